Background: an optimization exercise with open tools, aiming at small area, a short achievable clock period and few clock cycles per item. Do not read the settings as production practice.
At most, simulation tests tie the RTL to the original design; equivalence was not proved.
The runs stand in the order in which they began. Some may have run side by side, so a run need not build on the results above it, and the first need not be the original design.
Some runs may be left out. An edit can pass the tests and still lose a function that they never use.
Only the layout flow was run in runs 2 to 4, 6, 7, 12 to 14, 16, 17, 24, 25, 30, 32 and 36; the RTL was not checked for function there.
Power figures rest on the tool's default switching activity, not on a simulated workload.

`flow/design.v`:
```
`default_nettype none
package dtfs_pkg;
    localparam int WINDOW = 10;
    localparam int RAW_W    = 16;
    localparam int SAMPLE_W = 15;
    localparam int THRESH_W = 12;
    localparam int LEVEL_W  = 3;
    localparam int CFG_IDX_W  = 4;
    localparam int CFG_DATA_W = 16;
    localparam int WIN_LOG = $clog2(WINDOW);
    localparam int SLOT_W  = (WIN_LOG < 1) ? 1 : WIN_LOG;
    localparam int SUM_W   = SAMPLE_W + WIN_LOG;
    localparam int HOLD_W  = $clog2(WINDOW + 2);
    localparam int RECIP_SHIFT = SUM_W + WIN_LOG;
    localparam int RECIP_W     = SUM_W + 2;
    localparam int unsigned RECIP = ((2 ** RECIP_SHIFT) + WINDOW - 1) / WINDOW;
    localparam int PROD_W      = SUM_W + RECIP_W;
    localparam logic [LEVEL_W-1:0] LVL_OFF  = 3'd0;
    localparam logic [LEVEL_W-1:0] LVL_ONE  = 3'd1;
    localparam logic [LEVEL_W-1:0] LVL_TWO  = 3'd2;
    localparam logic [LEVEL_W-1:0] LVL_THREE = 3'd3;
    localparam logic [LEVEL_W-1:0] LVL_FULL = 3'd4;
    localparam logic [1:0] CAP_NONE = 2'b00;
    localparam logic [1:0] CAP_LOW  = 2'b01;
    localparam logic [1:0] CAP_HIGH = 2'b10;
    localparam logic [1:0] CAP_BOTH = 2'b11;
    localparam logic [CFG_IDX_W-1:0] CFG_LEVEL1 = 4'd0;
    localparam logic [CFG_IDX_W-1:0] CFG_LEVEL2 = 4'd1;
    localparam logic [CFG_IDX_W-1:0] CFG_LEVEL3 = 4'd2;
    localparam logic [CFG_IDX_W-1:0] CFG_LEVEL4 = 4'd3;
    localparam logic [THRESH_W-1:0] LEVEL1_RST = 12'd16;
    localparam logic [THRESH_W-1:0] LEVEL2_RST = 12'd32;
    localparam logic [THRESH_W-1:0] LEVEL3_RST = 12'd48;
    localparam logic [THRESH_W-1:0] LEVEL4_RST = 12'd64;
    typedef enum logic [2:0] {
        ST_IDLE,
        ST_SUM_A,
        ST_DIV_A,
        ST_SUM_B,
        ST_DIV_B,
        ST_EVAL,
        ST_DONE
    } seq_state_t;
    typedef struct packed {
        logic              wr_en;
        logic [SLOT_W-1:0] wr_slot;
        logic [SLOT_W-1:0] rd_idx;
        logic              acc_clr;
        logic              acc_add;
        logic              sel_b;
        logic              div_a;
        logic              div_b;
    } dp_ctrl_t;
endpackage
`default_nettype wire
`default_nettype none
import dtfs_pkg::*;
module dtfs_datapath
(
    input  wire logic                              clk,
    input  wire logic                              rst_n,
    input  wire dtfs_pkg::dp_ctrl_t                ctrl,
    input  wire logic signed [dtfs_pkg::RAW_W-1:0] sample_a,
    input  wire logic signed [dtfs_pkg::RAW_W-1:0] sample_b,
    output logic [dtfs_pkg::SAMPLE_W-1:0]          avg_diff
);
    logic [SAMPLE_W-1:0] ring_a_reg [WINDOW];
    logic [SAMPLE_W-1:0] ring_b_reg [WINDOW];
    logic [SAMPLE_W-1:0] clamp_a;
    logic [SAMPLE_W-1:0] clamp_b;
    logic [SAMPLE_W-1:0] operand;
    logic [SUM_W-1:0]    acc_reg;
    logic [SUM_W-1:0]    acc_next;
    logic [PROD_W-1:0]   product;
    logic [SAMPLE_W-1:0] avg_a_reg;
    logic [SAMPLE_W-1:0] avg_b_reg;
    assign clamp_a = sample_a[RAW_W-1] ? '0 : sample_a[SAMPLE_W-1:0];
    assign clamp_b = sample_b[RAW_W-1] ? '0 : sample_b[SAMPLE_W-1:0];
    always_ff @(posedge clk or negedge rst_n)
    begin
        if (!rst_n)
        begin
            for (int i = 0; i < WINDOW; i++)
            begin
                ring_a_reg[i] <= '0;
                ring_b_reg[i] <= '0;
            end
        end
        else if (ctrl.wr_en)
        begin
            ring_a_reg[ctrl.wr_slot] <= clamp_a;
            ring_b_reg[ctrl.wr_slot] <= clamp_b;
        end
    end
    assign operand = ctrl.sel_b ? ring_b_reg[ctrl.rd_idx] : ring_a_reg[ctrl.rd_idx];
    always_comb
    begin
        acc_next = acc_reg;
        if (ctrl.acc_clr)
            acc_next = '0;
        else if (ctrl.acc_add)
            acc_next = acc_reg + SUM_W'(operand);
    end
    always_ff @(posedge clk or negedge rst_n)
    begin
        if (!rst_n)
            acc_reg <= '0;
        else
            acc_reg <= acc_next;
    end
    assign product = PROD_W'(acc_reg) * PROD_W'(RECIP_W'(RECIP));
    always_ff @(posedge clk)
    begin
        if (ctrl.div_a)
            avg_a_reg <= product[RECIP_SHIFT +: SAMPLE_W];
        if (ctrl.div_b)
            avg_b_reg <= product[RECIP_SHIFT +: SAMPLE_W];
    end
    assign avg_diff = (avg_a_reg >= avg_b_reg) ? (avg_a_reg - avg_b_reg)
                                               : (avg_b_reg - avg_a_reg);
endmodule
`default_nettype wire
`default_nettype none
import dtfs_pkg::*;
module differential_temp_fan_stepper_core
(
    input  wire logic        clk,
    input  wire logic        rst_n,
    input  wire logic        sensor_valid,
    output logic             sensor_ready,
    input  wire logic [15:0] sensor_sample_a,
    input  wire logic [15:0] sensor_sample_b,
    output logic             status_valid,
    input  wire logic        status_ready,
    output logic [2:0]       status_fan_level,
    output logic             status_level_changed,
    output logic             status_compared,
    output logic [14:0]      status_average_difference,
    output logic             status_relay_low_cap,
    output logic             status_relay_high_cap,
    output logic             status_main_relay,
    input  wire logic        cfg_valid,
    output logic             cfg_ready,
    input  wire logic [3:0]  cfg_index,
    input  wire logic [15:0] cfg_data
);
    dtfs_pkg::seq_state_t          state_reg;
    dtfs_pkg::seq_state_t          state_next;
    dtfs_pkg::dp_ctrl_t            ctrl;
    logic [SAMPLE_W-1:0] avg_diff;
    logic [THRESH_W-1:0] thr1_reg;
    logic [THRESH_W-1:0] thr2_reg;
    logic [THRESH_W-1:0] thr3_reg;
    logic [THRESH_W-1:0] thr4_reg;
    logic [SLOT_W-1:0]   slot_reg;
    logic [SLOT_W-1:0]   rd_idx_reg;
    logic [HOLD_W-1:0]   hold_reg;
    logic [HOLD_W-1:0]   hold_inc;
    logic [HOLD_W-1:0]   hold_step;
    logic [LEVEL_W-1:0]  level_reg;
    logic [LEVEL_W-1:0]  new_level;
    logic [1:0]          cap_reg;
    logic [1:0]          cap_next;
    logic                cmp_reg;
    logic                chg_reg;
    logic [SAMPLE_W-1:0] diff_reg;
    logic                in_fire;
    logic                rd_last;
    logic                out_load;
    logic                level_diff;
    logic                out_valid_reg;
    logic [LEVEL_W-1:0]  out_level_reg;
    logic                out_chg_reg;
    logic                out_cmp_reg;
    logic [SAMPLE_W-1:0] out_diff_reg;
    logic [1:0]          out_cap_reg;
    logic                out_main_reg;
    assign sensor_ready = (state_reg == ST_IDLE);
    assign in_fire      = sensor_valid && sensor_ready;
    assign rd_last      = (rd_idx_reg == SLOT_W'(WINDOW - 1));
    assign out_load     = (state_reg == ST_DONE) && (!out_valid_reg || status_ready);
    assign cfg_ready = 1'b1;
    always_ff @(posedge clk or negedge rst_n)
    begin
        if (!rst_n)
        begin
            thr1_reg <= LEVEL1_RST;
            thr2_reg <= LEVEL2_RST;
            thr3_reg <= LEVEL3_RST;
            thr4_reg <= LEVEL4_RST;
        end
        else if (cfg_valid)
        begin
            case (cfg_index)
                CFG_LEVEL1: thr1_reg <= cfg_data[THRESH_W-1:0];
                CFG_LEVEL2: thr2_reg <= cfg_data[THRESH_W-1:0];
                CFG_LEVEL3: thr3_reg <= cfg_data[THRESH_W-1:0];
                CFG_LEVEL4: thr4_reg <= cfg_data[THRESH_W-1:0];
                default:    ;
            endcase
        end
    end
    assign hold_inc  = (hold_reg != '0) ? (hold_reg + HOLD_W'(1)) : '0;
    assign hold_step = (hold_inc > HOLD_W'(WINDOW)) ? '0 : hold_inc;
    always_comb
    begin
        if (SAMPLE_W'(thr4_reg) < avg_diff)
            new_level = LVL_FULL;
        else if (SAMPLE_W'(thr3_reg) < avg_diff)
            new_level = LVL_THREE;
        else if (SAMPLE_W'(thr2_reg) < avg_diff)
            new_level = LVL_TWO;
        else if (SAMPLE_W'(thr1_reg) < avg_diff)
            new_level = LVL_ONE;
        else
            new_level = LVL_OFF;
    end
    assign level_diff = (new_level != level_reg);
    always_comb
    begin
        case (new_level)
            LVL_ONE:   cap_next = CAP_LOW;
            LVL_TWO:   cap_next = CAP_HIGH;
            LVL_THREE: cap_next = CAP_BOTH;
            LVL_FULL:  cap_next = CAP_NONE;
            default:   cap_next = cap_reg;
        endcase
    end
    always_comb
    begin
        state_next = state_reg;
        case (state_reg)
            ST_IDLE:
            begin
                if (in_fire)
                    state_next = (hold_step == '0) ? ST_SUM_A : ST_DONE;
            end
            ST_SUM_A: if (rd_last) state_next = ST_DIV_A;
            ST_DIV_A: state_next = ST_SUM_B;
            ST_SUM_B: if (rd_last) state_next = ST_DIV_B;
            ST_DIV_B: state_next = ST_EVAL;
            ST_EVAL:  state_next = ST_DONE;
            ST_DONE:  if (out_load) state_next = ST_IDLE;
            default:  state_next = ST_IDLE;
        endcase
    end
    always_comb
    begin
        ctrl         = '0;
        ctrl.wr_slot = slot_reg;
        ctrl.rd_idx  = rd_idx_reg;
        case (state_reg)
            ST_IDLE:
            begin
                ctrl.wr_en   = in_fire;
                ctrl.acc_clr = 1'b1;
            end
            ST_SUM_A: ctrl.acc_add = 1'b1;
            ST_DIV_A:
            begin
                ctrl.div_a   = 1'b1;
                ctrl.acc_clr = 1'b1;
            end
            ST_SUM_B:
            begin
                ctrl.acc_add = 1'b1;
                ctrl.sel_b   = 1'b1;
            end
            ST_DIV_B: ctrl.div_b = 1'b1;
            default:  ;
        endcase
    end
    always_ff @(posedge clk or negedge rst_n)
    begin
        if (!rst_n)
            state_reg <= ST_IDLE;
        else
            state_reg <= state_next;
    end
    always_ff @(posedge clk or negedge rst_n)
    begin
        if (!rst_n)
            rd_idx_reg <= '0;
        else if ((state_reg == ST_SUM_A) || (state_reg == ST_SUM_B))
            rd_idx_reg <= rd_last ? '0 : (rd_idx_reg + SLOT_W'(1));
        else
            rd_idx_reg <= '0;
    end
    always_ff @(posedge clk or negedge rst_n)
    begin
        if (!rst_n)
        begin
            slot_reg  <= '0;
            hold_reg  <= HOLD_W'(1);
            level_reg <= LVL_OFF;
            cap_reg   <= CAP_NONE;
            cmp_reg   <= 1'b0;
            chg_reg   <= 1'b0;
            diff_reg  <= '0;
        end
        else if (in_fire)
        begin
            slot_reg <= (slot_reg == SLOT_W'(WINDOW - 1)) ? '0 : (slot_reg + SLOT_W'(1));
            hold_reg <= hold_step;
            cmp_reg  <= 1'b0;
            chg_reg  <= 1'b0;
            diff_reg <= '0;
        end
        else if (state_reg == ST_EVAL)
        begin
            cmp_reg  <= 1'b1;
            chg_reg  <= level_diff;
            diff_reg <= avg_diff;
            if (level_diff)
            begin
                level_reg <= new_level;
                hold_reg  <= HOLD_W'(1);
                cap_reg   <= cap_next;
            end
        end
    end
    always_ff @(posedge clk or negedge rst_n)
    begin
        if (!rst_n)
            out_valid_reg <= 1'b0;
        else if (out_load)
            out_valid_reg <= 1'b1;
        else if (status_ready)
            out_valid_reg <= 1'b0;
    end
    always_ff @(posedge clk)
    begin
        if (out_load)
        begin
            out_level_reg <= level_reg;
            out_chg_reg   <= chg_reg;
            out_cmp_reg   <= cmp_reg;
            out_diff_reg  <= diff_reg;
            out_cap_reg   <= cap_reg;
            out_main_reg  <= (level_reg != LVL_OFF);
        end
    end
    assign status_valid              = out_valid_reg;
    assign status_fan_level          = out_level_reg;
    assign status_level_changed      = out_chg_reg;
    assign status_compared           = out_cmp_reg;
    assign status_average_difference = out_diff_reg;
    assign status_relay_low_cap      = out_cap_reg[0];
    assign status_relay_high_cap     = out_cap_reg[1];
    assign status_main_relay         = out_main_reg;
    dtfs_datapath u_datapath (
        .clk      (clk),
        .rst_n    (rst_n),
        .ctrl     (ctrl),
        .sample_a (sensor_sample_a),
        .sample_b (sensor_sample_b),
        .avg_diff (avg_diff)
    );
endmodule
`default_nettype wire
```
`flow/run.sh`:
```
#!/bin/bash
# synth_recipe.tcl (not shown) runs the flow's synth.tcl, then flattens the netlist and writes it again
# the make line also repeats each setting of config.mk as NAME=value (left out here)
make -C /OpenROAD-flow-scripts/flow DESIGN_CONFIG=/design/flow/config.mk WORK_HOME=/design/flow/orfs CLKGATE_MAP_FILE= SYNTH_SCRIPT=/design/flow/synth_recipe.tcl finish
```
`flow/config.mk`:
```
export PLATFORM = sky130hd
export DESIGN_NAME = differential_temp_fan_stepper_core
export DESIGN_NICKNAME = differential_temp_fan_stepper_core
export VERILOG_FILES = /design/flow/design.v
export SDC_FILE = /design/flow/constraint.sdc
export NUM_CORES = 4
export LEC_CHECK = 0
export CAP_MARGIN = 20
export CORE_MARGIN = 2
export CORE_UTILIZATION = 40
export SLEW_MARGIN = 20
```
`flow/constraint.sdc`:
```
create_clock -name core_clock -period 8.0 [get_ports {clk}]
set_input_delay 1.6000 -clock core_clock [delete_from_list [all_inputs] [get_ports {clk}]]
set_output_delay 1.6000 -clock core_clock [all_outputs]
set_load 0.01 [all_outputs]
```
==> flow_summary.ini, run 1 <==
[min_path]
min_delay_path_depth = 0
hp-class = reg -> reg
hp-start = cmp_reg
hold_path_end = out_cmp_reg

[critical_path]
crit_path_max_fanout = 6
worstReg2RegEnd = u_datapath.avg_b_reg[14]
crit_path_frequent_cell = sky130_fd_sc_hd__inv_1
r2r_setup_slack_ns = 1.25
slowest_stage = sky130_fd_sc_hd__fa_1
worstSetupPathType = reg -> reg
rr_worst_depth = 22
required_time_at_the_worst_slack_endpoint_ns = 8.30
crit_path_start = u_datapath.acc_reg[2]
worst-path-stages = 22
cp_cell_sequence = inv_1 > ha_1 > fa_1 > inv_1 > fa_1 > inv_1 > fa_1 > inv_1 > fa_1 > inv_1 > fa_1 > inv_1 > ha_1 > nand4_1 > o311ai_1 > nand4_1 > a31oi_1 > a221oi_1 > a311oi_1 > a31oi_1 > a211oi_1 > xnor2_1
timing.critical_path.buf_inv = 6
worst_r2r_startpoint = u_datapath.acc_reg[2]
crit_path_max_incr_delay_ns = 0.64
worst_setup_path_start_kind = flop
cpLargestDelayFamily = adder cells
cp_data_arrival_time_ns = 7.06
worstSetupEndpointType = flop

[cells_and_area]
drive_gt1_frac = 0.0791
utilization_of_the_core_after_routing = 0.456
stdcell_count = 3595
layout_commonest_cell = sky130_fd_sc_hd__dfrtp_1
final_cell_mix = 399 x sky130_fd_sc_hd__dfrtp_1, 393 x sky130_fd_sc_hd__nand2_1, 383 x sky130_fd_sc_hd__o21ai_0, 241 x sky130_fd_sc_hd__inv_1, 222 x sky130_fd_sc_hd__ha_1
post-route-cell-area_sq_um = 30000
syn2layout_area_growth_pct = 12.6
nets = 3071

[timing]
fmax_mhz = 148
min_period_over_period = 0.844
worst_slew_margin_rel = 0.319
period_needed_ns = 6.75
finalSetupViolCount = 0
rsz0062_at_grt = false
worst_clock_skew_on_the_final_layout_ns = 0.0675
maxSlewViolCount = 0
timing.setup.tns_ns = 0
finalHoldViolCount = 0
tightestPinTransition_ns = 1.02

[status]
run_status = timing/DRC/antenna clean

[floorplan]
core_area_sq_um = 65900
die_area_sq_um = 68700
die_y_um = 262
number_of_top_level_pins = 83
floorplan.initialDensity = 0.405
die_w_um = 262
rows = 94

[yosys]
synth.distinct_cells = 77
synth.largest_area_cell = sky130_fd_sc_hd__dfrtp_1
syn-num-nets = 3073
count_of_flip_flops_with_a_built_in_enable_after_synthesis = 53
netlist_area_pre_place_sq_um = 26700
ys_top_cells_by_area = sky130_fd_sc_hd__dfrtp_1 37%, sky130_fd_sc_hd__ha_1 10%, sky130_fd_sc_hd__fa_1 7.7%
synth_seq_area_share = 0.440
ys_ff_latch = 458
netlist.area_leader.share = 0.375
syn_inst = 2692
yosysWarnings = 4
postSynth.asyncResetShare = 0.884
syn_avg_cell_area_sq_um = 9.90
ys_dominant_reg_cell = sky130_fd_sc_hd__dfrtp_1

[routing]
route.vias.total = 19419
route.detailed.drc = 0
antenna_left = 0
drt-pass1-iter-count = 5
avgViaCountPerCell = 5.40
routed_wirelength_um = 68300
detailedRoute.firstIterationViolations = 1266
route.detailed.wl_per_inst_um = 19.0

[placed_design]
detailed_placer_s_ending_hpwl_um = 45900
place.gp.congestion = 0.880
dp.cells = 3502
postPlaceCellArea_sq_um = 28200
place.port_buffers = 77

[grt]
globalRoute.totalOverflow = 0
grt_usage = 0.203
grt_pass1_vias = 20000
grt_max_degree = 193
number_of_antenna_violations_at_the_first_check_in_global_routing = 1
grt_pass1_wl_um = 109000

[clocking]
worstSkewPairLatency_ns = 0.63
cts_htree_levels = 2
cts_tree = done
cts_resized = 0
cts_inserted_buffers = 50
cts_hold_repair_buffers = 0
clock_pin_slew_worst_setup_and_hold_paths_ns = 0.06
clock-sinks = 458
ctsLongestPathBuffers = 3
cts.repair_timing.setup_buffer_count = 0
cts_root_buf = sky130_fd_sc_hd__clkbuf_16

[flow_run]
timing.max_cap.violations = 0
synthesized netlist by cell type (all sizes together), types with 24 or more instances:
master,count
nand3,46
fa,102
nor2,52
a22oi,70
mux2,51
a21o,24
buf,44
inv,241
a31oi,24
clkbuf,118
o21ai,388
xnor2,27
ha,222
a221oi,33
a21oi,119
mux2i,24
dfrtp,399
nor3,24
edfxtp,53
nand2,399
nand2b,41
cell type report:
type	count	area (sq um)
Antenna cell	1	2.50
Clock buffer	68	1460
Clock inverter	24	322
Fill cell	6116	35800
Inverter	241	905
Multi-Input combinational cell	1831	13500
Sequential cell	458	11700
Tap cell	864	1080
Timing Repair Buffer	108	1020
per-stage QoR:
step	setup WS, ns	hold slack (ns)
6_report	1.25	0.450
3_5_place_dp	1.28	0.437
2_1_floorplan	2.32	0.425
5_1_grt	0.736	0.467
3_3_place_gp	1.42	0.434
4_1_cts	1.20	0.451
cell families (layout without fill, tap and decap cells):
family                     Yosys count  count (layout)  share of synthesized area
buffers and inverters              403             441                     0.0575
muxes                               75              75                     0.0306
xor gates and xnor gates            43              43                     0.0141
and+or+nand+nor                    634             634                      0.105
DFF                                458             458                      0.440
other                                1               2                   0.000141
adders and majority gates          325             325                      0.181
AOI/OAI and AO/OA                  753             753                      0.171
per-layer routing:
| layer | vias to the layer above | GRT usage | wire length, um |
|---|---|---|---|
| li1 | 9274 | - | - |
| met4 | 0 | 0.0589 | 1590 |
| met3 | 94 | 0.0280 | 3230 |
| met5 | - | 0 | 0 |
| met1 | 9574 | 0.261 | 29800 |
| met2 | 477 | 0.355 | 33800 |
worst max path at each step:
stage                                     to  slack (ns)
detailed placement  u_datapath.avg_b_reg[14]        1.28
CTS                 u_datapath.avg_a_reg[14]        1.20
global route        u_datapath.avg_b_reg[14]        0.74
finish              u_datapath.avg_b_reg[14]        1.25
global placement    u_datapath.avg_a_reg[14]        1.42
floorplan           u_datapath.avg_a_reg[13]        2.32
worst register-to-register path: cells and delay by family (launching register included):
kind | cells | cell delay, ns
flops | 1 | 0.46
buf+inv | 6 | 0.41
xor+xnor | 1 | 0.13
fa+ha+maj | 7 | 3.00
simple gates | 2 | 0.27
compound gates | 6 | 2.15
Testbench counts, summed over its fixed seeds: cycles 218,561, items 16,000.
Power of run 1 is not shown: default switching activity piles up to over one toggle a cycle in this logic, so the estimate is an artifact.
==> run 2, diff against run 1 <==
==> flow/design.v (replaced) <==
`default_nettype none
package dtfs_pkg;
    localparam int WINDOW = 10;
    localparam int RAW_W    = 16;
    localparam int SAMPLE_W = 15;
    localparam int THRESH_W = 12;
    localparam int LEVEL_W  = 3;
    localparam int HOLD_W   = 4;
    localparam int DIFF_W   = 16;    
    localparam int DSUM_W   = 20;    
    localparam logic [LEVEL_W-1:0] LVL_OFF   = 3'd0;
    localparam logic [LEVEL_W-1:0] LVL_ONE   = 3'd1;
    localparam logic [LEVEL_W-1:0] LVL_TWO   = 3'd2;
    localparam logic [LEVEL_W-1:0] LVL_THREE = 3'd3;
    localparam logic [LEVEL_W-1:0] LVL_FULL  = 3'd4;
    localparam logic [1:0] CAP_NONE = 2'b00;
    localparam logic [1:0] CAP_LOW  = 2'b01;
    localparam logic [1:0] CAP_HIGH = 2'b10;
    localparam logic [1:0] CAP_BOTH = 2'b11;
    localparam logic [THRESH_W-1:0] LEVEL1_RST = 12'd16;
    localparam logic [THRESH_W-1:0] LEVEL2_RST = 12'd32;
    localparam logic [THRESH_W-1:0] LEVEL3_RST = 12'd48;
    localparam logic [THRESH_W-1:0] LEVEL4_RST = 12'd64;
    function automatic logic [4:0] oh_mod5(input logic [3:0] n);
        logic [4:0] v;
        case (n)
            4'd0: v = 5'b00001;
            4'd1: v = 5'b00010;
            4'd2: v = 5'b00100;
            4'd3: v = 5'b01000;
            4'd4: v = 5'b10000;
            4'd5: v = 5'b00001;
            4'd6: v = 5'b00010;
            4'd7: v = 5'b00100;
            4'd8: v = 5'b01000;
            4'd9: v = 5'b10000;
            4'd10: v = 5'b00001;
            4'd11: v = 5'b00010;
            4'd12: v = 5'b00100;
            4'd13: v = 5'b01000;
            4'd14: v = 5'b10000;
            4'd15: v = 5'b00001;
            default: v = 5'b00001;
        endcase
        oh_mod5 = v;
    endfunction
    function automatic logic [4:0] oh_add5(input logic [4:0] r, input logic [4:0] m);
        logic [4:0] v;
        for (int k = 0; k < 5; k++)
        begin
            v[k] = 1'b0;
            for (int i = 0; i < 5; i++)
                v[k] = v[k] | (r[i] & m[(k + 5 - i) % 5]);
        end
        oh_add5 = v;
    endfunction
    function automatic logic [4:0] oh_step(input logic [4:0] r, input logic z);
        logic [4:0] d;
        d = {r[2], r[4], r[1], r[3], r[0]};
        oh_step = z ? {d[3:0], d[4]} : d;
    endfunction
    function automatic logic q_step(input logic [4:0] r, input logic z);
        q_step = r[3] | r[4] | (r[2] & z);
    endfunction
    function automatic logic [3:0] div5_digit(input logic [4:0] r, input logic [3:0] n);
        logic [4:0] r2;
        logic [4:0] r1;
        logic [4:0] r0;
        r2 = oh_step(r, n[3]);
        r1 = oh_step(r2, n[2]);
        r0 = oh_step(r1, n[1]);
        div5_digit = {q_step(r, n[3]), q_step(r2, n[2]), q_step(r1, n[1]), q_step(r0, n[0])};
    endfunction
    function automatic logic [2:0] mod5_small(input logic [5:0] t);
        logic [2:0] v;
        case (t)
            6'd0: v = 3'd0;
            6'd1: v = 3'd1;
            6'd2: v = 3'd2;
            6'd3: v = 3'd3;
            6'd4: v = 3'd4;
            6'd5: v = 3'd0;
            6'd6: v = 3'd1;
            6'd7: v = 3'd2;
            6'd8: v = 3'd3;
            6'd9: v = 3'd4;
            6'd10: v = 3'd0;
            6'd11: v = 3'd1;
            6'd12: v = 3'd2;
            6'd13: v = 3'd3;
            6'd14: v = 3'd4;
            6'd15: v = 3'd0;
            6'd16: v = 3'd1;
            6'd17: v = 3'd2;
            6'd18: v = 3'd3;
            6'd19: v = 3'd4;
            6'd20: v = 3'd0;
            6'd21: v = 3'd1;
            6'd22: v = 3'd2;
            6'd23: v = 3'd3;
            6'd24: v = 3'd4;
            6'd25: v = 3'd0;
            6'd26: v = 3'd1;
            6'd27: v = 3'd2;
            6'd28: v = 3'd3;
            6'd29: v = 3'd4;
            6'd30: v = 3'd0;
            6'd31: v = 3'd1;
            6'd32: v = 3'd2;
            6'd33: v = 3'd3;
            6'd34: v = 3'd4;
            6'd35: v = 3'd0;
            6'd36: v = 3'd1;
            6'd37: v = 3'd2;
            6'd38: v = 3'd3;
            6'd39: v = 3'd4;
            6'd40: v = 3'd0;
            6'd41: v = 3'd1;
            6'd42: v = 3'd2;
            6'd43: v = 3'd3;
            6'd44: v = 3'd4;
            6'd45: v = 3'd0;
            6'd46: v = 3'd1;
            6'd47: v = 3'd2;
            6'd48: v = 3'd3;
            6'd49: v = 3'd4;
            6'd50: v = 3'd0;
            6'd51: v = 3'd1;
            6'd52: v = 3'd2;
            default: v = '0;
        endcase
        mod5_small = v;
    endfunction
    function automatic logic [2:0] mod5_add(input logic [2:0] x, input logic [3:0] y);
        mod5_add = mod5_small(6'(x) + 6'(y));
    endfunction
    function automatic logic [2:0] mod5_15(input logic [14:0] v);
        mod5_15 = mod5_small(6'(v[14:12]) + 6'(v[11:8]) + 6'(v[7:4]) + 6'(v[3:0]));
    endfunction
endpackage
`default_nettype wire
`default_nettype none
import dtfs_pkg::*;
module dtfs_datapath
(
    input  wire logic                   clk,
    input  wire logic                   rst_n,
    input  wire logic                   wr_en,
    input  wire logic [RAW_W-1:0]       sample_a,
    input  wire logic [RAW_W-1:0]       sample_b,
    output logic signed [DSUM_W-1:0]    e_val
);
    logic [SAMPLE_W-1:0]      clamp_a;
    logic [SAMPLE_W-1:0]      clamp_b;
    logic signed [DIFF_W-1:0] in_d;
    logic                     in_p;
    logic [2:0]               in_m;
    localparam int ENT_W = DIFF_W + 4;
    logic [ENT_W-1:0]         ent0_reg;
    logic [WINDOW-1:1][ENT_W-1:0] ent_reg;
    logic [ENT_W-1:0]         ent_last;
    logic [3:0]               fill_reg;
    logic                     old_ok;
    logic signed [DSUM_W-1:0] dsum_reg;
    logic                     rp_reg;
    logic [2:0]               rm_reg;
    logic signed [DIFF_W-1:0] new_d;
    logic                     new_p;
    logic [2:0]               new_m;
    logic signed [DIFF_W-1:0] old_d;
    logic                     old_p;
    logic [2:0]               old_m;
    logic                     w_p;
    logic [2:0]               w_m;
    logic [3:0]               w_rb;
    assign clamp_a = sample_a[RAW_W-1] ? '0 : sample_a[SAMPLE_W-1:0];
    assign clamp_b = sample_b[RAW_W-1] ? '0 : sample_b[SAMPLE_W-1:0];
    assign in_d    = DIFF_W'(clamp_a) - DIFF_W'(clamp_b);
    assign in_p    = clamp_b[0];
    assign in_m    = sample_b[RAW_W-1] ? 3'd0 : dtfs_pkg::mod5_15(sample_b[SAMPLE_W-1:0]);
    always_ff @(posedge clk or negedge rst_n)
    begin
        if (!rst_n)
            ent0_reg <= '0;
        else if (wr_en)
            ent0_reg <= {in_d, in_p, in_m};
    end
    always_ff @(posedge clk)
    begin
        if (wr_en)
            ent_reg <= {ent_reg[WINDOW-2:1], ent0_reg};
    end
    always_ff @(posedge clk or negedge rst_n)
    begin
        if (!rst_n)
            fill_reg <= '0;
        else if (wr_en && (fill_reg != 4'(WINDOW)))
            fill_reg <= fill_reg + 4'd1;
    end
    assign old_ok = (fill_reg == 4'(WINDOW));
    assign new_d  = ent0_reg[ENT_W-1:4];
    assign new_p  = ent0_reg[3];
    assign new_m  = ent0_reg[2:0];
    assign ent_last = old_ok ? ent_reg[WINDOW-1] : '0;
    assign old_d    = ent_last[ENT_W-1:4];
    assign old_p    = ent_last[3];
    assign old_m    = ent_last[2:0];
    always_ff @(posedge clk or negedge rst_n)
    begin
        if (!rst_n)
        begin
            dsum_reg <= '0;
            rp_reg   <= 1'b0;
            rm_reg   <= '0;
        end
        else if (wr_en)
        begin
            dsum_reg <= dsum_reg + DSUM_W'(new_d) - DSUM_W'(old_d);
            rp_reg   <= rp_reg ^ new_p ^ old_p;
            rm_reg   <= dtfs_pkg::mod5_add(dtfs_pkg::mod5_add(rm_reg, 4'(new_m)), 4'(3'd5 - old_m));
        end
    end
    assign w_p  = rp_reg ^ new_p;
    assign w_m  = dtfs_pkg::mod5_add(rm_reg, 4'(new_m));
    assign w_rb = 4'(w_m) + (((w_m[0] ^ w_p) != 1'b0) ? 4'd5 : 4'd0);
    assign e_val = dsum_reg + DSUM_W'(new_d) + DSUM_W'(w_rb);
endmodule
`default_nettype wire
`default_nettype none
import dtfs_pkg::*;
module differential_temp_fan_stepper_core
(
    input  wire logic        clk,
    input  wire logic        rst_n,
    input  wire logic        sensor_valid,
    output logic             sensor_ready,
    input  wire logic [15:0] sensor_sample_a,
    input  wire logic [15:0] sensor_sample_b,
    output logic             status_valid,
    input  wire logic        status_ready,
    output logic [2:0]       status_fan_level,
    output logic             status_level_changed,
    output logic             status_compared,
    output logic [14:0]      status_average_difference,
    output logic             status_relay_low_cap,
    output logic             status_relay_high_cap,
    output logic             status_main_relay,
    input  wire logic        cfg_valid,
    output logic             cfg_ready,
    input  wire logic [3:0]  cfg_index,
    input  wire logic [15:0] cfg_data
);
    logic [THRESH_W-1:0] thr_reg [4];
    logic                in_fire;
    logic                adv;
    logic                rdy_reg;
    logic                pend_reg;      
    logic                skid_v_reg;
    logic signed [DSUM_W-1:0] skid_reg;
    logic signed [DSUM_W-1:0] e_val;
    logic                e_v_reg;
    logic signed [DSUM_W-1:0] e_reg;
    logic [DSUM_W-2:0]   y;
    logic [4:0]          r3;       
    logic [4:0]          r2;
    logic [4:0]          r1;
    logic [4:0]          r0;
    logic [15:0]         quot;
    logic                q_v_reg;
    logic [SAMPLE_W-1:0] q_reg;
    logic                q_neg_reg;
    logic [SAMPLE_W-1:0] diff;
    logic [3:0]          gt;
    logic [LEVEL_W-1:0]  new_level;
    logic [1:0]          cap_next;
    logic [HOLD_W-1:0]   hold_step;
    logic                cmp;
    logic                chg;
    logic [HOLD_W-1:0]   hold_reg;
    logic [LEVEL_W-1:0]  level_reg;
    logic [1:0]          cap_reg;
    logic                main_reg;
    logic                out_valid_reg;
    logic                out_chg_reg;
    logic                out_cmp_reg;
    logic [SAMPLE_W-1:0] out_diff_reg;
    assign sensor_ready = rdy_reg;
    assign in_fire      = sensor_valid && rdy_reg;
    assign adv          = !out_valid_reg || status_ready;
    assign cfg_ready = 1'b1;
    always_ff @(posedge clk or negedge rst_n)
    begin
        if (!rst_n)
        begin
            thr_reg[0] <= LEVEL1_RST;
            thr_reg[1] <= LEVEL2_RST;
            thr_reg[2] <= LEVEL3_RST;
            thr_reg[3] <= LEVEL4_RST;
        end
        else if (cfg_valid && (cfg_index[3:2] == 2'b00))
            thr_reg[cfg_index[1:0]] <= cfg_data[THRESH_W-1:0];
    end
    dtfs_datapath u_datapath (
        .clk      (clk),
        .rst_n    (rst_n),
        .wr_en    (in_fire),
        .sample_a (sensor_sample_a),
        .sample_b (sensor_sample_b),
        .e_val    (e_val)
    );
    always_ff @(posedge clk or negedge rst_n)
    begin
        if (!rst_n)
        begin
            rdy_reg    <= 1'b1;
            pend_reg   <= 1'b0;
            skid_v_reg <= 1'b0;
            e_v_reg    <= 1'b0;
        end
        else if (adv)
        begin
            e_v_reg <= skid_v_reg || pend_reg;
            rdy_reg <= 1'b1;
            if (skid_v_reg)
                skid_v_reg <= 1'b0;
            else
                pend_reg <= in_fire;
        end
        else if (in_fire)
        begin
            pend_reg <= 1'b1;
            if (pend_reg)
            begin
                skid_v_reg <= 1'b1;
                rdy_reg    <= 1'b0;
            end
        end
    end
    always_ff @(posedge clk)
    begin
        if (!adv && in_fire && pend_reg)
            skid_reg <= e_val;
        if (adv)
            e_reg <= skid_v_reg ? skid_reg : e_val;
    end
    assign y = e_reg[DSUM_W-2:0] ^ {(DSUM_W-1){e_reg[DSUM_W-1]}};
    assign r3 = (y[18:17] == 2'd0) ? 5'b00001 : (y[18:17] == 2'd1) ? 5'b00010 : 5'b00100;
    assign r2 = dtfs_pkg::oh_add5(r3, dtfs_pkg::oh_mod5(y[16:13]));
    assign r1 = dtfs_pkg::oh_add5(r2, dtfs_pkg::oh_mod5(y[12:9]));
    assign r0 = dtfs_pkg::oh_add5(r1, dtfs_pkg::oh_mod5(y[8:5]));
    assign quot[15:12] = dtfs_pkg::div5_digit(r3, y[16:13]);
    assign quot[11:8]  = dtfs_pkg::div5_digit(r2, y[12:9]);
    assign quot[7:4]   = dtfs_pkg::div5_digit(r1, y[8:5]);
    assign quot[3:0]   = dtfs_pkg::div5_digit(r0, y[4:1]);
    always_ff @(posedge clk or negedge rst_n)
    begin
        if (!rst_n)
            q_v_reg <= 1'b0;
        else if (adv)
            q_v_reg <= e_v_reg;
    end
    always_ff @(posedge clk)
    begin
        if (adv)
        begin
            q_reg     <= quot[SAMPLE_W-1:0];
            q_neg_reg <= e_reg[DSUM_W-1];
        end
    end
    assign diff = q_reg + SAMPLE_W'(q_neg_reg);
    logic [16:0] gt_sum [4];
    always_comb
    begin
        for (int i = 0; i < 4; i++)
        begin
            gt_sum[i] = {2'b00, q_reg} + {1'b0, ~{4'b0000, thr_reg[i]}} + 17'(q_neg_reg);
            gt[i]     = gt_sum[i][16];
        end
    end
    always_comb
    begin
        if (gt[3])
            new_level = LVL_FULL;
        else if (gt[2])
            new_level = LVL_THREE;
        else if (gt[1])
            new_level = LVL_TWO;
        else if (gt[0])
            new_level = LVL_ONE;
        else
            new_level = LVL_OFF;
    end
    always_comb
    begin
        case (new_level)
            LVL_ONE:   cap_next = CAP_LOW;
            LVL_TWO:   cap_next = CAP_HIGH;
            LVL_THREE: cap_next = CAP_BOTH;
            LVL_FULL:  cap_next = CAP_NONE;
            default:   cap_next = cap_reg;
        endcase
    end
    assign hold_step = ((hold_reg == '0) || (hold_reg == HOLD_W'(WINDOW))) ? '0
                                                                         : (hold_reg + HOLD_W'(1));
    assign cmp = (hold_step == '0);
    assign chg = cmp && (new_level != level_reg);
    always_ff @(posedge clk or negedge rst_n)
    begin
        if (!rst_n)
        begin
            out_valid_reg <= 1'b0;
            hold_reg      <= HOLD_W'(1);
            level_reg     <= LVL_OFF;
            cap_reg       <= CAP_NONE;
            main_reg      <= 1'b0;
        end
        else if (adv)
        begin
            out_valid_reg <= q_v_reg;
            if (q_v_reg)
            begin
                hold_reg <= chg ? HOLD_W'(1) : hold_step;
                if (chg)
                begin
                    level_reg <= new_level;
                    cap_reg   <= cap_next;
                    main_reg  <= (new_level != LVL_OFF);
                end
            end
        end
    end
    always_ff @(posedge clk)
    begin
        if (adv)
        begin
            out_chg_reg  <= chg;
            out_cmp_reg  <= cmp;
            out_diff_reg <= cmp ? diff : '0;
        end
    end
    assign status_valid              = out_valid_reg;
    assign status_fan_level          = level_reg;
    assign status_level_changed      = out_chg_reg;
    assign status_compared           = out_cmp_reg;
    assign status_average_difference = out_diff_reg;
    assign status_relay_low_cap      = cap_reg[0];
    assign status_relay_high_cap     = cap_reg[1];
    assign status_main_relay         = main_reg;
endmodule
`default_nettype wire
--- a/flow/config.mk
+++ b/flow/config.mk
@@ -6,4 +6,5 @@
 export NUM_CORES = 4
 export LEC_CHECK = 0
+export ABC_AREA = 1
 export CAP_MARGIN = 20
 export CORE_MARGIN = 2
==> run 2 against run 1 <==
  * Still clean
  * Die area down 24%
  * Non-clock buffer count down 25
  * Global-route usage down 4.9 points
  * Via count down 27%
  * Critical path depth up 9
  * Critical endpoint is now skid_reg[19]
  * Highest routed layer unchanged
==> flow_summary.ini, run 2 <==
[yosys]
syn_inst = 2102
ys_dominant_reg_cell = sky130_fd_sc_hd__edfxtp_1
netlist_area_pre_place_sq_um = 20200
count_of_flip_flops_with_a_built_in_enable_after_synthesis = 251
synth.distinct_cells = 62
netlist.area_leader.share = 0.373
yosysWarnings = 4
synth_seq_area_share = 0.513
ys_ff_latch = 363
synth.largest_area_cell = sky130_fd_sc_hd__edfxtp_1
ys_top_cells_by_area = sky130_fd_sc_hd__edfxtp_1 37%, sky130_fd_sc_hd__dfrtp_1 13%, sky130_fd_sc_hd__ha_1 9.5%
post-synth-top-count-cell = sky130_fd_sc_hd__nand2_1
postSynth.asyncResetShare = 0.309
syn-num-nets = 2345
synth.cells.most_frequent = 466 x sky130_fd_sc_hd__nand2_1, 326 x sky130_fd_sc_hd__inv_1, 251 x sky130_fd_sc_hd__edfxtp_1, 168 x sky130_fd_sc_hd__o21ai_0, 154 x sky130_fd_sc_hd__ha_1
syn_avg_cell_area_sq_um = 9.60

[clocking]
clock-sinks = 363
cts_inserted_buffers = 40
clock_pin_slew_worst_setup_and_hold_paths_ns = 0.06
worstSkewPairLatency_ns = 0.56
cts_hold_repair_buffers = 0
cts.repair_timing.setup_buffer_count = 0
cts_tree = done
cts_root_buf = sky130_fd_sc_hd__clkbuf_16
cts_resized = 0
ctsLongestPathBuffers = 3
cts_htree_levels = 2

[flow_run]
timing.max_cap.violations = 0

[timing]
tightestPinTransition_ns = 0.964
maxSlewViolCount = 0
finalHoldViolCount = 0
period_needed_ns = 6.28
fmax_mhz = 159
timing.setup.tns_ns = 0
rsz0062_at_grt = false
worst_clock_skew_on_the_final_layout_ns = 0.0230
worst_slew_margin_rel = 0.356
finalSetupViolCount = 0
min_period_over_period = 0.785

[critical_path]
crit_path_max_incr_delay_ns = 0.49
crit_path_max_fanout = 6
worstSetupEndpointType = flop
cp_data_arrival_time_ns = 6.59
worst_setup_path_start_kind = flop
worstSetupPathType = reg -> reg
crit_path_frequent_cell = sky130_fd_sc_hd__nand2_1
required_time_at_the_worst_slack_endpoint_ns = 8.30
slowest_stage = sky130_fd_sc_hd__fa_1

[cells_and_area]
nets = 2434
layout_commonest_cell = sky130_fd_sc_hd__nand2_1
final_cell_mix = 465 x sky130_fd_sc_hd__nand2_1, 325 x sky130_fd_sc_hd__inv_1, 251 x sky130_fd_sc_hd__edfxtp_1, 168 x sky130_fd_sc_hd__o21ai_0, 154 x sky130_fd_sc_hd__ha_1
n_fill_cell = 4722
antenna_cells_inserted = 0
syn2layout_area_growth_pct = 14.0
largest_register_ff_count = 180
drive_gt1_frac = 0.0535

[placed_design]
detailed_placer_s_ending_hpwl_um = 28500
place.port_buffers = 77
place.gp.congestion = 0.882

[floorplan]
core_area_sq_um = 50000
die_y_um = 229
die_w_um = 229
die_area_sq_um = 52300
floorplan.initialDensity = 0.404
rows = 82
number_of_top_level_pins = 83

[routing]
avgViaCountPerCell = 4.88
route.detailed.wl_per_inst_um = 13.7
route.detailed.drc = 0
route.vias.total = 14137
drt-pass1-iter-count = 6
routed_wirelength_um = 39800
detailedRoute.firstIterationViolations = 835
antenna_left = 0

[status]
run_status = timing/DRC/antenna clean

[min_path]
hp-class = reg -> reg

[grt]
grt_pass1_vias = 13992
number_of_antenna_violations_at_the_first_check_in_global_routing = 0
grt_pass1_wl_um = 67000
grt_max_degree = 127
grt_usage = 0.154
globalRoute.totalOverflow = 0
[run 2: worst paths after layout]
path / startpoint / end / slack, ns / cells past startpoint
max reg2reg: u_datapath.ent0_reg[0] / skid_reg[19] / 1.72 / 31
min: u_datapath.ent_reg[45] / u_datapath.ent_reg[65] / 0.41 / 0
min reg2reg: u_datapath.ent_reg[45] / u_datapath.ent_reg[65] / 0.41 / 0
min in group asynchronous: rst_n / thr_reg[2][2] / 1.14 / 1
max: u_datapath.ent0_reg[0] / skid_reg[19] / 1.72 / 31
max in group asynchronous: rst_n / u_datapath.dsum_reg[19] / 5.54 / 2
[run 2: final cells by class]
class / instances / area (sq um) / area share
multi-input cells: 1372 / 8410 / 0.366
flip-flops and latches: 363 / 10300 / 0.450
clock inverters: 25 / 263 / 0.0114
inverters: 331 / 1250 / 0.0543
well taps: 672 / 841 / 0.0366
repair buffers: 83 / 813 / 0.0354
clock buffers: 49 / 1080 / 0.0468
[run 2: cells by family (layout without fill, tap and decap cells)]
family          count (synthesis)  count (layout)  share of synthesized area
compound gates                343             343                     0.0945
xor+xnor                       75              75                     0.0353
simple gates                  765             765                      0.158
mux                             2               2                    0.00118
buf+inv                       367             488                     0.0706
fa+ha+maj                     186             186                      0.127
flops                         363             363                      0.513
other cells                     1               1                   0.000186
[run 2: per-layer routing]
layer | GRT usage | wire, um | vias up
met3 | 0.0262 | 1600 | 69
met5 | 0 | 0 | -
met2 | 0.257 | 18600 | 275
met4 | 0.0517 | 1090 | 0
met1 | 0.203 | 18500 | 6603
li1 | - | - | 7190
[run 2: worst max-delay path: cells and delay by family, from the launching register on]
kind / cells / cell delay, ns
AO/OA/AOI/OAI: 5 / 1.33
XOR/XNOR: 1 / 0.24
adder cells (fa/ha/maj): 6 / 2.12
buffers and inverters: 4 / 0.37
flip-flops: 1 / 0.40
AND/OR/NAND/NOR: 15 / 1.56
[run 2: through the flow]
| step | utilization | setup slack (ns) | instances | hold WS, ns | cell area (sq um) |
|---|---|---|---|---|---|
| 2_1_floorplan | - | 0.359 | 2102 | 0.400 | 20200 |
| 5_1_grt | 0.460 | 1.18 | 2895 | 0.409 | 23000 |
| 3_3_place_gp | 0.434 | 1.84 | 2821 | 0.400 | 21700 |
| 4_1_cts | 0.460 | 1.74 | 2895 | 0.404 | 23000 |
| 3_5_place_dp | 0.434 | 1.75 | 2821 | 0.405 | 21700 |
| 6_report | 0.460 | 1.72 | 2895 | 0.414 | 23000 |
Power of run 2 is left out for the same reason.
==> run 3, diff against run 2 <==
--- a/flow/config.mk
+++ b/flow/config.mk
@@ -6,5 +6,4 @@
 export NUM_CORES = 4
 export LEC_CHECK = 0
-export ABC_AREA = 1
 export CAP_MARGIN = 20
 export CORE_MARGIN = 2
==> run 3 against run 2 <==
  * Clock skew down 0.0048 ns
  * Non-clock buffer count grew 7
  * Die area grew 4.0%
  * Clock-buffer cell count did not move
  * Sequential share of layout area is 1.6 points lower
  * Critical path depth down 8
  * Critical endpoint is now e_reg[19]
==> flow_summary.ini, run 3 <==
[yosys]
synth.cells.most_frequent = 251 x sky130_fd_sc_hd__edfxtp_1, 192 x sky130_fd_sc_hd__inv_1, 191 x sky130_fd_sc_hd__nand2_1, 154 x sky130_fd_sc_hd__ha_1, 134 x sky130_fd_sc_hd__nor2_1
postSynth.asyncResetShare = 0.309
syn_avg_cell_area_sq_um = 10.8
synth.largest_area_cell = sky130_fd_sc_hd__edfxtp_1
syn_inst = 1949
netlist_area_pre_place_sq_um = 21000
count_of_flip_flops_with_a_built_in_enable_after_synthesis = 251
synth.distinct_cells = 95
ys_top_cells_by_area = sky130_fd_sc_hd__edfxtp_1 36%, sky130_fd_sc_hd__dfrtp_1 13%, sky130_fd_sc_hd__ha_1 9.2%
synth_seq_area_share = 0.493
yosysWarnings = 4
syn-num-nets = 2192
post-synth-top-count-cell = sky130_fd_sc_hd__edfxtp_1
ys_dominant_reg_cell = sky130_fd_sc_hd__edfxtp_1
ys_ff_latch = 363
netlist.area_leader.share = 0.359

[cells_and_area]
drive_gt1_frac = 0.0828
final_cell_mix = 251 x sky130_fd_sc_hd__edfxtp_1, 192 x sky130_fd_sc_hd__inv_1, 190 x sky130_fd_sc_hd__nand2_1, 154 x sky130_fd_sc_hd__ha_1, 134 x sky130_fd_sc_hd__nor2_1
layout_commonest_cell = sky130_fd_sc_hd__edfxtp_1
syn2layout_area_growth_pct = 13.6
largest_register_ff_count = 180
nets = 2263
antenna_cells_inserted = 0

[timing]
worst_clock_skew_on_the_final_layout_ns = 0.0182
worst_slew_margin_rel = 0.379
fmax_mhz = 155
finalSetupViolCount = 0
rsz0062_at_grt = false
min_period_over_period = 0.806
finalHoldViolCount = 0
tightestPinTransition_ns = 0.932
maxSlewViolCount = 0
period_needed_ns = 6.45
timing.setup.tns_ns = 0

[grt]
number_of_antenna_violations_at_the_first_check_in_global_routing = 0
grt_met1_use = 0.196
grtUsageMet3 = 0.0243
grt.busiest_layer = met2
grt_pass1_vias = 14161
grt_max_degree = 100
grt_pass1_wl_um = 70400
global_route.usage.met2 = 0.286
grt_usage = 0.160
globalRoute.totalOverflow = 0

[critical_path]
worstReg2RegEnd = e_reg[19]
rr_worst_depth = 23
worst_setup_path_start_kind = flop
r2r_setup_slack_ns = 1.55
required_time_at_the_worst_slack_endpoint_ns = 8.33
crit_path_max_fanout = 6
worstSetupEndpointType = flop
worstSetupPathType = reg -> reg
worst_r2r_startpoint = u_datapath.ent0_reg[0]
cp_data_arrival_time_ns = 6.77

[routing]
route.detailed.wl_per_inst_um = 15.7
avgViaCountPerCell = 5.25
detailedRoute.firstIterationViolations = 902
drt-pass1-iter-count = 5
routed_wirelength_um = 42900
antenna_left = 0
route.detailed.drc = 0
route.vias.total = 14334

[min_path]
hp-class = reg -> reg
min_delay_path_depth = 0
hp-start = u_datapath.ent_reg[140]
hold_path_end = u_datapath.ent_reg[160]

[floorplan]
die_w_um = 233
die_area_sq_um = 54400
core_area_sq_um = 51600
floorplan.initialDensity = 0.407
number_of_top_level_pins = 83
rows = 83
die_y_um = 233

[flow_run]
timing.max_cap.violations = 0

[clocking]
ctsLongestPathBuffers = 3
worstSkewPairLatency_ns = 0.58
cts_root_buf = sky130_fd_sc_hd__clkbuf_16
clock-sinks = 363
cts.repair_timing.setup_buffer_count = 0
clock_pin_slew_worst_setup_and_hold_paths_ns = 0.06
cts_hold_repair_buffers = 0
cts_resized = 0
cts_htree_levels = 2
cts_inserted_buffers = 41
cts_tree = done

[status]
run_status = timing/DRC/antenna clean

[placed_design]
place.gp.congestion = 0.846
place.port_buffers = 77
detailed_placer_s_ending_hpwl_um = 30500
-- run 3: worst max-delay path by stage --
| stage | start | to | slack [ns] | cells after the start |
|---|---|---|---|---|
| after global routing | u_datapath.ent0_reg[0] | e_reg[19] | 0.96 | 23 |
| after global placement | u_datapath.ent0_reg[0] | e_reg[19] | 1.69 | 23 |
| after detailed placement | u_datapath.ent0_reg[0] | e_reg[16] | 1.52 | 21 |
| after CTS | u_datapath.ent0_reg[0] | e_reg[16] | 1.51 | 21 |
| final | u_datapath.ent0_reg[0] | e_reg[19] | 1.55 | 23 |
| after floorplan | sensor_valid | skid_reg[10] | 0.95 | 4 |
-- run 3: logic make-up (layout without fill, tap and decap cells) --
logic type	Yosys count	in the layout	synth area share
flops	363	363	0.493
other cells	1	1	0.000178
compound gates	436	436	0.135
mux	55	55	0.0312
xor+xnor	86	86	0.0367
buf+inv	256	359	0.0506
simple gates	566	566	0.132
fa+ha+maj	186	186	0.122
-- run 3: through the flow --
step | hold slack, ns | util | instance area, sq um | setup WS (ns) | instances
final | 0.413 | 0.463 | 23900 | 1.55 | 2732
after global routing | 0.419 | 0.463 | 23900 | 0.958 | 2732
after CTS | 0.416 | 0.462 | 23900 | 1.51 | 2731
after detailed placement | 0.405 | 0.434 | 22400 | 1.52 | 2656
after global placement | 0.401 | 0.434 | 22400 | 1.69 | 2655
after floorplan | 0.400 | - | 21000 | 0.948 | 1949
-- run 3: per-layer routing --
layer	vias up	wire, um
met3	77	1600
met5	-	0
met2	287	21400
li1	7075	-
met4	0	1170
met1	6895	18700
-- run 3: critical path: stages, from the launching register on --
cell and delay (ns):
sky130_fd_sc_hd__dfrtp_1 0.40, sky130_fd_sc_hd__ha_1 0.22, sky130_fd_sc_hd__fa_1 0.38, sky130_fd_sc_hd__xnor2_1 0.48, sky130_fd_sc_hd__mux4_2 0.64, sky130_fd_sc_hd__ha_1 0.34, sky130_fd_sc_hd__inv_1 0.05, sky130_fd_sc_hd__ha_1 0.30
sky130_fd_sc_hd__a31oi_1 0.11, sky130_fd_sc_hd__fa_1 0.51, sky130_fd_sc_hd__inv_1 0.04, sky130_fd_sc_hd__ha_1 0.32, sky130_fd_sc_hd__nor2b_1 0.14, sky130_fd_sc_hd__o21ai_0 0.21, sky130_fd_sc_hd__a21boi_0 0.15, sky130_fd_sc_hd__o21ai_0 0.24
sky130_fd_sc_hd__a21oi_1 0.18, sky130_fd_sc_hd__a211oi_1 0.26, sky130_fd_sc_hd__o21bai_1 0.13, sky130_fd_sc_hd__a21o_1 0.21, sky130_fd_sc_hd__a211oi_1 0.34, sky130_fd_sc_hd__a21oi_1 0.14, sky130_fd_sc_hd__xnor2_1 0.16, sky130_fd_sc_hd__mux2_2 0.27
-- run 3: layout make-up --
type                       count  area, sq um
inverter                     194          733
multi-input combinational   1330         9610
sequential                   363        10300
timing repair buffer          90          877
tap                          680          851
fill                        4783        27700
clock buffer                  49         1110
clock inverter                26          349
Power of run 3 is not shown: the default activity estimate is doubtful for this run.
==> run 4, diff against run 3 <==
--- a/flow/design.v
+++ b/flow/design.v
@@ -55,4 +55,13 @@
         oh_add5 = v;
     endfunction
+    function automatic logic [4:0] oh_neg5(input logic [4:0] m);
+        oh_neg5 = {m[1], m[2], m[3], m[4], m[0]};
+    endfunction
+    function automatic logic [2:0] oh_enc5(input logic [4:0] m);
+        oh_enc5 = {m[4], m[3] | m[2], m[3] | m[1]};
+    endfunction
+    function automatic logic [4:0] oh_dec5(input logic [2:0] b);
+        oh_dec5 = {b == 3'd4, b == 3'd3, b == 3'd2, b == 3'd1, b == 3'd0};
+    endfunction
     function automatic logic [4:0] oh_step(input logic [4:0] r, input logic z);
         logic [4:0] d;
@@ -72,70 +81,4 @@
         div5_digit = {q_step(r, n[3]), q_step(r2, n[2]), q_step(r1, n[1]), q_step(r0, n[0])};
     endfunction
-    function automatic logic [2:0] mod5_small(input logic [5:0] t);
-        logic [2:0] v;
-        case (t)
-            6'd0: v = 3'd0;
-            6'd1: v = 3'd1;
-            6'd2: v = 3'd2;
-            6'd3: v = 3'd3;
-            6'd4: v = 3'd4;
-            6'd5: v = 3'd0;
-            6'd6: v = 3'd1;
-            6'd7: v = 3'd2;
-            6'd8: v = 3'd3;
-            6'd9: v = 3'd4;
-            6'd10: v = 3'd0;
-            6'd11: v = 3'd1;
-            6'd12: v = 3'd2;
-            6'd13: v = 3'd3;
-            6'd14: v = 3'd4;
-            6'd15: v = 3'd0;
-            6'd16: v = 3'd1;
-            6'd17: v = 3'd2;
-            6'd18: v = 3'd3;
-            6'd19: v = 3'd4;
-            6'd20: v = 3'd0;
-            6'd21: v = 3'd1;
-            6'd22: v = 3'd2;
-            6'd23: v = 3'd3;
-            6'd24: v = 3'd4;
-            6'd25: v = 3'd0;
-            6'd26: v = 3'd1;
-            6'd27: v = 3'd2;
-            6'd28: v = 3'd3;
-            6'd29: v = 3'd4;
-            6'd30: v = 3'd0;
-            6'd31: v = 3'd1;
-            6'd32: v = 3'd2;
-            6'd33: v = 3'd3;
-            6'd34: v = 3'd4;
-            6'd35: v = 3'd0;
-            6'd36: v = 3'd1;
-            6'd37: v = 3'd2;
-            6'd38: v = 3'd3;
-            6'd39: v = 3'd4;
-            6'd40: v = 3'd0;
-            6'd41: v = 3'd1;
-            6'd42: v = 3'd2;
-            6'd43: v = 3'd3;
-            6'd44: v = 3'd4;
-            6'd45: v = 3'd0;
-            6'd46: v = 3'd1;
-            6'd47: v = 3'd2;
-            6'd48: v = 3'd3;
-            6'd49: v = 3'd4;
-            6'd50: v = 3'd0;
-            6'd51: v = 3'd1;
-            6'd52: v = 3'd2;
-            default: v = '0;
-        endcase
-        mod5_small = v;
-    endfunction
-    function automatic logic [2:0] mod5_add(input logic [2:0] x, input logic [3:0] y);
-        mod5_add = mod5_small(6'(x) + 6'(y));
-    endfunction
-    function automatic logic [2:0] mod5_15(input logic [14:0] v);
-        mod5_15 = mod5_small(6'(v[14:12]) + 6'(v[11:8]) + 6'(v[7:4]) + 6'(v[3:0]));
-    endfunction
 endpackage
 `default_nettype wire
@@ -149,34 +92,34 @@
     input  wire logic [RAW_W-1:0]       sample_a,
     input  wire logic [RAW_W-1:0]       sample_b,
-    output logic signed [DSUM_W-1:0]    e_val
+    output logic signed [DSUM_W-1:0]    e_d,
+    output logic [3:0]                  e_rb
 );
+    localparam int ENT_W = DIFF_W + 4;      
     logic [SAMPLE_W-1:0]      clamp_a;
     logic [SAMPLE_W-1:0]      clamp_b;
-    logic signed [DIFF_W-1:0] in_d;
-    logic                     in_p;
-    logic [2:0]               in_m;
-    localparam int ENT_W = DIFF_W + 4;
-    logic [ENT_W-1:0]         ent0_reg;
+    logic [DIFF_W-1:0]        in_d;
+    logic [2:0]               in_mh;
+    logic [2:0]               in_ml;
+    logic [DIFF_W+6:0]        ent0_reg;
     logic [WINDOW-1:1][ENT_W-1:0] ent_reg;
-    logic [ENT_W-1:0]         ent_last;
     logic [3:0]               fill_reg;
-    logic                     old_ok;
-    logic signed [DSUM_W-1:0] dsum_reg;
-    logic                     rp_reg;
-    logic [2:0]               rm_reg;
     logic signed [DIFF_W-1:0] new_d;
     logic                     new_p;
-    logic [2:0]               new_m;
+    logic [4:0]               new_m;
+    logic [ENT_W-1:0]         new_ent;
+    logic [ENT_W-1:0]         old_ent;
     logic signed [DIFF_W-1:0] old_d;
     logic                     old_p;
-    logic [2:0]               old_m;
+    logic [4:0]               old_m;
+    logic signed [DSUM_W-1:0] dsum_reg;
+    logic                     rp_reg;
+    logic [2:0]               rm_reg;
     logic                     w_p;
-    logic [2:0]               w_m;
-    logic [3:0]               w_rb;
+    logic [4:0]               w_m;
     assign clamp_a = sample_a[RAW_W-1] ? '0 : sample_a[SAMPLE_W-1:0];
     assign clamp_b = sample_b[RAW_W-1] ? '0 : sample_b[SAMPLE_W-1:0];
     assign in_d    = DIFF_W'(clamp_a) - DIFF_W'(clamp_b);
-    assign in_p    = clamp_b[0];
-    assign in_m    = sample_b[RAW_W-1] ? 3'd0 : dtfs_pkg::mod5_15(sample_b[SAMPLE_W-1:0]);
+    assign in_mh   = dtfs_pkg::oh_enc5(oh_add5(dtfs_pkg::oh_mod5({1'b0, clamp_b[14:12]}), dtfs_pkg::oh_mod5(clamp_b[11:8])));
+    assign in_ml   = dtfs_pkg::oh_enc5(oh_add5(dtfs_pkg::oh_mod5(clamp_b[7:4]), dtfs_pkg::oh_mod5(clamp_b[3:0])));
     always_ff @(posedge clk or negedge rst_n)
     begin
@@ -184,10 +127,14 @@
             ent0_reg <= '0;
         else if (wr_en)
-            ent0_reg <= {in_d, in_p, in_m};
+            ent0_reg <= {in_d, clamp_b[0], in_mh, in_ml};
     end
+    assign new_d   = ent0_reg[DIFF_W+6:7];
+    assign new_p   = ent0_reg[6];
+    assign new_m   = dtfs_pkg::oh_add5(oh_dec5(ent0_reg[5:3]), dtfs_pkg::oh_dec5(ent0_reg[2:0]));
+    assign new_ent = {new_d, new_p, dtfs_pkg::oh_enc5(new_m)};
     always_ff @(posedge clk)
     begin
         if (wr_en)
-            ent_reg <= {ent_reg[WINDOW-2:1], ent0_reg};
+            ent_reg <= {ent_reg[WINDOW-2:1], new_ent};
     end
     always_ff @(posedge clk or negedge rst_n)
@@ -198,12 +145,8 @@
             fill_reg <= fill_reg + 4'd1;
     end
-    assign old_ok = (fill_reg == 4'(WINDOW));
-    assign new_d  = ent0_reg[ENT_W-1:4];
-    assign new_p  = ent0_reg[3];
-    assign new_m  = ent0_reg[2:0];
-    assign ent_last = old_ok ? ent_reg[WINDOW-1] : '0;
-    assign old_d    = ent_last[ENT_W-1:4];
-    assign old_p    = ent_last[3];
-    assign old_m    = ent_last[2:0];
+    assign old_ent = (fill_reg == 4'(WINDOW)) ? ent_reg[WINDOW-1] : '0;
+    assign old_d   = old_ent[ENT_W-1:4];
+    assign old_p   = old_ent[3];
+    assign old_m   = dtfs_pkg::oh_dec5(old_ent[2:0]);
     always_ff @(posedge clk or negedge rst_n)
     begin
@@ -218,11 +161,11 @@
             dsum_reg <= dsum_reg + DSUM_W'(new_d) - DSUM_W'(old_d);
             rp_reg   <= rp_reg ^ new_p ^ old_p;
-            rm_reg   <= dtfs_pkg::mod5_add(dtfs_pkg::mod5_add(rm_reg, 4'(new_m)), 4'(3'd5 - old_m));
+            rm_reg   <= dtfs_pkg::oh_enc5(oh_add5(dtfs_pkg::oh_add5(oh_dec5(rm_reg), new_m), dtfs_pkg::oh_neg5(old_m)));
         end
     end
     assign w_p  = rp_reg ^ new_p;
-    assign w_m  = dtfs_pkg::mod5_add(rm_reg, 4'(new_m));
-    assign w_rb = 4'(w_m) + (((w_m[0] ^ w_p) != 1'b0) ? 4'd5 : 4'd0);
-    assign e_val = dsum_reg + DSUM_W'(new_d) + DSUM_W'(w_rb);
+    assign w_m  = dtfs_pkg::oh_add5(oh_dec5(rm_reg), new_m);
+    assign e_d  = dsum_reg + DSUM_W'(new_d);
+    assign e_rb = 4'(dtfs_pkg::oh_enc5(w_m)) + (((w_m[1] | w_m[3]) != w_p) ? 4'd5 : 4'd0);
 endmodule
 `default_nettype wire
@@ -257,17 +200,28 @@
     logic                pend_reg;      
     logic                skid_v_reg;
-    logic signed [DSUM_W-1:0] skid_reg;
-    logic signed [DSUM_W-1:0] e_val;
+    logic signed [DSUM_W-1:0] skid_d_reg;
+    logic [3:0]          skid_rb_reg;
+    logic signed [DSUM_W-1:0] e_d;
+    logic [3:0]          e_rb;
     logic                e_v_reg;
-    logic signed [DSUM_W-1:0] e_reg;
+    logic signed [DSUM_W-1:0] e_d_reg;
+    logic [3:0]          e_rb_reg;
+    logic                e_neg;
     logic [DSUM_W-2:0]   y;
-    logic [4:0]          r3;       
+    logic [4:0]          m3;        
+    logic [4:0]          m2;
+    logic [4:0]          m1;
+    logic [4:0]          m0;
+    logic [4:0]          r3;        
     logic [4:0]          r2;
     logic [4:0]          r1;
     logic [4:0]          r0;
+    logic [4:0]          rf;        
+    logic [3:0]          y_rem;     
     logic [15:0]         quot;
+    logic                inc;
     logic                q_v_reg;
     logic [SAMPLE_W-1:0] q_reg;
-    logic                q_neg_reg;
+    logic                q_inc_reg;
     logic [SAMPLE_W-1:0] diff;
     logic [3:0]          gt;
@@ -307,5 +261,6 @@
         .sample_a (sensor_sample_a),
         .sample_b (sensor_sample_b),
-        .e_val    (e_val)
+        .e_d      (e_d),
+        .e_rb     (e_rb)
     );
     always_ff @(posedge clk or negedge rst_n)
@@ -340,17 +295,31 @@
     begin
         if (!adv && in_fire && pend_reg)
-            skid_reg <= e_val;
+        begin
+            skid_d_reg  <= e_d;
+            skid_rb_reg <= e_rb;
+        end
         if (adv)
-            e_reg <= skid_v_reg ? skid_reg : e_val;
+        begin
+            e_d_reg  <= skid_v_reg ? skid_d_reg : e_d;
+            e_rb_reg <= skid_v_reg ? skid_rb_reg : e_rb;
+        end
     end
-    assign y = e_reg[DSUM_W-2:0] ^ {(DSUM_W-1){e_reg[DSUM_W-1]}};
-    assign r3 = (y[18:17] == 2'd0) ? 5'b00001 : (y[18:17] == 2'd1) ? 5'b00010 : 5'b00100;
-    assign r2 = dtfs_pkg::oh_add5(r3, dtfs_pkg::oh_mod5(y[16:13]));
-    assign r1 = dtfs_pkg::oh_add5(r2, dtfs_pkg::oh_mod5(y[12:9]));
-    assign r0 = dtfs_pkg::oh_add5(r1, dtfs_pkg::oh_mod5(y[8:5]));
+    assign e_neg = e_d_reg[DSUM_W-1];
+    assign y     = e_d_reg[DSUM_W-2:0] ^ {(DSUM_W-1){e_neg}};
+    assign m3 = dtfs_pkg::oh_mod5(y[16:13]);
+    assign m2 = dtfs_pkg::oh_mod5(y[12:9]);
+    assign m1 = dtfs_pkg::oh_mod5(y[8:5]);
+    assign m0 = dtfs_pkg::oh_mod5(y[4:1]);
+    assign r3 = dtfs_pkg::oh_mod5({2'b00, y[18:17]});
+    assign r2 = dtfs_pkg::oh_add5(r3, m3);
+    assign r1 = dtfs_pkg::oh_add5(r3, dtfs_pkg::oh_add5(m3, m2));
+    assign r0 = dtfs_pkg::oh_add5(r2, dtfs_pkg::oh_add5(m2, m1));
+    assign rf = dtfs_pkg::oh_add5(r1, dtfs_pkg::oh_add5(m1, m0));
     assign quot[15:12] = dtfs_pkg::div5_digit(r3, y[16:13]);
     assign quot[11:8]  = dtfs_pkg::div5_digit(r2, y[12:9]);
     assign quot[7:4]   = dtfs_pkg::div5_digit(r1, y[8:5]);
     assign quot[3:0]   = dtfs_pkg::div5_digit(r0, y[4:1]);
+    assign y_rem = {dtfs_pkg::oh_enc5(rf), y[0]};
+    assign inc = e_neg ? (e_rb_reg <= y_rem) : ((5'(y_rem) + 5'(e_rb_reg)) >= 5'd10);
     always_ff @(posedge clk or negedge rst_n)
     begin
@@ -365,8 +334,8 @@
         begin
             q_reg     <= quot[SAMPLE_W-1:0];
-            q_neg_reg <= e_reg[DSUM_W-1];
+            q_inc_reg <= inc;
         end
     end
-    assign diff = q_reg + SAMPLE_W'(q_neg_reg);
+    assign diff = q_reg + SAMPLE_W'(q_inc_reg);
     logic [16:0] gt_sum [4];
     always_comb
@@ -374,5 +343,5 @@
         for (int i = 0; i < 4; i++)
         begin
-            gt_sum[i] = {2'b00, q_reg} + {1'b0, ~{4'b0000, thr_reg[i]}} + 17'(q_neg_reg);
+            gt_sum[i] = {2'b00, q_reg} + {1'b0, ~{4'b0000, thr_reg[i]}} + 17'(q_inc_reg);
             gt[i]     = gt_sum[i][16];
         end
==> run 4 against run 3 <==
  * The flow now stops in Yosys front end (1_1_yosys_canonicalize)
==> flow_summary.ini, run 4 <==
[status]
run_status = did not finish
failed_stage = Yosys front end (1_1_yosys_canonicalize)
tool.error = ERROR: Assert `wire != nullptr' failed in frontends/ast/simplify.cc:3997.

[yosys]
yosysWarnings = 0
==> run 5, diff against run 4 <==
--- a/flow/design.v
+++ b/flow/design.v
@@ -120,6 +120,6 @@
     assign clamp_b = sample_b[RAW_W-1] ? '0 : sample_b[SAMPLE_W-1:0];
     assign in_d    = DIFF_W'(clamp_a) - DIFF_W'(clamp_b);
-    assign in_mh   = dtfs_pkg::oh_enc5(oh_add5(dtfs_pkg::oh_mod5({1'b0, clamp_b[14:12]}), dtfs_pkg::oh_mod5(clamp_b[11:8])));
-    assign in_ml   = dtfs_pkg::oh_enc5(oh_add5(dtfs_pkg::oh_mod5(clamp_b[7:4]), dtfs_pkg::oh_mod5(clamp_b[3:0])));
+    assign in_mh   = dtfs_pkg::oh_enc5(dtfs_pkg::oh_add5(dtfs_pkg::oh_mod5({1'b0, clamp_b[14:12]}), dtfs_pkg::oh_mod5(clamp_b[11:8])));
+    assign in_ml   = dtfs_pkg::oh_enc5(dtfs_pkg::oh_add5(dtfs_pkg::oh_mod5(clamp_b[7:4]), dtfs_pkg::oh_mod5(clamp_b[3:0])));
     always_ff @(posedge clk or negedge rst_n)
     begin
@@ -131,5 +131,5 @@
     assign new_d   = ent0_reg[DIFF_W+6:7];
     assign new_p   = ent0_reg[6];
-    assign new_m   = dtfs_pkg::oh_add5(oh_dec5(ent0_reg[5:3]), dtfs_pkg::oh_dec5(ent0_reg[2:0]));
+    assign new_m   = dtfs_pkg::oh_add5(dtfs_pkg::oh_dec5(ent0_reg[5:3]), dtfs_pkg::oh_dec5(ent0_reg[2:0]));
     assign new_ent = {new_d, new_p, dtfs_pkg::oh_enc5(new_m)};
     always_ff @(posedge clk)
@@ -161,9 +161,9 @@
             dsum_reg <= dsum_reg + DSUM_W'(new_d) - DSUM_W'(old_d);
             rp_reg   <= rp_reg ^ new_p ^ old_p;
-            rm_reg   <= dtfs_pkg::oh_enc5(oh_add5(dtfs_pkg::oh_add5(oh_dec5(rm_reg), new_m), dtfs_pkg::oh_neg5(old_m)));
+            rm_reg   <= dtfs_pkg::oh_enc5(dtfs_pkg::oh_add5(dtfs_pkg::oh_add5(dtfs_pkg::oh_dec5(rm_reg), new_m), dtfs_pkg::oh_neg5(old_m)));
         end
     end
     assign w_p  = rp_reg ^ new_p;
-    assign w_m  = dtfs_pkg::oh_add5(oh_dec5(rm_reg), new_m);
+    assign w_m  = dtfs_pkg::oh_add5(dtfs_pkg::oh_dec5(rm_reg), new_m);
     assign e_d  = dsum_reg + DSUM_W'(new_d);
     assign e_rb = 4'(dtfs_pkg::oh_enc5(w_m)) + (((w_m[1] | w_m[3]) != w_p) ? 4'd5 : 4'd0);
==> run 5 against run 4 <==
  * Now clean on timing, DRC and antenna
==> flow_summary.ini, run 5 <==
[yosys]
netlist_area_pre_place_sq_um = 21600
syn_avg_cell_area_sq_um = 10.6
synth.cells.most_frequent = 261 x sky130_fd_sc_hd__edfxtp_1, 232 x sky130_fd_sc_hd__nand2_1, 168 x sky130_fd_sc_hd__nor2_1, 120 x sky130_fd_sc_hd__ha_1, 118 x sky130_fd_sc_hd__o21ai_0
postSynth.asyncResetShare = 0.306
synth_seq_area_share = 0.497
synth.largest_area_cell = sky130_fd_sc_hd__edfxtp_1
synth.distinct_cells = 108
post-synth-top-count-cell = sky130_fd_sc_hd__edfxtp_1
syn_inst = 2028
yosysWarnings = 4
netlist.area_leader.share = 0.363
ys_ff_latch = 376
syn-num-nets = 2209
ys_dominant_reg_cell = sky130_fd_sc_hd__edfxtp_1
ys_top_cells_by_area = sky130_fd_sc_hd__edfxtp_1 36%, sky130_fd_sc_hd__dfrtp_1 13%, sky130_fd_sc_hd__ha_1 7.0%
count_of_flip_flops_with_a_built_in_enable_after_synthesis = 261

[clocking]
cts_resized = 0
clock_pin_slew_worst_setup_and_hold_paths_ns = 0.06
clock-sinks = 376
cts_hold_repair_buffers = 0
cts_tree = done
ctsLongestPathBuffers = 3
cts_root_buf = sky130_fd_sc_hd__clkbuf_16
cts.repair_timing.setup_buffer_count = 0
worstSkewPairLatency_ns = 0.57
cts_htree_levels = 2
cts_inserted_buffers = 42

[timing]
finalHoldViolCount = 0
finalWorstSetupSlack_ns = 2.48
min_period_over_period = 0.690
worst_slew_margin_rel = 0.387
maxSlewViolCount = 0
fmax_mhz = 181
worst_clock_skew_on_the_final_layout_ns = 0.0209
rsz0062_at_grt = false
period_needed_ns = 5.52
finalSetupViolCount = 0
tightestPinTransition_ns = 0.919
timing.setup.tns_ns = 0

[min_path]
hp-class = reg -> reg
hp-start = u_datapath.ent_reg[17]

[cells_and_area]
syn2layout_area_growth_pct = 12.9
drive_gt1_frac = 0.0944
largest_register_ff_count = 180
layout_commonest_cell = sky130_fd_sc_hd__edfxtp_1
final_cell_mix = 261 x sky130_fd_sc_hd__edfxtp_1, 231 x sky130_fd_sc_hd__nand2_1, 167 x sky130_fd_sc_hd__nor2_1, 120 x sky130_fd_sc_hd__ha_1, 118 x sky130_fd_sc_hd__o21ai_0
post-route-cell-area_sq_um = 24300
antenna_cells_inserted = 0
utilization_of_the_core_after_routing = 0.454
nets = 2265

[placed_design]
postPlaceCellArea_sq_um = 23000
detailed_placer_s_ending_hpwl_um = 32100
place.port_buffers = 77
place.gp.congestion = 0.864
place_worst_setup_slack_ns = 2.14

[floorplan]
die_y_um = 236
number_of_top_level_pins = 83
die_w_um = 236
die_area_sq_um = 55800
rows = 85
floorplan.initialDensity = 0.402
core_area_sq_um = 53600

[routing]
antenna_left = 0
route.vias.total = 15603
avgViaCountPerCell = 5.54
route.detailed.wl_per_inst_um = 16.4
detailedRoute.firstIterationViolations = 1268
route.detailed.drc = 0
drt-pass1-iter-count = 5
routed_wirelength_um = 46200

[critical_path]
cp_data_arrival_time_ns = 5.77
worst_r2r_startpoint = e_d_reg[19]
crit_path_start = e_d_reg[19]
timing.critical_path.buf_inv = 3
crit_path_max_fanout = 69
worstSetupEndpointType = flop
slowest_stage = sky130_fd_sc_hd__buf_4
cpLargestDelayFamily = compound AO/OA/AOI/OAI gates
cp_cell_sequence = buf_4 > inv_2 > mux2i_1 > a222oi_1 > clkbuf_2 > o22ai_1 > nor3_1 > o22ai_1 > nor2_1 > o221ai_2 > or4_1 > ha_1 > a21o_1 > mux2i_1 > o31a_1 > nor4_1 > a31oi_1
crit_path_max_incr_delay_ns = 0.64
worst_setup_path_start_kind = flop
required_time_at_the_worst_slack_endpoint_ns = 8.25
worstSetupPathType = reg -> reg

[grt]
grt_max_degree = 70
grt_pass1_wl_um = 76700
grt_usage = 0.166
number_of_antenna_violations_at_the_first_check_in_global_routing = 0
globalRoute.totalOverflow = 0
grt_pass1_vias = 15082

[flow_run]
timing.max_cap.violations = 0

[status]
run_status = timing/DRC/antenna clean
[run 5: kinds of logic after synthesis]
kind of cell	Yosys count	share of synthesized area
xor gates and xnor gates	80	0.0349
adders and majority gates	124	0.0733
and+or+nand+nor	664	0.150
other	1	0.000174
AOI/OAI and AO/OA	512	0.161
buffers and inverters	187	0.0353
DFF	376	0.497
muxes	84	0.0476
[run 5: layer usage]
| metal | GRT usage | wire length (um) |
|---|---|---|
| met1 | 0.224 | 21500 |
| met2 | 0.276 | 21700 |
| met3 | 0.0257 | 1790 |
| met4 | 0.0499 | 1130 |
| met5 | 0 | 0 |
[run 5: per-stage QoR]
| stage | hold WS (ns) | std cells |
|---|---|---|
| after floorplan | 0.400 | 2028 |
| after global placement | 0.401 | 2732 |
| after detailed placement | 0.405 | 2732 |
| after CTS | 0.408 | 2810 |
| after global routing | 0.419 | 2814 |
| final | 0.408 | 2814 |
[run 5: worst paths after layout]
path / end / slack (ns) / cells after the start
max: q_inc_reg / 2.48 / 17
min: u_datapath.ent_reg[37] / 0.41 / 0
max reg2reg: q_inc_reg / 2.48 / 17
min reg2reg: u_datapath.ent_reg[37] / 0.41 / 0
max in group asynchronous: u_datapath.dsum_reg[0] / 5.55 / 2
min in group asynchronous: thr_reg[1][9] / 1.11 / 1
[run 5: layout make-up]
class / count / area (sq um)
Tap cell: 696 / 871
Clock inverter: 19 / 194
Clock buffer: 59 / 1160
Fill cell: 4966 / 29300
Inverter: 107 / 409
Multi-Input combinational cell: 1465 / 10100
Timing Repair Buffer: 92 / 877
Sequential cell: 376 / 10700
Testbench counts for the RTL of run 5, summed over its fixed seeds: cycles 16,032, items 16,000.
Power of run 5 is not shown: the default activity estimate is doubtful for this run.
==> run 6, diff against run 5 <==
--- a/flow/design.v
+++ b/flow/design.v
@@ -92,34 +92,43 @@
     input  wire logic [RAW_W-1:0]       sample_a,
     input  wire logic [RAW_W-1:0]       sample_b,
-    output logic signed [DSUM_W-1:0]    e_d,
-    output logic [3:0]                  e_rb
+    output logic                        w_neg,     
+    output logic [DSUM_W-2:0]           w_y,       
+    output logic                        w_lt       
 );
     localparam int ENT_W = DIFF_W + 4;      
     logic [SAMPLE_W-1:0]      clamp_a;
     logic [SAMPLE_W-1:0]      clamp_b;
-    logic [DIFF_W-1:0]        in_d;
-    logic [2:0]               in_mh;
-    logic [2:0]               in_ml;
-    logic [DIFF_W+6:0]        ent0_reg;
+    logic [DIFF_W+12:0]       ent0_reg;
     logic [WINDOW-1:1][ENT_W-1:0] ent_reg;
     logic [3:0]               fill_reg;
     logic signed [DIFF_W-1:0] new_d;
-    logic                     new_p;
-    logic [4:0]               new_m;
-    logic [ENT_W-1:0]         new_ent;
+    logic                     new_pb;
+    logic [4:0]               new_mb;
+    logic [4:0]               new_md;
     logic [ENT_W-1:0]         old_ent;
     logic signed [DIFF_W-1:0] old_d;
-    logic                     old_p;
-    logic [4:0]               old_m;
+    logic                     old_pb;
+    logic [4:0]               old_mb;
+    logic [4:0]               old_md;
     logic signed [DSUM_W-1:0] dsum_reg;
-    logic                     rp_reg;
-    logic [2:0]               rm_reg;
-    logic                     w_p;
-    logic [4:0]               w_m;
+    logic                     pb_reg;
+    logic [2:0]               mb_reg;
+    logic                     pd_reg;
+    logic [2:0]               md_reg;
+    logic signed [DSUM_W-1:0] w_d;
+    logic                     w_pb;
+    logic [4:0]               w_mb;
+    logic                     w_pa;
+    logic [4:0]               w_ma;
+    logic [3:0]               w_ra;
+    logic [3:0]               w_rb;
+    function automatic logic [2:0] byte_mod5(input logic [7:0] v);
+        byte_mod5 = dtfs_pkg::oh_enc5(dtfs_pkg::oh_add5(dtfs_pkg::oh_mod5(v[7:4]), dtfs_pkg::oh_mod5(v[3:0])));
+    endfunction
+    function automatic logic [3:0] crt10(input logic p, input logic [4:0] m);
+        crt10 = 4'(dtfs_pkg::oh_enc5(m)) + (((m[1] | m[3]) != p) ? 4'd5 : 4'd0);
+    endfunction
     assign clamp_a = sample_a[RAW_W-1] ? '0 : sample_a[SAMPLE_W-1:0];
     assign clamp_b = sample_b[RAW_W-1] ? '0 : sample_b[SAMPLE_W-1:0];
-    assign in_d    = DIFF_W'(clamp_a) - DIFF_W'(clamp_b);
-    assign in_mh   = dtfs_pkg::oh_enc5(dtfs_pkg::oh_add5(dtfs_pkg::oh_mod5({1'b0, clamp_b[14:12]}), dtfs_pkg::oh_mod5(clamp_b[11:8])));
-    assign in_ml   = dtfs_pkg::oh_enc5(dtfs_pkg::oh_add5(dtfs_pkg::oh_mod5(clamp_b[7:4]), dtfs_pkg::oh_mod5(clamp_b[3:0])));
     always_ff @(posedge clk or negedge rst_n)
     begin
@@ -127,14 +136,17 @@
             ent0_reg <= '0;
         else if (wr_en)
-            ent0_reg <= {in_d, clamp_b[0], in_mh, in_ml};
+            ent0_reg <= {DIFF_W'(clamp_a) - DIFF_W'(clamp_b), clamp_b[0],
+                         byte_mod5({1'b0, clamp_a[14:8]}), byte_mod5(clamp_a[7:0]),
+                         byte_mod5({1'b0, clamp_b[14:8]}), byte_mod5(clamp_b[7:0])};
     end
-    assign new_d   = ent0_reg[DIFF_W+6:7];
-    assign new_p   = ent0_reg[6];
-    assign new_m   = dtfs_pkg::oh_add5(dtfs_pkg::oh_dec5(ent0_reg[5:3]), dtfs_pkg::oh_dec5(ent0_reg[2:0]));
-    assign new_ent = {new_d, new_p, dtfs_pkg::oh_enc5(new_m)};
+    assign new_d  = ent0_reg[DIFF_W+12:13];
+    assign new_pb = ent0_reg[12];
+    assign new_mb = dtfs_pkg::oh_add5(dtfs_pkg::oh_dec5(ent0_reg[5:3]), dtfs_pkg::oh_dec5(ent0_reg[2:0]));
+    assign new_md = dtfs_pkg::oh_add5(dtfs_pkg::oh_add5(dtfs_pkg::oh_dec5(ent0_reg[11:9]), dtfs_pkg::oh_dec5(ent0_reg[8:6])),
+                                      dtfs_pkg::oh_neg5(new_mb));
     always_ff @(posedge clk)
     begin
         if (wr_en)
-            ent_reg <= {ent_reg[WINDOW-2:1], new_ent};
+            ent_reg <= {ent_reg[WINDOW-2:1], new_d, new_pb, dtfs_pkg::oh_enc5(new_mb)};
     end
     always_ff @(posedge clk or negedge rst_n)
@@ -147,6 +159,10 @@
     assign old_ent = (fill_reg == 4'(WINDOW)) ? ent_reg[WINDOW-1] : '0;
     assign old_d   = old_ent[ENT_W-1:4];
-    assign old_p   = old_ent[3];
-    assign old_m   = dtfs_pkg::oh_dec5(old_ent[2:0]);
+    assign old_pb  = old_ent[3];
+    assign old_mb  = dtfs_pkg::oh_dec5(old_ent[2:0]);
+    assign old_md  = dtfs_pkg::oh_add5(dtfs_pkg::oh_add5(dtfs_pkg::oh_mod5(old_d[15:12]), dtfs_pkg::oh_mod5(old_d[11:8])),
+                                       dtfs_pkg::oh_add5(dtfs_pkg::oh_mod5(old_d[7:4]),
+                                                         dtfs_pkg::oh_add5(dtfs_pkg::oh_mod5(old_d[3:0]),
+                                                                           old_d[15] ? 5'b10000 : 5'b00001)));
     always_ff @(posedge clk or negedge rst_n)
     begin
@@ -154,18 +170,30 @@
         begin
             dsum_reg <= '0;
-            rp_reg   <= 1'b0;
-            rm_reg   <= '0;
+            pb_reg   <= 1'b0;
+            mb_reg   <= '0;
+            pd_reg   <= 1'b0;
+            md_reg   <= '0;
         end
         else if (wr_en)
         begin
             dsum_reg <= dsum_reg + DSUM_W'(new_d) - DSUM_W'(old_d);
-            rp_reg   <= rp_reg ^ new_p ^ old_p;
-            rm_reg   <= dtfs_pkg::oh_enc5(dtfs_pkg::oh_add5(dtfs_pkg::oh_add5(dtfs_pkg::oh_dec5(rm_reg), new_m), dtfs_pkg::oh_neg5(old_m)));
+            pb_reg   <= pb_reg ^ new_pb ^ old_pb;
+            mb_reg   <= dtfs_pkg::oh_enc5(dtfs_pkg::oh_add5(dtfs_pkg::oh_add5(dtfs_pkg::oh_dec5(mb_reg), new_mb),
+                                                            dtfs_pkg::oh_neg5(old_mb)));
+            pd_reg   <= pd_reg ^ new_d[0] ^ old_d[0];
+            md_reg   <= dtfs_pkg::oh_enc5(dtfs_pkg::oh_add5(dtfs_pkg::oh_add5(dtfs_pkg::oh_dec5(md_reg), new_md),
+                                                            dtfs_pkg::oh_neg5(old_md)));
         end
     end
-    assign w_p  = rp_reg ^ new_p;
-    assign w_m  = dtfs_pkg::oh_add5(dtfs_pkg::oh_dec5(rm_reg), new_m);
-    assign e_d  = dsum_reg + DSUM_W'(new_d);
-    assign e_rb = 4'(dtfs_pkg::oh_enc5(w_m)) + (((w_m[1] | w_m[3]) != w_p) ? 4'd5 : 4'd0);
+    assign w_d   = dsum_reg + DSUM_W'(new_d);
+    assign w_neg = w_d[DSUM_W-1];
+    assign w_y   = w_d[DSUM_W-2:0] ^ {(DSUM_W-1){w_neg}};
+    assign w_pb  = pb_reg ^ new_pb;
+    assign w_mb  = dtfs_pkg::oh_add5(dtfs_pkg::oh_dec5(mb_reg), new_mb);
+    assign w_pa  = w_pb ^ pd_reg ^ new_d[0];
+    assign w_ma  = dtfs_pkg::oh_add5(w_mb, dtfs_pkg::oh_add5(dtfs_pkg::oh_dec5(md_reg), new_md));
+    assign w_ra  = crt10(w_pa, w_ma);
+    assign w_rb  = crt10(w_pb, w_mb);
+    assign w_lt  = (w_ra < w_rb);
 endmodule
 `default_nettype wire
@@ -200,25 +228,20 @@
     logic                pend_reg;      
     logic                skid_v_reg;
-    logic signed [DSUM_W-1:0] skid_d_reg;
-    logic [3:0]          skid_rb_reg;
-    logic signed [DSUM_W-1:0] e_d;
-    logic [3:0]          e_rb;
+    logic [DSUM_W:0]     skid_reg;      
+    logic                w_neg;
+    logic [DSUM_W-2:0]   w_y;
+    logic                w_lt;
     logic                e_v_reg;
-    logic signed [DSUM_W-1:0] e_d_reg;
-    logic [3:0]          e_rb_reg;
-    logic                e_neg;
+    logic [DSUM_W:0]     e_reg;
+    logic                e_inc;
     logic [DSUM_W-2:0]   y;
     logic [4:0]          m3;        
     logic [4:0]          m2;
     logic [4:0]          m1;
-    logic [4:0]          m0;
     logic [4:0]          r3;        
     logic [4:0]          r2;
     logic [4:0]          r1;
     logic [4:0]          r0;
-    logic [4:0]          rf;        
-    logic [3:0]          y_rem;     
     logic [15:0]         quot;
-    logic                inc;
     logic                q_v_reg;
     logic [SAMPLE_W-1:0] q_reg;
@@ -261,6 +284,7 @@
         .sample_a (sensor_sample_a),
         .sample_b (sensor_sample_b),
-        .e_d      (e_d),
-        .e_rb     (e_rb)
+        .w_neg    (w_neg),
+        .w_y      (w_y),
+        .w_lt     (w_lt)
     );
     always_ff @(posedge clk or negedge rst_n)
@@ -295,31 +319,21 @@
     begin
         if (!adv && in_fire && pend_reg)
-        begin
-            skid_d_reg  <= e_d;
-            skid_rb_reg <= e_rb;
-        end
+            skid_reg <= {w_neg, w_y, w_lt};
         if (adv)
-        begin
-            e_d_reg  <= skid_v_reg ? skid_d_reg : e_d;
-            e_rb_reg <= skid_v_reg ? skid_rb_reg : e_rb;
-        end
+            e_reg <= skid_v_reg ? skid_reg : {w_neg, w_y, w_lt};
     end
-    assign e_neg = e_d_reg[DSUM_W-1];
-    assign y     = e_d_reg[DSUM_W-2:0] ^ {(DSUM_W-1){e_neg}};
+    assign y     = e_reg[DSUM_W-1:1];
+    assign e_inc = e_reg[DSUM_W] ^ e_reg[0];
     assign m3 = dtfs_pkg::oh_mod5(y[16:13]);
     assign m2 = dtfs_pkg::oh_mod5(y[12:9]);
     assign m1 = dtfs_pkg::oh_mod5(y[8:5]);
-    assign m0 = dtfs_pkg::oh_mod5(y[4:1]);
     assign r3 = dtfs_pkg::oh_mod5({2'b00, y[18:17]});
     assign r2 = dtfs_pkg::oh_add5(r3, m3);
     assign r1 = dtfs_pkg::oh_add5(r3, dtfs_pkg::oh_add5(m3, m2));
     assign r0 = dtfs_pkg::oh_add5(r2, dtfs_pkg::oh_add5(m2, m1));
-    assign rf = dtfs_pkg::oh_add5(r1, dtfs_pkg::oh_add5(m1, m0));
     assign quot[15:12] = dtfs_pkg::div5_digit(r3, y[16:13]);
     assign quot[11:8]  = dtfs_pkg::div5_digit(r2, y[12:9]);
     assign quot[7:4]   = dtfs_pkg::div5_digit(r1, y[8:5]);
     assign quot[3:0]   = dtfs_pkg::div5_digit(r0, y[4:1]);
-    assign y_rem = {dtfs_pkg::oh_enc5(rf), y[0]};
-    assign inc = e_neg ? (e_rb_reg <= y_rem) : ((5'(y_rem) + 5'(e_rb_reg)) >= 5'd10);
     always_ff @(posedge clk or negedge rst_n)
     begin
@@ -334,5 +348,5 @@
         begin
             q_reg     <= quot[SAMPLE_W-1:0];
-            q_inc_reg <= inc;
+            q_inc_reg <= e_inc;
         end
     end
--- a/flow/config.mk
+++ b/flow/config.mk
@@ -9,3 +9,4 @@
 export CORE_MARGIN = 2
 export CORE_UTILIZATION = 40
+export SETUP_SLACK_MARGIN = 5
 export SLEW_MARGIN = 20
==> run 6 against run 5 <==
  * Sequential cell count grew 17
  * Critical path depth grew 6
  * Largest cell class is now multi-input combinational cells
  * Cell count grew 20%
  * Routed wire length grew 28%
  * Register-to-register slack gained 0.68 ns
  * Still clean
  * Critical endpoint is now skid_reg[0]
  * Utilization grew 7.2 points
  * Clock-buffer cell count grew 4
  * Synthesized area grew 7.8%
  * Highest routed layer unchanged
  * First-iteration DRC count grew 49%
==> flow_summary.ini, run 6 <==
[yosys]
ys_dominant_reg_cell = sky130_fd_sc_hd__edfxtp_1
netlist.area_leader.share = 0.327
post-synth-top-count-cell = sky130_fd_sc_hd__nand2_1
postSynth.asyncResetShare = 0.318
synth.distinct_cells = 94
synth_adder_area_share = 0.0655
synth.largest_area_cell = sky130_fd_sc_hd__edfxtp_1
yosysWarnings = 4
yosys.area_share.simple = 0.154
syn-num-nets = 2473
netlist_area_pre_place_sq_um = 23300
dominant_combinational_cell_family_by_area_after_synthesis = compound AO/OA/AOI/OAI gates
synth_compound_area_frac = 0.181
synthMuxAreaShare = 0.0426
syn_avg_cell_area_sq_um = 10.1
count_of_flip_flops_with_a_built_in_enable_after_synthesis = 253
xor_xnor_portion_of_the_synthesized_cell_area = 0.0437
syn_inst = 2296
synth.cells.most_frequent = 265 x sky130_fd_sc_hd__nand2_1, 253 x sky130_fd_sc_hd__edfxtp_1, 190 x sky130_fd_sc_hd__nor2_1, 146 x sky130_fd_sc_hd__o21ai_0, 125 x sky130_fd_sc_hd__inv_1
ys_top_cells_by_area = sky130_fd_sc_hd__edfxtp_1 33%, sky130_fd_sc_hd__dfrtp_1 13%, sky130_fd_sc_hd__ha_1 6.3%
ys_ff_latch = 393
synth_seq_area_share = 0.474

[cells_and_area]
nets = 2748
largest_register_ff_count = 180
layout_commonest_cell = sky130_fd_sc_hd__edfxtp_1
final_cell_mix = 253 x sky130_fd_sc_hd__edfxtp_1, 250 x sky130_fd_sc_hd__nand2_1, 190 x sky130_fd_sc_hd__buf_4, 181 x sky130_fd_sc_hd__nor2_1, 111 x sky130_fd_sc_hd__inv_1
syn2layout_area_growth_pct = 30.3
stdcell_count = 3374
drive_gt1_frac = 0.284
antenna_cells_inserted = 0

[critical_path]
cp_data_arrival_time_ns = 5.14
timing.critical_path.buf_inv = 6
crit_path_max_incr_delay_ns = 0.78
slowest_stage = sky130_fd_sc_hd__or4b_2
crit_path_frequent_cell = sky130_fd_sc_hd__buf_4
cpLargestDelayFamily = simple AND/OR/NAND/NOR gates
worstSetupEndpointType = flop
crit_path_max_fanout = 14
cp_cell_sequence = or4b_2 > nor2_1 > a311oi_2 > buf_4 > buf_4 > o22ai_2 > nor3_4 > buf_4 > nor2_1 > nor3_2 > buf_4 > o2bb2a_4 > o211a_1 > o2111ai_2 > ha_1 > inv_2 > ha_4 > xor2_1 > ha_1 > o21ai_2 > buf_4 > o31ai_2 > a21oi_1
worst_setup_path_start_kind = flop
worstSetupPathType = reg -> reg
required_time_at_the_worst_slack_endpoint_ns = 8.30

[timing]
whs_ns = 0.416
rsz0062_at_grt = true
min_period_over_period = 0.605
worst_clock_skew_on_the_final_layout_ns = 0.0557
finalHoldViolCount = 0
tightestPinTransition_ns = 1.11
fmax_mhz = 207
timing.setup.tns_ns = 0
finalWorstSetupSlack_ns = 3.16
finalSetupViolCount = 0
period_needed_ns = 4.84
maxSlewViolCount = 0
worst_slew_margin_rel = 0.258

[placed_design]
place_worst_setup_slack_ns = 2.44
place.port_buffers = 77
detailed_placer_s_ending_hpwl_um = 36700
dp.cells = 3048
place.gp.congestion = 0.892

[floorplan]
die_w_um = 245
rows = 88
die_y_um = 245
die_area_sq_um = 60100
floorplan.initialDensity = 0.404
number_of_top_level_pins = 83
core_area_sq_um = 57600

[routing]
drt-pass1-iter-count = 7
route.detailed.drc = 0
route.vias.total = 18860
avgViaCountPerCell = 5.59
detailedRoute.firstIterationViolations = 1886
routed_wirelength_um = 59000
antenna_left = 0
route.detailed.wl_per_inst_um = 17.5

[clocking]
cts_hold_repair_buffers = 0
clock_pin_slew_worst_setup_and_hold_paths_ns = 0.06
clock-sinks = 393
cts_inserted_buffers = 46
cts_root_buf = sky130_fd_sc_hd__clkbuf_16
ctsLongestPathBuffers = 3
worstSkewPairLatency_ns = 0.60
cts_tree = done
cts_htree_levels = 2

[grt]
grt_usage = 0.188
grt_max_degree = 88
grt_pass1_vias = 18159
globalRoute.totalOverflow = 0
number_of_antenna_violations_at_the_first_check_in_global_routing = 0
grt_pass1_wl_um = 93200

[flow_run]
timing.max_cap.violations = 0

[min_path]
hp-class = reg -> reg

[status]
run_status = timing/DRC/antenna clean
run 6: kinds of logic after synthesis:
group | Yosys count
flip-flops | 393
AO/OA/AOI/OAI | 617
AND/OR/NAND/NOR | 749
adder cells (fa/ha/maj) | 120
buffers and inverters | 229
other | 1
multiplexers | 89
XOR/XNOR | 98
run 6: metrics by stage:
step	utilization	area (sq um)
6_report	0.526	30300
5_1_grt	0.526	30300
4_1_cts	0.505	29100
3_5_place_dp	0.436	25100
3_3_place_gp	0.436	25100
2_1_floorplan	-	23900
run 6: what timing repair did:
| item | CTS | global route |
|---|---|---|
| gates resized for setup | 319 | 185 |
| setup endpoints to repair | 314 | 155 |
| setup buffers | 172 | 62 |
| pin swaps | 140 | 131 |
| cloned | 4 | 2 |
run 6: area by class of cell:
class,instances,area [sq um]
tap,765,957
clock buffer,63,1320
inverter,127,517
multi-input combinational,1675,13300
sequential,393,11000
fill,4898,27300
timing repair inverter,2,13.8
timing repair buffer,326,2890
clock inverter,23,249
run 6: worst paths after layout:
kind                                         start  slack [ns]                       to  depth (start not counted)
hold / removal              u_datapath.ent_reg[79]        0.42   u_datapath.ent_reg[99]                          0
max in group asynchronous                    rst_n        5.54  u_datapath.ent0_reg[14]                          2
hold reg to reg             u_datapath.ent_reg[79]        0.42   u_datapath.ent_reg[99]                          0
setup reg to reg           u_datapath.ent0_reg[10]        3.16              skid_reg[0]                         23
setup / recovery           u_datapath.ent0_reg[10]        3.16              skid_reg[0]                         23
min in group asynchronous                    rst_n        1.05     u_datapath.mb_reg[0]                          1
run 6: per-layer routing:
metal  track usage  part of all wire
met1         0.247              0.44
met2         0.324              0.49
met3        0.0257             0.047
met4        0.0545             0.020
met5             0                 0
Power of run 6 is not shown: the default activity estimate is doubtful for this run.
==> run 7, diff against run 6 <==
--- a/flow/config.mk
+++ b/flow/config.mk
@@ -6,4 +6,5 @@
 export NUM_CORES = 4
 export LEC_CHECK = 0
+export ABC_CLOCK_PERIOD_IN_PS = 2500
 export CAP_MARGIN = 20
 export CORE_MARGIN = 2
==> run 7 against run 6 <==
  * Clock skew unchanged
  * Sequential cell count did not move
  * Final area unchanged
  * Highest routed layer unchanged
==> flow_summary.ini, run 7 <==
[critical_path]
crit_path_start = u_datapath.ent0_reg[10]
cp_data_arrival_time_ns = 5.14
worst_setup_path_start_kind = flop
worstSetupEndpointType = flop
worst_r2r_startpoint = u_datapath.ent0_reg[10]
required_time_at_the_worst_slack_endpoint_ns = 8.30
crit_path_max_fanout = 14
worstSetupPathType = reg -> reg

[min_path]
hp-start = u_datapath.ent_reg[79]
hp-class = reg -> reg

[floorplan]
number_of_top_level_pins = 83
die_w_um = 245
die_y_um = 245
die_area_sq_um = 60100
floorplan.initialDensity = 0.404
core_area_sq_um = 57600
rows = 88

[routing]
route.vias.total = 18860
avgViaCountPerCell = 5.59
antenna_left = 0
route.detailed.wl_per_inst_um = 17.5
drt-pass1-iter-count = 7
route.detailed.drc = 0
routed_wirelength_um = 59000
detailedRoute.firstIterationViolations = 1886

[grt]
grt_pass1_vias = 18159
number_of_antenna_violations_at_the_first_check_in_global_routing = 0
grt_pass1_wl_um = 93200
grt_max_degree = 88
globalRoute.totalOverflow = 0
grt_usage = 0.188

[clocking]
cts_tree = done
ctsLongestPathBuffers = 3
worstSkewPairLatency_ns = 0.60
cts_root_buf = sky130_fd_sc_hd__clkbuf_16
clock_pin_slew_worst_setup_and_hold_paths_ns = 0.06
cts_htree_levels = 2
clock-sinks = 393
cts_hold_repair_buffers = 0
cts_inserted_buffers = 46

[timing]
rsz0062_at_grt = true
fmax_mhz = 207
maxSlewViolCount = 0
worst_slew_margin_rel = 0.258
finalSetupViolCount = 0
finalHoldViolCount = 0
timing.setup.tns_ns = 0
min_period_over_period = 0.605
period_needed_ns = 4.84
worst_clock_skew_on_the_final_layout_ns = 0.0557
tightestPinTransition_ns = 1.11

[cells_and_area]
nets = 2748
largest_register_ff_count = 180
final_cell_mix = 253 x sky130_fd_sc_hd__edfxtp_1, 250 x sky130_fd_sc_hd__nand2_1, 190 x sky130_fd_sc_hd__buf_4, 181 x sky130_fd_sc_hd__nor2_1, 111 x sky130_fd_sc_hd__inv_1
antenna_cells_inserted = 0
syn2layout_area_growth_pct = 30.3
layout_commonest_cell = sky130_fd_sc_hd__edfxtp_1
drive_gt1_frac = 0.284

[flow_run]
timing.max_cap.violations = 0

[yosys]
postSynth.asyncResetShare = 0.318
synth.cells.most_frequent = 265 x sky130_fd_sc_hd__nand2_1, 253 x sky130_fd_sc_hd__edfxtp_1, 190 x sky130_fd_sc_hd__nor2_1, 146 x sky130_fd_sc_hd__o21ai_0, 125 x sky130_fd_sc_hd__inv_1
syn_avg_cell_area_sq_um = 10.1
synth.distinct_cells = 94
count_of_flip_flops_with_a_built_in_enable_after_synthesis = 253
syn-num-nets = 2473
ys_top_cells_by_area = sky130_fd_sc_hd__edfxtp_1 33%, sky130_fd_sc_hd__dfrtp_1 13%, sky130_fd_sc_hd__ha_1 6.3%
netlist_area_pre_place_sq_um = 23300
yosysWarnings = 4
synth_seq_area_share = 0.474
ys_ff_latch = 393
syn_inst = 2296
synth.largest_area_cell = sky130_fd_sc_hd__edfxtp_1
post-synth-top-count-cell = sky130_fd_sc_hd__nand2_1
netlist.area_leader.share = 0.327
ys_dominant_reg_cell = sky130_fd_sc_hd__edfxtp_1

[placed_design]
place.port_buffers = 77
place.gp.congestion = 0.892
detailed_placer_s_ending_hpwl_um = 36700

[status]
run_status = timing/DRC/antenna clean
-- run 7: cell counts after synthesis --
No cell type changed its count.
-- run 7: stage by stage --
step | setup slack (ns) | hold slack [ns] | cells | utilization | instance area (sq um)
3_3_place_gp | 2.50 | 0.400 | 3048 | 0.436 | 25100
3_5_place_dp | 2.44 | 0.405 | 3048 | 0.436 | 25100
5_1_grt | 2.97 | 0.417 | 3374 | 0.526 | 30300
2_1_floorplan | 3.33 | 0.400 | 2296 | - | 23900
4_1_cts | 3.16 | 0.415 | 3310 | 0.505 | 29100
6_report | 3.16 | 0.416 | 3374 | 0.526 | 30300
-- run 7: area by class of cell --
| cell class | instances | area (sq um) |
|---|---|---|
| Fill cell | 4898 | 27300 |
| Multi-Input combinational cell | 1675 | 13300 |
| Sequential cell | 393 | 11000 |
| Timing Repair Buffer | 326 | 2890 |
| Clock buffer | 63 | 1320 |
| Tap cell | 765 | 957 |
| Inverter | 127 | 517 |
| Clock inverter | 23 | 249 |
| Timing Repair inverter | 2 | 13.8 |
-- run 7: cell families after synthesis --
family / synth area share
multiplexers: 0.0426
XOR/XNOR: 0.0437
buffers and inverters: 0.0385
AND/OR/NAND/NOR: 0.154
AO/OA/AOI/OAI: 0.181
adder cells (fa/ha/maj): 0.0655
other: 0.000161
flip-flops: 0.474
-- run 7: metal layers --
layer	vias to the layer above	global-route usage	part of all wire
li1	9055	-	-
met1	9173	0.247	0.44
met2	534	0.324	0.49
met3	98	0.0257	0.047
met4	0	0.0545	0.020
met5	-	0	0
-- run 7: final timing paths --
kind	endpoint	slack (ns)	cells after the start
hold reg to reg	u_datapath.ent_reg[99]	0.42	0
setup reg to reg	skid_reg[0]	3.16	23
hold / removal	u_datapath.ent_reg[99]	0.42	0
min in group asynchronous	u_datapath.mb_reg[0]	1.05	1
max in group asynchronous	u_datapath.ent0_reg[14]	5.54	2
setup / recovery	skid_reg[0]	3.16	23
-- run 7: critical path, stage by stage, from the launching register on --
cell and delay [ns]:
sky130_fd_sc_hd__dfrtp_2 0.50, sky130_fd_sc_hd__or4b_2 0.78, sky130_fd_sc_hd__nor2_1 0.19, sky130_fd_sc_hd__a311oi_2 0.06, sky130_fd_sc_hd__buf_4 0.17, sky130_fd_sc_hd__buf_4 0.13, sky130_fd_sc_hd__o22ai_2 0.13, sky130_fd_sc_hd__nor3_4 0.08
sky130_fd_sc_hd__buf_4 0.14, sky130_fd_sc_hd__nor2_1 0.17, sky130_fd_sc_hd__nor3_2 0.10, sky130_fd_sc_hd__buf_4 0.16, sky130_fd_sc_hd__o2bb2a_4 0.20, sky130_fd_sc_hd__o211a_1 0.13, sky130_fd_sc_hd__o2111ai_2 0.11, sky130_fd_sc_hd__ha_1 0.29
sky130_fd_sc_hd__inv_2 0.09, sky130_fd_sc_hd__ha_4 0.21, sky130_fd_sc_hd__xor2_1 0.14, sky130_fd_sc_hd__ha_1 0.29, sky130_fd_sc_hd__o21ai_2 0.07, sky130_fd_sc_hd__buf_4 0.14, sky130_fd_sc_hd__o31ai_2 0.17, sky130_fd_sc_hd__a21oi_1 0.11
-- run 7: what timing repair did --
item | in CTS | in global routing
cloned | 4 | 2
endpoints found under the setup margin | 314 | 155
pin swaps | 140 | 131
gates resized for setup | 319 | 185
setup buffers | 172 | 62
Power of run 7 is not shown: the default activity estimate is doubtful for this run.
==> run 8, diff against run 7 <==
==> flow/design.v: back to that of run 5 <==
==> run 8 against run 7 <==
  * Utilization about the same
  * Non-clock buffer count decreased by 24
  * Critical endpoint is now q_inc_reg
  * Clock-buffer cell count fell by 1
  * Still clean on timing, DRC and antenna
  * Highest routed layer unchanged
  * Sequential cell count decreased by 17
  * Hold slack got worse by 0.0023 ns
  * Clock skew decreased by 0.045 ns
  * First-iteration DRC count fell by 26%
  * Cell count decreased by 10%
  * Routed wire length down 6.8%
  * Die area is 7.2% lower
  * Synthesized area fell by 7.3%
==> flow_summary.ini, run 8 <==
[grt]
grtUsageMet3 = 0.0288
grt.busiest_layer = met2
number_of_antenna_violations_at_the_first_check_in_global_routing = 0
grt_met1_use = 0.239
globalRoute.totalOverflow = 0
grt_max_degree = 72
global_route.usage.met2 = 0.335
grt_pass1_vias = 16863
grt_usage = 0.190
grt_pass1_wl_um = 86500

[yosys]
ys_ff_latch = 376
syn-num-nets = 2209
syn_avg_cell_area_sq_um = 10.6
synth.largest_area_cell = sky130_fd_sc_hd__edfxtp_1
synth.cells.most_frequent = 261 x sky130_fd_sc_hd__edfxtp_1, 232 x sky130_fd_sc_hd__nand2_1, 168 x sky130_fd_sc_hd__nor2_1, 120 x sky130_fd_sc_hd__ha_1, 118 x sky130_fd_sc_hd__o21ai_0
yosysWarnings = 4
syn_inst = 2028
postSynth.asyncResetShare = 0.306
netlist_area_pre_place_sq_um = 21600
synth.distinct_cells = 108
count_of_flip_flops_with_a_built_in_enable_after_synthesis = 261
synth_seq_area_share = 0.497
ys_top_cells_by_area = sky130_fd_sc_hd__edfxtp_1 36%, sky130_fd_sc_hd__dfrtp_1 13%, sky130_fd_sc_hd__ha_1 7.0%
post-synth-top-count-cell = sky130_fd_sc_hd__edfxtp_1
netlist.area_leader.share = 0.363
ys_dominant_reg_cell = sky130_fd_sc_hd__edfxtp_1

[status]
run_status = timing/DRC/antenna clean

[routing]
routed_wirelength_um = 55000
route.vias.total = 16983
antenna_left = 0
detailedRoute.firstIterationViolations = 1388
route.detailed.drc = 0
drt-pass1-iter-count = 7
route.detailed.wl_per_inst_um = 18.2
avgViaCountPerCell = 5.61

[timing]
worst_clock_skew_on_the_final_layout_ns = 0.0108
tightestPinTransition_ns = 0.992
min_period_over_period = 0.564
fmax_mhz = 221
whs_ns = 0.413
maxSlewViolCount = 0
finalSetupViolCount = 0
timing.setup.tns_ns = 0
finalHoldViolCount = 0
worst_slew_margin_rel = 0.339
period_needed_ns = 4.52
rsz0062_at_grt = true

[critical_path]
worst_r2r_startpoint = e_d_reg[19]
cp_cell_sequence = buf_12 > buf_16 > or2b_4 > nand2_4 > a211oi_4 > buf_6 > o22ai_2 > nor4_4 > buf_4 > nor2_4 > mux2i_4 > o22ai_1 > nor2_1 > o221ai_2 > or4_4 > ha_4 > a21o_1 > mux2i_1 > o31a_1 > nor4_2 > a31oi_1
timing.critical_path.buf_inv = 4
worst_setup_path_start_kind = flop
crit_path_max_incr_delay_ns = 0.54
r2r_setup_slack_ns = 3.48
rr_worst_depth = 21
crit_path_max_fanout = 7
required_time_at_the_worst_slack_endpoint_ns = 8.29
worstReg2RegEnd = q_inc_reg
cp_data_arrival_time_ns = 4.81
slowest_stage = sky130_fd_sc_hd__or4_4
worstSetupPathType = reg -> reg
cpLargestDelayFamily = simple AND/OR/NAND/NOR gates
worstSetupEndpointType = flop

[floorplan]
die_y_um = 236
number_of_top_level_pins = 83
die_area_sq_um = 55800
core_area_sq_um = 53600
floorplan.initialDensity = 0.402
rows = 85
die_w_um = 236

[min_path]
min_delay_path_depth = 0
hp-start = u_datapath.ent_reg[103]
hp-class = reg -> reg
hold_path_end = u_datapath.ent_reg[123]

[cells_and_area]
layout_commonest_cell = sky130_fd_sc_hd__edfxtp_1
drive_gt1_frac = 0.293
final_cell_mix = 261 x sky130_fd_sc_hd__edfxtp_1, 218 x sky130_fd_sc_hd__nand2_1, 171 x sky130_fd_sc_hd__buf_4, 147 x sky130_fd_sc_hd__nor2_1, 99 x sky130_fd_sc_hd__ha_1
n_fill_cell = 4632
antenna_cells_inserted = 0
post-route-cell-area_sq_um = 28200
syn2layout_area_growth_pct = 30.8
nets = 2480
largest_register_ff_count = 180

[placed_design]
place.gp.congestion = 0.857
postPlaceCellArea_sq_um = 23300
place.port_buffers = 77
detailed_placer_s_ending_hpwl_um = 33000

[clocking]
cts_hold_repair_buffers = 0
ctsLongestPathBuffers = 3
cts_htree_levels = 2
cts_inserted_buffers = 42
cts_root_buf = sky130_fd_sc_hd__clkbuf_16
worstSkewPairLatency_ns = 0.56
cts_tree = done
clock-sinks = 376
clock_pin_slew_worst_setup_and_hold_paths_ns = 0.06

[flow_run]
timing.max_cap.violations = 0
## run 8: timing repair
action | 4_1_cts | 5_1_grt
setup buffers | 151 | 59
cloned | 8 | 1
pin swaps | 153 | 99
setup endpoints to repair | 239 | 82
gates resized for setup | 335 | 137
## run 8: worst max-delay path by stage
stage                        startpoint                       to  cells after the start
CTS                          e_d_reg[4]                q_inc_reg                     16
global placement    sensor_sample_b[15]  u_datapath.ent0_reg[21]                     16
finish                      e_d_reg[19]                q_inc_reg                     21
global route                e_d_reg[19]                q_inc_reg                     21
detailed placement  sensor_sample_b[15]  u_datapath.ent0_reg[21]                     16
floorplan           sensor_sample_b[15]  u_datapath.ent0_reg[21]                     16
## run 8: layout make-up
class                      instances  area (sq um)  area share
multi-input combinational       1469         12100       0.428
timing repair inverter             1          8.76    0.000311
inverter                         107           438      0.0155
sequential                       376         10700       0.381
clock buffer                      62          1190      0.0422
clock inverter                    15           126     0.00448
timing repair buffer             302          2760      0.0979
tap                              696           871      0.0309
## run 8: cell families after synthesis
kind of cell | count (synthesis) | synth area share
fa+ha+maj | 124 | 0.0733
mux | 84 | 0.0476
flops | 376 | 0.497
simple gates | 664 | 0.150
compound gates | 512 | 0.161
xor+xnor | 80 | 0.0349
other cells | 1 | 0.000174
buf+inv | 187 | 0.0353
## run 8: worst reg2reg max path, cell delays in order, from the launching register on
cell and delay [ns]:
sky130_fd_sc_hd__edfxtp_1 0.43, sky130_fd_sc_hd__buf_12 0.18, sky130_fd_sc_hd__buf_16 0.14, sky130_fd_sc_hd__or2b_4 0.25
sky130_fd_sc_hd__nand2_4 0.06, sky130_fd_sc_hd__a211oi_4 0.24, sky130_fd_sc_hd__buf_6 0.18, sky130_fd_sc_hd__o22ai_2 0.10
sky130_fd_sc_hd__nor4_4 0.26, sky130_fd_sc_hd__buf_4 0.19, sky130_fd_sc_hd__nor2_4 0.06, sky130_fd_sc_hd__mux2i_4 0.17
sky130_fd_sc_hd__o22ai_1 0.11, sky130_fd_sc_hd__nor2_1 0.13, sky130_fd_sc_hd__o221ai_2 0.15, sky130_fd_sc_hd__or4_4 0.54
sky130_fd_sc_hd__ha_4 0.29, sky130_fd_sc_hd__a21o_1 0.14, sky130_fd_sc_hd__mux2i_1 0.09, sky130_fd_sc_hd__o31a_1 0.25
sky130_fd_sc_hd__nor4_2 0.22, sky130_fd_sc_hd__a31oi_1 0.08
## run 8: metrics by stage
step,utilization,setup WS (ns),instances
finish,0.526,3.48,3028
global route,0.526,3.31,3028
CTS,0.505,3.54,2968
detailed placement,0.435,2.25,2732
global placement,0.435,2.29,2731
floorplan,-,3.79,2028
## run 8: metal layers
metal  vias up  wire (um)  part of all wire
met5         -          0                 0
met4         0       1560             0.028
met3       121       2280             0.041
met2       490      27400              0.50
met1      8291      23800              0.43
li1       8081          -                 -
Testbench counts for the RTL of run 8, summed over its fixed seeds: cycles 16,032, items 16,000.
Power of run 8 is left out: the tool's default activity adds up to more than one toggle a clock period on the data nets, which glitch-free logic cannot reach.
==> run 9, diff against run 8 <==
--- a/flow/design.v
+++ b/flow/design.v
@@ -23,25 +23,9 @@
     localparam logic [THRESH_W-1:0] LEVEL4_RST = 12'd64;
     function automatic logic [4:0] oh_mod5(input logic [3:0] n);
-        logic [4:0] v;
-        case (n)
-            4'd0: v = 5'b00001;
-            4'd1: v = 5'b00010;
-            4'd2: v = 5'b00100;
-            4'd3: v = 5'b01000;
-            4'd4: v = 5'b10000;
-            4'd5: v = 5'b00001;
-            4'd6: v = 5'b00010;
-            4'd7: v = 5'b00100;
-            4'd8: v = 5'b01000;
-            4'd9: v = 5'b10000;
-            4'd10: v = 5'b00001;
-            4'd11: v = 5'b00010;
-            4'd12: v = 5'b00100;
-            4'd13: v = 5'b01000;
-            4'd14: v = 5'b10000;
-            4'd15: v = 5'b00001;
-            default: v = 5'b00001;
-        endcase
-        oh_mod5 = v;
+        oh_mod5[0] = (n == 4'd0) | (n == 4'd5) | (n == 4'd10) | (n == 4'd15);
+        oh_mod5[1] = (n == 4'd1) | (n == 4'd6) | (n == 4'd11);
+        oh_mod5[2] = (n == 4'd2) | (n == 4'd7) | (n == 4'd12);
+        oh_mod5[3] = (n == 4'd3) | (n == 4'd8) | (n == 4'd13);
+        oh_mod5[4] = (n == 4'd4) | (n == 4'd9) | (n == 4'd14);
     endfunction
     function automatic logic [4:0] oh_add5(input logic [4:0] r, input logic [4:0] m);
@@ -81,4 +65,30 @@
         div5_digit = {q_step(r, n[3]), q_step(r2, n[2]), q_step(r1, n[1]), q_step(r0, n[0])};
     endfunction
+    function automatic logic [3:0] crt10(input logic p, input logic [4:0] m);
+        crt10 = ({4{m[0]}} & (p ? 4'd5 : 4'd0)) | ({4{m[1]}} & (p ? 4'd1 : 4'd6)) |
+                ({4{m[2]}} & (p ? 4'd7 : 4'd2)) | ({4{m[3]}} & (p ? 4'd3 : 4'd8)) |
+                ({4{m[4]}} & (p ? 4'd9 : 4'd4));
+    endfunction
+    function automatic logic [4:0] inc_mask(input logic neg, input logic y0, input logic [3:0] rb);
+        inc_mask[0] = (!neg && y0 && (rb >= 4'd9)) ||
+                      (neg && !y0 && (rb <= 4'd0)) ||
+                      (neg && y0 && (rb <= 4'd1));
+        inc_mask[1] = (!neg && !y0 && (rb >= 4'd8)) ||
+                      (!neg && y0 && (rb >= 4'd7)) ||
+                      (neg && !y0 && (rb <= 4'd2)) ||
+                      (neg && y0 && (rb <= 4'd3));
+        inc_mask[2] = (!neg && !y0 && (rb >= 4'd6)) ||
+                      (!neg && y0 && (rb >= 4'd5)) ||
+                      (neg && !y0 && (rb <= 4'd4)) ||
+                      (neg && y0 && (rb <= 4'd5));
+        inc_mask[3] = (!neg && !y0 && (rb >= 4'd4)) ||
+                      (!neg && y0 && (rb >= 4'd3)) ||
+                      (neg && !y0 && (rb <= 4'd6)) ||
+                      (neg && y0 && (rb <= 4'd7));
+        inc_mask[4] = (!neg && !y0 && (rb >= 4'd2)) ||
+                      (!neg && y0 && (rb >= 4'd1)) ||
+                      (neg && !y0 && (rb <= 4'd8)) ||
+                      (neg && y0);
+    endfunction
 endpackage
 `default_nettype wire
@@ -92,49 +102,47 @@
     input  wire logic [RAW_W-1:0]       sample_a,
     input  wire logic [RAW_W-1:0]       sample_b,
-    output logic signed [DSUM_W-1:0]    e_d,
-    output logic [3:0]                  e_rb
+    output logic                        w_neg,
+    output logic [DSUM_W-2:0]           w_y,
+    output logic [3:0]                  w_rb
 );
     localparam int ENT_W = DIFF_W + 4;      
-    logic [SAMPLE_W-1:0]      clamp_a;
-    logic [SAMPLE_W-1:0]      clamp_b;
-    logic [DIFF_W-1:0]        in_d;
-    logic [2:0]               in_mh;
-    logic [2:0]               in_ml;
-    logic [DIFF_W+6:0]        ent0_reg;
+    logic [SAMPLE_W-1:0]      new_a_reg;
+    logic [SAMPLE_W-1:0]      new_b_reg;
     logic [WINDOW-1:1][ENT_W-1:0] ent_reg;
     logic [3:0]               fill_reg;
-    logic signed [DIFF_W-1:0] new_d;
-    logic                     new_p;
-    logic [4:0]               new_m;
-    logic [ENT_W-1:0]         new_ent;
+    logic [DIFF_W-1:0]        new_d;
+    logic [4:0]               new_mb;
     logic [ENT_W-1:0]         old_ent;
     logic signed [DIFF_W-1:0] old_d;
-    logic                     old_p;
-    logic [4:0]               old_m;
+    logic                     old_pb;
+    logic [4:0]               old_mb;
     logic signed [DSUM_W-1:0] dsum_reg;
-    logic                     rp_reg;
-    logic [2:0]               rm_reg;
-    logic                     w_p;
-    logic [4:0]               w_m;
-    assign clamp_a = sample_a[RAW_W-1] ? '0 : sample_a[SAMPLE_W-1:0];
-    assign clamp_b = sample_b[RAW_W-1] ? '0 : sample_b[SAMPLE_W-1:0];
-    assign in_d    = DIFF_W'(clamp_a) - DIFF_W'(clamp_b);
-    assign in_mh   = dtfs_pkg::oh_enc5(dtfs_pkg::oh_add5(dtfs_pkg::oh_mod5({1'b0, clamp_b[14:12]}), dtfs_pkg::oh_mod5(clamp_b[11:8])));
-    assign in_ml   = dtfs_pkg::oh_enc5(dtfs_pkg::oh_add5(dtfs_pkg::oh_mod5(clamp_b[7:4]), dtfs_pkg::oh_mod5(clamp_b[3:0])));
+    logic                     pb_reg;
+    logic [2:0]               mb_reg;
+    logic [DSUM_W-1:0]        w_d;
+    logic                     w_pb;
+    logic [4:0]               w_mb;
     always_ff @(posedge clk or negedge rst_n)
     begin
         if (!rst_n)
-            ent0_reg <= '0;
+        begin
+            new_a_reg <= '0;
+            new_b_reg <= '0;
+        end
         else if (wr_en)
-            ent0_reg <= {in_d, clamp_b[0], in_mh, in_ml};
+        begin
+            new_a_reg <= sample_a[RAW_W-1] ? '0 : sample_a[SAMPLE_W-1:0];
+            new_b_reg <= sample_b[RAW_W-1] ? '0 : sample_b[SAMPLE_W-1:0];
+        end
     end
-    assign new_d   = ent0_reg[DIFF_W+6:7];
-    assign new_p   = ent0_reg[6];
-    assign new_m   = dtfs_pkg::oh_add5(dtfs_pkg::oh_dec5(ent0_reg[5:3]), dtfs_pkg::oh_dec5(ent0_reg[2:0]));
-    assign new_ent = {new_d, new_p, dtfs_pkg::oh_enc5(new_m)};
+    assign new_d  = DIFF_W'(new_a_reg) - DIFF_W'(new_b_reg);
+    assign new_mb = dtfs_pkg::oh_add5(dtfs_pkg::oh_add5(dtfs_pkg::oh_mod5({1'b0, new_b_reg[14:12]}),
+                                                        dtfs_pkg::oh_mod5(new_b_reg[11:8])),
+                                      dtfs_pkg::oh_add5(dtfs_pkg::oh_mod5(new_b_reg[7:4]),
+                                                        dtfs_pkg::oh_mod5(new_b_reg[3:0])));
     always_ff @(posedge clk)
     begin
         if (wr_en)
-            ent_reg <= {ent_reg[WINDOW-2:1], new_ent};
+            ent_reg <= {ent_reg[WINDOW-2:1], new_d, new_b_reg[0], dtfs_pkg::oh_enc5(new_mb)};
     end
     always_ff @(posedge clk or negedge rst_n)
@@ -147,6 +155,6 @@
     assign old_ent = (fill_reg == 4'(WINDOW)) ? ent_reg[WINDOW-1] : '0;
     assign old_d   = old_ent[ENT_W-1:4];
-    assign old_p   = old_ent[3];
-    assign old_m   = dtfs_pkg::oh_dec5(old_ent[2:0]);
+    assign old_pb  = old_ent[3];
+    assign old_mb  = dtfs_pkg::oh_dec5(old_ent[2:0]);
     always_ff @(posedge clk or negedge rst_n)
     begin
@@ -154,18 +162,21 @@
         begin
             dsum_reg <= '0;
-            rp_reg   <= 1'b0;
-            rm_reg   <= '0;
+            pb_reg   <= 1'b0;
+            mb_reg   <= '0;
         end
         else if (wr_en)
         begin
-            dsum_reg <= dsum_reg + DSUM_W'(new_d) - DSUM_W'(old_d);
-            rp_reg   <= rp_reg ^ new_p ^ old_p;
-            rm_reg   <= dtfs_pkg::oh_enc5(dtfs_pkg::oh_add5(dtfs_pkg::oh_add5(dtfs_pkg::oh_dec5(rm_reg), new_m), dtfs_pkg::oh_neg5(old_m)));
+            dsum_reg <= dsum_reg + DSUM_W'(new_a_reg) - DSUM_W'(new_b_reg) - DSUM_W'(old_d);
+            pb_reg   <= pb_reg ^ new_b_reg[0] ^ old_pb;
+            mb_reg   <= dtfs_pkg::oh_enc5(dtfs_pkg::oh_add5(dtfs_pkg::oh_add5(dtfs_pkg::oh_dec5(mb_reg), new_mb),
+                                                            dtfs_pkg::oh_neg5(old_mb)));
         end
     end
-    assign w_p  = rp_reg ^ new_p;
-    assign w_m  = dtfs_pkg::oh_add5(dtfs_pkg::oh_dec5(rm_reg), new_m);
-    assign e_d  = dsum_reg + DSUM_W'(new_d);
-    assign e_rb = 4'(dtfs_pkg::oh_enc5(w_m)) + (((w_m[1] | w_m[3]) != w_p) ? 4'd5 : 4'd0);
+    assign w_d   = dsum_reg + DSUM_W'(new_a_reg) - DSUM_W'(new_b_reg);
+    assign w_neg = w_d[DSUM_W-1];
+    assign w_y   = w_d[DSUM_W-2:0] ^ {(DSUM_W-1){w_neg}};
+    assign w_pb  = pb_reg ^ new_b_reg[0];
+    assign w_mb  = dtfs_pkg::oh_add5(dtfs_pkg::oh_dec5(mb_reg), new_mb);
+    assign w_rb  = dtfs_pkg::crt10(w_pb, w_mb);
 endmodule
 `default_nettype wire
@@ -200,12 +211,12 @@
     logic                pend_reg;      
     logic                skid_v_reg;
-    logic signed [DSUM_W-1:0] skid_d_reg;
-    logic [3:0]          skid_rb_reg;
-    logic signed [DSUM_W-1:0] e_d;
-    logic [3:0]          e_rb;
+    logic [DSUM_W+3:0]   skid_reg;      
+    logic                w_neg;
+    logic [DSUM_W-2:0]   w_y;
+    logic [3:0]          w_rb;
     logic                e_v_reg;
-    logic signed [DSUM_W-1:0] e_d_reg;
-    logic [3:0]          e_rb_reg;
+    logic [DSUM_W+3:0]   e_reg;
     logic                e_neg;
+    logic [3:0]          e_rb;
     logic [DSUM_W-2:0]   y;
     logic [4:0]          m3;        
@@ -218,5 +229,4 @@
     logic [4:0]          r0;
     logic [4:0]          rf;        
-    logic [3:0]          y_rem;     
     logic [15:0]         quot;
     logic                inc;
@@ -261,6 +271,7 @@
         .sample_a (sensor_sample_a),
         .sample_b (sensor_sample_b),
-        .e_d      (e_d),
-        .e_rb     (e_rb)
+        .w_neg    (w_neg),
+        .w_y      (w_y),
+        .w_rb     (w_rb)
     );
     always_ff @(posedge clk or negedge rst_n)
@@ -295,16 +306,11 @@
     begin
         if (!adv && in_fire && pend_reg)
-        begin
-            skid_d_reg  <= e_d;
-            skid_rb_reg <= e_rb;
-        end
+            skid_reg <= {w_neg, w_y, w_rb};
         if (adv)
-        begin
-            e_d_reg  <= skid_v_reg ? skid_d_reg : e_d;
-            e_rb_reg <= skid_v_reg ? skid_rb_reg : e_rb;
-        end
+            e_reg <= skid_v_reg ? skid_reg : {w_neg, w_y, w_rb};
     end
-    assign e_neg = e_d_reg[DSUM_W-1];
-    assign y     = e_d_reg[DSUM_W-2:0] ^ {(DSUM_W-1){e_neg}};
+    assign e_neg = e_reg[DSUM_W+3];
+    assign y     = e_reg[DSUM_W+2:4];
+    assign e_rb  = e_reg[3:0];
     assign m3 = dtfs_pkg::oh_mod5(y[16:13]);
     assign m2 = dtfs_pkg::oh_mod5(y[12:9]);
@@ -320,6 +326,5 @@
     assign quot[7:4]   = dtfs_pkg::div5_digit(r1, y[8:5]);
     assign quot[3:0]   = dtfs_pkg::div5_digit(r0, y[4:1]);
-    assign y_rem = {dtfs_pkg::oh_enc5(rf), y[0]};
-    assign inc = e_neg ? (e_rb_reg <= y_rem) : ((5'(y_rem) + 5'(e_rb_reg)) >= 5'd10);
+    assign inc = |(rf & dtfs_pkg::inc_mask(e_neg, y[0], e_rb));
     always_ff @(posedge clk or negedge rst_n)
     begin
--- a/flow/config.mk
+++ b/flow/config.mk
@@ -6,5 +6,4 @@
 export NUM_CORES = 4
 export LEC_CHECK = 0
-export ABC_CLOCK_PERIOD_IN_PS = 2500
 export CAP_MARGIN = 20
 export CORE_MARGIN = 2
==> run 9 against run 8 <==
  * Register-to-register slack better by 0.22 ns
  * Clock-buffer cell count is 6 lower
  * Still clean on timing, DRC and antenna
  * Synthesized area rose by 2.6%
  * Maximum frequency grew 5.1%
  * Sequential cell count is 7 higher
  * Final area is 4.4% higher
  * Highest routed layer unchanged
  * Hold slack got worse by 0.0032 ns
  * Global-route usage down 0.13 points
  * Routed wire length grew 0.98%
==> flow_summary.ini, run 9 <==
[critical_path]
crit_path_frequent_cell = sky130_fd_sc_hd__a21o_1
worstSetupEndpointType = flop
worstSetupPathType = reg -> reg
required_time_at_the_worst_slack_endpoint_ns = 8.45
cpLargestDelayFamily = compound AO/OA/AOI/OAI gates
crit_path_max_fanout = 4
cp_data_arrival_time_ns = 4.75
worst_setup_path_start_kind = flop
crit_path_max_incr_delay_ns = 0.53
slowest_stage = sky130_fd_sc_hd__fa_1
cp_cell_sequence = fa_1 > inv_2 > fa_2 > buf_4 > xor2_4 > ha_4 > a21o_1 > a21o_1 > a21o_1 > a21oi_4 > o21bai_1 > a211o_1 > a21boi_4 > buf_4 > nor2_2 > and2_4 > o21a_1 > nor3_2 > o41ai_1
timing.critical_path.buf_inv = 3

[timing]
rsz0062_at_grt = true
tightestPinTransition_ns = 0.861
maxSlewViolCount = 0
timing.setup.tns_ns = 0
min_period_over_period = 0.537
finalHoldViolCount = 0
period_needed_ns = 4.30
finalSetupViolCount = 0
worst_slew_margin_rel = 0.426
fmax_mhz = 233
worst_clock_skew_on_the_final_layout_ns = 0.0242
finalWorstSetupSlack_ns = 3.70

[grt]
grt_pass1_vias = 16841
grt_pass1_wl_um = 87400
globalRoute.totalOverflow = 0
number_of_antenna_violations_at_the_first_check_in_global_routing = 0
grt_max_degree = 96
grt_usage = 0.189

[clocking]
cts_root_buf = sky130_fd_sc_hd__clkbuf_16
cts_inserted_buffers = 45
clock-sinks = 383
worstSkewPairLatency_ns = 0.59
clock_pin_slew_worst_setup_and_hold_paths_ns = 0.06
cts_hold_repair_buffers = 0
cts_htree_levels = 2
cts_tree = done
ctsLongestPathBuffers = 3

[placed_design]
place.gp.congestion = 0.866
place.port_buffers = 77
dp.cells = 2772
place_worst_setup_slack_ns = 2.94
detailed_placer_s_ending_hpwl_um = 33900

[floorplan]
die_y_um = 239
rows = 86
core_area_sq_um = 54900
floorplan.initialDensity = 0.403
die_w_um = 239
number_of_top_level_pins = 83
die_area_sq_um = 57200

[routing]
antenna_left = 0
detailedRoute.firstIterationViolations = 1352
route.vias.total = 17181
drt-pass1-iter-count = 6
avgViaCountPerCell = 5.53
route.detailed.drc = 0
route.detailed.wl_per_inst_um = 17.9
routed_wirelength_um = 55500

[yosys]
ys_top_cells_by_area = sky130_fd_sc_hd__edfxtp_1 35%, sky130_fd_sc_hd__dfrtp_1 13%, sky130_fd_sc_hd__ha_1 6.1%
post-synth-top-count-cell = sky130_fd_sc_hd__edfxtp_1
synth_seq_area_share = 0.492
ys_dominant_reg_cell = sky130_fd_sc_hd__edfxtp_1
postSynth.asyncResetShare = 0.319
syn_inst = 2070
synth.largest_area_cell = sky130_fd_sc_hd__edfxtp_1
count_of_flip_flops_with_a_built_in_enable_after_synthesis = 261
synth.cells.most_frequent = 261 x sky130_fd_sc_hd__edfxtp_1, 167 x sky130_fd_sc_hd__inv_1, 165 x sky130_fd_sc_hd__nand2_1, 155 x sky130_fd_sc_hd__o21ai_0, 134 x sky130_fd_sc_hd__nor2_1
syn_avg_cell_area_sq_um = 10.7
syn-num-nets = 2252
netlist.area_leader.share = 0.354
synth.distinct_cells = 113
yosysWarnings = 4
netlist_area_pre_place_sq_um = 22100
ys_ff_latch = 383

[cells_and_area]
largest_register_ff_count = 180
syn2layout_area_growth_pct = 33.1
final_cell_mix = 261 x sky130_fd_sc_hd__edfxtp_1, 207 x sky130_fd_sc_hd__buf_4, 161 x sky130_fd_sc_hd__nand2_1, 157 x sky130_fd_sc_hd__inv_1, 121 x sky130_fd_sc_hd__nor2_1
drive_gt1_frac = 0.316
stdcell_count = 3107
n_fill_cell = 4635
nets = 2548
antenna_cells_inserted = 0
final-seq-area_sq_um = 10900
layout_commonest_cell = sky130_fd_sc_hd__edfxtp_1
multiInputGateArea_sq_um = 12300

[min_path]
hp-class = reg -> reg

[status]
run_status = timing/DRC/antenna clean

[flow_run]
timing.max_cap.violations = 0
==> run 9: changes by cell type after synthesis, sizes merged, moves of 8 or more <==
cell and change:
buf +10, mux2 +11, nor3b +8, nor2 -38, o31ai -12, a22oi +10
fa +13, o21ai +37, inv +64, nand2 -68, nor4 -8, ha -12
xnor2 +15, nand3b +22
==> run 9: worst register-to-register path, delay by kind of cell (launching register included) <==
kind / cells / cell delay (ns)
AO/OA/AOI/OAI: 9 / 1.65
XOR/XNOR: 1 / 0.19
adder cells (fa/ha/maj): 3 / 1.10
buffers and inverters: 3 / 0.37
flip-flops: 1 / 0.52
AND/OR/NAND/NOR: 3 / 0.36
==> run 9: final cells by class <==
| type | count | share of cell area |
|---|---|---|
| multi-input cells | 1428 | 0.418 |
| well taps | 704 | 0.0299 |
| inverters | 173 | 0.0235 |
| clock inverters | 28 | 0.0106 |
| repair buffers | 335 | 0.105 |
| clock buffers | 56 | 0.0417 |
| flip-flops and latches | 383 | 0.371 |
==> run 9: through the flow <==
stage               instance area [sq um]   util  hold WS (ns)
floorplan                           22600      -         0.400
global placement                    23800  0.434         0.400
detailed placement                  23800  0.434         0.405
CTS                                 28200  0.513         0.411
global route                        29500  0.537         0.411
finish                              29500  0.537         0.410
==> run 9: routing by layer <==
layer  GRT usage  share of wire  routed length, um
met5           0              0                  0
met4      0.0608          0.029               1600
met3      0.0259          0.050               2780
met2       0.330           0.50              27600
met1       0.242           0.42              23500
==> run 9: cell families after synthesis <==
group / Yosys count / share of synthesized area
xor gates and xnor gates: 98 / 0.0398
AOI/OAI and AO/OA: 528 / 0.159
other: 1 / 0.000169
muxes: 95 / 0.0478
adders and majority gates: 126 / 0.0769
and+or+nand+nor: 578 / 0.135
buffers and inverters: 261 / 0.0493
DFF: 383 / 0.492
==> run 9: path summary, 6_finish.rpt <==
kind	startpoint	to	slack [ns]	cells after the start
max	u_datapath.new_b_reg[1]	u_datapath.dsum_reg[14]	3.70	19
min	u_datapath.ent_reg[5]	u_datapath.ent_reg[25]	0.41	0
max reg2reg	u_datapath.new_b_reg[1]	u_datapath.dsum_reg[14]	3.70	19
min reg2reg	u_datapath.ent_reg[5]	u_datapath.ent_reg[25]	0.41	0
max in group asynchronous	rst_n	thr_reg[0][2]	5.67	2
min in group asynchronous	rst_n	u_datapath.dsum_reg[17]	1.03	1
==> run 9: repair_timing <==
action	4_1_cts	5_1_grt
resized for setup	290	169
setup buffers	181	62
gates cloned	6	2
pin swaps	109	99
setup endpoints to repair	302	201
Testbench counts for the RTL of run 9, summed over its fixed seeds: cycles 16,032, items 16,000.
Power of run 9 is left out for the same reason.
==> run 10, diff against run 9 <==
--- a/flow/config.mk
+++ b/flow/config.mk
@@ -9,4 +9,4 @@
 export CORE_MARGIN = 2
 export CORE_UTILIZATION = 40
-export SETUP_SLACK_MARGIN = 5
+export SETUP_SLACK_MARGIN = 3
 export SLEW_MARGIN = 20
==> run 10 against run 9 <==
  * Sequential cell count unchanged
  * Clock-buffer cell count up 6
  * Synthesized cell count unchanged
  * Final area down 15%
  * Cell count down 7.9%
  * Die area unchanged
  * Via count down 7.6%
==> flow_summary.ini, run 10 <==
[min_path]
hp-start = u_datapath.ent_reg[108]
hold_path_end = u_datapath.ent_reg[128]
hp-class = reg -> reg
min_delay_path_depth = 0

[flow_run]
timing.max_cap.violations = 0

[yosys]
yosysWarnings = 4
netlist_area_pre_place_sq_um = 22100
syn_inst = 2070
count_of_flip_flops_with_a_built_in_enable_after_synthesis = 261
post-synth-top-count-cell = sky130_fd_sc_hd__edfxtp_1
syn_avg_cell_area_sq_um = 10.7
syn-num-nets = 2252
postSynth.asyncResetShare = 0.319
ys_top_cells_by_area = sky130_fd_sc_hd__edfxtp_1 35%, sky130_fd_sc_hd__dfrtp_1 13%, sky130_fd_sc_hd__ha_1 6.1%
synth.distinct_cells = 113
synth_seq_area_share = 0.492
netlist.area_leader.share = 0.354
ys_dominant_reg_cell = sky130_fd_sc_hd__edfxtp_1
ys_ff_latch = 383
synth.cells.most_frequent = 261 x sky130_fd_sc_hd__edfxtp_1, 167 x sky130_fd_sc_hd__inv_1, 165 x sky130_fd_sc_hd__nand2_1, 155 x sky130_fd_sc_hd__o21ai_0, 134 x sky130_fd_sc_hd__nor2_1
synth.largest_area_cell = sky130_fd_sc_hd__edfxtp_1

[clocking]
clock_pin_slew_worst_setup_and_hold_paths_ns = 0.06
cts_htree_levels = 2
worstSkewPairLatency_ns = 0.57
cts_tree = done
ctsLongestPathBuffers = 3
cts_root_buf = sky130_fd_sc_hd__clkbuf_16
clock-sinks = 383
cts_inserted_buffers = 44
cts_hold_repair_buffers = 0

[routing]
detailedRoute.firstIterationViolations = 1591
drt-pass1-iter-count = 6
antenna_left = 0
routed_wirelength_um = 49600
avgViaCountPerCell = 5.55
route.detailed.wl_per_inst_um = 17.3
route.vias.total = 15872
route.detailed.drc = 0

[timing]
rsz0062_at_grt = true
period_needed_ns = 4.78
fmax_mhz = 209
worst_clock_skew_on_the_final_layout_ns = 0.0258
timing.setup.tns_ns = 0
finalSetupViolCount = 0
finalHoldViolCount = 0
min_period_over_period = 0.597
worst_slew_margin_rel = 0.262
tightestPinTransition_ns = 1.09
maxSlewViolCount = 0

[grt]
globalRoute.totalOverflow = 0
grt_pass1_vias = 15691
grt_max_degree = 108
number_of_antenna_violations_at_the_first_check_in_global_routing = 0
grt_usage = 0.173
grt_pass1_wl_um = 80700

[critical_path]
worstReg2RegEnd = u_datapath.dsum_reg[16]
required_time_at_the_worst_slack_endpoint_ns = 8.41
worst_setup_path_start_kind = flop
worstSetupPathType = reg -> reg
cp_data_arrival_time_ns = 5.19
rr_worst_depth = 17
worstSetupEndpointType = flop
r2r_setup_slack_ns = 3.22
worst_r2r_startpoint = u_datapath.new_b_reg[1]
crit_path_max_fanout = 4

[cells_and_area]
final_cell_mix = 261 x sky130_fd_sc_hd__edfxtp_1, 166 x sky130_fd_sc_hd__inv_1, 165 x sky130_fd_sc_hd__nand2_1, 153 x sky130_fd_sc_hd__o21ai_0, 133 x sky130_fd_sc_hd__nor2_1
drive_gt1_frac = 0.103
layout_commonest_cell = sky130_fd_sc_hd__edfxtp_1
post-route-cell-area_sq_um = 25000
syn2layout_area_growth_pct = 13.0
antenna_cells_inserted = 0
utilization_of_the_core_after_routing = 0.456
nets = 2302
largest_register_ff_count = 180

[status]
run_status = timing/DRC/antenna clean

[floorplan]
die_area_sq_um = 57200
die_y_um = 239
rows = 86
die_w_um = 239
number_of_top_level_pins = 83
floorplan.initialDensity = 0.403
core_area_sq_um = 54900

[placed_design]
place.port_buffers = 77
postPlaceCellArea_sq_um = 23500
detailed_placer_s_ending_hpwl_um = 34300
place.gp.congestion = 0.837
run 10: changes by cell type in the layout (fill, tap and decap cells not counted), moves of 19 or more:
cell                              change
sky130_fd_sc_hd__a21oi_2             -20
sky130_fd_sc_hd__o22ai_1             +19
sky130_fd_sc_hd__clkdlybuf4s50_1     +25
sky130_fd_sc_hd__ha_1                +19
sky130_fd_sc_hd__xnor2_1             +35
sky130_fd_sc_hd__a21oi_1             +28
sky130_fd_sc_hd__mux2_4              -23
sky130_fd_sc_hd__buf_4              -193
sky130_fd_sc_hd__o21ai_2             -23
sky130_fd_sc_hd__buf_6               -31
sky130_fd_sc_hd__dlygate4sd2_1       -24
sky130_fd_sc_hd__mux2_2              +23
sky130_fd_sc_hd__o21ai_0             +36
run 10: timing repair:
action	4_1_cts	5_1_grt
endpoints found under the setup margin	25	13
setup buffers	0	4
pin swaps	0	1
gates resized for setup	7	11
run 10: critical path: stages (launching register included):
cell	delay, ns
sky130_fd_sc_hd__dfrtp_4	0.51
sky130_fd_sc_hd__fa_1	0.51
sky130_fd_sc_hd__inv_1	0.07
sky130_fd_sc_hd__fa_1	0.46
sky130_fd_sc_hd__xor2_1	0.32
sky130_fd_sc_hd__ha_1	0.32
sky130_fd_sc_hd__a21o_1	0.19
sky130_fd_sc_hd__a21o_1	0.20
sky130_fd_sc_hd__a21o_1	0.18
sky130_fd_sc_hd__a21oi_1	0.23
sky130_fd_sc_hd__o21bai_1	0.14
sky130_fd_sc_hd__a211o_1	0.33
sky130_fd_sc_hd__a21boi_0	0.30
sky130_fd_sc_hd__nor3_1	0.14
sky130_fd_sc_hd__or3_1	0.34
sky130_fd_sc_hd__a21oi_1	0.18
sky130_fd_sc_hd__xor2_1	0.15
sky130_fd_sc_hd__o21ai_0	0.08
run 10: how the worst max path moves through the flow:
stage,start,to,slack [ns],depth (start not counted)
detailed placement,u_datapath.new_b_reg[1],u_datapath.dsum_reg[19],2.54,19
global placement,u_datapath.new_b_reg[1],u_datapath.dsum_reg[19],2.63,19
CTS,u_datapath.new_b_reg[1],u_datapath.dsum_reg[19],3.02,20
global route,u_datapath.new_b_reg[1],u_datapath.dsum_reg[16],2.95,17
finish,u_datapath.new_b_reg[1],u_datapath.dsum_reg[16],3.22,17
floorplan,sensor_valid,u_datapath.ent_reg[0],3.18,4
run 10: cell type report:
| class | count | area [sq um] |
|---|---|---|
| clock buffers | 62 | 1260 |
| clock inverters | 20 | 189 |
| fillers | 4993 | 29900 |
| inverters | 173 | 657 |
| multi-input cells | 1426 | 10200 |
| flip-flops and latches | 383 | 10900 |
| well taps | 704 | 881 |
| repair buffers | 92 | 891 |
run 10: metal layers:
layer	track usage	share of wire	up-vias
met5	0	0	-
met4	0.0439	0.017	0
met2	0.295	0.48	408
li1	-	-	7672
met3	0.0271	0.044	69
met1	0.231	0.46	7723
run 10: through the flow:
step           setup slack (ns)  std cells  hold WS [ns]
2_1_floorplan              3.18       2070         0.400
3_3_place_gp               2.63       2774         0.400
3_5_place_dp               2.54       2774         0.405
4_1_cts                    3.02       2856         0.406
5_1_grt                    2.95       2860         0.414
6_report                   3.22       2860         0.403
run 10: logic make-up (layout without fill, tap and decap cells):
| logic type | after synthesis | after routing | share of synthesized area |
|---|---|---|---|
| AO/OA/AOI/OAI | 528 | 528 | 0.159 |
| multiplexers | 95 | 95 | 0.0478 |
| other | 1 | 1 | 0.000169 |
| flip-flops | 383 | 383 | 0.492 |
| AND/OR/NAND/NOR | 578 | 578 | 0.135 |
| buffers and inverters | 261 | 347 | 0.0493 |
| adder cells (fa/ha/maj) | 126 | 126 | 0.0769 |
| XOR/XNOR | 98 | 98 | 0.0398 |
Power of run 10 is not shown: the default activity estimate is doubtful for this run.
==> run 11, diff against run 10 <==
--- a/flow/config.mk
+++ b/flow/config.mk
@@ -9,4 +9,4 @@
 export CORE_MARGIN = 2
 export CORE_UTILIZATION = 40
-export SETUP_SLACK_MARGIN = 3
+export SETUP_SLACK_MARGIN = 4
 export SLEW_MARGIN = 20
==> run 11 against run 10 <==
  * Clock skew fell by 0.0033 ns
  * Critical path depth rose by 5
  * Synthesized cell count did not move
  * Setup slack improved by 0.42 ns
  * Routed wire length rose by 4.9%
  * Register-to-register slack improved by 0.42 ns
  * Global-route usage rose by 0.50 points
  * Clock-buffer cell count rose by 3
  * Sequential cell count did not move
  * Maximum frequency rose by 9.6%
==> flow_summary.ini, run 11 <==
[placed_design]
place.gp.congestion = 0.860
detailed_placer_s_ending_hpwl_um = 33700
dp.cells = 2773
place.port_buffers = 77
postPlaceCellArea_sq_um = 23500

[critical_path]
crit_path_frequent_cell = sky130_fd_sc_hd__nor2_1
cp_data_arrival_time_ns = 4.79
timing.critical_path.buf_inv = 3
crit_path_max_incr_delay_ns = 0.51
cp_cell_sequence = buf_12 > fa_1 > inv_2 > ha_4 > a21o_1 > a21oi_4 > nor2b_2 > nor2_1 > nor2_1 > nor2_1 > xnor2_1 > ha_2 > buf_6 > a21oi_4 > o21bai_4 > a211o_1 > a21boi_4 > nor3_4 > or3_4 > a21oi_2 > xor2_1 > o21ai_1
crit_path_max_fanout = 3
slowest_stage = sky130_fd_sc_hd__fa_1
cpLargestDelayFamily = compound AO/OA/AOI/OAI gates
worst_setup_path_start_kind = flop
worstSetupPathType = reg -> reg
worstSetupEndpointType = flop
required_time_at_the_worst_slack_endpoint_ns = 8.43

[floorplan]
die_area_sq_um = 57200
number_of_top_level_pins = 83
floorplan.initialDensity = 0.403
die_y_um = 239
die_w_um = 239
rows = 86
core_area_sq_um = 54900

[routing]
detailedRoute.firstIterationViolations = 1368
drt-pass1-iter-count = 7
avgViaCountPerCell = 5.53
route.detailed.wl_per_inst_um = 17.5
antenna_left = 0
route.vias.total = 16394
routed_wirelength_um = 52000
route.detailed.drc = 0

[timing]
timing.setup.tns_ns = 0
tightestPinTransition_ns = 1.07
finalHoldViolCount = 0
period_needed_ns = 4.36
finalSetupViolCount = 0
maxSlewViolCount = 0
rsz0062_at_grt = true
fmax_mhz = 229
min_period_over_period = 0.545
worst_slew_margin_rel = 0.284
worst_clock_skew_on_the_final_layout_ns = 0.0224

[clocking]
clock-sinks = 383
cts_tree = done
cts_inserted_buffers = 44
cts_htree_levels = 2
clock_pin_slew_worst_setup_and_hold_paths_ns = 0.06
worstSkewPairLatency_ns = 0.57
ctsLongestPathBuffers = 3
cts_root_buf = sky130_fd_sc_hd__clkbuf_16

[yosys]
netlist_area_pre_place_sq_um = 22100
netlist.area_leader.share = 0.354
syn_avg_cell_area_sq_um = 10.7
synth.cells.most_frequent = 261 x sky130_fd_sc_hd__edfxtp_1, 167 x sky130_fd_sc_hd__inv_1, 165 x sky130_fd_sc_hd__nand2_1, 155 x sky130_fd_sc_hd__o21ai_0, 134 x sky130_fd_sc_hd__nor2_1
post-synth-top-count-cell = sky130_fd_sc_hd__edfxtp_1
synth.largest_area_cell = sky130_fd_sc_hd__edfxtp_1
syn-num-nets = 2252
count_of_flip_flops_with_a_built_in_enable_after_synthesis = 261
postSynth.asyncResetShare = 0.319
synth_seq_area_share = 0.492
syn_inst = 2070
ys_top_cells_by_area = sky130_fd_sc_hd__edfxtp_1 35%, sky130_fd_sc_hd__dfrtp_1 13%, sky130_fd_sc_hd__ha_1 6.1%
yosysWarnings = 4
ys_dominant_reg_cell = sky130_fd_sc_hd__edfxtp_1
ys_ff_latch = 383
synth.distinct_cells = 113

[cells_and_area]
stdcell_count = 2967
final_cell_mix = 261 x sky130_fd_sc_hd__edfxtp_1, 162 x sky130_fd_sc_hd__nand2_1, 159 x sky130_fd_sc_hd__inv_1, 143 x sky130_fd_sc_hd__o21ai_0, 130 x sky130_fd_sc_hd__nor2_1
drive_gt1_frac = 0.190
post-route-cell-area_sq_um = 26500
nets = 2410
antenna_cells_inserted = 0
n_fill_cell = 4929
layout_commonest_cell = sky130_fd_sc_hd__edfxtp_1
largest_register_ff_count = 180
syn2layout_area_growth_pct = 19.9

[grt]
globalRoute.totalOverflow = 0
grt_pass1_wl_um = 82800
number_of_antenna_violations_at_the_first_check_in_global_routing = 0
grt_usage = 0.178
grt_pass1_vias = 15931
grt_max_degree = 94

[flow_run]
timing.max_cap.violations = 0

[min_path]
hp-class = reg -> reg

[status]
run_status = timing/DRC/antenna clean
## run 11: changes by cell type in the layout (fill, tap and decap cells not counted), sizes merged
cell      previous run  this run
clkinvlp             1         6
inv                173       168
and3b                7         8
buf                 15       121
clkinv              16        14
clkbuf              63        65
bufinv               3         1
bufbuf               0         2
## run 11: kinds of logic after synthesis
| group | count (synthesis) | synth area share |
|---|---|---|
| muxes | 95 | 0.0478 |
| adders and majority gates | 126 | 0.0769 |
| and+or+nand+nor | 578 | 0.135 |
| other | 1 | 0.000169 |
| DFF | 383 | 0.492 |
| AOI/OAI and AO/OA | 528 | 0.159 |
| buffers and inverters | 261 | 0.0493 |
| xor gates and xnor gates | 98 | 0.0398 |
## run 11: area by class of cell
type | count | area (sq um) | area share
tap | 704 | 881 | 0.0332
sequential | 383 | 10900 | 0.412
multi-input combinational | 1427 | 10900 | 0.410
clock inverter | 16 | 121 | 0.00457
inverter | 173 | 666 | 0.0251
timing repair buffer | 199 | 1820 | 0.0687
clock buffer | 65 | 1240 | 0.0468
## run 11: worst register-to-register path, cell delays in order, from the launching register on
cell and delay [ns]:
sky130_fd_sc_hd__dfrtp_1 0.41, sky130_fd_sc_hd__buf_12 0.14, sky130_fd_sc_hd__fa_1 0.51, sky130_fd_sc_hd__inv_2 0.06, sky130_fd_sc_hd__ha_4 0.22, sky130_fd_sc_hd__a21o_1 0.18
sky130_fd_sc_hd__a21oi_4 0.16, sky130_fd_sc_hd__nor2b_2 0.07, sky130_fd_sc_hd__nor2_1 0.09, sky130_fd_sc_hd__nor2_1 0.05, sky130_fd_sc_hd__nor2_1 0.12, sky130_fd_sc_hd__xnor2_1 0.16
sky130_fd_sc_hd__ha_2 0.32, sky130_fd_sc_hd__buf_6 0.13, sky130_fd_sc_hd__a21oi_4 0.19, sky130_fd_sc_hd__o21bai_4 0.08, sky130_fd_sc_hd__a211o_1 0.35, sky130_fd_sc_hd__a21boi_4 0.23
sky130_fd_sc_hd__nor3_4 0.07, sky130_fd_sc_hd__or3_4 0.33, sky130_fd_sc_hd__a21oi_2 0.15, sky130_fd_sc_hd__xor2_1 0.15, sky130_fd_sc_hd__o21ai_1 0.07
## run 11: final timing paths
check / startpoint / endpoint / slack, ns / depth (start not counted)
min in group asynchronous: rst_n / hold_reg[3] / 1.04 / 1
worst min register to register: u_datapath.ent_reg[86] / u_datapath.ent_reg[106] / 0.41 / 0
worst max register to register: u_datapath.new_b_reg[1] / u_datapath.dsum_reg[16] / 3.64 / 22
worst max-delay path: u_datapath.new_b_reg[1] / u_datapath.dsum_reg[16] / 3.64 / 22
max in group asynchronous: rst_n / u_datapath.mb_reg[2] / 5.75 / 2
worst min-delay path: u_datapath.ent_reg[86] / u_datapath.ent_reg[106] / 0.41 / 0
## run 11: timing repair
item,4_1_cts,5_1_grt
setup endpoints to repair,64,54
gates resized for setup,87,79
pin swaps,51,57
gates cloned,2,1
hold buffers,0,0
setup buffers,77,33
## run 11: metal layers
| layer | vias to the layer above | routed length, um | global-route usage |
|---|---|---|---|
| met5 | - | 0 | 0 |
| met1 | 7917 | 22400 | 0.231 |
| met2 | 466 | 25400 | 0.303 |
| li1 | 7917 | - | - |
| met4 | 0 | 1430 | 0.0564 |
| met3 | 94 | 2790 | 0.0310 |
## run 11: through the flow
stage | hold slack (ns) | util | worst slack, ns
2_1_floorplan | 0.400 | - | 4.00
3_3_place_gp | 0.400 | 0.429 | 3.01
3_5_place_dp | 0.405 | 0.429 | 3.11
4_1_cts | 0.415 | 0.472 | 3.63
5_1_grt | 0.420 | 0.484 | 3.47
6_report | 0.414 | 0.484 | 3.64
Power of run 11 is not shown: default switching activity piles up to over one toggle a cycle in this logic, so the estimate is an artifact.
==> run 12, diff against run 11 <==
--- a/flow/design.v
+++ b/flow/design.v
@@ -48,20 +48,28 @@
         oh_dec5 = {b == 3'd4, b == 3'd3, b == 3'd2, b == 3'd1, b == 3'd0};
     endfunction
-    function automatic logic [4:0] oh_step(input logic [4:0] r, input logic z);
-        logic [4:0] d;
-        d = {r[2], r[4], r[1], r[3], r[0]};
-        oh_step = z ? {d[3:0], d[4]} : d;
-    endfunction
-    function automatic logic q_step(input logic [4:0] r, input logic z);
-        q_step = r[3] | r[4] | (r[2] & z);
-    endfunction
     function automatic logic [3:0] div5_digit(input logic [4:0] r, input logic [3:0] n);
-        logic [4:0] r2;
-        logic [4:0] r1;
-        logic [4:0] r0;
-        r2 = oh_step(r, n[3]);
-        r1 = oh_step(r2, n[2]);
-        r0 = oh_step(r1, n[1]);
-        div5_digit = {q_step(r, n[3]), q_step(r2, n[2]), q_step(r1, n[1]), q_step(r0, n[0])};
+        logic [3:0] t [5];
+        t[0][0] = (n == 4'd5) | (n == 4'd6) | (n == 4'd7) | (n == 4'd8) | (n == 4'd9) | (n == 4'd15);
+        t[0][1] = (n == 4'd10) | (n == 4'd11) | (n == 4'd12) | (n == 4'd13) | (n == 4'd14) | (n == 4'd15);
+        t[0][2] = 1'b0;
+        t[0][3] = 1'b0;
+        t[1][0] = (n == 4'd0) | (n == 4'd1) | (n == 4'd2) | (n == 4'd3) | (n == 4'd9) | (n == 4'd10) | (n == 4'd11) | (n == 4'd12) | (n == 4'd13);
+        t[1][1] = (n == 4'd0) | (n == 4'd1) | (n == 4'd2) | (n == 4'd3) | (n == 4'd14) | (n == 4'd15);
+        t[1][2] = (n == 4'd4) | (n == 4'd5) | (n == 4'd6) | (n == 4'd7) | (n == 4'd8) | (n == 4'd9) | (n == 4'd10) | (n == 4'd11) | (n == 4'd12) | (n == 4'd13) | (n == 4'd14) | (n == 4'd15);
+        t[1][3] = 1'b0;
+        t[2][0] = (n == 4'd3) | (n == 4'd4) | (n == 4'd5) | (n == 4'd6) | (n == 4'd7) | (n == 4'd13) | (n == 4'd14) | (n == 4'd15);
+        t[2][1] = (n == 4'd0) | (n == 4'd1) | (n == 4'd2) | (n == 4'd3) | (n == 4'd4) | (n == 4'd5) | (n == 4'd6) | (n == 4'd7);
+        t[2][2] = (n == 4'd0) | (n == 4'd1) | (n == 4'd2) | (n == 4'd3) | (n == 4'd4) | (n == 4'd5) | (n == 4'd6) | (n == 4'd7);
+        t[2][3] = (n == 4'd8) | (n == 4'd9) | (n == 4'd10) | (n == 4'd11) | (n == 4'd12) | (n == 4'd13) | (n == 4'd14) | (n == 4'd15);
+        t[3][0] = (n == 4'd0) | (n == 4'd1) | (n == 4'd7) | (n == 4'd8) | (n == 4'd9) | (n == 4'd10) | (n == 4'd11);
+        t[3][1] = (n == 4'd2) | (n == 4'd3) | (n == 4'd4) | (n == 4'd5) | (n == 4'd6) | (n == 4'd7) | (n == 4'd8) | (n == 4'd9) | (n == 4'd10) | (n == 4'd11);
+        t[3][2] = (n == 4'd12) | (n == 4'd13) | (n == 4'd14) | (n == 4'd15);
+        t[3][3] = 1'b1;
+        t[4][0] = (n == 4'd1) | (n == 4'd2) | (n == 4'd3) | (n == 4'd4) | (n == 4'd5) | (n == 4'd11) | (n == 4'd12) | (n == 4'd13) | (n == 4'd14) | (n == 4'd15);
+        t[4][1] = (n == 4'd6) | (n == 4'd7) | (n == 4'd8) | (n == 4'd9) | (n == 4'd10) | (n == 4'd11) | (n == 4'd12) | (n == 4'd13) | (n == 4'd14) | (n == 4'd15);
+        t[4][2] = 1'b1;
+        t[4][3] = 1'b1;
+        div5_digit = ({4{r[0]}} & t[0]) | ({4{r[1]}} & t[1]) | ({4{r[2]}} & t[2]) |
+                     ({4{r[3]}} & t[3]) | ({4{r[4]}} & t[4]);
     endfunction
     function automatic logic [3:0] crt10(input logic p, input logic [4:0] m);
@@ -91,4 +99,12 @@
                       (neg && y0);
     endfunction
+    function automatic logic [DSUM_W-1:0] csa_sum(input logic [DSUM_W-1:0] x, input logic [DSUM_W-1:0] y,
+                                                  input logic [DSUM_W-1:0] z);
+        csa_sum = x ^ y ^ z;
+    endfunction
+    function automatic logic [DSUM_W-1:0] csa_carry(input logic [DSUM_W-1:0] x, input logic [DSUM_W-1:0] y,
+                                                    input logic [DSUM_W-1:0] z);
+        csa_carry = (x & y) | (x & z) | (y & z);
+    endfunction
 endpackage
 `default_nettype wire
@@ -111,14 +127,15 @@
     logic [WINDOW-1:1][ENT_W-1:0] ent_reg;
     logic [3:0]               fill_reg;
-    logic [DIFF_W-1:0]        new_d;
+    logic                     full_reg;
+    logic [DIFF_W-1:0]        new_nd;
     logic [4:0]               new_mb;
     logic [ENT_W-1:0]         old_ent;
-    logic signed [DIFF_W-1:0] old_d;
+    logic [DIFF_W-1:0]        old_nd;
     logic                     old_pb;
     logic [4:0]               old_mb;
-    logic signed [DSUM_W-1:0] dsum_reg;
+    logic [DSUM_W-1:0]        dsum_reg;
+    logic [DSUM_W-1:0]        dsum_next;
     logic                     pb_reg;
     logic [2:0]               mb_reg;
-    logic [DSUM_W-1:0]        w_d;
     logic                     w_pb;
     logic [4:0]               w_mb;
@@ -136,5 +153,5 @@
         end
     end
-    assign new_d  = DIFF_W'(new_a_reg) - DIFF_W'(new_b_reg);
+    assign new_nd = DIFF_W'(new_b_reg) - DIFF_W'(new_a_reg);
     assign new_mb = dtfs_pkg::oh_add5(dtfs_pkg::oh_add5(dtfs_pkg::oh_mod5({1'b0, new_b_reg[14:12]}),
                                                         dtfs_pkg::oh_mod5(new_b_reg[11:8])),
@@ -144,17 +161,30 @@
     begin
         if (wr_en)
-            ent_reg <= {ent_reg[WINDOW-2:1], new_d, new_b_reg[0], dtfs_pkg::oh_enc5(new_mb)};
+            ent_reg <= {ent_reg[WINDOW-2:1], new_nd, new_b_reg[0], dtfs_pkg::oh_enc5(new_mb)};
     end
     always_ff @(posedge clk or negedge rst_n)
     begin
         if (!rst_n)
+        begin
             fill_reg <= '0;
-        else if (wr_en && (fill_reg != 4'(WINDOW)))
+            full_reg <= 1'b0;
+        end
+        else if (wr_en && !full_reg)
+        begin
             fill_reg <= fill_reg + 4'd1;
+            full_reg <= (fill_reg == 4'(WINDOW - 1));
+        end
     end
-    assign old_ent = (fill_reg == 4'(WINDOW)) ? ent_reg[WINDOW-1] : '0;
-    assign old_d   = old_ent[ENT_W-1:4];
+    assign old_ent = full_reg ? ent_reg[WINDOW-1] : '0;
+    assign old_nd  = old_ent[ENT_W-1:4];
     assign old_pb  = old_ent[3];
     assign old_mb  = dtfs_pkg::oh_dec5(old_ent[2:0]);
+    dtfs_dsum_next u_dsum_next (
+        .s  (dsum_reg),
+        .a  (new_a_reg),
+        .b  (new_b_reg),
+        .nd (old_nd),
+        .o  (dsum_next)
+    );
     always_ff @(posedge clk or negedge rst_n)
     begin
@@ -167,5 +197,5 @@
         else if (wr_en)
         begin
-            dsum_reg <= dsum_reg + DSUM_W'(new_a_reg) - DSUM_W'(new_b_reg) - DSUM_W'(old_d);
+            dsum_reg <= dsum_next;
             pb_reg   <= pb_reg ^ new_b_reg[0] ^ old_pb;
             mb_reg   <= dtfs_pkg::oh_enc5(dtfs_pkg::oh_add5(dtfs_pkg::oh_add5(dtfs_pkg::oh_dec5(mb_reg), new_mb),
@@ -173,10 +203,61 @@
         end
     end
-    assign w_d   = dsum_reg + DSUM_W'(new_a_reg) - DSUM_W'(new_b_reg);
-    assign w_neg = w_d[DSUM_W-1];
-    assign w_y   = w_d[DSUM_W-2:0] ^ {(DSUM_W-1){w_neg}};
-    assign w_pb  = pb_reg ^ new_b_reg[0];
-    assign w_mb  = dtfs_pkg::oh_add5(dtfs_pkg::oh_dec5(mb_reg), new_mb);
-    assign w_rb  = dtfs_pkg::crt10(w_pb, w_mb);
+    dtfs_window u_window (
+        .s   (dsum_reg),
+        .a   (new_a_reg),
+        .b   (new_b_reg),
+        .neg (w_neg),
+        .y   (w_y)
+    );
+    assign w_pb = pb_reg ^ new_b_reg[0];
+    assign w_mb = dtfs_pkg::oh_add5(dtfs_pkg::oh_dec5(mb_reg), new_mb);
+    assign w_rb = dtfs_pkg::crt10(w_pb, w_mb);
+endmodule
+import dtfs_pkg::*;
+module dtfs_dsum_next
+(
+    input  wire logic [DSUM_W-1:0]   s,
+    input  wire logic [SAMPLE_W-1:0] a,
+    input  wire logic [SAMPLE_W-1:0] b,
+    input  wire logic [DIFF_W-1:0]   nd,
+    output logic [DSUM_W-1:0]        o
+);
+    logic [DSUM_W-1:0] x2;
+    logic [DSUM_W-1:0] x3;
+    logic [DSUM_W-1:0] x4;
+    logic [DSUM_W-1:0] s1;
+    logic [DSUM_W-1:0] c1;
+    logic [DSUM_W-1:0] s2;
+    logic [DSUM_W-1:0] c2;
+    assign x2 = DSUM_W'(a);
+    assign x3 = ~(DSUM_W'(b));
+    assign x4 = {{(DSUM_W-DIFF_W){nd[DIFF_W-1]}}, nd};
+    assign s1 = dtfs_pkg::csa_sum(s, x2, x3);
+    assign c1 = {dtfs_pkg::csa_carry(s, x2, x3), 1'b1};
+    assign s2 = dtfs_pkg::csa_sum(s1, c1, x4);
+    assign c2 = {dtfs_pkg::csa_carry(s1, c1, x4), 1'b0};
+    assign o  = s2 + c2;
+endmodule
+import dtfs_pkg::*;
+module dtfs_window
+(
+    input  wire logic [DSUM_W-1:0]   s,
+    input  wire logic [SAMPLE_W-1:0] a,
+    input  wire logic [SAMPLE_W-1:0] b,
+    output logic                     neg,
+    output logic [DSUM_W-2:0]        y
+);
+    logic [DSUM_W-1:0] x2;
+    logic [DSUM_W-1:0] x3;
+    logic [DSUM_W-1:0] s1;
+    logic [DSUM_W-1:0] c1;
+    logic [DSUM_W-1:0] d;
+    assign x2  = DSUM_W'(a);
+    assign x3  = ~(DSUM_W'(b));
+    assign s1  = dtfs_pkg::csa_sum(s, x2, x3);
+    assign c1  = {dtfs_pkg::csa_carry(s, x2, x3), 1'b1};
+    assign d   = s1 + c1;
+    assign neg = d[DSUM_W-1];
+    assign y   = d[DSUM_W-2:0] ^ {(DSUM_W-1){neg}};
 endmodule
 `default_nettype wire
@@ -220,14 +301,5 @@
     logic [3:0]          e_rb;
     logic [DSUM_W-2:0]   y;
-    logic [4:0]          m3;        
-    logic [4:0]          m2;
-    logic [4:0]          m1;
-    logic [4:0]          m0;
-    logic [4:0]          r3;        
-    logic [4:0]          r2;
-    logic [4:0]          r1;
-    logic [4:0]          r0;
-    logic [4:0]          rf;        
-    logic [15:0]         quot;
+    logic [SAMPLE_W-1:0] quot;
     logic                inc;
     logic                q_v_reg;
@@ -305,5 +377,5 @@
     always_ff @(posedge clk)
     begin
-        if (!adv && in_fire && pend_reg)
+        if (!skid_v_reg)
             skid_reg <= {w_neg, w_y, w_rb};
         if (adv)
@@ -313,18 +385,11 @@
     assign y     = e_reg[DSUM_W+2:4];
     assign e_rb  = e_reg[3:0];
-    assign m3 = dtfs_pkg::oh_mod5(y[16:13]);
-    assign m2 = dtfs_pkg::oh_mod5(y[12:9]);
-    assign m1 = dtfs_pkg::oh_mod5(y[8:5]);
-    assign m0 = dtfs_pkg::oh_mod5(y[4:1]);
-    assign r3 = dtfs_pkg::oh_mod5({2'b00, y[18:17]});
-    assign r2 = dtfs_pkg::oh_add5(r3, m3);
-    assign r1 = dtfs_pkg::oh_add5(r3, dtfs_pkg::oh_add5(m3, m2));
-    assign r0 = dtfs_pkg::oh_add5(r2, dtfs_pkg::oh_add5(m2, m1));
-    assign rf = dtfs_pkg::oh_add5(r1, dtfs_pkg::oh_add5(m1, m0));
-    assign quot[15:12] = dtfs_pkg::div5_digit(r3, y[16:13]);
-    assign quot[11:8]  = dtfs_pkg::div5_digit(r2, y[12:9]);
-    assign quot[7:4]   = dtfs_pkg::div5_digit(r1, y[8:5]);
-    assign quot[3:0]   = dtfs_pkg::div5_digit(r0, y[4:1]);
-    assign inc = |(rf & dtfs_pkg::inc_mask(e_neg, y[0], e_rb));
+    dtfs_div10 u_div10 (
+        .neg  (e_neg),
+        .y    (y),
+        .rb   (e_rb),
+        .quot (quot),
+        .inc  (inc)
+    );
     always_ff @(posedge clk or negedge rst_n)
     begin
@@ -338,5 +403,5 @@
         if (adv)
         begin
-            q_reg     <= quot[SAMPLE_W-1:0];
+            q_reg     <= quot;
             q_inc_reg <= inc;
         end
@@ -422,3 +487,38 @@
     assign status_main_relay         = main_reg;
 endmodule
+import dtfs_pkg::*;
+module dtfs_div10
+(
+    input  wire logic                neg,
+    input  wire logic [DSUM_W-2:0]   y,
+    input  wire logic [3:0]          rb,
+    output logic [SAMPLE_W-1:0]      quot,
+    output logic                     inc
+);
+    logic [4:0]  m3;        
+    logic [4:0]  m2;
+    logic [4:0]  m1;
+    logic [4:0]  m0;
+    logic [4:0]  r3;        
+    logic [4:0]  r2;
+    logic [4:0]  r1;
+    logic [4:0]  r0;
+    logic [4:0]  rf;        
+    logic [3:0]  q3;
+    assign m3 = dtfs_pkg::oh_mod5(y[16:13]);
+    assign m2 = dtfs_pkg::oh_mod5(y[12:9]);
+    assign m1 = dtfs_pkg::oh_mod5(y[8:5]);
+    assign m0 = dtfs_pkg::oh_mod5(y[4:1]);
+    assign r3 = dtfs_pkg::oh_mod5({2'b00, y[18:17]});
+    assign r2 = dtfs_pkg::oh_add5(r3, m3);
+    assign r1 = dtfs_pkg::oh_add5(r3, dtfs_pkg::oh_add5(m3, m2));
+    assign r0 = dtfs_pkg::oh_add5(r2, dtfs_pkg::oh_add5(m2, m1));
+    assign rf = dtfs_pkg::oh_add5(r1, dtfs_pkg::oh_add5(m1, m0));
+    assign q3 = dtfs_pkg::div5_digit(r3, y[16:13]);
+    assign quot = {q3[2:0],
+                   dtfs_pkg::div5_digit(r2, y[12:9]),
+                   dtfs_pkg::div5_digit(r1, y[8:5]),
+                   dtfs_pkg::div5_digit(r0, y[4:1])};
+    assign inc = |(rf & dtfs_pkg::inc_mask(neg, y[0], rb));
+endmodule
 `default_nettype wire
--- a/flow/config.mk
+++ b/flow/config.mk
@@ -11,2 +11,3 @@
 export SETUP_SLACK_MARGIN = 4
 export SLEW_MARGIN = 20
+export SYNTH_HIERARCHICAL = 1
==> run 12 against run 11 <==
  * Sequential share of layout area down 3.7 points
  * Hold slack worse by 0.0020 ns
  * First-iteration DRC count increased by 3.8%
  * Via count increased by 16%
  * Cell count up 13%
  * Synthesized cell count is 19% higher
  * Critical path depth down 10
  * Global-route usage grew 0.18 points
  * Critical endpoint is now u_datapath.mb_reg[0]
  * Largest cell class is now multi-input combinational cells
  * Highest routed layer unchanged
==> flow_summary.ini, run 12 <==
[yosys]
netlist.area_leader.share = 0.287
syn-num-nets = 2672
netlist_area_pre_place_sq_um = 24800
syn_avg_cell_area_sq_um = 10.1
count_of_flip_flops_with_a_built_in_enable_after_synthesis = 237
syn_inst = 2457
ys_top_cells_by_area = sky130_fd_sc_hd__edfxtp_1 29%, sky130_fd_sc_hd__dfrtp_1 12%, sky130_fd_sc_hd__ha_1 5.4%
synth.distinct_cells = 126
postSynth.asyncResetShare = 0.320
synth.cells.most_frequent = 277 x sky130_fd_sc_hd__inv_1, 237 x sky130_fd_sc_hd__edfxtp_1, 160 x sky130_fd_sc_hd__nand2_1, 134 x sky130_fd_sc_hd__o21ai_0, 118 x sky130_fd_sc_hd__nor2_1
yosysWarnings = 17
ys_dominant_reg_cell = sky130_fd_sc_hd__edfxtp_1
synth_seq_area_share = 0.430
synth.largest_area_cell = sky130_fd_sc_hd__edfxtp_1
ys_ff_latch = 384
post-synth-top-count-cell = sky130_fd_sc_hd__inv_1

[timing]
rsz0062_at_grt = true
worst_clock_skew_on_the_final_layout_ns = 0.0288
finalSetupViolCount = 0
whs_ns = 0.412
min_period_over_period = 0.489
fmax_mhz = 256
period_needed_ns = 3.91
worst_slew_margin_rel = 0.178
finalHoldViolCount = 0
tightestPinTransition_ns = 1.23
finalWorstSetupSlack_ns = 4.09
maxSlewViolCount = 0
timing.setup.tns_ns = 0

[grt]
grt_usage = 0.180
grt_pass1_vias = 18593
grt_pass1_wl_um = 95000
globalRoute.totalOverflow = 0
number_of_antenna_violations_at_the_first_check_in_global_routing = 0
grt_max_degree = 199

[clocking]
clock-sinks = 384
ctsLongestPathBuffers = 3
worstSkewPairLatency_ns = 0.60
cts_root_buf = sky130_fd_sc_hd__clkbuf_16
cts_inserted_buffers = 43
cts_tree = done
cts_htree_levels = 2
clock_pin_slew_worst_setup_and_hold_paths_ns = 0.06
cts_hold_repair_buffers = 0

[routing]
avgViaCountPerCell = 5.64
antenna_left = 0
detailedRoute.firstIterationViolations = 1420
route.detailed.drc = 0
route.vias.total = 18941
drt-pass1-iter-count = 6
routed_wirelength_um = 58900
route.detailed.wl_per_inst_um = 17.5

[placed_design]
detailed_placer_s_ending_hpwl_um = 40000
place.port_buffers = 77
place_worst_setup_slack_ns = 3.41
place.gp.congestion = 0.861

[floorplan]
die_area_sq_um = 64100
floorplan.initialDensity = 0.404
rows = 91
die_y_um = 253
core_area_sq_um = 61500
number_of_top_level_pins = 83
die_w_um = 253

[critical_path]
cp_cell_sequence = or3b_4 > o22ai_2 > nor3_1 > o311a_1 > a311o_2 > o22ai_2 > nor3_4 > mux4_2 > o22a_2 > a211o_1 > o211a_1 > a41oi_1
cpLargestDelayFamily = compound AO/OA/AOI/OAI gates
worst_setup_path_start_kind = flop
timing.critical_path.buf_inv = 0
crit_path_frequent_cell = sky130_fd_sc_hd__o22ai_2
required_time_at_the_worst_slack_endpoint_ns = 8.48
worstSetupPathType = reg -> reg
crit_path_max_incr_delay_ns = 0.57
slowest_stage = sky130_fd_sc_hd__dfrtp_4
cp_data_arrival_time_ns = 4.39
crit_path_max_fanout = 13
worstSetupEndpointType = flop

[min_path]
hp-class = reg -> reg

[cells_and_area]
nets = 2746
n_fill_cell = 5722
syn2layout_area_growth_pct = 15.0
largest_register_ff_count = 180
drive_gt1_frac = 0.146
final_cell_mix = 275 x sky130_fd_sc_hd__inv_1, 237 x sky130_fd_sc_hd__edfxtp_1, 160 x sky130_fd_sc_hd__nand2_1, 132 x sky130_fd_sc_hd__o21ai_0, 118 x sky130_fd_sc_hd__nor2_1
antenna_cells_inserted = 0
layout_commonest_cell = sky130_fd_sc_hd__inv_1

[flow_run]
timing.max_cap.violations = 0

[status]
run_status = timing/DRC/antenna clean
run 12: cell types whose count changed in the layout (fill, tap and decap cells not counted), moves of 18 or more:
cell,previous run,this run
sky130_fd_sc_hd__a21oi_1,65,115
sky130_fd_sc_hd__and2_1,10,28
sky130_fd_sc_hd__buf_4,107,60
sky130_fd_sc_hd__dfxtp_1,0,24
sky130_fd_sc_hd__edfxtp_1,261,237
sky130_fd_sc_hd__fa_1,15,50
sky130_fd_sc_hd__inv_1,159,275
sky130_fd_sc_hd__nand3_1,36,73
run 12: per-layer routing:
| metal | vias up | share of wire | GRT usage |
|---|---|---|---|
| met5 | - | 0 | 0 |
| met1 | 9264 | 0.45 | 0.239 |
| met4 | 0 | 0.023 | 0.0546 |
| met2 | 503 | 0.49 | 0.308 |
| met3 | 93 | 0.044 | 0.0219 |
| li1 | 9081 | - | - |
run 12: layout make-up:
cell class,count,area [sq um],share of cell area
multi-input cells,1666,12800,0.448
flip-flops and latches,384,10700,0.375
repair buffers,157,1510,0.0528
clock buffers,53,1140,0.0401
inverters,279,1060,0.0371
well taps,790,988,0.0346
clock inverters,27,354,0.0124
run 12: stage by stage:
step                instances  area, sq um  utilization
CTS                      3319        28000        0.455
finish                   3356        28500        0.464
global route             3356        28500        0.464
detailed placement       3216        26100        0.425
global placement         3216        26100        0.425
floorplan                2457        24800            -
run 12: timing repair:
| item | 4_1_cts | 5_1_grt |
|---|---|---|
| pin swaps | 3 | 13 |
| cloned | 1 | 1 |
| endpoints found under the setup margin | 47 | 35 |
| resized for setup | 37 | 59 |
| setup buffers | 22 | 35 |
run 12: final timing paths:
kind | startpoint | to | slack (ns) | cells past startpoint
worst max register to register | u_datapath.new_b_reg[11] | u_datapath.mb_reg[0] | 4.09 | 12
max in group asynchronous | rst_n | u_datapath.new_b_reg[5] | 5.48 | 2
worst min-delay path | u_datapath.ent_reg[96] | u_datapath.ent_reg[116] | 0.41 | 0
worst max-delay path | u_datapath.new_b_reg[11] | u_datapath.mb_reg[0] | 4.09 | 12
worst min register to register | u_datapath.ent_reg[96] | u_datapath.ent_reg[116] | 0.41 | 0
min in group asynchronous | rst_n | thr_reg[3][2] | 1.00 | 1
run 12: worst reg2reg max path, cell delays in order (launching register included):
cell and delay, ns:
sky130_fd_sc_hd__dfrtp_4 0.57, sky130_fd_sc_hd__or3b_4 0.43, sky130_fd_sc_hd__o22ai_2 0.22, sky130_fd_sc_hd__nor3_1 0.08
sky130_fd_sc_hd__o311a_1 0.36, sky130_fd_sc_hd__a311o_2 0.39, sky130_fd_sc_hd__o22ai_2 0.23, sky130_fd_sc_hd__nor3_4 0.10
sky130_fd_sc_hd__mux4_2 0.46, sky130_fd_sc_hd__o22a_2 0.27, sky130_fd_sc_hd__a211o_1 0.31, sky130_fd_sc_hd__o211a_1 0.22
sky130_fd_sc_hd__a41oi_1 0.17
run 12: per-module statistics from Yosys (local to each module, per instance):
module	area (sq um)	cells	flops+latches
differential_temp_fan_stepper_core	6660	559	145
dtfs_datapath	11000	871	239
dtfs_div10	3460	555	0
dtfs_dsum_next	1960	242	0
dtfs_window	1710	230	0
run 12: kinds of logic after synthesis:
| family | after synthesis | share of synthesized area |
|---|---|---|
| AND/OR/NAND/NOR | 687 | 0.151 |
| AO/OA/AOI/OAI | 623 | 0.174 |
| buffers and inverters | 407 | 0.0685 |
| flip-flops | 384 | 0.430 |
| adder cells (fa/ha/maj) | 162 | 0.0967 |
| XOR/XNOR | 97 | 0.0357 |
| multiplexers | 96 | 0.0443 |
| other | 1 | 0.000151 |
Power of run 12 is not shown: the default activity estimate is doubtful for this run.
==> run 13, diff against run 12 <==
--- a/flow/config.mk
+++ b/flow/config.mk
@@ -9,5 +9,5 @@
 export CORE_MARGIN = 2
 export CORE_UTILIZATION = 40
-export SETUP_SLACK_MARGIN = 4
+export SETUP_SLACK_MARGIN = 5
 export SLEW_MARGIN = 20
 export SYNTH_HIERARCHICAL = 1
==> run 13 against run 12 <==
  * Highest routed layer unchanged
  * Clock skew fell by 0.0031 ns
  * Hold slack improved by 0.0042 ns
  * Setup slack improved by 0.088 ns
  * Routed wire length rose by 12%
  * Die area did not move
  * Cell count rose by 5.1%
==> flow_summary.ini, run 13 <==
[timing]
worst_clock_skew_on_the_final_layout_ns = 0.0257
maxSlewViolCount = 0
finalHoldViolCount = 0
finalSetupViolCount = 0
fmax_mhz = 262
timing.setup.tns_ns = 0
tightestPinTransition_ns = 1.11
rsz0062_at_grt = true
finalWorstSetupSlack_ns = 4.18
min_period_over_period = 0.478
period_needed_ns = 3.82
worst_slew_margin_rel = 0.254

[grt]
grt_pass1_wl_um = 104000
globalRoute.totalOverflow = 0
number_of_antenna_violations_at_the_first_check_in_global_routing = 1
grt_max_degree = 80
grt_pass1_vias = 20113
grt_usage = 0.199

[cells_and_area]
final_cell_mix = 263 x sky130_fd_sc_hd__inv_1, 237 x sky130_fd_sc_hd__edfxtp_1, 166 x sky130_fd_sc_hd__buf_4, 157 x sky130_fd_sc_hd__nand2_1, 113 x sky130_fd_sc_hd__o21ai_0
antenna_cells_inserted = 0
multiInputGateArea_sq_um = 14000
syn2layout_area_growth_pct = 26.9
utilization_of_the_core_after_routing = 0.512
final-seq-area_sq_um = 10700
drive_gt1_frac = 0.258
n_fill_cell = 5395
layout_commonest_cell = sky130_fd_sc_hd__inv_1
nets = 2914
largest_register_ff_count = 180
post-route-cell-area_sq_um = 31500

[min_path]
hp-class = reg -> reg
hold_path_end = u_datapath.ent_reg[176]
min_delay_path_depth = 0
hp-start = u_datapath.ent_reg[156]

[clocking]
cts_inserted_buffers = 45
worstSkewPairLatency_ns = 0.58
cts_root_buf = sky130_fd_sc_hd__clkbuf_16
clock_pin_slew_worst_setup_and_hold_paths_ns = 0.06
clock-sinks = 384
cts_tree = done
cts_htree_levels = 2
ctsLongestPathBuffers = 3

[floorplan]
core_area_sq_um = 61500
die_y_um = 253
number_of_top_level_pins = 83
die_area_sq_um = 64100
rows = 91
floorplan.initialDensity = 0.404
die_w_um = 253

[yosys]
syn-num-nets = 2672
netlist_area_pre_place_sq_um = 24800
post-synth-top-count-cell = sky130_fd_sc_hd__inv_1
ys_top_cells_by_area = sky130_fd_sc_hd__edfxtp_1 29%, sky130_fd_sc_hd__dfrtp_1 12%, sky130_fd_sc_hd__ha_1 5.4%
syn_inst = 2457
ys_dominant_reg_cell = sky130_fd_sc_hd__edfxtp_1
syn_avg_cell_area_sq_um = 10.1
yosysWarnings = 17
synth_seq_area_share = 0.430
count_of_flip_flops_with_a_built_in_enable_after_synthesis = 237
synth.distinct_cells = 126
postSynth.asyncResetShare = 0.320
synth.cells.most_frequent = 277 x sky130_fd_sc_hd__inv_1, 237 x sky130_fd_sc_hd__edfxtp_1, 160 x sky130_fd_sc_hd__nand2_1, 134 x sky130_fd_sc_hd__o21ai_0, 118 x sky130_fd_sc_hd__nor2_1
netlist.area_leader.share = 0.287
ys_ff_latch = 384
synth.largest_area_cell = sky130_fd_sc_hd__edfxtp_1

[critical_path]
required_time_at_the_worst_slack_endpoint_ns = 8.49
worstSetupEndpointType = flop
r2r_setup_slack_ns = 4.18
worstReg2RegEnd = u_datapath.mb_reg[0]
worstSetupPathType = reg -> reg
worst_setup_path_start_kind = flop
cp_data_arrival_time_ns = 4.31
worst_r2r_startpoint = u_datapath.new_b_reg[0]
rr_worst_depth = 13
crit_path_max_fanout = 6

[routing]
antenna_left = 0
drt-pass1-iter-count = 8
detailedRoute.firstIterationViolations = 1446
route.vias.total = 20136
route.detailed.wl_per_inst_um = 18.7
route.detailed.drc = 0
avgViaCountPerCell = 5.71
routed_wirelength_um = 65800

[placed_design]
postPlaceCellArea_sq_um = 26400
place.port_buffers = 77
place_worst_setup_slack_ns = 3.56
detailed_placer_s_ending_hpwl_um = 39700
place.gp.congestion = 0.860

[flow_run]
timing.max_cap.violations = 0

[status]
run_status = timing/DRC/antenna clean
## run 13: cell counts after synthesis
No cell type changed its count.
## run 13: area by class of cell
cell class / instances / area share
Clock buffer: 61 / 0.0399
Clock inverter: 23 / 0.00910
Inverter: 279 / 0.0341
Multi-Input combinational cell: 1669 / 0.445
Sequential cell: 384 / 0.340
Tap cell: 790 / 0.0314
Timing Repair Buffer: 320 / 0.100
## run 13: critical path, cell delays in order, from the launching register on
cell,delay (ns)
sky130_fd_sc_hd__dfrtp_4,0.55
sky130_fd_sc_hd__buf_12,0.16
sky130_fd_sc_hd__xor2_2,0.23
sky130_fd_sc_hd__o32ai_1,0.48
sky130_fd_sc_hd__nor2b_1,0.24
sky130_fd_sc_hd__o32ai_1,0.10
sky130_fd_sc_hd__a31o_2,0.32
sky130_fd_sc_hd__o22ai_2,0.20
sky130_fd_sc_hd__nor3_4,0.07
sky130_fd_sc_hd__mux4_2,0.46
sky130_fd_sc_hd__o22a_4,0.23
sky130_fd_sc_hd__a211o_1,0.27
sky130_fd_sc_hd__o211a_1,0.24
sky130_fd_sc_hd__a41oi_2,0.19
## run 13: per-stage QoR
stage | hold WS [ns] | instances
6_report | 0.416 | 3526
5_1_grt | 0.419 | 3526
4_1_cts | 0.417 | 3465
3_5_place_dp | 0.405 | 3214
3_3_place_gp | 0.401 | 3214
2_1_floorplan | 0.400 | 2457
## run 13: layer usage
metal / GRT usage / up-vias / wire length, um
met5: 0 / - / 0
met2: 0.343 / 731 / 31700
met1: 0.253 / 9825 / 28100
met3: 0.0289 / 160 / 3680
li1: - / 9420 / -
met4: 0.0752 / 0 / 2300
## run 13: what timing repair did
action | 4_1_cts | 5_1_grt
setup endpoints to repair | 295 | 109
gates resized for setup | 254 | 134
gates cloned | 8 | 4
setup buffers | 159 | 57
hold buffers | 0 | 0
hold endpoints to repair | 0 | 0
pin swaps | 82 | 83
## run 13: worst max-delay path by stage
| stage | startpoint | end | slack [ns] |
|---|---|---|---|
| floorplan | sensor_valid | u_datapath.dsum_reg[10] | 4.11 |
| global placement | e_reg[14] | q_inc_reg | 3.62 |
| detailed placement | e_reg[14] | q_inc_reg | 3.56 |
| CTS | u_datapath.new_b_reg[1] | u_datapath.dsum_reg[19] | 4.27 |
| global route | u_datapath.new_b_reg[1] | u_datapath.mb_reg[2] | 4.08 |
| finish | u_datapath.new_b_reg[0] | u_datapath.mb_reg[0] | 4.18 |
## run 13: cells by family (layout without fill, tap and decap cells)
| kind of cell | after synthesis | count (layout) | share of synthesized area |
|---|---|---|---|
| and+or+nand+nor | 687 | 690 | 0.151 |
| buffers and inverters | 407 | 683 | 0.0685 |
| muxes | 96 | 96 | 0.0443 |
| other | 1 | 1 | 0.000151 |
| DFF | 384 | 384 | 0.430 |
| AOI/OAI and AO/OA | 623 | 623 | 0.174 |
| adders and majority gates | 162 | 162 | 0.0967 |
| xor gates and xnor gates | 97 | 97 | 0.0357 |
## run 13: Yosys stat by module (local to each module, per instance)
module	cell area [sq um]	cells	times used	flops+latches
dtfs_datapath	11000	871	1	239
dtfs_window	1710	230	1	0
dtfs_dsum_next	1960	242	1	0
dtfs_div10	3460	555	1	0
differential_temp_fan_stepper_core	6660	559	1	145
Power of run 13 is not shown: the default activity estimate is doubtful for this run.
==> run 14, diff against run 13 <==
--- a/flow/design.v
+++ b/flow/design.v
@@ -48,28 +48,20 @@
         oh_dec5 = {b == 3'd4, b == 3'd3, b == 3'd2, b == 3'd1, b == 3'd0};
     endfunction
+    function automatic logic [4:0] oh_step(input logic [4:0] r, input logic z);
+        logic [4:0] d;
+        d = {r[2], r[4], r[1], r[3], r[0]};
+        oh_step = z ? {d[3:0], d[4]} : d;
+    endfunction
+    function automatic logic q_step(input logic [4:0] r, input logic z);
+        q_step = r[3] | r[4] | (r[2] & z);
+    endfunction
     function automatic logic [3:0] div5_digit(input logic [4:0] r, input logic [3:0] n);
-        logic [3:0] t [5];
-        t[0][0] = (n == 4'd5) | (n == 4'd6) | (n == 4'd7) | (n == 4'd8) | (n == 4'd9) | (n == 4'd15);
-        t[0][1] = (n == 4'd10) | (n == 4'd11) | (n == 4'd12) | (n == 4'd13) | (n == 4'd14) | (n == 4'd15);
-        t[0][2] = 1'b0;
-        t[0][3] = 1'b0;
-        t[1][0] = (n == 4'd0) | (n == 4'd1) | (n == 4'd2) | (n == 4'd3) | (n == 4'd9) | (n == 4'd10) | (n == 4'd11) | (n == 4'd12) | (n == 4'd13);
-        t[1][1] = (n == 4'd0) | (n == 4'd1) | (n == 4'd2) | (n == 4'd3) | (n == 4'd14) | (n == 4'd15);
-        t[1][2] = (n == 4'd4) | (n == 4'd5) | (n == 4'd6) | (n == 4'd7) | (n == 4'd8) | (n == 4'd9) | (n == 4'd10) | (n == 4'd11) | (n == 4'd12) | (n == 4'd13) | (n == 4'd14) | (n == 4'd15);
-        t[1][3] = 1'b0;
-        t[2][0] = (n == 4'd3) | (n == 4'd4) | (n == 4'd5) | (n == 4'd6) | (n == 4'd7) | (n == 4'd13) | (n == 4'd14) | (n == 4'd15);
-        t[2][1] = (n == 4'd0) | (n == 4'd1) | (n == 4'd2) | (n == 4'd3) | (n == 4'd4) | (n == 4'd5) | (n == 4'd6) | (n == 4'd7);
-        t[2][2] = (n == 4'd0) | (n == 4'd1) | (n == 4'd2) | (n == 4'd3) | (n == 4'd4) | (n == 4'd5) | (n == 4'd6) | (n == 4'd7);
-        t[2][3] = (n == 4'd8) | (n == 4'd9) | (n == 4'd10) | (n == 4'd11) | (n == 4'd12) | (n == 4'd13) | (n == 4'd14) | (n == 4'd15);
-        t[3][0] = (n == 4'd0) | (n == 4'd1) | (n == 4'd7) | (n == 4'd8) | (n == 4'd9) | (n == 4'd10) | (n == 4'd11);
-        t[3][1] = (n == 4'd2) | (n == 4'd3) | (n == 4'd4) | (n == 4'd5) | (n == 4'd6) | (n == 4'd7) | (n == 4'd8) | (n == 4'd9) | (n == 4'd10) | (n == 4'd11);
-        t[3][2] = (n == 4'd12) | (n == 4'd13) | (n == 4'd14) | (n == 4'd15);
-        t[3][3] = 1'b1;
-        t[4][0] = (n == 4'd1) | (n == 4'd2) | (n == 4'd3) | (n == 4'd4) | (n == 4'd5) | (n == 4'd11) | (n == 4'd12) | (n == 4'd13) | (n == 4'd14) | (n == 4'd15);
-        t[4][1] = (n == 4'd6) | (n == 4'd7) | (n == 4'd8) | (n == 4'd9) | (n == 4'd10) | (n == 4'd11) | (n == 4'd12) | (n == 4'd13) | (n == 4'd14) | (n == 4'd15);
-        t[4][2] = 1'b1;
-        t[4][3] = 1'b1;
-        div5_digit = ({4{r[0]}} & t[0]) | ({4{r[1]}} & t[1]) | ({4{r[2]}} & t[2]) |
-                     ({4{r[3]}} & t[3]) | ({4{r[4]}} & t[4]);
+        logic [4:0] r2;
+        logic [4:0] r1;
+        logic [4:0] r0;
+        r2 = oh_step(r, n[3]);
+        r1 = oh_step(r2, n[2]);
+        r0 = oh_step(r1, n[1]);
+        div5_digit = {q_step(r, n[3]), q_step(r2, n[2]), q_step(r1, n[1]), q_step(r0, n[0])};
     endfunction
     function automatic logic [3:0] crt10(input logic p, input logic [4:0] m);
@@ -115,5 +107,6 @@
     input  wire logic                   clk,
     input  wire logic                   rst_n,
-    input  wire logic                   wr_en,
+    input  wire logic                   wr_en,     
+    input  wire logic                   shift,     
     input  wire logic [RAW_W-1:0]       sample_a,
     input  wire logic [RAW_W-1:0]       sample_b,
@@ -125,5 +118,5 @@
     logic [SAMPLE_W-1:0]      new_a_reg;
     logic [SAMPLE_W-1:0]      new_b_reg;
-    logic [WINDOW-1:1][ENT_W-1:0] ent_reg;
+    logic [WINDOW:1][ENT_W-1:0] ent_reg;
     logic [3:0]               fill_reg;
     logic                     full_reg;
@@ -138,14 +131,7 @@
     logic                     pb_reg;
     logic [2:0]               mb_reg;
-    logic                     w_pb;
-    logic [4:0]               w_mb;
-    always_ff @(posedge clk or negedge rst_n)
+    always_ff @(posedge clk)
     begin
-        if (!rst_n)
-        begin
-            new_a_reg <= '0;
-            new_b_reg <= '0;
-        end
-        else if (wr_en)
+        if (wr_en)
         begin
             new_a_reg <= sample_a[RAW_W-1] ? '0 : sample_a[SAMPLE_W-1:0];
@@ -160,6 +146,6 @@
     always_ff @(posedge clk)
     begin
-        if (wr_en)
-            ent_reg <= {ent_reg[WINDOW-2:1], new_nd, new_b_reg[0], dtfs_pkg::oh_enc5(new_mb)};
+        if (shift)
+            ent_reg <= {ent_reg[WINDOW-1:1], new_nd, new_b_reg[0], dtfs_pkg::oh_enc5(new_mb)};
     end
     always_ff @(posedge clk or negedge rst_n)
@@ -170,5 +156,5 @@
             full_reg <= 1'b0;
         end
-        else if (wr_en && !full_reg)
+        else if (shift && !full_reg)
         begin
             fill_reg <= fill_reg + 4'd1;
@@ -176,5 +162,5 @@
         end
     end
-    assign old_ent = full_reg ? ent_reg[WINDOW-1] : '0;
+    assign old_ent = full_reg ? ent_reg[WINDOW] : '0;
     assign old_nd  = old_ent[ENT_W-1:4];
     assign old_pb  = old_ent[3];
@@ -195,5 +181,5 @@
             mb_reg   <= '0;
         end
-        else if (wr_en)
+        else if (shift)
         begin
             dsum_reg <= dsum_next;
@@ -203,14 +189,7 @@
         end
     end
-    dtfs_window u_window (
-        .s   (dsum_reg),
-        .a   (new_a_reg),
-        .b   (new_b_reg),
-        .neg (w_neg),
-        .y   (w_y)
-    );
-    assign w_pb = pb_reg ^ new_b_reg[0];
-    assign w_mb = dtfs_pkg::oh_add5(dtfs_pkg::oh_dec5(mb_reg), new_mb);
-    assign w_rb = dtfs_pkg::crt10(w_pb, w_mb);
+    assign w_neg = dsum_reg[DSUM_W-1];
+    assign w_y   = dsum_reg[DSUM_W-2:0] ^ {(DSUM_W-1){w_neg}};
+    assign w_rb  = dtfs_pkg::crt10(pb_reg, dtfs_pkg::oh_dec5(mb_reg));
 endmodule
 import dtfs_pkg::*;
@@ -239,26 +218,4 @@
     assign o  = s2 + c2;
 endmodule
-import dtfs_pkg::*;
-module dtfs_window
-(
-    input  wire logic [DSUM_W-1:0]   s,
-    input  wire logic [SAMPLE_W-1:0] a,
-    input  wire logic [SAMPLE_W-1:0] b,
-    output logic                     neg,
-    output logic [DSUM_W-2:0]        y
-);
-    logic [DSUM_W-1:0] x2;
-    logic [DSUM_W-1:0] x3;
-    logic [DSUM_W-1:0] s1;
-    logic [DSUM_W-1:0] c1;
-    logic [DSUM_W-1:0] d;
-    assign x2  = DSUM_W'(a);
-    assign x3  = ~(DSUM_W'(b));
-    assign s1  = dtfs_pkg::csa_sum(s, x2, x3);
-    assign c1  = {dtfs_pkg::csa_carry(s, x2, x3), 1'b1};
-    assign d   = s1 + c1;
-    assign neg = d[DSUM_W-1];
-    assign y   = d[DSUM_W-2:0] ^ {(DSUM_W-1){neg}};
-endmodule
 `default_nettype wire
 `default_nettype none
@@ -288,9 +245,16 @@
     logic [THRESH_W-1:0] thr_reg [4];
     logic                in_fire;
-    logic                adv;
+    logic                adv;           
+    logic                shift;         
+    logic                take_e;        
+    logic                save;          
     logic                rdy_reg;
+    logic                sh_pend_reg;   
     logic                pend_reg;      
     logic                skid_v_reg;
     logic [DSUM_W+3:0]   skid_reg;      
+    logic                sh_pend_next;
+    logic                pend_next;
+    logic                skid_v_next;
     logic                w_neg;
     logic [DSUM_W-2:0]   w_y;
@@ -337,8 +301,15 @@
             thr_reg[cfg_index[1:0]] <= cfg_data[THRESH_W-1:0];
     end
+    assign take_e = adv && !skid_v_reg && pend_reg;
+    assign shift  = sh_pend_reg && (!pend_reg || adv || !skid_v_reg);
+    assign save   = pend_reg && shift && !take_e;
+    assign sh_pend_next = in_fire || (sh_pend_reg && !shift);
+    assign pend_next    = shift || (pend_reg && !take_e);
+    assign skid_v_next  = save || (skid_v_reg && !adv);
     dtfs_datapath u_datapath (
         .clk      (clk),
         .rst_n    (rst_n),
         .wr_en    (in_fire),
+        .shift    (shift),
         .sample_a (sensor_sample_a),
         .sample_b (sensor_sample_b),
@@ -351,31 +322,23 @@
         if (!rst_n)
         begin
-            rdy_reg    <= 1'b1;
-            pend_reg   <= 1'b0;
-            skid_v_reg <= 1'b0;
-            e_v_reg    <= 1'b0;
-        end
-        else if (adv)
-        begin
-            e_v_reg <= skid_v_reg || pend_reg;
-            rdy_reg <= 1'b1;
-            if (skid_v_reg)
-                skid_v_reg <= 1'b0;
-            else
-                pend_reg <= in_fire;
+            rdy_reg     <= 1'b1;
+            sh_pend_reg <= 1'b0;
+            pend_reg    <= 1'b0;
+            skid_v_reg  <= 1'b0;
+            e_v_reg     <= 1'b0;
         end
-        else if (in_fire)
+        else
         begin
-            pend_reg <= 1'b1;
-            if (pend_reg)
-            begin
-                skid_v_reg <= 1'b1;
-                rdy_reg    <= 1'b0;
-            end
+            rdy_reg     <= !sh_pend_next || !pend_next || !skid_v_next;
+            sh_pend_reg <= sh_pend_next;
+            pend_reg    <= pend_next;
+            skid_v_reg  <= skid_v_next;
+            if (adv)
+                e_v_reg <= skid_v_reg || pend_reg;
         end
     end
     always_ff @(posedge clk)
     begin
-        if (!skid_v_reg)
+        if (!skid_v_reg || adv)
             skid_reg <= {w_neg, w_y, w_rb};
         if (adv)
--- a/flow/config.mk
+++ b/flow/config.mk
@@ -9,5 +9,5 @@
 export CORE_MARGIN = 2
 export CORE_UTILIZATION = 40
-export SETUP_SLACK_MARGIN = 5
+export SETUP_SLACK_MARGIN = 4
 export SLEW_MARGIN = 20
 export SYNTH_HIERARCHICAL = 1
==> run 14 against run 13 <==
  * Still clean
  * Hold slack lost 0.0087 ns
  * Utilization shrank 3.6 points
  * Register-to-register slack lost 0.20 ns
  * Largest cell class is now sequential cells
==> flow_summary.ini, run 14 <==
[yosys]
count_of_flip_flops_with_a_built_in_enable_after_synthesis = 311
ys_top_cells_by_area = sky130_fd_sc_hd__edfxtp_1 39%, sky130_fd_sc_hd__dfrtp_1 9.0%, sky130_fd_sc_hd__ha_1 4.6%
synth_seq_area_share = 0.486
synth.distinct_cells = 117
post-synth-top-count-cell = sky130_fd_sc_hd__edfxtp_1
postSynth.asyncResetShare = 0.232
syn-num-nets = 2423
netlist.area_leader.share = 0.388
ys_dominant_reg_cell = sky130_fd_sc_hd__edfxtp_1
synth.largest_area_cell = sky130_fd_sc_hd__edfxtp_1
ys_ff_latch = 405
netlist_area_pre_place_sq_um = 24100
yosysWarnings = 12
synth.cells.most_frequent = 311 x sky130_fd_sc_hd__edfxtp_1, 204 x sky130_fd_sc_hd__inv_1, 160 x sky130_fd_sc_hd__nand2_1, 144 x sky130_fd_sc_hd__nor2_1, 97 x sky130_fd_sc_hd__o21ai_0
syn_inst = 2242
syn_avg_cell_area_sq_um = 10.7

[routing]
antenna_left = 0
route.detailed.drc = 0
drt-pass1-iter-count = 5
route.detailed.wl_per_inst_um = 17.9
avgViaCountPerCell = 5.64
detailedRoute.firstIterationViolations = 1721
routed_wirelength_um = 57000
route.vias.total = 17960

[critical_path]
worstSetupEndpointType = flop
crit_path_frequent_cell = sky130_fd_sc_hd__buf_4
worstSetupPathType = reg -> reg
rr_worst_depth = 17
cp_data_arrival_time_ns = 4.48
crit_path_start = u_datapath.new_b_reg[0]
slowest_stage = sky130_fd_sc_hd__a222oi_1
required_time_at_the_worst_slack_endpoint_ns = 8.45
worstReg2RegEnd = u_datapath.mb_reg[1]
r2r_setup_slack_ns = 3.98
worst_setup_path_start_kind = flop
crit_path_end = u_datapath.mb_reg[1]
worst_r2r_startpoint = u_datapath.new_b_reg[0]
crit_path_max_fanout = 5
crit_path_max_incr_delay_ns = 0.50
cp_cell_sequence = buf_6 > buf_6 > nor2b_4 > a21oi_2 > o221ai_2 > a222oi_1 > o311ai_4 > buf_4 > a222oi_1 > buf_4 > buf_4 > nand4_1 > o211ai_1 > o311ai_2 > a22oi_2 > o2111ai_2 > o32a_1

[timing]
worst_clock_skew_on_the_final_layout_ns = 0.0253
tightestPinTransition_ns = 1.09
period_needed_ns = 4.02
finalSetupViolCount = 0
timing.setup.tns_ns = 0
min_period_over_period = 0.503
maxSlewViolCount = 0
rsz0062_at_grt = true
finalHoldViolCount = 0
fmax_mhz = 249
worst_slew_margin_rel = 0.273

[cells_and_area]
nets = 2557
n_fill_cell = 5381
antenna_cells_inserted = 0
final_cell_mix = 311 x sky130_fd_sc_hd__edfxtp_1, 202 x sky130_fd_sc_hd__inv_1, 158 x sky130_fd_sc_hd__nand2_1, 144 x sky130_fd_sc_hd__nor2_1, 115 x sky130_fd_sc_hd__buf_4
largest_register_ff_count = 200
syn2layout_area_growth_pct = 17.2
layout_commonest_cell = sky130_fd_sc_hd__edfxtp_1
drive_gt1_frac = 0.160
stdcell_count = 3185

[grt]
grt_max_degree = 195
grt_pass1_wl_um = 91600
global_route.usage.met2 = 0.300
number_of_antenna_violations_at_the_first_check_in_global_routing = 0
grt.busiest_layer = met2
grtUsageMet3 = 0.0260
grt_pass1_vias = 17325
grt_met1_use = 0.239
grt_usage = 0.179
globalRoute.totalOverflow = 0

[status]
run_status = timing/DRC/antenna clean

[flow_run]
timing.max_cap.violations = 0

[clocking]
ctsLongestPathBuffers = 3
cts_root_buf = sky130_fd_sc_hd__clkbuf_16
cts_hold_repair_buffers = 0
cts_htree_levels = 2
cts_inserted_buffers = 46
worstSkewPairLatency_ns = 0.58
cts_tree = done
clock_pin_slew_worst_setup_and_hold_paths_ns = 0.06
clock-sinks = 405

[placed_design]
place.gp.congestion = 0.879
place.port_buffers = 77
dp.cells = 2991
detailed_placer_s_ending_hpwl_um = 37800

[floorplan]
rows = 89
core_area_sq_um = 59200
die_w_um = 249
die_y_um = 249
number_of_top_level_pins = 83
die_area_sq_um = 62200
floorplan.initialDensity = 0.407

[min_path]
hp-class = reg -> reg
==> run 14: changes by cell type after synthesis, moves of 18 or more <==
cell and delta:
sky130_fd_sc_hd__ha_1 -18, sky130_fd_sc_hd__nor2b_1 +18, sky130_fd_sc_hd__xor2_1 +18, sky130_fd_sc_hd__nand3b_1 -36, sky130_fd_sc_hd__xnor2_1 -23, sky130_fd_sc_hd__nor2_1 +26
sky130_fd_sc_hd__edfxtp_1 +74, sky130_fd_sc_hd__nand3_1 -18, sky130_fd_sc_hd__dfrtp_1 -29, sky130_fd_sc_hd__inv_1 -73, sky130_fd_sc_hd__dfxtp_1 -24, sky130_fd_sc_hd__a21oi_1 -28
sky130_fd_sc_hd__o21ai_0 -37
==> run 14: per-module statistics from Yosys (local to each module, per instance) <==
module / copies in the design / flops+latches / cell area (sq um) / cells
dtfs_datapath: 1 / 259 / 11500 / 845
differential_temp_fan_stepper_core: 1 / 146 / 6930 / 569
dtfs_div10: 1 / 0 / 3620 / 574
dtfs_dsum_next: 1 / 0 / 2050 / 254
==> run 14: layout make-up <==
type | count | area (sq um) | share of cell area
multi-input combinational | 1513 | 11400 | 0.405
inverter | 207 | 779 | 0.0276
clock buffer | 64 | 1300 | 0.0460
tap | 773 | 967 | 0.0343
timing repair buffer | 203 | 1820 | 0.0646
clock inverter | 20 | 219 | 0.00776
sequential | 405 | 11700 | 0.414
==> run 14: logic make-up after synthesis <==
kind of cell | Yosys count | synth area share
AOI/OAI and AO/OA | 530 | 0.157
xor gates and xnor gates | 89 | 0.0327
adders and majority gates | 124 | 0.0753
buffers and inverters | 324 | 0.0537
DFF | 405 | 0.486
muxes | 101 | 0.0488
other | 1 | 0.000156
and+or+nand+nor | 668 | 0.146
==> run 14: per-layer routing <==
layer | wire, um | vias up
met5 | 0 | -
met4 | 1630 | 0
met3 | 2930 | 117
met2 | 27200 | 573
met1 | 25200 | 8718
li1 | - | 8552
==> run 14: worst max-delay path, delay by kind of cell, from the launching register on <==
| family | cells | cell delay, ns |
|---|---|---|
| AOI/OAI and AO/OA | 10 | 2.48 |
| buffers and inverters | 5 | 0.76 |
| and+or+nand+nor | 2 | 0.22 |
| DFF | 1 | 0.46 |
==> run 14: timing repair <==
item,in CTS,in global routing
endpoints found under the setup margin,28,21
cloned,0,1
resized for setup,13,50
pin swaps,13,25
setup buffers,71,37
==> run 14: worst min path at each step <==
stage,slack (ns),from,end,cells past startpoint
floorplan,0.40,u_datapath.ent_reg[80],u_datapath.ent_reg[100],0
global placement,0.40,u_datapath.ent_reg[157],u_datapath.ent_reg[177],0
detailed placement,0.40,u_datapath.ent_reg[84],u_datapath.ent_reg[104],0
CTS,0.40,u_datapath.ent_reg[119],u_datapath.ent_reg[139],0
global route,0.41,u_datapath.ent_reg[86],u_datapath.ent_reg[106],0
finish,0.41,u_datapath.ent_reg[119],u_datapath.ent_reg[139],0
==> run 14: through the flow <==
stage / cell area, sq um / utilization / setup slack (ns) / hold slack, ns
floorplan: 24200 / - / 1.52 / 0.400
global placement: 25500 / 0.431 / 3.28 / 0.400
detailed placement: 25500 / 0.431 / 3.18 / 0.405
CTS: 27700 / 0.467 / 3.85 / 0.398
global route: 28200 / 0.477 / 3.83 / 0.414
finish: 28200 / 0.477 / 3.98 / 0.407
Power of run 14 is not shown: the default activity estimate is doubtful for this run.
==> run 15, diff against run 14 <==
--- a/flow/design.v
+++ b/flow/design.v
@@ -116,10 +116,11 @@
 );
     localparam int ENT_W = DIFF_W + 4;      
-    logic [SAMPLE_W-1:0]      new_a_reg;
-    logic [SAMPLE_W-1:0]      new_b_reg;
+    logic [ENT_W-1:0]         new_reg;
+    logic [ENT_W-1:0]         in_ent;
     logic [WINDOW:1][ENT_W-1:0] ent_reg;
     logic [3:0]               fill_reg;
     logic                     full_reg;
     logic [DIFF_W-1:0]        new_nd;
+    logic                     new_pb;
     logic [4:0]               new_mb;
     logic [ENT_W-1:0]         old_ent;
@@ -131,21 +132,18 @@
     logic                     pb_reg;
     logic [2:0]               mb_reg;
+    dtfs_conv u_conv (
+        .sample_a (sample_a),
+        .sample_b (sample_b),
+        .ent      (in_ent)
+    );
     always_ff @(posedge clk)
     begin
         if (wr_en)
-        begin
-            new_a_reg <= sample_a[RAW_W-1] ? '0 : sample_a[SAMPLE_W-1:0];
-            new_b_reg <= sample_b[RAW_W-1] ? '0 : sample_b[SAMPLE_W-1:0];
-        end
+            new_reg <= in_ent;
     end
-    assign new_nd = DIFF_W'(new_b_reg) - DIFF_W'(new_a_reg);
-    assign new_mb = dtfs_pkg::oh_add5(dtfs_pkg::oh_add5(dtfs_pkg::oh_mod5({1'b0, new_b_reg[14:12]}),
-                                                        dtfs_pkg::oh_mod5(new_b_reg[11:8])),
-                                      dtfs_pkg::oh_add5(dtfs_pkg::oh_mod5(new_b_reg[7:4]),
-                                                        dtfs_pkg::oh_mod5(new_b_reg[3:0])));
     always_ff @(posedge clk)
     begin
         if (shift)
-            ent_reg <= {ent_reg[WINDOW-1:1], new_nd, new_b_reg[0], dtfs_pkg::oh_enc5(new_mb)};
+            ent_reg <= {ent_reg[WINDOW-1:1], new_reg};
     end
     always_ff @(posedge clk or negedge rst_n)
@@ -162,4 +160,7 @@
         end
     end
+    assign new_nd  = new_reg[ENT_W-1:4];
+    assign new_pb  = new_reg[3];
+    assign new_mb  = dtfs_pkg::oh_dec5(new_reg[2:0]);
     assign old_ent = full_reg ? ent_reg[WINDOW] : '0;
     assign old_nd  = old_ent[ENT_W-1:4];
@@ -168,8 +169,7 @@
     dtfs_dsum_next u_dsum_next (
         .s  (dsum_reg),
-        .a  (new_a_reg),
-        .b  (new_b_reg),
-        .nd (old_nd),
-        .o  (dsum_next)
+        .n  (new_nd),
+        .o  (old_nd),
+        .r  (dsum_next)
     );
     always_ff @(posedge clk or negedge rst_n)
@@ -184,5 +184,5 @@
         begin
             dsum_reg <= dsum_next;
-            pb_reg   <= pb_reg ^ new_b_reg[0] ^ old_pb;
+            pb_reg   <= pb_reg ^ new_pb ^ old_pb;
             mb_reg   <= dtfs_pkg::oh_enc5(dtfs_pkg::oh_add5(dtfs_pkg::oh_add5(dtfs_pkg::oh_dec5(mb_reg), new_mb),
                                                             dtfs_pkg::oh_neg5(old_mb)));
@@ -194,27 +194,36 @@
 endmodule
 import dtfs_pkg::*;
+module dtfs_conv
+(
+    input  wire logic [RAW_W-1:0]       sample_a,
+    input  wire logic [RAW_W-1:0]       sample_b,
+    output logic [DIFF_W+3:0]           ent
+);
+    logic [SAMPLE_W-1:0] ca;
+    logic [SAMPLE_W-1:0] cb;
+    logic [4:0]          mb;
+    assign ca = sample_a[RAW_W-1] ? '0 : sample_a[SAMPLE_W-1:0];
+    assign cb = sample_b[RAW_W-1] ? '0 : sample_b[SAMPLE_W-1:0];
+    assign mb = dtfs_pkg::oh_add5(dtfs_pkg::oh_add5(dtfs_pkg::oh_mod5({1'b0, cb[14:12]}), dtfs_pkg::oh_mod5(cb[11:8])),
+                                  dtfs_pkg::oh_add5(dtfs_pkg::oh_mod5(cb[7:4]), dtfs_pkg::oh_mod5(cb[3:0])));
+    assign ent = {DIFF_W'(cb) - DIFF_W'(ca), cb[0], dtfs_pkg::oh_enc5(mb)};
+endmodule
+import dtfs_pkg::*;
 module dtfs_dsum_next
 (
     input  wire logic [DSUM_W-1:0]   s,
-    input  wire logic [SAMPLE_W-1:0] a,
-    input  wire logic [SAMPLE_W-1:0] b,
-    input  wire logic [DIFF_W-1:0]   nd,
-    output logic [DSUM_W-1:0]        o
+    input  wire logic [DIFF_W-1:0]   n,
+    input  wire logic [DIFF_W-1:0]   o,
+    output logic [DSUM_W-1:0]        r
 );
     logic [DSUM_W-1:0] x2;
     logic [DSUM_W-1:0] x3;
-    logic [DSUM_W-1:0] x4;
     logic [DSUM_W-1:0] s1;
     logic [DSUM_W-1:0] c1;
-    logic [DSUM_W-1:0] s2;
-    logic [DSUM_W-1:0] c2;
-    assign x2 = DSUM_W'(a);
-    assign x3 = ~(DSUM_W'(b));
-    assign x4 = {{(DSUM_W-DIFF_W){nd[DIFF_W-1]}}, nd};
+    assign x2 = ~{{(DSUM_W-DIFF_W){n[DIFF_W-1]}}, n};
+    assign x3 = {{(DSUM_W-DIFF_W){o[DIFF_W-1]}}, o};
     assign s1 = dtfs_pkg::csa_sum(s, x2, x3);
     assign c1 = {dtfs_pkg::csa_carry(s, x2, x3), 1'b1};
-    assign s2 = dtfs_pkg::csa_sum(s1, c1, x4);
-    assign c2 = {dtfs_pkg::csa_carry(s1, c1, x4), 1'b0};
-    assign o  = s2 + c2;
+    assign r  = s1 + c1;
 endmodule
 `default_nettype wire
==> run 15 against run 14 <==
  * Setup slack improved by 0.12 ns
  * Sequential share of layout area rose by 1.4 points
  * Register-to-register slack improved by 0.15 ns
  * Utilization fell by 0.61 points
  * Cell count fell by 5.6%
  * Sequential cell count fell by 10
  * Via count fell by 5.6%
  * Still clean on timing, DRC and antenna
  * Critical path depth fell by 7
  * First-iteration DRC count fell by 31%
  * Final area fell by 5.7%
  * Global-route usage fell by 0.46 points
==> flow_summary.ini, run 15 <==
[status]
run_status = timing/DRC/antenna clean

[critical_path]
worstSetupEndpointType = flop
required_time_at_the_worst_slack_endpoint_ns = 8.35
worstSetupPathType = in -> reg
cp_data_arrival_time_ns = 4.25
worst_setup_path_start_kind = input port
r2r_setup_slack_ns = 4.13
crit_path_max_fanout = 7
rr_worst_depth = 12

[clocking]
cts_inserted_buffers = 44
clock_pin_slew_worst_setup_and_hold_paths_ns = 0.06
cts_tree = done
cts_root_buf = sky130_fd_sc_hd__clkbuf_16
worstSkewPairLatency_ns = 0.61
clock-sinks = 395
cts_htree_levels = 2
ctsLongestPathBuffers = 3

[grt]
global_route.usage.met2 = 0.297
grt_max_degree = 85
grt_met1_use = 0.228
number_of_antenna_violations_at_the_first_check_in_global_routing = 0
grt.busiest_layer = met2
globalRoute.totalOverflow = 0
grt_pass1_vias = 16287
grt_pass1_wl_um = 85200
grt_usage = 0.175
grtUsageMet3 = 0.0282

[routing]
routed_wirelength_um = 53200
antenna_left = 0
route.vias.total = 16954
route.detailed.wl_per_inst_um = 17.7
drt-pass1-iter-count = 6
detailedRoute.firstIterationViolations = 1188
route.detailed.drc = 0
avgViaCountPerCell = 5.64

[floorplan]
rows = 87
number_of_top_level_pins = 83
die_area_sq_um = 59300
die_y_um = 244
core_area_sq_um = 56600
floorplan.initialDensity = 0.406
die_w_um = 244

[yosys]
syn-num-nets = 2289
ys_dominant_reg_cell = sky130_fd_sc_hd__edfxtp_1
netlist_area_pre_place_sq_um = 23000
synth_seq_area_share = 0.497
yosysWarnings = 13
synth.largest_area_cell = sky130_fd_sc_hd__edfxtp_1
synth.distinct_cells = 125
netlist.area_leader.share = 0.394
post-synth-top-count-cell = sky130_fd_sc_hd__edfxtp_1
syn_avg_cell_area_sq_um = 10.8
count_of_flip_flops_with_a_built_in_enable_after_synthesis = 301
synth.cells.most_frequent = 301 x sky130_fd_sc_hd__edfxtp_1, 177 x sky130_fd_sc_hd__inv_1, 165 x sky130_fd_sc_hd__nand2_1, 165 x sky130_fd_sc_hd__nor2_1, 105 x sky130_fd_sc_hd__o21ai_0
ys_top_cells_by_area = sky130_fd_sc_hd__edfxtp_1 39%, sky130_fd_sc_hd__dfrtp_1 9.5%, sky130_fd_sc_hd__ha_1 4.3%
syn_inst = 2133
postSynth.asyncResetShare = 0.238
ys_ff_latch = 395

[placed_design]
detailed_placer_s_ending_hpwl_um = 35300
place.gp.congestion = 0.866
place_worst_setup_slack_ns = 2.76
place.port_buffers = 77
dp.cells = 2874

[cells_and_area]
antenna_cells_inserted = 0
drive_gt1_frac = 0.148
nets = 2373
syn2layout_area_growth_pct = 16.0
stdcell_count = 3008
final_cell_mix = 301 x sky130_fd_sc_hd__edfxtp_1, 172 x sky130_fd_sc_hd__inv_1, 165 x sky130_fd_sc_hd__nor2_1, 163 x sky130_fd_sc_hd__nand2_1, 102 x sky130_fd_sc_hd__o21ai_0
largest_register_ff_count = 200
layout_commonest_cell = sky130_fd_sc_hd__edfxtp_1
n_fill_cell = 5170

[timing]
period_needed_ns = 3.90
tightestPinTransition_ns = 1.01
whs_ns = 0.410
maxSlewViolCount = 0
worst_slew_margin_rel = 0.327
finalSetupViolCount = 0
worst_clock_skew_on_the_final_layout_ns = 0.0435
rsz0062_at_grt = true
min_period_over_period = 0.488
finalHoldViolCount = 0
timing.setup.tns_ns = 0
finalWorstSetupSlack_ns = 4.10
fmax_mhz = 256

[flow_run]
timing.max_cap.violations = 0

[min_path]
hp-class = reg -> reg
min_delay_path_depth = 0
==> run 15: changes by cell type in the layout (fill, tap and decap cells not counted), moves of 11 or more <==
cell	delta
sky130_fd_sc_hd__ha_1	-11
sky130_fd_sc_hd__clkdlybuf4s50_1	-14
sky130_fd_sc_hd__buf_4	-56
sky130_fd_sc_hd__fa_1	-15
sky130_fd_sc_hd__inv_1	-30
sky130_fd_sc_hd__nor2b_1	-20
sky130_fd_sc_hd__nor2_1	+21
==> run 15: layout make-up <==
| type | instances | area (sq um) | area share |
|---|---|---|---|
| clock inverter | 30 | 342 | 0.0128 |
| sequential | 395 | 11400 | 0.428 |
| multi-input combinational | 1450 | 10700 | 0.401 |
| tap | 756 | 946 | 0.0355 |
| inverter | 180 | 686 | 0.0257 |
| clock buffer | 51 | 1170 | 0.0439 |
| timing repair buffer | 146 | 1420 | 0.0531 |
==> run 15: worst paths after layout <==
check,start,endpoint
max,sensor_sample_b[11],u_datapath.new_reg[0]
min,u_datapath.ent_reg[33],u_datapath.ent_reg[53]
max reg2reg,e_reg[16],q_reg[4]
min reg2reg,u_datapath.ent_reg[33],u_datapath.ent_reg[53]
max in group asynchronous,rst_n,u_datapath.dsum_reg[10]
min in group asynchronous,rst_n,thr_reg[2][8]
==> run 15: Yosys stat by module, one instance, submodules excluded <==
module,cells,flip-flops and latches,area (sq um),times used
dtfs_div10,574,0,3620,1
dtfs_conv,335,0,2090,1
dtfs_dsum_next,236,0,1680,1
differential_temp_fan_stepper_core,569,146,6930,1
dtfs_datapath,419,249,8630,1
==> run 15: kinds of logic after synthesis <==
logic type,after synthesis,share of synthesized area
adders and majority gates,101,0.0614
DFF,395,0.497
AOI/OAI and AO/OA,508,0.158
and+or+nand+nor,643,0.144
xor gates and xnor gates,98,0.0374
buffers and inverters,289,0.0525
muxes,98,0.0500
other,1,0.000163
==> run 15: layer usage <==
layer | wire length [um] | up-vias
li1 | - | 8057
met1 | 23300 | 8280
met2 | 25900 | 516
met3 | 2600 | 101
met4 | 1360 | 0
met5 | 0 | -
==> run 15: metrics by stage <==
step | cell area (sq um) | util
global route | 26600 | 0.471
detailed placement | 24300 | 0.430
floorplan | 23100 | -
global placement | 24300 | 0.430
CTS | 26300 | 0.465
finish | 26600 | 0.471
==> run 15: timing repair <==
action | 4_1_cts | 5_1_grt
hold buffers | 0 | 0
pin swaps | 10 | 12
gates cloned | 3 | 1
setup endpoints to repair | 19 | 99
setup buffers | 33 | 16
resized for setup | 34 | 40
==> run 15: critical path: stages <==
cell and delay, ns:
sky130_fd_sc_hd__clkdlybuf4s50_1 0.61, sky130_fd_sc_hd__nand3b_1 0.18, sky130_fd_sc_hd__nor2_1 0.06, sky130_fd_sc_hd__a31oi_1 0.16, sky130_fd_sc_hd__nor2_1 0.11, sky130_fd_sc_hd__a221o_1 0.36
sky130_fd_sc_hd__a221o_1 0.32, sky130_fd_sc_hd__a22oi_1 0.23, sky130_fd_sc_hd__o2111ai_1 0.17, sky130_fd_sc_hd__or3_4 0.44
Testbench counts for the RTL of run 15, summed over its fixed seeds: cycles 16,040, items 16,000.
Power of run 15 is not shown: the default activity estimate is doubtful for this run.
==> run 16, diff against run 15 <==
--- a/flow/design.v
+++ b/flow/design.v
@@ -270,5 +270,7 @@
     logic [3:0]          w_rb;
     logic                e_v_reg;
-    logic [DSUM_W+3:0]   e_reg;
+    logic [DSUM_W+3:0]   e_in;          
+    logic [11:0]         e_rem;         
+    logic [DSUM_W+15:0]  e_reg;
     logic                e_neg;
     logic [3:0]          e_rb;
@@ -352,13 +354,19 @@
             skid_reg <= {w_neg, w_y, w_rb};
         if (adv)
-            e_reg <= skid_v_reg ? skid_reg : {w_neg, w_y, w_rb};
+            e_reg <= {e_in, e_rem};
     end
-    assign e_neg = e_reg[DSUM_W+3];
-    assign y     = e_reg[DSUM_W+2:4];
-    assign e_rb  = e_reg[3:0];
+    assign e_in = skid_v_reg ? skid_reg : {w_neg, w_y, w_rb};
+    dtfs_div10_rem u_div10_rem (
+        .y   (e_in[DSUM_W+2:4]),
+        .rem (e_rem)
+    );
+    assign e_neg = e_reg[DSUM_W+15];
+    assign y     = e_reg[DSUM_W+14:16];
+    assign e_rb  = e_reg[15:12];
     dtfs_div10 u_div10 (
         .neg  (e_neg),
         .y    (y),
         .rb   (e_rb),
+        .rem  (e_reg[11:0]),
         .quot (quot),
         .inc  (inc)
@@ -459,12 +467,8 @@
     assign status_main_relay         = main_reg;
 endmodule
-import dtfs_pkg::*;
-module dtfs_div10
+module dtfs_div10_rem
 (
-    input  wire logic                neg,
     input  wire logic [DSUM_W-2:0]   y,
-    input  wire logic [3:0]          rb,
-    output logic [SAMPLE_W-1:0]      quot,
-    output logic                     inc
+    output logic [11:0]              rem       
 );
     logic [4:0]  m3;        
@@ -472,10 +476,6 @@
     logic [4:0]  m1;
     logic [4:0]  m0;
-    logic [4:0]  r3;        
+    logic [4:0]  r3;
     logic [4:0]  r2;
-    logic [4:0]  r1;
-    logic [4:0]  r0;
-    logic [4:0]  rf;        
-    logic [3:0]  q3;
     assign m3 = dtfs_pkg::oh_mod5(y[16:13]);
     assign m2 = dtfs_pkg::oh_mod5(y[12:9]);
@@ -484,13 +484,27 @@
     assign r3 = dtfs_pkg::oh_mod5({2'b00, y[18:17]});
     assign r2 = dtfs_pkg::oh_add5(r3, m3);
-    assign r1 = dtfs_pkg::oh_add5(r3, dtfs_pkg::oh_add5(m3, m2));
-    assign r0 = dtfs_pkg::oh_add5(r2, dtfs_pkg::oh_add5(m2, m1));
-    assign rf = dtfs_pkg::oh_add5(r1, dtfs_pkg::oh_add5(m1, m0));
-    assign q3 = dtfs_pkg::div5_digit(r3, y[16:13]);
+    assign rem = {dtfs_pkg::oh_enc5(r2),
+                  dtfs_pkg::oh_enc5(dtfs_pkg::oh_add5(r3, dtfs_pkg::oh_add5(m3, m2))),
+                  dtfs_pkg::oh_enc5(dtfs_pkg::oh_add5(r2, dtfs_pkg::oh_add5(m2, m1))),
+                  dtfs_pkg::oh_enc5(dtfs_pkg::oh_add5(dtfs_pkg::oh_add5(r3, dtfs_pkg::oh_add5(m3, m2)),
+                                                      dtfs_pkg::oh_add5(m1, m0)))};
+endmodule
+import dtfs_pkg::*;
+module dtfs_div10
+(
+    input  wire logic                neg,
+    input  wire logic [DSUM_W-2:0]   y,
+    input  wire logic [3:0]          rb,
+    input  wire logic [11:0]         rem,
+    output logic [SAMPLE_W-1:0]      quot,
+    output logic                     inc
+);
+    logic [3:0]  q3;
+    assign q3   = dtfs_pkg::div5_digit(dtfs_pkg::oh_mod5({2'b00, y[18:17]}), y[16:13]);
     assign quot = {q3[2:0],
-                   dtfs_pkg::div5_digit(r2, y[12:9]),
-                   dtfs_pkg::div5_digit(r1, y[8:5]),
-                   dtfs_pkg::div5_digit(r0, y[4:1])};
-    assign inc = |(rf & dtfs_pkg::inc_mask(neg, y[0], rb));
+                   dtfs_pkg::div5_digit(dtfs_pkg::oh_dec5(rem[11:9]), y[12:9]),
+                   dtfs_pkg::div5_digit(dtfs_pkg::oh_dec5(rem[8:6]), y[8:5]),
+                   dtfs_pkg::div5_digit(dtfs_pkg::oh_dec5(rem[5:3]), y[4:1])};
+    assign inc  = |(dtfs_pkg::oh_dec5(rem[2:0]) & dtfs_pkg::inc_mask(neg, y[0], rb));
 endmodule
 `default_nettype wire
==> run 16 against run 15 <==
  * Still clean on timing, DRC and antenna
  * Clock-buffer cell count increased by 13
  * Synthesized cell count rose by 3.7%
  * Sequential cell count up 12
  * Die area up 4.0%
  * Register-to-register slack got worse by 0.15 ns
  * Maximum frequency decreased by 2.9%
  * Clock skew down 0.017 ns
==> flow_summary.ini, run 16 <==
[routing]
antenna_left = 0
route.detailed.wl_per_inst_um = 17.5
routed_wirelength_um = 54200
route.vias.total = 17366
drt-pass1-iter-count = 5
avgViaCountPerCell = 5.61
detailedRoute.firstIterationViolations = 1373
route.detailed.drc = 0

[yosys]
syn-num-nets = 2367
syn_inst = 2211
synth.distinct_cells = 123
netlist.area_leader.share = 0.393
yosysWarnings = 14
ys_top_cells_by_area = sky130_fd_sc_hd__edfxtp_1 39%, sky130_fd_sc_hd__dfrtp_1 9.1%, sky130_fd_sc_hd__ha_1 4.1%
syn_avg_cell_area_sq_um = 10.8
synth.largest_area_cell = sky130_fd_sc_hd__edfxtp_1
synth_seq_area_share = 0.492
post-synth-top-count-cell = sky130_fd_sc_hd__edfxtp_1
ys_ff_latch = 407
synth.cells.most_frequent = 313 x sky130_fd_sc_hd__edfxtp_1, 179 x sky130_fd_sc_hd__nand2_1, 174 x sky130_fd_sc_hd__inv_1, 150 x sky130_fd_sc_hd__nor2_1, 105 x sky130_fd_sc_hd__o21ai_0
postSynth.asyncResetShare = 0.231
netlist_area_pre_place_sq_um = 23900
ys_dominant_reg_cell = sky130_fd_sc_hd__edfxtp_1
count_of_flip_flops_with_a_built_in_enable_after_synthesis = 313

[critical_path]
crit_path_frequent_cell = sky130_fd_sc_hd__buf_12
crit_path_max_incr_delay_ns = 0.53
worst_r2r_startpoint = u_datapath.dsum_reg[19]
cp_data_arrival_time_ns = 4.34
rr_worst_depth = 13
worstReg2RegEnd = e_reg[0]
worst_setup_path_start_kind = flop
required_time_at_the_worst_slack_endpoint_ns = 8.32
worst-path-stages = 13
cp_cell_sequence = buf_12 > buf_12 > xor2_2 > mux2_4 > nor2b_2 > nand2_1 > o21ai_0 > a211oi_1 > o21ai_2 > mux2_2 > a22o_1 > or4_1 > or3_4
worstSetupEndpointType = flop
crit_path_start = u_datapath.dsum_reg[19]
worstSetupPathType = reg -> reg
crit_path_max_fanout = 12
timing.critical_path.buf_inv = 2
r2r_setup_slack_ns = 3.98
cpLargestDelayFamily = simple AND/OR/NAND/NOR gates
slowest_stage = sky130_fd_sc_hd__or4_1
crit_path_end = e_reg[0]

[timing]
worst_slew_margin_rel = 0.302
tightestPinTransition_ns = 1.05
period_needed_ns = 4.02
worst_clock_skew_on_the_final_layout_ns = 0.0262
rsz0062_at_grt = true
finalHoldViolCount = 0
maxSlewViolCount = 0
min_period_over_period = 0.503
finalSetupViolCount = 0
fmax_mhz = 249
timing.setup.tns_ns = 0
whs_ns = 0.409

[grt]
grt_usage = 0.167
grt_pass1_wl_um = 86200
globalRoute.totalOverflow = 0
grt_max_degree = 171
grt_pass1_vias = 16634
number_of_antenna_violations_at_the_first_check_in_global_routing = 0

[cells_and_area]
layout_commonest_cell = sky130_fd_sc_hd__edfxtp_1
post-route-cell-area_sq_um = 27900
drive_gt1_frac = 0.159
stdcell_count = 3097
syn2layout_area_growth_pct = 16.8
nets = 2444
final_cell_mix = 313 x sky130_fd_sc_hd__edfxtp_1, 174 x sky130_fd_sc_hd__nand2_1, 167 x sky130_fd_sc_hd__inv_1, 148 x sky130_fd_sc_hd__nor2_1, 99 x sky130_fd_sc_hd__o21ai_0
largest_register_ff_count = 200
antenna_cells_inserted = 0

[floorplan]
number_of_top_level_pins = 83
die_y_um = 248
floorplan.initialDensity = 0.405
rows = 89
die_w_um = 248
core_area_sq_um = 59000
die_area_sq_um = 61700

[clocking]
cts_hold_repair_buffers = 0
clock_pin_slew_worst_setup_and_hold_paths_ns = 0.06
ctsLongestPathBuffers = 3
cts_tree = done
clock-sinks = 407
worstSkewPairLatency_ns = 0.59
cts_root_buf = sky130_fd_sc_hd__clkbuf_16
cts_htree_levels = 2
cts_inserted_buffers = 45

[flow_run]
timing.max_cap.violations = 0

[min_path]
hp-class = reg -> reg

[placed_design]
dp.cells = 2957
place.gp.congestion = 0.857
place.port_buffers = 77
postPlaceCellArea_sq_um = 25200
detailed_placer_s_ending_hpwl_um = 35700

[status]
run_status = timing/DRC/antenna clean
==> run 16: cell types whose count changed in the layout (fill, tap and decap cells not counted), sizes merged, moves of 9 or more <==
cell    previous run  this run
a21o              14        28
clkbuf            53        67
clkinv            24        14
edfxtp           301       313
mux2i             20        11
nand2            166       179
nand2b            28        38
nor2             166       150
nor2b             46        60
o211ai            23        12
==> run 16: repair_timing <==
item / 4_1_cts / 5_1_grt
setup buffers: 17 / 31
endpoints found under the setup margin: 18 / 15
cloned: 4 / 5
pin swaps: 11 / 28
resized for setup: 61 / 87
==> run 16: area by class of cell <==
type,count,area (sq um)
multi-input cells,1520,11600
flip-flops and latches,407,11800
fillers,5315,31100
inverters,174,671
clock buffers,64,1330
repair buffers,140,1450
clock inverters,19,160
well taps,773,967
==> run 16: cells by family (layout without fill, tap and decap cells) <==
kind of cell,Yosys count,in the layout,synth area share
and+or+nand+nor,686,686,0.154
AOI/OAI and AO/OA,538,538,0.163
DFF,407,407,0.492
buffers and inverters,289,397,0.0516
adders and majority gates,104,104,0.0603
xor gates and xnor gates,100,100,0.0376
muxes,86,91,0.0414
other,1,1,0.000157
==> run 16: worst min path at each step <==
stage | slack [ns] | endpoint | depth (start not counted) | startpoint
2_1_floorplan | 0.40 | u_datapath.ent_reg[100] | 0 | u_datapath.ent_reg[80]
3_3_place_gp | 0.40 | u_datapath.ent_reg[85] | 0 | u_datapath.ent_reg[65]
3_5_place_dp | 0.40 | u_datapath.ent_reg[72] | 0 | u_datapath.ent_reg[52]
4_1_cts | 0.41 | u_datapath.ent_reg[32] | 0 | u_datapath.ent_reg[12]
5_1_grt | 0.42 | u_datapath.ent_reg[32] | 0 | u_datapath.ent_reg[12]
6_report | 0.41 | u_datapath.ent_reg[32] | 0 | u_datapath.ent_reg[12]
==> run 16: worst reg2reg max path: stages (launching register included) <==
cell	delay, ns
sky130_fd_sc_hd__dfrtp_2	0.46
sky130_fd_sc_hd__buf_12	0.17
sky130_fd_sc_hd__buf_12	0.13
sky130_fd_sc_hd__xor2_2	0.20
sky130_fd_sc_hd__mux2_4	0.38
sky130_fd_sc_hd__nor2b_2	0.26
sky130_fd_sc_hd__nand2_1	0.12
sky130_fd_sc_hd__o21ai_0	0.19
sky130_fd_sc_hd__a211oi_1	0.34
sky130_fd_sc_hd__o21ai_2	0.13
sky130_fd_sc_hd__mux2_2	0.31
sky130_fd_sc_hd__a22o_1	0.19
sky130_fd_sc_hd__or4_1	0.53
sky130_fd_sc_hd__or3_4	0.34
==> run 16: layer usage <==
metal  vias up  track usage  share of wire
met3       111       0.0293          0.049
met4         0       0.0530          0.029
met1      8439        0.223           0.44
met2       447        0.278           0.48
li1       8369            -              -
met5         -            0              0
==> run 16: Yosys stat by module, one instance, submodules excluded <==
module | area (sq um) | cells inside
differential_temp_fan_stepper_core | 7280 | 576
dtfs_conv | 2090 | 335
dtfs_datapath | 8630 | 419
dtfs_div10 | 1340 | 217
dtfs_div10_rem | 2940 | 441
dtfs_dsum_next | 1600 | 223
==> run 16: metrics by stage <==
step | setup slack [ns] | util
floorplan | 1.73 | -
global placement | 2.77 | 0.427
detailed placement | 2.72 | 0.428
CTS | 3.91 | 0.461
global route | 3.89 | 0.473
finish | 3.98 | 0.473
Power of run 16 is not shown: the default activity estimate is doubtful for this run.
==> run 17, diff against run 16 <==
--- a/flow/design.v
+++ b/flow/design.v
@@ -116,6 +116,6 @@
 );
     localparam int ENT_W = DIFF_W + 4;      
-    logic [ENT_W-1:0]         new_reg;
-    logic [ENT_W-1:0]         in_ent;
+    logic [ENT_W+2:0]         new_reg;       
+    logic [ENT_W+2:0]         in_ent;
     logic [WINDOW:1][ENT_W-1:0] ent_reg;
     logic [3:0]               fill_reg;
@@ -145,5 +145,5 @@
     begin
         if (shift)
-            ent_reg <= {ent_reg[WINDOW-1:1], new_reg};
+            ent_reg <= {ent_reg[WINDOW-1:1], new_nd, new_pb, dtfs_pkg::oh_enc5(new_mb)};
     end
     always_ff @(posedge clk or negedge rst_n)
@@ -160,7 +160,7 @@
         end
     end
-    assign new_nd  = new_reg[ENT_W-1:4];
-    assign new_pb  = new_reg[3];
-    assign new_mb  = dtfs_pkg::oh_dec5(new_reg[2:0]);
+    assign new_nd  = new_reg[ENT_W+2:7];
+    assign new_pb  = new_reg[6];
+    assign new_mb  = dtfs_pkg::oh_add5(dtfs_pkg::oh_dec5(new_reg[5:3]), dtfs_pkg::oh_dec5(new_reg[2:0]));
     assign old_ent = full_reg ? ent_reg[WINDOW] : '0;
     assign old_nd  = old_ent[ENT_W-1:4];
@@ -198,14 +198,13 @@
     input  wire logic [RAW_W-1:0]       sample_a,
     input  wire logic [RAW_W-1:0]       sample_b,
-    output logic [DIFF_W+3:0]           ent
+    output logic [DIFF_W+6:0]           ent
 );
     logic [SAMPLE_W-1:0] ca;
     logic [SAMPLE_W-1:0] cb;
-    logic [4:0]          mb;
     assign ca = sample_a[RAW_W-1] ? '0 : sample_a[SAMPLE_W-1:0];
     assign cb = sample_b[RAW_W-1] ? '0 : sample_b[SAMPLE_W-1:0];
-    assign mb = dtfs_pkg::oh_add5(dtfs_pkg::oh_add5(dtfs_pkg::oh_mod5({1'b0, cb[14:12]}), dtfs_pkg::oh_mod5(cb[11:8])),
-                                  dtfs_pkg::oh_add5(dtfs_pkg::oh_mod5(cb[7:4]), dtfs_pkg::oh_mod5(cb[3:0])));
-    assign ent = {DIFF_W'(cb) - DIFF_W'(ca), cb[0], dtfs_pkg::oh_enc5(mb)};
+    assign ent = {DIFF_W'(cb) - DIFF_W'(ca), cb[0],
+                  dtfs_pkg::oh_enc5(dtfs_pkg::oh_add5(dtfs_pkg::oh_mod5({1'b0, cb[14:12]}), dtfs_pkg::oh_mod5(cb[11:8]))),
+                  dtfs_pkg::oh_enc5(dtfs_pkg::oh_add5(dtfs_pkg::oh_mod5(cb[7:4]), dtfs_pkg::oh_mod5(cb[3:0])))};
 endmodule
 import dtfs_pkg::*;
@@ -258,5 +257,5 @@
     logic                take_e;        
     logic                save;          
-    logic                rdy_reg;
+    logic                nrdy_reg;      
     logic                sh_pend_reg;   
     logic                pend_reg;      
@@ -296,6 +295,6 @@
     logic                out_cmp_reg;
     logic [SAMPLE_W-1:0] out_diff_reg;
-    assign sensor_ready = rdy_reg;
-    assign in_fire      = sensor_valid && rdy_reg;
+    assign sensor_ready = !nrdy_reg;
+    assign in_fire      = sensor_valid && !nrdy_reg;
     assign adv          = !out_valid_reg || status_ready;
     assign cfg_ready = 1'b1;
@@ -313,5 +312,5 @@
     end
     assign take_e = adv && !skid_v_reg && pend_reg;
-    assign shift  = sh_pend_reg && (!pend_reg || adv || !skid_v_reg);
+    assign shift  = sh_pend_reg && (!pend_reg || !skid_v_reg);
     assign save   = pend_reg && shift && !take_e;
     assign sh_pend_next = in_fire || (sh_pend_reg && !shift);
@@ -333,5 +332,5 @@
         if (!rst_n)
         begin
-            rdy_reg     <= 1'b1;
+            nrdy_reg    <= 1'b0;
             sh_pend_reg <= 1'b0;
             pend_reg    <= 1'b0;
@@ -341,5 +340,5 @@
         else
         begin
-            rdy_reg     <= !sh_pend_next || !pend_next || !skid_v_next;
+            nrdy_reg    <= sh_pend_next && pend_next && skid_v_next;
             sh_pend_reg <= sh_pend_next;
             pend_reg    <= pend_next;
==> run 17 against run 16 <==
  * Utilization shrank 0.64 points
  * Sequential share of layout area barely moved
  * Via count grew 3.0%
  * Synthesized area grew 2.1%
  * Die area increased by 2.1%
  * Register-to-register slack lost 0.02 ns
  * First-iteration DRC count rose by 0.51%
  * Cell count grew 1.6%
  * Critical path depth down 1
  * Final area is 0.89% higher
==> flow_summary.ini, run 17 <==
[placed_design]
place.port_buffers = 77
detailed_placer_s_ending_hpwl_um = 37000
place.gp.congestion = 0.879
postPlaceCellArea_sq_um = 25600

[grt]
grt_pass1_wl_um = 89100
grt_usage = 0.172
grt_max_degree = 85
globalRoute.totalOverflow = 0
grt_pass1_vias = 16926
number_of_antenna_violations_at_the_first_check_in_global_routing = 0

[timing]
period_needed_ns = 4.04
finalHoldViolCount = 0
fmax_mhz = 248
tightestPinTransition_ns = 1.02
worst_clock_skew_on_the_final_layout_ns = 0.0168
timing.setup.tns_ns = 0
finalSetupViolCount = 0
maxSlewViolCount = 0
min_period_over_period = 0.505
rsz0062_at_grt = true
worst_slew_margin_rel = 0.320

[routing]
routed_wirelength_um = 55700
route.vias.total = 17893
avgViaCountPerCell = 5.68
route.detailed.drc = 0
antenna_left = 0
route.detailed.wl_per_inst_um = 17.7
detailedRoute.firstIterationViolations = 1380
drt-pass1-iter-count = 7

[critical_path]
crit_path_max_incr_delay_ns = 0.52
r2r_setup_slack_ns = 3.96
worst_setup_path_start_kind = flop
slowest_stage = sky130_fd_sc_hd__dfrtp_4
worstReg2RegEnd = e_reg[0]
cp_cell_sequence = buf_12 > xor2_1 > mux2_4 > and4bb_4 > buf_6 > or3_4 > a211oi_1 > o21ai_2 > mux2_2 > a22o_1 > or4_4 > or3_1
crit_path_max_fanout = 6
rr_worst_depth = 12
cp_data_arrival_time_ns = 4.36
required_time_at_the_worst_slack_endpoint_ns = 8.32
worstSetupEndpointType = flop
worstSetupPathType = reg -> reg
worst_r2r_startpoint = u_datapath.dsum_reg[19]

[min_path]
hp-class = reg -> reg
hp-start = u_datapath.ent_reg[19]
min_delay_path_depth = 0
hold_path_end = u_datapath.ent_reg[39]

[yosys]
syn_avg_cell_area_sq_um = 10.8
synth.distinct_cells = 128
post-synth-top-count-cell = sky130_fd_sc_hd__edfxtp_1
ys_dominant_reg_cell = sky130_fd_sc_hd__edfxtp_1
ys_ff_latch = 410
synth_seq_area_share = 0.485
synth.largest_area_cell = sky130_fd_sc_hd__edfxtp_1
ys_top_cells_by_area = sky130_fd_sc_hd__edfxtp_1 39%, sky130_fd_sc_hd__dfrtp_1 9.0%, sky130_fd_sc_hd__ha_1 4.1%
netlist.area_leader.share = 0.389
syn-num-nets = 2411
postSynth.asyncResetShare = 0.229
synth.cells.most_frequent = 316 x sky130_fd_sc_hd__edfxtp_1, 172 x sky130_fd_sc_hd__inv_1, 161 x sky130_fd_sc_hd__nand2_1, 153 x sky130_fd_sc_hd__nor2_1, 98 x sky130_fd_sc_hd__a21oi_1
count_of_flip_flops_with_a_built_in_enable_after_synthesis = 316
yosysWarnings = 14
netlist_area_pre_place_sq_um = 24400
syn_inst = 2255

[clocking]
cts_inserted_buffers = 46
cts_root_buf = sky130_fd_sc_hd__clkbuf_16
clock_pin_slew_worst_setup_and_hold_paths_ns = 0.06
clock-sinks = 410
cts_htree_levels = 2
worstSkewPairLatency_ns = 0.59
cts_tree = done
ctsLongestPathBuffers = 3

[floorplan]
rows = 90
die_y_um = 251
die_w_um = 251
floorplan.initialDensity = 0.404
die_area_sq_um = 63000
number_of_top_level_pins = 83
core_area_sq_um = 60400

[flow_run]
timing.max_cap.violations = 0

[cells_and_area]
final_cell_mix = 316 x sky130_fd_sc_hd__edfxtp_1, 169 x sky130_fd_sc_hd__inv_1, 159 x sky130_fd_sc_hd__nand2_1, 153 x sky130_fd_sc_hd__nor2_1, 95 x sky130_fd_sc_hd__a21oi_1
post-route-cell-area_sq_um = 28100
layout_commonest_cell = sky130_fd_sc_hd__edfxtp_1
drive_gt1_frac = 0.156
syn2layout_area_growth_pct = 15.3
nets = 2487
antenna_cells_inserted = 0
largest_register_ff_count = 200

[status]
run_status = timing/DRC/antenna clean
-- run 17: changes by cell type after synthesis, moves of 6 or more --
cell                       previous run  this run
sky130_fd_sc_hd__nand4_1             21        15
sky130_fd_sc_hd__a32oi_1              6        13
sky130_fd_sc_hd__a21oi_1             85        98
sky130_fd_sc_hd__o22ai_1             40        34
sky130_fd_sc_hd__nand2_1            179       161
sky130_fd_sc_hd__a221o_1             14         8
sky130_fd_sc_hd__xnor2_1             49        58
sky130_fd_sc_hd__o21ai_0            105        96
sky130_fd_sc_hd__xor2_1              48        41
sky130_fd_sc_hd__nand2b_1            37        54
sky130_fd_sc_hd__o221ai_1            17        10
-- run 17: layer usage --
metal | track usage | up-vias | part of all wire
met4 | 0.0519 | 0 | 0.031
met5 | 0 | - | 0
met1 | 0.234 | 8755 | 0.45
met3 | 0.0256 | 100 | 0.052
met2 | 0.283 | 530 | 0.47
li1 | - | 8508 | -
-- run 17: per-module statistics from Yosys, one instance, submodules excluded --
| module | copies in the design | cells |
|---|---|---|
| differential_temp_fan_stepper_core | 1 | 573 |
| dtfs_conv | 1 | 335 |
| dtfs_datapath | 1 | 468 |
| dtfs_div10 | 1 | 217 |
| dtfs_div10_rem | 1 | 441 |
| dtfs_dsum_next | 1 | 221 |
-- run 17: logic make-up after synthesis --
| family | count (synthesis) | synth area share |
|---|---|---|
| buffers and inverters | 299 | 0.0531 |
| DFF | 410 | 0.485 |
| AOI/OAI and AO/OA | 559 | 0.168 |
| other | 1 | 0.000154 |
| adders and majority gates | 104 | 0.0590 |
| and+or+nand+nor | 691 | 0.154 |
| xor gates and xnor gates | 104 | 0.0393 |
| muxes | 87 | 0.0409 |
-- run 17: layout make-up --
| type | instances | area, sq um |
|---|---|---|
| Multi-Input combinational cell | 1552 | 11800 |
| Fill cell | 5372 | 32200 |
| Sequential cell | 410 | 11900 |
| Tap cell | 782 | 978 |
| Clock inverter | 26 | 195 |
| Inverter | 174 | 662 |
| Clock buffer | 57 | 1240 |
| Timing Repair Buffer | 147 | 1390 |
-- run 17: how the worst max path moves through the flow --
stage               depth (start not counted)              endpoint                     from  slack [ns]
finish                                     12              e_reg[0]  u_datapath.dsum_reg[19]        3.96
global placement                           11              e_reg[0]  u_datapath.dsum_reg[19]        2.93
floorplan                                   9  u_datapath.mb_reg[1]               skid_v_reg        2.70
CTS                                        12              e_reg[0]  u_datapath.dsum_reg[19]        3.84
global route                               12              e_reg[0]  u_datapath.dsum_reg[19]        3.85
detailed placement                         11              e_reg[0]  u_datapath.dsum_reg[19]        2.85
-- run 17: repair_timing --
action | CTS | global route
setup endpoints to repair | 17 | 11
setup buffers | 21 | 36
cloned | 2 | 4
resized for setup | 39 | 64
hold endpoints to repair | 0 | 0
hold buffers | 0 | 0
pin swaps | 9 | 34
-- run 17: metrics by stage --
stage	hold slack [ns]	worst slack, ns	utilization	instances
after detailed placement	0.405	2.85	0.425	3002
final	0.411	3.96	0.466	3148
after CTS	0.415	3.84	0.455	3108
after global placement	0.401	2.93	0.425	3002
after floorplan	0.400	2.70	-	2255
after global routing	0.415	3.85	0.466	3148
-- run 17: worst max-delay path: cells and delay by family, from the launching register on --
family                 cells  cell delay, ns
AO/OA/AOI/OAI              3            0.61
AND/OR/NAND/NOR            4            1.49
XOR/XNOR                   1            0.20
multiplexers               2            0.67
flip-flops                 1            0.52
buffers and inverters      2            0.30
Power of run 17 is not shown: the default activity estimate is doubtful for this run.
==> run 18, diff against run 17 <==
--- a/flow/design.v
+++ b/flow/design.v
@@ -269,7 +269,5 @@
     logic [3:0]          w_rb;
     logic                e_v_reg;
-    logic [DSUM_W+3:0]   e_in;          
-    logic [11:0]         e_rem;         
-    logic [DSUM_W+15:0]  e_reg;
+    logic [DSUM_W+3:0]   e_reg;
     logic                e_neg;
     logic [3:0]          e_rb;
@@ -353,19 +351,13 @@
             skid_reg <= {w_neg, w_y, w_rb};
         if (adv)
-            e_reg <= {e_in, e_rem};
+            e_reg <= skid_v_reg ? skid_reg : {w_neg, w_y, w_rb};
     end
-    assign e_in = skid_v_reg ? skid_reg : {w_neg, w_y, w_rb};
-    dtfs_div10_rem u_div10_rem (
-        .y   (e_in[DSUM_W+2:4]),
-        .rem (e_rem)
-    );
-    assign e_neg = e_reg[DSUM_W+15];
-    assign y     = e_reg[DSUM_W+14:16];
-    assign e_rb  = e_reg[15:12];
+    assign e_neg = e_reg[DSUM_W+3];
+    assign y     = e_reg[DSUM_W+2:4];
+    assign e_rb  = e_reg[3:0];
     dtfs_div10 u_div10 (
         .neg  (e_neg),
         .y    (y),
         .rb   (e_rb),
-        .rem  (e_reg[11:0]),
         .quot (quot),
         .inc  (inc)
@@ -466,8 +458,12 @@
     assign status_main_relay         = main_reg;
 endmodule
-module dtfs_div10_rem
+import dtfs_pkg::*;
+module dtfs_div10
 (
+    input  wire logic                neg,
     input  wire logic [DSUM_W-2:0]   y,
-    output logic [11:0]              rem       
+    input  wire logic [3:0]          rb,
+    output logic [SAMPLE_W-1:0]      quot,
+    output logic                     inc
 );
     logic [4:0]  m3;        
@@ -475,6 +471,10 @@
     logic [4:0]  m1;
     logic [4:0]  m0;
-    logic [4:0]  r3;
+    logic [4:0]  r3;        
     logic [4:0]  r2;
+    logic [4:0]  r1;
+    logic [4:0]  r0;
+    logic [4:0]  rf;        
+    logic [3:0]  q3;
     assign m3 = dtfs_pkg::oh_mod5(y[16:13]);
     assign m2 = dtfs_pkg::oh_mod5(y[12:9]);
@@ -483,27 +483,13 @@
     assign r3 = dtfs_pkg::oh_mod5({2'b00, y[18:17]});
     assign r2 = dtfs_pkg::oh_add5(r3, m3);
-    assign rem = {dtfs_pkg::oh_enc5(r2),
-                  dtfs_pkg::oh_enc5(dtfs_pkg::oh_add5(r3, dtfs_pkg::oh_add5(m3, m2))),
-                  dtfs_pkg::oh_enc5(dtfs_pkg::oh_add5(r2, dtfs_pkg::oh_add5(m2, m1))),
-                  dtfs_pkg::oh_enc5(dtfs_pkg::oh_add5(dtfs_pkg::oh_add5(r3, dtfs_pkg::oh_add5(m3, m2)),
-                                                      dtfs_pkg::oh_add5(m1, m0)))};
-endmodule
-import dtfs_pkg::*;
-module dtfs_div10
-(
-    input  wire logic                neg,
-    input  wire logic [DSUM_W-2:0]   y,
-    input  wire logic [3:0]          rb,
-    input  wire logic [11:0]         rem,
-    output logic [SAMPLE_W-1:0]      quot,
-    output logic                     inc
-);
-    logic [3:0]  q3;
-    assign q3   = dtfs_pkg::div5_digit(dtfs_pkg::oh_mod5({2'b00, y[18:17]}), y[16:13]);
+    assign r1 = dtfs_pkg::oh_add5(r3, dtfs_pkg::oh_add5(m3, m2));
+    assign r0 = dtfs_pkg::oh_add5(r2, dtfs_pkg::oh_add5(m2, m1));
+    assign rf = dtfs_pkg::oh_add5(r1, dtfs_pkg::oh_add5(m1, m0));
+    assign q3 = dtfs_pkg::div5_digit(r3, y[16:13]);
     assign quot = {q3[2:0],
-                   dtfs_pkg::div5_digit(dtfs_pkg::oh_dec5(rem[11:9]), y[12:9]),
-                   dtfs_pkg::div5_digit(dtfs_pkg::oh_dec5(rem[8:6]), y[8:5]),
-                   dtfs_pkg::div5_digit(dtfs_pkg::oh_dec5(rem[5:3]), y[4:1])};
-    assign inc  = |(dtfs_pkg::oh_dec5(rem[2:0]) & dtfs_pkg::inc_mask(neg, y[0], rb));
+                   dtfs_pkg::div5_digit(r2, y[12:9]),
+                   dtfs_pkg::div5_digit(r1, y[8:5]),
+                   dtfs_pkg::div5_digit(r0, y[4:1])};
+    assign inc = |(rf & dtfs_pkg::inc_mask(neg, y[0], rb));
 endmodule
 `default_nettype wire
==> run 18 against run 17 <==
  * Via count is 7.2% lower
  * Clock-buffer cell count decreased by 2
  * Hold slack lost 0.0036 ns
  * Global-route usage shrank 0.54 points
  * First-iteration DRC count decreased by 3.6%
  * Synthesized area decreased by 4.2%
  * Register-to-register slack gained 0.06 ns
  * Maximum frequency rose by 1.6%
  * Clock skew grew 0.012 ns
  * Critical path depth fell by 1
  * Setup slack improved by 0.063 ns
  * Synthesized cell count decreased by 4.2%
  * Critical path type unchanged
  * Critical endpoint is now q_reg[4]
  * Highest routed layer is now met5
==> flow_summary.ini, run 18 <==
[status]
run_status = timing/DRC/antenna clean

[timing]
period_needed_ns = 3.98
min_period_over_period = 0.497
worst_slew_margin_rel = 0.384
fmax_mhz = 252
finalHoldViolCount = 0
finalSetupViolCount = 0
finalWorstSetupSlack_ns = 4.02
rsz0062_at_grt = true
tightestPinTransition_ns = 0.924
timing.setup.tns_ns = 0
worst_clock_skew_on_the_final_layout_ns = 0.0287
maxSlewViolCount = 0

[clocking]
clock-sinks = 398
cts_tree = done
clock_pin_slew_worst_setup_and_hold_paths_ns = 0.06
cts_root_buf = sky130_fd_sc_hd__clkbuf_16
cts_hold_repair_buffers = 0
cts_inserted_buffers = 44
ctsLongestPathBuffers = 3
cts_htree_levels = 2
worstSkewPairLatency_ns = 0.58

[placed_design]
place.port_buffers = 77
detailed_placer_s_ending_hpwl_um = 34900
place_worst_setup_slack_ns = 2.72
place.gp.congestion = 0.860

[yosys]
syn-num-nets = 2317
synth.cells.most_frequent = 304 x sky130_fd_sc_hd__edfxtp_1, 178 x sky130_fd_sc_hd__inv_1, 160 x sky130_fd_sc_hd__nor2_1, 145 x sky130_fd_sc_hd__nand2_1, 97 x sky130_fd_sc_hd__o21ai_0
yosysWarnings = 13
count_of_flip_flops_with_a_built_in_enable_after_synthesis = 304
synth_seq_area_share = 0.491
synth.distinct_cells = 129
ys_ff_latch = 398
syn_avg_cell_area_sq_um = 10.8
post-synth-top-count-cell = sky130_fd_sc_hd__edfxtp_1
syn_inst = 2161
ys_dominant_reg_cell = sky130_fd_sc_hd__edfxtp_1
netlist.area_leader.share = 0.390
netlist_area_pre_place_sq_um = 23400
synth.largest_area_cell = sky130_fd_sc_hd__edfxtp_1
ys_top_cells_by_area = sky130_fd_sc_hd__edfxtp_1 39%, sky130_fd_sc_hd__dfrtp_1 9.4%, sky130_fd_sc_hd__ha_1 4.2%
postSynth.asyncResetShare = 0.236

[grt]
grtUsageMet3 = 0.0284
grt_max_degree = 163
grt_pass1_vias = 16081
globalRoute.totalOverflow = 0
number_of_antenna_violations_at_the_first_check_in_global_routing = 1
grt_usage = 0.166
global_route.usage.met2 = 0.287
grt_met1_use = 0.213
grt.busiest_layer = met2
grt_pass1_wl_um = 82300

[cells_and_area]
syn2layout_area_growth_pct = 13.6
final_cell_mix = 304 x sky130_fd_sc_hd__edfxtp_1, 178 x sky130_fd_sc_hd__inv_1, 160 x sky130_fd_sc_hd__nor2_1, 145 x sky130_fd_sc_hd__nand2_1, 97 x sky130_fd_sc_hd__o21ai_0
nets = 2364
final-seq-area_sq_um = 11500
utilization_of_the_core_after_routing = 0.460
largest_register_ff_count = 200
drive_gt1_frac = 0.131
layout_commonest_cell = sky130_fd_sc_hd__edfxtp_1
multiInputGateArea_sq_um = 10800
antenna_cells_inserted = 0
n_fill_cell = 5311

[routing]
drt-pass1-iter-count = 7
route.vias.total = 16598
routed_wirelength_um = 51200
detailedRoute.firstIterationViolations = 1330
route.detailed.wl_per_inst_um = 17.0
antenna_left = 0
avgViaCountPerCell = 5.52
route.detailed.drc = 0

[floorplan]
number_of_top_level_pins = 83
die_w_um = 246
floorplan.initialDensity = 0.405
core_area_sq_um = 57800
die_area_sq_um = 60400
rows = 88
die_y_um = 246

[critical_path]
required_time_at_the_worst_slack_endpoint_ns = 8.30
worstSetupPathType = reg -> reg
crit_path_max_fanout = 6
cp_data_arrival_time_ns = 4.27
worst_setup_path_start_kind = flop
worstSetupEndpointType = flop

[flow_run]
timing.max_cap.violations = 0

[min_path]
hp-class = reg -> reg
run 18: changes by cell type after synthesis, moves of 9 or more:
cell	previous run	this run
sky130_fd_sc_hd__o22ai_1	34	46
sky130_fd_sc_hd__clkbuf_1	63	54
sky130_fd_sc_hd__a211oi_1	20	30
sky130_fd_sc_hd__nor2b_1	56	38
sky130_fd_sc_hd__nand2b_1	54	42
sky130_fd_sc_hd__edfxtp_1	316	304
sky130_fd_sc_hd__nand2_1	161	145
sky130_fd_sc_hd__mux2i_1	12	21
run 18: final cells by class:
cell class / instances / area share
flip-flops and latches: 398 / 0.432
multi-input cells: 1460 / 0.407
clock buffers: 55 / 0.0449
repair buffers: 120 / 0.0433
well taps: 765 / 0.0360
inverters: 184 / 0.0262
clock inverters: 25 / 0.0106
run 18: critical path, cell delays in order (launching register included):
cell,delay (ns)
sky130_fd_sc_hd__edfxtp_1,0.50
sky130_fd_sc_hd__buf_4,0.21
sky130_fd_sc_hd__or4b_2,0.20
sky130_fd_sc_hd__nand3_1,0.32
sky130_fd_sc_hd__o21ai_0,0.23
sky130_fd_sc_hd__o311ai_1,0.20
sky130_fd_sc_hd__or3_1,0.44
sky130_fd_sc_hd__mux4_2,0.56
sky130_fd_sc_hd__mux2i_4,0.18
sky130_fd_sc_hd__nor2_1,0.07
sky130_fd_sc_hd__a221o_1,0.28
sky130_fd_sc_hd__or4_1,0.51
run 18: cells by family after synthesis:
logic type                 Yosys count  synth area share
and+or+nand+nor                    627             0.141
AOI/OAI and AO/OA                  525             0.159
DFF                                398             0.491
buffers and inverters              303            0.0572
xor gates and xnor gates           104            0.0401
muxes                              102            0.0513
adders and majority gates          101            0.0602
other                                1          0.000160
run 18: final timing paths:
path,startpoint,to,slack (ns),cells after the start
worst max register to register,e_reg[16],q_reg[4],4.02,11
max in group asynchronous,rst_n,u_datapath.full_reg,5.75,2
min in group asynchronous,rst_n,thr_reg[0][5],0.94,1
worst min register to register,u_datapath.ent_reg[130],u_datapath.ent_reg[150],0.41,0
worst min-delay path,u_datapath.ent_reg[130],u_datapath.ent_reg[150],0.41,0
worst max-delay path,e_reg[16],q_reg[4],4.02,11
run 18: routing by layer:
metal	up-vias	routed length (um)
met1	8053	22500
met2	418	24800
met4	2	1330
li1	8036	-
met3	89	2510
met5	-	8
run 18: per-module statistics from Yosys, one instance, submodules excluded:
module                              cell area [sq um]  flip-flops and latches  times used  cells
dtfs_div10                                       3620                       0           1    574
differential_temp_fan_stepper_core               6920                     146           1    566
dtfs_conv                                        2220                       0           1    335
dtfs_dsum_next                                   1640                       0           1    217
dtfs_datapath                                    9000                     252           1    469
run 18: repair_timing:
action	CTS	global route
resized for setup	11	22
setup buffers	15	12
cloned	0	1
hold endpoints to repair	0	0
setup endpoints to repair	22	9
pin swaps	2	2
run 18: stage by stage:
stage	cell area, sq um	hold WS [ns]	instances
final	26600	0.408	3007
after detailed placement	24700	0.405	2898
after global placement	24700	0.401	2898
after floorplan	23500	0.400	2161
after CTS	26300	0.413	2993
after global routing	26600	0.419	3007
Testbench counts for the RTL of run 18, summed over its fixed seeds: cycles 16,040, items 16,000.
Power of run 18 is not shown: the default activity estimate is doubtful for this run.
==> run 19, diff against run 18 <==
==> flow/design.v: back to that of run 15 <==
--- a/flow/config.mk
+++ b/flow/config.mk
@@ -9,4 +9,6 @@
 export CORE_MARGIN = 2
 export CORE_UTILIZATION = 40
+export CTS_CLUSTER_DIAMETER = 120
+export CTS_CLUSTER_SIZE = 22
 export SETUP_SLACK_MARGIN = 4
 export SLEW_MARGIN = 20
==> run 19 against run 18 <==
  * Synthesized cell count shrank 1.3%
  * Sequential cell count shrank 3
  * Highest routed layer is now met4
  * Cell count shrank 1.3%
  * Clock skew shrank 0.0038 ns
  * Critical endpoint is now u_datapath.new_reg[0]
  * Critical path depth shrank 2
==> flow_summary.ini, run 19 <==
[clocking]
worstSkewPairLatency_ns = 0.57
cts_htree_levels = 1
cts_inserted_buffers = 22
cts_tree = done
cts_root_buf = sky130_fd_sc_hd__clkbuf_16
clock_pin_slew_worst_setup_and_hold_paths_ns = 0.10
clock-sinks = 395
ctsLongestPathBuffers = 3
cts_hold_repair_buffers = 0

[timing]
maxSlewViolCount = 0
finalSetupViolCount = 0
worst_slew_margin_rel = 0.332
finalHoldViolCount = 0
rsz0062_at_grt = true
min_period_over_period = 0.488
timing.setup.tns_ns = 0
fmax_mhz = 256
period_needed_ns = 3.90
worst_clock_skew_on_the_final_layout_ns = 0.0250
tightestPinTransition_ns = 1.00

[routing]
antenna_left = 0
avgViaCountPerCell = 5.64
route.detailed.wl_per_inst_um = 17.7
route.detailed.drc = 0
route.vias.total = 16744
detailedRoute.firstIterationViolations = 1242
drt-pass1-iter-count = 7
routed_wirelength_um = 52600

[floorplan]
floorplan.initialDensity = 0.406
die_y_um = 244
rows = 87
number_of_top_level_pins = 83
core_area_sq_um = 56600
die_area_sq_um = 59300
die_w_um = 244

[grt]
globalRoute.totalOverflow = 0
number_of_antenna_violations_at_the_first_check_in_global_routing = 0
grt_pass1_wl_um = 83900
grt_pass1_vias = 16003
grt_usage = 0.170
grt_max_degree = 85

[yosys]
netlist_area_pre_place_sq_um = 23000
count_of_flip_flops_with_a_built_in_enable_after_synthesis = 301
postSynth.asyncResetShare = 0.238
synth.largest_area_cell = sky130_fd_sc_hd__edfxtp_1
post-synth-top-count-cell = sky130_fd_sc_hd__edfxtp_1
synth.distinct_cells = 125
ys_ff_latch = 395
syn_avg_cell_area_sq_um = 10.8
synth_seq_area_share = 0.497
ys_dominant_reg_cell = sky130_fd_sc_hd__edfxtp_1
syn-num-nets = 2289
ys_top_cells_by_area = sky130_fd_sc_hd__edfxtp_1 39%, sky130_fd_sc_hd__dfrtp_1 9.5%, sky130_fd_sc_hd__ha_1 4.3%
synth.cells.most_frequent = 301 x sky130_fd_sc_hd__edfxtp_1, 177 x sky130_fd_sc_hd__inv_1, 165 x sky130_fd_sc_hd__nand2_1, 165 x sky130_fd_sc_hd__nor2_1, 105 x sky130_fd_sc_hd__o21ai_0
netlist.area_leader.share = 0.394
yosysWarnings = 13
syn_inst = 2133

[critical_path]
crit_path_max_fanout = 6
required_time_at_the_worst_slack_endpoint_ns = 8.30
worstSetupPathType = in -> reg
cp_data_arrival_time_ns = 4.20
worstSetupEndpointType = flop
rr_worst_depth = 11
worst_setup_path_start_kind = input port

[cells_and_area]
final-seq-area_sq_um = 11400
layout_commonest_cell = sky130_fd_sc_hd__edfxtp_1
nets = 2353
n_fill_cell = 5291
final_cell_mix = 301 x sky130_fd_sc_hd__edfxtp_1, 172 x sky130_fd_sc_hd__inv_1, 165 x sky130_fd_sc_hd__nor2_1, 163 x sky130_fd_sc_hd__nand2_1, 102 x sky130_fd_sc_hd__o21ai_0
largest_register_ff_count = 200
drive_gt1_frac = 0.135
syn2layout_area_growth_pct = 12.2
antenna_cells_inserted = 0
multiInputGateArea_sq_um = 10700

[flow_run]
timing.max_cap.violations = 0

[placed_design]
place.port_buffers = 77
place.gp.congestion = 0.866
detailed_placer_s_ending_hpwl_um = 35300

[min_path]
min_delay_path_depth = 0
hp-class = reg -> reg

[status]
run_status = timing/DRC/antenna clean
==> run 19: cell types whose count changed in the layout (fill, tap and decap cells not counted), sizes merged, moves of 9 or more <==
| cell | previous run | this run |
|---|---|---|
| buf | 43 | 69 |
| nand2b | 42 | 28 |
| clkinv | 21 | 4 |
| a221o | 4 | 14 |
| clkdlybuf4s50 | 74 | 60 |
| clkbuf | 57 | 43 |
| o21a | 12 | 2 |
| nand2 | 145 | 166 |
| xnor2 | 57 | 48 |
| a21oi | 97 | 85 |
==> run 19: kinds of logic (layout without fill, tap and decap cells) <==
kind of cell | after synthesis | in the layout | share of synthesized area
AO/OA/AOI/OAI | 508 | 509 | 0.158
XOR/XNOR | 98 | 98 | 0.0374
adder cells (fa/ha/maj) | 101 | 101 | 0.0614
buffers and inverters | 289 | 368 | 0.0525
flip-flops | 395 | 395 | 0.497
multiplexers | 98 | 98 | 0.0500
other | 1 | 1 | 0.000163
AND/OR/NAND/NOR | 643 | 643 | 0.144
==> run 19: metrics by stage <==
| step | setup WS (ns) | hold WS (ns) | utilization | area, sq um | std cells |
|---|---|---|---|---|---|
| after floorplan | 1.73 | 0.400 | - | 23100 | 2133 |
| after global placement | 2.79 | 0.401 | 0.430 | 24300 | 2874 |
| after detailed placement | 2.76 | 0.405 | 0.430 | 24300 | 2874 |
| after CTS | 3.98 | 0.425 | 0.450 | 25500 | 2952 |
| after global routing | 3.94 | 0.426 | 0.455 | 25800 | 2969 |
| final | 4.10 | 0.418 | 0.455 | 25800 | 2969 |
==> run 19: final timing paths <==
path	from	to	slack, ns
max	sensor_sample_b[12]	u_datapath.new_reg[0]	4.10
min	u_datapath.ent_reg[140]	u_datapath.ent_reg[160]	0.42
max reg2reg	e_reg[14]	q_reg[4]	4.12
min reg2reg	u_datapath.ent_reg[140]	u_datapath.ent_reg[160]	0.42
max in group asynchronous	rst_n	u_datapath.dsum_reg[15]	5.83
min in group asynchronous	rst_n	thr_reg[2][10]	1.04
==> run 19: critical path: stages <==
cell and delay [ns]:
sky130_fd_sc_hd__clkdlybuf4s50_1 0.59, sky130_fd_sc_hd__xor2_1 0.21, sky130_fd_sc_hd__o21ai_0 0.23, sky130_fd_sc_hd__nor2b_1 0.21
sky130_fd_sc_hd__a221o_1 0.26, sky130_fd_sc_hd__a221o_1 0.33, sky130_fd_sc_hd__a22oi_1 0.21, sky130_fd_sc_hd__o21ai_0 0.11
sky130_fd_sc_hd__or3_1 0.45
==> run 19: timing repair <==
action | in CTS | in global routing
setup endpoints to repair | 19 | 102
setup buffers | 35 | 16
resized for setup | 35 | 49
pin swaps | 12 | 12
gates cloned | 3 | 1
==> run 19: per-module statistics from Yosys, one instance, submodules excluded <==
module                              copies in the design  cell area (sq um)  flops+latches
dtfs_datapath                                          1               8630            249
differential_temp_fan_stepper_core                     1               6930            146
dtfs_div10                                             1               3620              0
dtfs_conv                                              1               2090              0
dtfs_dsum_next                                         1               1680              0
==> run 19: cell type report <==
type,count,share of cell area
clock inverter,3,0.00214
inverter,180,0.0266
timing repair buffer,148,0.0546
sequential,395,0.443
tap,756,0.0367
multi-input combinational,1450,0.414
clock buffer,37,0.0236
==> run 19: per-layer routing <==
metal  share of wire  vias to the layer above  GRT usage  wire, um
met1            0.45                     8200      0.225     23500
met3           0.041                       92     0.0183      2140
met4           0.026                        0     0.0463      1380
li1                -                     8000          -         -
met5               0                        -          0         0
met2            0.49                      452      0.297     25600
Testbench counts for the RTL of run 19, summed over its fixed seeds: cycles 16,040, items 16,000.
Power of run 19 is not shown: the default activity estimate is doubtful for this run.
==> run 20, diff against run 19 <==
--- a/flow/config.mk
+++ b/flow/config.mk
@@ -6,4 +6,5 @@
 export NUM_CORES = 4
 export LEC_CHECK = 0
+export ABC_AREA = 1
 export CAP_MARGIN = 20
 export CORE_MARGIN = 2
==> run 20 against run 19 <==
  * Register-to-register slack improved by 0.93 ns
  * Via count decreased by 0.17%
  * Sequential cell count unchanged
  * Maximum frequency increased by 6.3%
  * Synthesized cell count increased by 21%
==> flow_summary.ini, run 20 <==
[status]
run_status = timing/DRC/antenna clean

[cells_and_area]
n_fill_cell = 5374
antenna_cells_inserted = 0
final_cell_mix = 887 x sky130_fd_sc_hd__nand2_1, 327 x sky130_fd_sc_hd__inv_1, 301 x sky130_fd_sc_hd__edfxtp_1, 226 x sky130_fd_sc_hd__nor2_1, 126 x sky130_fd_sc_hd__nand3_1
drive_gt1_frac = 0.0803
syn2layout_area_growth_pct = 9.80
layout_commonest_cell = sky130_fd_sc_hd__nand2_1
nets = 2819
largest_register_ff_count = 200

[yosys]
syn_avg_cell_area_sq_um = 8.61
ys_ff_latch = 395
postSynth.asyncResetShare = 0.238
count_of_flip_flops_with_a_built_in_enable_after_synthesis = 301
netlist_area_pre_place_sq_um = 22300
ys_top_cells_by_area = sky130_fd_sc_hd__edfxtp_1 41%, sky130_fd_sc_hd__nand2_1 15%, sky130_fd_sc_hd__dfrtp_1 9.8%
synth.cells.most_frequent = 888 x sky130_fd_sc_hd__nand2_1, 329 x sky130_fd_sc_hd__inv_1, 301 x sky130_fd_sc_hd__edfxtp_1, 228 x sky130_fd_sc_hd__nor2_1, 127 x sky130_fd_sc_hd__nand3_1
syn-num-nets = 2746
syn_inst = 2590
post-synth-top-count-cell = sky130_fd_sc_hd__nand2_1
ys_dominant_reg_cell = sky130_fd_sc_hd__edfxtp_1
yosysWarnings = 13
netlist.area_leader.share = 0.405
synth.largest_area_cell = sky130_fd_sc_hd__edfxtp_1
synth.distinct_cells = 64
synth_seq_area_share = 0.511

[timing]
finalSetupViolCount = 0
worst_clock_skew_on_the_final_layout_ns = 0.0242
finalHoldViolCount = 0
min_period_over_period = 0.459
fmax_mhz = 272
period_needed_ns = 3.67
worst_slew_margin_rel = 0.310
rsz0062_at_grt = false
timing.setup.tns_ns = 0
tightestPinTransition_ns = 1.03
maxSlewViolCount = 0

[routing]
drt-pass1-iter-count = 5
avgViaCountPerCell = 4.88
antenna_left = 0
detailedRoute.firstIterationViolations = 1313
route.detailed.drc = 0
route.vias.total = 16715
routed_wirelength_um = 48200
route.detailed.wl_per_inst_um = 14.1

[grt]
grt_pass1_vias = 16160
grt_max_degree = 187
grt_pass1_wl_um = 78900
number_of_antenna_violations_at_the_first_check_in_global_routing = 0
globalRoute.totalOverflow = 0
grt_usage = 0.168

[critical_path]
cp_data_arrival_time_ns = 3.98
crit_path_start = sensor_sample_b[15]
worstReg2RegEnd = u_datapath.dsum_reg[16]
worst_setup_path_start_kind = input port
r2r_setup_slack_ns = 5.05
worst_r2r_startpoint = u_datapath.full_reg
worstSetupPathType = in -> reg
crit_path_max_fanout = 31
required_time_at_the_worst_slack_endpoint_ns = 8.31
worstSetupEndpointType = flop
rr_worst_depth = 17
crit_path_end = u_datapath.new_reg[18]

[clocking]
cts.repair_timing.setup_buffer_count = 0
cts_tree = done
cts_htree_levels = 1
cts_root_buf = sky130_fd_sc_hd__clkbuf_16
cts_inserted_buffers = 21
clock_pin_slew_worst_setup_and_hold_paths_ns = 0.10
cts_resized = 0
worstSkewPairLatency_ns = 0.55
clock-sinks = 395
ctsLongestPathBuffers = 3
cts_hold_repair_buffers = 0

[placed_design]
place.port_buffers = 77
detailed_placer_s_ending_hpwl_um = 36200
place.gp.congestion = 0.888

[floorplan]
core_area_sq_um = 55100
floorplan.initialDensity = 0.405
die_area_sq_um = 57700
die_y_um = 240
number_of_top_level_pins = 83
rows = 86
die_w_um = 240

[min_path]
hp-class = reg -> reg

[flow_run]
timing.max_cap.violations = 0
[run 20: cell types whose count changed after synthesis, sizes merged, moves of 34 or more]
cell,before,now
xnor2,48,4
nand3,51,165
o22ai,45,5
nand2,166,932
buf,50,16
nor2,166,254
clkbuf,59,19
nor2b,46,0
inv,178,361
mux2,73,0
[run 20: metrics by stage]
stage | instance area [sq um] | hold WS (ns) | util | setup slack [ns] | cells
after floorplan | 22400 | 0.400 | - | 2.49 | 2590
after global routing | 24500 | 0.425 | 0.445 | 4.09 | 3425
final | 24500 | 0.416 | 0.445 | 4.33 | 3425
after global placement | 23900 | 0.401 | 0.433 | 3.63 | 3387
after detailed placement | 23900 | 0.405 | 0.433 | 3.56 | 3387
after CTS | 24500 | 0.420 | 0.444 | 4.13 | 3424
[run 20: modules after synthesis, one instance, submodules excluded]
module	area, sq um	copies in the design	cells	flip-flops and latches
dtfs_datapath	8570	1	514	249
dtfs_conv	2280	1	482	0
dtfs_dsum_next	1850	1	321	0
dtfs_div10	2600	1	551	0
differential_temp_fan_stepper_core	7020	1	722	146
[run 20: kinds of logic after synthesis]
family,Yosys count,share of synthesized area
other,1,0.000168
multiplexers,2,0.000897
XOR/XNOR,45,0.0177
flip-flops,395,0.511
adder cells (fa/ha/maj),99,0.0623
AND/OR/NAND/NOR,1401,0.271
AO/OA/AOI/OAI,249,0.0652
buffers and inverters,398,0.0718
[run 20: worst max-delay path, stage by stage]
cell                              delay, ns
sky130_fd_sc_hd__clkdlybuf4s50_1       0.75
sky130_fd_sc_hd__inv_8                 0.17
sky130_fd_sc_hd__nand2_4               0.14
sky130_fd_sc_hd__ha_1                  0.20
sky130_fd_sc_hd__inv_1                 0.08
sky130_fd_sc_hd__ha_1                  0.17
sky130_fd_sc_hd__inv_1                 0.05
sky130_fd_sc_hd__nand2_1               0.12
sky130_fd_sc_hd__a21boi_2              0.28
sky130_fd_sc_hd__o21ai_2               0.11
sky130_fd_sc_hd__nand3_1               0.13
sky130_fd_sc_hd__nand2_1               0.07
sky130_fd_sc_hd__nand2_1               0.06
sky130_fd_sc_hd__nand2_1               0.05
[run 20: worst min-delay path by stage]
| stage | from | to | slack [ns] | cells after the start |
|---|---|---|---|---|
| 6_report | u_datapath.ent_reg[124] | u_datapath.ent_reg[144] | 0.42 | 0 |
| 5_1_grt | u_datapath.ent_reg[124] | u_datapath.ent_reg[144] | 0.43 | 0 |
| 4_1_cts | u_datapath.ent_reg[124] | u_datapath.ent_reg[144] | 0.42 | 0 |
| 3_5_place_dp | u_datapath.ent_reg[86] | u_datapath.ent_reg[106] | 0.40 | 0 |
| 3_3_place_gp | u_datapath.ent_reg[102] | u_datapath.ent_reg[122] | 0.40 | 0 |
| 2_1_floorplan | u_datapath.ent_reg[80] | u_datapath.ent_reg[100] | 0.40 | 0 |
[run 20: cell type report]
class,instances,area (sq um),share of cell area
Clock buffer,35,578,0.0236
Sequential cell,395,11400,0.465
Multi-Input combinational cell,1797,9330,0.381
Timing Repair inverter,1,5.00,0.000204
Inverter,363,1380,0.0565
Tap cell,748,936,0.0382
Clock inverter,2,26.3,0.00107
Timing Repair Buffer,84,841,0.0343
[run 20: routing by layer]
metal,up-vias,routed length [um],track usage
met2,335,24300,0.307
met1,7845,21700,0.215
met5,-,0,0
met4,0,694,0.0341
met3,49,1580,0.0154
li1,8486,-,-
Power of run 20 is not shown: the default activity estimate is doubtful for this run.
==> run 21, diff against run 20 <==
--- a/flow/config.mk
+++ b/flow/config.mk
@@ -12,5 +12,5 @@
 export CTS_CLUSTER_DIAMETER = 120
 export CTS_CLUSTER_SIZE = 22
-export SETUP_SLACK_MARGIN = 4
+export SETUP_SLACK_MARGIN = 4.5
 export SLEW_MARGIN = 20
 export SYNTH_HIERARCHICAL = 1
==> run 21 against run 20 <==
  * Routed wire length grew 0.90%
  * Critical endpoint unchanged
  * Maximum frequency grew 11%
  * Final area grew 0.28%
  * Synthesized cell count is the same
  * Clock-buffer cell count is the same
  * Still clean on timing, DRC and antenna
  * Synthesized area is the same
  * Non-clock buffer count grew 2
  * Die area is the same
  * Via count grew 0.48%
  * Setup slack gained 0.35 ns
  * Sequential share of layout area shrank 0.13 points
  * Utilization grew 0.12 points
==> flow_summary.ini, run 21 <==
[status]
run_status = timing/DRC/antenna clean

[clocking]
worstSkewPairLatency_ns = 0.55
clock-sinks = 395
cts_htree_levels = 1
cts_hold_repair_buffers = 0
cts_root_buf = sky130_fd_sc_hd__clkbuf_16
clock_pin_slew_worst_setup_and_hold_paths_ns = 0.09
cts_tree = done
cts_inserted_buffers = 21
ctsLongestPathBuffers = 3

[critical_path]
worst_setup_path_start_kind = input port
worstSetupEndpointType = flop
required_time_at_the_worst_slack_endpoint_ns = 8.31
crit_path_max_fanout = 6
worstSetupPathType = in -> reg
cp_data_arrival_time_ns = 3.63

[yosys]
syn_inst = 2590
syn-num-nets = 2746
ys_dominant_reg_cell = sky130_fd_sc_hd__edfxtp_1
syn_avg_cell_area_sq_um = 8.61
synth.largest_area_cell = sky130_fd_sc_hd__edfxtp_1
ys_top_cells_by_area = sky130_fd_sc_hd__edfxtp_1 41%, sky130_fd_sc_hd__nand2_1 15%, sky130_fd_sc_hd__dfrtp_1 9.8%
ys_ff_latch = 395
synth.cells.most_frequent = 888 x sky130_fd_sc_hd__nand2_1, 329 x sky130_fd_sc_hd__inv_1, 301 x sky130_fd_sc_hd__edfxtp_1, 228 x sky130_fd_sc_hd__nor2_1, 127 x sky130_fd_sc_hd__nand3_1
synth.distinct_cells = 64
post-synth-top-count-cell = sky130_fd_sc_hd__nand2_1
yosysWarnings = 13
netlist.area_leader.share = 0.405
synth_seq_area_share = 0.511
netlist_area_pre_place_sq_um = 22300
count_of_flip_flops_with_a_built_in_enable_after_synthesis = 301
postSynth.asyncResetShare = 0.238

[timing]
whs_ns = 0.415
timing.setup.tns_ns = 0
finalSetupViolCount = 0
worst_slew_margin_rel = 0.313
tightestPinTransition_ns = 1.03
fmax_mhz = 301
rsz0062_at_grt = false
worst_clock_skew_on_the_final_layout_ns = 0.0230
period_needed_ns = 3.32
min_period_over_period = 0.415
maxSlewViolCount = 0
finalHoldViolCount = 0

[floorplan]
number_of_top_level_pins = 83
die_area_sq_um = 57700
die_y_um = 240
rows = 86
die_w_um = 240
core_area_sq_um = 55100
floorplan.initialDensity = 0.405

[min_path]
hp-class = reg -> reg

[routing]
routed_wirelength_um = 48600
route.detailed.wl_per_inst_um = 14.2
antenna_left = 0
avgViaCountPerCell = 4.90
route.vias.total = 16796
route.detailed.drc = 0
detailedRoute.firstIterationViolations = 1341
drt-pass1-iter-count = 6

[power_and_ir_drop]
static-leakage-power_uw = 0.0114
power.ir.vdd_worst_v = 0.000184
power_density_nw_per_um2 = 400

[cells_and_area]
n_fill_cell = 5369
final_cell_mix = 886 x sky130_fd_sc_hd__nand2_1, 326 x sky130_fd_sc_hd__inv_1, 301 x sky130_fd_sc_hd__edfxtp_1, 226 x sky130_fd_sc_hd__nor2_1, 126 x sky130_fd_sc_hd__nand3_1
drive_gt1_frac = 0.0828
largest_register_ff_count = 200
layout_commonest_cell = sky130_fd_sc_hd__nand2_1
multiInputGateArea_sq_um = 9340
nets = 2823
syn2layout_area_growth_pct = 10.1
antenna_cells_inserted = 0
final-seq-area_sq_um = 11400
post-route-cell-area_sq_um = 24600

[grt]
globalRoute.totalOverflow = 0
number_of_antenna_violations_at_the_first_check_in_global_routing = 0
grt_max_degree = 94
grt_pass1_vias = 16252
grt_pass1_wl_um = 79600
grt_usage = 0.169

[flow_run]
timing.max_cap.violations = 0

[placed_design]
place.port_buffers = 77
place.gp.congestion = 0.888
detailed_placer_s_ending_hpwl_um = 36200
postPlaceCellArea_sq_um = 23900
==> run 21: worst max-delay path: stages <==
cell and delay (ns):
sky130_fd_sc_hd__clkdlybuf4s50_1 0.66, sky130_fd_sc_hd__nand3_1 0.20, sky130_fd_sc_hd__nand2_1 0.13, sky130_fd_sc_hd__inv_2 0.04, sky130_fd_sc_hd__ha_1 0.18, sky130_fd_sc_hd__inv_1 0.05
sky130_fd_sc_hd__nand2_1 0.14, sky130_fd_sc_hd__a21boi_4 0.23, sky130_fd_sc_hd__o21ai_2 0.10, sky130_fd_sc_hd__nand3_1 0.13, sky130_fd_sc_hd__nand2_1 0.07, sky130_fd_sc_hd__nand2_1 0.06
sky130_fd_sc_hd__nand2_1 0.05
==> run 21: worst paths after layout <==
path | start | to | slack, ns | cells after the start
worst max-delay path | sensor_sample_b[1] | u_datapath.new_reg[18] | 4.68 | 13
worst min register to register | u_datapath.ent_reg[124] | u_datapath.ent_reg[144] | 0.41 | 0
worst max register to register | u_datapath.full_reg | u_datapath.dsum_reg[16] | 5.07 | 17
max in group asynchronous | rst_n | u_datapath.mb_reg[0] | 5.80 | 2
min in group asynchronous | rst_n | thr_reg[1][3] | 1.02 | 1
worst min-delay path | u_datapath.ent_reg[124] | u_datapath.ent_reg[144] | 0.41 | 0
==> run 21: layout make-up <==
class / instances / area share
clock inverters: 2 / 0.00107
inverters: 363 / 0.0567
multi-input cells: 1797 / 0.380
repair buffers: 86 / 0.0359
clock buffers: 35 / 0.0235
flip-flops and latches: 395 / 0.464
repair inverters: 3 / 0.000611
well taps: 748 / 0.0381
==> run 21: per-stage QoR <==
| stage | total power [uW] | setup slack [ns] | instances | util |
|---|---|---|---|---|
| floorplan | 7370 | 2.49 | 2590 | - |
| global placement | 8540 | 3.63 | 3387 | 0.433 |
| detailed placement | 8700 | 3.56 | 3387 | 0.433 |
| CTS | 9890 | 4.50 | 3428 | 0.445 |
| global route | 10800 | 4.53 | 3429 | 0.446 |
| finish | 9830 | 4.68 | 3429 | 0.446 |
==> run 21: what timing repair did <==
| action | in CTS | in global routing |
|---|---|---|
| endpoints found under the setup margin | 197 | 18 |
| gates resized for setup | 3 | 7 |
| setup buffers | 1 | 0 |
| cloned | 3 | 1 |
==> run 21: logic make-up after synthesis <==
logic type               count (synthesis)  synth area share
AO/OA/AOI/OAI                          249            0.0652
XOR/XNOR                                45            0.0177
buffers and inverters                  398            0.0718
AND/OR/NAND/NOR                       1401             0.271
flip-flops                             395             0.511
multiplexers                             2          0.000897
other                                    1          0.000168
adder cells (fa/ha/maj)                 99            0.0623
==> run 21: layer usage <==
layer  share of wire  wire length (um)  GRT usage
met2            0.50             24500      0.312
met5               0                 0          0
met4           0.015               729     0.0341
met3           0.034              1660     0.0154
met1            0.45             21700      0.216
==> run 21: report_power, final <==
part	switching, uW	leakage, uW	internal, uW
Combinational	3320	0.00700	1730
Clock	631	0.000293	517
Sequential	482	0.00415	3150
Total	4440	0.0114	5390
==> run 21: modules after synthesis (local to each module, per instance) <==
| module | copies in the design | flip-flops and latches | cells | cell area (sq um) |
|---|---|---|---|---|
| differential_temp_fan_stepper_core | 1 | 146 | 722 | 7020 |
| dtfs_conv | 1 | 0 | 482 | 2280 |
| dtfs_datapath | 1 | 249 | 514 | 8570 |
| dtfs_div10 | 1 | 0 | 551 | 2600 |
| dtfs_dsum_next | 1 | 0 | 321 | 1850 |
==> run 22, diff against run 21 <==
--- a/flow/config.mk
+++ b/flow/config.mk
@@ -12,5 +12,5 @@
 export CTS_CLUSTER_DIAMETER = 120
 export CTS_CLUSTER_SIZE = 22
-export SETUP_SLACK_MARGIN = 4.5
+export SETUP_SLACK_MARGIN = 5
 export SLEW_MARGIN = 20
 export SYNTH_HIERARCHICAL = 1
==> run 22 against run 21 <==
  * Clock power grew 3%
  * Critical path type unchanged
  * First-iteration DRC count shrank 21%
  * Sequential power is essentially flat
  * Highest routed layer unchanged
  * Still clean
==> flow_summary.ini, run 22 <==
[timing]
tightestPinTransition_ns = 0.799
timing.setup.tns_ns = 0
finalHoldViolCount = 0
period_needed_ns = 2.97
fmax_mhz = 337
worst_slew_margin_rel = 0.467
worst_clock_skew_on_the_final_layout_ns = 0.0124
rsz0062_at_grt = true
min_period_over_period = 0.371
whs_ns = 0.414
maxSlewViolCount = 0
finalSetupViolCount = 0

[routing]
route.detailed.drc = 0
avgViaCountPerCell = 4.86
antenna_left = 0
drt-pass1-iter-count = 5
route.vias.total = 16732
detailedRoute.firstIterationViolations = 1064
routed_wirelength_um = 48600
route.detailed.wl_per_inst_um = 14.1

[cells_and_area]
utilization_of_the_core_after_routing = 0.454
antenna_cells_inserted = 0
n_fill_cell = 5271
nets = 2835
stdcell_count = 3443
layout_commonest_cell = sky130_fd_sc_hd__nand2_1
multiInputGateArea_sq_um = 9600
final_cell_mix = 877 x sky130_fd_sc_hd__nand2_1, 319 x sky130_fd_sc_hd__inv_1, 301 x sky130_fd_sc_hd__edfxtp_1, 221 x sky130_fd_sc_hd__nor2_1, 117 x sky130_fd_sc_hd__nand3_1
drive_gt1_frac = 0.104
syn2layout_area_growth_pct = 12.1
largest_register_ff_count = 200
final-seq-area_sq_um = 11400

[critical_path]
required_time_at_the_worst_slack_endpoint_ns = 8.31
worst_setup_path_start_kind = input port
slowest_stage = sky130_fd_sc_hd__clkdlybuf4s50_1
worstSetupPathType = in -> reg
cp_data_arrival_time_ns = 3.27
worstSetupEndpointType = flop
crit_path_max_fanout = 3
cpLargestDelayFamily = buffers and inverters
cp_cell_sequence = clkdlybuf4s50_1 > nand2_1 > nand3_4 > nand2_2 > inv_2 > ha_4 > inv_2 > nand2_4 > a21boi_4 > buf_4 > o211ai_2 > xor2_1
crit_path_max_incr_delay_ns = 0.43
crit_path_frequent_cell = sky130_fd_sc_hd__inv_2
timing.critical_path.buf_inv = 4

[power_and_ir_drop]
static-leakage-power_uw = 0.0117
power_density_nw_per_um2 = 395
report.power.total_uw = 9880
power.ir.vdd_worst_v = 0.000212

[status]
run_status = timing/DRC/antenna clean

[yosys]
ys_ff_latch = 395
synth.largest_area_cell = sky130_fd_sc_hd__edfxtp_1
syn-num-nets = 2746
syn_avg_cell_area_sq_um = 8.61
post-synth-top-count-cell = sky130_fd_sc_hd__nand2_1
netlist_area_pre_place_sq_um = 22300
synth_seq_area_share = 0.511
syn_inst = 2590
synth.cells.most_frequent = 888 x sky130_fd_sc_hd__nand2_1, 329 x sky130_fd_sc_hd__inv_1, 301 x sky130_fd_sc_hd__edfxtp_1, 228 x sky130_fd_sc_hd__nor2_1, 127 x sky130_fd_sc_hd__nand3_1
synth.distinct_cells = 64
yosysWarnings = 13
ys_dominant_reg_cell = sky130_fd_sc_hd__edfxtp_1
postSynth.asyncResetShare = 0.238
ys_top_cells_by_area = sky130_fd_sc_hd__edfxtp_1 41%, sky130_fd_sc_hd__nand2_1 15%, sky130_fd_sc_hd__dfrtp_1 9.8%
netlist.area_leader.share = 0.405
count_of_flip_flops_with_a_built_in_enable_after_synthesis = 301

[floorplan]
number_of_top_level_pins = 83
core_area_sq_um = 55100
floorplan.initialDensity = 0.405
die_area_sq_um = 57700
rows = 86
die_y_um = 240
die_w_um = 240

[clocking]
cts_root_buf = sky130_fd_sc_hd__clkbuf_16
worstSkewPairLatency_ns = 0.56
cts_tree = done
ctsLongestPathBuffers = 3
clock-sinks = 395
cts_inserted_buffers = 22
cts_hold_repair_buffers = 0
clock_pin_slew_worst_setup_and_hold_paths_ns = 0.10
cts_htree_levels = 1

[placed_design]
place.port_buffers = 77
place.gp.congestion = 0.852
dp.cells = 3387
detailed_placer_s_ending_hpwl_um = 35500

[min_path]
hp-class = reg -> reg

[grt]
grt_max_degree = 97
grt_pass1_wl_um = 78900
globalRoute.totalOverflow = 0
number_of_antenna_violations_at_the_first_check_in_global_routing = 0
grt_pass1_vias = 16110
grt_usage = 0.168

[flow_run]
timing.max_cap.violations = 0
-- run 22: cell counts after synthesis --
Identical to the previous run, type by type.
-- run 22: kinds of logic (layout without fill, tap and decap cells) --
| kind of cell | count (synthesis) | in the layout | share of synthesized area |
|---|---|---|---|
| simple gates | 1401 | 1401 | 0.271 |
| other cells | 1 | 1 | 0.000168 |
| mux | 2 | 2 | 0.000897 |
| xor+xnor | 45 | 45 | 0.0177 |
| fa+ha+maj | 99 | 99 | 0.0623 |
| flops | 395 | 395 | 0.511 |
| compound gates | 249 | 249 | 0.0652 |
| buf+inv | 398 | 503 | 0.0718 |
-- run 22: worst paths after layout --
| check | startpoint | endpoint | slack (ns) | depth (start not counted) |
|---|---|---|---|---|
| setup / recovery | sensor_sample_a[1] | u_datapath.new_reg[16] | 5.03 | 12 |
| hold / removal | u_datapath.ent_reg[175] | u_datapath.ent_reg[195] | 0.41 | 0 |
| setup reg to reg | hold_reg[0] | out_diff_reg[13] | 5.20 | 10 |
| hold reg to reg | u_datapath.ent_reg[175] | u_datapath.ent_reg[195] | 0.41 | 0 |
| max in group asynchronous | rst_n | u_datapath.full_reg | 5.83 | 2 |
| min in group asynchronous | rst_n | thr_reg[1][3] | 1.08 | 1 |
-- run 22: per-module statistics from Yosys (local to each module, per instance) --
module                              cells  times used  area [sq um]  flip-flops and latches
differential_temp_fan_stepper_core    722           1          7020                     146
dtfs_div10                            551           1          2600                       0
dtfs_datapath                         514           1          8570                     249
dtfs_dsum_next                        321           1          1850                       0
dtfs_conv                             482           1          2280                       0
-- run 22: what timing repair did --
item / 4_1_cts / 5_1_grt
setup endpoints to repair: 287 / 179
pin swaps: 1 / 5
gates resized for setup: 55 / 56
setup buffers: 5 / 5
cloned: 4 / 2
-- run 22: per-layer routing --
metal / track usage / wire length (um)
met5: 0 / 0
met4: 0.0401 / 1050
met3: 0.0160 / 1780
met2: 0.307 / 24300
met1: 0.212 / 21500
-- run 22: cell type report --
type / instances / share of cell area
multi-input cells: 1797 / 0.384
repair inverters: 3 / 0.000951
repair buffers: 97 / 0.0395
clock buffers: 36 / 0.0241
clock inverters: 4 / 0.00185
flip-flops and latches: 395 / 0.456
well taps: 748 / 0.0374
inverters: 363 / 0.0560
-- run 22: per-stage QoR --
| stage | worst slack, ns | area (sq um) |
|---|---|---|
| after floorplan | 2.49 | 22500 |
| after global placement | 3.66 | 24000 |
| after detailed placement | 3.60 | 24000 |
| after CTS | 4.76 | 24800 |
| after global routing | 4.97 | 25000 |
| final | 5.03 | 25000 |
-- run 22: report_power, final --
group          leakage, uW  internal (uW)  switching [uW]  total, uW
clock             0.000310            530             664       1190
sequential         0.00415           3150             474       3620
combinational      0.00722           1720            3340       5070
-- run 22: worst register-to-register path, cell delays in order, from the launching register on --
cell and delay, ns:
sky130_fd_sc_hd__dfstp_2 0.59, sky130_fd_sc_hd__inv_1 0.09, sky130_fd_sc_hd__ha_1 0.20, sky130_fd_sc_hd__nor2_1 0.10, sky130_fd_sc_hd__nor2_1 0.06, sky130_fd_sc_hd__o21ai_1 0.20
sky130_fd_sc_hd__o21ai_0 0.16, sky130_fd_sc_hd__nand3_1 0.59, sky130_fd_sc_hd__inv_1 0.33, sky130_fd_sc_hd__nand3_1 0.17, sky130_fd_sc_hd__inv_1 0.08
==> run 23, diff against run 22 <==
--- a/flow/config.mk
+++ b/flow/config.mk
@@ -12,5 +12,4 @@
 export CTS_CLUSTER_DIAMETER = 120
 export CTS_CLUSTER_SIZE = 22
-export SETUP_SLACK_MARGIN = 5
+export SETUP_SLACK_MARGIN = 4.5
 export SLEW_MARGIN = 20
-export SYNTH_HIERARCHICAL = 1
==> run 23 against run 22 <==
  * Still clean
  * Global-route usage fell by 0.74 points
  * Synthesized area fell by 6.7%
  * Utilization fell by 0.37 points
  * Non-clock buffer count fell by 5
  * Critical path depth fell by 1
  * Cell count fell by 13%
  * Synthesized cell count fell by 14%
  * Hold slack got worse by 0.0047 ns
  * First-iteration DRC count rose by 5.4%
  * Highest routed layer unchanged
==> flow_summary.ini, run 23 <==
[cells_and_area]
n_fill_cell = 4934
final_cell_mix = 672 x sky130_fd_sc_hd__nand2_1, 301 x sky130_fd_sc_hd__edfxtp_1, 258 x sky130_fd_sc_hd__inv_1, 153 x sky130_fd_sc_hd__nor2_1, 124 x sky130_fd_sc_hd__o21ai_0
largest_register_ff_count = 200
drive_gt1_frac = 0.0700
antenna_cells_inserted = 0
nets = 2481
syn2layout_area_growth_pct = 11.1
layout_commonest_cell = sky130_fd_sc_hd__nand2_1

[floorplan]
die_y_um = 232
die_area_sq_um = 53900
floorplan.initialDensity = 0.405
core_area_sq_um = 51400
rows = 83
die_w_um = 232
number_of_top_level_pins = 83

[flow_run]
timing.max_cap.violations = 0

[critical_path]
cp_data_arrival_time_ns = 3.76
cp_cell_sequence = clkdlybuf4s50_1 > inv_1 > a21oi_1 > o221ai_1 > a22oi_1 > nand2_1 > or2_1 > nand2_1 > nand3_1 > nor2_1 > nand2_1
worst_r2r_startpoint = u_datapath.full_reg
worstSetupEndpointType = flop
crit_path_max_fanout = 5
required_time_at_the_worst_slack_endpoint_ns = 8.30
worstSetupPathType = in -> reg
timing.critical_path.buf_inv = 2
worst_setup_path_start_kind = input port
crit_path_frequent_cell = sky130_fd_sc_hd__nand2_1
crit_path_max_incr_delay_ns = 0.48
cpLargestDelayFamily = compound AO/OA/AOI/OAI gates
slowest_stage = sky130_fd_sc_hd__clkdlybuf4s50_1
crit_path_start = sensor_sample_b[6]

[timing]
tightestPinTransition_ns = 1.07
whs_ns = 0.409
timing.setup.tns_ns = 0
rsz0062_at_grt = true
period_needed_ns = 3.45
fmax_mhz = 290
min_period_over_period = 0.432
worst_slew_margin_rel = 0.286
finalHoldViolCount = 0
finalSetupViolCount = 0
worst_clock_skew_on_the_final_layout_ns = 0.0143
maxSlewViolCount = 0

[clocking]
cts_htree_levels = 1
cts_inserted_buffers = 21
cts_root_buf = sky130_fd_sc_hd__clkbuf_16
ctsLongestPathBuffers = 3
cts_tree = done
clock_pin_slew_worst_setup_and_hold_paths_ns = 0.09
clock-sinks = 395
worstSkewPairLatency_ns = 0.55

[yosys]
dominant_combinational_cell_family_by_area_after_synthesis = simple AND/OR/NAND/NOR gates
xor_xnor_portion_of_the_synthesized_cell_area = 0.0219
synth_compound_area_frac = 0.0877
synth.cells.most_frequent = 673 x sky130_fd_sc_hd__nand2_1, 301 x sky130_fd_sc_hd__edfxtp_1, 265 x sky130_fd_sc_hd__inv_1, 157 x sky130_fd_sc_hd__nor2_1, 128 x sky130_fd_sc_hd__o21ai_0
ys_top_cells_by_area = sky130_fd_sc_hd__edfxtp_1 43%, sky130_fd_sc_hd__nand2_1 12%, sky130_fd_sc_hd__dfrtp_1 10%
netlist_area_pre_place_sq_um = 20800
yosysWarnings = 7
netlist.area_leader.share = 0.434
synthMuxAreaShare = 0
syn_inst = 2232
ys_dominant_reg_cell = sky130_fd_sc_hd__edfxtp_1
yosys.area_share.simple = 0.211
synth_seq_area_share = 0.548
post-synth-top-count-cell = sky130_fd_sc_hd__nand2_1
synth_adder_area_share = 0.0731
synth.distinct_cells = 62
synth.largest_area_cell = sky130_fd_sc_hd__edfxtp_1
count_of_flip_flops_with_a_built_in_enable_after_synthesis = 301
ys_ff_latch = 395
postSynth.asyncResetShare = 0.238
syn-num-nets = 2398
syn_avg_cell_area_sq_um = 9.33

[grt]
globalRoute.totalOverflow = 0
grt_usage = 0.160
grt_pass1_wl_um = 71200
number_of_antenna_violations_at_the_first_check_in_global_routing = 0
grt_pass1_vias = 14652
grt_max_degree = 126

[placed_design]
place.port_buffers = 77
detailed_placer_s_ending_hpwl_um = 31100
place.gp.congestion = 0.880

[min_path]
hp-class = reg -> reg
hp-start = u_datapath.ent_reg[129]

[routing]
avgViaCountPerCell = 5.02
route.vias.total = 15114
route.detailed.drc = 0
antenna_left = 0
detailedRoute.firstIterationViolations = 1121
route.detailed.wl_per_inst_um = 14.3
drt-pass1-iter-count = 5
routed_wirelength_um = 43100

[status]
run_status = timing/DRC/antenna clean
[run 23: per-layer routing]
layer | global-route usage | vias up | share of wire | wire length, um
li1 | - | 7589 | - | -
met1 | 0.208 | 7154 | 0.45 | 19500
met2 | 0.285 | 305 | 0.49 | 21100
met3 | 0.0165 | 66 | 0.036 | 1550
met4 | 0.0395 | 0 | 0.022 | 930
met5 | 0 | - | 0 | 0
[run 23: final timing paths]
kind	endpoint	slack [ns]	cells past startpoint
setup / recovery	u_datapath.new_reg[1]	4.55	11
hold / removal	u_datapath.ent_reg[149]	0.41	0
setup reg to reg	u_datapath.dsum_reg[16]	4.82	12
hold reg to reg	u_datapath.ent_reg[149]	0.41	0
max in group asynchronous	u_datapath.full_reg	5.68	2
min in group asynchronous	u_datapath.dsum_reg[4]	0.96	1
[run 23: worst register-to-register path, delay by kind of cell (launching register included)]
family	cells	cell delay [ns]
compound gates	5	0.97
xor+xnor	1	0.18
fa+ha+maj	2	0.90
buf+inv	1	0.04
simple gates	3	0.37
flops	1	0.61
[run 23: metrics by stage]
step                      worst slack [ns]  std cells  utilization  cell area, sq um
final                                 4.55       3010        0.450             23100
after global routing                  4.36       3010        0.450             23100
after CTS                             4.42       3004        0.448             23000
after detailed placement              2.98       2962        0.435             22400
after global placement                2.99       2962        0.435             22400
after floorplan                       4.27       2232            -             20900
[run 23: layout make-up]
class | count | area (sq um) | area share
inverters | 286 | 1090 | 0.0473
clock inverters | 1 | 8.76 | 0.000379
multi-input cells | 1519 | 8300 | 0.359
well taps | 680 | 851 | 0.0368
clock buffers | 37 | 586 | 0.0253
flip-flops and latches | 395 | 11400 | 0.493
repair buffers | 92 | 893 | 0.0386
[run 23: logic make-up after synthesis]
| group | Yosys count |
|---|---|
| xor+xnor | 52 |
| simple gates | 1042 |
| buf+inv | 318 |
| fa+ha+maj | 109 |
| flops | 395 |
| compound gates | 315 |
| other cells | 1 |
[run 23: what timing repair did]
action                                  4_1_cts  5_1_grt
gates resized for setup                      23       20
setup buffers                                 4        6
pin swaps                                     3        9
hold buffers                                  0        0
endpoints found under the setup margin      117      107
Power of run 23 is not shown: the default activity estimate is doubtful for this run.
==> run 24, diff against run 23 <==
--- a/flow/design.v
+++ b/flow/design.v
@@ -116,6 +116,6 @@
 );
     localparam int ENT_W = DIFF_W + 4;      
-    logic [ENT_W-1:0]         new_reg;
-    logic [ENT_W-1:0]         in_ent;
+    logic [ENT_W+2:0]         new_reg;       
+    logic [ENT_W+2:0]         in_ent;
     logic [WINDOW:1][ENT_W-1:0] ent_reg;
     logic [3:0]               fill_reg;
@@ -145,5 +145,5 @@
     begin
         if (shift)
-            ent_reg <= {ent_reg[WINDOW-1:1], new_reg};
+            ent_reg <= {ent_reg[WINDOW-1:1], new_nd, new_pb, dtfs_pkg::oh_enc5(new_mb)};
     end
     always_ff @(posedge clk or negedge rst_n)
@@ -160,7 +160,7 @@
         end
     end
-    assign new_nd  = new_reg[ENT_W-1:4];
-    assign new_pb  = new_reg[3];
-    assign new_mb  = dtfs_pkg::oh_dec5(new_reg[2:0]);
+    assign new_nd  = new_reg[ENT_W+2:7];
+    assign new_pb  = new_reg[6];
+    assign new_mb  = dtfs_pkg::oh_add5(dtfs_pkg::oh_dec5(new_reg[5:3]), dtfs_pkg::oh_dec5(new_reg[2:0]));
     assign old_ent = full_reg ? ent_reg[WINDOW] : '0;
     assign old_nd  = old_ent[ENT_W-1:4];
@@ -198,14 +198,13 @@
     input  wire logic [RAW_W-1:0]       sample_a,
     input  wire logic [RAW_W-1:0]       sample_b,
-    output logic [DIFF_W+3:0]           ent
+    output logic [DIFF_W+6:0]           ent
 );
     logic [SAMPLE_W-1:0] ca;
     logic [SAMPLE_W-1:0] cb;
-    logic [4:0]          mb;
     assign ca = sample_a[RAW_W-1] ? '0 : sample_a[SAMPLE_W-1:0];
     assign cb = sample_b[RAW_W-1] ? '0 : sample_b[SAMPLE_W-1:0];
-    assign mb = dtfs_pkg::oh_add5(dtfs_pkg::oh_add5(dtfs_pkg::oh_mod5({1'b0, cb[14:12]}), dtfs_pkg::oh_mod5(cb[11:8])),
-                                  dtfs_pkg::oh_add5(dtfs_pkg::oh_mod5(cb[7:4]), dtfs_pkg::oh_mod5(cb[3:0])));
-    assign ent = {DIFF_W'(cb) - DIFF_W'(ca), cb[0], dtfs_pkg::oh_enc5(mb)};
+    assign ent = {DIFF_W'(cb) - DIFF_W'(ca), cb[0],
+                  dtfs_pkg::oh_enc5(dtfs_pkg::oh_add5(dtfs_pkg::oh_mod5({1'b0, cb[14:12]}), dtfs_pkg::oh_mod5(cb[11:8]))),
+                  dtfs_pkg::oh_enc5(dtfs_pkg::oh_add5(dtfs_pkg::oh_mod5(cb[7:4]), dtfs_pkg::oh_mod5(cb[3:0])))};
 endmodule
 import dtfs_pkg::*;
@@ -256,7 +255,7 @@
     logic                adv;           
     logic                shift;         
-    logic                take_e;        
+    logic                take_q;        
     logic                save;          
-    logic                rdy_reg;
+    logic                nrdy_reg;      
     logic                sh_pend_reg;   
     logic                pend_reg;      
@@ -269,6 +268,5 @@
     logic [DSUM_W-2:0]   w_y;
     logic [3:0]          w_rb;
-    logic                e_v_reg;
-    logic [DSUM_W+3:0]   e_reg;
+    logic [DSUM_W+3:0]   q_in;          
     logic                e_neg;
     logic [3:0]          e_rb;
@@ -294,6 +292,6 @@
     logic                out_cmp_reg;
     logic [SAMPLE_W-1:0] out_diff_reg;
-    assign sensor_ready = rdy_reg;
-    assign in_fire      = sensor_valid && rdy_reg;
+    assign sensor_ready = !nrdy_reg;
+    assign in_fire      = sensor_valid && !nrdy_reg;
     assign adv          = !out_valid_reg || status_ready;
     assign cfg_ready = 1'b1;
@@ -310,9 +308,9 @@
             thr_reg[cfg_index[1:0]] <= cfg_data[THRESH_W-1:0];
     end
-    assign take_e = adv && !skid_v_reg && pend_reg;
-    assign shift  = sh_pend_reg && (!pend_reg || adv || !skid_v_reg);
-    assign save   = pend_reg && shift && !take_e;
+    assign take_q = adv && !skid_v_reg && pend_reg;
+    assign shift  = sh_pend_reg && (!pend_reg || !skid_v_reg);
+    assign save   = pend_reg && shift && !take_q;
     assign sh_pend_next = in_fire || (sh_pend_reg && !shift);
-    assign pend_next    = shift || (pend_reg && !take_e);
+    assign pend_next    = shift || (pend_reg && !take_q);
     assign skid_v_next  = save || (skid_v_reg && !adv);
     dtfs_datapath u_datapath (
@@ -331,18 +329,15 @@
         if (!rst_n)
         begin
-            rdy_reg     <= 1'b1;
+            nrdy_reg    <= 1'b0;
             sh_pend_reg <= 1'b0;
             pend_reg    <= 1'b0;
             skid_v_reg  <= 1'b0;
-            e_v_reg     <= 1'b0;
         end
         else
         begin
-            rdy_reg     <= !sh_pend_next || !pend_next || !skid_v_next;
+            nrdy_reg    <= sh_pend_next && pend_next && skid_v_next;
             sh_pend_reg <= sh_pend_next;
             pend_reg    <= pend_next;
             skid_v_reg  <= skid_v_next;
-            if (adv)
-                e_v_reg <= skid_v_reg || pend_reg;
         end
     end
@@ -351,10 +346,9 @@
         if (!skid_v_reg || adv)
             skid_reg <= {w_neg, w_y, w_rb};
-        if (adv)
-            e_reg <= skid_v_reg ? skid_reg : {w_neg, w_y, w_rb};
     end
-    assign e_neg = e_reg[DSUM_W+3];
-    assign y     = e_reg[DSUM_W+2:4];
-    assign e_rb  = e_reg[3:0];
+    assign q_in  = skid_v_reg ? skid_reg : {w_neg, w_y, w_rb};
+    assign e_neg = q_in[DSUM_W+3];
+    assign y     = q_in[DSUM_W+2:4];
+    assign e_rb  = q_in[3:0];
     dtfs_div10 u_div10 (
         .neg  (e_neg),
@@ -369,5 +363,5 @@
             q_v_reg <= 1'b0;
         else if (adv)
-            q_v_reg <= e_v_reg;
+            q_v_reg <= skid_v_reg || pend_reg;
     end
     always_ff @(posedge clk)
--- a/flow/config.mk
+++ b/flow/config.mk
@@ -12,4 +12,5 @@
 export CTS_CLUSTER_DIAMETER = 120
 export CTS_CLUSTER_SIZE = 22
-export SETUP_SLACK_MARGIN = 4.5
+export SETUP_SLACK_MARGIN = 5
 export SLEW_MARGIN = 20
+export SYNTH_HIERARCHICAL = 1
==> run 24 against run 23 <==
  * Synthesized cell count grew 15%
  * Cell count grew 14%
  * Setup slack gained 0.39 ns
  * Highest routed layer unchanged
  * Final area grew 8.6%
  * Still clean on timing, DRC and antenna
  * Clock-buffer cell count shrank 2
  * First-iteration DRC count grew 6.7%
  * Non-clock buffer count grew 54
  * Critical path type is now reg -> reg
  * Global-route usage grew 0.92 points
  * Synthesized area grew 3.8%
  * Maximum frequency grew 13%
  * Register-to-register slack gained 0.11 ns
==> flow_summary.ini, run 24 <==
[status]
run_status = timing/DRC/antenna clean

[grt]
grt_pass1_vias = 16223
globalRoute.totalOverflow = 0
grt_usage = 0.169
grt_max_degree = 184
number_of_antenna_violations_at_the_first_check_in_global_routing = 0
grt_pass1_wl_um = 78800

[cells_and_area]
n_fill_cell = 5112
final-seq-area_sq_um = 10800
syn2layout_area_growth_pct = 16.2
final_cell_mix = 800 x sky130_fd_sc_hd__nand2_1, 336 x sky130_fd_sc_hd__inv_1, 280 x sky130_fd_sc_hd__edfxtp_1, 225 x sky130_fd_sc_hd__nor2_1, 106 x sky130_fd_sc_hd__nand2_2
antenna_cells_inserted = 0
drive_gt1_frac = 0.162
multiInputGateArea_sq_um = 10100
layout_commonest_cell = sky130_fd_sc_hd__nand2_1
largest_register_ff_count = 200
nets = 2867

[yosys]
yosys.area_share.simple = 0.288
synth.largest_area_cell = sky130_fd_sc_hd__edfxtp_1
postSynth.asyncResetShare = 0.249
ys_dominant_reg_cell = sky130_fd_sc_hd__edfxtp_1
synthMuxAreaShare = 0.000927
synth.distinct_cells = 65
synth_seq_area_share = 0.497
syn-num-nets = 2729
dominant_combinational_cell_family_by_area_after_synthesis = simple AND/OR/NAND/NOR gates
netlist.area_leader.share = 0.389
netlist_area_pre_place_sq_um = 21600
xor_xnor_portion_of_the_synthesized_cell_area = 0.0174
ys_ff_latch = 373
yosysWarnings = 13
synth.cells.most_frequent = 878 x sky130_fd_sc_hd__nand2_1, 347 x sky130_fd_sc_hd__inv_1, 280 x sky130_fd_sc_hd__edfxtp_1, 254 x sky130_fd_sc_hd__nor2_1, 123 x sky130_fd_sc_hd__nand3_1
synth_adder_area_share = 0.0643
post-synth-top-count-cell = sky130_fd_sc_hd__nand2_1
count_of_flip_flops_with_a_built_in_enable_after_synthesis = 280
syn_avg_cell_area_sq_um = 8.40
ys_top_cells_by_area = sky130_fd_sc_hd__edfxtp_1 39%, sky130_fd_sc_hd__nand2_1 15%, sky130_fd_sc_hd__dfrtp_1 10%
syn_inst = 2573
synth_compound_area_frac = 0.0572

[timing]
maxSlewViolCount = 0
finalHoldViolCount = 0
tightestPinTransition_ns = 1.01
finalSetupViolCount = 0
timing.setup.tns_ns = 0
rsz0062_at_grt = true
fmax_mhz = 326
period_needed_ns = 3.07
min_period_over_period = 0.383
worst_clock_skew_on_the_final_layout_ns = 0.0310
worst_slew_margin_rel = 0.322
finalWorstSetupSlack_ns = 4.93

[placed_design]
detailed_placer_s_ending_hpwl_um = 34100
place.gp.congestion = 0.870
place_worst_setup_slack_ns = 3.75
place.port_buffers = 77

[min_path]
hp-class = reg -> reg

[routing]
avgViaCountPerCell = 4.93
drt-pass1-iter-count = 5
detailedRoute.firstIterationViolations = 1196
routed_wirelength_um = 48900
route.detailed.drc = 0
route.detailed.wl_per_inst_um = 14.3
antenna_left = 0
route.vias.total = 16873

[critical_path]
crit_path_max_fanout = 8
worst_setup_path_start_kind = flop
required_time_at_the_worst_slack_endpoint_ns = 8.29
cp_cell_sequence = buf_12 > xor2_4 > nand2_2 > nand2_4 > inv_4 > nor2_4 > nand2_2 > nand3_4 > nand2_2 > nand2_2 > nor2_4 > nor2_1 > nor2_2 > nand2_4 > o21ai_4 > o21ai_1 > a21oi_2 > nand2_4
cpLargestDelayFamily = simple AND/OR/NAND/NOR gates
timing.critical_path.buf_inv = 2
slowest_stage = sky130_fd_sc_hd__dfrtp_4
crit_path_frequent_cell = sky130_fd_sc_hd__nand2_2
crit_path_max_incr_delay_ns = 0.54
cp_data_arrival_time_ns = 3.36
worstSetupPathType = reg -> reg
worstSetupEndpointType = flop

[floorplan]
die_w_um = 236
floorplan.initialDensity = 0.403
die_y_um = 236
core_area_sq_um = 53600
die_area_sq_um = 55900
rows = 85
number_of_top_level_pins = 83

[clocking]
cts_inserted_buffers = 21
cts_hold_repair_buffers = 0
cts_htree_levels = 1
clock-sinks = 373
cts_tree = done
clock_pin_slew_worst_setup_and_hold_paths_ns = 0.11
ctsLongestPathBuffers = 3
cts_root_buf = sky130_fd_sc_hd__clkbuf_16
worstSkewPairLatency_ns = 0.57

[flow_run]
timing.max_cap.violations = 0
run 24: cell types whose count changed after synthesis, moves of 8 or more:
cell / change
sky130_fd_sc_hd__nand2_1: +205
sky130_fd_sc_hd__nor2_1: +97
sky130_fd_sc_hd__inv_1: +82
sky130_fd_sc_hd__o21ai_0: -45
sky130_fd_sc_hd__nand2_2: +36
sky130_fd_sc_hd__nand3_1: +25
sky130_fd_sc_hd__a21oi_1: -24
sky130_fd_sc_hd__edfxtp_1: -21
sky130_fd_sc_hd__nand3_2: +15
sky130_fd_sc_hd__a22oi_1: -9
sky130_fd_sc_hd__ha_1: -9
sky130_fd_sc_hd__o221ai_1: -9
sky130_fd_sc_hd__nand2_4: +8
run 24: routing by layer:
layer  track usage  routed length [um]
met3        0.0153                1720
met5             0                   0
met2         0.289               23200
met1         0.229               22600
met4        0.0499                1340
run 24: layout make-up:
type / instances / area share
clock inverter: 3 / 0.00164
timing repair inverter: 2 / 0.000498
clock buffer: 35 / 0.0230
timing repair buffer: 146 / 0.0531
sequential: 373 / 0.428
inverter: 369 / 0.0570
tap: 696 / 0.0347
multi-input combinational: 1798 / 0.402
run 24: cells by family after synthesis:
group / after synthesis
flops: 373
buf+inv: 403
compound gates: 213
mux: 2
simple gates: 1439
other cells: 1
xor+xnor: 43
fa+ha+maj: 99
run 24: what timing repair did:
| item | CTS | global route |
|---|---|---|
| gates resized for setup | 143 | 129 |
| pin swaps | 45 | 74 |
| gates cloned | 1 | 2 |
| endpoints found under the setup margin | 325 | 82 |
| endpoints found under the hold margin | 0 | 0 |
| setup buffers | 39 | 26 |
run 24: path summary, 6_finish.rpt:
kind / slack, ns / to / cells past startpoint / startpoint
worst max-delay path: 4.93 / q_reg[4] / 18 / u_datapath.dsum_reg[19]
worst min-delay path: 0.41 / u_datapath.ent_reg[57] / 0 / u_datapath.ent_reg[37]
worst max register to register: 4.93 / q_reg[4] / 18 / u_datapath.dsum_reg[19]
worst min register to register: 0.41 / u_datapath.ent_reg[57] / 0 / u_datapath.ent_reg[37]
max in group asynchronous: 5.76 / skid_v_reg / 2 / rst_n
min in group asynchronous: 1.02 / thr_reg[3][5] / 1 / rst_n
run 24: Yosys stat by module, one instance, submodules excluded:
module | flops+latches | cells inside
dtfs_div10 | 0 | 551
dtfs_conv | 0 | 431
dtfs_dsum_next | 0 | 321
dtfs_datapath | 252 | 571
differential_temp_fan_stepper_core | 121 | 699
run 24: metrics by stage:
| step | cell area (sq um) | hold WS [ns] | util | instances |
|---|---|---|---|---|
| after floorplan | 21700 | 0.400 | - | 2573 |
| after global placement | 23200 | 0.401 | 0.432 | 3316 |
| after detailed placement | 23200 | 0.405 | 0.432 | 3316 |
| after CTS | 24500 | 0.408 | 0.456 | 3394 |
| after global routing | 25100 | 0.414 | 0.469 | 3422 |
| final | 25100 | 0.413 | 0.469 | 3422 |
Power of run 24 is not shown: default switching activity piles up to over one toggle a cycle in this logic, so the estimate is an artifact.
==> run 25, diff against run 24 <==
--- a/flow/config.mk
+++ b/flow/config.mk
@@ -14,3 +14,2 @@
 export SETUP_SLACK_MARGIN = 5
 export SLEW_MARGIN = 20
-export SYNTH_HIERARCHICAL = 1
==> run 25 against run 24 <==
  * Still clean
  * Die area decreased by 5.8%
  * First-iteration DRC count rose by 19%
  * Sequential share of layout area down 1.1 points
  * Clock-buffer cell count is 1 lower
  * Critical path type is now in -> reg
  * Critical endpoint is now u_datapath.new_reg[1]
  * Largest cell class unchanged
  * Highest routed layer unchanged
==> flow_summary.ini, run 25 <==
[critical_path]
required_time_at_the_worst_slack_endpoint_ns = 8.28
crit_path_max_fanout = 3
worst_r2r_startpoint = u_datapath.full_reg
rr_worst_depth = 16
worst_setup_path_start_kind = input port
r2r_setup_slack_ns = 4.95
cp_data_arrival_time_ns = 3.55
worstReg2RegEnd = u_datapath.dsum_reg[16]
worstSetupEndpointType = flop
worstSetupPathType = in -> reg

[min_path]
min_delay_path_depth = 0
hold_path_end = u_datapath.ent_reg[97]
hp-start = u_datapath.ent_reg[77]
hp-class = reg -> reg

[yosys]
synth.distinct_cells = 60
post-synth-top-count-cell = sky130_fd_sc_hd__nand2_1
synth.cells.most_frequent = 647 x sky130_fd_sc_hd__nand2_1, 280 x sky130_fd_sc_hd__edfxtp_1, 275 x sky130_fd_sc_hd__inv_1, 192 x sky130_fd_sc_hd__nor2_1, 135 x sky130_fd_sc_hd__o21ai_0
netlist.area_leader.share = 0.414
netlist_area_pre_place_sq_um = 20300
ys_dominant_reg_cell = sky130_fd_sc_hd__edfxtp_1
yosysWarnings = 7
count_of_flip_flops_with_a_built_in_enable_after_synthesis = 280
ys_top_cells_by_area = sky130_fd_sc_hd__edfxtp_1 41%, sky130_fd_sc_hd__nand2_1 12%, sky130_fd_sc_hd__dfrtp_1 11%
syn_avg_cell_area_sq_um = 9.02
synth.largest_area_cell = sky130_fd_sc_hd__edfxtp_1
synth_seq_area_share = 0.528
syn_inst = 2254
syn-num-nets = 2420
ys_ff_latch = 373
postSynth.asyncResetShare = 0.249

[cells_and_area]
largest_register_ff_count = 200
n_fill_cell = 4504
syn2layout_area_growth_pct = 26.7
final-seq-area_sq_um = 10800
final_cell_mix = 540 x sky130_fd_sc_hd__nand2_1, 280 x sky130_fd_sc_hd__edfxtp_1, 244 x sky130_fd_sc_hd__inv_1, 152 x sky130_fd_sc_hd__nor2_1, 120 x sky130_fd_sc_hd__buf_4
layout_commonest_cell = sky130_fd_sc_hd__nand2_1
drive_gt1_frac = 0.237
multiInputGateArea_sq_um = 10200
nets = 2645

[timing]
min_period_over_period = 0.409
finalSetupViolCount = 0
period_needed_ns = 3.27
maxSlewViolCount = 0
rsz0062_at_grt = true
worst_slew_margin_rel = 0.446
tightestPinTransition_ns = 0.830
fmax_mhz = 306
worst_clock_skew_on_the_final_layout_ns = 0.0299
whs_ns = 0.400
timing.setup.tns_ns = 0
finalHoldViolCount = 0

[clocking]
cts_htree_levels = 1
cts_hold_repair_buffers = 0
ctsLongestPathBuffers = 3
cts_inserted_buffers = 21
clock_pin_slew_worst_setup_and_hold_paths_ns = 0.10
cts_tree = done
cts_root_buf = sky130_fd_sc_hd__clkbuf_16
worstSkewPairLatency_ns = 0.56
clock-sinks = 373

[floorplan]
die_y_um = 229
number_of_top_level_pins = 83
die_area_sq_um = 52600
core_area_sq_um = 50200
rows = 82
floorplan.initialDensity = 0.405
die_w_um = 229

[grt]
grt_usage = 0.176
grt_pass1_wl_um = 76000
globalRoute.totalOverflow = 0
grt_pass1_vias = 15448
grt_max_degree = 128
number_of_antenna_violations_at_the_first_check_in_global_routing = 2

[placed_design]
place.port_buffers = 77
place.gp.congestion = 0.871
detailed_placer_s_ending_hpwl_um = 32100

[routing]
route.detailed.drc = 0
antenna_left = 0
detailedRoute.firstIterationViolations = 1419
routed_wirelength_um = 49300
route.detailed.wl_per_inst_um = 15.6
drt-pass1-iter-count = 6
avgViaCountPerCell = 5.16
route.vias.total = 16355

[status]
run_status = timing/DRC/antenna clean

[flow_run]
timing.max_cap.violations = 0
==> run 25: changes by cell type after synthesis, moves of 8 or more <==
| cell | change |
|---|---|
| sky130_fd_sc_hd__nor2_2 | -19 |
| sky130_fd_sc_hd__nand3_2 | -20 |
| sky130_fd_sc_hd__nand2_2 | -28 |
| sky130_fd_sc_hd__inv_1 | -72 |
| sky130_fd_sc_hd__o22ai_1 | +8 |
| sky130_fd_sc_hd__nand2_4 | -9 |
| sky130_fd_sc_hd__o21ai_0 | +52 |
| sky130_fd_sc_hd__nor2_1 | -62 |
| sky130_fd_sc_hd__nand2_1 | -231 |
| sky130_fd_sc_hd__ha_1 | +9 |
| sky130_fd_sc_hd__a21oi_1 | +16 |
| sky130_fd_sc_hd__or2_2 | +13 |
==> run 25: final cells by class <==
| cell class | count | area share |
|---|---|---|
| diodes | 2 | 0.000194 |
| clock buffers | 34 | 0.0227 |
| clock inverters | 4 | 0.00248 |
| inverters | 290 | 0.0439 |
| multi-input cells | 1560 | 0.397 |
| flip-flops and latches | 373 | 0.417 |
| well taps | 672 | 0.0326 |
| repair buffers | 231 | 0.0831 |
| repair inverters | 2 | 0.00107 |
==> run 25: worst max path at each step <==
stage / start / to / slack (ns) / cells past startpoint
after floorplan: sensor_sample_b[15] / u_datapath.new_reg[21] / 4.25 / 17
after global placement: sensor_sample_b[15] / u_datapath.new_reg[21] / 2.99 / 16
after detailed placement: sensor_sample_b[15] / u_datapath.new_reg[21] / 2.98 / 16
after CTS: sensor_sample_b[15] / u_datapath.new_reg[21] / 4.80 / 17
after global routing: sensor_sample_b[0] / u_datapath.new_reg[21] / 4.65 / 18
final: sensor_sample_b[0] / u_datapath.new_reg[1] / 4.73 / 20
==> run 25: cell families after synthesis <==
group	after synthesis	synth area share
AND/OR/NAND/NOR	1098	0.229
flip-flops	373	0.528
buffers and inverters	322	0.0621
AO/OA/AOI/OAI	307	0.0863
adder cells (fa/ha/maj)	109	0.0748
XOR/XNOR	44	0.0197
other	1	0.000184
==> run 25: per-stage QoR <==
step | area, sq um | worst slack, ns | std cells | util
after floorplan | 20500 | 4.25 | 2254 | -
after global placement | 21900 | 2.99 | 2979 | 0.437
after detailed placement | 21900 | 2.98 | 2979 | 0.437
after CTS | 23700 | 4.80 | 3096 | 0.473
after global routing | 25800 | 4.65 | 3167 | 0.513
final | 25800 | 4.73 | 3168 | 0.513
==> run 25: what timing repair did <==
item	CTS	global route
setup buffers	78	66
gates cloned	1	4
endpoints found under the setup margin	115	86
gates resized for setup	202	354
pin swaps	65	141
==> run 25: layer usage <==
metal  track usage  wire (um)  up-vias
met5             0          0        -
met2         0.297      23800      425
met4        0.0515       1040        0
li1              -          -     7951
met3        0.0276       2280       69
met1         0.233      22200     7910
==> run 25: critical path, cell delays in order <==
cell and delay, ns:
sky130_fd_sc_hd__buf_8 0.08, sky130_fd_sc_hd__inv_4 0.03, sky130_fd_sc_hd__nor2_4 0.10, sky130_fd_sc_hd__buf_4 0.11, sky130_fd_sc_hd__buf_4 0.09, sky130_fd_sc_hd__buf_4 0.09, sky130_fd_sc_hd__buf_4 0.09, sky130_fd_sc_hd__buf_4 0.09
sky130_fd_sc_hd__buf_4 0.09, sky130_fd_sc_hd__buf_4 0.10, sky130_fd_sc_hd__buf_4 0.11, sky130_fd_sc_hd__nor2_4 0.04, sky130_fd_sc_hd__inv_2 0.05, sky130_fd_sc_hd__o21ai_1 0.06, sky130_fd_sc_hd__nor2_1 0.17, sky130_fd_sc_hd__inv_1 0.08
sky130_fd_sc_hd__nand2_1 0.06, sky130_fd_sc_hd__nand3_1 0.10, sky130_fd_sc_hd__a221oi_2 0.26, sky130_fd_sc_hd__nand4_1 0.15
Power of run 25 is left out for the same reason.
==> run 26, diff against run 25 <==
--- a/flow/design.v
+++ b/flow/design.v
@@ -255,5 +255,5 @@
     logic                adv;           
     logic                shift;         
-    logic                take_q;        
+    logic                take_e;        
     logic                save;          
     logic                nrdy_reg;      
@@ -268,5 +268,6 @@
     logic [DSUM_W-2:0]   w_y;
     logic [3:0]          w_rb;
-    logic [DSUM_W+3:0]   q_in;          
+    logic                e_v_reg;
+    logic [DSUM_W+3:0]   e_reg;
     logic                e_neg;
     logic [3:0]          e_rb;
@@ -308,9 +309,9 @@
             thr_reg[cfg_index[1:0]] <= cfg_data[THRESH_W-1:0];
     end
-    assign take_q = adv && !skid_v_reg && pend_reg;
+    assign take_e = adv && !skid_v_reg && pend_reg;
     assign shift  = sh_pend_reg && (!pend_reg || !skid_v_reg);
-    assign save   = pend_reg && shift && !take_q;
+    assign save   = pend_reg && shift && !take_e;
     assign sh_pend_next = in_fire || (sh_pend_reg && !shift);
-    assign pend_next    = shift || (pend_reg && !take_q);
+    assign pend_next    = shift || (pend_reg && !take_e);
     assign skid_v_next  = save || (skid_v_reg && !adv);
     dtfs_datapath u_datapath (
@@ -333,4 +334,5 @@
             pend_reg    <= 1'b0;
             skid_v_reg  <= 1'b0;
+            e_v_reg     <= 1'b0;
         end
         else
@@ -340,4 +342,6 @@
             pend_reg    <= pend_next;
             skid_v_reg  <= skid_v_next;
+            if (adv)
+                e_v_reg <= skid_v_reg || pend_reg;
         end
     end
@@ -346,9 +350,10 @@
         if (!skid_v_reg || adv)
             skid_reg <= {w_neg, w_y, w_rb};
+        if (adv)
+            e_reg <= skid_v_reg ? skid_reg : {w_neg, w_y, w_rb};
     end
-    assign q_in  = skid_v_reg ? skid_reg : {w_neg, w_y, w_rb};
-    assign e_neg = q_in[DSUM_W+3];
-    assign y     = q_in[DSUM_W+2:4];
-    assign e_rb  = q_in[3:0];
+    assign e_neg = e_reg[DSUM_W+3];
+    assign y     = e_reg[DSUM_W+2:4];
+    assign e_rb  = e_reg[3:0];
     dtfs_div10 u_div10 (
         .neg  (e_neg),
@@ -363,5 +368,5 @@
             q_v_reg <= 1'b0;
         else if (adv)
-            q_v_reg <= skid_v_reg || pend_reg;
+            q_v_reg <= e_v_reg;
     end
     always_ff @(posedge clk)
--- a/flow/config.mk
+++ b/flow/config.mk
@@ -14,2 +14,3 @@
 export SETUP_SLACK_MARGIN = 5
 export SLEW_MARGIN = 20
+export SYNTH_HIERARCHICAL = 1
==> run 26 against run 25 <==
  * Largest cell class unchanged
  * Utilization down 6.2 points
  * Sequential share of layout area up 4.4 points
  * Routed wire length down 3.3%
  * Still clean on timing, DRC and antenna
  * Critical endpoint is now u_datapath.new_reg[13]
  * Maximum frequency up 12%
  * Critical path depth down 8
==> flow_summary.ini, run 26 <==
[critical_path]
worstSetupPathType = in -> reg
slowest_stage = sky130_fd_sc_hd__clkdlybuf4s50_1
required_time_at_the_worst_slack_endpoint_ns = 8.29
worstSetupEndpointType = flop
crit_path_frequent_cell = sky130_fd_sc_hd__inv_1
crit_path_max_incr_delay_ns = 0.46
cp_cell_sequence = clkdlybuf4s50_1 > inv_1 > nor2_2 > ha_2 > inv_1 > ha_1 > inv_1 > nand2_2 > nand3_2 > nand3_4 > buf_4 > xnor2_1
cp_data_arrival_time_ns = 3.21
worst_setup_path_start_kind = input port
crit_path_max_fanout = 3

[yosys]
count_of_flip_flops_with_a_built_in_enable_after_synthesis = 304
postSynth.asyncResetShare = 0.236
ys_dominant_reg_cell = sky130_fd_sc_hd__edfxtp_1
ys_ff_latch = 398
yosysWarnings = 13
netlist.area_leader.share = 0.408
ys_top_cells_by_area = sky130_fd_sc_hd__edfxtp_1 41%, sky130_fd_sc_hd__nand2_1 15%, sky130_fd_sc_hd__dfrtp_1 9.9%
syn_avg_cell_area_sq_um = 8.61
netlist_area_pre_place_sq_um = 22400
syn_inst = 2596
post-synth-top-count-cell = sky130_fd_sc_hd__nand2_1
syn-num-nets = 2752
synth.distinct_cells = 65
synth.largest_area_cell = sky130_fd_sc_hd__edfxtp_1
synth.cells.most_frequent = 886 x sky130_fd_sc_hd__nand2_1, 338 x sky130_fd_sc_hd__inv_1, 304 x sky130_fd_sc_hd__edfxtp_1, 255 x sky130_fd_sc_hd__nor2_1, 123 x sky130_fd_sc_hd__nand3_1
synth_seq_area_share = 0.514

[cells_and_area]
multiInputGateArea_sq_um = 9500
layout_commonest_cell = sky130_fd_sc_hd__nand2_1
n_fill_cell = 5305
largest_register_ff_count = 200
final-seq-area_sq_um = 11500
utilization_of_the_core_after_routing = 0.451
stdcell_count = 3446
nets = 2838
final_cell_mix = 874 x sky130_fd_sc_hd__nand2_1, 334 x sky130_fd_sc_hd__inv_1, 304 x sky130_fd_sc_hd__edfxtp_1, 245 x sky130_fd_sc_hd__nor2_1, 116 x sky130_fd_sc_hd__nand3_1
drive_gt1_frac = 0.0975
syn2layout_area_growth_pct = 11.5
antenna_cells_inserted = 0

[clocking]
cts_tree = done
clock-sinks = 398
clock_pin_slew_worst_setup_and_hold_paths_ns = 0.10
cts_hold_repair_buffers = 0
cts_htree_levels = 1
ctsLongestPathBuffers = 3
cts_root_buf = sky130_fd_sc_hd__clkbuf_16
cts_inserted_buffers = 22
worstSkewPairLatency_ns = 0.56

[grt]
grt_pass1_vias = 16085
grt_usage = 0.165
globalRoute.totalOverflow = 0
grt_max_degree = 191
number_of_antenna_violations_at_the_first_check_in_global_routing = 0
grt_pass1_wl_um = 78000

[status]
run_status = timing/DRC/antenna clean

[routing]
route.vias.total = 16756
detailedRoute.firstIterationViolations = 1326
antenna_left = 0
route.detailed.drc = 0
avgViaCountPerCell = 4.86
routed_wirelength_um = 47700
drt-pass1-iter-count = 7
route.detailed.wl_per_inst_um = 13.8

[floorplan]
die_y_um = 240
die_w_um = 240
rows = 86
die_area_sq_um = 57800
number_of_top_level_pins = 83
floorplan.initialDensity = 0.405
core_area_sq_um = 55200

[min_path]
hp-class = reg -> reg

[timing]
worst_slew_margin_rel = 0.260
rsz0062_at_grt = true
maxSlewViolCount = 0
period_needed_ns = 2.92
timing.setup.tns_ns = 0
finalSetupViolCount = 0
finalHoldViolCount = 0
fmax_mhz = 342
worst_clock_skew_on_the_final_layout_ns = 0.0326
tightestPinTransition_ns = 1.11
min_period_over_period = 0.365

[placed_design]
place.port_buffers = 77
place.gp.congestion = 0.854
dp.cells = 3393
detailed_placer_s_ending_hpwl_um = 34600

[flow_run]
timing.max_cap.violations = 0
-- run 26: changes by cell type after synthesis, moves of 9 or more --
cell                       delta
sky130_fd_sc_hd__nor2_2      +19
sky130_fd_sc_hd__nor2_1      +63
sky130_fd_sc_hd__ha_1         -9
sky130_fd_sc_hd__nand2_2     +26
sky130_fd_sc_hd__inv_1       +63
sky130_fd_sc_hd__edfxtp_1    +24
sky130_fd_sc_hd__a21oi_1     -17
sky130_fd_sc_hd__nand2_1    +239
sky130_fd_sc_hd__o21ai_0     -53
sky130_fd_sc_hd__or2_2       -12
sky130_fd_sc_hd__nand2_4      +9
sky130_fd_sc_hd__nand3_2     +20
-- run 26: worst paths after layout --
check | slack, ns | end | from | cells past startpoint
worst max-delay path | 5.08 | u_datapath.new_reg[13] | sensor_sample_a[0] | 12
worst min-delay path | 0.41 | u_datapath.ent_reg[98] | u_datapath.ent_reg[78] | 0
worst max register to register | 5.09 | u_datapath.ent_reg[47] | skid_v_reg | 5
worst min register to register | 0.41 | u_datapath.ent_reg[98] | u_datapath.ent_reg[78] | 0
max in group asynchronous | 5.76 | u_datapath.full_reg | rst_n | 2
min in group asynchronous | 1.06 | thr_reg[1][3] | rst_n | 1
-- run 26: kinds of logic after synthesis --
kind of cell	count (synthesis)	synth area share
AND/OR/NAND/NOR	1445	0.279
flip-flops	398	0.514
buffers and inverters	394	0.0706
AO/OA/AOI/OAI	213	0.0560
adder cells (fa/ha/maj)	99	0.0621
XOR/XNOR	44	0.0172
multiplexers	2	0.000896
other	1	0.000168
-- run 26: repair_timing --
item                       in CTS  in global routing
setup buffers                   3                  9
setup endpoints to repair      61                 77
gates cloned                    0                  1
resized for setup              33                 40
pin swaps                       1                  8
-- run 26: stage by stage --
step / setup WS [ns] / area, sq um / hold slack (ns)
5_1_grt: 4.91 / 24900 / 0.426
6_report: 5.08 / 24900 / 0.410
2_1_floorplan: 4.13 / 22500 / 0.400
4_1_cts: 4.93 / 24700 / 0.412
3_5_place_dp: 3.76 / 24000 / 0.405
3_3_place_gp: 3.80 / 24000 / 0.401
-- run 26: worst max-delay path: cells and delay by family --
family	cells	cell delay [ns]
buf+inv	5	0.76
simple gates	4	0.36
fa+ha+maj	2	0.36
xor+xnor	1	0.12
-- run 26: metal layers --
| layer | wire, um | global-route usage |
|---|---|---|
| met1 | 22400 | 0.222 |
| met2 | 22300 | 0.282 |
| met3 | 1830 | 0.0181 |
| met4 | 1070 | 0.0457 |
| met5 | 0 | 0 |
-- run 26: per-module statistics from Yosys (local to each module, per instance) --
module	area, sq um	flops+latches	copies in the design
dtfs_conv	2000	0	1
dtfs_datapath	8890	252	1
dtfs_dsum_next	1850	0	1
differential_temp_fan_stepper_core	7010	146	1
dtfs_div10	2600	0	1
-- run 26: area by class of cell --
type                            count  area share
Sequential cell                   398       0.461
Multi-Input combinational cell   1804       0.381
Inverter                          360      0.0556
Timing Repair Buffer               96      0.0376
Tap cell                          748      0.0376
Clock buffer                       38      0.0262
Clock inverter                      2    0.000803
Testbench counts for the RTL of run 26, summed over its fixed seeds: cycles 16,040, items 16,000.
Power of run 26 is not shown: the default activity estimate is doubtful for this run.
==> run 27, diff against run 26 <==
--- a/flow/config.mk
+++ b/flow/config.mk
@@ -9,5 +9,5 @@
 export CAP_MARGIN = 20
 export CORE_MARGIN = 2
-export CORE_UTILIZATION = 40
+export CORE_UTILIZATION = 55
 export CTS_CLUSTER_DIAMETER = 120
 export CTS_CLUSTER_SIZE = 22
==> run 27 against run 26 <==
  * Still clean
  * First-iteration DRC count shrank 24%
  * Clock skew fell by 0.017 ns
  * Hold slack better by 0.0058 ns
  * Critical path depth decreased by 9
  * Utilization grew 16 points
  * Critical endpoint is now e_reg[3]
==> flow_summary.ini, run 27 <==
[status]
run_status = timing/DRC/antenna clean

[routing]
routed_wirelength_um = 47300
drt-pass1-iter-count = 5
route.detailed.drc = 0
detailedRoute.firstIterationViolations = 1013
avgViaCountPerCell = 5.22
route.detailed.wl_per_inst_um = 14.7
route.vias.total = 16823
antenna_left = 0

[timing]
worst_clock_skew_on_the_final_layout_ns = 0.0160
period_needed_ns = 2.89
worst_slew_margin_rel = 0.186
tightestPinTransition_ns = 1.22
fmax_mhz = 346
finalSetupViolCount = 0
rsz0062_at_grt = false
timing.setup.tns_ns = 0
finalHoldViolCount = 0
maxSlewViolCount = 0
min_period_over_period = 0.362

[critical_path]
worstReg2RegEnd = u_datapath.dsum_reg[10]
slowest_stage = sky130_fd_sc_hd__clkinvlp_2
cp_cell_sequence = clkdlybuf4s50_1 > nor2_4 > clkinvlp_2
timing.critical_path.buf_inv = 2
rr_worst_depth = 16
r2r_setup_slack_ns = 5.15
worst_setup_path_start_kind = input port
crit_path_max_fanout = 14
required_time_at_the_worst_slack_endpoint_ns = 8.07
cp_data_arrival_time_ns = 2.96
cpLargestDelayFamily = buffers and inverters
worstSetupPathType = in -> reg
worst_r2r_startpoint = u_datapath.full_reg
worstSetupEndpointType = flop
crit_path_max_incr_delay_ns = 0.69

[floorplan]
rows = 73
number_of_top_level_pins = 83
die_y_um = 206
die_w_um = 206
floorplan.initialDensity = 0.560
core_area_sq_um = 39900
die_area_sq_um = 42300

[min_path]
hp-class = reg -> reg
min_delay_path_depth = 0
hold_path_end = u_datapath.ent_reg[132]
hp-start = u_datapath.ent_reg[112]

[yosys]
postSynth.asyncResetShare = 0.236
count_of_flip_flops_with_a_built_in_enable_after_synthesis = 304
syn_inst = 2596
synth_seq_area_share = 0.514
synth.distinct_cells = 65
ys_dominant_reg_cell = sky130_fd_sc_hd__edfxtp_1
synth.largest_area_cell = sky130_fd_sc_hd__edfxtp_1
synth.cells.most_frequent = 886 x sky130_fd_sc_hd__nand2_1, 338 x sky130_fd_sc_hd__inv_1, 304 x sky130_fd_sc_hd__edfxtp_1, 255 x sky130_fd_sc_hd__nor2_1, 123 x sky130_fd_sc_hd__nand3_1
ys_top_cells_by_area = sky130_fd_sc_hd__edfxtp_1 41%, sky130_fd_sc_hd__nand2_1 15%, sky130_fd_sc_hd__dfrtp_1 9.9%
netlist.area_leader.share = 0.408
syn_avg_cell_area_sq_um = 8.61
post-synth-top-count-cell = sky130_fd_sc_hd__nand2_1
syn-num-nets = 2752
yosysWarnings = 13
netlist_area_pre_place_sq_um = 22400
ys_ff_latch = 398

[clocking]
worstSkewPairLatency_ns = 0.56
cts_root_buf = sky130_fd_sc_hd__clkbuf_16
ctsLongestPathBuffers = 3
cts_tree = done
cts_htree_levels = 1
cts_inserted_buffers = 22
clock-sinks = 398
clock_pin_slew_worst_setup_and_hold_paths_ns = 0.09

[placed_design]
place.gp.congestion = 0.929
detailed_placer_s_ending_hpwl_um = 34400
postPlaceCellArea_sq_um = 23700
place.port_buffers = 77

[grt]
grt_pass1_wl_um = 77200
globalRoute.totalOverflow = 0
grt_pass1_vias = 15926
number_of_antenna_violations_at_the_first_check_in_global_routing = 1
grt_max_degree = 187
grt_usage = 0.226

[cells_and_area]
syn2layout_area_growth_pct = 9.84
nets = 2835
antenna_cells_inserted = 0
drive_gt1_frac = 0.0946
final_cell_mix = 877 x sky130_fd_sc_hd__nand2_1, 334 x sky130_fd_sc_hd__inv_1, 304 x sky130_fd_sc_hd__edfxtp_1, 248 x sky130_fd_sc_hd__nor2_1, 116 x sky130_fd_sc_hd__nand3_1
layout_commonest_cell = sky130_fd_sc_hd__nand2_1
post-route-cell-area_sq_um = 24600
utilization_of_the_core_after_routing = 0.615
largest_register_ff_count = 200

[flow_run]
timing.max_cap.violations = 0
## run 27: kinds of logic (layout without fill, tap and decap cells)
group / Yosys count / after routing / share of synthesized area
and+or+nand+nor: 1445 / 1445 / 0.279
other: 1 / 1 / 0.000168
muxes: 2 / 2 / 0.000896
adders and majority gates: 99 / 99 / 0.0621
DFF: 398 / 398 / 0.514
buffers and inverters: 394 / 493 / 0.0706
xor gates and xnor gates: 44 / 44 / 0.0172
AOI/OAI and AO/OA: 213 / 213 / 0.0560
## run 27: final cells by class
class,count,area (sq um)
timing repair inverter,1,5.00
clock inverter,3,43.8
clock buffer,37,607
timing repair buffer,92,906
inverter,360,1380
fill,3417,15400
tap,525,657
sequential,398,11500
multi-input combinational,1804,9460
## run 27: worst register-to-register path: cells and delay by family (launching register included)
kind,cells,cell delay (ns)
AO/OA/AOI/OAI,1,0.17
XOR/XNOR,1,0.14
adder cells (fa/ha/maj),2,0.87
buffers and inverters,7,0.70
flip-flops,1,0.42
AND/OR/NAND/NOR,5,0.46
## run 27: Yosys stat by module (local to each module, per instance)
module	flip-flops and latches	cell area (sq um)	cells
differential_temp_fan_stepper_core	146	7010	722
dtfs_conv	0	2000	431
dtfs_datapath	252	8890	571
dtfs_div10	0	2600	551
dtfs_dsum_next	0	1850	321
## run 27: timing repair
action	4_1_cts	5_1_grt
setup endpoints to repair	128	68
gates cloned	1	1
hold buffers	0	0
resized for setup	37	31
hold endpoints to repair	0	0
setup buffers	2	6
pin swaps	1	1
## run 27: how the worst max path moves through the flow
stage / start / to / slack, ns / cells after the start
floorplan: pend_reg / u_datapath.fill_reg[3] / 4.13 / 8
global placement: sensor_sample_b[15] / u_datapath.new_reg[18] / 3.82 / 14
detailed placement: sensor_sample_b[15] / u_datapath.new_reg[18] / 3.78 / 14
CTS: cfg_valid / thr_reg[1][4] / 4.83 / 4
global route: u_datapath.full_reg / u_datapath.dsum_reg[17] / 4.98 / 18
finish: status_ready / e_reg[3] / 5.11 / 3
## run 27: routing by layer
layer,GRT usage,routed length (um),part of all wire
met3,0.0196,2390,0.050
met5,0,0,0
met1,0.308,21600,0.46
met2,0.391,22400,0.47
met4,0.0552,908,0.019
## run 27: per-stage QoR
step,setup WS [ns],hold slack (ns),std cells
after floorplan,4.13,0.400,2596
after CTS,4.83,0.416,3213
after global placement,3.82,0.400,3170
after detailed placement,3.78,0.405,3170
final,5.11,0.415,3220
after global routing,4.98,0.421,3220
Power of run 27 is not shown: the default activity estimate is doubtful for this run.
==> run 28, diff against run 27 <==
--- a/flow/config.mk
+++ b/flow/config.mk
@@ -9,7 +9,8 @@
 export CAP_MARGIN = 20
 export CORE_MARGIN = 2
-export CORE_UTILIZATION = 55
-export CTS_CLUSTER_DIAMETER = 120
-export CTS_CLUSTER_SIZE = 22
+export CORE_UTILIZATION = 40
+export CTS_BUF_LIST = sky130_fd_sc_hd__clkbuf_8
+export CTS_CLUSTER_DIAMETER = 100
+export CTS_CLUSTER_SIZE = 16
 export SETUP_SLACK_MARGIN = 5
 export SLEW_MARGIN = 20
==> run 28 against run 27 <==
  * Die area increased by 37%
  * Hold slack gained 0.0050 ns
  * Utilization fell by 17 points
  * Synthesized area unchanged
  * Clock skew grew 0.036 ns
  * Routed wire length rose by 1.6%
  * Synthesized cell count unchanged
==> flow_summary.ini, run 28 <==
[yosys]
synth.distinct_cells = 65
synth.largest_area_cell = sky130_fd_sc_hd__edfxtp_1
synth.cells.most_frequent = 886 x sky130_fd_sc_hd__nand2_1, 338 x sky130_fd_sc_hd__inv_1, 304 x sky130_fd_sc_hd__edfxtp_1, 255 x sky130_fd_sc_hd__nor2_1, 123 x sky130_fd_sc_hd__nand3_1
ys_top_cells_by_area = sky130_fd_sc_hd__edfxtp_1 41%, sky130_fd_sc_hd__nand2_1 15%, sky130_fd_sc_hd__dfrtp_1 9.9%
netlist.area_leader.share = 0.408
postSynth.asyncResetShare = 0.236
yosysWarnings = 13
synth_seq_area_share = 0.514
ys_ff_latch = 398
netlist_area_pre_place_sq_um = 22400
syn_inst = 2596
syn_avg_cell_area_sq_um = 8.61
syn-num-nets = 2752
post-synth-top-count-cell = sky130_fd_sc_hd__nand2_1
ys_dominant_reg_cell = sky130_fd_sc_hd__edfxtp_1
count_of_flip_flops_with_a_built_in_enable_after_synthesis = 304

[cells_and_area]
antenna_cells_inserted = 0
largest_register_ff_count = 200
final_cell_mix = 878 x sky130_fd_sc_hd__nand2_1, 354 x sky130_fd_sc_hd__inv_1, 304 x sky130_fd_sc_hd__edfxtp_1, 249 x sky130_fd_sc_hd__nor2_1, 119 x sky130_fd_sc_hd__nand3_1
syn2layout_area_growth_pct = 10.7
nets = 2845
post-route-cell-area_sq_um = 24700
drive_gt1_frac = 0.0948
layout_commonest_cell = sky130_fd_sc_hd__nand2_1

[floorplan]
floorplan.initialDensity = 0.405
rows = 86
core_area_sq_um = 55200
number_of_top_level_pins = 83
die_y_um = 240
die_area_sq_um = 57800
die_w_um = 240

[grt]
grt_pass1_wl_um = 78100
grt_max_degree = 191
globalRoute.totalOverflow = 0
grt_pass1_vias = 16158
grt_usage = 0.165
number_of_antenna_violations_at_the_first_check_in_global_routing = 0

[timing]
rsz0062_at_grt = true
worst_slew_margin_rel = 0.406
fmax_mhz = 331
min_period_over_period = 0.377
finalHoldViolCount = 0
tightestPinTransition_ns = 0.887
finalSetupViolCount = 0
period_needed_ns = 3.02
timing.setup.tns_ns = 0
worst_clock_skew_on_the_final_layout_ns = 0.0517
whs_ns = 0.420
maxSlewViolCount = 0

[clocking]
cts_tree = done
worstSkewPairLatency_ns = 0.66
ctsLongestPathBuffers = 3
cts_root_buf = sky130_fd_sc_hd__clkbuf_8
cts_inserted_buffers = 29
clock_pin_slew_worst_setup_and_hold_paths_ns = 0.10
cts_htree_levels = 1
cts_hold_repair_buffers = 0
clock-sinks = 398

[routing]
detailedRoute.firstIterationViolations = 1321
route.detailed.wl_per_inst_um = 13.9
routed_wirelength_um = 48100
antenna_left = 0
route.vias.total = 16796
avgViaCountPerCell = 4.85
route.detailed.drc = 0
drt-pass1-iter-count = 5

[critical_path]
worstSetupPathType = in -> reg
worstSetupEndpointType = flop
crit_path_max_fanout = 24
worst_setup_path_start_kind = input port
cp_data_arrival_time_ns = 3.57
required_time_at_the_worst_slack_endpoint_ns = 8.55

[status]
run_status = timing/DRC/antenna clean

[placed_design]
place.gp.congestion = 0.854
detailed_placer_s_ending_hpwl_um = 34600
place.port_buffers = 77
postPlaceCellArea_sq_um = 24000

[flow_run]
timing.max_cap.violations = 0

[min_path]
hp-class = reg -> reg
run 28: worst paths after layout:
check                                        startpoint                 endpoint  slack (ns)  cells past startpoint
min in group asynchronous                         rst_n            thr_reg[1][3]        0.95                      1
worst min-delay path            u_datapath.ent_reg[118]  u_datapath.ent_reg[138]        0.42                      0
max in group asynchronous                         rst_n  u_datapath.dsum_reg[19]        5.83                      2
worst min register to register  u_datapath.ent_reg[118]  u_datapath.ent_reg[138]        0.42                      0
worst max-delay path                          cfg_valid            thr_reg[0][9]        4.98                      4
worst max register to register      u_datapath.full_reg  u_datapath.dsum_reg[18]        5.15                     18
run 28: through the flow:
step,setup slack [ns],std cells,utilization
final,4.98,3460,0.448
after global routing,4.71,3460,0.448
after CTS,5.00,3450,0.445
after detailed placement,3.76,3393,0.435
after global placement,3.80,3393,0.435
after floorplan,4.13,2596,-
run 28: worst max-delay path: stages:
cell,delay (ns)
sky130_fd_sc_hd__clkdlybuf4s50_1,0.44
sky130_fd_sc_hd__nor3b_1,0.40
sky130_fd_sc_hd__nand3_1,0.68
sky130_fd_sc_hd__o21ai_0,0.44
run 28: kinds of logic after synthesis:
logic type	count (synthesis)	synth area share
AOI/OAI and AO/OA	213	0.0560
xor gates and xnor gates	44	0.0172
adders and majority gates	99	0.0621
buffers and inverters	394	0.0706
DFF	398	0.514
muxes	2	0.000896
other	1	0.000168
and+or+nand+nor	1445	0.279
run 28: modules after synthesis, one instance, submodules excluded:
module                              cell area [sq um]  cells inside
dtfs_datapath                                    8890           571
dtfs_div10                                       2600           551
dtfs_conv                                        2000           431
dtfs_dsum_next                                   1850           321
differential_temp_fan_stepper_core               7010           722
run 28: layer usage:
metal  up-vias  GRT usage  part of all wire
met5         -          0                 0
met4         0     0.0442             0.024
met3        63     0.0194             0.043
met2       361      0.283              0.47
met1      7871      0.221              0.47
li1       8501          -                 -
run 28: area by class of cell:
cell class              instances  area (sq um)
clock buffers                  30           413
clock inverters                24           129
fillers                      5311         30500
inverters                     360          1380
multi-input cells            1804          9420
flip-flops and latches        398         11500
well taps                     748           936
repair buffers                 95           963
repair inverters                1          5.00
run 28: what timing repair did:
| action | 4_1_cts | 5_1_grt |
|---|---|---|
| resized for setup | 49 | 24 |
| endpoints found under the setup margin | 46 | 80 |
| gates cloned | 0 | 3 |
| pin swaps | 0 | 2 |
| setup buffers | 3 | 7 |
Power of run 28 is not shown: the default activity estimate is doubtful for this run.
==> run 29, diff against run 28 <==
==> flow/flow/run.sh (new file) <==
#!/bin/bash
# Layout flow: the standard flow (standard.sh, synthesis to finish),
# unchanged except that buffer_ports builds the input and output port
# buffers from sky130_fd_sc_hd__buf_2 rather than the cell it picks itself.
# standard.sh's full output is kept in standard.log in this folder.
set -e
export BUFFER_PORTS_ARGS="-buffer_cell sky130_fd_sc_hd__buf_2"
bash standard.sh > standard.log 2>&1
==> flow/standard.sh (new file) <==
#!/bin/bash
# synth_recipe.tcl (not shown) runs the flow's synth.tcl, then flattens the netlist and writes it again
# the make line also repeats each setting of config.mk as NAME=value (left out here)
make -C /OpenROAD-flow-scripts/flow DESIGN_CONFIG=/design/flow/config.mk WORK_HOME=/design/flow/orfs CLKGATE_MAP_FILE= SYNTH_SCRIPT=/design/flow/synth_recipe.tcl "${@:-finish}"
--- a/flow/config.mk
+++ b/flow/config.mk
@@ -10,7 +10,6 @@
 export CORE_MARGIN = 2
 export CORE_UTILIZATION = 40
-export CTS_BUF_LIST = sky130_fd_sc_hd__clkbuf_8
-export CTS_CLUSTER_DIAMETER = 100
-export CTS_CLUSTER_SIZE = 16
+export CTS_CLUSTER_DIAMETER = 120
+export CTS_CLUSTER_SIZE = 22
 export SETUP_SLACK_MARGIN = 5
 export SLEW_MARGIN = 20
removed: flow/run.sh
==> run 29 against run 28 <==
  * Still clean on timing, DRC and antenna
  * Non-clock buffer count decreased by 10
  * First-iteration DRC count decreased by 9.2%
  * Clock skew decreased by 0.030 ns
  * Die area unchanged
  * Sequential share of layout area increased by 0.76 points
  * Cell count decreased by 0.72%
  * Final area decreased by 1.6%
  * Setup slack improved by 0.19 ns
  * Global-route usage decreased by 0.22 points
  * Utilization decreased by 0.73 points
  * Clock-buffer cell count increased by 8
  * Critical path type unchanged
  * Highest routed layer unchanged
==> flow_summary.ini, run 29 <==
[critical_path]
worstSetupEndpointType = flop
cpLargestDelayFamily = simple AND/OR/NAND/NOR gates
slowest_stage = sky130_fd_sc_hd__inv_4
worstSetupPathType = in -> reg
timing.critical_path.buf_inv = 4
crit_path_frequent_cell = sky130_fd_sc_hd__nand2_1
crit_path_max_incr_delay_ns = 0.23
worst_setup_path_start_kind = input port
cp_cell_sequence = clkbuf_4 > inv_4 > nand2_4 > inv_2 > ha_4 > inv_2 > nor2_1 > nand3_1 > nand2_1 > nand2_2 > nand2_2 > nand2_1 > nand3_1 > nand2_1 > nand2_1
crit_path_max_fanout = 14
required_time_at_the_worst_slack_endpoint_ns = 8.31
cp_data_arrival_time_ns = 3.15

[cells_and_area]
antenna_cells_inserted = 0
syn2layout_area_growth_pct = 8.88
drive_gt1_frac = 0.112
post-route-cell-area_sq_um = 24300
nets = 2827
largest_register_ff_count = 200
utilization_of_the_core_after_routing = 0.441
layout_commonest_cell = sky130_fd_sc_hd__nand2_1
final_cell_mix = 879 x sky130_fd_sc_hd__nand2_1, 335 x sky130_fd_sc_hd__inv_1, 304 x sky130_fd_sc_hd__edfxtp_1, 251 x sky130_fd_sc_hd__nor2_1, 120 x sky130_fd_sc_hd__nand3_1
n_fill_cell = 5397

[yosys]
syn_avg_cell_area_sq_um = 8.61
synth.distinct_cells = 65
syn_inst = 2596
ys_ff_latch = 398
postSynth.asyncResetShare = 0.236
post-synth-top-count-cell = sky130_fd_sc_hd__nand2_1
synth_seq_area_share = 0.514
count_of_flip_flops_with_a_built_in_enable_after_synthesis = 304
netlist_area_pre_place_sq_um = 22400
ys_top_cells_by_area = sky130_fd_sc_hd__edfxtp_1 41%, sky130_fd_sc_hd__nand2_1 15%, sky130_fd_sc_hd__dfrtp_1 9.9%
ys_dominant_reg_cell = sky130_fd_sc_hd__edfxtp_1
synth.cells.most_frequent = 886 x sky130_fd_sc_hd__nand2_1, 338 x sky130_fd_sc_hd__inv_1, 304 x sky130_fd_sc_hd__edfxtp_1, 255 x sky130_fd_sc_hd__nor2_1, 123 x sky130_fd_sc_hd__nand3_1
syn-num-nets = 2752
yosys.area_share.simple = 0.279
dominant_combinational_cell_family_by_area_after_synthesis = simple AND/OR/NAND/NOR gates
synthMuxAreaShare = 0.000896
xor_xnor_portion_of_the_synthesized_cell_area = 0.0172
synth.largest_area_cell = sky130_fd_sc_hd__edfxtp_1
yosysWarnings = 13
netlist.area_leader.share = 0.408
synth_compound_area_frac = 0.0560
synth_adder_area_share = 0.0621

[floorplan]
die_w_um = 240
floorplan.initialDensity = 0.405
rows = 86
die_area_sq_um = 57800
number_of_top_level_pins = 83
die_y_um = 240
core_area_sq_um = 55200

[placed_design]
postPlaceCellArea_sq_um = 23600
detailed_placer_s_ending_hpwl_um = 34100
place.port_buffers = 77
place.gp.congestion = 0.846

[clocking]
cts_tree = done
ctsLongestPathBuffers = 3
clock-sinks = 398
cts_htree_levels = 1
cts_root_buf = sky130_fd_sc_hd__clkbuf_16
worstSkewPairLatency_ns = 0.56
clock_pin_slew_worst_setup_and_hold_paths_ns = 0.09
cts_inserted_buffers = 22
cts_hold_repair_buffers = 0

[timing]
min_period_over_period = 0.354
maxSlewViolCount = 0
fmax_mhz = 353
period_needed_ns = 2.83
tightestPinTransition_ns = 1.26
worst_clock_skew_on_the_final_layout_ns = 0.0215
worst_slew_margin_rel = 0.158
finalHoldViolCount = 0
finalSetupViolCount = 0
rsz0062_at_grt = true
timing.setup.tns_ns = 0

[routing]
route.vias.total = 16692
routed_wirelength_um = 46900
detailedRoute.firstIterationViolations = 1200
route.detailed.drc = 0
drt-pass1-iter-count = 6
antenna_left = 0
route.detailed.wl_per_inst_um = 13.7
avgViaCountPerCell = 4.86

[grt]
globalRoute.totalOverflow = 0
grt_pass1_wl_um = 77600
grt_usage = 0.163
number_of_antenna_violations_at_the_first_check_in_global_routing = 0
grt_pass1_vias = 16013
grt_max_degree = 195

[flow_run]
timing.max_cap.violations = 0

[min_path]
hp-class = reg -> reg

[status]
run_status = timing/DRC/antenna clean
-- run 29: cell counts after synthesis --
Identical to the previous run, type by type.
-- run 29: cells by family after synthesis --
| group | count (synthesis) |
|---|---|
| flops | 398 |
| xor+xnor | 44 |
| simple gates | 1445 |
| compound gates | 213 |
| mux | 2 |
| buf+inv | 394 |
| fa+ha+maj | 99 |
| other cells | 1 |
-- run 29: worst paths after layout --
kind,start,endpoint,slack (ns),cells past startpoint
worst min-delay path,u_datapath.ent_reg[106],u_datapath.ent_reg[126],0.41,0
worst min register to register,u_datapath.ent_reg[106],u_datapath.ent_reg[126],0.41,0
worst max register to register,skid_v_reg,u_datapath.ent_reg[106],5.17,5
worst max-delay path,sensor_sample_b[15],u_datapath.new_reg[20],5.17,15
max in group asynchronous,rst_n,u_datapath.dsum_reg[19],5.73,2
min in group asynchronous,rst_n,thr_reg[2][1],1.05,1
-- run 29: per-module statistics from Yosys, one instance, submodules excluded --
module | cells | cell area (sq um) | flops+latches
dtfs_datapath | 571 | 8890 | 252
differential_temp_fan_stepper_core | 722 | 7010 | 146
dtfs_dsum_next | 321 | 1850 | 0
dtfs_div10 | 551 | 2600 | 0
dtfs_conv | 431 | 2000 | 0
-- run 29: area by class of cell --
class	instances	area [sq um]	area share
Inverter	360	1380	0.0567
Tap cell	748	936	0.0385
Multi-Input combinational cell	1804	9370	0.385
Clock buffer	38	632	0.0260
Clock inverter	2	22.5	0.000925
Timing Repair Buffer	85	505	0.0208
Sequential cell	398	11500	0.472
-- run 29: metrics by stage --
| stage | setup slack (ns) | hold slack (ns) | std cells |
|---|---|---|---|
| after global placement | 4.46 | 0.401 | 3393 |
| final | 5.17 | 0.413 | 3435 |
| after floorplan | 4.13 | 0.400 | 2596 |
| after CTS | 5.03 | 0.416 | 3433 |
| after global routing | 4.97 | 0.422 | 3435 |
| after detailed placement | 4.43 | 0.405 | 3393 |
-- run 29: worst register-to-register path, stage by stage, from the launching register on --
cell and delay (ns):
sky130_fd_sc_hd__dfrtp_1 0.34, sky130_fd_sc_hd__buf_4 0.31, sky130_fd_sc_hd__nand2_1 0.11, sky130_fd_sc_hd__nand2_2 0.09, sky130_fd_sc_hd__clkinvlp_4 0.55, sky130_fd_sc_hd__buf_12 0.47
-- run 29: timing repair --
| action | 4_1_cts | 5_1_grt |
|---|---|---|
| gates resized for setup | 1 | 7 |
| setup buffers | 0 | 1 |
| endpoints found under the hold margin | 0 | 0 |
| gates cloned | 0 | 1 |
| setup endpoints to repair | 1 | 19 |
-- run 29: routing by layer --
metal	routed length [um]	global-route usage	up-vias
met5	0	0	-
met4	751	0.0371	0
met3	1830	0.0193	50
met2	22200	0.281	350
met1	22200	0.220	7823
li1	-	-	8469
Power of run 29 is not shown: the default activity estimate is doubtful for this run.
==> run 30, diff against run 29 <==
--- a/flow/design.v
+++ b/flow/design.v
@@ -224,5 +224,35 @@
     assign s1 = dtfs_pkg::csa_sum(s, x2, x3);
     assign c1 = {dtfs_pkg::csa_carry(s, x2, x3), 1'b1};
-    assign r  = s1 + c1;
+    logic [DSUM_W-1:0] g;
+    logic [DSUM_W-1:0] p;
+    logic [DSUM_W-1:0] gu [6];
+    logic [DSUM_W-1:0] pu [6];
+    logic [DSUM_W-1:0] gc;
+    always_comb
+    begin
+        g     = s1 & c1;
+        p     = s1 ^ c1;
+        gu[0] = g;
+        pu[0] = p;
+        for (int l = 0; l < 5; l++)
+        begin
+            gu[l+1] = gu[l];
+            pu[l+1] = pu[l];
+            for (int i = 0; i < DSUM_W; i++)
+                if ((((i + 1) % (2 << l)) == 0) && (i >= (1 << l)))
+                begin
+                    gu[l+1][i] = gu[l][i] | (pu[l][i] & gu[l][i - (1 << l)]);
+                    pu[l+1][i] = pu[l][i] & pu[l][i - (1 << l)];
+                end
+        end
+        gc = gu[5];
+        for (int l = 3; l >= 0; l--)
+            for (int i = 0; i < DSUM_W; i++)
+                if ((((i + 1) % (2 << l)) == (1 << l)) && (i >= (2 << l)))
+                    gc[i] = gc[i] | (pu[5][i] & gc[i - (1 << l)]);
+        r[0] = p[0];
+        for (int i = 1; i < DSUM_W; i++)
+            r[i] = p[i] ^ gc[i-1];
+    end
 endmodule
 `default_nettype wire
==> run 30 against run 29 <==
  * Die area decreased by 2.1%
  * Largest cell class unchanged
  * Non-clock buffer count increased by 18
  * Routed wire length decreased by 3.7%
==> flow_summary.ini, run 30 <==
[critical_path]
worst_r2r_startpoint = u_datapath.full_reg
crit_path_frequent_cell = sky130_fd_sc_hd__nand2_1
worst_setup_path_start_kind = flop
r2r_setup_slack_ns = 4.70
slowest_stage = sky130_fd_sc_hd__dfrtp_2
crit_path_max_fanout = 7
rr_worst_depth = 19
worstReg2RegEnd = u_datapath.dsum_reg[19]
timing.critical_path.buf_inv = 3
worst-path-stages = 19
cp_cell_sequence = buf_12 > buf_12 > nand2_4 > inv_2 > fa_1 > ha_1 > or2_1 > nand3_2 > nand2_4 > nand2_2 > nand2_2 > nand2_1 > nand2_1 > fa_2 > xnor2_1 > xnor2_1 > xor2_1 > nand2_1 > nand2_1
crit_path_start = u_datapath.full_reg
worstSetupPathType = reg -> reg
crit_path_end = u_datapath.dsum_reg[19]
required_time_at_the_worst_slack_endpoint_ns = 8.49
worstSetupEndpointType = flop
cpLargestDelayFamily = adder cells
crit_path_max_incr_delay_ns = 0.45
cp_data_arrival_time_ns = 3.79

[yosys]
ys_dominant_reg_cell = sky130_fd_sc_hd__edfxtp_1
syn-num-nets = 2599
ys_ff_latch = 398
syn_inst = 2435
syn_avg_cell_area_sq_um = 8.99
synth.cells.most_frequent = 805 x sky130_fd_sc_hd__nand2_1, 304 x sky130_fd_sc_hd__edfxtp_1, 298 x sky130_fd_sc_hd__inv_1, 233 x sky130_fd_sc_hd__nor2_1, 112 x sky130_fd_sc_hd__nand3_1
postSynth.asyncResetShare = 0.236
post-synth-top-count-cell = sky130_fd_sc_hd__nand2_1
synth.distinct_cells = 70
synth_seq_area_share = 0.525
ys_top_cells_by_area = sky130_fd_sc_hd__edfxtp_1 42%, sky130_fd_sc_hd__nand2_1 14%, sky130_fd_sc_hd__dfrtp_1 10%
count_of_flip_flops_with_a_built_in_enable_after_synthesis = 304
yosysWarnings = 15
netlist.area_leader.share = 0.417
netlist_area_pre_place_sq_um = 21900
synth.largest_area_cell = sky130_fd_sc_hd__edfxtp_1

[routing]
route.detailed.wl_per_inst_um = 14.0
route.detailed.drc = 0
drt-pass1-iter-count = 6
antenna_left = 0
route.vias.total = 15947
avgViaCountPerCell = 4.92
detailedRoute.firstIterationViolations = 1226
routed_wirelength_um = 45200

[timing]
worst_slew_margin_rel = 0.279
tightestPinTransition_ns = 1.08
min_period_over_period = 0.412
whs_ns = 0.406
rsz0062_at_grt = true
fmax_mhz = 303
maxSlewViolCount = 0
worst_clock_skew_on_the_final_layout_ns = 0.0261
finalHoldViolCount = 0
finalSetupViolCount = 0
period_needed_ns = 3.30
timing.setup.tns_ns = 0

[clocking]
worstSkewPairLatency_ns = 0.55
clock-sinks = 398
cts_hold_repair_buffers = 0
clock_pin_slew_worst_setup_and_hold_paths_ns = 0.09
cts_inserted_buffers = 22
cts_tree = done
ctsLongestPathBuffers = 3
cts_htree_levels = 1
cts_root_buf = sky130_fd_sc_hd__clkbuf_16

[placed_design]
detailed_placer_s_ending_hpwl_um = 32500
place.port_buffers = 77
place.gp.congestion = 0.875
dp.cells = 3180

[grt]
grt_max_degree = 194
number_of_antenna_violations_at_the_first_check_in_global_routing = 2
grt_pass1_vias = 15527
globalRoute.totalOverflow = 0
grt_pass1_wl_um = 76100
grt_usage = 0.162

[cells_and_area]
nets = 2692
antenna_cells_inserted = 0
layout_commonest_cell = sky130_fd_sc_hd__nand2_1
drive_gt1_frac = 0.148
syn2layout_area_growth_pct = 11.0
final_cell_mix = 784 x sky130_fd_sc_hd__nand2_1, 304 x sky130_fd_sc_hd__edfxtp_1, 279 x sky130_fd_sc_hd__inv_1, 228 x sky130_fd_sc_hd__nor2_1, 105 x sky130_fd_sc_hd__nand3_1
utilization_of_the_core_after_routing = 0.451
stdcell_count = 3240
largest_register_ff_count = 200

[floorplan]
floorplan.initialDensity = 0.406
number_of_top_level_pins = 83
die_y_um = 238
rows = 85
die_w_um = 238
core_area_sq_um = 53900
die_area_sq_um = 56600

[status]
run_status = timing/DRC/antenna clean

[flow_run]
timing.max_cap.violations = 0

[min_path]
hp-class = reg -> reg
-- run 30: cell count changes after synthesis, moves of 3 or more --
| cell | delta |
|---|---|
| sky130_fd_sc_hd__nor2_1 | -22 |
| sky130_fd_sc_hd__nand2_1 | -81 |
| sky130_fd_sc_hd__nor2_4 | +4 |
| sky130_fd_sc_hd__nand3_2 | -6 |
| sky130_fd_sc_hd__a21oi_1 | -9 |
| sky130_fd_sc_hd__nand3_1 | -11 |
| sky130_fd_sc_hd__o21ai_1 | -3 |
| sky130_fd_sc_hd__nand4_1 | -3 |
| sky130_fd_sc_hd__nor2_2 | -10 |
| sky130_fd_sc_hd__a21oi_2 | +4 |
| sky130_fd_sc_hd__inv_1 | -40 |
| sky130_fd_sc_hd__fa_1 | +9 |
-- run 30: Yosys stat by module (local to each module, per instance) --
module,cells inside,times used
dtfs_conv,425,1
dtfs_div10,551,1
dtfs_dsum_next,173,1
dtfs_datapath,570,1
differential_temp_fan_stepper_core,716,1
-- run 30: stage by stage --
| stage | setup WS, ns | area, sq um |
|---|---|---|
| 6_report | 4.70 | 24300 |
| 5_1_grt | 4.53 | 24300 |
| 4_1_cts | 4.68 | 24100 |
| 3_5_place_dp | 4.33 | 23100 |
| 3_3_place_gp | 4.35 | 23100 |
| 2_1_floorplan | 4.12 | 22000 |
-- run 30: layout make-up --
cell class | instances | area, sq um
inverter | 321 | 1240
fill | 5024 | 29600
multi-input combinational | 1682 | 9350
clock inverter | 2 | 25.0
clock buffer | 38 | 632
timing repair buffer | 103 | 689
tap | 696 | 871
sequential | 398 | 11500
-- run 30: cells by family after synthesis --
| logic type | share of synthesized area |
|---|---|
| compound gates | 0.0577 |
| xor+xnor | 0.0184 |
| fa+ha+maj | 0.0711 |
| buf+inv | 0.0655 |
| flops | 0.525 |
| mux | 0.000915 |
| other cells | 0.000171 |
| simple gates | 0.261 |
-- run 30: timing repair --
action,CTS,global route
setup endpoints to repair,14,54
gates cloned,1,0
setup buffers,14,4
pin swaps,35,25
gates resized for setup,54,34
-- run 30: how the worst min path moves through the flow --
stage,from,end,slack (ns),depth (start not counted)
2_1_floorplan,u_datapath.ent_reg[80],u_datapath.ent_reg[100],0.40,0
3_3_place_gp,u_datapath.ent_reg[104],u_datapath.ent_reg[124],0.40,0
3_5_place_dp,u_datapath.ent_reg[104],u_datapath.ent_reg[124],0.40,0
4_1_cts,u_datapath.ent_reg[50],u_datapath.ent_reg[70],0.41,0
5_1_grt,u_datapath.ent_reg[53],u_datapath.ent_reg[73],0.41,0
6_report,u_datapath.ent_reg[50],u_datapath.ent_reg[70],0.41,0
-- run 30: routing by layer --
metal,vias up,part of all wire,global-route usage
li1,8045,-,-
met1,7519,0.46,0.217
met2,326,0.49,0.281
met3,53,0.037,0.0179
met4,4,0.019,0.0421
met5,-,0.00053,0
Power of run 30 is not shown: the default activity estimate is doubtful for this run.
==> run 31, diff against run 30 <==
--- a/flow/design.v
+++ b/flow/design.v
@@ -224,35 +224,5 @@
     assign s1 = dtfs_pkg::csa_sum(s, x2, x3);
     assign c1 = {dtfs_pkg::csa_carry(s, x2, x3), 1'b1};
-    logic [DSUM_W-1:0] g;
-    logic [DSUM_W-1:0] p;
-    logic [DSUM_W-1:0] gu [6];
-    logic [DSUM_W-1:0] pu [6];
-    logic [DSUM_W-1:0] gc;
-    always_comb
-    begin
-        g     = s1 & c1;
-        p     = s1 ^ c1;
-        gu[0] = g;
-        pu[0] = p;
-        for (int l = 0; l < 5; l++)
-        begin
-            gu[l+1] = gu[l];
-            pu[l+1] = pu[l];
-            for (int i = 0; i < DSUM_W; i++)
-                if ((((i + 1) % (2 << l)) == 0) && (i >= (1 << l)))
-                begin
-                    gu[l+1][i] = gu[l][i] | (pu[l][i] & gu[l][i - (1 << l)]);
-                    pu[l+1][i] = pu[l][i] & pu[l][i - (1 << l)];
-                end
-        end
-        gc = gu[5];
-        for (int l = 3; l >= 0; l--)
-            for (int i = 0; i < DSUM_W; i++)
-                if ((((i + 1) % (2 << l)) == (1 << l)) && (i >= (2 << l)))
-                    gc[i] = gc[i] | (pu[5][i] & gc[i - (1 << l)]);
-        r[0] = p[0];
-        for (int i = 1; i < DSUM_W; i++)
-            r[i] = p[i] ^ gc[i-1];
-    end
+    assign r  = s1 + c1;
 endmodule
 `default_nettype wire
--- a/flow/config.mk
+++ b/flow/config.mk
@@ -9,5 +9,5 @@
 export CAP_MARGIN = 20
 export CORE_MARGIN = 2
-export CORE_UTILIZATION = 40
+export CORE_UTILIZATION = 55
 export CTS_CLUSTER_DIAMETER = 120
 export CTS_CLUSTER_SIZE = 22
==> run 31 against run 30 <==
  * Non-clock buffer count decreased by 14
  * First-iteration DRC count is 2.1% higher
  * Utilization increased by 15 points
  * Setup slack improved by 0.47 ns
  * Die area fell by 25%
  * Hold slack better by 0.0043 ns
  * Synthesized area rose by 2.1%
  * Cell count fell by 0.71%
  * Sequential share of layout area is 0.32 points higher
  * Clock-buffer cell count decreased by 1
  * Critical path type is now in -> reg
  * Largest cell class unchanged
==> flow_summary.ini, run 31 <==
[status]
run_status = timing/DRC/antenna clean

[timing]
whs_ns = 0.410
min_period_over_period = 0.354
finalSetupViolCount = 0
period_needed_ns = 2.83
rsz0062_at_grt = true
tightestPinTransition_ns = 1.10
finalHoldViolCount = 0
worst_clock_skew_on_the_final_layout_ns = 0.0162
fmax_mhz = 353
worst_slew_margin_rel = 0.266
maxSlewViolCount = 0
timing.setup.tns_ns = 0

[placed_design]
detailed_placer_s_ending_hpwl_um = 35000
postPlaceCellArea_sq_um = 23300
place.port_buffers = 77
place.gp.congestion = 0.890

[floorplan]
rows = 73
core_area_sq_um = 39900
die_area_sq_um = 42300
die_y_um = 206
number_of_top_level_pins = 83
die_w_um = 206
floorplan.initialDensity = 0.560

[routing]
detailedRoute.firstIterationViolations = 1252
route.detailed.wl_per_inst_um = 14.9
antenna_left = 0
routed_wirelength_um = 47900
route.detailed.drc = 0
avgViaCountPerCell = 5.23
route.vias.total = 16828
drt-pass1-iter-count = 6

[clocking]
cts_htree_levels = 1
worstSkewPairLatency_ns = 0.56
cts_inserted_buffers = 22
cts_root_buf = sky130_fd_sc_hd__clkbuf_16
ctsLongestPathBuffers = 3
clock-sinks = 398
cts_tree = done
cts_hold_repair_buffers = 0
clock_pin_slew_worst_setup_and_hold_paths_ns = 0.10

[critical_path]
cp_data_arrival_time_ns = 3.15
worst_setup_path_start_kind = input port
worstSetupEndpointType = flop
worstSetupPathType = in -> reg
required_time_at_the_worst_slack_endpoint_ns = 8.32
crit_path_max_fanout = 14

[yosys]
syn-num-nets = 2752
postSynth.asyncResetShare = 0.236
post-synth-top-count-cell = sky130_fd_sc_hd__nand2_1
syn_avg_cell_area_sq_um = 8.61
netlist_area_pre_place_sq_um = 22400
syn_inst = 2596
count_of_flip_flops_with_a_built_in_enable_after_synthesis = 304
synth_seq_area_share = 0.514
ys_top_cells_by_area = sky130_fd_sc_hd__edfxtp_1 41%, sky130_fd_sc_hd__nand2_1 15%, sky130_fd_sc_hd__dfrtp_1 9.9%
ys_dominant_reg_cell = sky130_fd_sc_hd__edfxtp_1
yosysWarnings = 13
synth.distinct_cells = 65
synth.largest_area_cell = sky130_fd_sc_hd__edfxtp_1
ys_ff_latch = 398
synth.cells.most_frequent = 886 x sky130_fd_sc_hd__nand2_1, 338 x sky130_fd_sc_hd__inv_1, 304 x sky130_fd_sc_hd__edfxtp_1, 255 x sky130_fd_sc_hd__nor2_1, 123 x sky130_fd_sc_hd__nand3_1
netlist.area_leader.share = 0.408

[grt]
grt_max_degree = 183
grt_pass1_wl_um = 78200
grt_usage = 0.230
globalRoute.totalOverflow = 0
number_of_antenna_violations_at_the_first_check_in_global_routing = 0
grt_pass1_vias = 15961

[cells_and_area]
antenna_cells_inserted = 0
post-route-cell-area_sq_um = 24100
drive_gt1_frac = 0.117
final_cell_mix = 879 x sky130_fd_sc_hd__nand2_1, 335 x sky130_fd_sc_hd__inv_1, 304 x sky130_fd_sc_hd__edfxtp_1, 249 x sky130_fd_sc_hd__nor2_1, 120 x sky130_fd_sc_hd__nand3_1
nets = 2832
largest_register_ff_count = 200
utilization_of_the_core_after_routing = 0.605
layout_commonest_cell = sky130_fd_sc_hd__nand2_1
syn2layout_area_growth_pct = 7.98

[min_path]
hp-class = reg -> reg

[flow_run]
timing.max_cap.violations = 0
run 31: cell types whose count changed in the layout (fill, tap and decap cells not counted), moves of 13 or more:
cell                      before  now
sky130_fd_sc_hd__nand2_1     784  879
sky130_fd_sc_hd__inv_1       279  335
sky130_fd_sc_hd__nor2_1      228  249
sky130_fd_sc_hd__inv_2        32   17
sky130_fd_sc_hd__nand3_1     105  120
sky130_fd_sc_hd__a21oi_1      53   66
run 31: layout make-up:
cell class              count  area (sq um)
fillers                  3407         15800
flip-flops and latches    398         11500
multi-input cells        1804          9430
inverters                 360          1380
well taps                 525           657
clock buffers              37           607
repair buffers             89           531
clock inverters             3          38.8
repair inverters            1          5.00
run 31: layer usage:
metal,vias to the layer above,track usage,wire length (um)
met3,52,0.0247,2180
met4,0,0.0498,973
met2,378,0.398,23000
li1,8494,-,-
met5,-,0,0
met1,7904,0.313,21700
run 31: cell families (layout without fill, tap and decap cells):
family	Yosys count	count (layout)	synth area share
xor+xnor	44	44	0.0172
fa+ha+maj	99	99	0.0621
flops	398	398	0.514
compound gates	213	213	0.0560
simple gates	1445	1445	0.279
mux	2	2	0.000896
buf+inv	394	490	0.0706
other cells	1	1	0.000168
run 31: what timing repair did:
item	CTS	global route
setup buffers	1	5
gates cloned	0	1
resized for setup	2	14
setup endpoints to repair	17	34
run 31: per-module statistics from Yosys (local to each module, per instance):
module	cell area (sq um)	flip-flops and latches	cells	times used
dtfs_div10	2600	0	551	1
differential_temp_fan_stepper_core	7010	146	722	1
dtfs_datapath	8890	252	571	1
dtfs_dsum_next	1850	0	321	1
dtfs_conv	2000	0	431	1
run 31: critical path: stages:
cell and delay (ns):
sky130_fd_sc_hd__clkbuf_4 0.19, sky130_fd_sc_hd__inv_4 0.22, sky130_fd_sc_hd__nand2_2 0.10, sky130_fd_sc_hd__inv_1 0.16
sky130_fd_sc_hd__ha_4 0.25, sky130_fd_sc_hd__a21oi_1 0.12, sky130_fd_sc_hd__o21ai_0 0.09, sky130_fd_sc_hd__a21oi_1 0.20
sky130_fd_sc_hd__nand2_1 0.07, sky130_fd_sc_hd__nand2_1 0.06, sky130_fd_sc_hd__nand2_1 0.07
run 31: through the flow:
step / setup WS [ns] / std cells
CTS: 5.04 / 3211
finish: 5.17 / 3217
floorplan: 4.13 / 2596
global placement: 4.48 / 3170
global route: 4.94 / 3217
detailed placement: 4.45 / 3170
run 31: worst paths after layout:
check	startpoint	endpoint	slack, ns	depth (start not counted)
setup reg to reg	u_datapath.full_reg	u_datapath.dsum_reg[17]	5.18	17
max in group asynchronous	rst_n	u_datapath.full_reg	5.77	2
hold reg to reg	u_datapath.ent_reg[47]	u_datapath.ent_reg[67]	0.41	0
setup / recovery	sensor_sample_b[15]	u_datapath.new_reg[21]	5.17	11
min in group asynchronous	rst_n	thr_reg[1][2]	1.08	1
hold / removal	u_datapath.ent_reg[47]	u_datapath.ent_reg[67]	0.41	0
Testbench counts for the RTL of run 31, summed over its fixed seeds: cycles 16,040, items 16,000.
Power of run 31 is not shown: the default activity estimate is doubtful for this run.
==> run 32, diff against run 31 <==
--- a/flow/design.v
+++ b/flow/design.v
@@ -458,5 +458,4 @@
     assign status_main_relay         = main_reg;
 endmodule
-import dtfs_pkg::*;
 module dtfs_div10
 (
@@ -467,29 +466,20 @@
     output logic                     inc
 );
-    logic [4:0]  m3;        
-    logic [4:0]  m2;
-    logic [4:0]  m1;
-    logic [4:0]  m0;
-    logic [4:0]  r3;        
-    logic [4:0]  r2;
-    logic [4:0]  r1;
-    logic [4:0]  r0;
-    logic [4:0]  rf;        
-    logic [3:0]  q3;
-    assign m3 = dtfs_pkg::oh_mod5(y[16:13]);
-    assign m2 = dtfs_pkg::oh_mod5(y[12:9]);
-    assign m1 = dtfs_pkg::oh_mod5(y[8:5]);
-    assign m0 = dtfs_pkg::oh_mod5(y[4:1]);
-    assign r3 = dtfs_pkg::oh_mod5({2'b00, y[18:17]});
-    assign r2 = dtfs_pkg::oh_add5(r3, m3);
-    assign r1 = dtfs_pkg::oh_add5(r3, dtfs_pkg::oh_add5(m3, m2));
-    assign r0 = dtfs_pkg::oh_add5(r2, dtfs_pkg::oh_add5(m2, m1));
-    assign rf = dtfs_pkg::oh_add5(r1, dtfs_pkg::oh_add5(m1, m0));
-    assign q3 = dtfs_pkg::div5_digit(r3, y[16:13]);
-    assign quot = {q3[2:0],
-                   dtfs_pkg::div5_digit(r2, y[12:9]),
-                   dtfs_pkg::div5_digit(r1, y[8:5]),
-                   dtfs_pkg::div5_digit(r0, y[4:1])};
-    assign inc = |(rf & dtfs_pkg::inc_mask(neg, y[0], rb));
+    logic [4:0]  r [DSUM_W-1];      
+    logic [4:0]  r8;                
+    logic [17:0] q;
+    assign r8 = dtfs_pkg::oh_add5(dtfs_pkg::oh_mod5({2'b00, y[18:17]}),
+                                  dtfs_pkg::oh_add5(dtfs_pkg::oh_mod5(y[16:13]), dtfs_pkg::oh_mod5(y[12:9])));
+    always_comb
+    begin
+        r[18] = 5'b00001;
+        for (int i = 17; i >= 0; i--)
+        begin
+            q[i] = dtfs_pkg::q_step((i == 7) ? r8 : r[i+1], y[i+1]);
+            r[i] = dtfs_pkg::oh_step((i == 7) ? r8 : r[i+1], y[i+1]);
+        end
+    end
+    assign quot = q[SAMPLE_W-1:0];
+    assign inc  = |(r[0] & dtfs_pkg::inc_mask(neg, y[0], rb));
 endmodule
 `default_nettype wire
--- a/flow/config.mk
+++ b/flow/config.mk
@@ -9,5 +9,5 @@
 export CAP_MARGIN = 20
 export CORE_MARGIN = 2
-export CORE_UTILIZATION = 55
+export CORE_UTILIZATION = 40
 export CTS_CLUSTER_DIAMETER = 120
 export CTS_CLUSTER_SIZE = 22
==> run 32 against run 31 <==
  * Via count decreased by 5.6%
  * First-iteration DRC count decreased by 23%
  * Sequential cell count unchanged
  * Clock skew increased by 0.011 ns
  * Critical path depth increased by 13
  * Highest routed layer unchanged
  * Synthesized cell count decreased by 6.0%
  * Setup slack got worse by 0.26 ns
  * Still clean
  * Largest cell class unchanged
==> flow_summary.ini, run 32 <==
[routing]
routed_wirelength_um = 44100
avgViaCountPerCell = 4.89
antenna_left = 0
drt-pass1-iter-count = 5
detailedRoute.firstIterationViolations = 964
route.detailed.wl_per_inst_um = 13.6
top_layer = met4
routedLengthMet1_um = 20000
wire_length_on_met2_um = 22000
detailroute.wirelength.met3_um = 1380
route.detailed.drc = 0
route.vias.total = 15891

[cells_and_area]
syn2layout_area_growth_pct = 11.6
multiInputGateArea_sq_um = 8970
nets = 2696
antenna_cells_inserted = 0
final-seq-area_sq_um = 11500
final_cell_mix = 765 x sky130_fd_sc_hd__nand2_1, 328 x sky130_fd_sc_hd__inv_1, 304 x sky130_fd_sc_hd__edfxtp_1, 202 x sky130_fd_sc_hd__nor2_1, 106 x sky130_fd_sc_hd__nand3_1
layout_commonest_cell = sky130_fd_sc_hd__nand2_1
n_fill_cell = 5115
post-route-cell-area_sq_um = 24000
largest_register_ff_count = 200
drive_gt1_frac = 0.146

[timing]
maxSlewViolCount = 0
worst_slew_margin_rel = 0.340
timing.setup.tns_ns = 0
finalWorstSetupSlack_ns = 4.90
rsz0062_at_grt = true
min_period_over_period = 0.387
whs_ns = 0.399
finalHoldViolCount = 0
fmax_mhz = 323
finalSetupViolCount = 0
tightestPinTransition_ns = 0.989
period_needed_ns = 3.10
worst_clock_skew_on_the_final_layout_ns = 0.0267

[yosys]
synth.cells.most_frequent = 815 x sky130_fd_sc_hd__nand2_1, 336 x sky130_fd_sc_hd__inv_1, 304 x sky130_fd_sc_hd__edfxtp_1, 216 x sky130_fd_sc_hd__nor2_1, 131 x sky130_fd_sc_hd__nand3_1
synth_compound_area_frac = 0.0515
ys_ff_latch = 398
synth_adder_area_share = 0.0645
ys_top_cells_by_area = sky130_fd_sc_hd__edfxtp_1 42%, sky130_fd_sc_hd__nand2_1 14%, sky130_fd_sc_hd__dfrtp_1 10%
yosysWarnings = 14
dominant_combinational_cell_family_by_area_after_synthesis = simple AND/OR/NAND/NOR gates
yosys.area_share.simple = 0.263
syn_avg_cell_area_sq_um = 8.82
count_of_flip_flops_with_a_built_in_enable_after_synthesis = 304
synth.distinct_cells = 58
syn-num-nets = 2596
netlist.area_leader.share = 0.424
synth_seq_area_share = 0.534
xor_xnor_portion_of_the_synthesized_cell_area = 0.0179
synth.largest_area_cell = sky130_fd_sc_hd__edfxtp_1
postSynth.asyncResetShare = 0.236
ys_dominant_reg_cell = sky130_fd_sc_hd__edfxtp_1
syn_inst = 2440
synthMuxAreaShare = 0
post-synth-top-count-cell = sky130_fd_sc_hd__nand2_1
netlist_area_pre_place_sq_um = 21500

[grt]
globalRoute.totalOverflow = 0
number_of_antenna_violations_at_the_first_check_in_global_routing = 0
grt_usage = 0.156
grt_pass1_wl_um = 72900
grt_pass1_vias = 15404
grt_max_degree = 196

[clocking]
cts_inserted_buffers = 22
cts_htree_levels = 1
clock_pin_slew_worst_setup_and_hold_paths_ns = 0.11
ctsLongestPathBuffers = 3
cts_hold_repair_buffers = 0
worstSkewPairLatency_ns = 0.56
cts_tree = done
cts_root_buf = sky130_fd_sc_hd__clkbuf_16
clock-sinks = 398

[placed_design]
place.port_buffers = 77
detailed_placer_s_ending_hpwl_um = 31400
place.gp.congestion = 0.880
place_worst_setup_slack_ns = 4.45
postPlaceCellArea_sq_um = 22800

[floorplan]
core_area_sq_um = 53500
number_of_top_level_pins = 83
die_y_um = 236
die_w_um = 236
rows = 85
floorplan.initialDensity = 0.402
die_area_sq_um = 55700

[min_path]
hp-class = reg -> reg
hp-start = u_datapath.ent_reg[130]

[critical_path]
crit_path_max_incr_delay_ns = 0.49
worst_r2r_startpoint = e_reg[17]
cpLargestDelayFamily = simple AND/OR/NAND/NOR gates
cp_cell_sequence = inv_4 > nand2_4 > nand3_2 > nand2_4 > nand2_1 > nand3_4 > o21ai_1 > nand2_2 > nor2_4 > nand2_1 > nand3_2 > nand2_2 > nand2_1 > nand3_1 > nand3_1 > nand2_1 > nand2_1 > nand2_1 > nand2_1 > nand2_1 > nor2_1 > nor2_1 > nor2_1 > nand2_1
worstReg2RegEnd = q_inc_reg
worst_setup_path_start_kind = flop
crit_path_end = q_inc_reg
cp_data_arrival_time_ns = 3.42
slowest_stage = sky130_fd_sc_hd__edfxtp_1
rr_worst_depth = 24
crit_path_start = e_reg[17]
worstSetupPathType = reg -> reg
required_time_at_the_worst_slack_endpoint_ns = 8.32
crit_path_frequent_cell = sky130_fd_sc_hd__nand2_1
crit_path_max_fanout = 7
worstSetupEndpointType = flop
r2r_setup_slack_ns = 4.90
worst-path-stages = 24
timing.critical_path.buf_inv = 1

[flow_run]
timing.max_cap.violations = 0

[status]
run_status = timing/DRC/antenna clean
## run 32: cell families (layout without fill, tap and decap cells)
group                    Yosys count  in the layout
AND/OR/NAND/NOR                 1320           1320
flip-flops                       398            398
buffers and inverters            380            496
AO/OA/AOI/OAI                    198            198
adder cells (fa/ha/maj)           99             99
XOR/XNOR                          44             44
other                              1              1
## run 32: through the flow
stage | cells | utilization
floorplan | 2440 | -
global placement | 3187 | 0.425
detailed placement | 3188 | 0.426
CTS | 3242 | 0.441
global route | 3252 | 0.449
finish | 3252 | 0.449
## run 32: final cells by class
class | instances | area share
Timing Repair Buffer | 107 | 0.0292
Clock inverter | 2 | 0.000937
Clock buffer | 38 | 0.0263
Inverter | 349 | 0.0555
Multi-Input combinational cell | 1662 | 0.374
Sequential cell | 398 | 0.478
Tap cell | 696 | 0.0362
## run 32: Yosys stat by module, one instance, submodules excluded
module,cells,flip-flops and latches,cell area (sq um),times used
dtfs_div10,395,0,1760,1
dtfs_dsum_next,321,0,1860,1
dtfs_conv,431,0,2000,1
dtfs_datapath,571,252,8890,1
differential_temp_fan_stepper_core,722,146,7010,1
## run 32: per-layer routing
| metal | global-route usage | up-vias |
|---|---|---|
| met1 | 0.199 | 7516 |
| met3 | 0.0172 | 49 |
| met4 | 0.0342 | 0 |
| met5 | 0 | - |
| met2 | 0.286 | 278 |
| li1 | - | 8048 |
## run 32: timing repair
action / CTS / global route
gates resized for setup: 15 / 103
pin swaps: 1 / 35
gates cloned: 0 / 1
setup endpoints to repair: 4 / 23
setup buffers: 14 / 9
## run 32: worst min path at each step
stage | to | cells after the start
after floorplan | u_datapath.ent_reg[100] | 0
after global placement | u_datapath.ent_reg[135] | 0
after CTS | u_datapath.ent_reg[150] | 0
final | u_datapath.ent_reg[150] | 0
after detailed placement | u_datapath.ent_reg[115] | 0
after global routing | u_datapath.ent_reg[156] | 0
Power of run 32 is not shown: the default activity estimate is doubtful for this run.
==> run 33, diff against run 32 <==
--- a/flow/design.v
+++ b/flow/design.v
@@ -458,4 +458,5 @@
     assign status_main_relay         = main_reg;
 endmodule
+import dtfs_pkg::*;
 module dtfs_div10
 (
@@ -466,20 +467,29 @@
     output logic                     inc
 );
-    logic [4:0]  r [DSUM_W-1];      
-    logic [4:0]  r8;                
-    logic [17:0] q;
-    assign r8 = dtfs_pkg::oh_add5(dtfs_pkg::oh_mod5({2'b00, y[18:17]}),
-                                  dtfs_pkg::oh_add5(dtfs_pkg::oh_mod5(y[16:13]), dtfs_pkg::oh_mod5(y[12:9])));
-    always_comb
-    begin
-        r[18] = 5'b00001;
-        for (int i = 17; i >= 0; i--)
-        begin
-            q[i] = dtfs_pkg::q_step((i == 7) ? r8 : r[i+1], y[i+1]);
-            r[i] = dtfs_pkg::oh_step((i == 7) ? r8 : r[i+1], y[i+1]);
-        end
-    end
-    assign quot = q[SAMPLE_W-1:0];
-    assign inc  = |(r[0] & dtfs_pkg::inc_mask(neg, y[0], rb));
+    logic [4:0]  m3;        
+    logic [4:0]  m2;
+    logic [4:0]  m1;
+    logic [4:0]  m0;
+    logic [4:0]  r3;        
+    logic [4:0]  r2;
+    logic [4:0]  r1;
+    logic [4:0]  r0;
+    logic [4:0]  rf;        
+    logic [3:0]  q3;
+    assign m3 = dtfs_pkg::oh_mod5(y[16:13]);
+    assign m2 = dtfs_pkg::oh_mod5(y[12:9]);
+    assign m1 = dtfs_pkg::oh_mod5(y[8:5]);
+    assign m0 = dtfs_pkg::oh_mod5(y[4:1]);
+    assign r3 = dtfs_pkg::oh_mod5({2'b00, y[18:17]});
+    assign r2 = dtfs_pkg::oh_add5(r3, m3);
+    assign r1 = dtfs_pkg::oh_add5(r3, dtfs_pkg::oh_add5(m3, m2));
+    assign r0 = dtfs_pkg::oh_add5(r2, dtfs_pkg::oh_add5(m2, m1));
+    assign rf = dtfs_pkg::oh_add5(r1, dtfs_pkg::oh_add5(m1, m0));
+    assign q3 = dtfs_pkg::div5_digit(r3, y[16:13]);
+    assign quot = {q3[2:0],
+                   dtfs_pkg::div5_digit(r2, y[12:9]),
+                   dtfs_pkg::div5_digit(r1, y[8:5]),
+                   dtfs_pkg::div5_digit(r0, y[4:1])};
+    assign inc = |(rf & dtfs_pkg::inc_mask(neg, y[0], rb));
 endmodule
 `default_nettype wire
--- a/flow/config.mk
+++ b/flow/config.mk
@@ -12,4 +12,5 @@
 export CTS_CLUSTER_DIAMETER = 120
 export CTS_CLUSTER_SIZE = 22
+export PLACE_DENSITY = 0.7
 export SETUP_SLACK_MARGIN = 5
 export SLEW_MARGIN = 20
==> run 33 against run 32 <==
  * Synthesized area increased by 3.8%
  * Synthesized cell count is 6.4% higher
  * Hold slack improved by 0.010 ns
  * Via count rose by 2.9%
  * Critical path type is now in -> reg
  * Highest routed layer is now met5
==> flow_summary.ini, run 33 <==
[flow_run]
timing.max_cap.violations = 0

[critical_path]
worstReg2RegEnd = u_datapath.dsum_reg[16]
r2r_setup_slack_ns = 5.29
crit_path_max_fanout = 14
required_time_at_the_worst_slack_endpoint_ns = 8.31
cp_data_arrival_time_ns = 3.15
worst_r2r_startpoint = u_datapath.full_reg
worstSetupPathType = in -> reg
rr_worst_depth = 17
worstSetupEndpointType = flop
worst_setup_path_start_kind = input port

[timing]
finalSetupViolCount = 0
period_needed_ns = 2.84
timing.setup.tns_ns = 0
rsz0062_at_grt = true
finalHoldViolCount = 0
maxSlewViolCount = 0
fmax_mhz = 352
worst_clock_skew_on_the_final_layout_ns = 0.0199
tightestPinTransition_ns = 1.09
min_period_over_period = 0.355
worst_slew_margin_rel = 0.274

[cells_and_area]
largest_register_ff_count = 200
n_fill_cell = 5334
antenna_cells_inserted = 0
drive_gt1_frac = 0.113
layout_commonest_cell = sky130_fd_sc_hd__nand2_1
nets = 2825
final_cell_mix = 879 x sky130_fd_sc_hd__nand2_1, 333 x sky130_fd_sc_hd__inv_1, 304 x sky130_fd_sc_hd__edfxtp_1, 251 x sky130_fd_sc_hd__nor2_1, 120 x sky130_fd_sc_hd__nand3_1
syn2layout_area_growth_pct = 8.79

[grt]
grt_met1_use = 0.213
grt_max_degree = 186
globalRoute.totalOverflow = 0
grt_pass1_wl_um = 72900
grt_pass1_vias = 15063
global_route.usage.met2 = 0.259
number_of_antenna_violations_at_the_first_check_in_global_routing = 1
grtUsageMet3 = 0.0168
grt_usage = 0.153
grt.busiest_layer = met2

[yosys]
synth_seq_area_share = 0.514
post-synth-top-count-cell = sky130_fd_sc_hd__nand2_1
syn_avg_cell_area_sq_um = 8.61
ys_dominant_reg_cell = sky130_fd_sc_hd__edfxtp_1
ys_ff_latch = 398
synth.largest_area_cell = sky130_fd_sc_hd__edfxtp_1
netlist.area_leader.share = 0.408
syn-num-nets = 2752
yosysWarnings = 13
count_of_flip_flops_with_a_built_in_enable_after_synthesis = 304
synth.cells.most_frequent = 886 x sky130_fd_sc_hd__nand2_1, 338 x sky130_fd_sc_hd__inv_1, 304 x sky130_fd_sc_hd__edfxtp_1, 255 x sky130_fd_sc_hd__nor2_1, 123 x sky130_fd_sc_hd__nand3_1
ys_top_cells_by_area = sky130_fd_sc_hd__edfxtp_1 41%, sky130_fd_sc_hd__nand2_1 15%, sky130_fd_sc_hd__dfrtp_1 9.9%
netlist_area_pre_place_sq_um = 22400
syn_inst = 2596
synth.distinct_cells = 65
postSynth.asyncResetShare = 0.236

[clocking]
clock_pin_slew_worst_setup_and_hold_paths_ns = 0.11
cts_htree_levels = 1
worstSkewPairLatency_ns = 0.57
clock-sinks = 398
ctsLongestPathBuffers = 3
cts_inserted_buffers = 22
cts_tree = done
cts_hold_repair_buffers = 0
cts_root_buf = sky130_fd_sc_hd__clkbuf_16

[routing]
routed_wirelength_um = 43900
route.vias.total = 16356
avgViaCountPerCell = 4.76
detailedRoute.firstIterationViolations = 1030
antenna_left = 0
drt-pass1-iter-count = 5
route.detailed.wl_per_inst_um = 12.8
route.detailed.drc = 0

[placed_design]
place.gp.congestion = 0.888
place.port_buffers = 77
detailed_placer_s_ending_hpwl_um = 31900

[status]
run_status = timing/DRC/antenna clean

[floorplan]
number_of_top_level_pins = 83
floorplan.initialDensity = 0.405
rows = 86
die_area_sq_um = 57800
die_y_um = 240
die_w_um = 240
core_area_sq_um = 55200

[min_path]
hp-class = reg -> reg
hold_path_end = u_datapath.ent_reg[195]
min_delay_path_depth = 0
hp-start = u_datapath.ent_reg[175]
[run 33: cell count changes after synthesis, sizes merged, moves of 4 or more]
cell,change
nand3,-8
inv,+10
o21ai,-10
a21oi,+15
o22ai,+5
nor2,+48
nand2,+82
buf,+4
[run 33: area by class of cell]
| type | instances | area, sq um | area share |
|---|---|---|---|
| timing repair buffer | 82 | 460 | 0.0189 |
| clock inverter | 2 | 20.0 | 0.000823 |
| timing repair inverter | 1 | 5.00 | 0.000206 |
| sequential | 398 | 11500 | 0.472 |
| tap | 748 | 936 | 0.0385 |
| clock buffer | 38 | 653 | 0.0269 |
| inverter | 360 | 1380 | 0.0567 |
| multi-input combinational | 1804 | 9380 | 0.386 |
[run 33: what timing repair did]
| action | 4_1_cts | 5_1_grt |
|---|---|---|
| cloned | 0 | 1 |
| hold endpoints to repair | 0 | 0 |
| resized for setup | 1 | 11 |
| setup buffers | 0 | 0 |
| endpoints found under the setup margin | 189 | 118 |
[run 33: metal layers]
layer  wire length, um  vias up
met4               728        2
met2             20500      264
met1             21200     7566
met5                13        -
met3              1490       45
li1                  -     8479
[run 33: metrics by stage]
stage / cells / setup slack [ns] / utilization / area, sq um / hold WS (ns)
2_1_floorplan: 2596 / 4.13 / - / 22500 / 0.400
3_3_place_gp: 3392 / 4.45 / 0.428 / 23600 / 0.401
3_5_place_dp: 3392 / 4.45 / 0.428 / 23600 / 0.405
4_1_cts: 3432 / 5.04 / 0.440 / 24300 / 0.410
5_1_grt: 3433 / 4.94 / 0.441 / 24300 / 0.421
6_report: 3433 / 5.16 / 0.441 / 24300 / 0.409
[run 33: kinds of logic (layout without fill, tap and decap cells)]
family / Yosys count / in the layout / share of synthesized area
XOR/XNOR: 44 / 44 / 0.0172
buffers and inverters: 394 / 483 / 0.0706
AO/OA/AOI/OAI: 213 / 213 / 0.0560
flip-flops: 398 / 398 / 0.514
other: 1 / 1 / 0.000168
AND/OR/NAND/NOR: 1445 / 1445 / 0.279
adder cells (fa/ha/maj): 99 / 99 / 0.0621
multiplexers: 2 / 2 / 0.000896
[run 33: critical path, stage by stage]
cell	delay (ns)
sky130_fd_sc_hd__clkbuf_4	0.20
sky130_fd_sc_hd__inv_4	0.23
sky130_fd_sc_hd__nand2_4	0.08
sky130_fd_sc_hd__inv_2	0.10
sky130_fd_sc_hd__ha_4	0.21
sky130_fd_sc_hd__nand3_1	0.08
sky130_fd_sc_hd__nand2_1	0.05
sky130_fd_sc_hd__inv_1	0.04
sky130_fd_sc_hd__nand2_1	0.08
sky130_fd_sc_hd__nand2_2	0.11
sky130_fd_sc_hd__nand2_2	0.08
sky130_fd_sc_hd__nand2_1	0.09
sky130_fd_sc_hd__nand3_1	0.07
sky130_fd_sc_hd__nand2_1	0.06
sky130_fd_sc_hd__nand2_1	0.05
[run 33: worst max path at each step]
stage                   startpoint                endpoint  slack [ns]  cells past startpoint
6_report       sensor_sample_b[15]  u_datapath.new_reg[16]        5.16                     15
5_1_grt               cfg_index[3]          thr_reg[1][10]        4.94                      4
3_5_place_dp   sensor_sample_b[15]  u_datapath.new_reg[22]        4.45                     14
4_1_cts        sensor_sample_b[15]  u_datapath.new_reg[22]        5.04                     14
3_3_place_gp   sensor_sample_b[15]  u_datapath.new_reg[22]        4.45                     14
2_1_floorplan             pend_reg  u_datapath.fill_reg[3]        4.13                      8
[run 33: per-module statistics from Yosys, one instance, submodules excluded]
module	cell area, sq um	flip-flops and latches	copies in the design
dtfs_dsum_next	1850	0	1
dtfs_conv	2000	0	1
dtfs_div10	2600	0	1
differential_temp_fan_stepper_core	7010	146	1
dtfs_datapath	8890	252	1
Testbench counts for the RTL of run 33, summed over its fixed seeds: cycles 16,040, items 16,000.
Power of run 33 is not shown: the default activity estimate is doubtful for this run.
==> run 34, diff against run 33 <==
--- a/flow/design.v
+++ b/flow/design.v
@@ -269,5 +269,7 @@
     logic [3:0]          w_rb;
     logic                e_v_reg;
-    logic [DSUM_W+3:0]   e_reg;
+    logic [DSUM_W+3:0]   e_in;          
+    logic [2:0]          e_r8;          
+    logic [DSUM_W+6:0]   e_reg;
     logic                e_neg;
     logic [3:0]          e_rb;
@@ -351,12 +353,17 @@
             skid_reg <= {w_neg, w_y, w_rb};
         if (adv)
-            e_reg <= skid_v_reg ? skid_reg : {w_neg, w_y, w_rb};
+            e_reg <= {e_in, e_r8};
     end
-    assign e_neg = e_reg[DSUM_W+3];
-    assign y     = e_reg[DSUM_W+2:4];
-    assign e_rb  = e_reg[3:0];
+    assign e_in = skid_v_reg ? skid_reg : {w_neg, w_y, w_rb};
+    assign e_r8 = dtfs_pkg::oh_enc5(dtfs_pkg::oh_add5(dtfs_pkg::oh_mod5({2'b00, e_in[DSUM_W+2:DSUM_W+1]}),
+                                                      dtfs_pkg::oh_add5(dtfs_pkg::oh_mod5(e_in[DSUM_W:DSUM_W-3]),
+                                                                        dtfs_pkg::oh_mod5(e_in[DSUM_W-4:DSUM_W-7]))));
+    assign e_neg = e_reg[DSUM_W+6];
+    assign y     = e_reg[DSUM_W+5:7];
+    assign e_rb  = e_reg[6:3];
     dtfs_div10 u_div10 (
         .neg  (e_neg),
         .y    (y),
+        .r8   (dtfs_pkg::oh_dec5(e_reg[2:0])),
         .rb   (e_rb),
         .quot (quot),
@@ -458,38 +465,26 @@
     assign status_main_relay         = main_reg;
 endmodule
-import dtfs_pkg::*;
 module dtfs_div10
 (
     input  wire logic                neg,
     input  wire logic [DSUM_W-2:0]   y,
+    input  wire logic [4:0]          r8,        
     input  wire logic [3:0]          rb,
     output logic [SAMPLE_W-1:0]      quot,
     output logic                     inc
 );
-    logic [4:0]  m3;        
-    logic [4:0]  m2;
-    logic [4:0]  m1;
-    logic [4:0]  m0;
-    logic [4:0]  r3;        
-    logic [4:0]  r2;
-    logic [4:0]  r1;
-    logic [4:0]  r0;
-    logic [4:0]  rf;        
-    logic [3:0]  q3;
-    assign m3 = dtfs_pkg::oh_mod5(y[16:13]);
-    assign m2 = dtfs_pkg::oh_mod5(y[12:9]);
-    assign m1 = dtfs_pkg::oh_mod5(y[8:5]);
-    assign m0 = dtfs_pkg::oh_mod5(y[4:1]);
-    assign r3 = dtfs_pkg::oh_mod5({2'b00, y[18:17]});
-    assign r2 = dtfs_pkg::oh_add5(r3, m3);
-    assign r1 = dtfs_pkg::oh_add5(r3, dtfs_pkg::oh_add5(m3, m2));
-    assign r0 = dtfs_pkg::oh_add5(r2, dtfs_pkg::oh_add5(m2, m1));
-    assign rf = dtfs_pkg::oh_add5(r1, dtfs_pkg::oh_add5(m1, m0));
-    assign q3 = dtfs_pkg::div5_digit(r3, y[16:13]);
-    assign quot = {q3[2:0],
-                   dtfs_pkg::div5_digit(r2, y[12:9]),
-                   dtfs_pkg::div5_digit(r1, y[8:5]),
-                   dtfs_pkg::div5_digit(r0, y[4:1])};
-    assign inc = |(rf & dtfs_pkg::inc_mask(neg, y[0], rb));
+    logic [4:0]  r [DSUM_W-1];      
+    logic [17:0] q;
+    always_comb
+    begin
+        r[18] = 5'b00001;
+        for (int i = 17; i >= 0; i--)
+        begin
+            q[i] = dtfs_pkg::q_step((i == 7) ? r8 : r[i+1], y[i+1]);
+            r[i] = dtfs_pkg::oh_step((i == 7) ? r8 : r[i+1], y[i+1]);
+        end
+    end
+    assign quot = q[SAMPLE_W-1:0];
+    assign inc  = |(r[0] & dtfs_pkg::inc_mask(neg, y[0], rb));
 endmodule
 `default_nettype wire
--- a/flow/config.mk
+++ b/flow/config.mk
@@ -12,5 +12,4 @@
 export CTS_CLUSTER_DIAMETER = 120
 export CTS_CLUSTER_SIZE = 22
-export PLACE_DENSITY = 0.7
 export SETUP_SLACK_MARGIN = 5
 export SLEW_MARGIN = 20
==> run 34 against run 33 <==
  * Final area is 2.4% lower
  * Utilization increased by 0.051 points
  * Clock skew fell by 0.0012 ns
  * Register-to-register slack lost 0.06 ns
  * Maximum frequency down 1.5%
  * Critical path depth shrank 11
  * Non-clock buffer count rose by 4
  * Hold slack better by 0.0036 ns
  * Routed wire length grew 2.3%
  * Cell count decreased by 6.2%
  * Critical path type unchanged
  * Largest cell class unchanged
==> flow_summary.ini, run 34 <==
[yosys]
xor_xnor_portion_of_the_synthesized_cell_area = 0.0177
count_of_flip_flops_with_a_built_in_enable_after_synthesis = 307
synth.distinct_cells = 64
postSynth.asyncResetShare = 0.234
synthMuxAreaShare = 0
synth_adder_area_share = 0.0639
syn-num-nets = 2584
synth.cells.most_frequent = 757 x sky130_fd_sc_hd__nand2_1, 354 x sky130_fd_sc_hd__inv_1, 307 x sky130_fd_sc_hd__edfxtp_1, 197 x sky130_fd_sc_hd__nor2_1, 134 x sky130_fd_sc_hd__nand3_1
yosys.area_share.simple = 0.253
synth_compound_area_frac = 0.0603
netlist.area_leader.share = 0.424
ys_dominant_reg_cell = sky130_fd_sc_hd__edfxtp_1
yosysWarnings = 14
synth.largest_area_cell = sky130_fd_sc_hd__edfxtp_1
post-synth-top-count-cell = sky130_fd_sc_hd__nand2_1
dominant_combinational_cell_family_by_area_after_synthesis = simple AND/OR/NAND/NOR gates
ys_ff_latch = 401
syn_inst = 2428
synth_seq_area_share = 0.532
ys_top_cells_by_area = sky130_fd_sc_hd__edfxtp_1 42%, sky130_fd_sc_hd__nand2_1 13%, sky130_fd_sc_hd__dfrtp_1 10%
netlist_area_pre_place_sq_um = 21700
syn_avg_cell_area_sq_um = 8.96

[grt]
grt_pass1_wl_um = 74000
grt_usage = 0.158
number_of_antenna_violations_at_the_first_check_in_global_routing = 0
global_route.usage.met2 = 0.276
grt_pass1_vias = 15128
grt.busiest_layer = met2
globalRoute.totalOverflow = 0
grt_met1_use = 0.213
grt_max_degree = 198
grtUsageMet3 = 0.0167

[routing]
avgViaCountPerCell = 4.88
drt-pass1-iter-count = 5
detailedRoute.firstIterationViolations = 1022
antenna_left = 0
route.vias.total = 15706
routed_wirelength_um = 44900
route.detailed.wl_per_inst_um = 14.0
route.detailed.drc = 0

[critical_path]
worstSetupEndpointType = flop
required_time_at_the_worst_slack_endpoint_ns = 8.45
cp_data_arrival_time_ns = 3.34
worst_r2r_startpoint = u_datapath.full_reg
crit_path_max_fanout = 24
worstSetupPathType = in -> reg
worst_setup_path_start_kind = input port
rr_worst_depth = 15
r2r_setup_slack_ns = 5.23
worstReg2RegEnd = u_datapath.dsum_reg[16]

[timing]
fmax_mhz = 347
worst_slew_margin_rel = 0.352
finalSetupViolCount = 0
tightestPinTransition_ns = 0.969
period_needed_ns = 2.88
rsz0062_at_grt = true
worst_clock_skew_on_the_final_layout_ns = 0.0188
maxSlewViolCount = 0
min_period_over_period = 0.361
finalHoldViolCount = 0
timing.setup.tns_ns = 0
whs_ns = 0.413

[floorplan]
number_of_top_level_pins = 83
floorplan.initialDensity = 0.404
rows = 85
die_w_um = 237
die_area_sq_um = 56200
core_area_sq_um = 53800
die_y_um = 237

[clocking]
clock_pin_slew_worst_setup_and_hold_paths_ns = 0.10
ctsLongestPathBuffers = 3
clock-sinks = 401
cts_tree = done
cts_inserted_buffers = 22
cts_root_buf = sky130_fd_sc_hd__clkbuf_16
cts_htree_levels = 1
worstSkewPairLatency_ns = 0.56
cts_hold_repair_buffers = 0

[cells_and_area]
antenna_cells_inserted = 0
utilization_of_the_core_after_routing = 0.441
layout_commonest_cell = sky130_fd_sc_hd__nand2_1
largest_register_ff_count = 200
final_cell_mix = 749 x sky130_fd_sc_hd__nand2_1, 351 x sky130_fd_sc_hd__inv_1, 307 x sky130_fd_sc_hd__edfxtp_1, 193 x sky130_fd_sc_hd__nor2_1, 131 x sky130_fd_sc_hd__nand3_1
syn2layout_area_growth_pct = 9.15
stdcell_count = 3219
drive_gt1_frac = 0.118
nets = 2664
n_fill_cell = 5121

[min_path]
hp-start = u_datapath.ent_reg[65]
hp-class = reg -> reg
min_delay_path_depth = 0
hold_path_end = u_datapath.ent_reg[85]

[placed_design]
detailed_placer_s_ending_hpwl_um = 32100
place.gp.congestion = 0.889
dp.cells = 3176
place.port_buffers = 77

[status]
run_status = timing/DRC/antenna clean

[flow_run]
timing.max_cap.violations = 0
==> run 34: per-stage QoR <==
stage / worst slack (ns) / area, sq um
after floorplan: 3.80 / 21900
after global placement: 4.47 / 23000
after detailed placement: 4.47 / 23000
after CTS: 5.04 / 23700
after global routing: 4.93 / 23700
final: 5.12 / 23700
==> run 34: cells by family after synthesis <==
| logic type | Yosys count |
|---|---|
| xor+xnor | 44 |
| flops | 401 |
| buf+inv | 402 |
| fa+ha+maj | 99 |
| compound gates | 217 |
| simple gates | 1264 |
| other cells | 1 |
==> run 34: critical path, stage by stage <==
cell and delay, ns:
sky130_fd_sc_hd__buf_2 0.10, sky130_fd_sc_hd__nor3b_1 0.37, sky130_fd_sc_hd__nand3_1 0.78, sky130_fd_sc_hd__o21ai_0 0.48
==> run 34: how the worst max path moves through the flow <==
stage,slack (ns),cells past startpoint,from,endpoint
2_1_floorplan,3.80,9,skid_v_reg,u_datapath.full_reg
3_3_place_gp,4.47,14,sensor_sample_b[15],u_datapath.new_reg[22]
3_5_place_dp,4.47,13,sensor_sample_b[15],u_datapath.new_reg[14]
4_1_cts,5.04,16,u_datapath.full_reg,u_datapath.dsum_reg[16]
5_1_grt,4.93,15,u_datapath.full_reg,u_datapath.dsum_reg[16]
6_report,5.12,4,cfg_index[3],thr_reg[2][5]
==> run 34: routing by layer <==
layer	wire, um	vias up
li1	-	8008
met1	21200	7351
met2	21500	287
met3	1410	60
met4	885	0
met5	0	-
==> run 34: area by class of cell <==
cell class / instances / area [sq um] / area share
Clock buffer: 37 / 628 / 0.0265
Clock inverter: 2 / 25.0 / 0.00105
Inverter: 372 / 1420 / 0.0599
Sequential cell: 401 / 11600 / 0.488
Multi-Input combinational cell: 1625 / 8690 / 0.366
Timing Repair Buffer: 86 / 515 / 0.0217
Tap cell: 696 / 871 / 0.0367
==> run 34: per-module statistics from Yosys, one instance, submodules excluded <==
module,cells,times used,flops+latches
dtfs_conv,431,1,0
dtfs_datapath,571,1,252
dtfs_dsum_next,321,1,0
dtfs_div10,274,1,0
differential_temp_fan_stepper_core,831,1,149
==> run 34: repair_timing <==
item	4_1_cts	5_1_grt
resized for setup	5	8
setup endpoints to repair	27	44
setup buffers	1	2
gates cloned	0	1
Testbench counts for the RTL of run 34, summed over its fixed seeds: cycles 16,040, items 16,000.
Power of run 34 is not shown: the default activity estimate is doubtful for this run.
==> run 35, diff against run 34 <==
==> flow/flow/run.sh (replaced) <==
#!/bin/bash
# Layout flow: the standard flow (standard.sh, synthesis to finish),
# unchanged except that buffer_ports builds the input and output port
# buffers from sky130_fd_sc_hd__buf_1 rather than the cell it picks itself.
# standard.sh's full output is kept in standard.log in this folder.
set -e
export BUFFER_PORTS_ARGS="-buffer_cell sky130_fd_sc_hd__buf_1"
bash standard.sh > standard.log 2>&1
--- a/flow/config.mk
+++ b/flow/config.mk
@@ -10,6 +10,6 @@
 export CORE_MARGIN = 2
 export CORE_UTILIZATION = 40
-export CTS_CLUSTER_DIAMETER = 120
-export CTS_CLUSTER_SIZE = 22
+export CTS_CLUSTER_DIAMETER = 135
+export CTS_CLUSTER_SIZE = 26
 export SETUP_SLACK_MARGIN = 5
 export SLEW_MARGIN = 20
==> run 35 against run 34 <==
  * Routed wire length about the same
  * Critical path depth is 6 higher
  * Synthesized cell count unchanged
  * Setup slack got worse by 0.011 ns
  * Synthesized area unchanged
  * Sequential cell count unchanged
  * Register-to-register slack got worse by 0.02 ns
  * Clock-buffer cell count decreased by 5
  * Hold slack got worse by 0.0060 ns
  * Global-route usage hardly changed
  * Critical endpoint is now u_datapath.new_reg[22]
==> flow_summary.ini, run 35 <==
[yosys]
synth.cells.most_frequent = 757 x sky130_fd_sc_hd__nand2_1, 354 x sky130_fd_sc_hd__inv_1, 307 x sky130_fd_sc_hd__edfxtp_1, 197 x sky130_fd_sc_hd__nor2_1, 134 x sky130_fd_sc_hd__nand3_1
postSynth.asyncResetShare = 0.234
count_of_flip_flops_with_a_built_in_enable_after_synthesis = 307
synth.largest_area_cell = sky130_fd_sc_hd__edfxtp_1
netlist_area_pre_place_sq_um = 21700
synth.distinct_cells = 64
syn_avg_cell_area_sq_um = 8.96
ys_dominant_reg_cell = sky130_fd_sc_hd__edfxtp_1
synth_seq_area_share = 0.532
syn_inst = 2428
syn-num-nets = 2584
netlist.area_leader.share = 0.424
ys_top_cells_by_area = sky130_fd_sc_hd__edfxtp_1 42%, sky130_fd_sc_hd__nand2_1 13%, sky130_fd_sc_hd__dfrtp_1 10%
ys_ff_latch = 401
post-synth-top-count-cell = sky130_fd_sc_hd__nand2_1
yosysWarnings = 14

[cells_and_area]
utilization_of_the_core_after_routing = 0.439
drive_gt1_frac = 0.0908
nets = 2665
antenna_cells_inserted = 0
final_cell_mix = 748 x sky130_fd_sc_hd__nand2_1, 350 x sky130_fd_sc_hd__inv_1, 307 x sky130_fd_sc_hd__edfxtp_1, 193 x sky130_fd_sc_hd__nor2_1, 131 x sky130_fd_sc_hd__nand3_1
n_fill_cell = 5186
largest_register_ff_count = 200
syn2layout_area_growth_pct = 8.59
layout_commonest_cell = sky130_fd_sc_hd__nand2_1

[grt]
grt_pass1_wl_um = 73800
grt.busiest_layer = met2
grt_usage = 0.158
grt_met1_use = 0.217
number_of_antenna_violations_at_the_first_check_in_global_routing = 0
global_route.usage.met2 = 0.270
grt_max_degree = 191
globalRoute.totalOverflow = 0
grt_pass1_vias = 15001
grtUsageMet3 = 0.0156

[timing]
timing.setup.tns_ns = 0
period_needed_ns = 2.90
finalSetupViolCount = 0
maxSlewViolCount = 0
finalWorstSetupSlack_ns = 5.10
worst_clock_skew_on_the_final_layout_ns = 0.0250
tightestPinTransition_ns = 0.966
fmax_mhz = 345
min_period_over_period = 0.362
worst_slew_margin_rel = 0.354
finalHoldViolCount = 0
rsz0062_at_grt = true

[floorplan]
core_area_sq_um = 53800
die_w_um = 237
number_of_top_level_pins = 83
floorplan.initialDensity = 0.404
die_y_um = 237
rows = 85
die_area_sq_um = 56200

[routing]
avgViaCountPerCell = 4.89
route.detailed.drc = 0
route.detailed.wl_per_inst_um = 14.0
routed_wirelength_um = 45000
drt-pass1-iter-count = 6
route.vias.total = 15739
detailedRoute.firstIterationViolations = 1270
antenna_left = 0

[clocking]
cts_inserted_buffers = 19
clock-sinks = 401
clock_pin_slew_worst_setup_and_hold_paths_ns = 0.11
cts_tree = done
ctsLongestPathBuffers = 3
worstSkewPairLatency_ns = 0.56
cts_root_buf = sky130_fd_sc_hd__clkbuf_16
cts_hold_repair_buffers = 0
cts_htree_levels = 1

[placed_design]
place.gp.congestion = 0.884
detailed_placer_s_ending_hpwl_um = 32100
place.port_buffers = 77
place_worst_setup_slack_ns = 4.04

[critical_path]
rr_worst_depth = 18
worst_r2r_startpoint = u_datapath.full_reg
required_time_at_the_worst_slack_endpoint_ns = 8.31
crit_path_start = sensor_sample_b[15]
worstReg2RegEnd = u_datapath.dsum_reg[16]
worst_setup_path_start_kind = input port
cp_data_arrival_time_ns = 3.21
crit_path_max_fanout = 14
worstSetupEndpointType = flop
worstSetupPathType = in -> reg
crit_path_end = u_datapath.new_reg[22]
r2r_setup_slack_ns = 5.21

[status]
run_status = timing/DRC/antenna clean

[flow_run]
timing.max_cap.violations = 0

[min_path]
hp-class = reg -> reg
run 35: cell counts after synthesis:
Identical to the previous run, type by type.
run 35: cell type report:
type,count,area [sq um],area share
inverter,372,1420,0.0600
multi-input combinational,1625,8710,0.369
clock buffer,32,546,0.0231
timing repair buffer,90,463,0.0196
tap,696,871,0.0369
sequential,401,11600,0.490
clock inverter,2,25.0,0.00106
run 35: worst min-delay path by stage:
stage,startpoint,to,slack (ns),cells after the start
finish,u_datapath.ent_reg[139],u_datapath.ent_reg[159],0.41,0
CTS,u_datapath.ent_reg[115],u_datapath.ent_reg[135],0.41,0
global placement,u_datapath.ent_reg[88],u_datapath.ent_reg[108],0.40,0
global route,u_datapath.ent_reg[115],u_datapath.ent_reg[135],0.42,0
floorplan,u_datapath.ent_reg[80],u_datapath.ent_reg[100],0.40,0
detailed placement,u_datapath.ent_reg[81],u_datapath.ent_reg[101],0.40,0
run 35: logic make-up (layout without fill, tap and decap cells):
| kind of cell | after synthesis | in the layout | share of synthesized area |
|---|---|---|---|
| other | 1 | 1 | 0.000172 |
| adder cells (fa/ha/maj) | 99 | 99 | 0.0639 |
| flip-flops | 401 | 401 | 0.532 |
| AO/OA/AOI/OAI | 217 | 217 | 0.0603 |
| buffers and inverters | 402 | 496 | 0.0724 |
| AND/OR/NAND/NOR | 1264 | 1264 | 0.253 |
| XOR/XNOR | 44 | 44 | 0.0177 |
run 35: per-layer routing:
metal  vias to the layer above  wire, um  share of wire
met3                        53      1620          0.036
li1                       8006         -              -
met5                         -         0              0
met1                      7379     21300           0.47
met2                       301     21200           0.47
met4                         0       859          0.019
run 35: per-module statistics from Yosys, one instance, submodules excluded:
module | flops+latches | cell area (sq um) | copies in the design | cells inside
dtfs_datapath | 252 | 8890 | 1 | 571
differential_temp_fan_stepper_core | 149 | 7700 | 1 | 831
dtfs_conv | 0 | 2000 | 1 | 431
dtfs_dsum_next | 0 | 1870 | 1 | 321
dtfs_div10 | 0 | 1280 | 1 | 274
run 35: repair_timing:
| item | in CTS | in global routing |
|---|---|---|
| endpoints found under the setup margin | 21 | 58 |
| cloned | 0 | 2 |
| resized for setup | 3 | 19 |
| setup buffers | 0 | 4 |
run 35: critical path, stage by stage:
cell                       delay [ns]
sky130_fd_sc_hd__clkbuf_4        0.22
sky130_fd_sc_hd__inv_4           0.15
sky130_fd_sc_hd__nand2_2         0.11
sky130_fd_sc_hd__inv_1           0.10
sky130_fd_sc_hd__ha_4            0.32
sky130_fd_sc_hd__inv_1           0.06
sky130_fd_sc_hd__nor3_1          0.33
sky130_fd_sc_hd__nand4_1         0.14
sky130_fd_sc_hd__nand2_1         0.13
sky130_fd_sc_hd__inv_1           0.05
run 35: per-stage QoR:
| stage | std cells | area, sq um | hold WS [ns] |
|---|---|---|---|
| after global placement | 3178 | 22900 | 0.401 |
| final | 3218 | 23600 | 0.407 |
| after floorplan | 2428 | 21900 | 0.400 |
| after CTS | 3212 | 23500 | 0.410 |
| after global routing | 3218 | 23600 | 0.424 |
| after detailed placement | 3178 | 22900 | 0.405 |
Power of run 35 is not shown: the default activity estimate is doubtful for this run.
==> run 36, diff against run 35 <==
--- a/flow/design.v
+++ b/flow/design.v
@@ -254,12 +254,9 @@
     logic                in_fire;
     logic                adv;           
+    logic                up_adv;        
     logic                shift;         
-    logic                take_e;        
-    logic                save;          
     logic                nrdy_reg;      
     logic                sh_pend_reg;   
     logic                pend_reg;      
-    logic                skid_v_reg;
-    logic [DSUM_W+3:0]   skid_reg;      
     logic                sh_pend_next;
     logic                pend_next;
@@ -269,5 +266,4 @@
     logic [3:0]          w_rb;
     logic                e_v_reg;
-    logic [DSUM_W+3:0]   e_in;          
     logic [2:0]          e_r8;          
     logic [DSUM_W+6:0]   e_reg;
@@ -280,4 +276,10 @@
     logic [SAMPLE_W-1:0] q_reg;
     logic                q_inc_reg;
+    logic                skid_v_reg;
+    logic [SAMPLE_W-1:0] skid_q_reg;
+    logic                skid_inc_reg;
+    logic [SAMPLE_W-1:0] o_q;           
+    logic                o_inc;
+    logic                o_v;
     logic [SAMPLE_W-1:0] diff;
     logic [3:0]          gt;
@@ -298,4 +300,5 @@
     assign in_fire      = sensor_valid && !nrdy_reg;
     assign adv          = !out_valid_reg || status_ready;
+    assign up_adv       = !skid_v_reg;
     assign cfg_ready = 1'b1;
     always_ff @(posedge clk or negedge rst_n)
@@ -311,10 +314,8 @@
             thr_reg[cfg_index[1:0]] <= cfg_data[THRESH_W-1:0];
     end
-    assign take_e = adv && !skid_v_reg && pend_reg;
-    assign shift  = sh_pend_reg && (!pend_reg || !skid_v_reg);
-    assign save   = pend_reg && shift && !take_e;
+    assign shift  = sh_pend_reg && (!pend_reg || up_adv);
     assign sh_pend_next = in_fire || (sh_pend_reg && !shift);
-    assign pend_next    = shift || (pend_reg && !take_e);
-    assign skid_v_next  = save || (skid_v_reg && !adv);
+    assign pend_next    = shift || (pend_reg && !up_adv);
+    assign skid_v_next  = !adv && (skid_v_reg || q_v_reg);
     dtfs_datapath u_datapath (
         .clk      (clk),
@@ -335,5 +336,4 @@
             sh_pend_reg <= 1'b0;
             pend_reg    <= 1'b0;
-            skid_v_reg  <= 1'b0;
             e_v_reg     <= 1'b0;
         end
@@ -343,20 +343,16 @@
             sh_pend_reg <= sh_pend_next;
             pend_reg    <= pend_next;
-            skid_v_reg  <= skid_v_next;
-            if (adv)
-                e_v_reg <= skid_v_reg || pend_reg;
+            if (up_adv)
+                e_v_reg <= pend_reg;
         end
     end
     always_ff @(posedge clk)
     begin
-        if (!skid_v_reg || adv)
-            skid_reg <= {w_neg, w_y, w_rb};
-        if (adv)
-            e_reg <= {e_in, e_r8};
-    end
-    assign e_in = skid_v_reg ? skid_reg : {w_neg, w_y, w_rb};
-    assign e_r8 = dtfs_pkg::oh_enc5(dtfs_pkg::oh_add5(dtfs_pkg::oh_mod5({2'b00, e_in[DSUM_W+2:DSUM_W+1]}),
-                                                      dtfs_pkg::oh_add5(dtfs_pkg::oh_mod5(e_in[DSUM_W:DSUM_W-3]),
-                                                                        dtfs_pkg::oh_mod5(e_in[DSUM_W-4:DSUM_W-7]))));
+        if (up_adv)
+            e_reg <= {w_neg, w_y, w_rb, e_r8};
+    end
+    assign e_r8 = dtfs_pkg::oh_enc5(dtfs_pkg::oh_add5(dtfs_pkg::oh_mod5({2'b00, w_y[18:17]}),
+                                                      dtfs_pkg::oh_add5(dtfs_pkg::oh_mod5(w_y[16:13]),
+                                                                        dtfs_pkg::oh_mod5(w_y[12:9]))));
     assign e_neg = e_reg[DSUM_W+6];
     assign y     = e_reg[DSUM_W+5:7];
@@ -373,17 +369,32 @@
     begin
         if (!rst_n)
-            q_v_reg <= 1'b0;
-        else if (adv)
-            q_v_reg <= e_v_reg;
+        begin
+            q_v_reg    <= 1'b0;
+            skid_v_reg <= 1'b0;
+        end
+        else
+        begin
+            if (up_adv)
+                q_v_reg <= e_v_reg;
+            skid_v_reg <= skid_v_next;
+        end
     end
     always_ff @(posedge clk)
     begin
-        if (adv)
+        if (up_adv)
         begin
             q_reg     <= quot;
             q_inc_reg <= inc;
         end
+        if (up_adv)
+        begin
+            skid_q_reg   <= q_reg;
+            skid_inc_reg <= q_inc_reg;
+        end
     end
-    assign diff = q_reg + SAMPLE_W'(q_inc_reg);
+    assign o_v   = skid_v_reg || q_v_reg;
+    assign o_q   = skid_v_reg ? skid_q_reg : q_reg;
+    assign o_inc = skid_v_reg ? skid_inc_reg : q_inc_reg;
+    assign diff = o_q + SAMPLE_W'(o_inc);
     logic [16:0] gt_sum [4];
     always_comb
@@ -391,5 +402,5 @@
         for (int i = 0; i < 4; i++)
         begin
-            gt_sum[i] = {2'b00, q_reg} + {1'b0, ~{4'b0000, thr_reg[i]}} + 17'(q_inc_reg);
+            gt_sum[i] = {2'b00, o_q} + {1'b0, ~{4'b0000, thr_reg[i]}} + 17'(o_inc);
             gt[i]     = gt_sum[i][16];
         end
@@ -434,6 +445,6 @@
         else if (adv)
         begin
-            out_valid_reg <= q_v_reg;
-            if (q_v_reg)
+            out_valid_reg <= o_v;
+            if (o_v)
             begin
                 hold_reg <= chg ? HOLD_W'(1) : hold_step;
==> flow/flow/run.sh (replaced) <==
#!/bin/bash
# Layout flow: the standard flow (standard.sh, synthesis to finish),
# unchanged except that buffer_ports builds the input and output port
# buffers from sky130_fd_sc_hd__buf_2 rather than the cell it picks itself.
# standard.sh's full output is kept in standard.log in this folder.
set -e
export BUFFER_PORTS_ARGS="-buffer_cell sky130_fd_sc_hd__buf_2"
bash standard.sh > standard.log 2>&1
--- a/flow/config.mk
+++ b/flow/config.mk
@@ -10,6 +10,6 @@
 export CORE_MARGIN = 2
 export CORE_UTILIZATION = 40
-export CTS_CLUSTER_DIAMETER = 135
-export CTS_CLUSTER_SIZE = 26
+export CTS_CLUSTER_DIAMETER = 120
+export CTS_CLUSTER_SIZE = 22
 export SETUP_SLACK_MARGIN = 5
 export SLEW_MARGIN = 20
==> run 36 against run 35 <==
  * Maximum frequency shrank 2.7%
  * Register-to-register slack got worse by 0.18 ns
  * Final area about the same
  * Synthesized area decreased by 3.2%
  * Still clean on timing, DRC and antenna
  * Global-route usage grew 0.36 points
  * Routed wire length fell by 2.4%
  * Die area decreased by 3.1%
  * Sequential cell count decreased by 8
  * Sequential share of layout area is 1.7 points lower
  * Clock skew is 0.0058 ns higher
==> flow_summary.ini, run 36 <==
[clocking]
worstSkewPairLatency_ns = 0.57
clock_pin_slew_worst_setup_and_hold_paths_ns = 0.09
cts_inserted_buffers = 22
clock-sinks = 393
ctsLongestPathBuffers = 3
cts_htree_levels = 1
cts_tree = done
cts_hold_repair_buffers = 0
cts_root_buf = sky130_fd_sc_hd__clkbuf_16

[cells_and_area]
layout_commonest_cell = sky130_fd_sc_hd__nand2_1
largest_register_ff_count = 200
utilization_of_the_core_after_routing = 0.451
n_fill_cell = 4973
drive_gt1_frac = 0.146
antenna_cells_inserted = 0
final_cell_mix = 694 x sky130_fd_sc_hd__nand2_1, 334 x sky130_fd_sc_hd__inv_1, 283 x sky130_fd_sc_hd__edfxtp_1, 196 x sky130_fd_sc_hd__nor2_1, 130 x sky130_fd_sc_hd__nand3_1
stdcell_count = 3174
syn2layout_area_growth_pct = 12.1
post-route-cell-area_sq_um = 23600
nets = 2626

[flow_run]
timing.max_cap.violations = 0

[placed_design]
detailed_placer_s_ending_hpwl_um = 31400
place.gp.congestion = 0.880
postPlaceCellArea_sq_um = 22300
dp.cells = 3109
place.port_buffers = 77

[yosys]
synth.cells.most_frequent = 705 x sky130_fd_sc_hd__nand2_1, 348 x sky130_fd_sc_hd__inv_1, 283 x sky130_fd_sc_hd__edfxtp_1, 200 x sky130_fd_sc_hd__nor2_1, 136 x sky130_fd_sc_hd__nand3_1
netlist_area_pre_place_sq_um = 21100
synth.distinct_cells = 63
syn_avg_cell_area_sq_um = 8.91
ys_dominant_reg_cell = sky130_fd_sc_hd__edfxtp_1
syn_inst = 2363
synth_seq_area_share = 0.531
post-synth-top-count-cell = sky130_fd_sc_hd__nand2_1
count_of_flip_flops_with_a_built_in_enable_after_synthesis = 283
synth.largest_area_cell = sky130_fd_sc_hd__edfxtp_1
syn-num-nets = 2519
ys_ff_latch = 393
ys_top_cells_by_area = sky130_fd_sc_hd__edfxtp_1 40%, sky130_fd_sc_hd__nand2_1 13%, sky130_fd_sc_hd__dfrtp_1 10%
netlist.area_leader.share = 0.404
yosysWarnings = 14
postSynth.asyncResetShare = 0.239

[routing]
drt-pass1-iter-count = 5
detailedRoute.firstIterationViolations = 1120
route.vias.total = 15520
avgViaCountPerCell = 4.89
route.detailed.wl_per_inst_um = 13.8
routed_wirelength_um = 43900
antenna_left = 0
route.detailed.drc = 0

[floorplan]
die_w_um = 233
die_area_sq_um = 54500
rows = 84
number_of_top_level_pins = 83
core_area_sq_um = 52300
floorplan.initialDensity = 0.402
die_y_um = 233

[critical_path]
cpLargestDelayFamily = simple AND/OR/NAND/NOR gates
crit_path_frequent_cell = sky130_fd_sc_hd__nand2_1
timing.critical_path.buf_inv = 5
crit_path_max_fanout = 26
cp_cell_sequence = buf_12 > inv_8 > or2_4 > o21ai_4 > inv_2 > buf_4 > ha_1 > nand2_1 > nor2_1 > a211oi_1 > nand2_1 > nand2_1 > nand2_2 > nor2_4 > nor2_1 > nor2_2 > nand3_2 > nand3_4 > inv_2 > nand2_1 > nand2_1
worst_r2r_startpoint = skid_v_reg
rr_worst_depth = 21
slowest_stage = sky130_fd_sc_hd__dfrtp_1
required_time_at_the_worst_slack_endpoint_ns = 8.44
cp_data_arrival_time_ns = 3.41
worstSetupPathType = reg -> reg
crit_path_max_incr_delay_ns = 0.44
r2r_setup_slack_ns = 5.03
worstSetupEndpointType = flop
worstReg2RegEnd = cap_reg[0]
worst_setup_path_start_kind = flop

[timing]
rsz0062_at_grt = true
worst_clock_skew_on_the_final_layout_ns = 0.0308
timing.setup.tns_ns = 0
fmax_mhz = 336
finalSetupViolCount = 0
worst_slew_margin_rel = 0.339
finalHoldViolCount = 0
tightestPinTransition_ns = 0.988
min_period_over_period = 0.372
maxSlewViolCount = 0
period_needed_ns = 2.97

[grt]
grt_max_degree = 162
globalRoute.totalOverflow = 0
grt_usage = 0.162
number_of_antenna_violations_at_the_first_check_in_global_routing = 0
grt_pass1_wl_um = 72500
grt_pass1_vias = 15046

[min_path]
hp-start = u_datapath.ent_reg[26]
hold_path_end = u_datapath.ent_reg[46]
hp-class = reg -> reg
min_delay_path_depth = 0

[status]
run_status = timing/DRC/antenna clean
-- run 36: through the flow --
step | hold WS (ns) | setup WS [ns]
2_1_floorplan | 0.400 | 3.07
3_3_place_gp | 0.401 | 4.43
3_5_place_dp | 0.405 | 4.39
4_1_cts | 0.412 | 4.96
5_1_grt | 0.421 | 4.81
6_report | 0.413 | 5.03
-- run 36: worst max path at each step --
stage | start | to | depth (start not counted)
detailed placement | sensor_sample_b[15] | u_datapath.new_reg[4] | 11
floorplan | skid_v_reg | u_datapath.fill_reg[3] | 8
CTS | skid_v_reg | u_datapath.pb_reg | 7
global placement | sensor_sample_b[15] | u_datapath.new_reg[22] | 14
global route | skid_v_reg | cap_reg[0] | 21
finish | skid_v_reg | cap_reg[0] | 21
-- run 36: final cells by class --
cell class,count,area [sq um],share of cell area
clock buffer,37,607,0.0257
clock inverter,3,48.8,0.00207
inverter,369,1420,0.0601
multi-input combinational,1574,8750,0.371
sequential,393,11200,0.474
tap,688,861,0.0365
timing repair buffer,110,737,0.0312
-- run 36: kinds of logic (layout without fill, tap and decap cells) --
| family | after synthesis | count (layout) | synth area share |
|---|---|---|---|
| xor+xnor | 42 | 42 | 0.0175 |
| compound gates | 220 | 220 | 0.0597 |
| fa+ha+maj | 99 | 99 | 0.0660 |
| simple gates | 1212 | 1212 | 0.252 |
| flops | 393 | 393 | 0.531 |
| buf+inv | 396 | 519 | 0.0732 |
| other cells | 1 | 1 | 0.000178 |
-- run 36: Yosys stat by module, one instance, submodules excluded --
module | cell area, sq um | times used
dtfs_div10 | 1280 | 1
differential_temp_fan_stepper_core | 7000 | 1
dtfs_datapath | 8890 | 1
dtfs_dsum_next | 1870 | 1
dtfs_conv | 2000 | 1
-- run 36: worst register-to-register path, delay by kind of cell, from the launching register on --
| kind | cells | cell delay [ns] |
|---|---|---|
| AOI/OAI and AO/OA | 2 | 0.28 |
| adders and majority gates | 1 | 0.30 |
| buffers and inverters | 5 | 0.50 |
| DFF | 1 | 0.44 |
| and+or+nand+nor | 13 | 1.35 |
-- run 36: per-layer routing --
metal | wire length [um] | global-route usage | vias to the layer above | part of all wire
li1 | - | - | 7845 | -
met1 | 20400 | 0.213 | 7299 | 0.46
met2 | 21200 | 0.285 | 321 | 0.48
met3 | 1620 | 0.0178 | 55 | 0.037
met4 | 712 | 0.0376 | 0 | 0.016
met5 | 0 | 0 | - | 0
-- run 36: timing repair --
| action | 4_1_cts | 5_1_grt |
|---|---|---|
| setup buffers | 6 | 17 |
| endpoints found under the hold margin | 0 | 0 |
| setup endpoints to repair | 18 | 68 |
| resized for setup | 45 | 64 |
| gates cloned | 1 | 1 |
| pin swaps | 2 | 14 |
Power of run 36 is not shown: the default activity estimate is doubtful for this run.
==> run 37, diff against run 36 <==
==> flow/design.v: back to that of run 34 <==
--- a/flow/config.mk
+++ b/flow/config.mk
@@ -14,3 +14,2 @@
 export SETUP_SLACK_MARGIN = 5
 export SLEW_MARGIN = 20
-export SYNTH_HIERARCHICAL = 1
==> run 37 against run 36 <==
  * Still clean
  * Clock-buffer cell count is the same
  * Hold slack gained 0.0036 ns
  * Maximum frequency shrank 1.3%
  * Highest routed layer unchanged
==> flow_summary.ini, run 37 <==
[critical_path]
timing.critical_path.buf_inv = 4
worstSetupPathType = in -> reg
worstSetupEndpointType = flop
worst_setup_path_start_kind = input port
crit_path_max_incr_delay_ns = 0.35
cp_data_arrival_time_ns = 3.33
crit_path_start = sensor_sample_b[0]
crit_path_frequent_cell = sky130_fd_sc_hd__inv_2
worst_r2r_startpoint = u_datapath.full_reg
crit_path_max_fanout = 3
r2r_setup_slack_ns = 5.09
cp_cell_sequence = buf_2 > inv_2 > nor2_4 > inv_2 > ha_4 > fa_2 > inv_2 > a31oi_4 > o31ai_4 > a21o_1 > a21oi_2 > o21ai_2 > xor2_1
required_time_at_the_worst_slack_endpoint_ns = 8.32
cpLargestDelayFamily = compound AO/OA/AOI/OAI gates
slowest_stage = sky130_fd_sc_hd__fa_2
worstReg2RegEnd = u_datapath.dsum_reg[13]
rr_worst_depth = 13

[timing]
rsz0062_at_grt = true
worst_clock_skew_on_the_final_layout_ns = 0.0214
finalHoldViolCount = 0
min_period_over_period = 0.377
period_needed_ns = 3.01
whs_ns = 0.416
timing.setup.tns_ns = 0
maxSlewViolCount = 0
worst_slew_margin_rel = 0.455
tightestPinTransition_ns = 0.817
fmax_mhz = 332
finalSetupViolCount = 0

[floorplan]
core_area_sq_um = 51300
number_of_top_level_pins = 83
die_y_um = 232
floorplan.initialDensity = 0.404
rows = 83
die_w_um = 232
die_area_sq_um = 53600

[routing]
avgViaCountPerCell = 5.04
antenna_left = 0
detailedRoute.firstIterationViolations = 836
route.vias.total = 14610
routed_wirelength_um = 40100
route.detailed.drc = 0
drt-pass1-iter-count = 6
route.detailed.wl_per_inst_um = 13.8

[yosys]
ys_top_cells_by_area = sky130_fd_sc_hd__edfxtp_1 44%, sky130_fd_sc_hd__dfrtp_1 11%, sky130_fd_sc_hd__nand2_1 9.5%
synth.cells.most_frequent = 522 x sky130_fd_sc_hd__nand2_1, 307 x sky130_fd_sc_hd__edfxtp_1, 293 x sky130_fd_sc_hd__inv_1, 142 x sky130_fd_sc_hd__nor2_1, 131 x sky130_fd_sc_hd__nand3_1
netlist_area_pre_place_sq_um = 20700
syn-num-nets = 2272
ys_ff_latch = 401
synth_seq_area_share = 0.559
syn_inst = 2106
post-synth-top-count-cell = sky130_fd_sc_hd__nand2_1
synth.largest_area_cell = sky130_fd_sc_hd__edfxtp_1
syn_avg_cell_area_sq_um = 9.84
synth.distinct_cells = 64
postSynth.asyncResetShare = 0.234
yosysWarnings = 8
netlist.area_leader.share = 0.445
count_of_flip_flops_with_a_built_in_enable_after_synthesis = 307
ys_dominant_reg_cell = sky130_fd_sc_hd__edfxtp_1

[placed_design]
detailed_placer_s_ending_hpwl_um = 28100
place.port_buffers = 77
place.gp.congestion = 0.879

[clocking]
cts_root_buf = sky130_fd_sc_hd__clkbuf_16
cts_hold_repair_buffers = 0
clock_pin_slew_worst_setup_and_hold_paths_ns = 0.09
cts_tree = done
ctsLongestPathBuffers = 3
clock-sinks = 401
cts_inserted_buffers = 22
worstSkewPairLatency_ns = 0.57
cts_htree_levels = 1

[min_path]
hp-start = u_datapath.ent_reg[121]
min_delay_path_depth = 0
hp-class = reg -> reg
hold_path_end = u_datapath.ent_reg[141]

[grt]
grt_pass1_wl_um = 65900
grt_usage = 0.147
grt_pass1_vias = 14006
number_of_antenna_violations_at_the_first_check_in_global_routing = 0
globalRoute.totalOverflow = 0
grt_max_degree = 136

[cells_and_area]
drive_gt1_frac = 0.125
largest_register_ff_count = 200
syn2layout_area_growth_pct = 12.0
final_cell_mix = 516 x sky130_fd_sc_hd__nand2_1, 307 x sky130_fd_sc_hd__edfxtp_1, 285 x sky130_fd_sc_hd__inv_1, 130 x sky130_fd_sc_hd__nor2_1, 129 x sky130_fd_sc_hd__nand3_1
layout_commonest_cell = sky130_fd_sc_hd__nand2_1
nets = 2369
antenna_cells_inserted = 0

[status]
run_status = timing/DRC/antenna clean

[flow_run]
timing.max_cap.violations = 0
[run 37: cell types whose count changed in the layout (fill, tap and decap cells not counted), sizes merged, moves of 24 or more]
| cell | delta |
|---|---|
| nand2 | -213 |
| nor2 | -75 |
| inv | -64 |
| o21ai | +31 |
| nand3 | -27 |
| a21oi | +25 |
| edfxtp | +24 |
[run 37: routing by layer]
layer  vias to the layer above  share of wire  track usage
met5                         -              0            0
met4                         0          0.022       0.0381
met3                        63          0.038       0.0194
met2                       326           0.49        0.263
met1                      6950           0.45        0.187
li1                       7271              -            -
[run 37: worst max-delay path by stage]
stage          cells past startpoint  slack, ns                       to
3_5_place_dp                      12       3.92   u_datapath.new_reg[20]
3_3_place_gp                      12       4.00   u_datapath.new_reg[20]
4_1_cts                           15       4.97  u_datapath.dsum_reg[17]
2_1_floorplan                     12       4.45   u_datapath.new_reg[20]
5_1_grt                           13       4.93   u_datapath.new_reg[20]
6_report                          13       4.99   u_datapath.new_reg[19]
[run 37: cell type report]
type	instances	area, sq um
fillers	4735	28100
flip-flops and latches	401	11600
multi-input cells	1371	8260
inverters	304	1170
well taps	680	851
repair buffers	103	691
clock buffers	37	607
clock inverters	3	55.1
[run 37: cell families after synthesis]
kind of cell | count (synthesis) | synth area share
flip-flops | 401 | 0.559
XOR/XNOR | 56 | 0.0291
AO/OA/AOI/OAI | 302 | 0.0879
adder cells (fa/ha/maj) | 109 | 0.0734
AND/OR/NAND/NOR | 902 | 0.188
buffers and inverters | 334 | 0.0624
multiplexers | 1 | 0.000483
other | 1 | 0.000181
[run 37: timing repair]
item | 4_1_cts | 5_1_grt
setup endpoints to repair | 100 | 30
hold endpoints to repair | 0 | 0
pin swaps | 10 | 20
cloned | 0 | 1
setup buffers | 10 | 7
resized for setup | 27 | 60
[run 37: stage by stage]
stage	instances	instance area [sq um]	setup slack [ns]	util
finish	2899	23200	4.99	0.453
global route	2899	23200	4.93	0.453
CTS	2890	22900	4.97	0.446
detailed placement	2840	22000	3.92	0.429
global placement	2840	22000	4.00	0.429
floorplan	2106	20900	4.45	-
[run 37: worst register-to-register path, cell delays in order (launching register included)]
cell and delay [ns]:
sky130_fd_sc_hd__dfrtp_4 0.47, sky130_fd_sc_hd__buf_8 0.17, sky130_fd_sc_hd__nand2_1 0.09, sky130_fd_sc_hd__fa_1 0.53, sky130_fd_sc_hd__inv_1 0.06, sky130_fd_sc_hd__ha_1 0.27
sky130_fd_sc_hd__nand3_1 0.11, sky130_fd_sc_hd__nand2_4 0.13, sky130_fd_sc_hd__a31oi_4 0.11, sky130_fd_sc_hd__o21ai_2 0.21, sky130_fd_sc_hd__a31oi_2 0.14, sky130_fd_sc_hd__o21bai_1 0.25
sky130_fd_sc_hd__xnor2_1 0.16, sky130_fd_sc_hd__o21ai_0 0.10
Testbench counts for the RTL of run 37, summed over its fixed seeds: cycles 16,040, items 16,000.
Power of run 37 is not shown: the default activity estimate is doubtful for this run.
==> run 38, diff against run 37 <==
--- a/flow/config.mk
+++ b/flow/config.mk
@@ -10,6 +10,7 @@
 export CORE_MARGIN = 2
 export CORE_UTILIZATION = 40
-export CTS_CLUSTER_DIAMETER = 120
-export CTS_CLUSTER_SIZE = 22
+export CTS_CLUSTER_DIAMETER = 100
+export CTS_CLUSTER_SIZE = 18
 export SETUP_SLACK_MARGIN = 5
 export SLEW_MARGIN = 20
+export SYNTH_HIERARCHICAL = 1
==> run 38 against run 37 <==
  * Sequential share of layout area shrank 1.4 points
  * Sequential cell count unchanged
  * Clock-buffer cell count up 9
  * Register-to-register slack better by 0.13 ns
  * Final area rose by 2.9%
  * Cell count is 11% higher
  * Hold slack got worse by 0.013 ns
  * First-iteration DRC count is 26% higher
  * Utilization decreased by 0.88 points
  * Routed wire length up 12%
  * Critical path depth shrank 9
  * Non-clock buffer count is 17 lower
==> flow_summary.ini, run 38 <==
[status]
run_status = timing/DRC/antenna clean

[floorplan]
core_area_sq_um = 53800
die_area_sq_um = 56200
die_w_um = 237
rows = 85
die_y_um = 237
floorplan.initialDensity = 0.404
number_of_top_level_pins = 83

[grt]
global_route.usage.met2 = 0.276
grtUsageMet3 = 0.0192
grt_pass1_vias = 15183
globalRoute.totalOverflow = 0
grt_usage = 0.159
grt.busiest_layer = met2
number_of_antenna_violations_at_the_first_check_in_global_routing = 0
grt_pass1_wl_um = 74000
grt_met1_use = 0.211
grt_max_degree = 198

[timing]
timing.setup.tns_ns = 0
period_needed_ns = 2.89
finalWorstSetupSlack_ns = 5.11
worst_slew_margin_rel = 0.344
min_period_over_period = 0.361
tightestPinTransition_ns = 0.982
maxSlewViolCount = 0
rsz0062_at_grt = true
finalSetupViolCount = 0
worst_clock_skew_on_the_final_layout_ns = 0.0258
fmax_mhz = 346
finalHoldViolCount = 0

[yosys]
netlist.area_leader.share = 0.424
synth.largest_area_cell = sky130_fd_sc_hd__edfxtp_1
ys_dominant_reg_cell = sky130_fd_sc_hd__edfxtp_1
synth_seq_area_share = 0.532
syn_avg_cell_area_sq_um = 8.96
syn-num-nets = 2584
ys_top_cells_by_area = sky130_fd_sc_hd__edfxtp_1 42%, sky130_fd_sc_hd__nand2_1 13%, sky130_fd_sc_hd__dfrtp_1 10%
synth.cells.most_frequent = 757 x sky130_fd_sc_hd__nand2_1, 354 x sky130_fd_sc_hd__inv_1, 307 x sky130_fd_sc_hd__edfxtp_1, 197 x sky130_fd_sc_hd__nor2_1, 134 x sky130_fd_sc_hd__nand3_1
synth.distinct_cells = 64
syn_inst = 2428
postSynth.asyncResetShare = 0.234
count_of_flip_flops_with_a_built_in_enable_after_synthesis = 307
ys_ff_latch = 401
post-synth-top-count-cell = sky130_fd_sc_hd__nand2_1
netlist_area_pre_place_sq_um = 21700
yosysWarnings = 14

[cells_and_area]
final-seq-area_sq_um = 11600
antenna_cells_inserted = 0
nets = 2669
drive_gt1_frac = 0.120
final_cell_mix = 749 x sky130_fd_sc_hd__nand2_1, 351 x sky130_fd_sc_hd__inv_1, 307 x sky130_fd_sc_hd__edfxtp_1, 193 x sky130_fd_sc_hd__nor2_1, 131 x sky130_fd_sc_hd__nand3_1
layout_commonest_cell = sky130_fd_sc_hd__nand2_1
largest_register_ff_count = 200
n_fill_cell = 5109
multiInputGateArea_sq_um = 8690
syn2layout_area_growth_pct = 9.82
stdcell_count = 3229

[clocking]
ctsLongestPathBuffers = 3
cts_inserted_buffers = 27
cts_hold_repair_buffers = 0
worstSkewPairLatency_ns = 0.58
cts_root_buf = sky130_fd_sc_hd__clkbuf_16
clock_pin_slew_worst_setup_and_hold_paths_ns = 0.09
cts_htree_levels = 1
clock-sinks = 401
cts_tree = done

[placed_design]
place.port_buffers = 77
place.gp.congestion = 0.889
place_worst_setup_slack_ns = 4.47
detailed_placer_s_ending_hpwl_um = 32100
dp.cells = 3176

[critical_path]
cp_cell_sequence = buf_2 > nor3b_1 > nand3_1 > o21ai_0
worstSetupPathType = in -> reg
cp_data_arrival_time_ns = 3.36
rr_worst_depth = 12
crit_path_max_fanout = 24
worst_setup_path_start_kind = input port
required_time_at_the_worst_slack_endpoint_ns = 8.48
slowest_stage = sky130_fd_sc_hd__nand3_1
worstSetupEndpointType = flop
crit_path_max_incr_delay_ns = 0.79
r2r_setup_slack_ns = 5.22

[routing]
route.detailed.wl_per_inst_um = 13.9
detailedRoute.firstIterationViolations = 1052
routed_wirelength_um = 44900
antenna_left = 0
route.detailed.drc = 0
avgViaCountPerCell = 4.89
drt-pass1-iter-count = 5
route.vias.total = 15794

[flow_run]
timing.max_cap.violations = 0

[min_path]
hp-class = reg -> reg
min_delay_path_depth = 0
run 38: per-stage QoR:
step / utilization / hold WS [ns] / instance area [sq um]
after floorplan: - / 0.400 / 21900
after global placement: 0.427 / 0.400 / 23000
after detailed placement: 0.427 / 0.405 / 23000
after CTS: 0.442 / 0.397 / 23800
after global routing: 0.444 / 0.408 / 23900
final: 0.444 / 0.403 / 23900
run 38: final timing paths:
| check | startpoint | to |
|---|---|---|
| max in group asynchronous | rst_n | thr_reg[2][7] |
| hold reg to reg | u_datapath.ent_reg[66] | u_datapath.ent_reg[86] |
| setup / recovery | cfg_index[3] | thr_reg[2][5] |
| min in group asynchronous | rst_n | u_datapath.fill_reg[2] |
| setup reg to reg | u_datapath.dsum_reg[19] | e_reg[1] |
| hold / removal | u_datapath.ent_reg[66] | u_datapath.ent_reg[86] |
run 38: kinds of logic after synthesis:
kind of cell	count (synthesis)	synth area share
other cells	1	0.000172
simple gates	1264	0.253
flops	401	0.532
compound gates	217	0.0603
buf+inv	402	0.0724
xor+xnor	44	0.0177
fa+ha+maj	99	0.0639
run 38: per-module statistics from Yosys, one instance, submodules excluded:
module,cells,flops+latches
dtfs_datapath,571,252
dtfs_conv,431,0
differential_temp_fan_stepper_core,831,149
dtfs_dsum_next,321,0
dtfs_div10,274,0
run 38: per-layer routing:
layer | vias up | routed length (um)
met4 | 0 | 977
met5 | - | 0
li1 | 8026 | -
met1 | 7406 | 20800
met2 | 299 | 21500
met3 | 63 | 1640
run 38: timing repair:
action	in CTS	in global routing
resized for setup	5	8
endpoints found under the setup margin	27	44
setup buffers	1	2
pin swaps	0	0
cloned	0	1
run 38: critical path: cells and delay by family:
| kind | cells | cell delay [ns] |
|---|---|---|
| compound gates | 1 | 0.50 |
| buf+inv | 1 | 0.10 |
| simple gates | 2 | 1.16 |
run 38: area by class of cell:
class                   instances  area share
clock inverters                 3     0.00131
repair buffers                 86      0.0216
multi-input cells            1625       0.364
clock buffers                  46      0.0321
flip-flops and latches        401       0.485
well taps                     696      0.0365
inverters                     372      0.0595
Power of run 38 is not shown: the default activity estimate is doubtful for this run.

-- what the ideal ports hide --
No port has a modelled driver above. Below, the same layouts with a new extraction and two added sets of constraints. Step 1 assumes that a clkbuf_16 drives the clock port and a buf_2 every other input. Step 2 moves the port delays by t, midway between the first and last clock arrival at a register: inputs arrive t later, outputs are due t later. That takes back most of the time a late clock gives input paths. Three values: ideal ports, drivers, drivers and shift; two values: the first two.
run	t (ns)	slack for setup (ns)	latest minus earliest clock arrival (ns)	worst register clock-pin slew, ns	worst slew at a driven data input, ns
run 1	0.648	1.248 / 1.248 / 1.248	0.074 / 0.074	0.07 / 0.07	0.05
run 2	0.602	1.717 / 1.717 / 1.717	0.024 / 0.024	0.06 / 0.06	0.04
run 3	0.625	1.554 / 1.553 / 1.553	0.019 / 0.020	0.06 / 0.06	0.05
run 5	0.617	2.482 / 2.482 / 2.080	0.022 / 0.021	0.06 / 0.06	0.07
run 6	0.634	3.159 / 3.159 / 3.159	0.055 / 0.056	0.07 / 0.07	0.07
run 7	0.634	3.159 / 3.159 / 3.159	0.055 / 0.056	0.07 / 0.07	0.07
run 8	0.611	3.484 / 3.484 / 3.484	0.013 / 0.013	0.07 / 0.07	0.09
run 9	0.633	3.704 / 3.704 / 3.704	0.028 / 0.028	0.07 / 0.07	0.04
run 10	0.611	3.223 / 3.223 / 3.223	0.030 / 0.031	0.06 / 0.06	0.05
run 11	0.616	3.641 / 3.641 / 3.605	0.023 / 0.022	0.06 / 0.06	0.04
run 12	0.639	4.090 / 4.090 / 3.863	0.031 / 0.032	0.07 / 0.07	0.09
run 13	0.627	4.178 / 4.178 / 4.178	0.026 / 0.026	0.07 / 0.07	0.11
run 14	0.626	3.977 / 3.977 / 3.646	0.026 / 0.026	0.06 / 0.06	0.06
run 15	0.641	4.096 / 4.126 / 3.485	0.047 / 0.047	0.06 / 0.06	0.06
run 16	0.633	3.979 / 3.979 / 3.537	0.027 / 0.027	0.06 / 0.06	0.04
run 17	0.635	3.961 / 3.961 / 3.595	0.020 / 0.021	0.06 / 0.06	0.06
run 18	0.621	4.024 / 4.024 / 3.679	0.031 / 0.031	0.07 / 0.07	0.10
run 19	0.615	4.098 / 4.119 / 3.514	0.030 / 0.030	0.10 / 0.10	0.06
run 20	0.595	4.329 / 4.358 / 3.764	0.026 / 0.027	0.10 / 0.10	0.05
run 21	0.595	4.681 / 4.713 / 4.119	0.025 / 0.025	0.10 / 0.10	0.05
run 22	0.607	5.034 / 5.012 / 4.455	0.015 / 0.015	0.10 / 0.10	0.05
run 23	0.595	4.546 / 4.573 / 3.978	0.017 / 0.016	0.10 / 0.10	0.04
run 24	0.607	4.932 / 4.932 / 4.497	0.032 / 0.032	0.11 / 0.11	0.04
run 25	0.603	4.728 / 4.730 / 4.127	0.032 / 0.033	0.10 / 0.10	0.08
run 26	0.600	5.078 / 5.078 / 4.512	0.036 / 0.036	0.10 / 0.10	0.05
run 27	0.607	5.107 / 5.056 / 4.530	0.016 / 0.016	0.10 / 0.10	0.05
run 28	0.688	4.980 / 5.002 / 4.314	0.055 / 0.054	0.11 / 0.11	0.05
run 29	0.601	5.166 / 5.175 / 4.597	0.027 / 0.027	0.10 / 0.10	0.04
run 30	0.597	4.701 / 4.701 / 4.547	0.030 / 0.029	0.10 / 0.10	0.06
run 31	0.604	5.166 / 5.178 / 4.597	0.018 / 0.018	0.10 / 0.10	0.05
run 32	0.601	4.902 / 4.902 / 4.604	0.029 / 0.029	0.11 / 0.11	0.04
run 33	0.603	5.159 / 5.185 / 4.582	0.034 / 0.035	0.11 / 0.11	0.08
run 34	0.601	5.116 / 5.141 / 4.540	0.021 / 0.021	0.10 / 0.10	0.05
run 35	0.603	5.105 / 5.140 / 4.537	0.027 / 0.027	0.12 / 0.12	0.04
run 36	0.609	5.025 / 5.025 / 4.487	0.033 / 0.033	0.11 / 0.11	0.05
run 37	0.609	4.985 / 4.972 / 4.362	0.024 / 0.025	0.09 / 0.09	0.15
run 38	0.623	5.112 / 5.140 / 4.517	0.030 / 0.030	0.09 / 0.09	0.04
After both steps every run listed still meets setup and hold. The setup slack of run 28, which loses most, moves by +0.022 ns with the drivers and by -0.666 ns with both steps.
